Source: an optimization exercise on an open RTL-to-GDS flow (aim: small area, a short achievable clock period and few clock cycles per item). Production flows keep margins and buffers that such runs may drop. RTL that was checked went through simulation tests only; none was proved equivalent to the original. The runs stand in the order in which they began. Some may have run side by side, so a run need not build on the results above it, and the first need not be the original design. The series may have gaps, and a smaller design here may also do less where the tests do not look. No functional check of the RTL was part of runs 5 to 11, 13, 14, 16 to 21 and 28.

[flow/run.sh]
#!/bin/bash
# synth_recipe.tcl (not shown) runs the flow's synth.tcl, then flattens the netlist and writes it again
# the make line also repeats each setting of config.mk as NAME=value (left out here)
make -C /OpenROAD-flow-scripts/flow DESIGN_CONFIG=/design/flow/config.mk WORK_HOME=/design/flow/orfs CLKGATE_MAP_FILE= SYNTH_SCRIPT=/design/flow/synth_recipe.tcl finish
[flow/config.mk]
export PLATFORM = sky130hd
export DESIGN_NAME = julia_render
export DESIGN_NICKNAME = julia_render
export VERILOG_FILES = /design/flow/design.v
export SDC_FILE = /design/flow/constraint.sdc
export NUM_CORES = 4
export LEC_CHECK = 0
export CAP_MARGIN = 20
export CORE_MARGIN = 2
export CORE_UTILIZATION = 40
export SLEW_MARGIN = 20
[flow/constraint.sdc]
create_clock -name core_clock -period 12.0 [get_ports {clock}]
set_input_delay 2.4000 -clock core_clock [delete_from_list [all_inputs] [get_ports {clock}]]
set_output_delay 2.4000 -clock core_clock [all_outputs]
set_load 0.01 [all_outputs]
[flow/design.v]
module julia_render #(
    parameter int H_PIXELS = 64,
    parameter int V_PIXELS = 48,
    parameter int MAX_ITER = 255,
    parameter int FRAC     = 14
) (
    input  logic               clock,
    input  logic               reset,
    input  logic               valid,
    input  logic signed [17:0] c_real,
    input  logic signed [17:0] c_comp,
    input  logic signed [17:0] x,
    input  logic signed [17:0] y,
    input  logic signed [17:0] scale,
    output logic [18:0]        wr_addr,
    output logic [7:0]         wr_data,
    output logic               wr_en,
    input  logic               wr_ready,
    output logic               busy,
    output logic               done
);
    localparam int CW = (H_PIXELS > 1) ? $clog2(H_PIXELS) : 1;
    localparam int RW = (V_PIXELS > 1) ? $clog2(V_PIXELS) : 1;
    localparam logic [CW-1:0] COL_LAST = CW'(H_PIXELS - 1);
    localparam logic [RW-1:0] ROW_LAST = RW'(V_PIXELS - 1);
    localparam logic [7:0]    ITER_CAP = 8'(MAX_ITER);
    localparam logic signed [36:0] ESC_LIMIT = 37'sd1 <<< (2 * FRAC + 2);
    typedef enum logic [2:0] {S_IDLE, S_INIT, S_ITER, S_WRITE, S_NEXT, S_DONE} state_t;
    function automatic logic signed [17:0] fx_trunc(input logic signed [36:0] v);
        fx_trunc = 18'(v >>> FRAC);
    endfunction
    state_t             state_q, state_d;
    logic               valid_d_q;
    logic signed [17:0] c_real_q, c_real_d, c_comp_q, c_comp_d;
    logic signed [17:0] x_q, x_d, scale_q, scale_d;
    logic signed [17:0] zr0_q, zr0_d, zi0_q, zi0_d;
    logic signed [17:0] zr_q, zr_d, zi_q, zi_d;
    logic [CW-1:0]      col_q, col_d;
    logic [RW-1:0]      row_q, row_d;
    logic [18:0]        addr_q, addr_d;
    logic [7:0]         iter_q, iter_d, count_q, count_d;
    logic               busy_q, busy_d, done_q, done_d;
    logic signed [35:0] zr_sq, zi_sq, zri;
    logic signed [36:0] mag, diff, twice;
    logic               escape, start;
    assign zr_sq  = zr_q * zr_q;
    assign zi_sq  = zi_q * zi_q;
    assign zri    = zr_q * zi_q;
    assign mag    = $signed({zr_sq[35], zr_sq}) + $signed({zi_sq[35], zi_sq});
    assign diff   = $signed({zr_sq[35], zr_sq}) - $signed({zi_sq[35], zi_sq});
    assign twice  = $signed({zri, 1'b0});
    assign escape = mag > ESC_LIMIT;
    assign start  = valid & ~valid_d_q;
    always_comb begin
        state_d  = state_q;
        c_real_d = c_real_q;
        c_comp_d = c_comp_q;
        x_d      = x_q;
        scale_d  = scale_q;
        zr0_d    = zr0_q;
        zi0_d    = zi0_q;
        zr_d     = zr_q;
        zi_d     = zi_q;
        col_d    = col_q;
        row_d    = row_q;
        addr_d   = addr_q;
        iter_d   = iter_q;
        count_d  = count_q;
        busy_d   = busy_q;
        done_d   = done_q;
        case (state_q)
            S_IDLE, S_DONE: begin
                if (start) begin
                    c_real_d = c_real;
                    c_comp_d = c_comp;
                    x_d      = x;
                    scale_d  = scale;
                    zr0_d    = x;
                    zi0_d    = y;
                    col_d    = '0;
                    row_d    = '0;
                    addr_d   = '0;
                    busy_d   = 1'b1;
                    done_d   = 1'b0;
                    state_d  = S_INIT;
                end
            end
            S_INIT: begin
                zr_d    = zr0_q;
                zi_d    = zi0_q;
                iter_d  = '0;
                state_d = S_ITER;
            end
            S_ITER: begin
                if (escape || iter_q == ITER_CAP) begin
                    count_d = iter_q;
                    state_d = S_WRITE;
                end else begin
                    zr_d   = fx_trunc(diff) + c_real_q;
                    zi_d   = fx_trunc(twice) + c_comp_q;
                    iter_d = iter_q + 8'd1;
                end
            end
            S_WRITE: begin
                if (wr_ready) state_d = S_NEXT;
            end
            S_NEXT: begin
                if (col_q == COL_LAST && row_q == ROW_LAST) begin
                    busy_d  = 1'b0;
                    done_d  = 1'b1;
                    state_d = S_DONE;
                end else if (col_q == COL_LAST) begin
                    col_d   = '0;
                    row_d   = row_q + 1'b1;
                    zr0_d   = x_q;
                    zi0_d   = zi0_q + scale_q;
                    addr_d  = addr_q + 19'd1;
                    state_d = S_INIT;
                end else begin
                    col_d   = col_q + 1'b1;
                    zr0_d   = zr0_q + scale_q;
                    addr_d  = addr_q + 19'd1;
                    state_d = S_INIT;
                end
            end
            default: state_d = S_IDLE;
        endcase
    end
    always_ff @(posedge clock or negedge reset) begin
        if (!reset) begin
            state_q   <= S_IDLE;
            valid_d_q <= 1'b0;
            c_real_q  <= '0;
            c_comp_q  <= '0;
            x_q       <= '0;
            scale_q   <= '0;
            zr0_q     <= '0;
            zi0_q     <= '0;
            zr_q      <= '0;
            zi_q      <= '0;
            col_q     <= '0;
            row_q     <= '0;
            addr_q    <= '0;
            iter_q    <= '0;
            count_q   <= '0;
            busy_q    <= 1'b0;
            done_q    <= 1'b0;
        end else begin
            state_q   <= state_d;
            valid_d_q <= valid;
            c_real_q  <= c_real_d;
            c_comp_q  <= c_comp_d;
            x_q       <= x_d;
            scale_q   <= scale_d;
            zr0_q     <= zr0_d;
            zi0_q     <= zi0_d;
            zr_q      <= zr_d;
            zi_q      <= zi_d;
            col_q     <= col_d;
            row_q     <= row_d;
            addr_q    <= addr_d;
            iter_q    <= iter_d;
            count_q   <= count_d;
            busy_q    <= busy_d;
            done_q    <= done_d;
        end
    end
    assign wr_en   = (state_q == S_WRITE);
    assign wr_addr = addr_q;
    assign wr_data = count_q;
    assign busy    = busy_q;
    assign done    = done_q;
endmodule
==> impl_metrics.env, run 1 <==
export IMPL_rrSetupSlack_ns=0.98
export IMPL_slowest_delay_ns=0.74
export IMPL_nets=6693
export IMPL_area_growth_pct=7.85
export IMPL_io_pins=124
export IMPL_syn_area_sq_mm=0.0465
export IMPL_cp_max_fo=38
export IMPL_post_cts_buffers=0
export IMPL_slew_violations=0
export IMPL_finalCritPeriodShare=0.918
export IMPL_portBuffers=123
export IMPL_initial_core_util=0.402
export IMPL_cp_common_cell="fa_1"
export IMPL_htree_levels=4
export IMPL_yosysWarnings=1
export IMPL_required_ns=12.39
export IMPL_synth_cells=5270
export IMPL_drcViolationCount=0
export IMPL_numCtsBuffers=17
export IMPL_timing_fmax_mhz=90.8
export IMPL_clk_pin_slew_ns=0.09
export IMPL_drive_gt1_frac=0.0338
export IMPL_vias=34930
export IMPL_clock_latency_ns=0.52
export IMPL_fill_cells=11397
export IMPL_die_area_sq_mm=0.119
export IMPL_avgSynthCellArea_sq_um=8.82
export IMPL_core_area_sq_mm=0.116
export IMPL_diodes=0
export IMPL_arrival_ns=11.41
export IMPL_r2r_start="zr_q[1]"
export IMPL_ys_flop_type="dfrtp_1"
export IMPL_worst_r2r_path_depth=35
export IMPL_hp_class="register to register"
export IMPL_path_class="register to register"
export IMPL_cts_sinks=197
export IMPL_status="complete, no violations"
export IMPL_track_usage=0.218
export IMPL_dr_pass1_iters=6
export IMPL_slew_headroom=0.236
export IMPL_cts_root_buf="clkbuf_16"
export IMPL_hold_buffers=0
export IMPL_ys_seq_elements=197
export IMPL_synth_top_area_share=0.380
export IMPL_min_delay_path_depth=2
export IMPL_viasPerCell=5.12
export IMPL_gp_congestion=0.904
export IMPL_multi_input_area_sq_mm=0.0364
export IMPL_tightest_slew_ns=1.13
export IMPL_fin_skew_ns=0.0195
export IMPL_antenna_found_initial=1
export IMPL_min_to="x_q[9]"
export IMPL_synth_distinct_cells=79
export IMPL_drt_iter0_drc=2256
export IMPL_rsz0062_at_grt="false"
export IMPL_place_area_sq_mm=0.0495
export IMPL_seq_area_sq_mm=0.00493
export IMPL_synthTopCellsByArea="fa_1 38%, ha_1 12%, dfrtp_1 11%"
export IMPL_yosysSeqAreaShare=0.106
export IMPL_die_x_um=345
export IMPL_die_h_um=345
export IMPL_final_cell_mix="1157 x inv_1, 883 x fa_1, 741 x nand2_1"
export IMPL_async_flop_share=1.00
export IMPL_grt_first_pass_wirelength_um=201000
export IMPL_cap_violations=0
export IMPL_fin_area_sq_mm=0.0501
export IMPL_hold_viol=0
export IMPL_post_drt_wl_per_cell_um=18.1
export IMPL_setup_viol_count_final=0
export IMPL_synth_top_area_cell="fa_1"
export IMPL_final_common_cell="inv_1"
export IMPL_hpwl_um=103000
export IMPL_cts_path_max_buffers=2
export IMPL_totalWireLength_um=124000
export IMPL_ant_nets=0
export IMPL_end_kind="register"
export IMPL_synth_edff_count=0
export IMPL_hp_start="x_q[9]"
export IMPL_critPathLaunchType="register"
export IMPL_num_rows=125
export IMPL_fin_tns_setup_ns=0
export IMPL_reg2reg_to="zi_q[10]"
export IMPL_post_route_util=0.433
export IMPL_cp_slowest_cell="dfrtp_1"
export IMPL_grt_max_degree=70
export IMPL_grt_ovfl_total=0
export IMPL_tritoncts="done"
export IMPL_cts_resized=0
export IMPL_grt_pass1_vias=36450
export IMPL_period_minus_slack_ns=11.02
-- worst max path at each step --
| stage | startpoint | end | slack, ns | depth (start not counted) |
|---|---|---|---|---|
| 2_1_floorplan | zr_q[3] | zr_q[17] | 2.43 | 48 |
| 4_1_cts | zr_q[5] | zr_q[17] | 1.19 | 41 |
| 3_3_place_gp | zi_q[6] | zi_q[8] | 1.35 | 28 |
| 5_1_grt | zr_q[5] | zr_q[17] | 0.37 | 41 |
| 3_5_place_dp | zr_q[5] | zr_q[17] | 1.22 | 41 |
| 6_report | zr_q[1] | zi_q[10] | 0.98 | 35 |
-- Yosys cell counts, types with 11 or more instances --
cell type / n
mux2i_1: 28
xnor2_1: 150
o22ai_1: 13
fa_1: 883
xor2_1: 81
a31oi_1: 21
mux2_2: 33
a21o_1: 60
or3_1: 15
o31ai_1: 18
nor2_1: 285
nor3_1: 61
a211oi_1: 20
a22oi_1: 14
ha_1: 429
nand2b_1: 39
clkbuf_1: 185
o21ai_0: 132
and4_1: 11
o21a_1: 24
dfrtp_1: 197
and2_1: 180
nor2b_1: 30
inv_1: 1157
nand3_1: 53
and3_1: 29
a21oi_1: 153
buf_2: 13
nand2_1: 741
nand4_1: 21
o211ai_1: 25
o21bai_1: 19
-- sequential cells by signal, indices dropped and copies added (netlist names), 18 cells and up --
register / flops
zr0_q: 18
zi_q: 18
x_q: 18
zr_q: 18
c_real_q: 18
c_comp_q: 18
zi0_q: 18
addr_q: 19
scale_q: 18
-- stage by stage --
stage / worst slack, ns / instances / hold slack [ns]
2_1_floorplan: 2.43 / 5270 / 0.440
3_3_place_gp: 1.35 / 6792 / 0.457
3_5_place_dp: 1.22 / 6792 / 0.464
4_1_cts: 1.19 / 6824 / 0.490
5_1_grt: 0.366 / 6824 / 0.509
6_report: 0.982 / 6824 / 0.488
-- cell families (layout without fill, tap and decap cells) --
family | count (synthesis) | count (layout) | share of synthesized area
and+or+nand+nor | 1507 | 1507 | 0.146
buffers and inverters | 1375 | 1405 | 0.112
adders and majority gates | 1312 | 1312 | 0.496
AOI/OAI and AO/OA | 587 | 587 | 0.0820
xor gates and xnor gates | 231 | 231 | 0.0435
DFF | 197 | 197 | 0.106
muxes | 61 | 61 | 0.0140
-- critical path, delay by kind of cell, from the launching register on --
kind / cells / cell delay (ns)
adder cells (fa/ha/maj): 8 / 3.82
AO/OA/AOI/OAI: 13 / 3.44
AND/OR/NAND/NOR: 6 / 1.47
buffers and inverters: 6 / 0.89
flip-flops: 1 / 0.74
multiplexers: 1 / 0.38
XOR/XNOR: 1 / 0.11
-- metal layers --
layer,part of all wire,track usage,wire (um)
met1,0.43,0.300,53500
met2,0.48,0.361,59400
met3,0.060,0.0276,7370
met4,0.028,0.0606,3410
met5,0,0,0
-- layout make-up --
type / instances / area share
tap: 1524 / 0.0380
clock buffer: 17 / 0.00849
clock inverter: 15 / 0.00469
sequential: 197 / 0.0984
multi-input combinational: 3698 / 0.725
timing repair buffer: 206 / 0.0376
inverter: 1167 / 0.0874
Testbench counts, summed over its fixed seeds: cycles 2,605,998, pixels 98,304.
Power of run 1 is not shown: default switching activity piles up to over one toggle a cycle in this logic, so the estimate is an artifact.
## Run 2: large edit since run 1, in outline
flow/design.v: 173 -> 2661 lines; modules unchanged: 0
  julia_render: edited, 173 -> 2661 lines, shown in part
==> module julia_render as of run 2, first 54 of 2661 lines <==
module julia_render #(
    parameter int H_PIXELS = 64,
    parameter int V_PIXELS = 48,
    parameter int MAX_ITER = 255,
    parameter int FRAC     = 14
) (
    input  logic               clock,
    input  logic               reset,
    input  logic               valid,
    input  logic signed [17:0] c_real,
    input  logic signed [17:0] c_comp,
    input  logic signed [17:0] x,
    input  logic signed [17:0] y,
    input  logic signed [17:0] scale,
    output logic [18:0]        wr_addr,
    output logic [7:0]         wr_data,
    output logic               wr_en,
    input  logic               wr_ready,
    output logic               busy,
    output logic               done
);
    logic [17:0] cr_q, ci_q, x_q, scale_q;
    logic [17:0] gr_q, gi_q;
    logic [5:0]  gcol_q, grow_q;
    logic        gdone_q;
    logic        sv_q;
    logic [17:0] zr_q, zi_q, sr_q, si_q;
    logic [7:0]  it_q;
    logic [11:0] sa_q;
    logic        ov_q;
    logic [11:0] oa_q;
    logic [7:0]  od_q;
    logic        valid_q, busy_q, done_q;
    logic [15:0] dr, di;
    assign dr = zr_q[15:0];
    assign di = zi_q[15:0];
    wire t_1;
    wire t_2;
    assign t_1 = ~(dr[15] & dr[0]) ^ (dr[1] & dr[14]);
    assign t_2 = ~(dr[15] & dr[0]) & (dr[1] & dr[14]);
    wire t_3;
    wire t_4;
    assign t_3 = (dr[0] & dr[11]) ^ (dr[1] & dr[10]);
    assign t_4 = (dr[0] & dr[11]) & (dr[1] & dr[10]);
    wire t_5;
    wire t_6;
    assign t_5 = (dr[0] & dr[12]) ^ (dr[1] & dr[11]);
    assign t_6 = (dr[0] & dr[12]) & (dr[1] & dr[11]);
    wire t_7;
    wire t_8;
    assign t_7 = (dr[0] & dr[13]) ^ (dr[1] & dr[12]) ^ (dr[2] & dr[11]);
    assign t_8 = ((dr[0] & dr[13]) & (dr[1] & dr[12])) | ((dr[2] & dr[11]) & ((dr[0] & dr[13]) ^ (dr[1] & dr[12])));
    wire t_9;
    wire t_10;
==> run 2 against run 1 <==
  * Still clean on timing, DRC and antenna
  * Wire length fell by 41%
  * Worst setup slack improved by 2.2 ns
  * First-iteration DRC count fell by 53%
  * Die area shrank 36%
  * Sequential share of layout area rose by 11 points
  * Area after synthesis down 36%
  * Clock skew shrank 0.0065 ns
  * Critical path depth decreased by 13
  * Synthesized cell count is 44% lower
  * Critical path type unchanged
  * Highest routed layer unchanged
==> impl_metrics.env, run 2 <==
export IMPL_drive_gt1_frac=0.0467
export IMPL_num_rows=100
export IMPL_hpwl_um=55500
export IMPL_tightest_slew_ns=1.02
export IMPL_fin_tns_setup_ns=0
export IMPL_synth_top_cells_by_count="612 x inv_1, 486 x fa_1, 287 x nand2_1"
export IMPL_cts_path_max_buffers=3
export IMPL_yosysWarnings=1
export IMPL_diodes=0
export IMPL_drcViolationCount=0
export IMPL_io_pins=124
export IMPL_end_kind="register"
export IMPL_slew_headroom=0.319
export IMPL_drt_iter0_drc=1071
export IMPL_synth_top_area_cell="fa_1"
export IMPL_portBuffers=116
export IMPL_fin_skew_ns=0.0130
export IMPL_required_ns=12.30
export IMPL_viasPerCell=4.97
export IMPL_grt_pass1_vias=21024
export IMPL_status="complete, no violations"
export IMPL_cap_violations=0
export IMPL_vias=19804
export IMPL_grt_max_degree=71
export IMPL_cts_resized=0
export IMPL_track_usage=0.197
export IMPL_finalCritPeriodShare=0.737
export IMPL_post_cts_buffers=0
export IMPL_cts_sinks=238
export IMPL_setup_viol_count_final=0
export IMPL_antenna_found_initial=0
export IMPL_async_flop_share=0.0252
export IMPL_slew_violations=0
export IMPL_ys_flop_type="edfxtp_1"
export IMPL_dr_pass1_iters=5
export IMPL_ant_nets=0
export IMPL_ys_seq_elements=238
export IMPL_initial_core_util=0.402
export IMPL_die_h_um=277
export IMPL_cp_max_fo=68
export IMPL_grt_ovfl_total=0
export IMPL_seq_area_sq_mm=0.00692
export IMPL_clock_latency_ns=0.56
export IMPL_core_area_sq_mm=0.0741
export IMPL_syn_area_sq_mm=0.0298
export IMPL_synth_cells=2947
export IMPL_die_area_sq_mm=0.0766
export IMPL_final_common_cell="inv_1"
export IMPL_grt_first_pass_wirelength_um=118000
export IMPL_avgSynthCellArea_sq_um=10.1
export IMPL_rsz0062_at_grt="false"
export IMPL_nets=3811
export IMPL_post_drt_wl_per_cell_um=18.2
export IMPL_totalWireLength_um=72700
export IMPL_cts_root_buf="clkbuf_16"
export IMPL_multi_input_area_sq_mm=0.0199
export IMPL_final_cell_mix="611 x inv_1, 486 x fa_1, 287 x nand2_1"
export IMPL_tritoncts="done"
export IMPL_synth_top_area_share=0.327
export IMPL_hold_buffers=0
export IMPL_synth_most_common_cell="inv_1"
export IMPL_hold_viol=0
export IMPL_gp_congestion=0.844
export IMPL_synthTopCellsByArea="fa_1 33%, edfxtp_1 21%, ha_1 9.9%"
export IMPL_path_class="register to register"
export IMPL_area_growth_pct=10.2
export IMPL_synth_distinct_cells=79
export IMPL_clk_pin_slew_ns=0.07
export IMPL_htree_levels=1
export IMPL_yosysSeqAreaShare=0.232
export IMPL_arrival_ns=9.15
export IMPL_numCtsBuffers=28
export IMPL_fill_cells=7206
export IMPL_die_x_um=277
export IMPL_timing_fmax_mhz=113
export IMPL_hp_class="register to register"
export IMPL_synth_edff_count=212
export IMPL_critPathLaunchType="register"
export IMPL_period_minus_slack_ns=8.84
run 2: cell count changes in the layout (fill, tap and decap cells not counted), moves of 70 or more:
cell and change:
nor2_1 -183, fa_1 -397, inv_1 -546, nand2_1 -454, dfrtp_1 -192, a21oi_1 -76, and2_1 +70, ha_1 -194
edfxtp_1 +212
run 2: cell type report:
class                      count  share of cell area
multi-input combinational   1956               0.609
inverter                     615              0.0705
timing repair buffer         157              0.0448
tap                          969              0.0370
clock inverter                14             0.00443
clock buffer                  37              0.0237
sequential                   238               0.211
run 2: worst paths after layout:
kind                                 to  slack, ns  cells past startpoint  startpoint
worst min register to register  oa_q[4]       0.41                      0     sa_q[4]
worst min-delay path            oa_q[4]       0.41                      0     sa_q[4]
min in group asynchronous          ov_q       2.09                      1       reset
max in group asynchronous        busy_q       9.66                      1       reset
worst max-delay path            zi_q[5]       3.16                     22    zi_q[14]
worst max register to register  zi_q[5]       3.16                     22    zi_q[14]
run 2: worst max-delay path, cell delays in order, from the launching register on:
cell	delay (ns)
edfxtp_1	0.33
buf_4	0.35
clkinv_1	0.44
nor2_1	0.26
fa_1	0.48
fa_1	0.49
fa_1	0.52
fa_1	0.64
inv_1	0.08
fa_1	0.49
fa_1	0.54
inv_1	0.04
ha_1	0.28
a21o_1	0.19
a21o_1	0.17
a21oi_1	0.21
nand2_1	0.12
o21ai_0	0.72
nor4_2	0.15
o31a_4	0.46
nor2_4	0.51
buf_4	0.66
mux2_4	0.35
run 2: logic make-up (layout without fill, tap and decap cells):
| logic type | after synthesis | in the layout | synth area share |
|---|---|---|---|
| simple gates | 797 | 797 | 0.136 |
| buf+inv | 759 | 823 | 0.0982 |
| fa+ha+maj | 721 | 721 | 0.426 |
| compound gates | 288 | 288 | 0.0625 |
| flops | 238 | 238 | 0.232 |
| xor+xnor | 120 | 120 | 0.0362 |
| mux | 23 | 23 | 0.00913 |
| other cells | 1 | 7 | 0.000126 |
run 2: metal layers:
layer	part of all wire	vias to the layer above	wire length (um)	GRT usage
li1	-	9240	-	-
met1	0.44	10044	31700	0.269
met2	0.49	439	36000	0.337
met3	0.043	81	3130	0.0191
met4	0.027	0	1930	0.0500
met5	0	-	0	0
run 2: per-stage QoR:
stage | cells | hold slack (ns) | instance area, sq um | setup WS, ns | utilization
floorplan | 2953 | 0.400 | 29800 | 4.17 | -
global placement | 3935 | 0.405 | 31900 | 3.35 | 0.430
detailed placement | 3935 | 0.405 | 31900 | 3.19 | 0.430
CTS | 3986 | 0.416 | 32800 | 3.18 | 0.443
global route | 3986 | 0.424 | 32800 | 2.70 | 0.443
finish | 3986 | 0.413 | 32800 | 3.16 | 0.443
Testbench counts for the RTL of run 2, summed over its fixed seeds: cycles 1,337,013, pixels 98,304.
Power of run 2 is left out for the same reason.
==> run 3, diff against run 2 <==
--- a/flow/design.v
+++ b/flow/design.v
@@ -24,8 +24,15 @@
     logic [5:0]  gcol_q, grow_q;
     logic        gdone_q;
-    logic        sv_q;
-    logic [17:0] zr_q, zi_q, sr_q, si_q;
-    logic [7:0]  it_q;
-    logic [11:0] sa_q;
+    logic        v0_q, p0_q;
+    logic [17:0] zr_q, zi_q, s0r_q, s0i_q;
+    logic [7:0]  it0_q;
+    logic [11:0] a0_q;
+    logic        v1_q, p1_q, in1_q, per1_q, cap1_q;
+    logic [17:0] s1r_q, s1i_q;
+    logic [7:0]  it1_q;
+    logic [11:0] a1_q;
+    logic [17:0] xha_q, xhb_q, yha_q, yhb_q;
+    logic        xc_q, yc_q, ec_q;
+    logic [15:0] eha_q, ehb_q;
     logic        ov_q;
     logic [11:0] oa_q;
@@ -2562,28 +2569,56 @@
     assign ya = {t_1255, t_1253, t_1250, t_1249, t_1246, t_1244, t_1242, t_1241, t_1238, t_1236, t_1234, t_1232, t_1230, t_1228, t_1226, t_1224, t_1222, t_1220, t_1218, t_1216, t_1214, t_1212, t_1210, t_1208, t_1206, t_1204, t_1202, t_1200, (dr[2] & di[0]), (dr[0] & di[1]), (dr[0] & di[0])};
     assign yb = {t_1254, t_1252, t_1251, t_1248, t_1247, t_1245, t_1243, t_1240, t_1239, t_1237, t_1235, t_1233, t_1231, t_1229, t_1227, t_1225, t_1223, t_1221, t_1219, t_1217, t_1215, t_1213, t_1211, t_1209, t_1207, t_1205, t_1203, t_1201, t_1199, (dr[1] & di[0]), 1'b0};
-    logic [31:0] xs, es;
-    logic [30:0] ys;
-    assign xs = xa + xb;
-    assign ys = ya + yb;
-    assign es = ea + eb;
-    logic inr, ini, escape, cap, per, fin, can_emit, emit, load, adv;
+    logic [14:0] xl;
+    logic [13:0] yl;
+    logic [16:0] el;
+    assign xl = {1'b0, xa[13:0]} + {1'b0, xb[13:0]};
+    assign yl = {1'b0, ya[12:0]} + {1'b0, yb[12:0]};
+    assign el = {1'b0, ea[15:0]} + {1'b0, eb[15:0]};
+    logic inr, ini, per, cap;
+    assign inr = (zr_q[17:15] == 3'b000) || (zr_q[17:15] == 3'b111) || (zr_q == 18'h08000);
+    assign ini = (zi_q[17:15] == 3'b000) || (zi_q[17:15] == 3'b111) || (zi_q == 18'h08000);
+    assign per = (it0_q != 8'h00) && (zr_q == s0r_q) && (zi_q == s0i_q);
+    assign cap = (it0_q == 8'hff);
+    always_ff @(posedge clock) begin
+        xha_q  <= xa[31:14];
+        xhb_q  <= xb[31:14];
+        xc_q   <= xl[14];
+        yha_q  <= ya[30:13];
+        yhb_q  <= yb[30:13];
+        yc_q   <= yl[13];
+        eha_q  <= ea[31:16];
+        ehb_q  <= eb[31:16];
+        ec_q   <= el[16];
+        in1_q  <= inr && ini;
+        per1_q <= per;
+        cap1_q <= cap;
+        it1_q  <= it0_q;
+        a1_q   <= a0_q;
+        if (it0_q[3:0] == 4'd0) begin
+            s1r_q <= zr_q;
+            s1i_q <= zi_q;
+        end else begin
+            s1r_q <= s0r_q;
+            s1i_q <= s0i_q;
+        end
+        s0r_q <= s1r_q;
+        s0i_q <= s1i_q;
+    end
     logic [17:0] zr_new, zi_new;
+    logic [15:0] es;
+    logic        escape, fin, can_emit, emit, load;
     logic [7:0]  count;
-    assign inr    = (zr_q[17:15] == 3'b000) || (zr_q[17:15] == 3'b111) || (zr_q == 18'h08000);
-    assign ini    = (zi_q[17:15] == 3'b000) || (zi_q[17:15] == 3'b111) || (zi_q == 18'h08000);
-    assign escape = !inr || !ini || !es[31];
-    assign zr_new = xs[31:14];
-    assign zi_new = ys[30:13];
-    assign cap    = (it_q == 8'hff);
-    assign per    = (it_q != 8'h00) && (zr_q == sr_q) && (zi_q == si_q);
-    assign fin    = escape || cap || per;
-    assign count  = per ? 8'hff : it_q;
+    assign zr_new = xha_q + xhb_q + {17'd0, xc_q};
+    assign zi_new = yha_q + yhb_q + {17'd0, yc_q};
+    assign es     = eha_q + ehb_q + {15'd0, ec_q};
+    assign escape = !in1_q || !es[15];
+    assign fin    = p1_q || (v1_q && (escape || cap1_q || per1_q));
+    assign count  = (v1_q && per1_q) ? 8'hff : it1_q;
     assign can_emit = !ov_q || wr_ready;
-    assign emit     = busy_q && sv_q && fin && can_emit;
-    assign adv      = busy_q && sv_q && !fin;
-    assign load     = busy_q && !gdone_q && (!sv_q || emit);
+    assign emit     = busy_q && fin && can_emit;
+    assign load     = busy_q && !gdone_q && (emit || !(v1_q || p1_q));
     logic start, finish;
     assign start  = valid && !valid_q && !busy_q;
-    assign finish = gdone_q && !sv_q && !ov_q;
+    assign finish = gdone_q && !v0_q && !p0_q && !v1_q && !p1_q && !ov_q;
     always_ff @(posedge clock or negedge reset) begin
         if (!reset) begin
@@ -2591,5 +2626,8 @@
             busy_q  <= 1'b0;
             done_q  <= 1'b0;
-            sv_q    <= 1'b0;
+            v0_q    <= 1'b0;
+            p0_q    <= 1'b0;
+            v1_q    <= 1'b0;
+            p1_q    <= 1'b0;
             ov_q    <= 1'b0;
             gdone_q <= 1'b0;
@@ -2604,9 +2642,14 @@
             end
             if (!busy_q) begin
-                sv_q    <= 1'b0;
+                v0_q    <= 1'b0;
+                p0_q    <= 1'b0;
+                v1_q    <= 1'b0;
+                p1_q    <= 1'b0;
                 gdone_q <= 1'b0;
             end else begin
-                if (load) sv_q <= 1'b1;
-                else if (emit) sv_q <= 1'b0;
+                v1_q <= v0_q;
+                p1_q <= p0_q;
+                v0_q <= load || (v1_q && !fin);
+                p0_q <= fin && !can_emit;
                 if (load && gcol_q == 6'd63 && grow_q == 6'd47) gdone_q <= 1'b1;
             end
@@ -2635,20 +2678,17 @@
             gcol_q <= gcol_q + 6'd1;
         end
-        if (it_q[3:0] == 4'd0) begin
-            sr_q <= zr_q;
-            si_q <= zi_q;
-        end
         if (load) begin
-            zr_q <= gr_q;
-            zi_q <= gi_q;
-            it_q <= 8'd0;
-            sa_q <= {grow_q, gcol_q};
-        end else if (adv) begin
-            zr_q <= zr_new;
-            zi_q <= zi_new;
-            it_q <= it_q + 8'd1;
+            zr_q  <= gr_q;
+            zi_q  <= gi_q;
+            it0_q <= 8'd0;
+            a0_q  <= {grow_q, gcol_q};
+        end else begin
+            zr_q  <= zr_new;
+            zi_q  <= zi_new;
+            it0_q <= fin ? count : it1_q + 8'd1;
+            a0_q  <= a1_q;
         end
         if (emit) begin
-            oa_q <= sa_q;
+            oa_q <= a1_q;
             od_q <= count;
         end
==> run 3 against run 2 <==
  * Utilization is 1.1 points higher
  * First-iteration DRC count rose by 18%
  * Highest routed layer unchanged
  * Non-clock buffer count did not move
  * Register-to-register slack improved by 4.1 ns
  * Critical path type unchanged
  * Still clean
  * Via count rose by 8.6%
  * Final area grew 13%
==> impl_metrics.env, run 3 <==
export IMPL_fin_skew_ns=0.0411
export IMPL_tightest_slew_ns=1.00
export IMPL_gp_congestion=0.833
export IMPL_synth_top_area_cell="fa_1"
export IMPL_cp_cell_sequence="buf_4, and2_1, fa_1, fa_1, inv_1, fa_1, ha_1, fa_1, fa_1, inv_1, ha_1, a21oi_1, nand2_1, a21oi_1, o21ai_0"
export IMPL_syn_area_sq_mm=0.0331
export IMPL_rsz0062_at_grt="false"
export IMPL_cp_max_fo=26
export IMPL_synth_edff_count=128
export IMPL_status="complete, no violations"
export IMPL_dp_cells=4328
export IMPL_yosysSeqAreaShare=0.286
export IMPL_cp_common_cell="fa_1"
export IMPL_synth_cells=3248
export IMPL_required_ns=12.48
export IMPL_rrSetupSlack_ns=7.21
export IMPL_totalWireLength_um=80500
export IMPL_die_h_um=292
export IMPL_clock_latency_ns=0.62
export IMPL_vias=21516
export IMPL_antenna_found_initial=1
export IMPL_multi_input_area_sq_mm=0.0207
export IMPL_reg2reg_to="ec_q"
export IMPL_critPathLaunchType="register"
export IMPL_r2r_start="zr_q[3]"
export IMPL_synth_distinct_cells=73
export IMPL_path_class="register to register"
export IMPL_setup_viol_count_final=0
export IMPL_htree_levels=2
export IMPL_cts_root_buf="clkbuf_16"
export IMPL_io_pins=124
export IMPL_drt_iter0_drc=1261
export IMPL_min_to="s0i_q[4]"
export IMPL_fin_area_sq_mm=0.0372
export IMPL_synth_top_cells_by_count="629 x inv_1, 490 x fa_1, 303 x and2_1"
export IMPL_slew_headroom=0.333
export IMPL_period_minus_slack_ns=4.79
export IMPL_place_area_sq_mm=0.0354
export IMPL_hold_buffers=0
export IMPL_nets=4126
export IMPL_initial_core_util=0.404
export IMPL_fill_cells=7813
export IMPL_end_kind="register"
export IMPL_min_delay_path_depth=0
export IMPL_finalCritPeriodShare=0.399
export IMPL_slew_violations=0
export IMPL_core_area_sq_mm=0.0820
export IMPL_dp_worst_setup_slack_ns=6.90
export IMPL_post_drt_wl_per_cell_um=18.2
export IMPL_hp_start="s1i_q[4]"
export IMPL_clk_pin_slew_ns=0.06
export IMPL_ant_nets=0
export IMPL_hold_viol=0
export IMPL_seq_area_sq_mm=0.00948
export IMPL_hpwl_um=58900
export IMPL_cts_path_max_buffers=3
export IMPL_die_area_sq_mm=0.0851
export IMPL_tritoncts="done"
export IMPL_cp_slowest_cell="fa_1"
export IMPL_fin_tns_setup_ns=0
export IMPL_area_growth_pct=12.3
export IMPL_numCtsBuffers=49
export IMPL_synth_top_area_share=0.296
export IMPL_avgSynthCellArea_sq_um=10.2
export IMPL_grt_max_degree=61
export IMPL_hp_class="register to register"
export IMPL_async_flop_share=0.0221
export IMPL_dr_pass1_iters=5
export IMPL_post_layout_nonfiller_instances=4421
export IMPL_final_common_cell="inv_1"
export IMPL_grt_ovfl_total=0
export IMPL_viasPerCell=4.87
export IMPL_drive_gt1_frac=0.0621
export IMPL_cap_violations=0
export IMPL_final_cell_mix="628 x inv_1, 490 x fa_1, 303 x and2_1"
export IMPL_worst_r2r_path_depth=15
export IMPL_cts_resized=0
export IMPL_cts_sinks=407
export IMPL_slowest_delay_ns=0.54
export IMPL_portBuffers=116
export IMPL_timing_fmax_mhz=209
export IMPL_track_usage=0.195
export IMPL_num_rows=105
export IMPL_ys_flop_type="dfxtp_1"
export IMPL_post_cts_buffers=0
export IMPL_synthTopCellsByArea="fa_1 30%, dfxtp_1 16%, edfxtp_1 12%"
export IMPL_grt_first_pass_wirelength_um=129000
export IMPL_setup_slack_ns=7.21
export IMPL_ys_seq_elements=407
export IMPL_synth_most_common_cell="inv_1"
export IMPL_yosysWarnings=1
export IMPL_arrival_ns=5.27
export IMPL_die_x_um=292
export IMPL_grt_pass1_vias=23034
export IMPL_drcViolationCount=0
[run 3: worst max-delay path by stage]
stage                         from        to  slack, ns  cells after the start
final                      zr_q[3]      ec_q       7.21                     15
after CTS                  zr_q[5]      ec_q       7.16                     16
after global routing       zr_q[3]      ec_q       6.94                     15
after global placement    wr_ready  zr_q[17]       6.94                      9
after floorplan           wr_ready   gr_q[0]       7.27                      5
after detailed placement  wr_ready  zr_q[17]       6.90                      9
[run 3: layer usage]
layer | part of all wire | GRT usage | vias up
li1 | - | - | 10168
met1 | 0.44 | 0.266 | 10793
met2 | 0.48 | 0.331 | 466
met3 | 0.053 | 0.0282 | 89
met4 | 0.017 | 0.0406 | 0
met5 | 0 | 0 | -
[run 3: stage by stage]
step	util	hold WS, ns
floorplan	-	0.310
global placement	0.431	0.309
detailed placement	0.431	0.312
global route	0.454	0.324
finish	0.454	0.323
CTS	0.454	0.317
[run 3: cell type report]
type | instances | share of cell area
clock buffers | 62 | 0.0374
repair buffers | 157 | 0.0395
multi-input cells | 2056 | 0.556
diodes | 1 | 0.0000673
flip-flops and latches | 407 | 0.255
clock inverters | 30 | 0.0121
inverters | 638 | 0.0644
well taps | 1070 | 0.0360
[run 3: cell families (layout without fill, tap and decap cells)]
logic type,after synthesis,after routing,synth area share
and+or+nand+nor,872,872,0.136
other,1,8,0.000113
muxes,56,56,0.0187
buffers and inverters,791,887,0.0908
xor gates and xnor gates,104,104,0.0275
DFF,407,407,0.286
AOI/OAI and AO/OA,294,294,0.0568
adders and majority gates,723,723,0.384
[run 3: worst max-delay path, delay by kind of cell (launching register included)]
kind	cells	cell delay [ns]
AO/OA/AOI/OAI	3	0.39
adder cells (fa/ha/maj)	7	3.01
buffers and inverters	3	0.48
flip-flops	1	0.52
AND/OR/NAND/NOR	2	0.27
Testbench counts for the RTL of run 3, summed over its fixed seeds: cycles 1,337,047, pixels 98,304.
Power of run 3 is left out for the same reason.
==> run 4, diff against run 3 <==
==> flow/flow/run.sh (new file) <==
#!/bin/bash
set -euo pipefail
bash standard.sh SETUP_SLACK_MARGIN=8 finish > standard_make.log 2>&1
==> flow/standard.sh (new file) <==
#!/bin/bash
# synth_recipe.tcl (not shown) runs the flow's synth.tcl, then flattens the netlist and writes it again
# the make line also repeats each setting of config.mk as NAME=value (left out here)
make -C /OpenROAD-flow-scripts/flow DESIGN_CONFIG=/design/flow/config.mk WORK_HOME=/design/flow/orfs CLKGATE_MAP_FILE= SYNTH_SCRIPT=/design/flow/synth_recipe.tcl "${@:-finish}"
removed: flow/run.sh
==> run 4 against run 3 <==
  * Still clean
  * Sequential share of layout area fell by 1.3 points
  * First-iteration DRC count rose by 26%
  * Hold slack got worse by 0.024 ns
==> impl_metrics.env, run 4 <==
export IMPL_status="complete, no violations"
export IMPL_io_pins=124
export IMPL_totalWireLength_um=92200
export IMPL_grt_ovfl_total=0
export IMPL_r2r_start="zi_q[7]"
export IMPL_hpwl_um=58500
export IMPL_dr_pass1_iters=7
export IMPL_final_common_cell="inv_1"
export IMPL_drt_iter0_drc=1584
export IMPL_cp_top_family="adder cells"
export IMPL_grt_max_degree=62
export IMPL_synth_top_cells_by_count="629 x inv_1, 490 x fa_1, 303 x and2_1"
export IMPL_cp_common_cell="fa_1"
export IMPL_cts_path_max_buffers=3
export IMPL_critPathLaunchType="register"
export IMPL_core_area_sq_mm=0.0820
export IMPL_worst_r2r_path_depth=18
export IMPL_grt_first_pass_wirelength_um=142000
export IMPL_required_ns=12.51
export IMPL_hp_start="s1r_q[11]"
export IMPL_fin_skew_ns=0.0419
export IMPL_nets=4250
export IMPL_synth_top_area_cell="fa_1"
export IMPL_viasPerCell=5.01
export IMPL_gp_congestion=0.803
export IMPL_synth_most_common_cell="inv_1"
export IMPL_reg2reg_to="ec_q"
export IMPL_min_delay_path_depth=0
export IMPL_yosysWarnings=1
export IMPL_grt_pass1_vias=24312
export IMPL_critical_path_startpoint="zi_q[7]"
export IMPL_drive_gt1_frac=0.143
export IMPL_cp_max_fo=10
export IMPL_whs_ns=0.299
export IMPL_track_usage=0.220
export IMPL_clock_latency_ns=0.63
export IMPL_synth_cells=3248
export IMPL_area_growth_pct=19.7
export IMPL_path_class="register to register"
export IMPL_vias=22781
export IMPL_cap_violations=0
export IMPL_rsz0062_at_grt="true"
export IMPL_synth_top_area_share=0.296
export IMPL_ant_nets=0
export IMPL_finalCritPeriodShare=0.357
export IMPL_tritoncts="done"
export IMPL_die_x_um=292
export IMPL_post_drt_wl_per_cell_um=20.3
export IMPL_clk_pin_slew_ns=0.06
export IMPL_fin_tns_setup_ns=0
export IMPL_synth_edff_count=128
export IMPL_cp_depth=18
export IMPL_slew_violations=0
export IMPL_antenna_found_initial=3
export IMPL_fill_cells=7569
export IMPL_synth_distinct_cells=73
export IMPL_cp_cell_sequence="buf_12, clkinv_2, nor2_1, ha_1, inv_1, fa_1, fa_1, inv_1, fa_1, inv_2, fa_1, inv_1, ha_1, a21o_1, a21oi_2, nand2_1, a21oi_2, o21ai_1"
export IMPL_dp_worst_setup_slack_ns=7.03
export IMPL_hold_viol=0
export IMPL_numCtsBuffers=48
export IMPL_end_kind="register"
export IMPL_slew_headroom=0.354
export IMPL_ys_flop_type="dfxtp_1"
export IMPL_num_rows=105
export IMPL_yosysSeqAreaShare=0.286
export IMPL_timing_fmax_mhz=234
export IMPL_portBuffers=116
export IMPL_die_h_um=292
export IMPL_rrSetupSlack_ns=7.72
export IMPL_initial_core_util=0.404
export IMPL_arrival_ns=4.79
export IMPL_setup_viol_count_final=0
export IMPL_final_cell_mix="598 x inv_1, 436 x fa_1, 296 x and2_1"
export IMPL_cts_sinks=407
export IMPL_avgSynthCellArea_sq_um=10.2
export IMPL_ys_seq_elements=407
export IMPL_async_flop_share=0.0221
export IMPL_period_minus_slack_ns=4.28
export IMPL_setup_slack_ns=7.72
export IMPL_slowest_delay_ns=0.60
export IMPL_htree_levels=2
export IMPL_drcViolationCount=0
export IMPL_cts_root_buf="clkbuf_16"
export IMPL_synthTopCellsByArea="fa_1 30%, dfxtp_1 16%, edfxtp_1 12%"
export IMPL_critPathCapture="ec_q"
export IMPL_tightest_slew_ns=0.960
export IMPL_syn_area_sq_mm=0.0331
export IMPL_cp_slowest_cell="fa_1"
export IMPL_die_area_sq_mm=0.0851
export IMPL_hp_class="register to register"
export IMPL_path_buf_inv=6
export IMPL_hold_buffers=0
run 4: metrics by stage:
stage	util	area, sq um	cells
2_1_floorplan	-	33800	3254
3_3_place_gp	0.432	35400	4326
3_5_place_dp	0.432	35400	4326
4_1_cts	0.478	39200	4531
5_1_grt	0.484	39600	4543
6_report	0.484	39600	4544
run 4: what timing repair did:
action / 4_1_cts / 5_1_grt
setup buffers: 93 / 9
setup endpoints to repair: 130 / 99
resized for setup: 192 / 101
cloned: 22 / 3
pin swaps: 38 / 46
run 4: how the worst min path moves through the flow:
stage / end / slack (ns)
floorplan: a1_q[0] / 0.31
global placement: s0r_q[1] / 0.31
detailed placement: s0r_q[2] / 0.31
CTS: s0r_q[11] / 0.29
global route: s0r_q[11] / 0.30
finish: s0r_q[11] / 0.30
run 4: worst reg2reg max path, cell delays in order (launching register included):
cell	delay, ns
dfxtp_2	0.37
buf_12	0.14
clkinv_2	0.26
nor2_1	0.19
ha_1	0.16
inv_1	0.06
fa_1	0.42
fa_1	0.60
inv_1	0.08
fa_1	0.51
inv_2	0.04
fa_1	0.52
inv_1	0.04
ha_1	0.17
a21o_1	0.19
a21oi_2	0.15
nand2_1	0.08
a21oi_2	0.12
o21ai_1	0.06
run 4: area by class of cell:
type / instances / area, sq um / share of cell area
multi-input combinational: 2056 / 21100 / 0.532
sequential: 407 / 9580 / 0.242
tap: 1070 / 1340 / 0.0338
clock buffer: 62 / 1340 / 0.0338
clock inverter: 28 / 372 / 0.00937
timing repair buffer: 282 / 3480 / 0.0879
inverter: 638 / 2450 / 0.0617
antenna: 1 / 2.50 / 0.0000631
run 4: routing by layer:
layer	wire length, um	GRT usage	vias to the layer above
met5	26	0	-
met4	4600	0.0997	4
met3	6250	0.0434	220
met2	43400	0.361	727
met1	37900	0.281	11395
li1	-	-	10435
run 4: cells by family after synthesis:
kind of cell	after synthesis	synth area share
adder cells (fa/ha/maj)	723	0.384
multiplexers	56	0.0187
AO/OA/AOI/OAI	294	0.0568
flip-flops	407	0.286
buffers and inverters	791	0.0908
XOR/XNOR	104	0.0275
AND/OR/NAND/NOR	872	0.136
other	1	0.000113
Power of run 4 is left out for the same reason.
--- run 5: outline of the changes from run 4 ---
flow/design.v: 2701 -> 2640 lines; modules unchanged: 0
  julia_render: edited, 2701 -> 2640 lines, shown in part
==> module julia_render, changes in run 5, first 29 of 3170 lines <==
@@ -32,10 +32,8 @@
     logic [7:0]  it1_q;
     logic [11:0] a1_q;
-    logic [17:0] xha_q, xhb_q, yha_q, yhb_q;
-    logic        xc_q, yc_q, ec_q;
-    logic [15:0] eha_q, ehb_q;
-    logic        ov_q;
-    logic [11:0] oa_q;
-    logic [7:0]  od_q;
+    logic [30:0] ya_q, yb_q;
+    logic        ov_q, kv_q;
+    logic [11:0] oa_q, ka_q;
+    logic [7:0]  od_q, kd_q;
     logic        valid_q, busy_q, done_q;
     logic [15:0] dr, di;
@@ -466,7 +464,4 @@
     assign t_211 = ~(dr[15] & dr[14]) ^ dr[15];
     assign t_212 = ~(dr[15] & dr[14]) & dr[15];
-    wire [31:0] rsa, rsb;
-    assign rsa = {1'b1, t_211, t_209, t_207, t_204, t_203, t_200, t_199, t_197, t_194, t_192, t_190, t_188, t_186, t_184, t_182, t_180, t_178, t_176, t_174, t_172, t_170, t_168, t_166, t_164, t_162, t_160, dr[2], (dr[0] & dr[2]), (dr[0] & dr[1]), 1'b0, dr[0]};
-    assign rsb = {t_212, t_210, t_208, t_206, t_205, t_202, t_201, t_198, t_196, t_195, t_193, t_191, t_189, t_187, t_185, t_183, t_181, t_179, t_177, t_175, t_173, t_171, t_169, t_167, t_165, t_163, t_161, t_159, 1'b0, dr[1], 1'b0, 1'b0};
     wire t_213;
     wire t_214;
@@ -893,1686 +888,699 @@
     assign t_423 = ~(di[15] & di[14]) ^ di[15];
     assign t_424 = ~(di[15] & di[14]) & di[15];
-    wire [31:0] isa, isb;
-    assign isa = {1'b1, t_423, t_421, t_419, t_416, t_415, t_412, t_411, t_409, t_406, t_404, t_402, t_400, t_398, t_396, t_394, t_392, t_390, t_388, t_386, t_384, t_382, t_380, t_378, t_376, t_374, t_372, di[2], (di[0] & di[2]), (di[0] & di[1]), 1'b0, di[0]};
-    assign isb = {t_424, t_422, t_420, t_418, t_417, t_414, t_413, t_410, t_408, t_407, t_405, t_403, t_401, t_399, t_397, t_395, t_393, t_391, t_389, t_387, t_385, t_383, t_381, t_379, t_377, t_375, t_373, t_371, 1'b0, di[1], 1'b0, 1'b0};
removed: flow/flow/run.sh
removed: flow/standard.sh
==> flow/run.sh (new file) <==
#!/bin/bash
# synth_recipe.tcl (not shown) runs the flow's synth.tcl, then flattens the netlist and writes it again
# the make line also repeats each setting of config.mk as NAME=value (left out here)
make -C /OpenROAD-flow-scripts/flow DESIGN_CONFIG=/design/flow/config.mk WORK_HOME=/design/flow/orfs CLKGATE_MAP_FILE= SYNTH_SCRIPT=/design/flow/synth_recipe.tcl finish
==> run 5 against run 4 <==
  * Still clean on timing, DRC and antenna
  * Fmax is 28% lower
  * Non-clock buffer count is 123 lower
  * Final area is 3.5% lower
  * Global-route usage is 2.1 points lower
  * Register-to-register slack worse by 1.7 ns
  * Utilization is 2.7 points lower
  * Hold slack better by 0.019 ns
  * Area after synthesis is 2.1% higher
  * Critical path depth is 5 lower
  * Highest routed layer is now met4
==> impl_metrics.env, run 5 <==
export IMPL_status="complete, no violations"
export IMPL_post_cts_buffers=0
export IMPL_wl_met2_um=41000
export IMPL_initial_core_util=0.404
export IMPL_hold_buffers=0
export IMPL_drt_met1_wl_um=37700
export IMPL_io_pins=124
export IMPL_hold_viol=0
export IMPL_slew_headroom=0.340
export IMPL_avgSynthCellArea_sq_um=10.4
export IMPL_gp_congestion=0.848
export IMPL_fill_cells=7885
export IMPL_cts_path_max_buffers=3
export IMPL_cp_max_fo=94
export IMPL_cts_root_buf="clkbuf_16"
export IMPL_drcViolationCount=0
export IMPL_yosysWarnings=1
export IMPL_tightest_slew_ns=0.990
export IMPL_ant_nets=0
export IMPL_synth_distinct_cells=70
export IMPL_post_drt_wl_per_cell_um=18.8
export IMPL_cts_sinks=499
export IMPL_async_flop_share=0.0200
export IMPL_grt_pass1_vias=23363
export IMPL_ys_seq_elements=499
export IMPL_antenna_found_initial=0
export IMPL_numCtsBuffers=57
export IMPL_top_layer_used="met4"
export IMPL_grt_ovfl_total=0
export IMPL_arrival_ns=6.23
export IMPL_cp_cell_sequence="fa_1, inv_1, fa_1, inv_1, ha_1, o211a_1, a221oi_1, o211ai_1, a211oi_2, mux2i_4, buf_4, nand3_2, nand2_1"
export IMPL_clock_latency_ns=0.66
export IMPL_track_usage=0.199
export IMPL_synthTopCellsByArea="fa_1 22%, dfxtp_1 21%, edfxtp_1 11%"
export IMPL_dr_pass1_iters=5
export IMPL_synth_most_common_cell="inv_1"
export IMPL_hpwl_um=61200
export IMPL_critPathLaunchType="register"
export IMPL_cts_resized=0
export IMPL_dr_wl_met3_um=4040
export IMPL_num_rows=106
export IMPL_timing_fmax_mhz=168
export IMPL_clk_pin_slew_ns=0.06
export IMPL_ys_flop_type="dfxtp_1"
export IMPL_fin_tns_setup_ns=0
export IMPL_period_minus_slack_ns=5.96
export IMPL_yosysSeqAreaShare=0.335
export IMPL_path_class="register to register"
export IMPL_htree_levels=2
export IMPL_nets=4036
export IMPL_whs_ns=0.318
export IMPL_top_regs="ya_q: 31 flops, yb_q: 30 flops"
export IMPL_seq_area_sq_mm=0.0113
export IMPL_largest_register_ffs=31
export IMPL_synth_top_area_cell="fa_1"
export IMPL_synth_top_area_share=0.221
export IMPL_final_common_cell="inv_1"
export IMPL_synth_edff_count=128
export IMPL_place_area_sq_mm=0.0361
export IMPL_die_area_sq_mm=0.0869
export IMPL_drt_iter0_drc=1455
export IMPL_hp_class="register to register"
export IMPL_vias=22452
export IMPL_multi_input_area_sq_mm=0.0198
export IMPL_totalWireLength_um=84700
export IMPL_die_h_um=295
export IMPL_slew_violations=0
export IMPL_regMostFlops="ya_q"
export IMPL_grt_first_pass_wirelength_um=133000
export IMPL_end_kind="register"
export IMPL_core_area_sq_mm=0.0837
export IMPL_fin_skew_ns=0.0490
export IMPL_cap_violations=0
export IMPL_synth_cells=3260
export IMPL_drive_gt1_frac=0.0733
export IMPL_final_cell_mix="560 x inv_1, 374 x fa_1, 352 x dfxtp_1"
export IMPL_die_x_um=295
export IMPL_synth_top_cells_by_count="561 x inv_1, 374 x fa_1, 361 x dfxtp_1"
export IMPL_path_buf_inv=3
export IMPL_area_growth_pct=13.1
export IMPL_slowest_delay_ns=0.75
export IMPL_rrSetupSlack_ns=6.04
export IMPL_syn_area_sq_mm=0.0338
export IMPL_cp_top_family="compound AO/OA/AOI/OAI gates"
export IMPL_viasPerCell=4.98
export IMPL_required_ns=12.28
export IMPL_portBuffers=116
export IMPL_cp_slowest_cell="nand2_1"
export IMPL_finalCritPeriodShare=0.496
export IMPL_setup_viol_count_final=0
export IMPL_fin_area_sq_mm=0.0382
export IMPL_rsz0062_at_grt="false"
export IMPL_tritoncts="done"
export IMPL_grt_max_degree=95
[run 5: changes by cell type after synthesis, moves of 16 or more]
| cell | change |
|---|---|
| and2_1 | -169 |
| fa_1 | -116 |
| a22oi_1 | +105 |
| xnor2_1 | +103 |
| dfxtp_1 | +91 |
| nand2_1 | -76 |
| inv_1 | -68 |
| mux2_2 | +33 |
| o21ai_0 | +33 |
| xor2_1 | +33 |
| buf_1 | +18 |
| a21oi_1 | +16 |
[run 5: per-layer routing]
layer,vias to the layer above,GRT usage
met5,-,0
met3,104,0.0250
met2,560,0.341
met4,0,0.0458
li1,10607,-
met1,11181,0.267
[run 5: kinds of logic (layout without fill, tap and decap cells)]
logic type	count (synthesis)	in the layout	share of synthesized area
adder cells (fa/ha/maj)	620	620	0.312
flip-flops	499	499	0.335
other	1	9	0.000111
AO/OA/AOI/OAI	464	464	0.0886
buffers and inverters	729	834	0.0821
multiplexers	86	86	0.0286
AND/OR/NAND/NOR	621	621	0.0913
XOR/XNOR	240	240	0.0622
[run 5: cell type report]
type / instances / area share
well taps: 1134 / 0.0371
flip-flops and latches: 499 / 0.296
diodes: 2 / 0.000131
multi-input cells: 2038 / 0.517
clock inverters: 26 / 0.00939
repair buffers: 159 / 0.0388
inverters: 567 / 0.0557
clock buffers: 82 / 0.0457
[run 5: worst paths after layout]
check | from | endpoint | cells after the start
max | rs5_0_q | gi_q[7] | 13
min | s1r_q[15] | s0r_q[15] | 0
max reg2reg | rs5_0_q | gi_q[7] | 13
min reg2reg | s1r_q[15] | s0r_q[15] | 0
max in group asynchronous | reset | busy_q | 1
min in group asynchronous | reset | kv_q | 1
[run 5: through the flow]
| stage | worst slack (ns) | cells | utilization |
|---|---|---|---|
| final | 6.04 | 4507 | 0.457 |
| after global routing | 5.68 | 4505 | 0.457 |
| after CTS | 5.89 | 4505 | 0.457 |
| after detailed placement | 5.86 | 4397 | 0.432 |
| after global placement | 5.93 | 4397 | 0.432 |
| after floorplan | 7.54 | 3266 | - |
Power of run 5 is left out for the same reason.
==> run 6, diff against run 5 <==
--- a/flow/design.v
+++ b/flow/design.v
@@ -888,699 +888,907 @@
     assign t_423 = ~(di[15] & di[14]) ^ di[15];
     assign t_424 = ~(di[15] & di[14]) & di[15];
-    wire bon0, boo0, bot0;
-    assign bon0 = di[1];
-    assign boo0 = di[0] ^ 1'b0;
-    assign bot0 = (di[1] & ~di[0] & ~1'b0) | (~di[1] & di[0] & 1'b0);
-    wire [16:0] bop0;
-    assign bop0[0] = ((boo0 & dr[0]) | (bot0 & 1'b0)) ^ bon0;
-    assign bop0[1] = ((boo0 & dr[1]) | (bot0 & dr[0])) ^ bon0;
-    assign bop0[2] = ((boo0 & dr[2]) | (bot0 & dr[1])) ^ bon0;
-    assign bop0[3] = ((boo0 & dr[3]) | (bot0 & dr[2])) ^ bon0;
-    assign bop0[4] = ((boo0 & dr[4]) | (bot0 & dr[3])) ^ bon0;
-    assign bop0[5] = ((boo0 & dr[5]) | (bot0 & dr[4])) ^ bon0;
-    assign bop0[6] = ((boo0 & dr[6]) | (bot0 & dr[5])) ^ bon0;
-    assign bop0[7] = ((boo0 & dr[7]) | (bot0 & dr[6])) ^ bon0;
-    assign bop0[8] = ((boo0 & dr[8]) | (bot0 & dr[7])) ^ bon0;
-    assign bop0[9] = ((boo0 & dr[9]) | (bot0 & dr[8])) ^ bon0;
-    assign bop0[10] = ((boo0 & dr[10]) | (bot0 & dr[9])) ^ bon0;
-    assign bop0[11] = ((boo0 & dr[11]) | (bot0 & dr[10])) ^ bon0;
-    assign bop0[12] = ((boo0 & dr[12]) | (bot0 & dr[11])) ^ bon0;
-    assign bop0[13] = ((boo0 & dr[13]) | (bot0 & dr[12])) ^ bon0;
-    assign bop0[14] = ((boo0 & dr[14]) | (bot0 & dr[13])) ^ bon0;
-    assign bop0[15] = ((boo0 & dr[15]) | (bot0 & dr[14])) ^ bon0;
-    assign bop0[16] = ((boo0 & dr[15]) | (bot0 & dr[15])) ^ bon0;
-    wire bon1, boo1, bot1;
-    assign bon1 = di[3];
-    assign boo1 = di[2] ^ di[1];
-    assign bot1 = (di[3] & ~di[2] & ~di[1]) | (~di[3] & di[2] & di[1]);
-    wire [16:0] bop1;
-    assign bop1[0] = ((boo1 & dr[0]) | (bot1 & 1'b0)) ^ bon1;
-    assign bop1[1] = ((boo1 & dr[1]) | (bot1 & dr[0])) ^ bon1;
-    assign bop1[2] = ((boo1 & dr[2]) | (bot1 & dr[1])) ^ bon1;
-    assign bop1[3] = ((boo1 & dr[3]) | (bot1 & dr[2])) ^ bon1;
-    assign bop1[4] = ((boo1 & dr[4]) | (bot1 & dr[3])) ^ bon1;
-    assign bop1[5] = ((boo1 & dr[5]) | (bot1 & dr[4])) ^ bon1;
-    assign bop1[6] = ((boo1 & dr[6]) | (bot1 & dr[5])) ^ bon1;
-    assign bop1[7] = ((boo1 & dr[7]) | (bot1 & dr[6])) ^ bon1;
-    assign bop1[8] = ((boo1 & dr[8]) | (bot1 & dr[7])) ^ bon1;
-    assign bop1[9] = ((boo1 & dr[9]) | (bot1 & dr[8])) ^ bon1;
-    assign bop1[10] = ((boo1 & dr[10]) | (bot1 & dr[9])) ^ bon1;
-    assign bop1[11] = ((boo1 & dr[11]) | (bot1 & dr[10])) ^ bon1;
-    assign bop1[12] = ((boo1 & dr[12]) | (bot1 & dr[11])) ^ bon1;
-    assign bop1[13] = ((boo1 & dr[13]) | (bot1 & dr[12])) ^ bon1;
-    assign bop1[14] = ((boo1 & dr[14]) | (bot1 & dr[13])) ^ bon1;
-    assign bop1[15] = ((boo1 & dr[15]) | (bot1 & dr[14])) ^ bon1;
-    assign bop1[16] = ((boo1 & dr[15]) | (bot1 & dr[15])) ^ bon1;
-    wire bon2, boo2, bot2;
-    assign bon2 = di[5];
-    assign boo2 = di[4] ^ di[3];
-    assign bot2 = (di[5] & ~di[4] & ~di[3]) | (~di[5] & di[4] & di[3]);
-    wire [16:0] bop2;
-    assign bop2[0] = ((boo2 & dr[0]) | (bot2 & 1'b0)) ^ bon2;
-    assign bop2[1] = ((boo2 & dr[1]) | (bot2 & dr[0])) ^ bon2;
-    assign bop2[2] = ((boo2 & dr[2]) | (bot2 & dr[1])) ^ bon2;
-    assign bop2[3] = ((boo2 & dr[3]) | (bot2 & dr[2])) ^ bon2;
-    assign bop2[4] = ((boo2 & dr[4]) | (bot2 & dr[3])) ^ bon2;
-    assign bop2[5] = ((boo2 & dr[5]) | (bot2 & dr[4])) ^ bon2;
-    assign bop2[6] = ((boo2 & dr[6]) | (bot2 & dr[5])) ^ bon2;
-    assign bop2[7] = ((boo2 & dr[7]) | (bot2 & dr[6])) ^ bon2;
-    assign bop2[8] = ((boo2 & dr[8]) | (bot2 & dr[7])) ^ bon2;
-    assign bop2[9] = ((boo2 & dr[9]) | (bot2 & dr[8])) ^ bon2;
-    assign bop2[10] = ((boo2 & dr[10]) | (bot2 & dr[9])) ^ bon2;
-    assign bop2[11] = ((boo2 & dr[11]) | (bot2 & dr[10])) ^ bon2;
-    assign bop2[12] = ((boo2 & dr[12]) | (bot2 & dr[11])) ^ bon2;
-    assign bop2[13] = ((boo2 & dr[13]) | (bot2 & dr[12])) ^ bon2;
-    assign bop2[14] = ((boo2 & dr[14]) | (bot2 & dr[13])) ^ bon2;
-    assign bop2[15] = ((boo2 & dr[15]) | (bot2 & dr[14])) ^ bon2;
-    assign bop2[16] = ((boo2 & dr[15]) | (bot2 & dr[15])) ^ bon2;
-    wire bon3, boo3, bot3;
-    assign bon3 = di[7];
-    assign boo3 = di[6] ^ di[5];
-    assign bot3 = (di[7] & ~di[6] & ~di[5]) | (~di[7] & di[6] & di[5]);
-    wire [16:0] bop3;
-    assign bop3[0] = ((boo3 & dr[0]) | (bot3 & 1'b0)) ^ bon3;
-    assign bop3[1] = ((boo3 & dr[1]) | (bot3 & dr[0])) ^ bon3;
-    assign bop3[2] = ((boo3 & dr[2]) | (bot3 & dr[1])) ^ bon3;
-    assign bop3[3] = ((boo3 & dr[3]) | (bot3 & dr[2])) ^ bon3;
-    assign bop3[4] = ((boo3 & dr[4]) | (bot3 & dr[3])) ^ bon3;
-    assign bop3[5] = ((boo3 & dr[5]) | (bot3 & dr[4])) ^ bon3;
-    assign bop3[6] = ((boo3 & dr[6]) | (bot3 & dr[5])) ^ bon3;
-    assign bop3[7] = ((boo3 & dr[7]) | (bot3 & dr[6])) ^ bon3;
-    assign bop3[8] = ((boo3 & dr[8]) | (bot3 & dr[7])) ^ bon3;
-    assign bop3[9] = ((boo3 & dr[9]) | (bot3 & dr[8])) ^ bon3;
-    assign bop3[10] = ((boo3 & dr[10]) | (bot3 & dr[9])) ^ bon3;
-    assign bop3[11] = ((boo3 & dr[11]) | (bot3 & dr[10])) ^ bon3;
-    assign bop3[12] = ((boo3 & dr[12]) | (bot3 & dr[11])) ^ bon3;
-    assign bop3[13] = ((boo3 & dr[13]) | (bot3 & dr[12])) ^ bon3;
-    assign bop3[14] = ((boo3 & dr[14]) | (bot3 & dr[13])) ^ bon3;
-    assign bop3[15] = ((boo3 & dr[15]) | (bot3 & dr[14])) ^ bon3;
-    assign bop3[16] = ((boo3 & dr[15]) | (bot3 & dr[15])) ^ bon3;
-    wire bon4, boo4, bot4;
-    assign bon4 = di[9];
-    assign boo4 = di[8] ^ di[7];
-    assign bot4 = (di[9] & ~di[8] & ~di[7]) | (~di[9] & di[8] & di[7]);
-    wire [16:0] bop4;
-    assign bop4[0] = ((boo4 & dr[0]) | (bot4 & 1'b0)) ^ bon4;
-    assign bop4[1] = ((boo4 & dr[1]) | (bot4 & dr[0])) ^ bon4;
-    assign bop4[2] = ((boo4 & dr[2]) | (bot4 & dr[1])) ^ bon4;
-    assign bop4[3] = ((boo4 & dr[3]) | (bot4 & dr[2])) ^ bon4;
-    assign bop4[4] = ((boo4 & dr[4]) | (bot4 & dr[3])) ^ bon4;
-    assign bop4[5] = ((boo4 & dr[5]) | (bot4 & dr[4])) ^ bon4;
-    assign bop4[6] = ((boo4 & dr[6]) | (bot4 & dr[5])) ^ bon4;
-    assign bop4[7] = ((boo4 & dr[7]) | (bot4 & dr[6])) ^ bon4;
-    assign bop4[8] = ((boo4 & dr[8]) | (bot4 & dr[7])) ^ bon4;
-    assign bop4[9] = ((boo4 & dr[9]) | (bot4 & dr[8])) ^ bon4;
-    assign bop4[10] = ((boo4 & dr[10]) | (bot4 & dr[9])) ^ bon4;
-    assign bop4[11] = ((boo4 & dr[11]) | (bot4 & dr[10])) ^ bon4;
-    assign bop4[12] = ((boo4 & dr[12]) | (bot4 & dr[11])) ^ bon4;
-    assign bop4[13] = ((boo4 & dr[13]) | (bot4 & dr[12])) ^ bon4;
-    assign bop4[14] = ((boo4 & dr[14]) | (bot4 & dr[13])) ^ bon4;
-    assign bop4[15] = ((boo4 & dr[15]) | (bot4 & dr[14])) ^ bon4;
-    assign bop4[16] = ((boo4 & dr[15]) | (bot4 & dr[15])) ^ bon4;
-    wire bon5, boo5, bot5;
-    assign bon5 = di[11];
-    assign boo5 = di[10] ^ di[9];
-    assign bot5 = (di[11] & ~di[10] & ~di[9]) | (~di[11] & di[10] & di[9]);
-    wire [16:0] bop5;
-    assign bop5[0] = ((boo5 & dr[0]) | (bot5 & 1'b0)) ^ bon5;
-    assign bop5[1] = ((boo5 & dr[1]) | (bot5 & dr[0])) ^ bon5;
-    assign bop5[2] = ((boo5 & dr[2]) | (bot5 & dr[1])) ^ bon5;
-    assign bop5[3] = ((boo5 & dr[3]) | (bot5 & dr[2])) ^ bon5;
-    assign bop5[4] = ((boo5 & dr[4]) | (bot5 & dr[3])) ^ bon5;
-    assign bop5[5] = ((boo5 & dr[5]) | (bot5 & dr[4])) ^ bon5;
-    assign bop5[6] = ((boo5 & dr[6]) | (bot5 & dr[5])) ^ bon5;
-    assign bop5[7] = ((boo5 & dr[7]) | (bot5 & dr[6])) ^ bon5;
-    assign bop5[8] = ((boo5 & dr[8]) | (bot5 & dr[7])) ^ bon5;
-    assign bop5[9] = ((boo5 & dr[9]) | (bot5 & dr[8])) ^ bon5;
-    assign bop5[10] = ((boo5 & dr[10]) | (bot5 & dr[9])) ^ bon5;
-    assign bop5[11] = ((boo5 & dr[11]) | (bot5 & dr[10])) ^ bon5;
-    assign bop5[12] = ((boo5 & dr[12]) | (bot5 & dr[11])) ^ bon5;
-    assign bop5[13] = ((boo5 & dr[13]) | (bot5 & dr[12])) ^ bon5;
-    assign bop5[14] = ((boo5 & dr[14]) | (bot5 & dr[13])) ^ bon5;
-    assign bop5[15] = ((boo5 & dr[15]) | (bot5 & dr[14])) ^ bon5;
-    assign bop5[16] = ((boo5 & dr[15]) | (bot5 & dr[15])) ^ bon5;
-    wire bon6, boo6, bot6;
-    assign bon6 = di[13];
-    assign boo6 = di[12] ^ di[11];
-    assign bot6 = (di[13] & ~di[12] & ~di[11]) | (~di[13] & di[12] & di[11]);
-    wire [16:0] bop6;
-    assign bop6[0] = ((boo6 & dr[0]) | (bot6 & 1'b0)) ^ bon6;
-    assign bop6[1] = ((boo6 & dr[1]) | (bot6 & dr[0])) ^ bon6;
-    assign bop6[2] = ((boo6 & dr[2]) | (bot6 & dr[1])) ^ bon6;
-    assign bop6[3] = ((boo6 & dr[3]) | (bot6 & dr[2])) ^ bon6;
-    assign bop6[4] = ((boo6 & dr[4]) | (bot6 & dr[3])) ^ bon6;
-    assign bop6[5] = ((boo6 & dr[5]) | (bot6 & dr[4])) ^ bon6;
-    assign bop6[6] = ((boo6 & dr[6]) | (bot6 & dr[5])) ^ bon6;
-    assign bop6[7] = ((boo6 & dr[7]) | (bot6 & dr[6])) ^ bon6;
-    assign bop6[8] = ((boo6 & dr[8]) | (bot6 & dr[7])) ^ bon6;
-    assign bop6[9] = ((boo6 & dr[9]) | (bot6 & dr[8])) ^ bon6;
-    assign bop6[10] = ((boo6 & dr[10]) | (bot6 & dr[9])) ^ bon6;
-    assign bop6[11] = ((boo6 & dr[11]) | (bot6 & dr[10])) ^ bon6;
-    assign bop6[12] = ((boo6 & dr[12]) | (bot6 & dr[11])) ^ bon6;
-    assign bop6[13] = ((boo6 & dr[13]) | (bot6 & dr[12])) ^ bon6;
-    assign bop6[14] = ((boo6 & dr[14]) | (bot6 & dr[13])) ^ bon6;
-    assign bop6[15] = ((boo6 & dr[15]) | (bot6 & dr[14])) ^ bon6;
-    assign bop6[16] = ((boo6 & dr[15]) | (bot6 & dr[15])) ^ bon6;
-    wire bon7, boo7, bot7;
-    assign bon7 = di[15];
-    assign boo7 = di[14] ^ di[13];
-    assign bot7 = (di[15] & ~di[14] & ~di[13]) | (~di[15] & di[14] & di[13]);
-    wire [16:0] bop7;
-    assign bop7[0] = ((boo7 & dr[0]) | (bot7 & 1'b0)) ^ bon7;
-    assign bop7[1] = ((boo7 & dr[1]) | (bot7 & dr[0])) ^ bon7;
-    assign bop7[2] = ((boo7 & dr[2]) | (bot7 & dr[1])) ^ bon7;
-    assign bop7[3] = ((boo7 & dr[3]) | (bot7 & dr[2])) ^ bon7;
-    assign bop7[4] = ((boo7 & dr[4]) | (bot7 & dr[3])) ^ bon7;
-    assign bop7[5] = ((boo7 & dr[5]) | (bot7 & dr[4])) ^ bon7;
-    assign bop7[6] = ((boo7 & dr[6]) | (bot7 & dr[5])) ^ bon7;
-    assign bop7[7] = ((boo7 & dr[7]) | (bot7 & dr[6])) ^ bon7;
-    assign bop7[8] = ((boo7 & dr[8]) | (bot7 & dr[7])) ^ bon7;
-    assign bop7[9] = ((boo7 & dr[9]) | (bot7 & dr[8])) ^ bon7;
-    assign bop7[10] = ((boo7 & dr[10]) | (bot7 & dr[9])) ^ bon7;
-    assign bop7[11] = ((boo7 & dr[11]) | (bot7 & dr[10])) ^ bon7;
-    assign bop7[12] = ((boo7 & dr[12]) | (bot7 & dr[11])) ^ bon7;
-    assign bop7[13] = ((boo7 & dr[13]) | (bot7 & dr[12])) ^ bon7;
-    assign bop7[14] = ((boo7 & dr[14]) | (bot7 & dr[13])) ^ bon7;
-    assign bop7[15] = ((boo7 & dr[15]) | (bot7 & dr[14])) ^ bon7;
-    assign bop7[16] = ((boo7 & dr[15]) | (bot7 & dr[15])) ^ bon7;
     wire t_425;
     wire t_426;
-    assign t_425 = ci_q[1] ^ bop0[14];
-    assign t_426 = ci_q[1] & bop0[14];
+    assign t_425 = ci_q[0] ^ (dr[0] & di[13]) ^ (dr[1] & di[12]);
+    assign t_426 = (ci_q[0] & (dr[0] & di[13])) | ((dr[1] & di[12]) & (ci_q[0] ^ (dr[0] & di[13])));
     wire t_427;
     wire t_428;
-    assign t_427 = ci_q[2] ^ bop0[15];
-    assign t_428 = ci_q[2] & bop0[15];
+    assign t_427 = ci_q[1] ^ (dr[0] & di[14]) ^ (dr[1] & di[13]);
+    assign t_428 = (ci_q[1] & (dr[0] & di[14])) | ((dr[1] & di[13]) & (ci_q[1] ^ (dr[0] & di[14])));
     wire t_429;
     wire t_430;
-    assign t_429 = 1'b1 ^ ci_q[3] ^ ~bop0[16];
-    assign t_430 = (1'b1 & ci_q[3]) | (~bop0[16] & (1'b1 ^ ci_q[3]));
+    assign t_429 = (dr[2] & di[12]) ^ (dr[3] & di[11]) ^ (dr[4] & di[10]);
+    assign t_430 = ((dr[2] & di[12]) & (dr[3] & di[11])) | ((dr[4] & di[10]) & ((dr[2] & di[12]) ^ (dr[3] & di[11])));
     wire t_431;
     wire t_432;
-    assign t_431 = 1'b1 ^ ci_q[4];
-    assign t_432 = 1'b1 & ci_q[4];
+    assign t_431 = ci_q[2] ^ (dr[1] & di[14]) ^ (dr[2] & di[13]);
+    assign t_432 = (ci_q[2] & (dr[1] & di[14])) | ((dr[2] & di[13]) & (ci_q[2] ^ (dr[1] & di[14])));
     wire t_433;
     wire t_434;
-    assign t_433 = bop0[10] ^ bop1[8];
-    assign t_434 = bop0[10] & bop1[8];
+    assign t_433 = (dr[3] & di[12]) ^ (dr[4] & di[11]) ^ (dr[5] & di[10]);
+    assign t_434 = ((dr[3] & di[12]) & (dr[4] & di[11])) | ((dr[5] & di[10]) & ((dr[3] & di[12]) ^ (dr[4] & di[11])));
     wire t_435;
     wire t_436;
-    assign t_435 = bop0[11] ^ bop1[9];
-    assign t_436 = bop0[11] & bop1[9];
+    assign t_435 = (dr[6] & di[9]) ^ (dr[7] & di[8]) ^ (dr[8] & di[7]);
+    assign t_436 = ((dr[6] & di[9]) & (dr[7] & di[8])) | ((dr[8] & di[7]) & ((dr[6] & di[9]) ^ (dr[7] & di[8])));
     wire t_437;
     wire t_438;
-    assign t_437 = bop0[12] ^ bop1[10] ^ bop2[8];
-    assign t_438 = (bop0[12] & bop1[10]) | (bop2[8] & (bop0[12] ^ bop1[10]));
+    assign t_437 = 1'b1 ^ ci_q[3] ^ (dr[2] & di[14]);
+    assign t_438 = (1'b1 & ci_q[3]) | ((dr[2] & di[14]) & (1'b1 ^ ci_q[3]));
     wire t_439;
     wire t_440;
-    assign t_439 = bop3[6] ^ bop4[4];
-    assign t_440 = bop3[6] & bop4[4];
+    assign t_439 = (dr[3] & di[13]) ^ (dr[4] & di[12]) ^ (dr[5] & di[11]);
+    assign t_440 = ((dr[3] & di[13]) & (dr[4] & di[12])) | ((dr[5] & di[11]) & ((dr[3] & di[13]) ^ (dr[4] & di[12])));
     wire t_441;
     wire t_442;
-    assign t_441 = ci_q[0] ^ bop0[13] ^ bop1[11];
-    assign t_442 = (ci_q[0] & bop0[13]) | (bop1[11] & (ci_q[0] ^ bop0[13]));
+    assign t_441 = (dr[6] & di[10]) ^ (dr[7] & di[9]) ^ (dr[8] & di[8]);
+    assign t_442 = ((dr[6] & di[10]) & (dr[7] & di[9])) | ((dr[8] & di[8]) & ((dr[6] & di[10]) ^ (dr[7] & di[9])));
     wire t_443;
     wire t_444;
-    assign t_443 = bop2[9] ^ bop3[7] ^ bop4[5];
-    assign t_444 = (bop2[9] & bop3[7]) | (bop4[5] & (bop2[9] ^ bop3[7]));
+    assign t_443 = (dr[9] & di[7]) ^ (dr[10] & di[6]);
+    assign t_444 = (dr[9] & di[7]) & (dr[10] & di[6]);
     wire t_445;
     wire t_446;
-    assign t_445 = bop1[12] ^ bop2[10] ^ bop3[8];
-    assign t_446 = (bop1[12] & bop2[10]) | (bop3[8] & (bop1[12] ^ bop2[10]));
+    assign t_445 = ci_q[4] ^ (dr[3] & di[14]) ^ (dr[4] & di[13]);
+    assign t_446 = (ci_q[4] & (dr[3] & di[14])) | ((dr[4] & di[13]) & (ci_q[4] ^ (dr[3] & di[14])));
     wire t_447;
     wire t_448;
-    assign t_447 = bop4[6] ^ bop5[4] ^ bop6[2];
-    assign t_448 = (bop4[6] & bop5[4]) | (bop6[2] & (bop4[6] ^ bop5[4]));
+    assign t_447 = (dr[5] & di[12]) ^ (dr[6] & di[11]) ^ (dr[7] & di[10]);
+    assign t_448 = ((dr[5] & di[12]) & (dr[6] & di[11])) | ((dr[7] & di[10]) & ((dr[5] & di[12]) ^ (dr[6] & di[11])));
     wire t_449;
     wire t_450;
-    assign t_449 = bop7[0] ^ bon7;
-    assign t_450 = bop7[0] & bon7;
+    assign t_449 = (dr[8] & di[9]) ^ (dr[9] & di[8]) ^ (dr[10] & di[7]);
+    assign t_450 = ((dr[8] & di[9]) & (dr[9] & di[8])) | ((dr[10] & di[7]) & ((dr[8] & di[9]) ^ (dr[9] & di[8])));
     wire t_451;
     wire t_452;
-    assign t_451 = bop1[13] ^ bop2[11] ^ bop3[9];
-    assign t_452 = (bop1[13] & bop2[11]) | (bop3[9] & (bop1[13] ^ bop2[11]));
+    assign t_451 = ci_q[5] ^ (dr[4] & di[14]) ^ (dr[5] & di[13]);
+    assign t_452 = (ci_q[5] & (dr[4] & di[14])) | ((dr[5] & di[13]) & (ci_q[5] ^ (dr[4] & di[14])));
     wire t_453;
     wire t_454;
-    assign t_453 = bop4[7] ^ bop5[5] ^ bop6[3];
-    assign t_454 = (bop4[7] & bop5[5]) | (bop6[3] & (bop4[7] ^ bop5[5]));
+    assign t_453 = (dr[6] & di[12]) ^ (dr[7] & di[11]) ^ (dr[8] & di[10]);
+    assign t_454 = ((dr[6] & di[12]) & (dr[7] & di[11])) | ((dr[8] & di[10]) & ((dr[6] & di[12]) ^ (dr[7] & di[11])));
     wire t_455;
     wire t_456;
-    assign t_455 = bop7[1] ^ t_426 ^ t_427;
-    assign t_456 = (bop7[1] & t_426) | (t_427 & (bop7[1] ^ t_426));
+    assign t_455 = ci_q[6] ^ (dr[5] & di[14]) ^ (dr[6] & di[13]);
+    assign t_456 = (ci_q[6] & (dr[5] & di[14])) | ((dr[6] & di[13]) & (ci_q[6] ^ (dr[5] & di[14])));
     wire t_457;
     wire t_458;
-    assign t_457 = bop1[14] ^ bop2[12] ^ bop3[10];
-    assign t_458 = (bop1[14] & bop2[12]) | (bop3[10] & (bop1[14] ^ bop2[12]));
+    assign t_457 = (dr[0] & di[9]) ^ (dr[1] & di[8]);
+    assign t_458 = (dr[0] & di[9]) & (dr[1] & di[8]);
     wire t_459;
     wire t_460;
-    assign t_459 = bop4[8] ^ bop5[6] ^ bop6[4];
-    assign t_460 = (bop4[8] & bop5[6]) | (bop6[4] & (bop4[8] ^ bop5[6]));
+    assign t_459 = (dr[0] & di[10]) ^ (dr[1] & di[9]) ^ (dr[2] & di[8]);
+    assign t_460 = ((dr[0] & di[10]) & (dr[1] & di[9])) | ((dr[2] & di[8]) & ((dr[0] & di[10]) ^ (dr[1] & di[9])));
     wire t_461;
     wire t_462;
-    assign t_461 = bop7[2] ^ t_428 ^ t_429;
-    assign t_462 = (bop7[2] & t_428) | (t_429 & (bop7[2] ^ t_428));
+    assign t_461 = (dr[3] & di[7]) ^ (dr[4] & di[6]);
+    assign t_462 = (dr[3] & di[7]) & (dr[4] & di[6]);
     wire t_463;
     wire t_464;
-    assign t_463 = bop1[15] ^ bop2[13] ^ bop3[11];
-    assign t_464 = (bop1[15] & bop2[13]) | (bop3[11] & (bop1[15] ^ bop2[13]));
+    assign t_463 = (dr[0] & di[11]) ^ (dr[1] & di[10]) ^ (dr[2] & di[9]);
+    assign t_464 = ((dr[0] & di[11]) & (dr[1] & di[10])) | ((dr[2] & di[9]) & ((dr[0] & di[11]) ^ (dr[1] & di[10])));
     wire t_465;
     wire t_466;
-    assign t_465 = bop4[9] ^ bop5[7] ^ bop6[5];
-    assign t_466 = (bop4[9] & bop5[7]) | (bop6[5] & (bop4[9] ^ bop5[7]));
+    assign t_465 = (dr[3] & di[8]) ^ (dr[4] & di[7]) ^ (dr[5] & di[6]);
+    assign t_466 = ((dr[3] & di[8]) & (dr[4] & di[7])) | ((dr[5] & di[6]) & ((dr[3] & di[8]) ^ (dr[4] & di[7])));
     wire t_467;
     wire t_468;
-    assign t_467 = bop7[3] ^ t_431 ^ t_430;
-    assign t_468 = (bop7[3] & t_431) | (t_430 & (bop7[3] ^ t_431));
+    assign t_467 = (dr[6] & di[5]) ^ (dr[7] & di[4]);
+    assign t_468 = (dr[6] & di[5]) & (dr[7] & di[4]);
     wire t_469;
     wire t_470;
-    assign t_469 = ci_q[5] ^ ~bop1[16] ^ bop2[14];
-    assign t_470 = (ci_q[5] & ~bop1[16]) | (bop2[14] & (ci_q[5] ^ ~bop1[16]));
+    assign t_469 = (dr[0] & di[12]) ^ (dr[1] & di[11]) ^ (dr[2] & di[10]);
+    assign t_470 = ((dr[0] & di[12]) & (dr[1] & di[11])) | ((dr[2] & di[10]) & ((dr[0] & di[12]) ^ (dr[1] & di[11])));
     wire t_471;
     wire t_472;
-    assign t_471 = bop3[12] ^ bop4[10] ^ bop5[8];
-    assign t_472 = (bop3[12] & bop4[10]) | (bop5[8] & (bop3[12] ^ bop4[10]));
+    assign t_471 = (dr[3] & di[9]) ^ (dr[4] & di[8]) ^ (dr[5] & di[7]);
+    assign t_472 = ((dr[3] & di[9]) & (dr[4] & di[8])) | ((dr[5] & di[7]) & ((dr[3] & di[9]) ^ (dr[4] & di[8])));
     wire t_473;
     wire t_474;
-    assign t_473 = bop6[6] ^ bop7[4] ^ t_432;
-    assign t_474 = (bop6[6] & bop7[4]) | (t_432 & (bop6[6] ^ bop7[4]));
+    assign t_473 = (dr[6] & di[6]) ^ (dr[7] & di[5]) ^ (dr[8] & di[4]);
+    assign t_474 = ((dr[6] & di[6]) & (dr[7] & di[5])) | ((dr[8] & di[4]) & ((dr[6] & di[6]) ^ (dr[7] & di[5])));
     wire t_475;
     wire t_476;
-    assign t_475 = 1'b1 ^ ci_q[6] ^ bop2[15];
-    assign t_476 = (1'b1 & ci_q[6]) | (bop2[15] & (1'b1 ^ ci_q[6]));
+    assign t_475 = (dr[9] & di[3]) ^ (dr[10] & di[2]);
+    assign t_476 = (dr[9] & di[3]) & (dr[10] & di[2]);
     wire t_477;
     wire t_478;
-    assign t_477 = bop3[13] ^ bop4[11] ^ bop5[9];
-    assign t_478 = (bop3[13] & bop4[11]) | (bop5[9] & (bop3[13] ^ bop4[11]));
+    assign t_477 = (dr[2] & di[11]) ^ (dr[3] & di[10]) ^ (dr[4] & di[9]);
+    assign t_478 = ((dr[2] & di[11]) & (dr[3] & di[10])) | ((dr[4] & di[9]) & ((dr[2] & di[11]) ^ (dr[3] & di[10])));
     wire t_479;
     wire t_480;
-    assign t_479 = bop6[7] ^ bop7[5];
-    assign t_480 = bop6[7] & bop7[5];
+    assign t_479 = (dr[5] & di[8]) ^ (dr[6] & di[7]) ^ (dr[7] & di[6]);
+    assign t_480 = ((dr[5] & di[8]) & (dr[6] & di[7])) | ((dr[7] & di[6]) & ((dr[5] & di[8]) ^ (dr[6] & di[7])));
     wire t_481;
     wire t_482;
-    assign t_481 = ci_q[7] ^ ~bop2[16] ^ bop3[14];
-    assign t_482 = (ci_q[7] & ~bop2[16]) | (bop3[14] & (ci_q[7] ^ ~bop2[16]));
+    assign t_481 = (dr[8] & di[5]) ^ (dr[9] & di[4]) ^ (dr[10] & di[3]);
+    assign t_482 = ((dr[8] & di[5]) & (dr[9] & di[4])) | ((dr[10] & di[3]) & ((dr[8] & di[5]) ^ (dr[9] & di[4])));
     wire t_483;
     wire t_484;
-    assign t_483 = bop4[12] ^ bop5[10] ^ bop6[8];
-    assign t_484 = (bop4[12] & bop5[10]) | (bop6[8] & (bop4[12] ^ bop5[10]));
+    assign t_483 = (dr[11] & di[2]) ^ (dr[12] & di[1]) ^ (dr[13] & di[0]);
+    assign t_484 = ((dr[11] & di[2]) & (dr[12] & di[1])) | ((dr[13] & di[0]) & ((dr[11] & di[2]) ^ (dr[12] & di[1])));
     wire t_485;
     wire t_486;
-    assign t_485 = 1'b1 ^ ci_q[8] ^ bop3[15];
-    assign t_486 = (1'b1 & ci_q[8]) | (bop3[15] & (1'b1 ^ ci_q[8]));
+    assign t_485 = (dr[5] & di[9]) ^ (dr[6] & di[8]) ^ (dr[7] & di[7]);
+    assign t_486 = ((dr[5] & di[9]) & (dr[6] & di[8])) | ((dr[7] & di[7]) & ((dr[5] & di[9]) ^ (dr[6] & di[8])));
     wire t_487;
     wire t_488;
-    assign t_487 = bop4[13] ^ bop5[11];
-    assign t_488 = bop4[13] & bop5[11];
+    assign t_487 = (dr[8] & di[6]) ^ (dr[9] & di[5]) ^ (dr[10] & di[4]);
+    assign t_488 = ((dr[8] & di[6]) & (dr[9] & di[5])) | ((dr[10] & di[4]) & ((dr[8] & di[6]) ^ (dr[9] & di[5])));
     wire t_489;
     wire t_490;
-    assign t_489 = ci_q[9] ^ ~bop3[16] ^ bop4[14];
-    assign t_490 = (ci_q[9] & ~bop3[16]) | (bop4[14] & (ci_q[9] ^ ~bop3[16]));
+    assign t_489 = (dr[11] & di[3]) ^ (dr[12] & di[2]) ^ (dr[13] & di[1]);
+    assign t_490 = ((dr[11] & di[3]) & (dr[12] & di[2])) | ((dr[13] & di[1]) & ((dr[11] & di[3]) ^ (dr[12] & di[2])));
     wire t_491;
     wire t_492;
-    assign t_491 = 1'b1 ^ ci_q[10];
-    assign t_492 = 1'b1 & ci_q[10];
+    assign t_491 = (dr[14] & di[0]) ^ t_426 ^ t_427;
+    assign t_492 = ((dr[14] & di[0]) & t_426) | (t_427 & ((dr[14] & di[0]) ^ t_426));
     wire t_493;
     wire t_494;
-    assign t_493 = bop0[6] ^ bop1[4];
-    assign t_494 = bop0[6] & bop1[4];
+    assign t_493 = (dr[9] & di[6]) ^ (dr[10] & di[5]) ^ (dr[11] & di[4]);
+    assign t_494 = ((dr[9] & di[6]) & (dr[10] & di[5])) | ((dr[11] & di[4]) & ((dr[9] & di[6]) ^ (dr[10] & di[5])));
     wire t_495;
     wire t_496;
-    assign t_495 = bop0[7] ^ bop1[5];
-    assign t_496 = bop0[7] & bop1[5];
+    assign t_495 = (dr[12] & di[3]) ^ (dr[13] & di[2]) ^ (dr[14] & di[1]);
+    assign t_496 = ((dr[12] & di[3]) & (dr[13] & di[2])) | ((dr[14] & di[1]) & ((dr[12] & di[3]) ^ (dr[13] & di[2])));
     wire t_497;
     wire t_498;
-    assign t_497 = bop0[8] ^ bop1[6] ^ bop2[4];
-    assign t_498 = (bop0[8] & bop1[6]) | (bop2[4] & (bop0[8] ^ bop1[6]));
+    assign t_497 = ~(dr[15] & di[0]) ^ ~(di[15] & dr[0]) ^ t_428;
+    assign t_498 = (~(dr[15] & di[0]) & ~(di[15] & dr[0])) | (t_428 & (~(dr[15] & di[0]) ^ ~(di[15] & dr[0])));
     wire t_499;
     wire t_500;
-    assign t_499 = bop3[2] ^ bop4[0];
-    assign t_500 = bop3[2] & bop4[0];
+    assign t_499 = t_430 ^ t_431 ^ t_433;
+    assign t_500 = (t_430 & t_431) | (t_433 & (t_430 ^ t_431));
     wire t_501;
     wire t_502;
-    assign t_501 = bop0[9] ^ bop1[7] ^ bop2[5];
-    assign t_502 = (bop0[9] & bop1[7]) | (bop2[5] & (bop0[9] ^ bop1[7]));
+    assign t_501 = (dr[11] & di[5]) ^ (dr[12] & di[4]) ^ (dr[13] & di[3]);
+    assign t_502 = ((dr[11] & di[5]) & (dr[12] & di[4])) | ((dr[13] & di[3]) & ((dr[11] & di[5]) ^ (dr[12] & di[4])));
     wire t_503;
     wire t_504;
-    assign t_503 = bop3[3] ^ bop4[1];
-    assign t_504 = bop3[3] & bop4[1];
+    assign t_503 = (dr[14] & di[2]) ^ ~(dr[15] & di[1]) ^ ~(di[15] & dr[1]);
+    assign t_504 = ((dr[14] & di[2]) & ~(dr[15] & di[1])) | (~(di[15] & dr[1]) & ((dr[14] & di[2]) ^ ~(dr[15] & di[1])));
     wire t_505;
     wire t_506;
-    assign t_505 = bop2[6] ^ bop3[4] ^ bop4[2];
-    assign t_506 = (bop2[6] & bop3[4]) | (bop4[2] & (bop2[6] ^ bop3[4]));
+    assign t_505 = t_443 ^ t_432 ^ t_434;
+    assign t_506 = (t_443 & t_432) | (t_434 & (t_443 ^ t_432));
     wire t_507;
     wire t_508;
-    assign t_507 = bop5[0] ^ bon5 ^ t_433;
-    assign t_508 = (bop5[0] & bon5) | (t_433 & (bop5[0] ^ bon5));
+    assign t_507 = t_436 ^ t_437 ^ t_439;
+    assign t_508 = (t_436 & t_437) | (t_439 & (t_436 ^ t_437));
     wire t_509;
     wire t_510;
-    assign t_509 = bop2[7] ^ bop3[5] ^ bop4[3];
-    assign t_510 = (bop2[7] & bop3[5]) | (bop4[3] & (bop2[7] ^ bop3[5]));
+    assign t_509 = (dr[11] & di[6]) ^ (dr[12] & di[5]) ^ (dr[13] & di[4]);
+    assign t_510 = ((dr[11] & di[6]) & (dr[12] & di[5])) | ((dr[13] & di[4]) & ((dr[11] & di[6]) ^ (dr[12] & di[5])));
     wire t_511;
     wire t_512;
-    assign t_511 = bop5[1] ^ t_434 ^ t_435;
-    assign t_512 = (bop5[1] & t_434) | (t_435 & (bop5[1] ^ t_434));
+    assign t_511 = (dr[14] & di[3]) ^ ~(dr[15] & di[2]) ^ ~(di[15] & dr[2]);
+    assign t_512 = ((dr[14] & di[3]) & ~(dr[15] & di[2])) | (~(di[15] & dr[2]) & ((dr[14] & di[3]) ^ ~(dr[15] & di[2])));
     wire t_513;
     wire t_514;
-    assign t_513 = bop5[2] ^ bop6[0] ^ bon6;
-    assign t_514 = (bop5[2] & bop6[0]) | (bon6 & (bop5[2] ^ bop6[0]));
+    assign t_513 = t_444 ^ t_438 ^ t_440;
+    assign t_514 = (t_444 & t_438) | (t_440 & (t_444 ^ t_438));
     wire t_515;
     wire t_516;
-    assign t_515 = t_436 ^ t_439 ^ t_437;
-    assign t_516 = (t_436 & t_439) | (t_437 & (t_436 ^ t_439));
+    assign t_515 = t_442 ^ t_445 ^ t_447;
+    assign t_516 = (t_442 & t_445) | (t_447 & (t_442 ^ t_445));
     wire t_517;
     wire t_518;
-    assign t_517 = bop5[3] ^ bop6[1] ^ t_440;
-    assign t_518 = (bop5[3] & bop6[1]) | (t_440 & (bop5[3] ^ bop6[1]));
+    assign t_517 = (dr[9] & di[9]) ^ (dr[10] & di[8]) ^ (dr[11] & di[7]);
+    assign t_518 = ((dr[9] & di[9]) & (dr[10] & di[8])) | ((dr[11] & di[7]) & ((dr[9] & di[9]) ^ (dr[10] & di[8])));
     wire t_519;
     wire t_520;
-    assign t_519 = t_438 ^ t_441 ^ t_443;
-    assign t_520 = (t_438 & t_441) | (t_443 & (t_438 ^ t_441));
+    assign t_519 = (dr[12] & di[6]) ^ (dr[13] & di[5]) ^ (dr[14] & di[4]);
+    assign t_520 = ((dr[12] & di[6]) & (dr[13] & di[5])) | ((dr[14] & di[4]) & ((dr[12] & di[6]) ^ (dr[13] & di[5])));
     wire t_521;
     wire t_522;
-    assign t_521 = t_449 ^ t_425 ^ t_442;
-    assign t_522 = (t_449 & t_425) | (t_442 & (t_449 ^ t_425));
+    assign t_521 = ~(dr[15] & di[3]) ^ ~(di[15] & dr[3]) ^ t_446;
+    assign t_522 = (~(dr[15] & di[3]) & ~(di[15] & dr[3])) | (t_446 & (~(dr[15] & di[3]) ^ ~(di[15] & dr[3])));
     wire t_523;
     wire t_524;
-    assign t_523 = t_444 ^ t_445 ^ t_447;
-    assign t_524 = (t_444 & t_445) | (t_447 & (t_444 ^ t_445));
+    assign t_523 = t_448 ^ t_450 ^ t_451;
+    assign t_524 = (t_448 & t_450) | (t_451 & (t_448 ^ t_450));
     wire t_525;
     wire t_526;
-    assign t_525 = t_450 ^ t_446 ^ t_448;
-    assign t_526 = (t_450 & t_446) | (t_448 & (t_450 ^ t_446));
+    assign t_525 = (dr[7] & di[12]) ^ (dr[8] & di[11]) ^ (dr[9] & di[10]);
+    assign t_526 = ((dr[7] & di[12]) & (dr[8] & di[11])) | ((dr[9] & di[10]) & ((dr[7] & di[12]) ^ (dr[8] & di[11])));
     wire t_527;
     wire t_528;
-    assign t_527 = t_451 ^ t_453 ^ t_455;
-    assign t_528 = (t_451 & t_453) | (t_455 & (t_451 ^ t_453));
+    assign t_527 = (dr[10] & di[9]) ^ (dr[11] & di[8]) ^ (dr[12] & di[7]);
+    assign t_528 = ((dr[10] & di[9]) & (dr[11] & di[8])) | ((dr[12] & di[7]) & ((dr[10] & di[9]) ^ (dr[11] & di[8])));
     wire t_529;
     wire t_530;
-    assign t_529 = t_452 ^ t_454 ^ t_457;
-    assign t_530 = (t_452 & t_454) | (t_457 & (t_452 ^ t_454));
+    assign t_529 = (dr[13] & di[6]) ^ (dr[14] & di[5]) ^ ~(dr[15] & di[4]);
+    assign t_530 = ((dr[13] & di[6]) & (dr[14] & di[5])) | (~(dr[15] & di[4]) & ((dr[13] & di[6]) ^ (dr[14] & di[5])));
     wire t_531;
     wire t_532;
-    assign t_531 = t_459 ^ t_456 ^ t_461;
-    assign t_532 = (t_459 & t_456) | (t_461 & (t_459 ^ t_456));
+    assign t_531 = ~(di[15] & dr[4]) ^ t_452 ^ t_454;
+    assign t_532 = (~(di[15] & dr[4]) & t_452) | (t_454 & (~(di[15] & dr[4]) ^ t_452));
     wire t_533;
     wire t_534;
-    assign t_533 = t_458 ^ t_460 ^ t_463;
-    assign t_534 = (t_458 & t_460) | (t_463 & (t_458 ^ t_460));
+    assign t_533 = ci_q[7] ^ (dr[6] & di[14]) ^ (dr[7] & di[13]);
+    assign t_534 = (ci_q[7] & (dr[6] & di[14])) | ((dr[7] & di[13]) & (ci_q[7] ^ (dr[6] & di[14])));
     wire t_535;
     wire t_536;
-    assign t_535 = t_465 ^ t_462 ^ t_467;
-    assign t_536 = (t_465 & t_462) | (t_467 & (t_465 ^ t_462));
+    assign t_535 = (dr[8] & di[12]) ^ (dr[9] & di[11]) ^ (dr[10] & di[10]);
+    assign t_536 = ((dr[8] & di[12]) & (dr[9] & di[11])) | ((dr[10] & di[10]) & ((dr[8] & di[12]) ^ (dr[9] & di[11])));
     wire t_537;
     wire t_538;
-    assign t_537 = t_464 ^ t_466 ^ t_469;
-    assign t_538 = (t_464 & t_466) | (t_469 & (t_464 ^ t_466));
+    assign t_537 = (dr[11] & di[9]) ^ (dr[12] & di[8]) ^ (dr[13] & di[7]);
+    assign t_538 = ((dr[11] & di[9]) & (dr[12] & di[8])) | ((dr[13] & di[7]) & ((dr[11] & di[9]) ^ (dr[12] & di[8])));
     wire t_539;
     wire t_540;
-    assign t_539 = t_471 ^ t_473 ^ t_468;
-    assign t_540 = (t_471 & t_473) | (t_468 & (t_471 ^ t_473));
+    assign t_539 = (dr[14] & di[6]) ^ ~(dr[15] & di[5]) ^ ~(di[15] & dr[5]);
+    assign t_540 = ((dr[14] & di[6]) & ~(dr[15] & di[5])) | (~(di[15] & dr[5]) & ((dr[14] & di[6]) ^ ~(dr[15] & di[5])));
     wire t_541;
     wire t_542;
-    assign t_541 = t_479 ^ t_470 ^ t_472;
-    assign t_542 = (t_479 & t_470) | (t_472 & (t_479 ^ t_470));
+    assign t_541 = ci_q[8] ^ (dr[7] & di[14]) ^ (dr[8] & di[13]);
+    assign t_542 = (ci_q[8] & (dr[7] & di[14])) | ((dr[8] & di[13]) & (ci_q[8] ^ (dr[7] & di[14])));
     wire t_543;
     wire t_544;
-    assign t_543 = t_475 ^ t_477 ^ t_474;
-    assign t_544 = (t_475 & t_477) | (t_474 & (t_475 ^ t_477));
+    assign t_543 = (dr[9] & di[12]) ^ (dr[10] & di[11]) ^ (dr[11] & di[10]);
+    assign t_544 = ((dr[9] & di[12]) & (dr[10] & di[11])) | ((dr[11] & di[10]) & ((dr[9] & di[12]) ^ (dr[10] & di[11])));
     wire t_545;
     wire t_546;
-    assign t_545 = bop7[6] ^ t_480 ^ t_476;
-    assign t_546 = (bop7[6] & t_480) | (t_476 & (bop7[6] ^ t_480));
+    assign t_545 = (dr[12] & di[9]) ^ (dr[13] & di[8]) ^ (dr[14] & di[7]);
+    assign t_546 = ((dr[12] & di[9]) & (dr[13] & di[8])) | ((dr[14] & di[7]) & ((dr[12] & di[9]) ^ (dr[13] & di[8])));
     wire t_547;
     wire t_548;
-    assign t_547 = t_478 ^ t_481 ^ t_483;
-    assign t_548 = (t_478 & t_481) | (t_483 & (t_478 ^ t_481));
+    assign t_547 = ci_q[9] ^ (dr[8] & di[14]) ^ (dr[9] & di[13]);
+    assign t_548 = (ci_q[9] & (dr[8] & di[14])) | ((dr[9] & di[13]) & (ci_q[9] ^ (dr[8] & di[14])));
     wire t_549;
     wire t_550;
-    assign t_549 = bop6[9] ^ bop7[7] ^ t_487;
-    assign t_550 = (bop6[9] & bop7[7]) | (t_487 & (bop6[9] ^ bop7[7]));
+    assign t_549 = (dr[10] & di[12]) ^ (dr[11] & di[11]) ^ (dr[12] & di[10]);
+    assign t_550 = ((dr[10] & di[12]) & (dr[11] & di[11])) | ((dr[12] & di[10]) & ((dr[10] & di[12]) ^ (dr[11] & di[11])));
     wire t_551;
     wire t_552;
-    assign t_551 = t_482 ^ t_484 ^ t_485;
-    assign t_552 = (t_482 & t_484) | (t_485 & (t_482 ^ t_484));
+    assign t_551 = ci_q[10] ^ (dr[9] & di[14]) ^ (dr[10] & di[13]);
+    assign t_552 = (ci_q[10] & (dr[9] & di[14])) | ((dr[10] & di[13]) & (ci_q[10] ^ (dr[9] & di[14])));
     wire t_553;
     wire t_554;
-    assign t_553 = bop5[12] ^ bop6[10] ^ bop7[8];
-    assign t_554 = (bop5[12] & bop6[10]) | (bop7[8] & (bop5[12] ^ bop6[10]));
+    assign t_553 = (dr[0] & di[6]) ^ (dr[1] & di[5]);
+    assign t_554 = (dr[0] & di[6]) & (dr[1] & di[5]);
     wire t_555;
     wire t_556;
-    assign t_555 = t_488 ^ t_486 ^ t_489;
-    assign t_556 = (t_488 & t_486) | (t_489 & (t_488 ^ t_486));
+    assign t_555 = (dr[0] & di[7]) ^ (dr[1] & di[6]) ^ (dr[2] & di[5]);
+    assign t_556 = ((dr[0] & di[7]) & (dr[1] & di[6])) | ((dr[2] & di[5]) & ((dr[0] & di[7]) ^ (dr[1] & di[6])));
     wire t_557;
     wire t_558;
-    assign t_557 = bop4[15] ^ bop5[13] ^ bop6[11];
-    assign t_558 = (bop4[15] & bop5[13]) | (bop6[11] & (bop4[15] ^ bop5[13]));
+    assign t_557 = (dr[3] & di[4]) ^ (dr[4] & di[3]);
+    assign t_558 = (dr[3] & di[4]) & (dr[4] & di[3]);
     wire t_559;
     wire t_560;
-    assign t_559 = bop7[9] ^ t_491 ^ t_490;
-    assign t_560 = (bop7[9] & t_491) | (t_490 & (bop7[9] ^ t_491));
+    assign t_559 = (dr[0] & di[8]) ^ (dr[1] & di[7]) ^ (dr[2] & di[6]);
+    assign t_560 = ((dr[0] & di[8]) & (dr[1] & di[7])) | ((dr[2] & di[6]) & ((dr[0] & di[8]) ^ (dr[1] & di[7])));
     wire t_561;
     wire t_562;
-    assign t_561 = ci_q[11] ^ ~bop4[16] ^ bop5[14];
-    assign t_562 = (ci_q[11] & ~bop4[16]) | (bop5[14] & (ci_q[11] ^ ~bop4[16]));
+    assign t_561 = (dr[3] & di[5]) ^ (dr[4] & di[4]) ^ (dr[5] & di[3]);
+    assign t_562 = ((dr[3] & di[5]) & (dr[4] & di[4])) | ((dr[5] & di[3]) & ((dr[3] & di[5]) ^ (dr[4] & di[4])));
     wire t_563;
     wire t_564;
-    assign t_563 = bop6[12] ^ bop7[10] ^ t_492;
-    assign t_564 = (bop6[12] & bop7[10]) | (t_492 & (bop6[12] ^ bop7[10]));
+    assign t_563 = (dr[6] & di[2]) ^ (dr[7] & di[1]);
+    assign t_564 = (dr[6] & di[2]) & (dr[7] & di[1]);
     wire t_565;
     wire t_566;
-    assign t_565 = 1'b1 ^ ci_q[12] ^ bop5[15];
-    assign t_566 = (1'b1 & ci_q[12]) | (bop5[15] & (1'b1 ^ ci_q[12]));
+    assign t_565 = (dr[2] & di[7]) ^ (dr[3] & di[6]) ^ (dr[4] & di[5]);
+    assign t_566 = ((dr[2] & di[7]) & (dr[3] & di[6])) | ((dr[4] & di[5]) & ((dr[2] & di[7]) ^ (dr[3] & di[6])));
     wire t_567;
     wire t_568;
-    assign t_567 = bop6[13] ^ bop7[11];
-    assign t_568 = bop6[13] & bop7[11];
+    assign t_567 = (dr[5] & di[4]) ^ (dr[6] & di[3]) ^ (dr[7] & di[2]);
+    assign t_568 = ((dr[5] & di[4]) & (dr[6] & di[3])) | ((dr[7] & di[2]) & ((dr[5] & di[4]) ^ (dr[6] & di[3])));
     wire t_569;
     wire t_570;
-    assign t_569 = ci_q[13] ^ ~bop5[16] ^ bop6[14];
-    assign t_570 = (ci_q[13] & ~bop5[16]) | (bop6[14] & (ci_q[13] ^ ~bop5[16]));
+    assign t_569 = (dr[8] & di[1]) ^ (dr[9] & di[0]) ^ t_457;
+    assign t_570 = ((dr[8] & di[1]) & (dr[9] & di[0])) | (t_457 & ((dr[8] & di[1]) ^ (dr[9] & di[0])));
     wire t_571;
     wire t_572;
-    assign t_571 = 1'b1 ^ ci_q[14];
-    assign t_572 = 1'b1 & ci_q[14];
+    assign t_571 = (dr[5] & di[5]) ^ (dr[6] & di[4]) ^ (dr[7] & di[3]);
+    assign t_572 = ((dr[5] & di[5]) & (dr[6] & di[4])) | ((dr[7] & di[3]) & ((dr[5] & di[5]) ^ (dr[6] & di[4])));
     wire t_573;
     wire t_574;
-    assign t_573 = bop0[4] ^ bop1[2];
-    assign t_574 = bop0[4] & bop1[2];
+    assign t_573 = (dr[8] & di[2]) ^ (dr[9] & di[1]) ^ (dr[10] & di[0]);
+    assign t_574 = ((dr[8] & di[2]) & (dr[9] & di[1])) | ((dr[10] & di[0]) & ((dr[8] & di[2]) ^ (dr[9] & di[1])));
     wire t_575;
     wire t_576;
-    assign t_575 = bop0[5] ^ bop1[3];
-    assign t_576 = bop0[5] & bop1[3];
+    assign t_575 = t_458 ^ t_461 ^ t_459;
+    assign t_576 = (t_458 & t_461) | (t_459 & (t_458 ^ t_461));
     wire t_577;
     wire t_578;
-    assign t_577 = bop2[2] ^ bop3[0] ^ bon3;
-    assign t_578 = (bop2[2] & bop3[0]) | (bon3 & (bop2[2] ^ bop3[0]));
+    assign t_577 = (dr[8] & di[3]) ^ (dr[9] & di[2]) ^ (dr[10] & di[1]);
+    assign t_578 = ((dr[8] & di[3]) & (dr[9] & di[2])) | ((dr[10] & di[1]) & ((dr[8] & di[3]) ^ (dr[9] & di[2])));
     wire t_579;
     wire t_580;
-    assign t_579 = bop2[3] ^ bop3[1] ^ t_494;
-    assign t_580 = (bop2[3] & bop3[1]) | (t_494 & (bop2[3] ^ bop3[1]));
+    assign t_579 = (dr[11] & di[0]) ^ t_462 ^ t_467;
+    assign t_580 = ((dr[11] & di[0]) & t_462) | (t_467 & ((dr[11] & di[0]) ^ t_462));
     wire t_581;
     wire t_582;
-    assign t_581 = bon4 ^ t_496 ^ t_499;
-    assign t_582 = (bon4 & t_496) | (t_499 & (bon4 ^ t_496));
+    assign t_581 = t_460 ^ t_463 ^ t_465;
+    assign t_582 = (t_460 & t_463) | (t_465 & (t_460 ^ t_463));
     wire t_583;
     wire t_584;
-    assign t_583 = t_500 ^ t_503 ^ t_498;
-    assign t_584 = (t_500 & t_503) | (t_498 & (t_500 ^ t_503));
+    assign t_583 = (dr[11] & di[1]) ^ (dr[12] & di[0]) ^ t_468;
+    assign t_584 = ((dr[11] & di[1]) & (dr[12] & di[0])) | (t_468 & ((dr[11] & di[1]) ^ (dr[12] & di[0])));
     wire t_585;
     wire t_586;
-    assign t_585 = t_504 ^ t_502 ^ t_505;
-    assign t_586 = (t_504 & t_502) | (t_505 & (t_504 ^ t_502));
+    assign t_585 = t_475 ^ t_464 ^ t_466;
+    assign t_586 = (t_475 & t_464) | (t_466 & (t_475 ^ t_464));
     wire t_587;
     wire t_588;
-    assign t_587 = t_506 ^ t_509 ^ t_508;
-    assign t_588 = (t_506 & t_509) | (t_508 & (t_506 ^ t_509));
+    assign t_587 = t_469 ^ t_471 ^ t_473;
+    assign t_588 = (t_469 & t_471) | (t_473 & (t_469 ^ t_471));
     wire t_589;
     wire t_590;
-    assign t_589 = t_510 ^ t_513 ^ t_512;
-    assign t_590 = (t_510 & t_513) | (t_512 & (t_510 ^ t_513));
+    assign t_589 = t_476 ^ t_470 ^ t_472;
+    assign t_590 = (t_476 & t_470) | (t_472 & (t_476 ^ t_470));
     wire t_591;
     wire t_592;
-    assign t_591 = t_514 ^ t_517 ^ t_516;
-    assign t_592 = (t_514 & t_517) | (t_516 & (t_514 ^ t_517));
+    assign t_591 = t_474 ^ t_477 ^ t_479;
+    assign t_592 = (t_474 & t_477) | (t_479 & (t_474 ^ t_477));
     wire t_593;
     wire t_594;
-    assign t_593 = t_518 ^ t_520 ^ t_521;
-    assign t_594 = (t_518 & t_520) | (t_521 & (t_518 ^ t_520));
+    assign t_593 = t_481 ^ t_483 ^ t_425;
+    assign t_594 = (t_481 & t_483) | (t_425 & (t_481 ^ t_483));
     wire t_595;
     wire t_596;
-    assign t_595 = t_522 ^ t_524 ^ t_525;
-    assign t_596 = (t_522 & t_524) | (t_525 & (t_522 ^ t_524));
+    assign t_595 = t_478 ^ t_480 ^ t_482;
+    assign t_596 = (t_478 & t_480) | (t_482 & (t_478 ^ t_480));
     wire t_597;
     wire t_598;
-    assign t_597 = t_526 ^ t_529 ^ t_528;
-    assign t_598 = (t_526 & t_529) | (t_528 & (t_526 ^ t_529));
+    assign t_597 = t_484 ^ t_485 ^ t_487;
+    assign t_598 = (t_484 & t_485) | (t_487 & (t_484 ^ t_485));
     wire t_599;
     wire t_600;
-    assign t_599 = t_530 ^ t_533 ^ t_532;
-    assign t_600 = (t_530 & t_533) | (t_532 & (t_530 ^ t_533));
+    assign t_599 = t_489 ^ t_429 ^ t_491;
+    assign t_600 = (t_489 & t_429) | (t_491 & (t_489 ^ t_429));
     wire t_601;
     wire t_602;
-    assign t_601 = t_534 ^ t_537 ^ t_536;
-    assign t_602 = (t_534 & t_537) | (t_536 & (t_534 ^ t_537));
+    assign t_601 = t_486 ^ t_488 ^ t_490;
+    assign t_602 = (t_486 & t_488) | (t_490 & (t_486 ^ t_488));
     wire t_603;
     wire t_604;
-    assign t_603 = t_538 ^ t_541 ^ t_543;
-    assign t_604 = (t_538 & t_541) | (t_543 & (t_538 ^ t_541));
+    assign t_603 = t_493 ^ t_495 ^ t_435;
+    assign t_604 = (t_493 & t_495) | (t_435 & (t_493 ^ t_495));
     wire t_605;
     wire t_606;
-    assign t_605 = t_542 ^ t_545 ^ t_544;
-    assign t_606 = (t_542 & t_545) | (t_544 & (t_542 ^ t_545));
+    assign t_605 = t_492 ^ t_497 ^ t_499;
+    assign t_606 = (t_492 & t_497) | (t_499 & (t_492 ^ t_497));
     wire t_607;
     wire t_608;
-    assign t_607 = t_549 ^ t_546 ^ t_548;
-    assign t_608 = (t_549 & t_546) | (t_548 & (t_549 ^ t_546));
+    assign t_607 = t_494 ^ t_496 ^ t_501;
+    assign t_608 = (t_494 & t_496) | (t_501 & (t_494 ^ t_496));
     wire t_609;
     wire t_610;
-    assign t_609 = t_553 ^ t_550 ^ t_552;
-    assign t_610 = (t_553 & t_550) | (t_552 & (t_553 ^ t_550));
+    assign t_609 = t_503 ^ t_441 ^ t_498;
+    assign t_610 = (t_503 & t_441) | (t_498 & (t_503 ^ t_441));
     wire t_611;
     wire t_612;
-    assign t_611 = t_554 ^ t_557 ^ t_556;
-    assign t_612 = (t_554 & t_557) | (t_556 & (t_554 ^ t_557));
+    assign t_611 = t_500 ^ t_505 ^ t_507;
+    assign t_612 = (t_500 & t_505) | (t_507 & (t_500 ^ t_505));
     wire t_613;
     wire t_614;
-    assign t_613 = t_558 ^ t_561 ^ t_563;
-    assign t_614 = (t_558 & t_561) | (t_563 & (t_558 ^ t_561));
+    assign t_613 = t_502 ^ t_504 ^ t_509;
+    assign t_614 = (t_502 & t_504) | (t_509 & (t_502 ^ t_504));
     wire t_615;
     wire t_616;
-    assign t_615 = t_567 ^ t_562 ^ t_565;
-    assign t_616 = (t_567 & t_562) | (t_565 & (t_567 ^ t_562));
+    assign t_615 = t_511 ^ t_449 ^ t_506;
+    assign t_616 = (t_511 & t_449) | (t_506 & (t_511 ^ t_449));
     wire t_617;
     wire t_618;
-    assign t_617 = bop7[12] ^ t_568 ^ t_566;
-    assign t_618 = (bop7[12] & t_568) | (t_566 & (bop7[12] ^ t_568));
+    assign t_617 = t_508 ^ t_513 ^ t_515;
+    assign t_618 = (t_508 & t_513) | (t_515 & (t_508 ^ t_513));
     wire t_619;
     wire t_620;
-    assign t_619 = bop6[15] ^ bop7[13] ^ t_571;
-    assign t_620 = (bop6[15] & bop7[13]) | (t_571 & (bop6[15] ^ bop7[13]));
+    assign t_619 = t_510 ^ t_512 ^ t_517;
+    assign t_620 = (t_510 & t_512) | (t_517 & (t_510 ^ t_512));
     wire t_621;
     wire t_622;
-    assign t_621 = ci_q[15] ^ ~bop6[16] ^ bop7[14];
-    assign t_622 = (ci_q[15] & ~bop6[16]) | (bop7[14] & (ci_q[15] ^ ~bop6[16]));
+    assign t_621 = t_519 ^ t_453 ^ t_514;
+    assign t_622 = (t_519 & t_453) | (t_514 & (t_519 ^ t_453));
     wire t_623;
     wire t_624;
-    assign t_623 = 1'b1 ^ ci_q[16];
-    assign t_624 = 1'b1 & ci_q[16];
+    assign t_623 = t_516 ^ t_521 ^ t_523;
+    assign t_624 = (t_516 & t_521) | (t_523 & (t_516 ^ t_521));
     wire t_625;
     wire t_626;
-    assign t_625 = bop0[2] ^ bop1[0];
-    assign t_626 = bop0[2] & bop1[0];
+    assign t_625 = t_518 ^ t_520 ^ t_525;
+    assign t_626 = (t_518 & t_520) | (t_525 & (t_518 ^ t_520));
     wire t_627;
     wire t_628;
-    assign t_627 = bop0[3] ^ bop1[1];
-    assign t_628 = bop0[3] & bop1[1];
+    assign t_627 = t_527 ^ t_529 ^ t_455;
+    assign t_628 = (t_527 & t_529) | (t_455 & (t_527 ^ t_529));
     wire t_629;
     wire t_630;
-    assign t_629 = bop2[0] ^ bon2 ^ t_573;
-    assign t_630 = (bop2[0] & bon2) | (t_573 & (bop2[0] ^ bon2));
+    assign t_629 = t_522 ^ t_524 ^ t_531;
+    assign t_630 = (t_522 & t_524) | (t_531 & (t_522 ^ t_524));
     wire t_631;
     wire t_632;
-    assign t_631 = bop2[1] ^ t_574 ^ t_575;
-    assign t_632 = (bop2[1] & t_574) | (t_575 & (bop2[1] ^ t_574));
+    assign t_631 = t_526 ^ t_528 ^ t_530;
+    assign t_632 = (t_526 & t_528) | (t_530 & (t_526 ^ t_528));
     wire t_633;
     wire t_634;
-    assign t_633 = t_576 ^ t_493 ^ t_577;
-    assign t_634 = (t_576 & t_493) | (t_577 & (t_576 ^ t_493));
+    assign t_633 = t_456 ^ t_533 ^ t_535;
+    assign t_634 = (t_456 & t_533) | (t_535 & (t_456 ^ t_533));
     wire t_635;
     wire t_636;
-    assign t_635 = t_495 ^ t_578 ^ t_579;
-    assign t_636 = (t_495 & t_578) | (t_579 & (t_495 ^ t_578));
+    assign t_635 = t_537 ^ t_539 ^ t_532;
+    assign t_636 = (t_537 & t_539) | (t_532 & (t_537 ^ t_539));
     wire t_637;
     wire t_638;
-    assign t_637 = t_497 ^ t_580 ^ t_581;
-    assign t_638 = (t_497 & t_580) | (t_581 & (t_497 ^ t_580));
+    assign t_637 = ~(dr[15] & di[6]) ^ ~(di[15] & dr[6]) ^ t_534;
+    assign t_638 = (~(dr[15] & di[6]) & ~(di[15] & dr[6])) | (t_534 & (~(dr[15] & di[6]) ^ ~(di[15] & dr[6])));
     wire t_639;
     wire t_640;
-    assign t_639 = t_501 ^ t_582 ^ t_583;
-    assign t_640 = (t_501 & t_582) | (t_583 & (t_501 ^ t_582));
+    assign t_639 = t_536 ^ t_538 ^ t_540;
+    assign t_640 = (t_536 & t_538) | (t_540 & (t_536 ^ t_538));
     wire t_641;
     wire t_642;
-    assign t_641 = t_507 ^ t_584 ^ t_585;
-    assign t_642 = (t_507 & t_584) | (t_585 & (t_507 ^ t_584));
+    assign t_641 = t_541 ^ t_543 ^ t_545;
+    assign t_642 = (t_541 & t_543) | (t_545 & (t_541 ^ t_543));
     wire t_643;
     wire t_644;
-    assign t_643 = t_511 ^ t_586 ^ t_587;
-    assign t_644 = (t_511 & t_586) | (t_587 & (t_511 ^ t_586));
+    assign t_643 = (dr[13] & di[9]) ^ (dr[14] & di[8]) ^ ~(dr[15] & di[7]);
+    assign t_644 = ((dr[13] & di[9]) & (dr[14] & di[8])) | (~(dr[15] & di[7]) & ((dr[13] & di[9]) ^ (dr[14] & di[8])));
     wire t_645;
     wire t_646;
-    assign t_645 = t_515 ^ t_588 ^ t_589;
-    assign t_646 = (t_515 & t_588) | (t_589 & (t_515 ^ t_588));
+    assign t_645 = ~(di[15] & dr[7]) ^ t_542 ^ t_544;
+    assign t_646 = (~(di[15] & dr[7]) & t_542) | (t_544 & (~(di[15] & dr[7]) ^ t_542));
     wire t_647;
     wire t_648;
-    assign t_647 = t_519 ^ t_590 ^ t_591;
-    assign t_648 = (t_519 & t_590) | (t_591 & (t_519 ^ t_590));
+    assign t_647 = t_546 ^ t_547 ^ t_549;
+    assign t_648 = (t_546 & t_547) | (t_549 & (t_546 ^ t_547));
     wire t_649;
     wire t_650;
-    assign t_649 = t_523 ^ t_592 ^ t_593;
-    assign t_650 = (t_523 & t_592) | (t_593 & (t_523 ^ t_592));
+    assign t_649 = (dr[11] & di[12]) ^ (dr[12] & di[11]) ^ (dr[13] & di[10]);
+    assign t_650 = ((dr[11] & di[12]) & (dr[12] & di[11])) | ((dr[13] & di[10]) & ((dr[11] & di[12]) ^ (dr[12] & di[11])));
     wire t_651;
     wire t_652;
-    assign t_651 = t_527 ^ t_594 ^ t_595;
-    assign t_652 = (t_527 & t_594) | (t_595 & (t_527 ^ t_594));
+    assign t_651 = (dr[14] & di[9]) ^ ~(dr[15] & di[8]) ^ ~(di[15] & dr[8]);
+    assign t_652 = ((dr[14] & di[9]) & ~(dr[15] & di[8])) | (~(di[15] & dr[8]) & ((dr[14] & di[9]) ^ ~(dr[15] & di[8])));
     wire t_653;
     wire t_654;
-    assign t_653 = t_596 ^ t_531 ^ t_597;
-    assign t_654 = (t_596 & t_531) | (t_597 & (t_596 ^ t_531));
+    assign t_653 = t_548 ^ t_550 ^ t_551;
+    assign t_654 = (t_548 & t_550) | (t_551 & (t_548 ^ t_550));
     wire t_655;
     wire t_656;
-    assign t_655 = t_535 ^ t_598 ^ t_599;
-    assign t_656 = (t_535 & t_598) | (t_599 & (t_535 ^ t_598));
+    assign t_655 = ci_q[11] ^ (dr[10] & di[14]) ^ (dr[11] & di[13]);
+    assign t_656 = (ci_q[11] & (dr[10] & di[14])) | ((dr[11] & di[13]) & (ci_q[11] ^ (dr[10] & di[14])));
     wire t_657;
     wire t_658;
-    assign t_657 = t_539 ^ t_600 ^ t_601;
-    assign t_658 = (t_539 & t_600) | (t_601 & (t_539 ^ t_600));
+    assign t_657 = (dr[12] & di[12]) ^ (dr[13] & di[11]) ^ (dr[14] & di[10]);
+    assign t_658 = ((dr[12] & di[12]) & (dr[13] & di[11])) | ((dr[14] & di[10]) & ((dr[12] & di[12]) ^ (dr[13] & di[11])));
     wire t_659;
     wire t_660;
-    assign t_659 = t_540 ^ t_603 ^ t_602;
-    assign t_660 = (t_540 & t_603) | (t_602 & (t_540 ^ t_603));
+    assign t_659 = ~(dr[15] & di[9]) ^ ~(di[15] & dr[9]) ^ t_552;
+    assign t_660 = (~(dr[15] & di[9]) & ~(di[15] & dr[9])) | (t_552 & (~(dr[15] & di[9]) ^ ~(di[15] & dr[9])));
     wire t_661;
     wire t_662;
-    assign t_661 = t_547 ^ t_604 ^ t_605;
-    assign t_662 = (t_547 & t_604) | (t_605 & (t_547 ^ t_604));
+    assign t_661 = ci_q[12] ^ (dr[11] & di[14]) ^ (dr[12] & di[13]);
+    assign t_662 = (ci_q[12] & (dr[11] & di[14])) | ((dr[12] & di[13]) & (ci_q[12] ^ (dr[11] & di[14])));
     wire t_663;
     wire t_664;
-    assign t_663 = t_551 ^ t_606 ^ t_607;
-    assign t_664 = (t_551 & t_606) | (t_607 & (t_551 ^ t_606));
+    assign t_663 = (dr[13] & di[12]) ^ (dr[14] & di[11]) ^ ~(dr[15] & di[10]);
+    assign t_664 = ((dr[13] & di[12]) & (dr[14] & di[11])) | (~(dr[15] & di[10]) & ((dr[13] & di[12]) ^ (dr[14] & di[11])));
     wire t_665;
     wire t_666;
-    assign t_665 = t_555 ^ t_608 ^ t_609;
-    assign t_666 = (t_555 & t_608) | (t_609 & (t_555 ^ t_608));
+    assign t_665 = ci_q[13] ^ (dr[12] & di[14]) ^ (dr[13] & di[13]);
+    assign t_666 = (ci_q[13] & (dr[12] & di[14])) | ((dr[13] & di[13]) & (ci_q[13] ^ (dr[12] & di[14])));
     wire t_667;
     wire t_668;
-    assign t_667 = t_559 ^ t_610 ^ t_611;
-    assign t_668 = (t_559 & t_610) | (t_611 & (t_559 ^ t_610));
+    assign t_667 = (dr[0] & di[4]) ^ (dr[1] & di[3]);
+    assign t_668 = (dr[0] & di[4]) & (dr[1] & di[3]);
     wire t_669;
     wire t_670;
-    assign t_669 = t_560 ^ t_613 ^ t_612;
-    assign t_670 = (t_560 & t_613) | (t_612 & (t_560 ^ t_613));
+    assign t_669 = (dr[0] & di[5]) ^ (dr[1] & di[4]) ^ (dr[2] & di[3]);
+    assign t_670 = ((dr[0] & di[5]) & (dr[1] & di[4])) | ((dr[2] & di[3]) & ((dr[0] & di[5]) ^ (dr[1] & di[4])));
     wire t_671;
     wire t_672;
-    assign t_671 = t_564 ^ t_615 ^ t_614;
-    assign t_672 = (t_564 & t_615) | (t_614 & (t_564 ^ t_615));
+    assign t_671 = (dr[3] & di[2]) ^ (dr[4] & di[1]);
+    assign t_672 = (dr[3] & di[2]) & (dr[4] & di[1]);
     wire t_673;
     wire t_674;
-    assign t_673 = t_569 ^ t_616 ^ t_617;
-    assign t_674 = (t_569 & t_616) | (t_617 & (t_569 ^ t_616));
+    assign t_673 = (dr[2] & di[4]) ^ (dr[3] & di[3]) ^ (dr[4] & di[2]);
+    assign t_674 = ((dr[2] & di[4]) & (dr[3] & di[3])) | ((dr[4] & di[2]) & ((dr[2] & di[4]) ^ (dr[3] & di[3])));
     wire t_675;
     wire t_676;
-    assign t_675 = t_570 ^ t_619 ^ t_618;
-    assign t_676 = (t_570 & t_619) | (t_618 & (t_570 ^ t_619));
+    assign t_675 = (dr[5] & di[1]) ^ (dr[6] & di[0]) ^ t_553;
+    assign t_676 = ((dr[5] & di[1]) & (dr[6] & di[0])) | (t_553 & ((dr[5] & di[1]) ^ (dr[6] & di[0])));
     wire t_677;
     wire t_678;
-    assign t_677 = t_572 ^ t_621 ^ t_620;
-    assign t_678 = (t_572 & t_621) | (t_620 & (t_572 ^ t_621));
+    assign t_677 = (dr[5] & di[2]) ^ (dr[6] & di[1]) ^ (dr[7] & di[0]);
+    assign t_678 = ((dr[5] & di[2]) & (dr[6] & di[1])) | ((dr[7] & di[0]) & ((dr[5] & di[2]) ^ (dr[6] & di[1])));
     wire t_679;
     wire t_680;
-    assign t_679 = bop7[15] ^ t_623 ^ t_622;
-    assign t_680 = (bop7[15] & t_623) | (t_622 & (bop7[15] ^ t_623));
+    assign t_679 = t_554 ^ t_557 ^ t_555;
+    assign t_680 = (t_554 & t_557) | (t_555 & (t_554 ^ t_557));
     wire t_681;
     wire t_682;
-    assign t_681 = ci_q[17] ^ ~bop7[16] ^ t_624;
-    assign t_682 = (ci_q[17] & ~bop7[16]) | (t_624 & (ci_q[17] ^ ~bop7[16]));
+    assign t_681 = (dr[8] & di[0]) ^ t_558 ^ t_563;
+    assign t_682 = ((dr[8] & di[0]) & t_558) | (t_563 & ((dr[8] & di[0]) ^ t_558));
+    wire t_683;
+    wire t_684;
+    assign t_683 = t_556 ^ t_559 ^ t_561;
+    assign t_684 = (t_556 & t_559) | (t_561 & (t_556 ^ t_559));
+    wire t_685;
+    wire t_686;
+    assign t_685 = t_564 ^ t_560 ^ t_562;
+    assign t_686 = (t_564 & t_560) | (t_562 & (t_564 ^ t_560));
+    wire t_687;
+    wire t_688;
+    assign t_687 = t_565 ^ t_567 ^ t_569;
+    assign t_688 = (t_565 & t_567) | (t_569 & (t_565 ^ t_567));
+    wire t_689;
+    wire t_690;
+    assign t_689 = t_566 ^ t_568 ^ t_571;
+    assign t_690 = (t_566 & t_568) | (t_571 & (t_566 ^ t_568));
+    wire t_691;
+    wire t_692;
+    assign t_691 = t_573 ^ t_570 ^ t_575;
+    assign t_692 = (t_573 & t_570) | (t_575 & (t_573 ^ t_570));
+    wire t_693;
+    wire t_694;
+    assign t_693 = t_572 ^ t_574 ^ t_577;
+    assign t_694 = (t_572 & t_574) | (t_577 & (t_572 ^ t_574));
+    wire t_695;
+    wire t_696;
+    assign t_695 = t_579 ^ t_576 ^ t_581;
+    assign t_696 = (t_579 & t_576) | (t_581 & (t_579 ^ t_576));
+    wire t_697;
+    wire t_698;
+    assign t_697 = t_578 ^ t_580 ^ t_583;
+    assign t_698 = (t_578 & t_580) | (t_583 & (t_578 ^ t_580));
+    wire t_699;
+    wire t_700;
+    assign t_699 = t_582 ^ t_585 ^ t_587;
+    assign t_700 = (t_582 & t_585) | (t_587 & (t_582 ^ t_585));
+    wire t_701;
+    wire t_702;
+    assign t_701 = t_584 ^ t_586 ^ t_588;
+    assign t_702 = (t_584 & t_586) | (t_588 & (t_584 ^ t_586));
+    wire t_703;
+    wire t_704;
+    assign t_703 = t_589 ^ t_591 ^ t_593;
+    assign t_704 = (t_589 & t_591) | (t_593 & (t_589 ^ t_591));
+    wire t_705;
+    wire t_706;
+    assign t_705 = t_590 ^ t_592 ^ t_594;
+    assign t_706 = (t_590 & t_592) | (t_594 & (t_590 ^ t_592));
+    wire t_707;
+    wire t_708;
+    assign t_707 = t_595 ^ t_597 ^ t_599;
+    assign t_708 = (t_595 & t_597) | (t_599 & (t_595 ^ t_597));
+    wire t_709;
+    wire t_710;
+    assign t_709 = t_596 ^ t_598 ^ t_601;
+    assign t_710 = (t_596 & t_598) | (t_601 & (t_596 ^ t_598));
+    wire t_711;
+    wire t_712;
+    assign t_711 = t_603 ^ t_600 ^ t_605;
+    assign t_712 = (t_603 & t_600) | (t_605 & (t_603 ^ t_600));
+    wire t_713;
+    wire t_714;
+    assign t_713 = t_602 ^ t_604 ^ t_607;
+    assign t_714 = (t_602 & t_604) | (t_607 & (t_602 ^ t_604));
+    wire t_715;
+    wire t_716;
+    assign t_715 = t_609 ^ t_606 ^ t_611;
+    assign t_716 = (t_609 & t_606) | (t_611 & (t_609 ^ t_606));
+    wire t_717;
+    wire t_718;
+    assign t_717 = t_608 ^ t_613 ^ t_610;
+    assign t_718 = (t_608 & t_613) | (t_610 & (t_608 ^ t_613));
+    wire t_719;
+    wire t_720;
+    assign t_719 = t_615 ^ t_612 ^ t_617;
+    assign t_720 = (t_615 & t_612) | (t_617 & (t_615 ^ t_612));
+    wire t_721;
+    wire t_722;
+    assign t_721 = t_614 ^ t_619 ^ t_616;
+    assign t_722 = (t_614 & t_619) | (t_616 & (t_614 ^ t_619));
+    wire t_723;
+    wire t_724;
+    assign t_723 = t_621 ^ t_618 ^ t_623;
+    assign t_724 = (t_621 & t_618) | (t_623 & (t_621 ^ t_618));
+    wire t_725;
+    wire t_726;
+    assign t_725 = t_620 ^ t_625 ^ t_627;
+    assign t_726 = (t_620 & t_625) | (t_627 & (t_620 ^ t_625));
+    wire t_727;
+    wire t_728;
+    assign t_727 = t_622 ^ t_624 ^ t_629;
+    assign t_728 = (t_622 & t_624) | (t_629 & (t_622 ^ t_624));
+    wire t_729;
+    wire t_730;
+    assign t_729 = t_626 ^ t_628 ^ t_631;
+    assign t_730 = (t_626 & t_628) | (t_631 & (t_626 ^ t_628));
+    wire t_731;
+    wire t_732;
+    assign t_731 = t_633 ^ t_630 ^ t_635;
+    assign t_732 = (t_633 & t_630) | (t_635 & (t_633 ^ t_630));
+    wire t_733;
+    wire t_734;
+    assign t_733 = t_632 ^ t_634 ^ t_637;
+    assign t_734 = (t_632 & t_634) | (t_637 & (t_632 ^ t_634));
+    wire t_735;
+    wire t_736;
+    assign t_735 = t_639 ^ t_641 ^ t_636;
+    assign t_736 = (t_639 & t_641) | (t_636 & (t_639 ^ t_641));
+    wire t_737;
+    wire t_738;
+    assign t_737 = t_643 ^ t_638 ^ t_640;
+    assign t_738 = (t_643 & t_638) | (t_640 & (t_643 ^ t_638));
+    wire t_739;
+    wire t_740;
+    assign t_739 = t_642 ^ t_645 ^ t_647;
+    assign t_740 = (t_642 & t_645) | (t_647 & (t_642 ^ t_645));
+    wire t_741;
+    wire t_742;
+    assign t_741 = t_644 ^ t_649 ^ t_651;
+    assign t_742 = (t_644 & t_649) | (t_651 & (t_644 ^ t_649));
+    wire t_743;
+    wire t_744;
+    assign t_743 = t_646 ^ t_648 ^ t_653;
+    assign t_744 = (t_646 & t_648) | (t_653 & (t_646 ^ t_648));
+    wire t_745;
+    wire t_746;
+    assign t_745 = t_650 ^ t_652 ^ t_655;
+    assign t_746 = (t_650 & t_652) | (t_655 & (t_650 ^ t_652));
+    wire t_747;
+    wire t_748;
+    assign t_747 = t_657 ^ t_654 ^ t_659;
+    assign t_748 = (t_657 & t_654) | (t_659 & (t_657 ^ t_654));
+    wire t_749;
+    wire t_750;
+    assign t_749 = ~(di[15] & dr[10]) ^ t_656 ^ t_658;
+    assign t_750 = (~(di[15] & dr[10]) & t_656) | (t_658 & (~(di[15] & dr[10]) ^ t_656));
+    wire t_751;
+    wire t_752;
+    assign t_751 = t_661 ^ t_663 ^ t_660;
+    assign t_752 = (t_661 & t_663) | (t_660 & (t_661 ^ t_663));
+    wire t_753;
+    wire t_754;
+    assign t_753 = (dr[14] & di[12]) ^ ~(dr[15] & di[11]) ^ ~(di[15] & dr[11]);
+    assign t_754 = ((dr[14] & di[12]) & ~(dr[15] & di[11])) | (~(di[15] & dr[11]) & ((dr[14] & di[12]) ^ ~(dr[15] & di[11])));
+    wire t_755;
+    wire t_756;
+    assign t_755 = t_662 ^ t_664 ^ t_665;
+    assign t_756 = (t_662 & t_664) | (t_665 & (t_662 ^ t_664));
+    wire t_757;
+    wire t_758;
+    assign t_757 = ci_q[14] ^ (dr[13] & di[14]) ^ (dr[14] & di[13]);
+    assign t_758 = (ci_q[14] & (dr[13] & di[14])) | ((dr[14] & di[13]) & (ci_q[14] ^ (dr[13] & di[14])));
+    wire t_759;
+    wire t_760;
+    assign t_759 = ~(dr[15] & di[12]) ^ ~(di[15] & dr[12]) ^ t_666;
+    assign t_760 = (~(dr[15] & di[12]) & ~(di[15] & dr[12])) | (t_666 & (~(dr[15] & di[12]) ^ ~(di[15] & dr[12])));
+    wire t_761;
+    wire t_762;
+    assign t_761 = ci_q[15] ^ (dr[14] & di[14]) ^ ~(dr[15] & di[13]);
+    assign t_762 = (ci_q[15] & (dr[14] & di[14])) | (~(dr[15] & di[13]) & (ci_q[15] ^ (dr[14] & di[14])));
+    wire t_763;
+    wire t_764;
+    assign t_763 = (dr[0] & di[3]) ^ (dr[1] & di[2]);
+    assign t_764 = (dr[0] & di[3]) & (dr[1] & di[2]);
+    wire t_765;
+    wire t_766;
+    assign t_765 = (dr[2] & di[2]) ^ (dr[3] & di[1]) ^ (dr[4] & di[0]);
+    assign t_766 = ((dr[2] & di[2]) & (dr[3] & di[1])) | ((dr[4] & di[0]) & ((dr[2] & di[2]) ^ (dr[3] & di[1])));
+    wire t_767;
+    wire t_768;
+    assign t_767 = (dr[5] & di[0]) ^ t_668 ^ t_671;
+    assign t_768 = ((dr[5] & di[0]) & t_668) | (t_671 & ((dr[5] & di[0]) ^ t_668));
+    wire t_769;
+    wire t_770;
+    assign t_769 = t_672 ^ t_670 ^ t_673;
+    assign t_770 = (t_672 & t_670) | (t_673 & (t_672 ^ t_670));
+    wire t_771;
+    wire t_772;
+    assign t_771 = t_674 ^ t_677 ^ t_676;
+    assign t_772 = (t_674 & t_677) | (t_676 & (t_674 ^ t_677));
+    wire t_773;
+    wire t_774;
+    assign t_773 = t_678 ^ t_681 ^ t_680;
+    assign t_774 = (t_678 & t_681) | (t_680 & (t_678 ^ t_681));
+    wire t_775;
+    wire t_776;
+    assign t_775 = t_682 ^ t_684 ^ t_685;
+    assign t_776 = (t_682 & t_684) | (t_685 & (t_682 ^ t_684));
+    wire t_777;
+    wire t_778;
+    assign t_777 = t_686 ^ t_689 ^ t_688;
+    assign t_778 = (t_686 & t_689) | (t_688 & (t_686 ^ t_689));
+    wire t_779;
+    wire t_780;
+    assign t_779 = t_690 ^ t_693 ^ t_692;
+    assign t_780 = (t_690 & t_693) | (t_692 & (t_690 ^ t_693));
+    wire t_781;
+    wire t_782;
+    assign t_781 = t_694 ^ t_697 ^ t_696;
+    assign t_782 = (t_694 & t_697) | (t_696 & (t_694 ^ t_697));
+    wire t_783;
+    wire t_784;
+    assign t_783 = t_698 ^ t_700 ^ t_701;
+    assign t_784 = (t_698 & t_700) | (t_701 & (t_698 ^ t_700));
+    wire t_785;
+    wire t_786;
+    assign t_785 = t_702 ^ t_704 ^ t_705;
+    assign t_786 = (t_702 & t_704) | (t_705 & (t_702 ^ t_704));
+    wire t_787;
+    wire t_788;
+    assign t_787 = t_706 ^ t_709 ^ t_708;
+    assign t_788 = (t_706 & t_709) | (t_708 & (t_706 ^ t_709));
+    wire t_789;
+    wire t_790;
+    assign t_789 = t_710 ^ t_713 ^ t_712;
+    assign t_790 = (t_710 & t_713) | (t_712 & (t_710 ^ t_713));
+    wire t_791;
+    wire t_792;
+    assign t_791 = t_714 ^ t_717 ^ t_716;
+    assign t_792 = (t_714 & t_717) | (t_716 & (t_714 ^ t_717));
+    wire t_793;
+    wire t_794;
+    assign t_793 = t_718 ^ t_721 ^ t_720;
+    assign t_794 = (t_718 & t_721) | (t_720 & (t_718 ^ t_721));
+    wire t_795;
+    wire t_796;
+    assign t_795 = t_725 ^ t_722 ^ t_724;
+    assign t_796 = (t_725 & t_722) | (t_724 & (t_725 ^ t_722));
+    wire t_797;
+    wire t_798;
+    assign t_797 = t_726 ^ t_729 ^ t_728;
+    assign t_798 = (t_726 & t_729) | (t_728 & (t_726 ^ t_729));
+    wire t_799;
+    wire t_800;
+    assign t_799 = t_730 ^ t_733 ^ t_732;
+    assign t_800 = (t_730 & t_733) | (t_732 & (t_730 ^ t_733));
+    wire t_801;
+    wire t_802;
+    assign t_801 = t_734 ^ t_737 ^ t_739;
+    assign t_802 = (t_734 & t_737) | (t_739 & (t_734 ^ t_737));
+    wire t_803;
+    wire t_804;
+    assign t_803 = t_741 ^ t_738 ^ t_740;
+    assign t_804 = (t_741 & t_738) | (t_740 & (t_741 ^ t_738));
+    wire t_805;
+    wire t_806;
+    assign t_805 = t_742 ^ t_745 ^ t_744;
+    assign t_806 = (t_742 & t_745) | (t_744 & (t_742 ^ t_745));
+    wire t_807;
+    wire t_808;
+    assign t_807 = t_746 ^ t_749 ^ t_748;
+    assign t_808 = (t_746 & t_749) | (t_748 & (t_746 ^ t_749));
+    wire t_809;
+    wire t_810;
+    assign t_809 = t_753 ^ t_750 ^ t_755;
+    assign t_810 = (t_753 & t_750) | (t_755 & (t_753 ^ t_750));
+    wire t_811;
+    wire t_812;
+    assign t_811 = t_754 ^ t_757 ^ t_756;
+    assign t_812 = (t_754 & t_757) | (t_756 & (t_754 ^ t_757));
+    wire t_813;
+    wire t_814;
+    assign t_813 = ~(di[15] & dr[13]) ^ t_758 ^ t_761;
+    assign t_814 = (~(di[15] & dr[13]) & t_758) | (t_761 & (~(di[15] & dr[13]) ^ t_758));
+    wire t_815;
+    wire t_816;
+    assign t_815 = ci_q[16] ^ ~(dr[15] & di[14]) ^ ~(di[15] & dr[14]);
+    assign t_816 = (ci_q[16] & ~(dr[15] & di[14])) | (~(di[15] & dr[14]) & (ci_q[16] ^ ~(dr[15] & di[14])));
+    wire t_817;
+    wire t_818;
+    assign t_817 = (dr[0] & di[2]) ^ (dr[1] & di[1]);
+    assign t_818 = (dr[0] & di[2]) & (dr[1] & di[1]);
+    wire t_819;
+    wire t_820;
+    assign t_819 = (dr[2] & di[1]) ^ (dr[3] & di[0]) ^ t_763;
+    assign t_820 = ((dr[2] & di[1]) & (dr[3] & di[0])) | (t_763 & ((dr[2] & di[1]) ^ (dr[3] & di[0])));
+    wire t_821;
+    wire t_822;
+    assign t_821 = t_764 ^ t_667 ^ t_765;
+    assign t_822 = (t_764 & t_667) | (t_765 & (t_764 ^ t_667));
+    wire t_823;
+    wire t_824;
+    assign t_823 = t_766 ^ t_669 ^ t_767;
+    assign t_824 = (t_766 & t_669) | (t_767 & (t_766 ^ t_669));
+    wire t_825;
+    wire t_826;
+    assign t_825 = t_768 ^ t_675 ^ t_769;
+    assign t_826 = (t_768 & t_675) | (t_769 & (t_768 ^ t_675));
+    wire t_827;
+    wire t_828;
+    assign t_827 = t_770 ^ t_679 ^ t_771;
+    assign t_828 = (t_770 & t_679) | (t_771 & (t_770 ^ t_679));
+    wire t_829;
+    wire t_830;
+    assign t_829 = t_683 ^ t_772 ^ t_773;
+    assign t_830 = (t_683 & t_772) | (t_773 & (t_683 ^ t_772));
+    wire t_831;
+    wire t_832;
+    assign t_831 = t_687 ^ t_774 ^ t_775;
+    assign t_832 = (t_687 & t_774) | (t_775 & (t_687 ^ t_774));
+    wire t_833;
+    wire t_834;
+    assign t_833 = t_776 ^ t_691 ^ t_777;
+    assign t_834 = (t_776 & t_691) | (t_777 & (t_776 ^ t_691));
+    wire t_835;
+    wire t_836;
+    assign t_835 = t_695 ^ t_778 ^ t_779;
+    assign t_836 = (t_695 & t_778) | (t_779 & (t_695 ^ t_778));
+    wire t_837;
+    wire t_838;
+    assign t_837 = t_699 ^ t_780 ^ t_781;
+    assign t_838 = (t_699 & t_780) | (t_781 & (t_699 ^ t_780));
+    wire t_839;
+    wire t_840;
+    assign t_839 = t_703 ^ t_782 ^ t_783;
+    assign t_840 = (t_703 & t_782) | (t_783 & (t_703 ^ t_782));
+    wire t_841;
+    wire t_842;
+    assign t_841 = t_784 ^ t_785 ^ t_707;
+    assign t_842 = (t_784 & t_785) | (t_707 & (t_784 ^ t_785));
+    wire t_843;
+    wire t_844;
+    assign t_843 = t_786 ^ t_711 ^ t_787;
+    assign t_844 = (t_786 & t_711) | (t_787 & (t_786 ^ t_711));
+    wire t_845;
+    wire t_846;
+    assign t_845 = t_715 ^ t_788 ^ t_789;
+    assign t_846 = (t_715 & t_788) | (t_789 & (t_715 ^ t_788));
+    wire t_847;
+    wire t_848;
+    assign t_847 = t_719 ^ t_790 ^ t_791;
+    assign t_848 = (t_719 & t_790) | (t_791 & (t_719 ^ t_790));
+    wire t_849;
+    wire t_850;
+    assign t_849 = t_723 ^ t_792 ^ t_793;
+    assign t_850 = (t_723 & t_792) | (t_793 & (t_723 ^ t_792));
+    wire t_851;
+    wire t_852;
+    assign t_851 = t_727 ^ t_794 ^ t_795;
+    assign t_852 = (t_727 & t_794) | (t_795 & (t_727 ^ t_794));
+    wire t_853;
+    wire t_854;
+    assign t_853 = t_731 ^ t_796 ^ t_797;
+    assign t_854 = (t_731 & t_796) | (t_797 & (t_731 ^ t_796));
+    wire t_855;
+    wire t_856;
+    assign t_855 = t_735 ^ t_798 ^ t_799;
+    assign t_856 = (t_735 & t_798) | (t_799 & (t_735 ^ t_798));
+    wire t_857;
+    wire t_858;
+    assign t_857 = t_736 ^ t_801 ^ t_800;
+    assign t_858 = (t_736 & t_801) | (t_800 & (t_736 ^ t_801));
+    wire t_859;
+    wire t_860;
+    assign t_859 = t_743 ^ t_802 ^ t_803;
+    assign t_860 = (t_743 & t_802) | (t_803 & (t_743 ^ t_802));
+    wire t_861;
+    wire t_862;
+    assign t_861 = t_747 ^ t_804 ^ t_805;
+    assign t_862 = (t_747 & t_804) | (t_805 & (t_747 ^ t_804));
+    wire t_863;
+    wire t_864;
+    assign t_863 = t_751 ^ t_806 ^ t_807;
+    assign t_864 = (t_751 & t_806) | (t_807 & (t_751 ^ t_806));
+    wire t_865;
+    wire t_866;
+    assign t_865 = t_752 ^ t_809 ^ t_808;
+    assign t_866 = (t_752 & t_809) | (t_808 & (t_752 ^ t_809));
+    wire t_867;
+    wire t_868;
+    assign t_867 = t_759 ^ t_810 ^ t_811;
+    assign t_868 = (t_759 & t_810) | (t_811 & (t_759 ^ t_810));
+    wire t_869;
+    wire t_870;
+    assign t_869 = t_760 ^ t_813 ^ t_812;
+    assign t_870 = (t_760 & t_813) | (t_812 & (t_760 ^ t_813));
+    wire t_871;
+    wire t_872;
+    assign t_871 = t_762 ^ t_815 ^ t_814;
+    assign t_872 = (t_762 & t_815) | (t_814 & (t_762 ^ t_815));
+    wire t_873;
+    wire t_874;
+    assign t_873 = ci_q[17] ^ (dr[15] & di[15]) ^ t_816;
+    assign t_874 = (ci_q[17] & (dr[15] & di[15])) | (t_816 & (ci_q[17] ^ (dr[15] & di[15])));
     wire [30:0] ya, yb;
-    assign ya = {t_681, t_679, t_677, t_674, t_673, t_671, t_668, t_666, t_664, t_662, t_661, t_658, t_656, t_654, t_652, t_650, t_648, t_646, t_644, t_642, t_640, t_638, t_636, t_634, t_632, t_630, t_628, t_626, bon1, bop0[1], bon0};
-    assign yb = {t_680, t_678, t_676, t_675, t_672, t_670, t_669, t_667, t_665, t_663, t_660, t_659, t_657, t_655, t_653, t_651, t_649, t_647, t_645, t_643, t_641, t_639, t_637, t_635, t_633, t_631, t_629, t_627, t_625, 1'b0, bop0[0]};
+    assign ya = {t_873, t_871, t_868, t_867, t_864, t_862, t_860, t_859, t_856, t_854, t_852, t_850, t_848, t_846, t_844, t_842, t_840, t_838, t_836, t_834, t_832, t_830, t_828, t_826, t_824, t_822, t_820, t_818, (dr[2] & di[0]), (dr[0] & di[1]), (dr[0] & di[0])};
+    assign yb = {t_872, t_870, t_869, t_866, t_865, t_863, t_861, t_858, t_857, t_855, t_853, t_851, t_849, t_847, t_845, t_843, t_841, t_839, t_837, t_835, t_833, t_831, t_829, t_827, t_825, t_823, t_821, t_819, t_817, (dr[1] & di[0]), 1'b0};
     logic inr, ini, per, cap;
     assign inr = (zr_q[17:15] == 3'b000) || (zr_q[17:15] == 3'b111) || (zr_q == 18'h08000);
==> run 6 against run 5 <==
  * Via count down 0.12%
  * First-iteration DRC count down 26%
  * Worst setup slack worse by 0.28 ns
  * Sequential cell count did not move
  * Utilization decreased by 0.62 points
  * Sequential share of layout area down 1.1 points
  * Synthesized cell count grew 5.4%
  * Critical path depth rose by 2
==> impl_metrics.env, run 6 <==
export IMPL_yosysWarnings=1
export IMPL_timing_fmax_mhz=160
export IMPL_clk_pin_slew_ns=0.06
export IMPL_synth_most_common_cell="inv_1"
export IMPL_slew_violations=0
export IMPL_dr_pass1_iters=5
export IMPL_cp_max_fo=74
export IMPL_required_ns=12.27
export IMPL_numCtsBuffers=55
export IMPL_die_area_sq_mm=0.0911
export IMPL_portBuffers=116
export IMPL_reg2reg_to="gr_q[1]"
export IMPL_critPathLaunchType="register"
export IMPL_area_growth_pct=11.9
export IMPL_rrSetupSlack_ns=5.76
export IMPL_hold_viol=0
export IMPL_post_drt_wl_per_cell_um=17.6
export IMPL_clock_latency_ns=0.66
export IMPL_drive_gt1_frac=0.0614
export IMPL_drt_iter0_drc=1072
export IMPL_top_regs="ya_q: 30 flops, yb_q: 30 flops"
export IMPL_syn_area_sq_mm=0.0355
export IMPL_cts_path_max_buffers=3
export IMPL_grt_pass1_vias=23954
export IMPL_num_rows=109
export IMPL_fin_tns_setup_ns=0
export IMPL_synth_cells=3436
export IMPL_min_delay_path_depth=0
export IMPL_final_common_cell="inv_1"
export IMPL_hp_class="register to register"
export IMPL_viasPerCell=4.77
export IMPL_vias=22424
export IMPL_ant_nets=0
export IMPL_cts_sinks=499
export IMPL_antenna_found_initial=0
export IMPL_end_kind="register"
export IMPL_min_to="s0i_q[4]"
export IMPL_status="complete, no violations"
export IMPL_final_cell_mix="694 x inv_1, 486 x fa_1, 378 x and2_1"
export IMPL_fin_skew_ns=0.0846
export IMPL_die_h_um=302
export IMPL_rsz0062_at_grt="false"
export IMPL_ys_seq_elements=499
export IMPL_ys_flop_type="dfxtp_1"
export IMPL_arrival_ns=6.50
export IMPL_setup_viol_count_final=0
export IMPL_hpwl_um=60300
export IMPL_grt_ovfl_total=0
export IMPL_core_area_sq_mm=0.0881
export IMPL_grt_max_degree=75
export IMPL_finalCritPeriodShare=0.520
export IMPL_drcViolationCount=0
export IMPL_nets=4299
export IMPL_synth_top_area_cell="fa_1"
export IMPL_cts_root_buf="clkbuf_16"
export IMPL_avgSynthCellArea_sq_um=10.3
export IMPL_synth_distinct_cells=81
export IMPL_cts_resized=0
export IMPL_tritoncts="done"
export IMPL_path_class="register to register"
export IMPL_period_minus_slack_ns=6.24
export IMPL_die_x_um=302
export IMPL_io_pins=124
export IMPL_track_usage=0.189
export IMPL_hold_buffers=0
export IMPL_grt_first_pass_wirelength_um=133000
export IMPL_synth_top_area_share=0.274
export IMPL_synthTopCellsByArea="fa_1 27%, dfxtp_1 20%, edfxtp_1 11%"
export IMPL_initial_core_util=0.403
export IMPL_gp_congestion=0.821
export IMPL_cap_violations=0
export IMPL_hp_start="s1i_q[4]"
export IMPL_post_cts_buffers=0
export IMPL_slew_headroom=0.344
export IMPL_r2r_start="rs27_0_q"
export IMPL_htree_levels=2
export IMPL_totalWireLength_um=82600
export IMPL_yosysSeqAreaShare=0.319
export IMPL_synth_edff_count=128
export IMPL_async_flop_share=0.0200
export IMPL_synth_top_cells_by_count="695 x inv_1, 486 x fa_1, 378 x and2_1"
export IMPL_tightest_slew_ns=0.984
export IMPL_worst_r2r_path_depth=15
[run 6: changes by cell type in the layout (fill, tap and decap cells not counted), moves of 18 or more]
cell	change
a21oi_1	-25
a22oi_1	-104
and2_1	+244
fa_1	+112
ha_1	-18
inv_1	+134
mux2_2	-23
nand2_1	+65
nor2_1	-26
o21ai_0	-20
xnor2_1	-103
xor2_1	-35
[run 6: through the flow]
stage          instance area [sq um]  std cells   util  hold WS, ns  setup slack [ns]
5_1_grt                        39700       4700  0.451        0.257              5.28
2_1_floorplan                  35500       3442      -        0.310              6.74
3_3_place_gp                   37700       4599  0.428        0.310              5.78
6_report                       39700       4701  0.451        0.255              5.76
4_1_cts                        39700       4700  0.451        0.249              5.64
3_5_place_dp                   37700       4599  0.428        0.312              5.67
[run 6: worst max path at each step]
| stage | to | startpoint | slack, ns | cells after the start |
|---|---|---|---|---|
| floorplan | gi_q[0] | rs12_0_q | 6.74 | 15 |
| global placement | gr_q[2] | rs7_0_q | 5.78 | 16 |
| detailed placement | gr_q[3] | rs27_0_q | 5.67 | 15 |
| CTS | gr_q[1] | rs27_0_q | 5.64 | 15 |
| global route | gr_q[1] | rs7_0_q | 5.28 | 16 |
| finish | gr_q[1] | rs27_0_q | 5.76 | 15 |
[run 6: cell type report]
type	instances	area (sq um)
Antenna cell	1	2.50
Clock buffer	71	1570
Clock inverter	30	405
Fill cell	8450	48400
Inverter	696	2620
Multi-Input combinational cell	2088	20900
Sequential cell	499	11300
Tap cell	1165	1460
Timing Repair Buffer	151	1420
[run 6: kinds of logic after synthesis]
family	Yosys count	synth area share
and+or+nand+nor	882	0.131
DFF	499	0.319
AOI/OAI and AO/OA	317	0.0567
xor gates and xnor gates	102	0.0252
adders and majority gates	714	0.355
buffers and inverters	855	0.0924
other	1	0.000106
muxes	66	0.0210
[run 6: critical path, stage by stage (launching register included)]
cell and delay, ns:
dfxtp_1 0.31, inv_1 0.07, fa_1 0.43, ha_1 0.31, fa_1 0.54, inv_1 0.04, ha_1 0.30, a21o_1 0.18
a21o_1 0.16, a21oi_1 0.36, o211ai_1 0.21, a21oi_4 0.30, mux2i_4 0.67, buf_4 0.63, nand2_2 0.49, nand2_1 0.79
[run 6: metal layers]
layer,vias to the layer above,GRT usage,wire [um]
met5,-,0,0
met4,0,0.0475,1920
met3,116,0.0284,3790
met2,408,0.325,40400
met1,11247,0.248,36500
li1,10653,-,-
Power of run 6 is left out for the same reason.
## Run 7: large edit since run 6, in outline
flow/design.v: 2848 -> 2632 lines; modules unchanged: 0
  julia_render: edited, 2848 -> 2632 lines, shown in part
==> module julia_render, changes in run 7, first 50 of 4052 lines <==
@@ -20,9 +20,9 @@
     output logic               done
 );
-    logic [17:0] cr_q, ci_q, x_q, scale_q;
+    logic [17:0] cr_q, ci_q, scale_q;
     logic [17:0] gr_q, gi_q;
     logic [5:0]  gcol_q, grow_q;
-    logic        gdone_q;
-    logic        v0_q, p0_q;
+    logic        gdir_q, gdone_q;
+    logic        v0_q, f0_q;
     logic [17:0] zr_q, zi_q, s0r_q, s0i_q;
     logic [7:0]  it0_q;
@@ -37,343 +37,355 @@
     logic [7:0]  od_q, kd_q;
     logic        valid_q, busy_q, done_q;
+    logic        emit, load, act;
+    logic [17:0] zr, zi;
+    logic [7:0]  it;
+    logic [11:0] ad;
+    logic        emit_q, load_q;
+    assign emit = emit_q;
+    assign load = load_q;
+    assign act  = load || v0_q;
+    assign zr   = load ? gr_q : zr_q;
+    assign zi   = load ? gi_q : zi_q;
+    assign it   = load ? 8'd0 : it0_q;
+    assign ad   = load ? {grow_q, gcol_q ^ {6{gdir_q}}} : a0_q;
     logic [15:0] dr, di;
-    assign dr = zr_q[15:0];
-    assign di = zi_q[15:0];
+    assign dr = zr[15:0];
+    assign di = zi[15:0];
     wire t_1;
     wire t_2;
-    assign t_1 = ~(dr[15] & dr[0]) ^ (dr[1] & dr[14]);
-    assign t_2 = ~(dr[15] & dr[0]) & (dr[1] & dr[14]);
+    assign t_1 = (dr[0] & dr[11]) ^ (dr[1] & dr[10]);
+    assign t_2 = (dr[0] & dr[11]) & (dr[1] & dr[10]);
     wire t_3;
     wire t_4;
-    assign t_3 = (dr[0] & dr[11]) ^ (dr[1] & dr[10]);
-    assign t_4 = (dr[0] & dr[11]) & (dr[1] & dr[10]);
+    assign t_3 = (dr[0] & dr[12]) ^ (dr[1] & dr[11]);
+    assign t_4 = (dr[0] & dr[12]) & (dr[1] & dr[11]);
     wire t_5;
     wire t_6;
-    assign t_5 = (dr[0] & dr[12]) ^ (dr[1] & dr[11]);
-    assign t_6 = (dr[0] & dr[12]) & (dr[1] & dr[11]);
+    assign t_5 = (dr[0] & dr[13]) ^ (dr[1] & dr[12]) ^ (dr[2] & dr[11]);
==> run 7 against run 6 <==
  * Hold slack better by 0.046 ns
  * Via count down 0.66%
  * Final area down 4.2%
  * Clock skew down 0.047 ns
  * First-iteration DRC count up 27%
  * Critical path type unchanged
==> impl_metrics.env, run 7 <==
export IMPL_status="complete, no violations"
export IMPL_period_minus_slack_ns=6.06
export IMPL_nets=4097
export IMPL_regMostFlops="ya_q"
export IMPL_slew_headroom=0.248
export IMPL_end_kind="register"
export IMPL_clk_pin_slew_ns=0.06
export IMPL_synth_top_area_cell="fa_1"
export IMPL_final_common_cell="inv_1"
export IMPL_htree_levels=2
export IMPL_drive_gt1_frac=0.0710
export IMPL_setup_viol_count_final=0
export IMPL_final_cell_mix="574 x inv_1, 414 x fa_1, 362 x dfxtp_1"
export IMPL_gp_congestion=0.867
export IMPL_synth_edff_count=110
export IMPL_cp_cell_sequence="buf_4, mux2i_4, buf_4, inv_1, ha_1, a22oi_1, xnor2_1, fa_1, inv_1, fa_1, inv_1, fa_1, inv_1, fa_1"
export IMPL_ys_seq_elements=484
export IMPL_fill_cells=7873
export IMPL_path_class="register to register"
export IMPL_synthTopCellsByArea="fa_1 25%, dfxtp_1 21%, edfxtp_1 9.8%"
export IMPL_grt_pass1_vias=22867
export IMPL_drcViolationCount=0
export IMPL_drt_iter0_drc=1360
export IMPL_r2r_start="load_q"
export IMPL_ant_nets=0
export IMPL_cts_resized=0
export IMPL_fin_skew_ns=0.0379
export IMPL_die_h_um=294
export IMPL_arrival_ns=6.55
export IMPL_core_area_sq_mm=0.0836
export IMPL_diodes=0
export IMPL_cp_max_fo=40
export IMPL_grt_first_pass_wirelength_um=130000
export IMPL_slew_violations=0
export IMPL_tritoncts="done"
export IMPL_post_route_util=0.455
export IMPL_synth_top_area_share=0.246
export IMPL_portBuffers=116
export IMPL_top_regs="ya_q: 31 flops, yb_q: 30 flops"
export IMPL_yosysWarnings=1
export IMPL_area_growth_pct=12.9
export IMPL_hold_buffers=0
export IMPL_post_drt_wl_per_cell_um=18.5
export IMPL_cts_root_buf="clkbuf_16"
export IMPL_async_flop_share=0.0248
export IMPL_hpwl_um=62000
export IMPL_critPathLaunchType="register"
export IMPL_largest_register_ffs=31
export IMPL_post_cts_buffers=0
export IMPL_syn_area_sq_mm=0.0337
export IMPL_dp_cells=4359
export IMPL_tightest_slew_ns=1.12
export IMPL_rsz0062_at_grt="false"
export IMPL_cap_violations=0
export IMPL_clock_latency_ns=0.65
export IMPL_totalWireLength_um=82700
export IMPL_hold_viol=0
export IMPL_slowest_delay_ns=0.85
export IMPL_io_pins=124
export IMPL_yosysSeqAreaShare=0.322
export IMPL_die_area_sq_mm=0.0866
export IMPL_required_ns=12.50
export IMPL_antenna_found_initial=0
export IMPL_synth_most_common_cell="inv_1"
export IMPL_synth_cells=3257
export IMPL_cts_sinks=484
export IMPL_grt_max_degree=74
export IMPL_avgSynthCellArea_sq_um=10.3
export IMPL_fin_tns_setup_ns=0
export IMPL_die_x_um=294
export IMPL_synth_distinct_cells=75
export IMPL_initial_core_util=0.403
export IMPL_hp_class="register to register"
export IMPL_viasPerCell=4.99
export IMPL_grt_ovfl_total=0
export IMPL_hp_start="s1i_q[10]"
export IMPL_vias=22275
export IMPL_num_rows=106
export IMPL_numCtsBuffers=55
export IMPL_post_layout_nonfiller_instances=4462
export IMPL_critical_path_startpoint="load_q"
export IMPL_timing_fmax_mhz=165
export IMPL_cts_path_max_buffers=3
export IMPL_dr_pass1_iters=5
export IMPL_ys_flop_type="dfxtp_1"
export IMPL_track_usage=0.196
export IMPL_synth_top_cells_by_count="575 x inv_1, 414 x fa_1, 362 x dfxtp_1"
export IMPL_finalCritPeriodShare=0.505
export IMPL_cp_slowest_cell="ha_1"
export IMPL_place_area_sq_mm=0.0360
export IMPL_fin_area_sq_mm=0.0380
[run 7: logic make-up after synthesis]
logic type,share of synthesized area
buffers and inverters,0.0832
adders and majority gates,0.340
and+or+nand+nor,0.0784
DFF,0.322
AOI/OAI and AO/OA,0.0767
xor gates and xnor gates,0.0665
muxes,0.0331
other,0.000111
[run 7: area by class of cell]
class | instances | area (sq um) | share of cell area
flip-flops and latches | 484 | 10900 | 0.285
clock buffers | 71 | 1550 | 0.0407
repair buffers | 158 | 1480 | 0.0388
inverters | 584 | 2190 | 0.0576
well taps | 1080 | 1350 | 0.0355
clock inverters | 32 | 442 | 0.0116
multi-input cells | 2053 | 20200 | 0.530
[run 7: worst max-delay path: cells and delay by family, from the launching register on]
kind	cells	cell delay [ns]
DFF	1	0.75
muxes	1	0.33
buffers and inverters	6	1.82
AOI/OAI and AO/OA	1	0.22
adders and majority gates	5	2.57
xor gates and xnor gates	1	0.20
[run 7: layer usage]
layer  GRT usage  vias to the layer above  routed length (um)
met4      0.0806                        0                3690
met3      0.0352                      155                5420
li1            -                    10479                   -
met5           0                        -                   0
met2       0.311                      661               38100
met1       0.265                    10980               35500
[run 7: per-stage QoR]
stage / hold WS, ns / worst slack (ns)
2_1_floorplan: 0.310 / 7.29
3_3_place_gp: 0.310 / 6.05
3_5_place_dp: 0.312 / 5.99
4_1_cts: 0.317 / 5.96
5_1_grt: 0.320 / 5.61
6_report: 0.301 / 5.94
[run 7: final timing paths]
kind                             end  slack, ns  cells after the start
max                         yb_q[19]       5.94                     14
min                        s0i_q[10]       0.30                      0
max reg2reg                 yb_q[19]       5.94                     14
min reg2reg                s0i_q[10]       0.30                      0
max in group asynchronous     load_q       9.45                      1
min in group asynchronous    valid_q       2.14                      1
Power of run 7 is left out for the same reason.
==> run 8, diff against run 7 <==
--- a/flow/design.v
+++ b/flow/design.v
@@ -36,5 +36,5 @@
     logic [11:0] oa_q, ka_q;
     logic [7:0]  od_q, kd_q;
-    logic        valid_q, busy_q, done_q;
+    logic        valid_q, busy_q, run_q, done_q;
     logic        emit, load, act;
     logic [17:0] zr, zi;
@@ -2535,5 +2535,5 @@
     assign fin    = v1_q && (escape || cap1_q || per1_q);
     logic start, finish, free, f0n, v0n, kvn, gdonen;
-    assign start  = valid && !valid_q && !busy_q;
+    assign start  = valid && !valid_q && !run_q;
     assign f0n    = fin || p1_q;
     assign v0n    = v1_q && !fin;
@@ -2546,4 +2546,5 @@
             valid_q <= 1'b0;
             busy_q  <= 1'b0;
+            run_q   <= 1'b0;
             done_q  <= 1'b0;
             v0_q    <= 1'b0;
@@ -2558,12 +2559,13 @@
         end else begin
             valid_q <= valid;
+            busy_q  <= start || (run_q && !finish);
             if (start) begin
-                busy_q <= 1'b1;
+                run_q  <= 1'b1;
                 done_q <= 1'b0;
-            end else if (busy_q && finish) begin
-                busy_q <= 1'b0;
+            end else if (run_q && finish) begin
+                run_q  <= 1'b0;
                 done_q <= 1'b1;
             end
-            if (!busy_q) begin
+            if (!run_q) begin
                 v0_q    <= 1'b0;
                 f0_q    <= 1'b0;
@@ -2591,5 +2593,5 @@
     end
     always_ff @(posedge clock) begin
-        if (!busy_q) begin
+        if (!run_q) begin
             cr_q    <= c_real;
             ci_q    <= c_comp;
==> flow/flow/run.sh (new file) <==
#!/bin/bash
set -euo pipefail
bash standard.sh SETUP_SLACK_MARGIN=8.5 finish > standard_make.log 2>&1
==> flow/standard.sh (new file) <==
#!/bin/bash
# synth_recipe.tcl (not shown) runs the flow's synth.tcl, then flattens the netlist and writes it again
# the make line also repeats each setting of config.mk as NAME=value (left out here)
make -C /OpenROAD-flow-scripts/flow DESIGN_CONFIG=/design/flow/config.mk WORK_HOME=/design/flow/orfs CLKGATE_MAP_FILE= SYNTH_SCRIPT=/design/flow/synth_recipe.tcl "${@:-finish}"
removed: flow/run.sh
==> run 8 against run 7 <==
  * Still clean
  * Global-route usage increased by 4.7 points
  * Clock skew increased by 0.012 ns
  * Sequential share of layout area decreased by 3.9 points
  * Critical path depth increased by 3
  * Synthesized cell count increased by 0.46%
  * Area after synthesis increased by 0.49%
  * First-iteration DRC count increased by 57%
  * Fmax increased by 39%
  * Wire length increased by 29%
  * Final area increased by 17%
==> impl_metrics.env, run 8 <==
export IMPL_gp_congestion=0.872
export IMPL_arrival_ns=4.86
export IMPL_cp_max_fo=6
export IMPL_hp_start="s1i_q[13]"
export IMPL_grt_max_degree=74
export IMPL_yosysSeqAreaShare=0.321
export IMPL_async_flop_share=0.0268
export IMPL_clock_latency_ns=0.66
export IMPL_htree_levels=2
export IMPL_path_class="register to register"
export IMPL_synth_top_cells_by_count="584 x inv_1, 414 x fa_1, 362 x dfxtp_1"
export IMPL_drive_gt1_frac=0.298
export IMPL_vias=25187
export IMPL_rrSetupSlack_ns=7.65
export IMPL_fin_tns_setup_ns=0
export IMPL_end_kind="register"
export IMPL_synthTopCellsByArea="fa_1 24%, dfxtp_1 21%, edfxtp_1 9.8%"
export IMPL_grt_pass1_vias=25861
export IMPL_cap_violations=0
export IMPL_clk_pin_slew_ns=0.06
export IMPL_reg2reg_to="yb_q[18]"
export IMPL_hold_buffers=0
export IMPL_path_buf_inv=8
export IMPL_dr_pass1_iters=5
export IMPL_synth_most_common_cell="inv_1"
export IMPL_synth_edff_count=110
export IMPL_io_pins=124
export IMPL_tightest_slew_ns=0.971
export IMPL_drt_iter0_drc=2136
export IMPL_portBuffers=116
export IMPL_status="complete, no violations"
export IMPL_seq_area_sq_mm=0.0110
export IMPL_die_area_sq_mm=0.0870
export IMPL_drcViolationCount=0
export IMPL_yosysWarnings=1
export IMPL_timing_fmax_mhz=230
export IMPL_rsz0062_at_grt="true"
export IMPL_cp_depth=17
export IMPL_period_minus_slack_ns=4.35
export IMPL_critical_path_startpoint="load_q"
export IMPL_nets=4432
export IMPL_tritoncts="done"
export IMPL_num_rows=106
export IMPL_totalWireLength_um=107000
export IMPL_cp_top_family="adder cells"
export IMPL_fin_area_sq_mm=0.0447
export IMPL_setup_viol_count_final=0
export IMPL_hp_class="register to register"
export IMPL_fill_cells=7078
export IMPL_track_usage=0.243
export IMPL_cts_path_max_buffers=3
export IMPL_slew_headroom=0.353
export IMPL_ys_flop_type="dfxtp_1"
export IMPL_avgSynthCellArea_sq_um=10.4
export IMPL_grt_ovfl_total=0
export IMPL_cp_slowest_cell="fa_1"
export IMPL_synth_distinct_cells=74
export IMPL_largest_register_ffs=31
export IMPL_fin_skew_ns=0.0497
export IMPL_die_h_um=295
export IMPL_cp_cell_sequence="buf_12, buf_12, mux2i_4, buf_8, nand2_2, o21ai_4, buf_6, buf_4, a22oi_2, xnor2_2, fa_1, inv_1, fa_2, inv_2, fa_1, inv_1, fa_2"
export IMPL_ys_seq_elements=485
export IMPL_area_growth_pct=31.9
export IMPL_core_area_sq_mm=0.0837
export IMPL_antenna_found_initial=3
export IMPL_cts_sinks=485
export IMPL_slew_violations=0
export IMPL_critPathLaunchType="register"
export IMPL_required_ns=12.51
export IMPL_finalCritPeriodShare=0.362
export IMPL_synth_top_area_cell="fa_1"
export IMPL_place_area_sq_mm=0.0368
export IMPL_initial_core_util=0.405
export IMPL_post_drt_wl_per_cell_um=22.0
export IMPL_regMostFlops="ya_q"
export IMPL_grt_first_pass_wirelength_um=157000
export IMPL_min_to="s0i_q[13]"
export IMPL_top_regs="ya_q: 31 flops, yb_q: 30 flops"
export IMPL_viasPerCell=5.19
export IMPL_multi_input_area_sq_mm=0.0228
export IMPL_r2r_start="load_q"
export IMPL_synth_cells=3272
export IMPL_synth_top_area_share=0.245
export IMPL_hpwl_um=67700
export IMPL_cts_root_buf="clkbuf_16"
export IMPL_ant_nets=0
export IMPL_syn_area_sq_mm=0.0339
export IMPL_worst_r2r_path_depth=17
export IMPL_final_cell_mix="472 x inv_1, 309 x fa_1, 309 x dfxtp_1"
export IMPL_min_delay_path_depth=0
export IMPL_slowest_delay_ns=0.56
export IMPL_final_common_cell="inv_1"
export IMPL_numCtsBuffers=55
export IMPL_die_x_um=295
export IMPL_hold_viol=0
## run 8: worst max-delay path by stage
stage               end  slack (ns)
2_1_floorplan  yb_q[14]        7.97
6_report       yb_q[18]        7.65
3_5_place_dp   yb_q[17]        6.51
5_1_grt        yb_q[15]        7.60
3_3_place_gp   yb_q[19]        6.40
4_1_cts        yb_q[17]        7.86
## run 8: cells by family (layout without fill, tap and decap cells)
| kind of cell | after synthesis | in the layout | share of synthesized area |
|---|---|---|---|
| mux | 106 | 108 | 0.0345 |
| xor+xnor | 259 | 259 | 0.0670 |
| fa+ha+maj | 668 | 668 | 0.338 |
| buf+inv | 738 | 1174 | 0.0840 |
| flops | 485 | 485 | 0.321 |
| compound gates | 421 | 421 | 0.0783 |
| simple gates | 594 | 595 | 0.0767 |
| other cells | 1 | 11 | 0.000111 |
## run 8: cell type report
class                           instances  area share
Clock buffer                           85      0.0363
Antenna cell                            4    0.000224
Timing Repair inverter                  4    0.000924
Sequential cell                       485       0.246
Multi-Input combinational cell       2058       0.511
Clock inverter                         18     0.00580
Timing Repair Buffer                  474       0.115
Inverter                              593      0.0534
Tap cell                             1134      0.0318
## run 8: per-layer routing
layer,global-route usage,share of wire,routed length [um],vias to the layer above
met3,0.0536,0.092,9840,361
met1,0.319,0.40,43100,12479
met4,0.121,0.058,6210,2
li1,-,-,-,11222
met5,0,0.00046,49,-
met2,0.380,0.44,47500,1123
## run 8: per-stage QoR
| step | std cells | util | hold WS [ns] | setup slack [ns] |
|---|---|---|---|---|
| 2_1_floorplan | 3278 | - | 0.310 | 7.97 |
| 3_3_place_gp | 4424 | 0.439 | 0.310 | 6.40 |
| 3_5_place_dp | 4425 | 0.439 | 0.312 | 6.51 |
| 4_1_cts | 4766 | 0.513 | 0.304 | 7.86 |
| 5_1_grt | 4851 | 0.534 | 0.325 | 7.60 |
| 6_report | 4855 | 0.534 | 0.313 | 7.65 |
## run 8: what timing repair did
| action | 4_1_cts | 5_1_grt |
|---|---|---|
| setup buffers | 213 | 79 |
| endpoints found under the setup margin | 200 | 136 |
| gates resized for setup | 623 | 255 |
| cloned | 25 | 6 |
| pin swaps | 157 | 188 |
Power of run 8 is left out for the same reason.
==> run 9, diff against run 8 <==
==> flow/run.sh (new file) <==
#!/bin/bash
# synth_recipe.tcl (not shown) runs the flow's synth.tcl, then flattens the netlist and writes it again
# the make line also repeats each setting of config.mk as NAME=value (left out here)
make -C /OpenROAD-flow-scripts/flow DESIGN_CONFIG=/design/flow/config.mk WORK_HOME=/design/flow/orfs CLKGATE_MAP_FILE= SYNTH_SCRIPT=/design/flow/synth_recipe.tcl finish
--- a/flow/config.mk
+++ b/flow/config.mk
@@ -6,6 +6,6 @@
 export NUM_CORES = 4
 export LEC_CHECK = 0
-export CAP_MARGIN = 20
+export CAP_MARGIN = 50
 export CORE_MARGIN = 2
 export CORE_UTILIZATION = 40
-export SLEW_MARGIN = 20
+export SLEW_MARGIN = 75
removed: flow/flow/run.sh
removed: flow/standard.sh
==> run 9 against run 8 <==
  * Global-route usage is 4.0 points lower
  * Sequential cell count did not move
  * Via count decreased by 9.8%
  * Worst setup slack worse by 0.98 ns
  * Hold slack improved by 0.0055 ns
  * Final cell count fell by 6.1%
  * Wire length fell by 19%
  * First-iteration DRC count fell by 19%
  * Non-clock buffer count fell by 286
  * Synthesized cell count stayed put
  * Critical path type unchanged
  * Highest routed layer is now met4
==> impl_metrics.env, run 9 <==
export IMPL_status="complete, no violations"
export IMPL_regMostFlops="ya_q"
export IMPL_tritoncts="done"
export IMPL_grt_max_degree=64
export IMPL_yosysSeqAreaShare=0.321
export IMPL_initial_core_util=0.405
export IMPL_rsz0062_at_grt="false"
export IMPL_track_usage=0.204
export IMPL_cts_resized=0
export IMPL_ys_flop_type="dfxtp_1"
export IMPL_cap_violations=0
export IMPL_hp_class="register to register"
export IMPL_yosysWarnings=1
export IMPL_vias=22716
export IMPL_cts_path_max_buffers=3
export IMPL_portBuffers=116
export IMPL_cts_sinks=485
export IMPL_grt_first_pass_wirelength_um=136000
export IMPL_cp_max_fo=20
export IMPL_htree_levels=2
export IMPL_arrival_ns=5.84
export IMPL_die_area_sq_mm=0.0870
export IMPL_largest_register_ffs=31
export IMPL_core_area_sq_mm=0.0837
export IMPL_end_kind="register"
export IMPL_critPathLaunchType="register"
export IMPL_drt_iter0_drc=1726
export IMPL_hold_viol=0
export IMPL_io_pins=124
export IMPL_syn_area_sq_mm=0.0339
export IMPL_fin_skew_ns=0.0381
export IMPL_path_class="register to register"
export IMPL_antenna_found_initial=1
export IMPL_finalCritPeriodShare=0.444
export IMPL_top_regs="ya_q: 31 flops, yb_q: 30 flops"
export IMPL_ant_nets=0
export IMPL_slowest_delay_ns=0.52
export IMPL_synth_top_cells_by_count="584 x inv_1, 414 x fa_1, 362 x dfxtp_1"
export IMPL_cts_root_buf="clkbuf_16"
export IMPL_synth_top_area_cell="fa_1"
export IMPL_drcViolationCount=0
export IMPL_timing_fmax_mhz=188
export IMPL_diodes=0
export IMPL_viasPerCell=4.98
export IMPL_async_flop_share=0.0268
export IMPL_cp_slowest_cell="dfrtp_4"
export IMPL_die_x_um=295
export IMPL_final_cell_mix="572 x inv_1, 414 x fa_1, 361 x dfxtp_1"
export IMPL_final_common_cell="inv_1"
export IMPL_synth_edff_count=110
export IMPL_nets=4140
export IMPL_hpwl_um=63700
export IMPL_ys_seq_elements=485
export IMPL_required_ns=12.52
export IMPL_num_rows=106
export IMPL_post_drt_wl_per_cell_um=18.9
export IMPL_setup_viol_count_final=0
export IMPL_avgSynthCellArea_sq_um=10.4
export IMPL_numCtsBuffers=56
export IMPL_drive_gt1_frac=0.104
export IMPL_hold_buffers=0
export IMPL_gp_congestion=0.874
export IMPL_period_minus_slack_ns=5.33
export IMPL_die_h_um=295
export IMPL_clock_latency_ns=0.65
export IMPL_area_growth_pct=16.0
export IMPL_grt_ovfl_total=0
export IMPL_synth_distinct_cells=74
export IMPL_clk_pin_slew_ns=0.07
export IMPL_grt_pass1_vias=23848
export IMPL_synthTopCellsByArea="fa_1 24%, dfxtp_1 21%, edfxtp_1 9.8%"
export IMPL_totalWireLength_um=86200
export IMPL_cp_cell_sequence="buf_8, buf_8, buf_8, buf_8, mux2i_2, buf_4, inv_1, nand3_1, nand2_4, a22o_1, xnor2_1, inv_1, fa_1, fa_1, inv_1, fa_1, inv_1, fa_1"
export IMPL_post_cts_buffers=0
export IMPL_synth_cells=3272
export IMPL_synth_top_area_share=0.245
export IMPL_dr_pass1_iters=5
export IMPL_slew_violations=0
export IMPL_synth_most_common_cell="inv_1"
export IMPL_fin_tns_setup_ns=0
==> run 9: final timing paths <==
kind                       startpoint       end  slack (ns)  cells past startpoint
min in group asynchronous       reset   valid_q        1.59                      1
min reg2reg                  s1r_q[7]  s0r_q[7]        0.32                      0
max                            load_q  yb_q[20]        6.67                     18
max in group asynchronous       reset      kv_q       10.20                      1
max reg2reg                    load_q  yb_q[20]        6.67                     18
min                          s1r_q[7]  s0r_q[7]        0.32                      0
==> run 9: cell type report <==
type                    count  area (sq um)
clock buffers              72          1650
clock inverters            33           434
fillers                  7817         44400
inverters                 593          2280
multi-input cells        2055         20800
flip-flops and latches    485         10900
well taps                1134          1420
repair buffers            188          1790
==> run 9: per-stage QoR <==
stage / setup slack, ns / hold WS, ns / cell area [sq um] / std cells / utilization
after global placement: 6.11 / 0.310 / 36300 / 4426 / 0.434
after floorplan: 7.37 / 0.310 / 33900 / 3278 / -
after CTS: 6.60 / 0.319 / 39100 / 4557 / 0.467
after global routing: 6.52 / 0.322 / 39300 / 4560 / 0.470
after detailed placement: 6.69 / 0.312 / 37000 / 4452 / 0.443
final: 6.67 / 0.318 / 39300 / 4560 / 0.470
==> run 9: critical path: cells and delay by family (launching register included) <==
family          cells  cell delay, ns
buf+inv             9            1.62
compound gates      1            0.26
xor+xnor            1            0.29
flops               1            0.52
mux                 1            0.40
fa+ha+maj           4            1.68
simple gates        2            0.37
==> run 9: kinds of logic (layout without fill, tap and decap cells) <==
logic type / count (synthesis) / in the layout / synth area share
simple gates: 594 / 594 / 0.0767
fa+ha+maj: 668 / 668 / 0.338
other cells: 1 / 7 / 0.000111
flops: 485 / 485 / 0.321
compound gates: 421 / 421 / 0.0783
xor+xnor: 259 / 259 / 0.0670
buf+inv: 738 / 886 / 0.0840
mux: 106 / 106 / 0.0345
==> run 9: routing by layer <==
metal	GRT usage	wire length (um)	share of wire	up-vias
li1	-	-	-	10618
met1	0.268	36500	0.42	11203
met2	0.340	40900	0.47	727
met3	0.0273	4960	0.058	168
met4	0.0801	3810	0.044	0
met5	0	0	0	-
Power of run 9 is left out for the same reason.
==> run 10, diff against run 9 <==
--- a/flow/design.v
+++ b/flow/design.v
@@ -28,4 +28,5 @@
     logic [7:0]  it0_q;
     logic [11:0] a0_q;
+    logic [7:0]  bo_q, bt_q;
     logic        v1_q, p1_q, in1_q, per1_q, cap1_q;
     logic [17:0] s1r_q, s1i_q;
@@ -49,7 +50,20 @@
     assign it   = load ? 8'd0 : it0_q;
     assign ad   = load ? {grow_q, gcol_q ^ {6{gdir_q}}} : a0_q;
-    logic [15:0] dr, di;
-    assign dr = zr[15:0];
-    assign di = zi[15:0];
+    function automatic logic [15:0] booth_rec(input logic [15:0] v);
+        logic [16:0] w;
+        w = {v, 1'b0};
+        for (int k = 0; k < 8; k++) begin
+            booth_rec[k]     = w[2*k+1] ^ w[2*k];
+            booth_rec[8 + k] = (w[2*k+2] & !w[2*k+1] & !w[2*k]) || (!w[2*k+2] && w[2*k+1] && w[2*k]);
+        end
+    endfunction
+    logic [15:0] dr, di, grec;
+    logic [7:0]  bo, bt, bn;
+    assign dr   = zr[15:0];
+    assign di   = zi[15:0];
+    assign grec = booth_rec(gi_q[15:0]);
+    assign bo   = load ? grec[7:0] : bo_q;
+    assign bt   = load ? grec[15:8] : bt_q;
+    assign bn   = {di[15], di[13], di[11], di[9], di[7], di[5], di[3], di[1]};
     wire t_1;
     wire t_2;
@@ -892,332 +906,300 @@
     assign t_419 = ~(di[15] & di[14]) ^ di[15];
     assign t_420 = ~(di[15] & di[14]) & di[15];
-    wire bon0, boo0, bot0;
-    assign bon0 = di[1];
-    assign boo0 = di[0] ^ 1'b0;
-    assign bot0 = (di[1] & ~di[0] & ~1'b0) | (~di[1] & di[0] & 1'b0);
-    wire [16:0] bop0;
-    assign bop0[0] = ((boo0 & dr[0]) | (bot0 & 1'b0)) ^ bon0;
-    assign bop0[1] = ((boo0 & dr[1]) | (bot0 & dr[0])) ^ bon0;
-    assign bop0[2] = ((boo0 & dr[2]) | (bot0 & dr[1])) ^ bon0;
-    assign bop0[3] = ((boo0 & dr[3]) | (bot0 & dr[2])) ^ bon0;
-    assign bop0[4] = ((boo0 & dr[4]) | (bot0 & dr[3])) ^ bon0;
-    assign bop0[5] = ((boo0 & dr[5]) | (bot0 & dr[4])) ^ bon0;
-    assign bop0[6] = ((boo0 & dr[6]) | (bot0 & dr[5])) ^ bon0;
-    assign bop0[7] = ((boo0 & dr[7]) | (bot0 & dr[6])) ^ bon0;
-    assign bop0[8] = ((boo0 & dr[8]) | (bot0 & dr[7])) ^ bon0;
-    assign bop0[9] = ((boo0 & dr[9]) | (bot0 & dr[8])) ^ bon0;
-    assign bop0[10] = ((boo0 & dr[10]) | (bot0 & dr[9])) ^ bon0;
-    assign bop0[11] = ((boo0 & dr[11]) | (bot0 & dr[10])) ^ bon0;
-    assign bop0[12] = ((boo0 & dr[12]) | (bot0 & dr[11])) ^ bon0;
-    assign bop0[13] = ((boo0 & dr[13]) | (bot0 & dr[12])) ^ bon0;
-    assign bop0[14] = ((boo0 & dr[14]) | (bot0 & dr[13])) ^ bon0;
-    assign bop0[15] = ((boo0 & dr[15]) | (bot0 & dr[14])) ^ bon0;
-    assign bop0[16] = ((boo0 & dr[15]) | (bot0 & dr[15])) ^ bon0;
-    wire bon1, boo1, bot1;
-    assign bon1 = di[3];
-    assign boo1 = di[2] ^ di[1];
-    assign bot1 = (di[3] & ~di[2] & ~di[1]) | (~di[3] & di[2] & di[1]);
-    wire [16:0] bop1;
-    assign bop1[0] = ((boo1 & dr[0]) | (bot1 & 1'b0)) ^ bon1;
-    assign bop1[1] = ((boo1 & dr[1]) | (bot1 & dr[0])) ^ bon1;
-    assign bop1[2] = ((boo1 & dr[2]) | (bot1 & dr[1])) ^ bon1;
-    assign bop1[3] = ((boo1 & dr[3]) | (bot1 & dr[2])) ^ bon1;
-    assign bop1[4] = ((boo1 & dr[4]) | (bot1 & dr[3])) ^ bon1;
-    assign bop1[5] = ((boo1 & dr[5]) | (bot1 & dr[4])) ^ bon1;
-    assign bop1[6] = ((boo1 & dr[6]) | (bot1 & dr[5])) ^ bon1;
-    assign bop1[7] = ((boo1 & dr[7]) | (bot1 & dr[6])) ^ bon1;
-    assign bop1[8] = ((boo1 & dr[8]) | (bot1 & dr[7])) ^ bon1;
-    assign bop1[9] = ((boo1 & dr[9]) | (bot1 & dr[8])) ^ bon1;
-    assign bop1[10] = ((boo1 & dr[10]) | (bot1 & dr[9])) ^ bon1;
-    assign bop1[11] = ((boo1 & dr[11]) | (bot1 & dr[10])) ^ bon1;
-    assign bop1[12] = ((boo1 & dr[12]) | (bot1 & dr[11])) ^ bon1;
-    assign bop1[13] = ((boo1 & dr[13]) | (bot1 & dr[12])) ^ bon1;
-    assign bop1[14] = ((boo1 & dr[14]) | (bot1 & dr[13])) ^ bon1;
-    assign bop1[15] = ((boo1 & dr[15]) | (bot1 & dr[14])) ^ bon1;
-    assign bop1[16] = ((boo1 & dr[15]) | (bot1 & dr[15])) ^ bon1;
-    wire bon2, boo2, bot2;
-    assign bon2 = di[5];
-    assign boo2 = di[4] ^ di[3];
-    assign bot2 = (di[5] & ~di[4] & ~di[3]) | (~di[5] & di[4] & di[3]);
-    wire [16:0] bop2;
-    assign bop2[0] = ((boo2 & dr[0]) | (bot2 & 1'b0)) ^ bon2;
-    assign bop2[1] = ((boo2 & dr[1]) | (bot2 & dr[0])) ^ bon2;
-    assign bop2[2] = ((boo2 & dr[2]) | (bot2 & dr[1])) ^ bon2;
-    assign bop2[3] = ((boo2 & dr[3]) | (bot2 & dr[2])) ^ bon2;
-    assign bop2[4] = ((boo2 & dr[4]) | (bot2 & dr[3])) ^ bon2;
-    assign bop2[5] = ((boo2 & dr[5]) | (bot2 & dr[4])) ^ bon2;
-    assign bop2[6] = ((boo2 & dr[6]) | (bot2 & dr[5])) ^ bon2;
-    assign bop2[7] = ((boo2 & dr[7]) | (bot2 & dr[6])) ^ bon2;
-    assign bop2[8] = ((boo2 & dr[8]) | (bot2 & dr[7])) ^ bon2;
-    assign bop2[9] = ((boo2 & dr[9]) | (bot2 & dr[8])) ^ bon2;
-    assign bop2[10] = ((boo2 & dr[10]) | (bot2 & dr[9])) ^ bon2;
-    assign bop2[11] = ((boo2 & dr[11]) | (bot2 & dr[10])) ^ bon2;
-    assign bop2[12] = ((boo2 & dr[12]) | (bot2 & dr[11])) ^ bon2;
-    assign bop2[13] = ((boo2 & dr[13]) | (bot2 & dr[12])) ^ bon2;
-    assign bop2[14] = ((boo2 & dr[14]) | (bot2 & dr[13])) ^ bon2;
-    assign bop2[15] = ((boo2 & dr[15]) | (bot2 & dr[14])) ^ bon2;
-    assign bop2[16] = ((boo2 & dr[15]) | (bot2 & dr[15])) ^ bon2;
-    wire bon3, boo3, bot3;
-    assign bon3 = di[7];
-    assign boo3 = di[6] ^ di[5];
-    assign bot3 = (di[7] & ~di[6] & ~di[5]) | (~di[7] & di[6] & di[5]);
-    wire [16:0] bop3;
-    assign bop3[0] = ((boo3 & dr[0]) | (bot3 & 1'b0)) ^ bon3;
-    assign bop3[1] = ((boo3 & dr[1]) | (bot3 & dr[0])) ^ bon3;
-    assign bop3[2] = ((boo3 & dr[2]) | (bot3 & dr[1])) ^ bon3;
-    assign bop3[3] = ((boo3 & dr[3]) | (bot3 & dr[2])) ^ bon3;
-    assign bop3[4] = ((boo3 & dr[4]) | (bot3 & dr[3])) ^ bon3;
-    assign bop3[5] = ((boo3 & dr[5]) | (bot3 & dr[4])) ^ bon3;
-    assign bop3[6] = ((boo3 & dr[6]) | (bot3 & dr[5])) ^ bon3;
-    assign bop3[7] = ((boo3 & dr[7]) | (bot3 & dr[6])) ^ bon3;
-    assign bop3[8] = ((boo3 & dr[8]) | (bot3 & dr[7])) ^ bon3;
-    assign bop3[9] = ((boo3 & dr[9]) | (bot3 & dr[8])) ^ bon3;
-    assign bop3[10] = ((boo3 & dr[10]) | (bot3 & dr[9])) ^ bon3;
-    assign bop3[11] = ((boo3 & dr[11]) | (bot3 & dr[10])) ^ bon3;
-    assign bop3[12] = ((boo3 & dr[12]) | (bot3 & dr[11])) ^ bon3;
-    assign bop3[13] = ((boo3 & dr[13]) | (bot3 & dr[12])) ^ bon3;
-    assign bop3[14] = ((boo3 & dr[14]) | (bot3 & dr[13])) ^ bon3;
-    assign bop3[15] = ((boo3 & dr[15]) | (bot3 & dr[14])) ^ bon3;
-    assign bop3[16] = ((boo3 & dr[15]) | (bot3 & dr[15])) ^ bon3;
-    wire bon4, boo4, bot4;
-    assign bon4 = di[9];
-    assign boo4 = di[8] ^ di[7];
-    assign bot4 = (di[9] & ~di[8] & ~di[7]) | (~di[9] & di[8] & di[7]);
-    wire [16:0] bop4;
-    assign bop4[0] = ((boo4 & dr[0]) | (bot4 & 1'b0)) ^ bon4;
-    assign bop4[1] = ((boo4 & dr[1]) | (bot4 & dr[0])) ^ bon4;
-    assign bop4[2] = ((boo4 & dr[2]) | (bot4 & dr[1])) ^ bon4;
-    assign bop4[3] = ((boo4 & dr[3]) | (bot4 & dr[2])) ^ bon4;
-    assign bop4[4] = ((boo4 & dr[4]) | (bot4 & dr[3])) ^ bon4;
-    assign bop4[5] = ((boo4 & dr[5]) | (bot4 & dr[4])) ^ bon4;
-    assign bop4[6] = ((boo4 & dr[6]) | (bot4 & dr[5])) ^ bon4;
-    assign bop4[7] = ((boo4 & dr[7]) | (bot4 & dr[6])) ^ bon4;
-    assign bop4[8] = ((boo4 & dr[8]) | (bot4 & dr[7])) ^ bon4;
-    assign bop4[9] = ((boo4 & dr[9]) | (bot4 & dr[8])) ^ bon4;
-    assign bop4[10] = ((boo4 & dr[10]) | (bot4 & dr[9])) ^ bon4;
-    assign bop4[11] = ((boo4 & dr[11]) | (bot4 & dr[10])) ^ bon4;
-    assign bop4[12] = ((boo4 & dr[12]) | (bot4 & dr[11])) ^ bon4;
-    assign bop4[13] = ((boo4 & dr[13]) | (bot4 & dr[12])) ^ bon4;
-    assign bop4[14] = ((boo4 & dr[14]) | (bot4 & dr[13])) ^ bon4;
-    assign bop4[15] = ((boo4 & dr[15]) | (bot4 & dr[14])) ^ bon4;
-    assign bop4[16] = ((boo4 & dr[15]) | (bot4 & dr[15])) ^ bon4;
-    wire bon5, boo5, bot5;
-    assign bon5 = di[11];
-    assign boo5 = di[10] ^ di[9];
-    assign bot5 = (di[11] & ~di[10] & ~di[9]) | (~di[11] & di[10] & di[9]);
-    wire [16:0] bop5;
-    assign bop5[0] = ((boo5 & dr[0]) | (bot5 & 1'b0)) ^ bon5;
-    assign bop5[1] = ((boo5 & dr[1]) | (bot5 & dr[0])) ^ bon5;
-    assign bop5[2] = ((boo5 & dr[2]) | (bot5 & dr[1])) ^ bon5;
-    assign bop5[3] = ((boo5 & dr[3]) | (bot5 & dr[2])) ^ bon5;
-    assign bop5[4] = ((boo5 & dr[4]) | (bot5 & dr[3])) ^ bon5;
-    assign bop5[5] = ((boo5 & dr[5]) | (bot5 & dr[4])) ^ bon5;
-    assign bop5[6] = ((boo5 & dr[6]) | (bot5 & dr[5])) ^ bon5;
-    assign bop5[7] = ((boo5 & dr[7]) | (bot5 & dr[6])) ^ bon5;
-    assign bop5[8] = ((boo5 & dr[8]) | (bot5 & dr[7])) ^ bon5;
-    assign bop5[9] = ((boo5 & dr[9]) | (bot5 & dr[8])) ^ bon5;
-    assign bop5[10] = ((boo5 & dr[10]) | (bot5 & dr[9])) ^ bon5;
-    assign bop5[11] = ((boo5 & dr[11]) | (bot5 & dr[10])) ^ bon5;
-    assign bop5[12] = ((boo5 & dr[12]) | (bot5 & dr[11])) ^ bon5;
-    assign bop5[13] = ((boo5 & dr[13]) | (bot5 & dr[12])) ^ bon5;
-    assign bop5[14] = ((boo5 & dr[14]) | (bot5 & dr[13])) ^ bon5;
-    assign bop5[15] = ((boo5 & dr[15]) | (bot5 & dr[14])) ^ bon5;
-    assign bop5[16] = ((boo5 & dr[15]) | (bot5 & dr[15])) ^ bon5;
-    wire bon6, boo6, bot6;
-    assign bon6 = di[13];
-    assign boo6 = di[12] ^ di[11];
-    assign bot6 = (di[13] & ~di[12] & ~di[11]) | (~di[13] & di[12] & di[11]);
-    wire [16:0] bop6;
-    assign bop6[0] = ((boo6 & dr[0]) | (bot6 & 1'b0)) ^ bon6;
-    assign bop6[1] = ((boo6 & dr[1]) | (bot6 & dr[0])) ^ bon6;
-    assign bop6[2] = ((boo6 & dr[2]) | (bot6 & dr[1])) ^ bon6;
-    assign bop6[3] = ((boo6 & dr[3]) | (bot6 & dr[2])) ^ bon6;
-    assign bop6[4] = ((boo6 & dr[4]) | (bot6 & dr[3])) ^ bon6;
-    assign bop6[5] = ((boo6 & dr[5]) | (bot6 & dr[4])) ^ bon6;
-    assign bop6[6] = ((boo6 & dr[6]) | (bot6 & dr[5])) ^ bon6;
-    assign bop6[7] = ((boo6 & dr[7]) | (bot6 & dr[6])) ^ bon6;
-    assign bop6[8] = ((boo6 & dr[8]) | (bot6 & dr[7])) ^ bon6;
-    assign bop6[9] = ((boo6 & dr[9]) | (bot6 & dr[8])) ^ bon6;
-    assign bop6[10] = ((boo6 & dr[10]) | (bot6 & dr[9])) ^ bon6;
-    assign bop6[11] = ((boo6 & dr[11]) | (bot6 & dr[10])) ^ bon6;
-    assign bop6[12] = ((boo6 & dr[12]) | (bot6 & dr[11])) ^ bon6;
-    assign bop6[13] = ((boo6 & dr[13]) | (bot6 & dr[12])) ^ bon6;
-    assign bop6[14] = ((boo6 & dr[14]) | (bot6 & dr[13])) ^ bon6;
-    assign bop6[15] = ((boo6 & dr[15]) | (bot6 & dr[14])) ^ bon6;
-    assign bop6[16] = ((boo6 & dr[15]) | (bot6 & dr[15])) ^ bon6;
-    wire bon7, boo7, bot7;
-    assign bon7 = di[15];
-    assign boo7 = di[14] ^ di[13];
-    assign bot7 = (di[15] & ~di[14] & ~di[13]) | (~di[15] & di[14] & di[13]);
-    wire [16:0] bop7;
-    assign bop7[0] = ((boo7 & dr[0]) | (bot7 & 1'b0)) ^ bon7;
-    assign bop7[1] = ((boo7 & dr[1]) | (bot7 & dr[0])) ^ bon7;
-    assign bop7[2] = ((boo7 & dr[2]) | (bot7 & dr[1])) ^ bon7;
-    assign bop7[3] = ((boo7 & dr[3]) | (bot7 & dr[2])) ^ bon7;
-    assign bop7[4] = ((boo7 & dr[4]) | (bot7 & dr[3])) ^ bon7;
-    assign bop7[5] = ((boo7 & dr[5]) | (bot7 & dr[4])) ^ bon7;
-    assign bop7[6] = ((boo7 & dr[6]) | (bot7 & dr[5])) ^ bon7;
-    assign bop7[7] = ((boo7 & dr[7]) | (bot7 & dr[6])) ^ bon7;
-    assign bop7[8] = ((boo7 & dr[8]) | (bot7 & dr[7])) ^ bon7;
-    assign bop7[9] = ((boo7 & dr[9]) | (bot7 & dr[8])) ^ bon7;
-    assign bop7[10] = ((boo7 & dr[10]) | (bot7 & dr[9])) ^ bon7;
-    assign bop7[11] = ((boo7 & dr[11]) | (bot7 & dr[10])) ^ bon7;
-    assign bop7[12] = ((boo7 & dr[12]) | (bot7 & dr[11])) ^ bon7;
-    assign bop7[13] = ((boo7 & dr[13]) | (bot7 & dr[12])) ^ bon7;
-    assign bop7[14] = ((boo7 & dr[14]) | (bot7 & dr[13])) ^ bon7;
-    assign bop7[15] = ((boo7 & dr[15]) | (bot7 & dr[14])) ^ bon7;
-    assign bop7[16] = ((boo7 & dr[15]) | (bot7 & dr[15])) ^ bon7;
+    wire [16:0] bp0;
+    assign bp0[0] = ((bo[0] & dr[0]) | (bt[0] & 1'b0)) ^ bn[0];
+    assign bp0[1] = ((bo[0] & dr[1]) | (bt[0] & dr[0])) ^ bn[0];
+    assign bp0[2] = ((bo[0] & dr[2]) | (bt[0] & dr[1])) ^ bn[0];
+    assign bp0[3] = ((bo[0] & dr[3]) | (bt[0] & dr[2])) ^ bn[0];
+    assign bp0[4] = ((bo[0] & dr[4]) | (bt[0] & dr[3])) ^ bn[0];
+    assign bp0[5] = ((bo[0] & dr[5]) | (bt[0] & dr[4])) ^ bn[0];
+    assign bp0[6] = ((bo[0] & dr[6]) | (bt[0] & dr[5])) ^ bn[0];
+    assign bp0[7] = ((bo[0] & dr[7]) | (bt[0] & dr[6])) ^ bn[0];
+    assign bp0[8] = ((bo[0] & dr[8]) | (bt[0] & dr[7])) ^ bn[0];
+    assign bp0[9] = ((bo[0] & dr[9]) | (bt[0] & dr[8])) ^ bn[0];
+    assign bp0[10] = ((bo[0] & dr[10]) | (bt[0] & dr[9])) ^ bn[0];
+    assign bp0[11] = ((bo[0] & dr[11]) | (bt[0] & dr[10])) ^ bn[0];
+    assign bp0[12] = ((bo[0] & dr[12]) | (bt[0] & dr[11])) ^ bn[0];
+    assign bp0[13] = ((bo[0] & dr[13]) | (bt[0] & dr[12])) ^ bn[0];
+    assign bp0[14] = ((bo[0] & dr[14]) | (bt[0] & dr[13])) ^ bn[0];
+    assign bp0[15] = ((bo[0] & dr[15]) | (bt[0] & dr[14])) ^ bn[0];
+    assign bp0[16] = ((bo[0] & dr[15]) | (bt[0] & dr[15])) ^ bn[0];
+    wire [16:0] bp1;
+    assign bp1[0] = ((bo[1] & dr[0]) | (bt[1] & 1'b0)) ^ bn[1];
+    assign bp1[1] = ((bo[1] & dr[1]) | (bt[1] & dr[0])) ^ bn[1];
+    assign bp1[2] = ((bo[1] & dr[2]) | (bt[1] & dr[1])) ^ bn[1];
+    assign bp1[3] = ((bo[1] & dr[3]) | (bt[1] & dr[2])) ^ bn[1];
+    assign bp1[4] = ((bo[1] & dr[4]) | (bt[1] & dr[3])) ^ bn[1];
+    assign bp1[5] = ((bo[1] & dr[5]) | (bt[1] & dr[4])) ^ bn[1];
+    assign bp1[6] = ((bo[1] & dr[6]) | (bt[1] & dr[5])) ^ bn[1];
+    assign bp1[7] = ((bo[1] & dr[7]) | (bt[1] & dr[6])) ^ bn[1];
+    assign bp1[8] = ((bo[1] & dr[8]) | (bt[1] & dr[7])) ^ bn[1];
+    assign bp1[9] = ((bo[1] & dr[9]) | (bt[1] & dr[8])) ^ bn[1];
+    assign bp1[10] = ((bo[1] & dr[10]) | (bt[1] & dr[9])) ^ bn[1];
+    assign bp1[11] = ((bo[1] & dr[11]) | (bt[1] & dr[10])) ^ bn[1];
+    assign bp1[12] = ((bo[1] & dr[12]) | (bt[1] & dr[11])) ^ bn[1];
+    assign bp1[13] = ((bo[1] & dr[13]) | (bt[1] & dr[12])) ^ bn[1];
+    assign bp1[14] = ((bo[1] & dr[14]) | (bt[1] & dr[13])) ^ bn[1];
+    assign bp1[15] = ((bo[1] & dr[15]) | (bt[1] & dr[14])) ^ bn[1];
+    assign bp1[16] = ((bo[1] & dr[15]) | (bt[1] & dr[15])) ^ bn[1];
+    wire [16:0] bp2;
+    assign bp2[0] = ((bo[2] & dr[0]) | (bt[2] & 1'b0)) ^ bn[2];
+    assign bp2[1] = ((bo[2] & dr[1]) | (bt[2] & dr[0])) ^ bn[2];
+    assign bp2[2] = ((bo[2] & dr[2]) | (bt[2] & dr[1])) ^ bn[2];
+    assign bp2[3] = ((bo[2] & dr[3]) | (bt[2] & dr[2])) ^ bn[2];
+    assign bp2[4] = ((bo[2] & dr[4]) | (bt[2] & dr[3])) ^ bn[2];
+    assign bp2[5] = ((bo[2] & dr[5]) | (bt[2] & dr[4])) ^ bn[2];
+    assign bp2[6] = ((bo[2] & dr[6]) | (bt[2] & dr[5])) ^ bn[2];
+    assign bp2[7] = ((bo[2] & dr[7]) | (bt[2] & dr[6])) ^ bn[2];
+    assign bp2[8] = ((bo[2] & dr[8]) | (bt[2] & dr[7])) ^ bn[2];
+    assign bp2[9] = ((bo[2] & dr[9]) | (bt[2] & dr[8])) ^ bn[2];
+    assign bp2[10] = ((bo[2] & dr[10]) | (bt[2] & dr[9])) ^ bn[2];
+    assign bp2[11] = ((bo[2] & dr[11]) | (bt[2] & dr[10])) ^ bn[2];
+    assign bp2[12] = ((bo[2] & dr[12]) | (bt[2] & dr[11])) ^ bn[2];
+    assign bp2[13] = ((bo[2] & dr[13]) | (bt[2] & dr[12])) ^ bn[2];
+    assign bp2[14] = ((bo[2] & dr[14]) | (bt[2] & dr[13])) ^ bn[2];
+    assign bp2[15] = ((bo[2] & dr[15]) | (bt[2] & dr[14])) ^ bn[2];
+    assign bp2[16] = ((bo[2] & dr[15]) | (bt[2] & dr[15])) ^ bn[2];
+    wire [16:0] bp3;
+    assign bp3[0] = ((bo[3] & dr[0]) | (bt[3] & 1'b0)) ^ bn[3];
+    assign bp3[1] = ((bo[3] & dr[1]) | (bt[3] & dr[0])) ^ bn[3];
+    assign bp3[2] = ((bo[3] & dr[2]) | (bt[3] & dr[1])) ^ bn[3];
+    assign bp3[3] = ((bo[3] & dr[3]) | (bt[3] & dr[2])) ^ bn[3];
+    assign bp3[4] = ((bo[3] & dr[4]) | (bt[3] & dr[3])) ^ bn[3];
+    assign bp3[5] = ((bo[3] & dr[5]) | (bt[3] & dr[4])) ^ bn[3];
+    assign bp3[6] = ((bo[3] & dr[6]) | (bt[3] & dr[5])) ^ bn[3];
+    assign bp3[7] = ((bo[3] & dr[7]) | (bt[3] & dr[6])) ^ bn[3];
+    assign bp3[8] = ((bo[3] & dr[8]) | (bt[3] & dr[7])) ^ bn[3];
+    assign bp3[9] = ((bo[3] & dr[9]) | (bt[3] & dr[8])) ^ bn[3];
+    assign bp3[10] = ((bo[3] & dr[10]) | (bt[3] & dr[9])) ^ bn[3];
+    assign bp3[11] = ((bo[3] & dr[11]) | (bt[3] & dr[10])) ^ bn[3];
+    assign bp3[12] = ((bo[3] & dr[12]) | (bt[3] & dr[11])) ^ bn[3];
+    assign bp3[13] = ((bo[3] & dr[13]) | (bt[3] & dr[12])) ^ bn[3];
+    assign bp3[14] = ((bo[3] & dr[14]) | (bt[3] & dr[13])) ^ bn[3];
+    assign bp3[15] = ((bo[3] & dr[15]) | (bt[3] & dr[14])) ^ bn[3];
+    assign bp3[16] = ((bo[3] & dr[15]) | (bt[3] & dr[15])) ^ bn[3];
+    wire [16:0] bp4;
+    assign bp4[0] = ((bo[4] & dr[0]) | (bt[4] & 1'b0)) ^ bn[4];
+    assign bp4[1] = ((bo[4] & dr[1]) | (bt[4] & dr[0])) ^ bn[4];
+    assign bp4[2] = ((bo[4] & dr[2]) | (bt[4] & dr[1])) ^ bn[4];
+    assign bp4[3] = ((bo[4] & dr[3]) | (bt[4] & dr[2])) ^ bn[4];
+    assign bp4[4] = ((bo[4] & dr[4]) | (bt[4] & dr[3])) ^ bn[4];
+    assign bp4[5] = ((bo[4] & dr[5]) | (bt[4] & dr[4])) ^ bn[4];
+    assign bp4[6] = ((bo[4] & dr[6]) | (bt[4] & dr[5])) ^ bn[4];
+    assign bp4[7] = ((bo[4] & dr[7]) | (bt[4] & dr[6])) ^ bn[4];
+    assign bp4[8] = ((bo[4] & dr[8]) | (bt[4] & dr[7])) ^ bn[4];
+    assign bp4[9] = ((bo[4] & dr[9]) | (bt[4] & dr[8])) ^ bn[4];
+    assign bp4[10] = ((bo[4] & dr[10]) | (bt[4] & dr[9])) ^ bn[4];
+    assign bp4[11] = ((bo[4] & dr[11]) | (bt[4] & dr[10])) ^ bn[4];
+    assign bp4[12] = ((bo[4] & dr[12]) | (bt[4] & dr[11])) ^ bn[4];
+    assign bp4[13] = ((bo[4] & dr[13]) | (bt[4] & dr[12])) ^ bn[4];
+    assign bp4[14] = ((bo[4] & dr[14]) | (bt[4] & dr[13])) ^ bn[4];
+    assign bp4[15] = ((bo[4] & dr[15]) | (bt[4] & dr[14])) ^ bn[4];
+    assign bp4[16] = ((bo[4] & dr[15]) | (bt[4] & dr[15])) ^ bn[4];
+    wire [16:0] bp5;
+    assign bp5[0] = ((bo[5] & dr[0]) | (bt[5] & 1'b0)) ^ bn[5];
+    assign bp5[1] = ((bo[5] & dr[1]) | (bt[5] & dr[0])) ^ bn[5];
+    assign bp5[2] = ((bo[5] & dr[2]) | (bt[5] & dr[1])) ^ bn[5];
+    assign bp5[3] = ((bo[5] & dr[3]) | (bt[5] & dr[2])) ^ bn[5];
+    assign bp5[4] = ((bo[5] & dr[4]) | (bt[5] & dr[3])) ^ bn[5];
+    assign bp5[5] = ((bo[5] & dr[5]) | (bt[5] & dr[4])) ^ bn[5];
+    assign bp5[6] = ((bo[5] & dr[6]) | (bt[5] & dr[5])) ^ bn[5];
+    assign bp5[7] = ((bo[5] & dr[7]) | (bt[5] & dr[6])) ^ bn[5];
+    assign bp5[8] = ((bo[5] & dr[8]) | (bt[5] & dr[7])) ^ bn[5];
+    assign bp5[9] = ((bo[5] & dr[9]) | (bt[5] & dr[8])) ^ bn[5];
+    assign bp5[10] = ((bo[5] & dr[10]) | (bt[5] & dr[9])) ^ bn[5];
+    assign bp5[11] = ((bo[5] & dr[11]) | (bt[5] & dr[10])) ^ bn[5];
+    assign bp5[12] = ((bo[5] & dr[12]) | (bt[5] & dr[11])) ^ bn[5];
+    assign bp5[13] = ((bo[5] & dr[13]) | (bt[5] & dr[12])) ^ bn[5];
+    assign bp5[14] = ((bo[5] & dr[14]) | (bt[5] & dr[13])) ^ bn[5];
+    assign bp5[15] = ((bo[5] & dr[15]) | (bt[5] & dr[14])) ^ bn[5];
+    assign bp5[16] = ((bo[5] & dr[15]) | (bt[5] & dr[15])) ^ bn[5];
+    wire [16:0] bp6;
+    assign bp6[0] = ((bo[6] & dr[0]) | (bt[6] & 1'b0)) ^ bn[6];
+    assign bp6[1] = ((bo[6] & dr[1]) | (bt[6] & dr[0])) ^ bn[6];
+    assign bp6[2] = ((bo[6] & dr[2]) | (bt[6] & dr[1])) ^ bn[6];
+    assign bp6[3] = ((bo[6] & dr[3]) | (bt[6] & dr[2])) ^ bn[6];
+    assign bp6[4] = ((bo[6] & dr[4]) | (bt[6] & dr[3])) ^ bn[6];
+    assign bp6[5] = ((bo[6] & dr[5]) | (bt[6] & dr[4])) ^ bn[6];
+    assign bp6[6] = ((bo[6] & dr[6]) | (bt[6] & dr[5])) ^ bn[6];
+    assign bp6[7] = ((bo[6] & dr[7]) | (bt[6] & dr[6])) ^ bn[6];
+    assign bp6[8] = ((bo[6] & dr[8]) | (bt[6] & dr[7])) ^ bn[6];
+    assign bp6[9] = ((bo[6] & dr[9]) | (bt[6] & dr[8])) ^ bn[6];
+    assign bp6[10] = ((bo[6] & dr[10]) | (bt[6] & dr[9])) ^ bn[6];
+    assign bp6[11] = ((bo[6] & dr[11]) | (bt[6] & dr[10])) ^ bn[6];
+    assign bp6[12] = ((bo[6] & dr[12]) | (bt[6] & dr[11])) ^ bn[6];
+    assign bp6[13] = ((bo[6] & dr[13]) | (bt[6] & dr[12])) ^ bn[6];
+    assign bp6[14] = ((bo[6] & dr[14]) | (bt[6] & dr[13])) ^ bn[6];
+    assign bp6[15] = ((bo[6] & dr[15]) | (bt[6] & dr[14])) ^ bn[6];
+    assign bp6[16] = ((bo[6] & dr[15]) | (bt[6] & dr[15])) ^ bn[6];
+    wire [16:0] bp7;
+    assign bp7[0] = ((bo[7] & dr[0]) | (bt[7] & 1'b0)) ^ bn[7];
+    assign bp7[1] = ((bo[7] & dr[1]) | (bt[7] & dr[0])) ^ bn[7];
+    assign bp7[2] = ((bo[7] & dr[2]) | (bt[7] & dr[1])) ^ bn[7];
+    assign bp7[3] = ((bo[7] & dr[3]) | (bt[7] & dr[2])) ^ bn[7];
+    assign bp7[4] = ((bo[7] & dr[4]) | (bt[7] & dr[3])) ^ bn[7];
+    assign bp7[5] = ((bo[7] & dr[5]) | (bt[7] & dr[4])) ^ bn[7];
+    assign bp7[6] = ((bo[7] & dr[6]) | (bt[7] & dr[5])) ^ bn[7];
+    assign bp7[7] = ((bo[7] & dr[7]) | (bt[7] & dr[6])) ^ bn[7];
+    assign bp7[8] = ((bo[7] & dr[8]) | (bt[7] & dr[7])) ^ bn[7];
+    assign bp7[9] = ((bo[7] & dr[9]) | (bt[7] & dr[8])) ^ bn[7];
+    assign bp7[10] = ((bo[7] & dr[10]) | (bt[7] & dr[9])) ^ bn[7];
+    assign bp7[11] = ((bo[7] & dr[11]) | (bt[7] & dr[10])) ^ bn[7];
+    assign bp7[12] = ((bo[7] & dr[12]) | (bt[7] & dr[11])) ^ bn[7];
+    assign bp7[13] = ((bo[7] & dr[13]) | (bt[7] & dr[12])) ^ bn[7];
+    assign bp7[14] = ((bo[7] & dr[14]) | (bt[7] & dr[13])) ^ bn[7];
+    assign bp7[15] = ((bo[7] & dr[15]) | (bt[7] & dr[14])) ^ bn[7];
+    assign bp7[16] = ((bo[7] & dr[15]) | (bt[7] & dr[15])) ^ bn[7];
     wire t_421;
     wire t_422;
-    assign t_421 = bop0[10] ^ bop1[8];
-    assign t_422 = bop0[10] & bop1[8];
+    assign t_421 = bp0[10] ^ bp1[8];
+    assign t_422 = bp0[10] & bp1[8];
     wire t_423;
     wire t_424;
-    assign t_423 = bop0[11] ^ bop1[9];
-    assign t_424 = bop0[11] & bop1[9];
+    assign t_423 = bp0[11] ^ bp1[9];
+    assign t_424 = bp0[11] & bp1[9];
     wire t_425;
     wire t_426;
-    assign t_425 = bop0[12] ^ bop1[10] ^ bop2[8];
-    assign t_426 = (bop0[12] & bop1[10]) | (bop2[8] & (bop0[12] ^ bop1[10]));
+    assign t_425 = bp0[12] ^ bp1[10] ^ bp2[8];
+    assign t_426 = (bp0[12] & bp1[10]) | (bp2[8] & (bp0[12] ^ bp1[10]));
     wire t_427;
     wire t_428;
-    assign t_427 = bop3[6] ^ bop4[4];
-    assign t_428 = bop3[6] & bop4[4];
+    assign t_427 = bp3[6] ^ bp4[4];
+    assign t_428 = bp3[6] & bp4[4];
     wire t_429;
     wire t_430;
-    assign t_429 = bop0[13] ^ bop1[11] ^ bop2[9];
-    assign t_430 = (bop0[13] & bop1[11]) | (bop2[9] & (bop0[13] ^ bop1[11]));
+    assign t_429 = bp0[13] ^ bp1[11] ^ bp2[9];
+    assign t_430 = (bp0[13] & bp1[11]) | (bp2[9] & (bp0[13] ^ bp1[11]));
     wire t_431;
     wire t_432;
-    assign t_431 = bop3[7] ^ bop4[5];
-    assign t_432 = bop3[7] & bop4[5];
+    assign t_431 = bp3[7] ^ bp4[5];
+    assign t_432 = bp3[7] & bp4[5];
     wire t_433;
     wire t_434;
-    assign t_433 = bop0[14] ^ bop1[12] ^ bop2[10];
-    assign t_434 = (bop0[14] & bop1[12]) | (bop2[10] & (bop0[14] ^ bop1[12]));
+    assign t_433 = bp0[14] ^ bp1[12] ^ bp2[10];
+    assign t_434 = (bp0[14] & bp1[12]) | (bp2[10] & (bp0[14] ^ bp1[12]));
     wire t_435;
     wire t_436;
-    assign t_435 = bop3[8] ^ bop4[6] ^ bop5[4];
-    assign t_436 = (bop3[8] & bop4[6]) | (bop5[4] & (bop3[8] ^ bop4[6]));
+    assign t_435 = bp3[8] ^ bp4[6] ^ bp5[4];
+    assign t_436 = (bp3[8] & bp4[6]) | (bp5[4] & (bp3[8] ^ bp4[6]));
     wire t_437;
     wire t_438;
-    assign t_437 = bop6[2] ^ bop7[0];
-    assign t_438 = bop6[2] & bop7[0];
+    assign t_437 = bp6[2] ^ bp7[0];
+    assign t_438 = bp6[2] & bp7[0];
     wire t_439;
     wire t_440;
-    assign t_439 = bop0[15] ^ bop1[13] ^ bop2[11];
-    assign t_440 = (bop0[15] & bop1[13]) | (bop2[11] & (bop0[15] ^ bop1[13]));
+    assign t_439 = bp0[15] ^ bp1[13] ^ bp2[11];
+    assign t_440 = (bp0[15] & bp1[13]) | (bp2[11] & (bp0[15] ^ bp1[13]));
     wire t_441;
     wire t_442;
-    assign t_441 = bop3[9] ^ bop4[7] ^ bop5[5];
-    assign t_442 = (bop3[9] & bop4[7]) | (bop5[5] & (bop3[9] ^ bop4[7]));
+    assign t_441 = bp3[9] ^ bp4[7] ^ bp5[5];
+    assign t_442 = (bp3[9] & bp4[7]) | (bp5[5] & (bp3[9] ^ bp4[7]));
     wire t_443;
     wire t_444;
-    assign t_443 = bop6[3] ^ bop7[1];
-    assign t_444 = bop6[3] & bop7[1];
+    assign t_443 = bp6[3] ^ bp7[1];
+    assign t_444 = bp6[3] & bp7[1];
     wire t_445;
     wire t_446;
-    assign t_445 = bop0[16] ^ bop1[14] ^ bop2[12];
-    assign t_446 = (bop0[16] & bop1[14]) | (bop2[12] & (bop0[16] ^ bop1[14]));
+    assign t_445 = bp0[16] ^ bp1[14] ^ bp2[12];
+    assign t_446 = (bp0[16] & bp1[14]) | (bp2[12] & (bp0[16] ^ bp1[14]));
     wire t_447;
     wire t_448;
-    assign t_447 = bop3[10] ^ bop4[8] ^ bop5[6];
-    assign t_448 = (bop3[10] & bop4[8]) | (bop5[6] & (bop3[10] ^ bop4[8]));
+    assign t_447 = bp3[10] ^ bp4[8] ^ bp5[6];
+    assign t_448 = (bp3[10] & bp4[8]) | (bp5[6] & (bp3[10] ^ bp4[8]));
     wire t_449;
     wire t_450;
-    assign t_449 = bop6[4] ^ bop7[2];
-    assign t_450 = bop6[4] & bop7[2];
+    assign t_449 = bp6[4] ^ bp7[2];
+    assign t_450 = bp6[4] & bp7[2];
     wire t_451;
     wire t_452;
-    assign t_451 = ~bop1[15] ^ bop2[13] ^ bop3[11];
-    assign t_452 = (~bop1[15] & bop2[13]) | (bop3[11] & (~bop1[15] ^ bop2[13]));
+    assign t_451 = ~bp1[15] ^ bp2[13] ^ bp3[11];
+    assign t_452 = (~bp1[15] & bp2[13]) | (bp3[11] & (~bp1[15] ^ bp2[13]));
     wire t_453;
     wire t_454;
-    assign t_453 = bop4[9] ^ bop5[7] ^ bop6[5];
-    assign t_454 = (bop4[9] & bop5[7]) | (bop6[5] & (bop4[9] ^ bop5[7]));
+    assign t_453 = bp4[9] ^ bp5[7] ^ bp6[5];
+    assign t_454 = (bp4[9] & bp5[7]) | (bp6[5] & (bp4[9] ^ bp5[7]));
     wire t_455;
     wire t_456;
-    assign t_455 = bop7[3] ^ ~bop0[16];
-    assign t_456 = bop7[3] & ~bop0[16];
+    assign t_455 = bp7[3] ^ ~bp0[16];
+    assign t_456 = bp7[3] & ~bp0[16];
     wire t_457;
     wire t_458;
-    assign t_457 = ~bop1[16] ^ bop2[14] ^ bop3[12];
-    assign t_458 = (~bop1[16] & bop2[14]) | (bop3[12] & (~bop1[16] ^ bop2[14]));
+    assign t_457 = ~bp1[16] ^ bp2[14] ^ bp3[12];
+    assign t_458 = (~bp1[16] & bp2[14]) | (bp3[12] & (~bp1[16] ^ bp2[14]));
     wire t_459;
     wire t_460;
-    assign t_459 = bop4[10] ^ bop5[8] ^ bop6[6];
-    assign t_460 = (bop4[10] & bop5[8]) | (bop6[6] & (bop4[10] ^ bop5[8]));
+    assign t_459 = bp4[10] ^ bp5[8] ^ bp6[6];
+    assign t_460 = (bp4[10] & bp5[8]) | (bp6[6] & (bp4[10] ^ bp5[8]));
     wire t_461;
     wire t_462;
-    assign t_461 = bop7[4] ^ bop1[15];
-    assign t_462 = bop7[4] & bop1[15];
+    assign t_461 = bp7[4] ^ bp1[15];
+    assign t_462 = bp7[4] & bp1[15];
     wire t_463;
     wire t_464;
-    assign t_463 = ~bop2[15] ^ bop3[13] ^ bop4[11];
-    assign t_464 = (~bop2[15] & bop3[13]) | (bop4[11] & (~bop2[15] ^ bop3[13]));
+    assign t_463 = ~bp2[15] ^ bp3[13] ^ bp4[11];
+    assign t_464 = (~bp2[15] & bp3[13]) | (bp4[11] & (~bp2[15] ^ bp3[13]));
     wire t_465;
     wire t_466;
-    assign t_465 = bop5[9] ^ bop6[7];
-    assign t_466 = bop5[9] & bop6[7];
+    assign t_465 = bp5[9] ^ bp6[7];
+    assign t_466 = bp5[9] & bp6[7];
     wire t_467;
     wire t_468;
-    assign t_467 = ~bop2[16] ^ bop3[14] ^ bop4[12];
-    assign t_468 = (~bop2[16] & bop3[14]) | (bop4[12] & (~bop2[16] ^ bop3[14]));
+    assign t_467 = ~bp2[16] ^ bp3[14] ^ bp4[12];
+    assign t_468 = (~bp2[16] & bp3[14]) | (bp4[12] & (~bp2[16] ^ bp3[14]));
     wire t_469;
     wire t_470;
-    assign t_469 = bop5[10] ^ bop6[8];
-    assign t_470 = bop5[10] & bop6[8];
+    assign t_469 = bp5[10] ^ bp6[8];
+    assign t_470 = bp5[10] & bp6[8];
     wire t_471;
     wire t_472;
-    assign t_471 = ~bop3[15] ^ bop4[13];
-    assign t_472 = ~bop3[15] & bop4[13];
+    assign t_471 = ~bp3[15] ^ bp4[13];
+    assign t_472 = ~bp3[15] & bp4[13];
     wire t_473;
     wire t_474;
-    assign t_473 = ~bop3[16] ^ bop4[14];
-    assign t_474 = ~bop3[16] & bop4[14];
+    assign t_473 = ~bp3[16] ^ bp4[14];
+    assign t_474 = ~bp3[16] & bp4[14];
     wire t_475;
     wire t_476;
-    assign t_475 = bop0[6] ^ bop1[4];
-    assign t_476 = bop0[6] & bop1[4];
+    assign t_475 = bp0[6] ^ bp1[4];
+    assign t_476 = bp0[6] & bp1[4];
     wire t_477;
     wire t_478;
-    assign t_477 = bop0[7] ^ bop1[5];
-    assign t_478 = bop0[7] & bop1[5];
+    assign t_477 = bp0[7] ^ bp1[5];
+    assign t_478 = bp0[7] & bp1[5];
     wire t_479;
     wire t_480;
-    assign t_479 = bop0[8] ^ bop1[6] ^ bop2[4];
-    assign t_480 = (bop0[8] & bop1[6]) | (bop2[4] & (bop0[8] ^ bop1[6]));
+    assign t_479 = bp0[8] ^ bp1[6] ^ bp2[4];
+    assign t_480 = (bp0[8] & bp1[6]) | (bp2[4] & (bp0[8] ^ bp1[6]));
     wire t_481;
     wire t_482;
-    assign t_481 = bop3[2] ^ bop4[0];
-    assign t_482 = bop3[2] & bop4[0];
+    assign t_481 = bp3[2] ^ bp4[0];
+    assign t_482 = bp3[2] & bp4[0];
     wire t_483;
     wire t_484;
-    assign t_483 = bop0[9] ^ bop1[7] ^ bop2[5];
-    assign t_484 = (bop0[9] & bop1[7]) | (bop2[5] & (bop0[9] ^ bop1[7]));
+    assign t_483 = bp0[9] ^ bp1[7] ^ bp2[5];
+    assign t_484 = (bp0[9] & bp1[7]) | (bp2[5] & (bp0[9] ^ bp1[7]));
     wire t_485;
     wire t_486;
-    assign t_485 = bop3[3] ^ bop4[1];
-    assign t_486 = bop3[3] & bop4[1];
+    assign t_485 = bp3[3] ^ bp4[1];
+    assign t_486 = bp3[3] & bp4[1];
     wire t_487;
     wire t_488;
-    assign t_487 = bop2[6] ^ bop3[4] ^ bop4[2];
-    assign t_488 = (bop2[6] & bop3[4]) | (bop4[2] & (bop2[6] ^ bop3[4]));
+    assign t_487 = bp2[6] ^ bp3[4] ^ bp4[2];
+    assign t_488 = (bp2[6] & bp3[4]) | (bp4[2] & (bp2[6] ^ bp3[4]));
     wire t_489;
     wire t_490;
-    assign t_489 = bop5[0] ^ bon5 ^ t_421;
-    assign t_490 = (bop5[0] & bon5) | (t_421 & (bop5[0] ^ bon5));
+    assign t_489 = bp5[0] ^ bn[5] ^ t_421;
+    assign t_490 = (bp5[0] & bn[5]) | (t_421 & (bp5[0] ^ bn[5]));
     wire t_491;
     wire t_492;
-    assign t_491 = bop2[7] ^ bop3[5] ^ bop4[3];
-    assign t_492 = (bop2[7] & bop3[5]) | (bop4[3] & (bop2[7] ^ bop3[5]));
+    assign t_491 = bp2[7] ^ bp3[5] ^ bp4[3];
+    assign t_492 = (bp2[7] & bp3[5]) | (bp4[3] & (bp2[7] ^ bp3[5]));
     wire t_493;
     wire t_494;
-    assign t_493 = bop5[1] ^ t_422 ^ t_423;
-    assign t_494 = (bop5[1] & t_422) | (t_423 & (bop5[1] ^ t_422));
+    assign t_493 = bp5[1] ^ t_422 ^ t_423;
+    assign t_494 = (bp5[1] & t_422) | (t_423 & (bp5[1] ^ t_422));
     wire t_495;
     wire t_496;
-    assign t_495 = bop5[2] ^ bop6[0] ^ bon6;
-    assign t_496 = (bop5[2] & bop6[0]) | (bon6 & (bop5[2] ^ bop6[0]));
+    assign t_495 = bp5[2] ^ bp6[0] ^ bn[6];
+    assign t_496 = (bp5[2] & bp6[0]) | (bn[6] & (bp5[2] ^ bp6[0]));
     wire t_497;
     wire t_498;
@@ -1226,6 +1208,6 @@
     wire t_499;
     wire t_500;
-    assign t_499 = bop5[3] ^ bop6[1] ^ t_428;
-    assign t_500 = (bop5[3] & bop6[1]) | (t_428 & (bop5[3] ^ bop6[1]));
+    assign t_499 = bp5[3] ^ bp6[1] ^ t_428;
+    assign t_500 = (bp5[3] & bp6[1]) | (t_428 & (bp5[3] ^ bp6[1]));
     wire t_501;
     wire t_502;
@@ -1234,6 +1216,6 @@
     wire t_503;
     wire t_504;
-    assign t_503 = bon7 ^ t_432 ^ t_437;
-    assign t_504 = (bon7 & t_432) | (t_437 & (bon7 ^ t_432));
+    assign t_503 = bn[7] ^ t_432 ^ t_437;
+    assign t_504 = (bn[7] & t_432) | (t_437 & (bn[7] ^ t_432));
     wire t_505;
     wire t_506;
@@ -1274,6 +1256,6 @@
     wire t_523;
     wire t_524;
-    assign t_523 = bop7[5] ^ t_462 ^ t_465;
-    assign t_524 = (bop7[5] & t_462) | (t_465 & (bop7[5] ^ t_462));
+    assign t_523 = bp7[5] ^ t_462 ^ t_465;
+    assign t_524 = (bp7[5] & t_462) | (t_465 & (bp7[5] ^ t_462));
     wire t_525;
     wire t_526;
@@ -1282,6 +1264,6 @@
     wire t_527;
     wire t_528;
-    assign t_527 = bop7[6] ^ bop2[15] ^ t_466;
-    assign t_528 = (bop7[6] & bop2[15]) | (t_466 & (bop7[6] ^ bop2[15]));
+    assign t_527 = bp7[6] ^ bp2[15] ^ t_466;
+    assign t_528 = (bp7[6] & bp2[15]) | (t_466 & (bp7[6] ^ bp2[15]));
     wire t_529;
     wire t_530;
@@ -1290,6 +1272,6 @@
     wire t_531;
     wire t_532;
-    assign t_531 = bop5[11] ^ bop6[9] ^ bop7[7];
-    assign t_532 = (bop5[11] & bop6[9]) | (bop7[7] & (bop5[11] ^ bop6[9]));
+    assign t_531 = bp5[11] ^ bp6[9] ^ bp7[7];
+    assign t_532 = (bp5[11] & bp6[9]) | (bp7[7] & (bp5[11] ^ bp6[9]));
     wire t_533;
     wire t_534;
@@ -1298,54 +1280,54 @@
     wire t_535;
     wire t_536;
-    assign t_535 = bop5[12] ^ bop6[10] ^ bop7[8];
-    assign t_536 = (bop5[12] & bop6[10]) | (bop7[8] & (bop5[12] ^ bop6[10]));
+    assign t_535 = bp5[12] ^ bp6[10] ^ bp7[8];
+    assign t_536 = (bp5[12] & bp6[10]) | (bp7[8] & (bp5[12] ^ bp6[10]));
     wire t_537;
     wire t_538;
-    assign t_537 = bop3[15] ^ t_472 ^ t_473;
-    assign t_538 = (bop3[15] & t_472) | (t_473 & (bop3[15] ^ t_472));
+    assign t_537 = bp3[15] ^ t_472 ^ t_473;
+    assign t_538 = (bp3[15] & t_472) | (t_473 & (bp3[15] ^ t_472));
     wire t_539;
     wire t_540;
-    assign t_539 = ~bop4[15] ^ bop5[13] ^ bop6[11];
-    assign t_540 = (~bop4[15] & bop5[13]) | (bop6[11] & (~bop4[15] ^ bop5[13]));
+    assign t_539 = ~bp4[15] ^ bp5[13] ^ bp6[11];
+    assign t_540 = (~bp4[15] & bp5[13]) | (bp6[11] & (~bp4[15] ^ bp5[13]));
     wire t_541;
     wire t_542;
-    assign t_541 = bop7[9] ^ t_474;
-    assign t_542 = bop7[9] & t_474;
+    assign t_541 = bp7[9] ^ t_474;
+    assign t_542 = bp7[9] & t_474;
     wire t_543;
     wire t_544;
-    assign t_543 = ~bop4[16] ^ bop5[14] ^ bop6[12];
-    assign t_544 = (~bop4[16] & bop5[14]) | (bop6[12] & (~bop4[16] ^ bop5[14]));
+    assign t_543 = ~bp4[16] ^ bp5[14] ^ bp6[12];
+    assign t_544 = (~bp4[16] & bp5[14]) | (bp6[12] & (~bp4[16] ^ bp5[14]));
     wire t_545;
     wire t_546;
-    assign t_545 = bop7[10] ^ bop4[15];
-    assign t_546 = bop7[10] & bop4[15];
+    assign t_545 = bp7[10] ^ bp4[15];
+    assign t_546 = bp7[10] & bp4[15];
     wire t_547;
     wire t_548;
-    assign t_547 = ~bop5[15] ^ bop6[13];
-    assign t_548 = ~bop5[15] & bop6[13];
+    assign t_547 = ~bp5[15] ^ bp6[13];
+    assign t_548 = ~bp5[15] & bp6[13];
     wire t_549;
     wire t_550;
-    assign t_549 = ~bop5[16] ^ bop6[14];
-    assign t_550 = ~bop5[16] & bop6[14];
+    assign t_549 = ~bp5[16] ^ bp6[14];
+    assign t_550 = ~bp5[16] & bp6[14];
     wire t_551;
     wire t_552;
-    assign t_551 = bop0[4] ^ bop1[2];
-    assign t_552 = bop0[4] & bop1[2];
+    assign t_551 = bp0[4] ^ bp1[2];
+    assign t_552 = bp0[4] & bp1[2];
     wire t_553;
     wire t_554;
-    assign t_553 = bop0[5] ^ bop1[3];
-    assign t_554 = bop0[5] & bop1[3];
+    assign t_553 = bp0[5] ^ bp1[3];
+    assign t_554 = bp0[5] & bp1[3];
     wire t_555;
     wire t_556;
-    assign t_555 = bop2[2] ^ bop3[0] ^ bon3;
-    assign t_556 = (bop2[2] & bop3[0]) | (bon3 & (bop2[2] ^ bop3[0]));
+    assign t_555 = bp2[2] ^ bp3[0] ^ bn[3];
+    assign t_556 = (bp2[2] & bp3[0]) | (bn[3] & (bp2[2] ^ bp3[0]));
     wire t_557;
     wire t_558;
-    assign t_557 = bop2[3] ^ bop3[1] ^ t_476;
-    assign t_558 = (bop2[3] & bop3[1]) | (t_476 & (bop2[3] ^ bop3[1]));
+    assign t_557 = bp2[3] ^ bp3[1] ^ t_476;
+    assign t_558 = (bp2[3] & bp3[1]) | (t_476 & (bp2[3] ^ bp3[1]));
     wire t_559;
     wire t_560;
-    assign t_559 = bon4 ^ t_478 ^ t_481;
-    assign t_560 = (bon4 & t_478) | (t_481 & (bon4 ^ t_478));
+    assign t_559 = bn[4] ^ t_478 ^ t_481;
+    assign t_560 = (bn[4] & t_478) | (t_481 & (bn[4] ^ t_478));
     wire t_561;
     wire t_562;
@@ -1414,34 +1396,34 @@
     wire t_593;
     wire t_594;
-    assign t_593 = bop7[11] ^ t_546 ^ t_547;
-    assign t_594 = (bop7[11] & t_546) | (t_547 & (bop7[11] ^ t_546));
+    assign t_593 = bp7[11] ^ t_546 ^ t_547;
+    assign t_594 = (bp7[11] & t_546) | (t_547 & (bp7[11] ^ t_546));
     wire t_595;
     wire t_596;
-    assign t_595 = bop7[12] ^ bop5[15] ^ t_548;
-    assign t_596 = (bop7[12] & bop5[15]) | (t_548 & (bop7[12] ^ bop5[15]));
+    assign t_595 = bp7[12] ^ bp5[15] ^ t_548;
+    assign t_596 = (bp7[12] & bp5[15]) | (t_548 & (bp7[12] ^ bp5[15]));
     wire t_597;
     wire t_598;
-    assign t_597 = ~bop6[15] ^ bop7[13];
-    assign t_598 = ~bop6[15] & bop7[13];
+    assign t_597 = ~bp6[15] ^ bp7[13];
+    assign t_598 = ~bp6[15] & bp7[13];
     wire t_599;
     wire t_600;
-    assign t_599 = ~bop6[16] ^ bop7[14];
-    assign t_600 = ~bop6[16] & bop7[14];
+    assign t_599 = ~bp6[16] ^ bp7[14];
+    assign t_600 = ~bp6[16] & bp7[14];
     wire t_601;
     wire t_602;
-    assign t_601 = bop0[2] ^ bop1[0];
-    assign t_602 = bop0[2] & bop1[0];
+    assign t_601 = bp0[2] ^ bp1[0];
+    assign t_602 = bp0[2] & bp1[0];
     wire t_603;
     wire t_604;
-    assign t_603 = bop0[3] ^ bop1[1];
-    assign t_604 = bop0[3] & bop1[1];
+    assign t_603 = bp0[3] ^ bp1[1];
+    assign t_604 = bp0[3] & bp1[1];
     wire t_605;
     wire t_606;
-    assign t_605 = bop2[0] ^ bon2 ^ t_551;
-    assign t_606 = (bop2[0] & bon2) | (t_551 & (bop2[0] ^ bon2));
+    assign t_605 = bp2[0] ^ bn[2] ^ t_551;
+    assign t_606 = (bp2[0] & bn[2]) | (t_551 & (bp2[0] ^ bn[2]));
     wire t_607;
     wire t_608;
-    assign t_607 = bop2[1] ^ t_552 ^ t_553;
-    assign t_608 = (bop2[1] & t_552) | (t_553 & (bop2[1] ^ t_552));
+    assign t_607 = bp2[1] ^ t_552 ^ t_553;
+    assign t_608 = (bp2[1] & t_552) | (t_553 & (bp2[1] ^ t_552));
     wire t_609;
     wire t_610;
@@ -1534,17 +1516,17 @@
     wire t_653;
     wire t_654;
-    assign t_653 = bop6[15] ^ t_598 ^ t_599;
-    assign t_654 = (bop6[15] & t_598) | (t_599 & (bop6[15] ^ t_598));
+    assign t_653 = bp6[15] ^ t_598 ^ t_599;
+    assign t_654 = (bp6[15] & t_598) | (t_599 & (bp6[15] ^ t_598));
     wire t_655;
     wire t_656;
-    assign t_655 = ~bop7[15] ^ t_600;
-    assign t_656 = ~bop7[15] & t_600;
+    assign t_655 = ~bp7[15] ^ t_600;
+    assign t_656 = ~bp7[15] & t_600;
     wire t_657;
     wire t_658;
-    assign t_657 = ~bop7[16] ^ bop7[15];
-    assign t_658 = ~bop7[16] & bop7[15];
+    assign t_657 = ~bp7[16] ^ bp7[15];
+    assign t_658 = ~bp7[16] & bp7[15];
     wire [30:0] ya, yb;
-    assign ya = {t_657, t_655, t_653, t_650, t_649, t_646, t_645, t_643, t_640, t_638, t_636, t_634, t_632, t_630, t_628, t_626, t_624, t_622, t_620, t_618, t_616, t_614, t_612, t_610, t_608, t_606, t_604, t_602, bon1, bop0[1], bon0};
-    assign yb = {t_656, t_654, t_652, t_651, t_648, t_647, t_644, t_642, t_641, t_639, t_637, t_635, t_633, t_631, t_629, t_627, t_625, t_623, t_621, t_619, t_617, t_615, t_613, t_611, t_609, t_607, t_605, t_603, t_601, 1'b0, bop0[0]};
+    assign ya = {t_657, t_655, t_653, t_650, t_649, t_646, t_645, t_643, t_640, t_638, t_636, t_634, t_632, t_630, t_628, t_626, t_624, t_622, t_620, t_618, t_616, t_614, t_612, t_610, t_608, t_606, t_604, t_602, bn[1], bp0[1], bn[0]};
+    assign yb = {t_656, t_654, t_652, t_651, t_648, t_647, t_644, t_642, t_641, t_639, t_637, t_635, t_633, t_631, t_629, t_627, t_625, t_623, t_621, t_619, t_617, t_615, t_613, t_611, t_609, t_607, t_605, t_603, t_601, 1'b0, bp0[0]};
     logic inr, ini, per, cap;
     assign inr = (zr[17:15] == 3'b000) || (zr[17:15] == 3'b111) || (zr == 18'h08000);
@@ -2614,4 +2596,5 @@
         zr_q <= xs[31:14];
         zi_q <= ys[30:13];
+        {bt_q, bo_q} <= booth_rec(ys[28:13]);
         a0_q <= a1_q;
         if (fin && per1_q) it0_q <= 8'hff;
==> flow/flow/run.sh (new file) <==
#!/bin/bash
set -euo pipefail
bash standard.sh SETUP_SLACK_MARGIN=8.5 TNS_END_PERCENT=5 finish > standard_make.log 2>&1
==> flow/standard.sh (new file) <==
#!/bin/bash
# synth_recipe.tcl (not shown) runs the flow's synth.tcl, then flattens the netlist and writes it again
# the make line also repeats each setting of config.mk as NAME=value (left out here)
make -C /OpenROAD-flow-scripts/flow DESIGN_CONFIG=/design/flow/config.mk WORK_HOME=/design/flow/orfs CLKGATE_MAP_FILE= SYNTH_SCRIPT=/design/flow/synth_recipe.tcl "${@:-finish}"
--- a/flow/config.mk
+++ b/flow/config.mk
@@ -6,6 +6,6 @@
 export NUM_CORES = 4
 export LEC_CHECK = 0
-export CAP_MARGIN = 50
+export CAP_MARGIN = 20
 export CORE_MARGIN = 2
 export CORE_UTILIZATION = 40
-export SLEW_MARGIN = 75
+export SLEW_MARGIN = 20
removed: flow/run.sh
==> run 10 against run 9 <==
  * Critical endpoint is now it0_q[3]
  * Sequential cell count increased by 15
  * Area after synthesis grew 2.3%
  * Wire length is 4.0% higher
  * Global-route usage increased by 0.064 points
  * Non-clock buffer count rose by 103
  * Clock skew fell by 0.012 ns
  * Still clean
  * Hold slack gained 0.0029 ns
  * Final cell count rose by 3.9%
  * Final area increased by 6.3%
  * Sequential share of layout area shrank 0.84 points
  * Utilization up 1.9 points
  * Worst setup slack improved by 0.82 ns
==> impl_metrics.env, run 10 <==
export IMPL_critical_path_startpoint="rs17_0_q"
export IMPL_drive_gt1_frac=0.147
export IMPL_top_regs="ya_q: 31 flops, yb_q: 30 flops"
export IMPL_async_flop_share=0.0260
export IMPL_ant_nets=0
export IMPL_die_h_um=298
export IMPL_die_x_um=298
export IMPL_synth_edff_count=110
export IMPL_synthTopCellsByArea="fa_1 24%, dfxtp_1 22%, edfxtp_1 9.5%"
export IMPL_track_usage=0.204
export IMPL_drcViolationCount=0
export IMPL_numCtsBuffers=57
export IMPL_final_cell_mix="555 x inv_1, 405 x fa_1, 352 x dfxtp_1"
export IMPL_ys_flop_type="dfxtp_1"
export IMPL_slew_headroom=0.310
export IMPL_post_drt_wl_per_cell_um=18.9
export IMPL_tightest_slew_ns=1.02
export IMPL_totalWireLength_um=89600
export IMPL_synth_cells=3324
export IMPL_end_kind="register"
export IMPL_grt_pass1_vias=24543
export IMPL_cts_path_max_buffers=3
export IMPL_reg2reg_to="it0_q[3]"
export IMPL_synth_top_area_share=0.239
export IMPL_area_growth_pct=20.5
export IMPL_yosysSeqAreaShare=0.322
export IMPL_initial_core_util=0.405
export IMPL_die_area_sq_mm=0.0890
export IMPL_arrival_ns=5.03
export IMPL_htree_levels=2
export IMPL_grt_ovfl_total=0
export IMPL_ys_seq_elements=500
export IMPL_rrSetupSlack_ns=7.50
export IMPL_portBuffers=116
export IMPL_path_class="register to register"
export IMPL_grt_first_pass_wirelength_um=141000
export IMPL_clock_latency_ns=0.64
export IMPL_period_minus_slack_ns=4.50
export IMPL_r2r_start="rs17_0_q"
export IMPL_yosysWarnings=1
export IMPL_dr_pass1_iters=5
export IMPL_setup_viol_count_final=0
export IMPL_hpwl_um=62800
export IMPL_place_area_sq_mm=0.0374
export IMPL_regMostFlops="ya_q"
export IMPL_cap_violations=0
export IMPL_cts_root_buf="clkbuf_16"
export IMPL_core_area_sq_mm=0.0855
export IMPL_rsz0062_at_grt="true"
export IMPL_drt_iter0_drc=1627
export IMPL_cp_max_fo=6
export IMPL_hp_class="register to register"
export IMPL_avgSynthCellArea_sq_um=10.4
export IMPL_largest_register_ffs=31
export IMPL_hold_viol=0
export IMPL_worst_r2r_path_depth=15
export IMPL_critPathLaunchType="register"
export IMPL_clk_pin_slew_ns=0.07
export IMPL_synth_top_cells_by_count="575 x inv_1, 414 x fa_1, 377 x dfxtp_1"
export IMPL_antenna_found_initial=1
export IMPL_finalCritPeriodShare=0.375
export IMPL_cts_sinks=500
export IMPL_synth_distinct_cells=80
export IMPL_fin_tns_setup_ns=0
export IMPL_gp_congestion=0.836
export IMPL_viasPerCell=5.02
export IMPL_vias=23773
export IMPL_synth_most_common_cell="inv_1"
export IMPL_io_pins=124
export IMPL_fin_area_sq_mm=0.0418
export IMPL_status="complete, no violations"
export IMPL_timing_fmax_mhz=222
export IMPL_slew_violations=0
export IMPL_synth_top_area_cell="fa_1"
export IMPL_critPathCapture="it0_q[3]"
export IMPL_required_ns=12.52
export IMPL_grt_max_degree=74
export IMPL_tritoncts="done"
export IMPL_fin_skew_ns=0.0262
export IMPL_num_rows=107
export IMPL_final_common_cell="inv_1"
export IMPL_syn_area_sq_mm=0.0347
export IMPL_nets=4293
-- run 10: cell types whose count changed in the layout (fill, tap and decap cells not counted), sizes merged, moves of 11 or more --
cell and change:
xnor2 +31, and3 +13, inv -21, a31oi +12
mux2 +15, mux2i -11, buf +99, dfxtp +15
a21o +11, a21oi -37, a22oi +50, o22ai -30
-- run 10: cell families after synthesis --
logic type / count (synthesis) / synth area share
xor+xnor: 297 / 0.0750
flops: 500 / 0.322
fa+ha+maj: 658 / 0.327
other cells: 1 / 0.000108
simple gates: 617 / 0.0822
compound gates: 418 / 0.0802
mux: 105 / 0.0328
buf+inv: 728 / 0.0803
-- run 10: layout make-up --
class	instances	area, sq um
inverter	584	2260
clock inverter	38	562
timing repair buffer	291	3120
multi-input combinational	2107	21600
sequential	500	11200
tap	1144	1430
timing repair inverter	1	5.00
clock buffer	70	1610
fill	7717	43800
antenna	2	5.00
-- run 10: worst min-delay path by stage --
stage                     startpoint         to  slack, ns  cells after the start
after floorplan              a1_q[0]    a0_q[0]       0.31                      0
after global placement      s1r_q[6]   s0r_q[6]       0.31                      0
after detailed placement   s1i_q[15]  s0i_q[15]       0.31                      0
after CTS                   s1i_q[1]   s0i_q[1]       0.31                      0
after global routing        s1i_q[1]   s0i_q[1]       0.32                      0
final                      s1i_q[10]  s0i_q[10]       0.32                      0
-- run 10: what timing repair did --
action / CTS / global route
pin swaps: 21 / 18
setup buffers: 127 / 6
gates cloned: 14 / 0
hold buffers: 0 / 0
endpoints found under the setup margin: 210 / 168
resized for setup: 106 / 54
-- run 10: critical path, stage by stage (launching register included) --
cell and delay [ns]:
dfxtp_2 0.33, fa_2 0.38, inv_2 0.06, fa_1 0.40, fa_1 0.55, ha_4 0.22
and3_4 0.18, a221o_1 0.40, a221oi_2 0.31, o31a_2 0.21, o21ai_4 0.13, or4b_4 0.52
a31oi_4 0.28, buf_12 0.15, nand4_1 0.11, mux2i_1 0.15
-- run 10: per-layer routing --
layer,track usage,vias to the layer above,share of wire
met5,0,-,0
met3,0.0398,154,0.067
met2,0.338,739,0.47
li1,-,11072,-
met1,0.265,11808,0.42
met4,0.0766,0,0.040
-- run 10: per-stage QoR --
step                cells  worst slack, ns  utilization  hold slack, ns
global placement     4480             6.64        0.437           0.310
floorplan            3330             7.94            -           0.310
global route         4735             7.36        0.488           0.322
detailed placement   4480             6.58        0.437           0.312
CTS                  4729             7.39        0.485           0.308
finish               4737             7.50        0.488           0.321
Power of run 10 is left out for the same reason.
==> run 11, diff against run 10 <==
==> flow/run.sh (new file) <==
#!/bin/bash
# synth_recipe.tcl (not shown) runs the flow's synth.tcl, then flattens the netlist and writes it again
# the make line also repeats each setting of config.mk as NAME=value (left out here)
make -C /OpenROAD-flow-scripts/flow DESIGN_CONFIG=/design/flow/config.mk WORK_HOME=/design/flow/orfs CLKGATE_MAP_FILE= SYNTH_SCRIPT=/design/flow/synth_recipe.tcl finish
removed: flow/flow/run.sh
removed: flow/standard.sh
==> run 11 against run 10 <==
  * Largest cell class unchanged
  * Critical path depth is 5 lower
  * Hold slack worse by 0.0088 ns
  * Fmax is 18% lower
  * Area after synthesis stayed put
  * Global-route usage is 1.2 points lower
  * Sequential share of layout area is 1.7 points higher
  * Synthesized cell count stayed put
  * Clock-buffer cell count is 10 higher
  * Non-clock buffer count is 128 lower
  * Worst setup slack worse by 0.99 ns
  * Final cell count is 2.9% lower
==> impl_metrics.env, run 11 <==
export IMPL_dr_pass1_iters=5
export IMPL_place_area_sq_mm=0.0371
export IMPL_finalCritPeriodShare=0.458
export IMPL_ant_nets=0
export IMPL_portBuffers=116
export IMPL_arrival_ns=6.01
export IMPL_fin_tns_setup_ns=0
export IMPL_setup_viol_count_final=0
export IMPL_synth_most_common_cell="inv_1"
export IMPL_cts_root_buf="clkbuf_16"
export IMPL_synthAdderAreaFrac=0.327
export IMPL_avgSynthCellArea_sq_um=10.4
export IMPL_io_pins=124
export IMPL_synthMuxAreaShare=0.0328
export IMPL_drcViolationCount=0
export IMPL_cp_top_family="adder cells"
export IMPL_reg2reg_to="is22_1_q"
export IMPL_diodes=0
export IMPL_cts_sinks=500
export IMPL_timing_fmax_mhz=182
export IMPL_synth_top_cells_by_count="575 x inv_1, 414 x fa_1, 377 x dfxtp_1"
export IMPL_min_delay_path_depth=0
export IMPL_path_class="register to register"
export IMPL_synth_distinct_cells=80
export IMPL_track_usage=0.192
export IMPL_rsz0062_at_grt="false"
export IMPL_core_area_sq_mm=0.0855
export IMPL_clk_pin_slew_ns=0.07
export IMPL_regMostFlops="ya_q"
export IMPL_die_h_um=298
export IMPL_synth_cells=3324
export IMPL_grt_pass1_vias=23676
export IMPL_hpwl_um=62200
export IMPL_die_area_sq_mm=0.0890
export IMPL_numCtsBuffers=56
export IMPL_tightest_slew_ns=1.16
export IMPL_final_common_cell="inv_1"
export IMPL_yosysSeqAreaShare=0.322
export IMPL_gp_congestion=0.845
export IMPL_cp_max_fo=54
export IMPL_drive_gt1_frac=0.0779
export IMPL_cp_slowest_cell="dfrtp_4"
export IMPL_area_growth_pct=13.0
export IMPL_synth_top_area_cell="fa_1"
export IMPL_tritoncts="done"
export IMPL_yosys_area_share_simple=0.0822
export IMPL_htree_levels=2
export IMPL_post_layout_nonfiller_instances=4599
export IMPL_fill_cells=8018
export IMPL_cts_resized=0
export IMPL_critPathLaunchType="register"
export IMPL_rrSetupSlack_ns=6.51
export IMPL_synth_xor_area_frac=0.0750
export IMPL_synth_top_area_share=0.239
export IMPL_antenna_found_initial=1
export IMPL_min_to="s0i_q[17]"
export IMPL_largest_register_ffs=31
export IMPL_synth_compound_area_frac=0.0802
export IMPL_num_rows=107
export IMPL_hold_buffers=0
export IMPL_fin_area_sq_mm=0.0392
export IMPL_cts_path_max_buffers=3
export IMPL_die_x_um=298
export IMPL_cp_cell_sequence="buf_4, mux2_2, inv_1, or2_2, ha_1, fa_1, inv_1, fa_1, inv_1, fa_1"
export IMPL_grt_ovfl_total=0
export IMPL_end_kind="register"
export IMPL_vias=22732
export IMPL_hp_class="register to register"
export IMPL_hold_viol=0
export IMPL_slowest_delay_ns=0.88
export IMPL_drt_iter0_drc=1523
export IMPL_period_minus_slack_ns=5.49
export IMPL_worst_r2r_path_depth=10
export IMPL_seq_area_sq_mm=0.0112
export IMPL_dp_cells=4492
export IMPL_slew_violations=0
export IMPL_cap_violations=0
export IMPL_required_ns=12.52
export IMPL_syn_area_sq_mm=0.0347
export IMPL_final_cell_mix="574 x inv_1, 414 x fa_1, 377 x dfxtp_1"
export IMPL_nets=4158
export IMPL_viasPerCell=4.94
export IMPL_initial_core_util=0.405
export IMPL_post_drt_wl_per_cell_um=18.1
export IMPL_ys_flop_type="dfxtp_1"
export IMPL_r2r_start="load_q"
export IMPL_grt_max_degree=74
export IMPL_multi_input_area_sq_mm=0.0208
export IMPL_ys_seq_elements=500
export IMPL_fin_skew_ns=0.0213
export IMPL_synth_comb_area_leader="adder cells"
export IMPL_synthTopCellsByArea="fa_1 24%, dfxtp_1 22%, edfxtp_1 9.5%"
export IMPL_async_flop_share=0.0260
export IMPL_slew_headroom=0.205
export IMPL_totalWireLength_um=83300
export IMPL_yosysWarnings=1
export IMPL_path_buf_inv=4
export IMPL_grt_first_pass_wirelength_um=134000
export IMPL_hp_start="s1i_q[17]"
export IMPL_top_regs="ya_q: 31 flops, yb_q: 30 flops"
export IMPL_status="complete, no violations"
export IMPL_post_cts_buffers=0
export IMPL_synth_edff_count=110
export IMPL_clock_latency_ns=0.64
==> run 11: cell counts after synthesis <==
No cell type changed its count.
==> run 11: cell families after synthesis <==
group / count (synthesis)
buffers and inverters: 728
adders and majority gates: 658
and+or+nand+nor: 617
DFF: 500
AOI/OAI and AO/OA: 418
xor gates and xnor gates: 297
muxes: 105
other: 1
==> run 11: per-layer routing <==
layer | vias up | wire length [um] | GRT usage
met5 | - | 7 | 0
met4 | 2 | 2780 | 0.0632
met3 | 123 | 5090 | 0.0315
met2 | 612 | 39800 | 0.320
met1 | 11238 | 35700 | 0.255
li1 | 10757 | - | -
==> run 11: how the worst max path moves through the flow <==
stage,endpoint,slack [ns],from,depth (start not counted)
3_3_place_gp,yb_q[18],6.55,load_q,11
4_1_cts,yb_q[19],6.47,load_q,11
3_5_place_dp,yb_q[15],6.50,load_q,11
5_1_grt,is22_1_q,6.28,load_q,10
2_1_floorplan,it0_q[5],7.79,rs27_0_q,17
6_report,is22_1_q,6.51,load_q,10
==> run 11: cell type report <==
cell class | instances | area share
multi-input combinational | 2102 | 0.532
sequential | 500 | 0.285
inverter | 584 | 0.0560
clock buffer | 80 | 0.0436
timing repair buffer | 163 | 0.0391
tap | 1144 | 0.0365
clock inverter | 26 | 0.00776
==> run 11: metrics by stage <==
stage | setup WS [ns] | hold slack, ns | util
after detailed placement | 6.50 | 0.312 | 0.434
after global placement | 6.55 | 0.310 | 0.434
final | 6.51 | 0.312 | 0.458
after CTS | 6.47 | 0.307 | 0.458
after floorplan | 7.79 | 0.310 | -
after global routing | 6.28 | 0.308 | 0.458
==> run 11: worst register-to-register path: stages (launching register included) <==
cell and delay (ns):
dfrtp_4 0.88, buf_4 0.81, mux2_2 0.85, inv_1 0.58, or2_2 0.45, ha_1 0.31
fa_1 0.50, inv_1 0.05, fa_1 0.47, inv_1 0.05, fa_1 0.43
Power of run 11 is left out for the same reason.
==> run 12: too many edits to list; what changed since run 11 <==
flow/design.v: 2617 -> 2504 lines; modules unchanged: 0
  julia_render: edited, 2617 -> 2504 lines, shown in part
==> module julia_render, changes in run 12, first 51 of 3045 lines <==
@@ -24,46 +24,23 @@
     logic [5:0]  gcol_q, grow_q;
     logic        gdir_q, gdone_q;
-    logic        v0_q, f0_q;
+    logic        v0_q, p0_q;
     logic [17:0] zr_q, zi_q, s0r_q, s0i_q;
     logic [7:0]  it0_q;
     logic [11:0] a0_q;
-    logic [7:0]  bo_q, bt_q;
     logic        v1_q, p1_q, in1_q, per1_q, cap1_q;
     logic [17:0] s1r_q, s1i_q;
     logic [7:0]  it1_q;
     logic [11:0] a1_q;
+    logic [17:0] xha_q, xhb_q;
+    logic        xc_q;
     logic [30:0] ya_q, yb_q;
-    logic        ov_q, kv_q;
-    logic [11:0] oa_q, ka_q;
-    logic [7:0]  od_q, kd_q;
+    logic [31:0] ea_q, eb_q;
+    logic        ov_q;
+    logic [11:0] oa_q;
+    logic [7:0]  od_q;
     logic        valid_q, busy_q, run_q, done_q;
-    logic        emit, load, act;
-    logic [17:0] zr, zi;
-    logic [7:0]  it;
-    logic [11:0] ad;
-    logic        emit_q, load_q;
-    assign emit = emit_q;
-    assign load = load_q;
-    assign act  = load || v0_q;
-    assign zr   = load ? gr_q : zr_q;
-    assign zi   = load ? gi_q : zi_q;
-    assign it   = load ? 8'd0 : it0_q;
-    assign ad   = load ? {grow_q, gcol_q ^ {6{gdir_q}}} : a0_q;
-    function automatic logic [15:0] booth_rec(input logic [15:0] v);
-        logic [16:0] w;
-        w = {v, 1'b0};
-        for (int k = 0; k < 8; k++) begin
-            booth_rec[k]     = w[2*k+1] ^ w[2*k];
-            booth_rec[8 + k] = (w[2*k+2] & !w[2*k+1] & !w[2*k]) || (!w[2*k+2] && w[2*k+1] && w[2*k]);
-        end
-    endfunction
-    logic [15:0] dr, di, grec;
-    logic [7:0]  bo, bt, bn;
-    assign dr   = zr[15:0];
-    assign di   = zi[15:0];
-    assign grec = booth_rec(gi_q[15:0]);
-    assign bo   = load ? grec[7:0] : bo_q;
-    assign bt   = load ? grec[15:8] : bt_q;
==> run 12 against run 11 <==
  * Still clean
  * Fmax is 7.6% higher
  * Wire length is 3.0% lower
  * Final cell count is 6.7% lower
  * Area after synthesis is 5.8% lower
  * Clock-buffer cell count is 10 lower
  * Critical path depth is 6 higher
  * Sequential cell count is 56 lower
  * Final area is 6.1% lower
  * Worst setup slack better by 0.39 ns
  * Via count is 4.7% lower
  * Register-to-register slack better by 0.39 ns
  * Highest routed layer is now met4
==> impl_metrics.env, run 12 <==
export IMPL_drt_iter0_drc=1286
export IMPL_post_cts_buffers=0
export IMPL_die_h_um=290
export IMPL_synth_distinct_cells=73
export IMPL_cp_max_fo=40
export IMPL_antenna_found_initial=2
export IMPL_place_area_sq_mm=0.0349
export IMPL_clock_latency_ns=0.64
export IMPL_num_rows=104
export IMPL_post_drt_wl_per_cell_um=18.8
export IMPL_drcViolationCount=0
export IMPL_critPathLaunchType="register"
export IMPL_rsz0062_at_grt="false"
export IMPL_path_buf_inv=5
export IMPL_numCtsBuffers=53
export IMPL_slowest_delay_ns=0.66
export IMPL_arrival_ns=5.57
export IMPL_fin_skew_ns=0.0615
export IMPL_synth_cells=3123
export IMPL_rrSetupSlack_ns=6.90
export IMPL_required_ns=12.46
export IMPL_nets=3928
export IMPL_reg2reg_to="xc_q"
export IMPL_end_kind="register"
export IMPL_worst_r2r_path_depth=16
export IMPL_cp_cell_sequence="buf_4, clkinv_1, nor2_1, fa_1, inv_1, fa_1, fa_1, inv_1, fa_1, inv_1, fa_1, ha_1, nand2_1, a21oi_1, a221oi_1, o21ai_0"
export IMPL_cap_violations=0
export IMPL_synth_top_cells_by_count="526 x inv_1, 402 x fa_1, 324 x dfxtp_1"
export IMPL_final_cell_mix="526 x inv_1, 402 x fa_1, 318 x dfxtp_1"
export IMPL_synth_edff_count=110
export IMPL_cp_common_cell="fa_1"
export IMPL_cts_sinks=444
export IMPL_clk_pin_slew_ns=0.06
export IMPL_cts_path_max_buffers=3
export IMPL_track_usage=0.199
export IMPL_portBuffers=116
export IMPL_fin_tns_setup_ns=0
export IMPL_fin_area_sq_mm=0.0368
export IMPL_hpwl_um=59800
export IMPL_async_flop_share=0.0225
export IMPL_synthTopCellsByArea="fa_1 25%, dfxtp_1 20%, edfxtp_1 10%"
export IMPL_grt_pass1_vias=22807
export IMPL_grt_ovfl_total=0
export IMPL_fill_cells=7705
export IMPL_whs_ns=0.281
export IMPL_path_class="register to register"
export IMPL_gp_congestion=0.849
export IMPL_min_delay_path_depth=0
export IMPL_io_pins=124
export IMPL_ys_flop_type="dfxtp_1"
export IMPL_initial_core_util=0.405
export IMPL_grt_first_pass_wirelength_um=128000
export IMPL_hold_viol=0
export IMPL_slew_violations=0
export IMPL_diodes=0
export IMPL_synth_top_area_share=0.246
export IMPL_yosysSeqAreaShare=0.308
export IMPL_cts_root_buf="clkbuf_16"
export IMPL_timing_fmax_mhz=196
export IMPL_tightest_slew_ns=1.16
export IMPL_cts_resized=0
export IMPL_grt_max_degree=72
export IMPL_status="complete, no violations"
export IMPL_dr_wl_met3_um=4450
export IMPL_post_route_util=0.456
export IMPL_ys_seq_elements=444
export IMPL_setup_viol_count_final=0
export IMPL_synth_most_common_cell="inv_1"
export IMPL_hold_buffers=0
export IMPL_viasPerCell=5.05
export IMPL_yosysWarnings=1
export IMPL_top_regs="eb_q: 32 flops, ya_q: 31 flops"
export IMPL_cp_slowest_cell="clkinv_1"
export IMPL_die_area_sq_mm=0.0839
export IMPL_drt_met1_wl_um=35000
export IMPL_period_minus_slack_ns=5.10
export IMPL_ant_nets=0
export IMPL_drive_gt1_frac=0.0724
export IMPL_hp_class="register to register"
export IMPL_regMostFlops="eb_q"
export IMPL_vias=21667
export IMPL_finalCritPeriodShare=0.425
export IMPL_wl_met2_um=39400
export IMPL_htree_levels=2
export IMPL_dr_pass1_iters=5
export IMPL_hp_start="s1i_q[5]"
export IMPL_top_layer_used="met4"
export IMPL_largest_register_ffs=32
export IMPL_final_common_cell="inv_1"
export IMPL_core_area_sq_mm=0.0807
export IMPL_area_growth_pct=12.7
export IMPL_totalWireLength_um=80800
export IMPL_syn_area_sq_mm=0.0326
export IMPL_r2r_start="zi_q[1]"
export IMPL_synth_top_area_cell="fa_1"
export IMPL_slew_headroom=0.225
export IMPL_die_x_um=290
export IMPL_avgSynthCellArea_sq_um=10.5
export IMPL_min_to="s0i_q[5]"
export IMPL_cp_top_family="adder cells"
export IMPL_tritoncts="done"
## run 12: cell types whose count changed after synthesis, moves of 30 or more
| cell | change |
|---|---|
| xnor2_1 | -80 |
| and2_1 | +83 |
| xor2_1 | +37 |
| dfxtp_1 | -53 |
| inv_1 | -49 |
| nor2_1 | -164 |
| nand2_1 | +40 |
| clkbuf_1 | +30 |
## run 12: final cells by class
class	instances	area, sq um	area share
Clock inverter	28	345	0.00939
Inverter	534	2010	0.0545
Sequential cell	444	10000	0.273
Multi-Input combinational cell	1996	20000	0.544
Clock buffer	70	1530	0.0417
Timing Repair Buffer	161	1500	0.0407
Tap cell	1060	1330	0.0360
## run 12: logic make-up (layout without fill, tap and decap cells)
group           Yosys count  count (layout)  share of synthesized area
compound gates          434             434                     0.0897
xor+xnor                254             254                     0.0681
fa+ha+maj               644             644                      0.339
buf+inv                 689             793                     0.0802
flops                   444             444                      0.308
mux                      82              82                     0.0277
other cells               1               7                   0.000115
simple gates            575             575                     0.0873
## run 12: worst reg2reg max path, delay by kind of cell, from the launching register on
family          cells  cell delay [ns]
buf+inv             5             1.27
flops               1             0.31
compound gates      3             0.41
simple gates        2             0.40
fa+ha+maj           6             2.56
## run 12: how the worst max path moves through the flow
| stage | to | cells after the start | slack, ns | from |
|---|---|---|---|---|
| 5_1_grt | xc_q | 16 | 6.48 | zi_q[1] |
| 3_5_place_dp | xc_q | 16 | 6.91 | zi_q[1] |
| 6_report | xc_q | 16 | 6.90 | zi_q[1] |
| 3_3_place_gp | gr_q[0] | 6 | 6.98 | wr_ready |
| 4_1_cts | xc_q | 16 | 6.84 | zi_q[1] |
| 2_1_floorplan | xc_q | 18 | 7.04 | zr_q[2] |
## run 12: through the flow
step / setup WS [ns] / instances
finish: 6.90 / 4293
CTS: 6.84 / 4293
global route: 6.48 / 4293
floorplan: 7.04 / 3129
global placement: 6.98 / 4195
detailed placement: 6.91 / 4195
## run 12: metal layers
| metal | track usage | vias up |
|---|---|---|
| li1 | - | 10205 |
| met4 | 0.0526 | 0 |
| met2 | 0.337 | 575 |
| met1 | 0.265 | 10768 |
| met5 | 0 | - |
| met3 | 0.0305 | 119 |
Testbench counts for the RTL of run 12, summed over its fixed seeds: cycles 1,337,049, pixels 98,304.
Power of run 12 is left out for the same reason.
==> run 13, diff against run 12 <==
--- a/flow/design.v
+++ b/flow/design.v
@@ -34,6 +34,7 @@
     logic [17:0] xha_q, xhb_q;
     logic        xc_q;
-    logic [30:0] ya_q, yb_q;
-    logic [31:0] ea_q, eb_q;
+    logic [17:0] yha_q, yhb_q;
+    logic        yc_q, ec_q;
+    logic [15:0] eha_q, ehb_q;
     logic        ov_q;
     logic [11:0] oa_q;
@@ -2375,5 +2376,9 @@
     assign yb = {t_1068, t_1067, t_1064, t_1063, t_1060, t_1058, t_1057, t_1055, t_1053, t_1050, t_1049, t_1047, t_1045, t_1043, t_1041, t_1039, t_1037, t_1035, t_1033, t_1031, t_1029, t_1027, t_1025, t_1023, t_1021, t_1019, t_1017, t_1015, t_1013, 1'b0, bop0[0]};
     logic [14:0] xl;
+    logic [13:0] yl;
+    logic [16:0] el;
     assign xl = {1'b0, xa[13:0]} + {1'b0, xb[13:0]};
+    assign yl = {1'b0, ya[12:0]} + {1'b0, yb[12:0]};
+    assign el = {1'b0, ea[15:0]} + {1'b0, eb[15:0]};
     logic inr, ini, per, cap;
     assign inr = (zr_q[17:15] == 3'b000) || (zr_q[17:15] == 3'b111) || (zr_q == 18'h08000);
@@ -2385,8 +2390,10 @@
         xhb_q  <= xb[31:14];
         xc_q   <= xl[14];
-        ya_q   <= ya;
-        yb_q   <= yb;
-        ea_q   <= ea;
-        eb_q   <= eb;
+        yha_q  <= ya[30:13];
+        yhb_q  <= yb[30:13];
+        yc_q   <= yl[13];
+        eha_q  <= ea[31:16];
+        ehb_q  <= eb[31:16];
+        ec_q   <= el[16];
         in1_q  <= inr && ini;
         per1_q <= per;
@@ -2405,13 +2412,11 @@
     end
     logic [17:0] zr_new, zi_new;
-    logic [30:0] ys;
-    logic [31:0] es;
+    logic [15:0] es;
     logic        escape, fin, can_emit, emit, load;
     logic [7:0]  count;
     assign zr_new = xha_q + xhb_q + {17'd0, xc_q};
-    assign ys     = ya_q + yb_q;
-    assign zi_new = ys[30:13];
-    assign es     = ea_q + eb_q;
-    assign escape = !in1_q || !es[31];
+    assign zi_new = yha_q + yhb_q + {17'd0, yc_q};
+    assign es     = eha_q + ehb_q + {15'd0, ec_q};
+    assign escape = !in1_q || !es[15];
     assign fin    = p1_q || (v1_q && (escape || cap1_q || per1_q));
     assign count  = (v1_q && per1_q) ? 8'hff : it1_q;
==> flow/flow/run.sh (new file) <==
#!/bin/bash
set -euo pipefail
bash standard.sh SETUP_SLACK_MARGIN=8.5 finish > standard_make.log 2>&1
==> flow/standard.sh (new file) <==
#!/bin/bash
# synth_recipe.tcl (not shown) runs the flow's synth.tcl, then flattens the netlist and writes it again
# the make line also repeats each setting of config.mk as NAME=value (left out here)
make -C /OpenROAD-flow-scripts/flow DESIGN_CONFIG=/design/flow/config.mk WORK_HOME=/design/flow/orfs CLKGATE_MAP_FILE= SYNTH_SCRIPT=/design/flow/synth_recipe.tcl "${@:-finish}"
removed: flow/run.sh
==> run 13 against run 12 <==
  * Still clean on timing, DRC and antenna
  * Worst setup slack better by 0.65 ns
  * Sequential cell count shrank 53
  * Register-to-register slack improved by 0.65 ns
  * Global-route usage up 2.0 points
  * Die area fell by 3.4%
  * Synthesized cell count fell by 1.0%
  * Fmax grew 15%
  * Critical path depth grew 2
  * Final area grew 6.1%
==> impl_metrics.env, run 13 <==
export IMPL_slew_violations=0
export IMPL_r2r_start="zr_q[4]"
export IMPL_finalCritPeriodShare=0.371
export IMPL_cp_slowest_cell="fa_1"
export IMPL_nets=4041
export IMPL_fin_tns_setup_ns=0
export IMPL_arrival_ns=4.93
export IMPL_clock_latency_ns=0.62
export IMPL_cp_depth=18
export IMPL_post_drt_wl_per_cell_um=20.3
export IMPL_hp_start="s1i_q[1]"
export IMPL_numCtsBuffers=48
export IMPL_synth_top_area_share=0.256
export IMPL_cts_root_buf="clkbuf_16"
export IMPL_antenna_found_initial=1
export IMPL_yosysSeqAreaShare=0.285
export IMPL_timing_fmax_mhz=224
export IMPL_synth_most_common_cell="inv_1"
export IMPL_synth_cells=3091
export IMPL_synth_edff_count=110
export IMPL_ys_flop_type="dfxtp_1"
export IMPL_drcViolationCount=0
export IMPL_synth_top_area_cell="fa_1"
export IMPL_hold_buffers=0
export IMPL_async_flop_share=0.0256
export IMPL_die_h_um=285
export IMPL_reg2reg_to="ec_q"
export IMPL_yosysWarnings=1
export IMPL_fin_skew_ns=0.0294
export IMPL_critical_path_startpoint="zr_q[4]"
export IMPL_cap_violations=0
export IMPL_worst_r2r_path_depth=18
export IMPL_grt_pass1_vias=23273
export IMPL_setup_viol_count_final=0
export IMPL_track_usage=0.218
export IMPL_final_common_cell="inv_1"
export IMPL_cp_common_cell="fa_1"
export IMPL_die_area_sq_mm=0.0811
export IMPL_rsz0062_at_grt="true"
export IMPL_avgSynthCellArea_sq_um=10.2
export IMPL_status="complete, no violations"
export IMPL_hpwl_um=58200
export IMPL_drive_gt1_frac=0.244
export IMPL_portBuffers=116
export IMPL_grt_first_pass_wirelength_um=137000
export IMPL_tightest_slew_ns=1.01
export IMPL_synth_top_cells_by_count="533 x inv_1, 404 x fa_1, 271 x dfxtp_1"
export IMPL_dr_pass1_iters=6
export IMPL_final_cell_mix="435 x inv_1, 245 x fa_1, 241 x dfxtp_1"
export IMPL_tritoncts="done"
export IMPL_rrSetupSlack_ns=7.54
export IMPL_critPathLaunchType="register"
export IMPL_end_kind="register"
export IMPL_cts_path_max_buffers=3
export IMPL_slowest_delay_ns=0.54
export IMPL_cp_max_fo=6
export IMPL_initial_core_util=0.406
export IMPL_grt_ovfl_total=0
export IMPL_vias=22465
export IMPL_syn_area_sq_mm=0.0315
export IMPL_clk_pin_slew_ns=0.06
export IMPL_min_to="s0i_q[1]"
export IMPL_path_class="register to register"
export IMPL_period_minus_slack_ns=4.46
export IMPL_hp_class="register to register"
export IMPL_min_delay_path_depth=0
export IMPL_ys_seq_elements=391
export IMPL_ant_nets=0
export IMPL_grt_max_degree=59
export IMPL_path_buf_inv=4
export IMPL_io_pins=124
export IMPL_viasPerCell=5.12
export IMPL_drt_iter0_drc=1632
export IMPL_synth_distinct_cells=76
export IMPL_die_x_um=285
export IMPL_hold_viol=0
export IMPL_synthTopCellsByArea="fa_1 26%, dfxtp_1 17%, edfxtp_1 10%"
export IMPL_totalWireLength_um=89000
export IMPL_cp_top_family="adder cells"
export IMPL_cp_cell_sequence="buf_12, buf_12, and2_4, ha_4, inv_2, fa_1, fa_1, fa_2, fa_1, inv_2, fa_1, ha_4, a21oi_2, nor2b_1, o21ai_1, nand2b_1, a21oi_2, nand2_1"
export IMPL_core_area_sq_mm=0.0777
export IMPL_cts_sinks=391
export IMPL_area_growth_pct=23.8
export IMPL_num_rows=102
export IMPL_slew_headroom=0.322
export IMPL_htree_levels=2
export IMPL_gp_congestion=0.842
export IMPL_required_ns=12.47
run 13: cells by family after synthesis:
logic type / synth area share
mux: 0.0254
compound gates: 0.0862
simple gates: 0.0938
fa+ha+maj: 0.351
other cells: 0.000119
buf+inv: 0.0855
flops: 0.285
xor+xnor: 0.0730
run 13: how the worst max path moves through the flow:
stage	endpoint	slack, ns
after floorplan	ec_q	7.61
after global placement	ec_q	6.99
after detailed placement	ec_q	6.88
after CTS	ec_q	7.52
after global routing	ec_q	7.38
final	ec_q	7.54
run 13: through the flow:
stage          instances  hold slack [ns]  setup slack (ns)  cell area [sq um]  utilization
2_1_floorplan       3097            0.310              7.61              32700            -
3_3_place_gp        4118            0.310              6.99              34000        0.438
3_5_place_dp        4118            0.312              6.88              34000        0.438
4_1_cts             4343            0.306              7.52              38200        0.492
5_1_grt             4382            0.320              7.38              39000        0.502
6_report            4384            0.316              7.54              39000        0.502
run 13: what timing repair did:
| item | in CTS | in global routing |
|---|---|---|
| gates resized for setup | 442 | 126 |
| gates cloned | 19 | 6 |
| setup buffers | 118 | 33 |
| pin swaps | 97 | 104 |
| endpoints found under the setup margin | 245 | 160 |
run 13: routing by layer:
metal,track usage,wire length (um),part of all wire
met5,0,11,0.00012
met4,0.0654,3090,0.035
met3,0.0309,5110,0.057
met2,0.367,42900,0.48
met1,0.292,37900,0.43
run 13: cell type report:
class / instances / area [sq um]
repair buffers: 317 / 3660
diodes: 2 / 5.00
clock inverters: 14 / 148
inverters: 538 / 2130
multi-input cells: 2008 / 21200
flip-flops and latches: 391 / 9090
well taps: 1040 / 1300
fillers: 6944 / 38700
clock buffers: 74 / 1510
Power of run 13 is left out for the same reason.
==> run 14, diff against run 13 <==
==> flow/flow/run.sh (replaced) <==
#!/bin/bash
set -euo pipefail
bash standard.sh SETUP_SLACK_MARGIN=8 finish > standard_make.log 2>&1
==> run 14 against run 13 <==
  * Still clean
  * First-iteration DRC count shrank 5.0%
  * Worst setup slack gained 0.029 ns
  * Final area shrank 1.3%
  * Die area is the same
  * Register-to-register slack gained 0.03 ns
  * Utilization shrank 0.67 points
  * Via count shrank 0.93%
  * Synthesized cell count is the same
  * Wire length shrank 2.0%
  * Clock skew shrank 0.0064 ns
  * Fmax grew 0.66%
  * Critical path type unchanged
  * Highest routed layer is now met4
==> impl_metrics.env, run 14 <==
export IMPL_status="complete, no violations"
export IMPL_avgSynthCellArea_sq_um=10.2
export IMPL_cts_path_max_buffers=3
export IMPL_grt_first_pass_wirelength_um=134000
export IMPL_grt_max_degree=59
export IMPL_initial_core_util=0.406
export IMPL_path_class="register to register"
export IMPL_min_delay_path_depth=0
export IMPL_ys_flop_type="dfxtp_1"
export IMPL_slowest_delay_ns=0.52
export IMPL_worst_r2r_path_depth=18
export IMPL_die_x_um=285
export IMPL_cp_max_fo=5
export IMPL_multi_input_area_sq_mm=0.0207
export IMPL_syn_area_sq_mm=0.0315
export IMPL_yosysWarnings=1
export IMPL_num_rows=102
export IMPL_portBuffers=116
export IMPL_gp_congestion=0.842
export IMPL_final_common_cell="inv_1"
export IMPL_fin_skew_ns=0.0230
export IMPL_required_ns=12.49
export IMPL_drt_iter0_drc=1550
export IMPL_synthTopCellsByArea="fa_1 26%, dfxtp_1 17%, edfxtp_1 10%"
export IMPL_die_h_um=285
export IMPL_die_area_sq_mm=0.0811
export IMPL_synth_top_area_cell="fa_1"
export IMPL_timing_fmax_mhz=226
export IMPL_dp_worst_setup_slack_ns=6.70
export IMPL_end_kind="register"
export IMPL_slew_headroom=0.324
export IMPL_hp_class="register to register"
export IMPL_track_usage=0.215
export IMPL_drcViolationCount=0
export IMPL_fill_cells=7046
export IMPL_cp_common_cell="fa_1"
export IMPL_synth_top_area_share=0.256
export IMPL_totalWireLength_um=87200
export IMPL_ys_seq_elements=391
export IMPL_setup_viol_count_final=0
export IMPL_nets=4023
export IMPL_cts_sinks=391
export IMPL_arrival_ns=4.92
export IMPL_synth_cells=3091
export IMPL_post_drt_wl_per_cell_um=20.0
export IMPL_area_growth_pct=22.1
export IMPL_yosysSeqAreaShare=0.285
export IMPL_slew_violations=0
export IMPL_period_minus_slack_ns=4.43
export IMPL_synth_distinct_cells=76
export IMPL_ant_nets=0
export IMPL_synth_top_cells_by_count="533 x inv_1, 404 x fa_1, 271 x dfxtp_1"
export IMPL_grt_ovfl_total=0
export IMPL_cp_slowest_cell="fa_1"
export IMPL_async_flop_share=0.0256
export IMPL_hpwl_um=58000
export IMPL_cts_root_buf="clkbuf_16"
export IMPL_fin_tns_setup_ns=0
export IMPL_clock_latency_ns=0.61
export IMPL_synth_edff_count=110
export IMPL_critPathLaunchType="register"
export IMPL_antenna_found_initial=0
export IMPL_rsz0062_at_grt="true"
export IMPL_io_pins=124
export IMPL_setup_slack_ns=7.57
export IMPL_core_area_sq_mm=0.0777
export IMPL_hold_viol=0
export IMPL_tightest_slew_ns=1.00
export IMPL_finalCritPeriodShare=0.369
export IMPL_cp_cell_sequence="buf_12, and2_1, fa_1, fa_1, inv_2, fa_1, fa_2, inv_2, fa_1, inv_1, fa_1, inv_1, ha_1, nor2b_1, o21ai_1, nand2b_1, a21oi_1, nand2_1"
export IMPL_dr_pass1_iters=6
export IMPL_htree_levels=2
export IMPL_cap_violations=0
export IMPL_grt_pass1_vias=22966
export IMPL_vias=22256
export IMPL_hold_buffers=0
export IMPL_diodes=0
export IMPL_viasPerCell=5.10
export IMPL_numCtsBuffers=47
export IMPL_final_cell_mix="487 x inv_1, 312 x fa_1, 243 x dfxtp_1"
export IMPL_synth_most_common_cell="inv_1"
export IMPL_drive_gt1_frac=0.187
export IMPL_clk_pin_slew_ns=0.06
export IMPL_tritoncts="done"
export IMPL_seq_area_sq_mm=0.00907
run 14: cell counts after synthesis:
Identical to the previous run, type by type.
run 14: kinds of logic after synthesis:
logic type      after synthesis  share of synthesized area
compound gates              408                     0.0862
buf+inv                     702                     0.0855
simple gates                611                     0.0938
xor+xnor                    263                     0.0730
fa+ha+maj                   643                      0.351
flops                       391                      0.285
mux                          72                     0.0254
other cells                   1                   0.000119
run 14: through the flow:
stage	hold WS (ns)	utilization	cell area, sq um	cells
3_5_place_dp	0.312	0.436	33900	4125
6_report	0.310	0.496	38500	4365
4_1_cts	0.320	0.484	37600	4323
2_1_floorplan	0.310	-	32300	3097
5_1_grt	0.322	0.496	38500	4365
3_3_place_gp	0.310	0.436	33900	4125
run 14: layout make-up:
cell class | count | share of cell area
multi-input combinational | 2004 | 0.538
sequential | 391 | 0.236
timing repair buffer | 304 | 0.0948
inverter | 538 | 0.0555
clock buffer | 62 | 0.0349
tap | 1040 | 0.0338
clock inverter | 26 | 0.00728
run 14: timing repair:
action / in CTS / in global routing
gates resized for setup: 233 / 141
endpoints found under the setup margin: 162 / 89
pin swaps: 55 / 74
setup buffers: 93 / 37
gates cloned: 17 / 5
run 14: worst max-delay path, delay by kind of cell, from the launching register on:
kind            cells  cell delay [ns]
compound gates      2             0.26
fa+ha+maj           7             2.94
buf+inv             5             0.31
flops               1             0.35
simple gates        4             0.44
run 14: path summary, 6_finish.rpt:
kind | from | end | slack, ns
setup / recovery | zr_q[8] | ec_q | 7.57
hold / removal | s1i_q[14] | s0i_q[14] | 0.31
setup reg to reg | zr_q[8] | ec_q | 7.57
hold reg to reg | s1i_q[14] | s0i_q[14] | 0.31
max in group asynchronous | reset | run_q | 9.51
min in group asynchronous | reset | valid_q | 2.12
run 14: per-layer routing:
layer | part of all wire | global-route usage | vias up | routed length (um)
met5 | 0 | 0 | - | 0
met4 | 0.036 | 0.0682 | 0 | 3100
met3 | 0.068 | 0.0366 | 159 | 5900
met2 | 0.48 | 0.358 | 724 | 41500
met1 | 0.42 | 0.285 | 11097 | 36700
li1 | - | - | 10276 | -
Power of run 14 is left out for the same reason.
==> run 15, diff against run 14 <==
--- a/flow/design.v
+++ b/flow/design.v
@@ -34,7 +34,6 @@
     logic [17:0] xha_q, xhb_q;
     logic        xc_q;
-    logic [17:0] yha_q, yhb_q;
-    logic        yc_q, ec_q;
-    logic [15:0] eha_q, ehb_q;
+    logic [30:0] ya_q, yb_q;
+    logic [31:0] ea_q, eb_q;
     logic        ov_q;
     logic [11:0] oa_q;
@@ -2376,9 +2375,5 @@
     assign yb = {t_1068, t_1067, t_1064, t_1063, t_1060, t_1058, t_1057, t_1055, t_1053, t_1050, t_1049, t_1047, t_1045, t_1043, t_1041, t_1039, t_1037, t_1035, t_1033, t_1031, t_1029, t_1027, t_1025, t_1023, t_1021, t_1019, t_1017, t_1015, t_1013, 1'b0, bop0[0]};
     logic [14:0] xl;
-    logic [13:0] yl;
-    logic [16:0] el;
     assign xl = {1'b0, xa[13:0]} + {1'b0, xb[13:0]};
-    assign yl = {1'b0, ya[12:0]} + {1'b0, yb[12:0]};
-    assign el = {1'b0, ea[15:0]} + {1'b0, eb[15:0]};
     logic inr, ini, per, cap;
     assign inr = (zr_q[17:15] == 3'b000) || (zr_q[17:15] == 3'b111) || (zr_q == 18'h08000);
@@ -2390,10 +2385,8 @@
         xhb_q  <= xb[31:14];
         xc_q   <= xl[14];
-        yha_q  <= ya[30:13];
-        yhb_q  <= yb[30:13];
-        yc_q   <= yl[13];
-        eha_q  <= ea[31:16];
-        ehb_q  <= eb[31:16];
-        ec_q   <= el[16];
+        ya_q   <= ya;
+        yb_q   <= yb;
+        ea_q   <= ea;
+        eb_q   <= eb;
         in1_q  <= inr && ini;
         per1_q <= per;
@@ -2412,11 +2405,13 @@
     end
     logic [17:0] zr_new, zi_new;
-    logic [15:0] es;
+    logic [30:0] ys;
+    logic [31:0] es;
     logic        escape, fin, can_emit, emit, load;
     logic [7:0]  count;
     assign zr_new = xha_q + xhb_q + {17'd0, xc_q};
-    assign zi_new = yha_q + yhb_q + {17'd0, yc_q};
-    assign es     = eha_q + ehb_q + {15'd0, ec_q};
-    assign escape = !in1_q || !es[15];
+    assign ys     = ya_q + yb_q;
+    assign zi_new = ys[30:13];
+    assign es     = ea_q + eb_q;
+    assign escape = !in1_q || !es[31];
     assign fin    = p1_q || (v1_q && (escape || cap1_q || per1_q));
     assign count  = (v1_q && per1_q) ? 8'hff : it1_q;
==> run 15 against run 14 <==
  * Still clean
  * Synthesized cell count increased by 1.0%
  * Register-to-register slack improved by 0.17 ns
  * Clock-buffer cell count grew 4
  * Clock skew is 0.016 ns higher
  * Wire length is 1.4% higher
  * Utilization fell by 0.84 points
  * Global-route usage fell by 0.28 points
  * Hold slack improved by 0.0018 ns
  * First-iteration DRC count fell by 9.5%
  * Die area up 3.5%
  * Final area up 2.1%
  * Critical endpoint is now xc_q
  * Largest cell class unchanged
==> impl_metrics.env, run 15 <==
export IMPL_drive_gt1_frac=0.165
export IMPL_worst_r2r_path_depth=17
export IMPL_synthTopCellsByArea="fa_1 25%, dfxtp_1 20%, edfxtp_1 10%"
export IMPL_place_area_sq_mm=0.0351
export IMPL_cts_root_buf="clkbuf_16"
export IMPL_synth_distinct_cells=73
export IMPL_post_drt_wl_per_cell_um=20.0
export IMPL_grt_pass1_vias=23432
export IMPL_avgSynthCellArea_sq_um=10.5
export IMPL_tritoncts="done"
export IMPL_dr_pass1_iters=6
export IMPL_arrival_ns=4.74
export IMPL_nets=4052
export IMPL_grt_first_pass_wirelength_um=136000
export IMPL_antenna_found_initial=3
export IMPL_critPathLaunchType="register"
export IMPL_io_pins=124
export IMPL_synth_edff_count=110
export IMPL_ant_nets=0
export IMPL_synth_top_area_cell="fa_1"
export IMPL_diodes=0
export IMPL_clk_pin_slew_ns=0.06
export IMPL_hold_buffers=0
export IMPL_portBuffers=116
export IMPL_fin_tns_setup_ns=0
export IMPL_totalWireLength_um=88400
export IMPL_rrSetupSlack_ns=7.74
export IMPL_fin_skew_ns=0.0388
export IMPL_yosysSeqAreaShare=0.308
export IMPL_min_to="s0i_q[14]"
export IMPL_die_h_um=290
export IMPL_grt_ovfl_total=0
export IMPL_htree_levels=2
export IMPL_initial_core_util=0.405
export IMPL_drt_iter0_drc=1402
export IMPL_cts_sinks=444
export IMPL_track_usage=0.212
export IMPL_end_kind="register"
export IMPL_final_common_cell="inv_1"
export IMPL_hold_viol=0
export IMPL_hpwl_um=60000
export IMPL_vias=22605
export IMPL_core_area_sq_mm=0.0807
export IMPL_required_ns=12.49
export IMPL_die_area_sq_mm=0.0839
export IMPL_synth_top_area_share=0.246
export IMPL_die_x_um=290
export IMPL_hp_class="register to register"
export IMPL_cap_violations=0
export IMPL_status="complete, no violations"
export IMPL_fin_area_sq_mm=0.0393
export IMPL_yosysWarnings=1
export IMPL_viasPerCell=5.12
export IMPL_min_delay_path_depth=0
export IMPL_async_flop_share=0.0225
export IMPL_setup_viol_count_final=0
export IMPL_period_minus_slack_ns=4.26
export IMPL_grt_max_degree=62
export IMPL_slew_headroom=0.347
export IMPL_gp_congestion=0.828
export IMPL_final_cell_mix="490 x inv_1, 323 x fa_1, 295 x dfxtp_1"
export IMPL_reg2reg_to="xc_q"
export IMPL_largest_register_ffs=32
export IMPL_top_regs="eb_q: 32 flops, ya_q: 31 flops"
export IMPL_finalCritPeriodShare=0.355
export IMPL_path_class="register to register"
export IMPL_ys_seq_elements=444
export IMPL_drcViolationCount=0
export IMPL_syn_area_sq_mm=0.0326
export IMPL_cts_path_max_buffers=3
export IMPL_ys_flop_type="dfxtp_1"
export IMPL_num_rows=104
export IMPL_synth_top_cells_by_count="526 x inv_1, 402 x fa_1, 324 x dfxtp_1"
export IMPL_r2r_start="zr_q[0]"
export IMPL_tightest_slew_ns=0.971
export IMPL_synth_cells=3123
export IMPL_timing_fmax_mhz=235
export IMPL_clock_latency_ns=0.64
export IMPL_cp_max_fo=5
export IMPL_synth_most_common_cell="inv_1"
export IMPL_rsz0062_at_grt="true"
export IMPL_regMostFlops="eb_q"
export IMPL_hp_start="s1i_q[14]"
export IMPL_area_growth_pct=20.4
export IMPL_numCtsBuffers=53
export IMPL_slew_violations=0
[run 15: cell types whose count changed in the layout (fill, tap and decap cells not counted), moves of 13 or more]
cell	delta
a21o_1	+15
dfxtp_1	+52
fa_2	-13
ha_1	+20
ha_4	-14
nand2_1	-27
nor2_1	-17
xor2_1	-16
[run 15: cell type report]
cell class / instances / area [sq um]
clock inverters: 32 / 400
multi-input cells: 1998 / 20500
inverters: 534 / 2160
well taps: 1060 / 1330
flip-flops and latches: 444 / 10100
fillers: 7302 / 41400
clock buffers: 66 / 1500
repair buffers: 283 / 3300
[run 15: worst max path at each step]
stage / start / to / depth (start not counted)
global route: zi_q[8] / xc_q / 17
detailed placement: wr_ready / zr_q[1] / 7
finish: zr_q[0] / xc_q / 17
global placement: wr_ready / zr_q[1] / 7
floorplan: zr_q[7] / xc_q / 16
CTS: zr_q[7] / xc_q / 15
[run 15: critical path, cell delays in order (launching register included)]
cell	delay [ns]
dfxtp_4	0.38
clkinvlp_4	0.17
buf_6	0.12
nor2_1	0.04
ha_1	0.20
fa_1	0.50
inv_1	0.05
fa_1	0.50
inv_2	0.06
ha_4	0.15
fa_1	0.52
inv_1	0.05
fa_1	0.47
inv_1	0.04
ha_2	0.17
or3_1	0.36
a221oi_2	0.23
o21ai_1	0.08
[run 15: metal layers]
layer | wire [um] | track usage
met1 | 37300 | 0.282
met2 | 42800 | 0.358
met3 | 5430 | 0.0295
met4 | 2850 | 0.0674
met5 | 0 | 0
[run 15: metrics by stage]
step	utilization	hold slack [ns]	std cells	worst slack [ns]
after global routing	0.487	0.319	4417	7.59
final	0.487	0.312	4417	7.74
after global placement	0.435	0.310	4190	6.57
after floorplan	-	0.310	3129	7.81
after detailed placement	0.435	0.312	4190	6.52
after CTS	0.480	0.309	4380	7.71
[run 15: cell families after synthesis]
family          after synthesis  share of synthesized area
mux                          82                     0.0277
flops                       444                      0.308
compound gates              434                     0.0897
buf+inv                     689                     0.0802
fa+ha+maj                   644                      0.339
other cells                   1                   0.000115
xor+xnor                    254                     0.0681
simple gates                575                     0.0873
[run 15: repair_timing]
action / in CTS / in global routing
pin swaps: 48 / 52
cloned: 14 / 7
resized for setup: 209 / 62
setup buffers: 78 / 30
endpoints found under the setup margin: 188 / 114
endpoints found under the hold margin: 0 / 0
Testbench counts for the RTL of run 15, summed over its fixed seeds: cycles 1,337,049, pixels 98,304.
Power of run 15 is left out for the same reason.
==> run 16, diff against run 15 <==
--- a/flow/design.v
+++ b/flow/design.v
@@ -32,6 +32,5 @@
     logic [7:0]  it1_q;
     logic [11:0] a1_q;
-    logic [17:0] xha_q, xhb_q;
-    logic        xc_q;
+    logic [31:0] xa_q, xb_q;
     logic [30:0] ya_q, yb_q;
     logic [31:0] ea_q, eb_q;
@@ -2374,6 +2373,7 @@
     assign ya = {t_1069, t_1066, t_1065, t_1062, t_1061, t_1059, t_1056, t_1054, t_1052, t_1051, t_1048, t_1046, t_1044, t_1042, t_1040, t_1038, t_1036, t_1034, t_1032, t_1030, t_1028, t_1026, t_1024, t_1022, t_1020, t_1018, t_1016, t_1014, bon1, bop0[1], bon0};
     assign yb = {t_1068, t_1067, t_1064, t_1063, t_1060, t_1058, t_1057, t_1055, t_1053, t_1050, t_1049, t_1047, t_1045, t_1043, t_1041, t_1039, t_1037, t_1035, t_1033, t_1031, t_1029, t_1027, t_1025, t_1023, t_1021, t_1019, t_1017, t_1015, t_1013, 1'b0, bop0[0]};
-    logic [14:0] xl;
-    assign xl = {1'b0, xa[13:0]} + {1'b0, xb[13:0]};
+    localparam logic [63:0] MUL3 = 64'b1001001001001001001001001001001001001001001001001001001001001001;
+    logic save;
+    assign save = (it0_q[1:0] == 2'd0) && MUL3[it0_q[7:2]];
     logic inr, ini, per, cap;
     assign inr = (zr_q[17:15] == 3'b000) || (zr_q[17:15] == 3'b111) || (zr_q == 18'h08000);
@@ -2382,7 +2382,6 @@
     assign cap = (it0_q == 8'hff);
     always_ff @(posedge clock) begin
-        xha_q  <= xa[31:14];
-        xhb_q  <= xb[31:14];
-        xc_q   <= xl[14];
+        xa_q   <= xa;
+        xb_q   <= xb;
         ya_q   <= ya;
         yb_q   <= yb;
@@ -2394,5 +2393,5 @@
         it1_q  <= it0_q;
         a1_q   <= a0_q;
-        if (it0_q[3:0] == 4'd0) begin
+        if (save) begin
             s1r_q <= zr_q;
             s1i_q <= zi_q;
@@ -2405,9 +2404,11 @@
     end
     logic [17:0] zr_new, zi_new;
+    logic [31:0] xs;
     logic [30:0] ys;
     logic [31:0] es;
     logic        escape, fin, can_emit, emit, load;
     logic [7:0]  count;
-    assign zr_new = xha_q + xhb_q + {17'd0, xc_q};
+    assign xs     = xa_q + xb_q;
+    assign zr_new = xs[31:14];
     assign ys     = ya_q + yb_q;
     assign zi_new = ys[30:13];
==> run 16 against run 15 <==
  * Area after synthesis rose by 1.2%
  * Critical path type unchanged
  * Still clean on timing, DRC and antenna
  * Wire length grew 3.5%
  * Global-route usage grew 0.23 points
==> impl_metrics.env, run 16 <==
export IMPL_grt_max_degree=61
export IMPL_path_class="register to register"
export IMPL_rrSetupSlack_ns=7.79
export IMPL_setup_viol_count_final=0
export IMPL_dr_pass1_iters=6
export IMPL_cp_cell_sequence="buf_12, clkinvlp_4, nor2_4, fa_1, fa_2, fa_2, fa_2, inv_2, fa_2, inv_2, fa_1, inv_1, fa_2"
export IMPL_die_h_um=291
export IMPL_ant_nets=0
export IMPL_largest_register_ffs=32
export IMPL_tritoncts="done"
export IMPL_portBuffers=116
export IMPL_arrival_ns=4.67
export IMPL_nets=4099
export IMPL_drt_iter0_drc=1631
export IMPL_slowest_delay_ns=0.57
export IMPL_final_cell_mix="466 x inv_1, 322 x dfxtp_1, 312 x fa_1"
export IMPL_top_layer_used="met5"
export IMPL_vias=23106
export IMPL_drive_gt1_frac=0.154
export IMPL_clock_latency_ns=0.65
export IMPL_synth_edff_count=110
export IMPL_diodes=0
export IMPL_tightest_slew_ns=0.731
export IMPL_regMostFlops="eb_q"
export IMPL_avgSynthCellArea_sq_um=10.4
export IMPL_num_rows=105
export IMPL_hold_viol=0
export IMPL_synth_most_common_cell="inv_1"
export IMPL_async_flop_share=0.0214
export IMPL_drt_met1_wl_um=37800
export IMPL_seq_area_sq_mm=0.0106
export IMPL_hp_class="register to register"
export IMPL_die_x_um=291
export IMPL_viasPerCell=5.16
export IMPL_initial_core_util=0.403
export IMPL_cts_path_max_buffers=3
export IMPL_cp_slowest_cell="fa_2"
export IMPL_htree_levels=2
export IMPL_slew_headroom=0.509
export IMPL_multi_input_area_sq_mm=0.0204
export IMPL_dr_wl_met3_um=7100
export IMPL_grt_ovfl_total=0
export IMPL_ys_flop_type="dfxtp_1"
export IMPL_period_minus_slack_ns=4.21
export IMPL_numCtsBuffers=55
export IMPL_slew_violations=0
export IMPL_critPathLaunchType="register"
export IMPL_gp_congestion=0.832
export IMPL_clk_pin_slew_ns=0.06
export IMPL_synth_top_area_cell="fa_1"
export IMPL_io_pins=124
export IMPL_synthTopCellsByArea="fa_1 24%, dfxtp_1 21%, edfxtp_1 10%"
export IMPL_grt_first_pass_wirelength_um=140000
export IMPL_synth_cells=3177
export IMPL_synth_distinct_cells=77
export IMPL_totalWireLength_um=91500
export IMPL_setup_slack_ns=7.79
export IMPL_hpwl_um=60800
export IMPL_dp_worst_setup_slack_ns=6.82
export IMPL_post_drt_wl_per_cell_um=20.5
export IMPL_top_regs="eb_q: 32 flops, xa_q: 31 flops, ya_q: 31 flops"
export IMPL_cp_top_family="adder cells"
export IMPL_antenna_found_initial=2
export IMPL_wl_met2_um=43600
export IMPL_syn_area_sq_mm=0.0330
export IMPL_synth_top_area_share=0.242
export IMPL_die_area_sq_mm=0.0849
export IMPL_area_growth_pct=20.4
export IMPL_timing_fmax_mhz=238
export IMPL_required_ns=12.46
export IMPL_cp_common_cell="fa_2"
export IMPL_ys_seq_elements=467
export IMPL_synth_top_cells_by_count="505 x inv_1, 400 x fa_1, 347 x dfxtp_1"
export IMPL_grt_pass1_vias=23743
export IMPL_path_buf_inv=5
export IMPL_core_area_sq_mm=0.0820
export IMPL_whs_ns=0.323
export IMPL_cap_violations=0
export IMPL_fin_tns_setup_ns=0
export IMPL_finalCritPeriodShare=0.351
export IMPL_end_kind="register"
export IMPL_fin_skew_ns=0.0784
export IMPL_yosysSeqAreaShare=0.318
export IMPL_status="complete, no violations"
export IMPL_cp_max_fo=6
export IMPL_final_common_cell="inv_1"
export IMPL_track_usage=0.214
export IMPL_fill_cells=7455
export IMPL_yosysWarnings=1
export IMPL_drcViolationCount=0
export IMPL_cts_sinks=467
export IMPL_cts_root_buf="clkbuf_16"
export IMPL_rsz0062_at_grt="true"
[run 16: path summary, 6_finish.rpt]
path                            from        end  cells after the start
setup reg to reg             zr_q[4]   eb_q[22]                     13
min in group asynchronous      reset       ov_q                      1
hold reg to reg            s1i_q[15]  s0i_q[15]                      0
setup / recovery             zr_q[4]   eb_q[22]                     13
max in group asynchronous      reset      run_q                      1
hold / removal             s1i_q[15]  s0i_q[15]                      0
[run 16: final cells by class]
cell class,instances,area share
clock inverters,20,0.00604
repair buffers,278,0.0845
well taps,1070,0.0337
inverters,518,0.0517
clock buffers,83,0.0445
multi-input cells,2038,0.514
flip-flops and latches,467,0.266
[run 16: metrics by stage]
stage	instances	util	cell area, sq um
after detailed placement	4246	0.431	35300
after CTS	4436	0.477	39100
after global placement	4246	0.431	35300
after global routing	4474	0.485	39800
after floorplan	3183	-	33500
final	4474	0.485	39800
[run 16: cells by family after synthesis]
kind of cell             after synthesis  share of synthesized area
buffers and inverters                679                     0.0790
other                                  1                   0.000113
adder cells (fa/ha/maj)              647                      0.336
multiplexers                          57                     0.0190
flip-flops                           467                      0.318
XOR/XNOR                             266                     0.0705
AO/OA/AOI/OAI                        447                     0.0897
AND/OR/NAND/NOR                      613                     0.0881
[run 16: worst register-to-register path: cells and delay by family, from the launching register on]
family / cells / cell delay [ns]
adder cells (fa/ha/maj): 7 / 2.94
buffers and inverters: 5 / 0.54
flip-flops: 1 / 0.36
AND/OR/NAND/NOR: 1 / 0.19
[run 16: what timing repair did]
item                       in CTS  in global routing
resized for setup             195                 98
setup buffers                  71                 32
setup endpoints to repair     166                136
pin swaps                      38                 51
hold buffers                    0                  0
gates cloned                   16                  6
[run 16: per-layer routing]
metal,global-route usage,up-vias
li1,-,10600
met5,0,-
met1,0.282,11439
met2,0.357,890
met3,0.0392,173
met4,0.0688,4
Power of run 16 is left out for the same reason.
==> run 17, diff against run 16 <==
==> flow/flow/run.sh (replaced) <==
#!/bin/bash
set -euo pipefail
bash standard.sh SETUP_SLACK_MARGIN=8.3 finish > standard_make.log 2>&1
==> run 17 against run 16 <==
  * Worst setup slack gained 0.053 ns
  * Utilization grew 1.7 points
  * Sequential cell count is the same
  * Clock skew shrank 0.048 ns
  * Wire length grew 6.9%
  * Final cell count grew 1.5%
  * Clock-buffer cell count shrank 8
  * Fmax grew 1.3%
  * First-iteration DRC count grew 17%
  * Synthesized cell count is the same
  * Via count grew 2.8%
  * Critical path type unchanged
  * Critical endpoint is now eb_q[23]
==> impl_metrics.env, run 17 <==
export IMPL_status="complete, no violations"
export IMPL_critPathLaunchType="register"
export IMPL_hpwl_um=61600
export IMPL_synth_cells=3177
export IMPL_post_route_util=0.503
export IMPL_synthTopCellsByArea="fa_1 24%, dfxtp_1 21%, edfxtp_1 10%"
export IMPL_grt_first_pass_wirelength_um=148000
export IMPL_gp_congestion=0.842
export IMPL_regMostFlops="eb_q"
export IMPL_syn_area_sq_mm=0.0330
export IMPL_period_minus_slack_ns=4.16
export IMPL_synth_edff_count=110
export IMPL_arrival_ns=4.65
export IMPL_cp_slowest_cell="fa_2"
export IMPL_diodes=0
export IMPL_ant_nets=0
export IMPL_multi_input_area_sq_mm=0.0209
export IMPL_yosysWarnings=1
export IMPL_timing_fmax_mhz=241
export IMPL_synth_comb_area_leader="adder cells"
export IMPL_viasPerCell=5.23
export IMPL_grt_ovfl_total=0
export IMPL_synthMuxAreaShare=0.0190
export IMPL_rsz0062_at_grt="true"
export IMPL_synth_top_cells_by_count="505 x inv_1, 400 x fa_1, 347 x dfxtp_1"
export IMPL_io_pins=124
export IMPL_vias=23754
export IMPL_htree_levels=2
export IMPL_cts_path_max_buffers=3
export IMPL_synth_distinct_cells=77
export IMPL_clk_pin_slew_ns=0.07
export IMPL_finalCritPeriodShare=0.346
export IMPL_core_area_sq_mm=0.0820
export IMPL_synth_compound_area_frac=0.0897
export IMPL_top_regs="eb_q: 32 flops, xa_q: 31 flops, ya_q: 31 flops"
export IMPL_slew_headroom=0.473
export IMPL_cp_common_cell="fa_2"
export IMPL_dp_cells=4245
export IMPL_ys_seq_elements=467
export IMPL_synth_top_area_share=0.242
export IMPL_cp_top_family="adder cells"
export IMPL_yosys_area_share_simple=0.0881
export IMPL_cts_sinks=467
export IMPL_portBuffers=116
export IMPL_tightest_slew_ns=0.785
export IMPL_tritoncts="done"
export IMPL_synthAdderAreaFrac=0.336
export IMPL_post_layout_nonfiller_instances=4543
export IMPL_cts_root_buf="clkbuf_16"
export IMPL_dr_pass1_iters=5
export IMPL_die_x_um=291
export IMPL_path_buf_inv=6
export IMPL_initial_core_util=0.403
export IMPL_setup_viol_count_final=0
export IMPL_clock_latency_ns=0.64
export IMPL_largest_register_ffs=32
export IMPL_slew_violations=0
export IMPL_end_kind="register"
export IMPL_post_drt_wl_per_cell_um=21.5
export IMPL_grt_pass1_vias=24421
export IMPL_final_cell_mix="441 x inv_1, 316 x dfxtp_1, 269 x fa_1"
export IMPL_grt_max_degree=61
export IMPL_num_rows=105
export IMPL_drive_gt1_frac=0.213
export IMPL_drt_iter0_drc=1906
export IMPL_die_area_sq_mm=0.0849
export IMPL_synth_xor_area_frac=0.0705
export IMPL_seq_area_sq_mm=0.0106
export IMPL_totalWireLength_um=97800
export IMPL_setup_slack_ns=7.84
export IMPL_area_growth_pct=24.7
export IMPL_fin_skew_ns=0.0307
export IMPL_async_flop_share=0.0214
export IMPL_fin_tns_setup_ns=0
export IMPL_avgSynthCellArea_sq_um=10.4
export IMPL_cp_max_fo=4
export IMPL_antenna_found_initial=3
export IMPL_slowest_delay_ns=0.58
export IMPL_fill_cells=7342
export IMPL_nets=4168
export IMPL_cap_violations=0
export IMPL_numCtsBuffers=55
export IMPL_cp_cell_sequence="buf_12, clkinvlp_4, nor2_2, ha_2, inv_1, fa_1, fa_2, fa_2, inv_2, fa_2, inv_2, fa_1, inv_2, fa_2"
export IMPL_dp_worst_setup_slack_ns=6.81
export IMPL_track_usage=0.229
export IMPL_final_common_cell="inv_1"
export IMPL_synth_top_area_cell="fa_1"
export IMPL_yosysSeqAreaShare=0.318
export IMPL_required_ns=12.50
export IMPL_path_class="register to register"
export IMPL_hold_viol=0
export IMPL_drcViolationCount=0
export IMPL_hp_class="register to register"
export IMPL_synth_most_common_cell="inv_1"
export IMPL_die_h_um=291
export IMPL_ys_flop_type="dfxtp_1"
==> run 17: changes by cell type in the layout (fill, tap and decap cells not counted), sizes merged, moves of 3 or more <==
| cell | previous run | this run |
|---|---|---|
| bufinv | 3 | 7 |
| bufbuf | 15 | 22 |
| inv | 500 | 503 |
| clkdlybuf4s50 | 114 | 92 |
| clkdlybuf4s15 | 0 | 19 |
| clkbuf | 87 | 77 |
| buf | 143 | 209 |
==> run 17: what timing repair did <==
action / CTS / global route
hold buffers: 0 / 0
setup buffers: 122 / 43
cloned: 26 / 4
gates resized for setup: 323 / 163
endpoints found under the setup margin: 266 / 178
pin swaps: 75 / 71
==> run 17: area by class of cell <==
| type | count | area share |
|---|---|---|
| Tap cell | 1070 | 0.0325 |
| Clock buffer | 75 | 0.0404 |
| Timing Repair inverter | 1 | 0.000273 |
| Timing Repair Buffer | 344 | 0.101 |
| Sequential cell | 467 | 0.257 |
| Inverter | 518 | 0.0519 |
| Multi-Input combinational cell | 2040 | 0.508 |
| Clock inverter | 28 | 0.00926 |
==> run 17: stage by stage <==
stage / instance area (sq um) / hold WS [ns]
6_report: 41200 / 0.326
5_1_grt: 41200 / 0.322
4_1_cts: 40300 / 0.323
3_5_place_dp: 35500 / 0.312
3_3_place_gp: 35500 / 0.310
2_1_floorplan: 33800 / 0.310
==> run 17: worst register-to-register path: stages (launching register included) <==
cell	delay (ns)
dfxtp_4	0.37
buf_12	0.13
clkinvlp_4	0.23
nor2_2	0.19
ha_2	0.17
inv_1	0.05
fa_1	0.51
fa_2	0.45
fa_2	0.58
inv_2	0.04
fa_2	0.32
inv_2	0.06
fa_1	0.42
inv_2	0.07
fa_2	0.41
==> run 17: cells by family after synthesis <==
| group | after synthesis |
|---|---|
| simple gates | 613 |
| buf+inv | 679 |
| mux | 57 |
| xor+xnor | 266 |
| flops | 467 |
| compound gates | 447 |
| other cells | 1 |
| fa+ha+maj | 647 |
==> run 17: per-layer routing <==
metal  GRT usage  vias up  part of all wire
met5           0        -           0.00015
met4      0.0767        2             0.039
li1            -    10776                 -
met3      0.0408      211             0.074
met2       0.379      932              0.47
met1       0.302    11833              0.41
==> run 17: path summary, 6_finish.rpt <==
| path | slack [ns] | from | cells past startpoint | endpoint |
|---|---|---|---|---|
| max | 7.84 | zr_q[6] | 14 | eb_q[23] |
| min | 0.33 | a0_q[3] | 0 | a1_q[3] |
| max reg2reg | 7.84 | zr_q[6] | 14 | eb_q[23] |
| min reg2reg | 0.33 | a0_q[3] | 0 | a1_q[3] |
| max in group asynchronous | 9.56 | reset | 1 | run_q |
| min in group asynchronous | 2.08 | reset | 1 | v0_q |
Power of run 17 is left out for the same reason.
--- run 18: outline of the changes from run 17 ---
flow/design.v: 2505 -> 2204 lines; modules unchanged: 0
  julia_render: edited, 2505 -> 2204 lines, shown in part
==> module julia_render, changes in run 18, first 52 of 2011 lines <==
@@ -35,7 +35,7 @@
     logic [30:0] ya_q, yb_q;
     logic [31:0] ea_q, eb_q;
-    logic        ov_q;
-    logic [11:0] oa_q;
-    logic [7:0]  od_q;
+    logic        ov_q, kv_q;
+    logic [11:0] oa_q, ka_q;
+    logic [7:0]  od_q, kd_q;
     logic        valid_q, busy_q, run_q, done_q;
     logic [15:0] dr, di;
@@ -890,764 +890,520 @@
     wire t_421;
     wire t_422;
-    assign t_421 = rsa[2] ^ rsb[2];
-    assign t_422 = rsa[2] & rsb[2];
+    assign t_421 = rsa[0] ^ rsb[0];
+    assign t_422 = rsa[0] & rsb[0];
     wire t_423;
     wire t_424;
-    assign t_423 = rsa[3] ^ rsb[3];
-    assign t_424 = rsa[3] & rsb[3];
+    assign t_423 = rsa[1] ^ rsb[1] ^ ~isa[1];
+    assign t_424 = (rsa[1] & rsb[1]) | (~isa[1] & (rsa[1] ^ rsb[1]));
     wire t_425;
     wire t_426;
-    assign t_425 = rsa[4] ^ rsb[4];
-    assign t_426 = rsa[4] & rsb[4];
+    assign t_425 = rsa[2] ^ rsb[2] ^ ~isa[2];
+    assign t_426 = (rsa[2] & rsb[2]) | (~isa[2] & (rsa[2] ^ rsb[2]));
     wire t_427;
     wire t_428;
-    assign t_427 = rsa[5] ^ rsb[5];
-    assign t_428 = rsa[5] & rsb[5];
+    assign t_427 = rsa[3] ^ rsb[3] ^ ~isa[3];
+    assign t_428 = (rsa[3] & rsb[3]) | (~isa[3] & (rsa[3] ^ rsb[3]));
     wire t_429;
     wire t_430;
-    assign t_429 = rsa[6] ^ rsb[6];
-    assign t_430 = rsa[6] & rsb[6];
+    assign t_429 = rsa[4] ^ rsb[4] ^ ~isa[4];
+    assign t_430 = (rsa[4] & rsb[4]) | (~isa[4] & (rsa[4] ^ rsb[4]));
     wire t_431;
     wire t_432;
-    assign t_431 = rsa[7] ^ rsb[7];
-    assign t_432 = rsa[7] & rsb[7];
+    assign t_431 = rsa[5] ^ rsb[5] ^ ~isa[5];
+    assign t_432 = (rsa[5] & rsb[5]) | (~isa[5] & (rsa[5] ^ rsb[5]));
     wire t_433;
     wire t_434;
-    assign t_433 = rsa[8] ^ rsb[8];
-    assign t_434 = rsa[8] & rsb[8];
==> run 18 against run 17 <==
  * Worst setup slack better by 0.23 ns
  * Clock-buffer cell count up 2
  * Critical endpoint is now eb_q[19]
  * Clock skew up 0.049 ns
  * Highest routed layer is now met4
  * Final cell count up 1.5%
  * Still clean on timing, DRC and antenna
  * Area after synthesis up 1.8%
  * Sequential share of layout area up 1.2 points
  * Via count down 1.7%
==> impl_metrics.env, run 18 <==
export IMPL_status="complete, no violations"
export IMPL_cts_root_buf="clkbuf_16"
export IMPL_totalWireLength_um=90600
export IMPL_viasPerCell=5.06
export IMPL_hp_start="s1r_q[6]"
export IMPL_period_minus_slack_ns=3.93
export IMPL_portBuffers=116
export IMPL_die_x_um=294
export IMPL_ys_seq_elements=487
export IMPL_hold_viol=0
export IMPL_dp_worst_setup_slack_ns=6.95
export IMPL_reg2reg_to="eb_q[19]"
export IMPL_area_growth_pct=21.3
export IMPL_drcViolationCount=0
export IMPL_synth_top_cells_by_count="536 x inv_1, 377 x fa_1, 366 x dfxtp_1"
export IMPL_cp_max_fo=5
export IMPL_post_layout_nonfiller_instances=4610
export IMPL_tightest_slew_ns=1.07
export IMPL_dp_cells=4340
export IMPL_required_ns=12.48
export IMPL_fin_tns_setup_ns=0
export IMPL_synth_most_common_cell="inv_1"
export IMPL_hpwl_um=60100
export IMPL_min_to="s0r_q[6]"
export IMPL_post_drt_wl_per_cell_um=19.7
export IMPL_nets=4233
export IMPL_antenna_found_initial=2
export IMPL_cp_top_family="adder cells"
export IMPL_slowest_delay_ns=0.55
export IMPL_dr_pass1_iters=5
export IMPL_yosysWarnings=1
export IMPL_slew_headroom=0.280
export IMPL_path_class="register to register"
export IMPL_ant_nets=0
export IMPL_slew_violations=0
export IMPL_final_cell_mix="480 x inv_1, 337 x dfxtp_1, 304 x fa_1"
export IMPL_timing_fmax_mhz=255
export IMPL_async_flop_share=0.0226
export IMPL_tritoncts="done"
export IMPL_rsz0062_at_grt="true"
export IMPL_final_common_cell="inv_1"
export IMPL_hp_class="register to register"
export IMPL_cap_violations=0
export IMPL_cp_cell_sequence="buf_12, clkinvlp_4, buf_6, nor2_4, fa_1, inv_1, fa_2, fa_2, fa_2, fa_1, inv_2, fa_1, inv_1"
export IMPL_io_pins=124
export IMPL_drt_iter0_drc=1597
export IMPL_arrival_ns=4.41
export IMPL_avgSynthCellArea_sq_um=10.3
export IMPL_gp_congestion=0.857
export IMPL_numCtsBuffers=55
export IMPL_clk_pin_slew_ns=0.06
export IMPL_synth_cells=3263
export IMPL_clock_latency_ns=0.66
export IMPL_end_kind="register"
export IMPL_path_buf_inv=6
export IMPL_synth_top_area_cell="fa_1"
export IMPL_grt_ovfl_total=0
export IMPL_synth_distinct_cells=69
export IMPL_synthTopCellsByArea="fa_1 22%, dfxtp_1 22%, ha_1 10%"
export IMPL_fin_skew_ns=0.0799
export IMPL_grt_first_pass_wirelength_um=137000
export IMPL_setup_slack_ns=8.07
export IMPL_syn_area_sq_mm=0.0337
export IMPL_ys_flop_type="dfxtp_1"
export IMPL_worst_r2r_path_depth=13
export IMPL_synth_top_area_share=0.224
export IMPL_cp_slowest_cell="fa_2"
export IMPL_grt_pass1_vias=23673
export IMPL_fill_cells=7518
export IMPL_track_usage=0.208
export IMPL_top_regs="xa_q: 31 flops, xb_q: 31 flops, ya_q: 31 flops"
export IMPL_synth_edff_count=110
export IMPL_drive_gt1_frac=0.186
export IMPL_vias=23339
export IMPL_core_area_sq_mm=0.0834
export IMPL_htree_levels=2
export IMPL_num_rows=106
export IMPL_setup_viol_count_final=0
export IMPL_critPathLaunchType="register"
export IMPL_yosysSeqAreaShare=0.324
export IMPL_rrSetupSlack_ns=8.07
export IMPL_min_delay_path_depth=0
export IMPL_cts_path_max_buffers=3
export IMPL_grt_max_degree=80
export IMPL_finalCritPeriodShare=0.327
export IMPL_die_area_sq_mm=0.0865
export IMPL_cts_sinks=487
export IMPL_initial_core_util=0.403
export IMPL_r2r_start="zr_q[11]"
export IMPL_die_h_um=294
[run 18: area by class of cell]
| class | count | area, sq um | share of cell area |
|---|---|---|---|
| well taps | 1080 | 1350 | 0.0331 |
| flip-flops and latches | 487 | 11000 | 0.270 |
| repair buffers | 320 | 3530 | 0.0865 |
| clock inverters | 27 | 365 | 0.00895 |
| multi-input cells | 2069 | 20800 | 0.509 |
| repair inverters | 2 | 15.0 | 0.000368 |
| diodes | 1 | 2.50 | 0.0000613 |
| inverters | 547 | 2220 | 0.0545 |
| clock buffers | 77 | 1540 | 0.0378 |
[run 18: kinds of logic after synthesis]
family                     count (synthesis)  synth area share
buffers and inverters                    714            0.0811
adders and majority gates                657             0.328
and+or+nand+nor                          620            0.0863
DFF                                      487             0.324
AOI/OAI and AO/OA                        444            0.0866
xor gates and xnor gates                 270            0.0703
muxes                                     70            0.0232
other                                      1          0.000111
[run 18: per-layer routing]
layer  wire (um)  vias to the layer above  part of all wire  global-route usage
li1            -                    10865                 -                   -
met1       37800                    11552              0.42               0.271
met2       41900                      747              0.46               0.332
met3        7200                      175             0.079              0.0506
met4        3700                        0             0.041              0.0831
met5           0                        -                 0                   0
[run 18: worst max-delay path by stage]
stage	cells past startpoint	endpoint	slack (ns)	startpoint
finish	13	eb_q[19]	8.07	zr_q[11]
global route	13	eb_q[19]	7.98	zr_q[11]
CTS	13	eb_q[19]	8.05	zr_q[11]
detailed placement	12	gi_q[2]	6.95	eb_q[11]
global placement	12	yb_q[18]	7.04	zi_q[2]
floorplan	12	eb_q[16]	8.18	zr_q[2]
[run 18: through the flow]
stage / instance area (sq um) / utilization / hold WS (ns)
after detailed placement: 35900 / 0.431 / 0.312
final: 40800 / 0.489 / 0.306
after global routing: 40800 / 0.489 / 0.314
after CTS: 39700 / 0.476 / 0.306
after global placement: 35900 / 0.431 / 0.310
after floorplan: 34100 / - / 0.310
[run 18: timing repair]
item                       in CTS  in global routing
hold endpoints to repair        0                  0
setup endpoints to repair     234                150
pin swaps                      33                 90
hold buffers                    0                  0
setup buffers                  81                 60
cloned                         17                  7
gates resized for setup       293                186
Power of run 18 is left out for the same reason.
==> run 19, diff against run 18 <==
--- a/flow/design.v
+++ b/flow/design.v
@@ -23,5 +23,27 @@
     logic [17:0] gr_q, gi_q;
     logic [5:0]  gcol_q, grow_q;
-    logic        gdir_q, gdone_q;
+    logic        gdir_q, gdone_q, lq_q;
+    logic [17:0] gsr, gsi, ger, gei;
+    logic [5:0]  gscol, gsrow, gecol, gerow;
+    logic        gsdir, gedir;
+    always_comb begin
+        gsr   = gr_q;
+        gsi   = gi_q;
+        gsrow = grow_q;
+        gsdir = gdir_q;
+        gscol = gcol_q + 6'd1;
+        if (gcol_q == 6'd63) begin
+            gsi   = gi_q + scale_q;
+            gsrow = grow_q + 6'd1;
+            gsdir = !gdir_q;
+        end else begin
+            gsr   = gr_q + (scale_q ^ {18{gdir_q}}) + {17'd0, gdir_q};
+        end
+    end
+    assign ger   = lq_q ? gsr : gr_q;
+    assign gei   = lq_q ? gsi : gi_q;
+    assign gecol = lq_q ? gscol : gcol_q;
+    assign gerow = lq_q ? gsrow : grow_q;
+    assign gedir = lq_q ? gsdir : gdir_q;
     logic        v0_q, p0_q;
     logic [17:0] zr_q, zi_q, s0r_q, s0i_q;
@@ -2126,4 +2148,5 @@
             kv_q    <= 1'b0;
             gdone_q <= 1'b0;
+            lq_q    <= 1'b0;
         end else begin
             valid_q <= valid;
@@ -2142,4 +2165,6 @@
                 p1_q    <= 1'b0;
                 gdone_q <= 1'b0;
+                lq_q    <= 1'b0;
+            lq_q    <= 1'b0;
             end else begin
                 v1_q <= v0_q;
@@ -2147,5 +2172,6 @@
                 v0_q <= load || (v1_q && !fin);
                 p0_q <= fin && !can_emit;
-                if (load && gcol_q == 6'd63 && grow_q == 6'd47) gdone_q <= 1'b1;
+                lq_q <= load;
+                if (load && gecol == 6'd63 && gerow == 6'd47) gdone_q <= 1'b1;
             end
             if (free) begin
@@ -2167,19 +2193,16 @@
             grow_q  <= '0;
             gdir_q  <= 1'b0;
-        end else if (load) begin
-            if (gcol_q == 6'd63) begin
-                gi_q   <= gi_q + scale_q;
-                grow_q <= grow_q + 6'd1;
-                gdir_q <= !gdir_q;
-            end else begin
-                gr_q   <= gr_q + (scale_q ^ {18{gdir_q}}) + {17'd0, gdir_q};
-            end
-            gcol_q <= gcol_q + 6'd1;
+        end else if (lq_q) begin
+            gr_q   <= gsr;
+            gi_q   <= gsi;
+            gcol_q <= gscol;
+            grow_q <= gsrow;
+            gdir_q <= gsdir;
         end
         if (load) begin
-            zr_q  <= gr_q;
-            zi_q  <= gi_q;
+            zr_q  <= ger;
+            zi_q  <= gei;
             it0_q <= 8'd0;
-            a0_q  <= {grow_q, gcol_q ^ {6{gdir_q}}};
+            a0_q  <= {gerow, gecol ^ {6{gedir}}};
         end else begin
             zr_q  <= zr_new;
==> flow/flow/run.sh (replaced) <==
#!/bin/bash
set -euo pipefail
bash standard.sh SETUP_SLACK_MARGIN=8 finish > standard_make.log 2>&1
==> run 19 against run 18 <==
  * Global-route usage down 0.55 points
  * Critical path depth unchanged
  * Critical endpoint is now eb_q[17]
  * Still clean on timing, DRC and antenna
  * Non-clock buffer count down 107
  * Sequential share of layout area up 0.093 points
  * Fmax down 0.22%
  * Utilization down 2.1 points
  * Largest cell class unchanged
==> impl_metrics.env, run 19 <==
export IMPL_totalWireLength_um=87800
export IMPL_final_cell_mix="518 x inv_1, 387 x dfxtp_1, 362 x fa_1"
export IMPL_critical_path_startpoint="zr_q[15]"
export IMPL_slowest_delay_ns=0.53
export IMPL_synth_top_area_share=0.238
export IMPL_finalCritPeriodShare=0.328
export IMPL_critPathLaunchType="register"
export IMPL_async_flop_share=0.0246
export IMPL_yosys_area_share_simple=0.0936
export IMPL_end_kind="register"
export IMPL_cp_common_cell="fa_1"
export IMPL_ys_seq_elements=488
export IMPL_avgSynthCellArea_sq_um=10.1
export IMPL_yosysWarnings=1
export IMPL_synthAdderAreaFrac=0.327
export IMPL_synth_top_area_cell="dfxtp_1"
export IMPL_hold_buffers=0
export IMPL_hold_viol=0
export IMPL_drt_iter0_drc=1743
export IMPL_synth_distinct_cells=79
export IMPL_ys_flop_type="dfxtp_1"
export IMPL_cp_max_fo=6
export IMPL_htree_levels=2
export IMPL_syn_area_sq_mm=0.0338
export IMPL_grt_pass1_vias=23297
export IMPL_slew_headroom=0.337
export IMPL_timing_fmax_mhz=254
export IMPL_vias=23306
export IMPL_cts_path_max_buffers=3
export IMPL_tightest_slew_ns=0.994
export IMPL_post_layout_nonfiller_instances=4645
export IMPL_post_route_util=0.468
export IMPL_portBuffers=116
export IMPL_dp_cells=4484
export IMPL_r2r_start="zr_q[15]"
export IMPL_die_h_um=295
export IMPL_diodes=0
export IMPL_synth_comb_area_leader="adder cells"
export IMPL_arrival_ns=4.49
export IMPL_cts_sinks=488
export IMPL_nets=4217
export IMPL_dr_pass1_iters=6
export IMPL_ant_nets=0
export IMPL_hp_class="register to register"
export IMPL_synth_cells=3359
export IMPL_core_area_sq_mm=0.0837
export IMPL_grt_max_degree=59
export IMPL_synthTopCellsByArea="dfxtp_1 24%, fa_1 22%, ha_1 10%"
export IMPL_track_usage=0.203
export IMPL_cp_cell_sequence="buf_12, buf_12, nand2_1, inv_1, fa_1, inv_1, fa_1, fa_1, fa_2, fa_1, inv_1, fa_1, inv_1"
export IMPL_die_x_um=295
export IMPL_area_growth_pct=15.9
export IMPL_grt_first_pass_wirelength_um=136000
export IMPL_post_drt_wl_per_cell_um=18.9
export IMPL_synth_most_common_cell="inv_1"
export IMPL_final_common_cell="inv_1"
export IMPL_synth_compound_area_frac=0.0960
export IMPL_setup_viol_count_final=0
export IMPL_fin_skew_ns=0.0543
export IMPL_gp_congestion=0.878
export IMPL_yosysSeqAreaShare=0.312
export IMPL_numCtsBuffers=55
export IMPL_drive_gt1_frac=0.0900
export IMPL_tritoncts="done"
export IMPL_antenna_found_initial=1
export IMPL_required_ns=12.55
export IMPL_num_rows=106
export IMPL_synth_top_cells_by_count="532 x inv_1, 402 x dfxtp_1, 377 x fa_1"
export IMPL_viasPerCell=5.02
export IMPL_io_pins=124
export IMPL_path_class="register to register"
export IMPL_hp_start="s1i_q[7]"
export IMPL_period_minus_slack_ns=3.94
export IMPL_fin_tns_setup_ns=0
export IMPL_top_regs="xa_q: 31 flops, xb_q: 31 flops, ya_q: 31 flops"
export IMPL_synthMuxAreaShare=0.0219
export IMPL_status="complete, no violations"
export IMPL_fin_area_sq_mm=0.0392
export IMPL_synth_xor_area_frac=0.0689
export IMPL_grt_ovfl_total=0
export IMPL_cap_violations=0
export IMPL_drcViolationCount=0
export IMPL_cp_slowest_cell="fa_1"
export IMPL_slew_violations=0
export IMPL_cts_root_buf="clkbuf_16"
export IMPL_place_area_sq_mm=0.0361
export IMPL_hpwl_um=64000
export IMPL_clock_latency_ns=0.66
export IMPL_clk_pin_slew_ns=0.06
export IMPL_initial_core_util=0.404
export IMPL_die_area_sq_mm=0.0869
export IMPL_synth_edff_count=74
export IMPL_rsz0062_at_grt="true"
[run 19: cell count changes in the layout (fill, tap and decap cells not counted), moves of 40 or more]
cell / previous run / this run
nor2_1: 127 / 196
inv_2: 42 / 2
fa_1: 304 / 362
fa_2: 73 / 15
buf_4: 124 / 63
dfxtp_1: 337 / 387
a21oi_1: 89 / 150
[run 19: routing by layer]
layer / vias to the layer above / wire [um] / global-route usage
met5: - / 0 / 0
met1: 11527 / 42600 / 0.301
met2: 645 / 39000 / 0.316
li1: 11021 / - / -
met4: 0 / 1600 / 0.0429
met3: 113 / 4660 / 0.0232
[run 19: critical path, delay by kind of cell (launching register included)]
kind                     cells  cell delay, ns
flip-flops                   1            0.35
AND/OR/NAND/NOR              1            0.10
buffers and inverters        6            0.50
adder cells (fa/ha/maj)      6            2.93
[run 19: cell families after synthesis]
family                     Yosys count
buffers and inverters              717
and+or+nand+nor                    662
adders and majority gates          657
AOI/OAI and AO/OA                  499
DFF                                488
xor gates and xnor gates           266
muxes                               69
other                                1
[run 19: final timing paths]
check                           endpoint  slack (ns)  cells past startpoint
max in group asynchronous          run_q        9.41                      1
worst max-delay path            eb_q[17]        8.06                     13
worst max register to register  eb_q[17]        8.06                     13
worst min register to register  s0i_q[7]        0.29                      0
worst min-delay path            s0i_q[7]        0.29                      0
min in group asynchronous           lq_q        2.12                      1
[run 19: what timing repair did]
| action | 4_1_cts | 5_1_grt |
|---|---|---|
| endpoints found under the setup margin | 107 | 59 |
| setup buffers | 26 | 26 |
| resized for setup | 59 | 98 |
| pin swaps | 1 | 10 |
| hold endpoints to repair | 0 | 0 |
| gates cloned | 1 | 6 |
[run 19: layout make-up]
class	count	area (sq um)
Timing Repair inverter	2	10.0
Inverter	546	2140
Clock inverter	37	563
Clock buffer	65	1510
Tap cell	1134	1420
Timing Repair Buffer	213	2240
Fill cell	7722	44500
Multi-Input combinational cell	2160	20700
Sequential cell	488	10600
[run 19: metrics by stage]
step,hold slack (ns),worst slack (ns)
2_1_floorplan,0.310,8.00
3_3_place_gp,0.310,7.47
3_5_place_dp,0.312,7.49
4_1_cts,0.279,7.99
5_1_grt,0.297,7.92
6_report,0.285,8.06
Power of run 19 is left out for the same reason.
## Run 20: large edit since run 19, in outline
flow/design.v: 2227 -> 2896 lines; modules unchanged: 0
  julia_render: edited, 2227 -> 2896 lines, shown in part
==> module julia_render, changes in run 20, first 28 of 2903 lines <==
@@ -54,7 +54,4 @@
     logic [7:0]  it1_q;
     logic [11:0] a1_q;
-    logic [31:0] xa_q, xb_q;
-    logic [30:0] ya_q, yb_q;
-    logic [31:0] ea_q, eb_q;
     logic        ov_q, kv_q;
     logic [11:0] oa_q, ka_q;
@@ -484,7 +481,4 @@
     assign t_209 = ~(dr[15] & dr[14]) ^ dr[15];
     assign t_210 = ~(dr[15] & dr[14]) & dr[15];
-    wire [31:0] rsa, rsb;
-    assign rsa = {1'b1, t_209, t_207, t_205, t_202, t_201, t_198, t_197, t_195, t_192, t_190, t_188, t_186, t_184, t_182, t_180, t_178, t_176, t_174, t_172, t_170, t_168, t_166, t_164, t_162, t_160, t_158, dr[2], (dr[0] & dr[2]), (dr[0] & dr[1]), 1'b0, dr[0]};
-    assign rsb = {t_210, t_208, t_206, t_204, t_203, t_200, t_199, t_196, t_194, t_193, t_191, t_189, t_187, t_185, t_183, t_181, t_179, t_177, t_175, t_173, t_171, t_169, t_167, t_165, t_163, t_161, t_159, t_157, 1'b0, dr[1], 1'b0, 1'b0};
     wire t_211;
     wire t_212;
@@ -907,1180 +901,952 @@
     assign t_419 = ~(di[15] & di[14]) ^ di[15];
     assign t_420 = ~(di[15] & di[14]) & di[15];
-    wire [31:0] isa, isb;
-    assign isa = {1'b1, t_419, t_417, t_415, t_412, t_411, t_408, t_407, t_405, t_402, t_400, t_398, t_396, t_394, t_392, t_390, t_388, t_386, t_384, t_382, t_380, t_378, t_376, t_374, t_372, t_370, t_368, di[2], (di[0] & di[2]), (di[0] & di[1]), 1'b0, di[0]};
-    assign isb = {t_420, t_418, t_416, t_414, t_413, t_410, t_409, t_406, t_404, t_403, t_401, t_399, t_397, t_395, t_393, t_391, t_389, t_387, t_385, t_383, t_381, t_379, t_377, t_375, t_373, t_371, t_369, t_367, 1'b0, di[1], 1'b0, 1'b0};
+    wire bon0, boo0, bot0;
+    assign bon0 = di[1];
+    assign boo0 = di[0] ^ 1'b0;
+    assign bot0 = (di[1] & ~di[0] & ~1'b0) | (~di[1] & di[0] & 1'b0);
+    wire [16:0] bop0;
+    assign bop0[0] = ((boo0 & dr[0]) | (bot0 & 1'b0)) ^ bon0;
==> run 20 against run 19 <==
  * Critical path depth up 5
  * Still clean
  * Fmax down 11%
  * Hold slack better by 0.035 ns
  * Final area up 2.9%
  * Wire length up 4.8%
  * Highest routed layer unchanged
  * Largest cell class unchanged
  * Worst setup slack worse by 0.51 ns
  * Utilization up 0.30 points
  * Via count up 0.53%
  * Die area up 2.4%
  * Clock skew up 0.012 ns
  * Sequential cell count up 22
==> impl_metrics.env, run 20 <==
export IMPL_status="complete, no violations"
export IMPL_hp_class="register to register"
export IMPL_timing_fmax_mhz=225
export IMPL_place_area_sq_mm=0.0371
export IMPL_track_usage=0.207
export IMPL_cap_violations=0
export IMPL_cts_sinks=510
export IMPL_slew_headroom=0.345
export IMPL_ant_nets=0
export IMPL_drt_iter0_drc=1406
export IMPL_cp_top_family="adder cells"
export IMPL_fin_area_sq_mm=0.0403
export IMPL_avgSynthCellArea_sq_um=10.2
export IMPL_initial_core_util=0.405
export IMPL_final_common_cell="inv_1"
export IMPL_die_area_sq_mm=0.0890
export IMPL_yosysSeqAreaShare=0.318
export IMPL_synth_top_area_share=0.245
export IMPL_cp_cell_sequence="inv_2, fa_2, fa_1, inv_1, fa_1, inv_2, ha_4, nand4_1, nor3_4, a221oi_4, a211oi_4, o2bb2ai_4, mux2i_4, nor4_4, buf_6, buf_16, buf_16, mux2_4"
export IMPL_grt_max_degree=80
export IMPL_ys_flop_type="dfxtp_1"
export IMPL_synth_cells=3414
export IMPL_tritoncts="done"
export IMPL_slowest_delay_ns=0.49
export IMPL_drcViolationCount=0
export IMPL_fin_tns_setup_ns=0
export IMPL_cp_max_fo=7
export IMPL_die_x_um=298
export IMPL_synth_top_area_cell="dfxtp_1"
export IMPL_cp_slowest_cell="fa_1"
export IMPL_slew_violations=0
export IMPL_multi_input_area_sq_mm=0.0213
export IMPL_path_buf_inv=6
export IMPL_synth_distinct_cells=73
export IMPL_required_ns=12.56
export IMPL_grt_ovfl_total=0
export IMPL_synth_edff_count=74
export IMPL_setup_viol_count_final=0
export IMPL_fin_skew_ns=0.0664
export IMPL_async_flop_share=0.0235
export IMPL_htree_levels=2
export IMPL_seq_area_sq_mm=0.0111
export IMPL_syn_area_sq_mm=0.0347
export IMPL_totalWireLength_um=92000
export IMPL_critPathLaunchType="register"
export IMPL_fill_cells=7881
export IMPL_hpwl_um=64700
export IMPL_synth_top_cells_by_count="624 x inv_1, 424 x dfxtp_1, 408 x fa_1"
export IMPL_io_pins=124
export IMPL_diodes=0
export IMPL_path_class="register to register"
export IMPL_nets=4266
export IMPL_area_growth_pct=16.4
export IMPL_vias=23429
export IMPL_finalCritPeriodShare=0.370
export IMPL_num_rows=107
export IMPL_numCtsBuffers=56
export IMPL_grt_pass1_vias=24224
export IMPL_viasPerCell=4.98
export IMPL_synthTopCellsByArea="dfxtp_1 24%, fa_1 24%, ha_1 8.9%"
export IMPL_hold_viol=0
export IMPL_rsz0062_at_grt="true"
export IMPL_clock_latency_ns=0.67
export IMPL_antenna_found_initial=1
export IMPL_core_area_sq_mm=0.0855
export IMPL_cts_root_buf="clkbuf_16"
export IMPL_ys_seq_elements=510
export IMPL_gp_congestion=0.832
export IMPL_grt_first_pass_wirelength_um=142000
export IMPL_drive_gt1_frac=0.109
export IMPL_portBuffers=116
export IMPL_post_layout_nonfiller_instances=4709
export IMPL_tightest_slew_ns=0.982
export IMPL_end_kind="register"
export IMPL_yosysWarnings=1
export IMPL_dr_pass1_iters=7
export IMPL_post_drt_wl_per_cell_um=19.5
export IMPL_period_minus_slack_ns=4.44
export IMPL_dp_cells=4557
export IMPL_clk_pin_slew_ns=0.07
export IMPL_final_cell_mix="615 x inv_1, 401 x fa_1, 394 x dfxtp_1"
export IMPL_arrival_ns=5.01
export IMPL_die_h_um=298
export IMPL_synth_most_common_cell="inv_1"
export IMPL_cts_path_max_buffers=3
run 20: cell types whose count changed after synthesis, moves of 16 or more:
cell / change
xnor2_1: +19
inv_1: +92
ha_1: -34
mux2_2: +21
nand2_1: -17
nor2_1: -16
dfxtp_1: +22
fa_1: +31
run 20: final timing paths:
| kind | from | depth (start not counted) | end | slack (ns) |
|---|---|---|---|---|
| min in group asynchronous | reset | 1 | lq_q | 2.11 |
| setup reg to reg | rs11_0_q | 18 | a0_q[8] | 7.56 |
| setup / recovery | rs11_0_q | 18 | a0_q[8] | 7.56 |
| max in group asynchronous | reset | 1 | run_q | 9.46 |
| hold / removal | s1i_q[8] | 0 | s0i_q[8] | 0.32 |
| hold reg to reg | s1i_q[8] | 0 | s0i_q[8] | 0.32 |
run 20: per-stage QoR:
stage          worst slack [ns]   util  hold WS (ns)
2_1_floorplan              7.99      -         0.310
5_1_grt                    7.39  0.472         0.328
3_5_place_dp               6.50  0.433         0.312
6_report                   7.56  0.472         0.321
3_3_place_gp               6.55  0.433         0.310
4_1_cts                    7.52  0.465         0.324
run 20: logic make-up (layout without fill, tap and decap cells):
kind of cell | after synthesis | count (layout) | share of synthesized area
buffers and inverters | 802 | 946 | 0.0880
adders and majority gates | 654 | 654 | 0.324
and+or+nand+nor | 617 | 617 | 0.0868
DFF | 510 | 510 | 0.318
AOI/OAI and AO/OA | 478 | 479 | 0.0895
xor gates and xnor gates | 271 | 271 | 0.0685
muxes | 81 | 81 | 0.0251
other | 1 | 7 | 0.000108
run 20: repair_timing:
item | 4_1_cts | 5_1_grt
setup buffers | 29 | 8
hold buffers | 0 | 0
setup endpoints to repair | 72 | 74
endpoints found under the hold margin | 0 | 0
pin swaps | 36 | 35
gates cloned | 5 | 5
resized for setup | 82 | 98
run 20: area by class of cell:
class,count,area share
clock buffer,68,0.0379
clock inverter,37,0.0113
inverter,631,0.0589
multi-input combinational,2109,0.529
sequential,510,0.274
tap,1144,0.0355
timing repair buffer,210,0.0537
run 20: worst register-to-register path: stages, from the launching register on:
cell and delay (ns):
dfxtp_2 0.34, inv_2 0.05, fa_2 0.38, fa_1 0.48, inv_1 0.05, fa_1 0.49, inv_2 0.05, ha_4 0.26
nand4_1 0.19, nor3_4 0.30, a221oi_4 0.11, a211oi_4 0.34, o2bb2ai_4 0.15, mux2i_4 0.23, nor4_4 0.19, buf_6 0.17
buf_16 0.14, buf_16 0.18, mux2_4 0.32
run 20: metal layers:
metal	GRT usage	vias up	wire length, um	part of all wire
met2	0.325	638	41700	0.45
met4	0.0541	0	2010	0.022
met1	0.298	11685	43200	0.47
met3	0.0306	115	5130	0.056
li1	-	10991	-	-
met5	0	-	0	0
Power of run 20 is left out for the same reason.
## Run 21: large edit since run 20, in outline
flow/design.v: 2896 -> 2115 lines; modules unchanged: 0
  julia_render: edited, 2896 -> 2115 lines, shown in part
==> module julia_render, changes in run 21, first 33 of 2791 lines <==
@@ -54,4 +54,7 @@
     logic [7:0]  it1_q;
     logic [11:0] a1_q;
+    logic [31:0] xa_q, xb_q;
+    logic [30:0] ya_q, yb_q, yc_q;
+    logic [31:0] ea_q, eb_q;
     logic        ov_q, kv_q;
     logic [11:0] oa_q, ka_q;
@@ -481,4 +484,7 @@
     assign t_209 = ~(dr[15] & dr[14]) ^ dr[15];
     assign t_210 = ~(dr[15] & dr[14]) & dr[15];
+    wire [31:0] rsa, rsb;
+    assign rsa = {1'b1, t_209, t_207, t_205, t_202, t_201, t_198, t_197, t_195, t_192, t_190, t_188, t_186, t_184, t_182, t_180, t_178, t_176, t_174, t_172, t_170, t_168, t_166, t_164, t_162, t_160, t_158, dr[2], (dr[0] & dr[2]), (dr[0] & dr[1]), 1'b0, dr[0]};
+    assign rsb = {t_210, t_208, t_206, t_204, t_203, t_200, t_199, t_196, t_194, t_193, t_191, t_189, t_187, t_185, t_183, t_181, t_179, t_177, t_175, t_173, t_171, t_169, t_167, t_165, t_163, t_161, t_159, t_157, 1'b0, dr[1], 1'b0, 1'b0};
     wire t_211;
     wire t_212;
@@ -901,952 +907,1067 @@
     assign t_419 = ~(di[15] & di[14]) ^ di[15];
     assign t_420 = ~(di[15] & di[14]) & di[15];
-    wire bon0, boo0, bot0;
-    assign bon0 = di[1];
-    assign boo0 = di[0] ^ 1'b0;
-    assign bot0 = (di[1] & ~di[0] & ~1'b0) | (~di[1] & di[0] & 1'b0);
-    wire [16:0] bop0;
-    assign bop0[0] = ((boo0 & dr[0]) | (bot0 & 1'b0)) ^ bon0;
-    assign bop0[1] = ((boo0 & dr[1]) | (bot0 & dr[0])) ^ bon0;
-    assign bop0[2] = ((boo0 & dr[2]) | (bot0 & dr[1])) ^ bon0;
-    assign bop0[3] = ((boo0 & dr[3]) | (bot0 & dr[2])) ^ bon0;
-    assign bop0[4] = ((boo0 & dr[4]) | (bot0 & dr[3])) ^ bon0;
-    assign bop0[5] = ((boo0 & dr[5]) | (bot0 & dr[4])) ^ bon0;
-    assign bop0[6] = ((boo0 & dr[6]) | (bot0 & dr[5])) ^ bon0;
-    assign bop0[7] = ((boo0 & dr[7]) | (bot0 & dr[6])) ^ bon0;
-    assign bop0[8] = ((boo0 & dr[8]) | (bot0 & dr[7])) ^ bon0;
==> run 21 against run 20 <==
  * Still clean on timing, DRC and antenna
  * Area after synthesis is 1.3% lower
  * Register-to-register slack better by 0.41 ns
  * Critical path depth is 7 lower
  * Final area is 1.5% lower
  * Global-route usage hardly changed
  * Sequential cell count is 4 higher
  * Wire length is 2.5% lower
  * First-iteration DRC count is 0.64% higher
  * Clock skew is 0.0012 ns lower
  * Worst setup slack better by 0.41 ns
  * Final cell count is 1.1% lower
  * Sequential share of layout area is 0.61 points higher
==> impl_metrics.env, run 21 <==
export IMPL_required_ns=12.55
export IMPL_tritoncts="done"
export IMPL_cp_max_fo=9
export IMPL_area_growth_pct=16.2
export IMPL_tightest_slew_ns=0.987
export IMPL_numCtsBuffers=58
export IMPL_cap_violations=0
export IMPL_top_regs="xa_q: 31 flops, xb_q: 31 flops, ya_q: 31 flops"
export IMPL_synthTopCellsByArea="dfxtp_1 25%, fa_1 22%, ha_1 10%"
export IMPL_diodes=0
export IMPL_totalWireLength_um=89800
export IMPL_num_rows=107
export IMPL_vias=23263
export IMPL_timing_fmax_mhz=248
export IMPL_grt_max_degree=79
export IMPL_drcViolationCount=0
export IMPL_critPathLaunchType="register"
export IMPL_path_class="register to register"
export IMPL_end_kind="register"
export IMPL_cp_slowest_cell="fa_2"
export IMPL_period_minus_slack_ns=4.03
export IMPL_slew_violations=0
export IMPL_arrival_ns=4.59
export IMPL_initial_core_util=0.403
export IMPL_hpwl_um=63900
export IMPL_synth_most_common_cell="inv_1"
export IMPL_final_common_cell="inv_1"
export IMPL_post_route_util=0.468
export IMPL_htree_levels=2
export IMPL_hold_buffers=0
export IMPL_cts_sinks=514
export IMPL_portBuffers=116
export IMPL_rsz0062_at_grt="true"
export IMPL_cp_cell_sequence="buf_12, clkinvlp_4, nor2_4, fa_1, fa_2, fa_2, fa_2, fa_1, inv_1, fa_1, inv_1"
export IMPL_gp_congestion=0.844
export IMPL_cts_path_max_buffers=3
export IMPL_die_area_sq_mm=0.0878
export IMPL_dp_worst_setup_slack_ns=7.49
export IMPL_setup_viol_count_final=0
export IMPL_die_x_um=296
export IMPL_synth_top_cells_by_count="502 x inv_1, 428 x dfxtp_1, 380 x fa_1"
export IMPL_ant_nets=0
export IMPL_ys_seq_elements=514
export IMPL_hold_viol=0
export IMPL_drt_iter0_drc=1415
export IMPL_drive_gt1_frac=0.0897
export IMPL_final_cell_mix="489 x inv_1, 414 x dfxtp_1, 361 x fa_1"
export IMPL_yosysWarnings=1
export IMPL_slowest_delay_ns=0.61
export IMPL_synth_distinct_cells=72
export IMPL_antenna_found_initial=1
export IMPL_io_pins=124
export IMPL_place_area_sq_mm=0.0365
export IMPL_grt_pass1_vias=24169
export IMPL_async_flop_share=0.0233
export IMPL_core_area_sq_mm=0.0849
export IMPL_avgSynthCellArea_sq_um=10.2
export IMPL_status="complete, no violations"
export IMPL_hp_class="register to register"
export IMPL_ys_flop_type="dfxtp_1"
export IMPL_synth_top_area_cell="dfxtp_1"
export IMPL_dr_pass1_iters=5
export IMPL_setup_slack_ns=7.97
export IMPL_clock_latency_ns=0.67
export IMPL_slew_headroom=0.332
export IMPL_finalCritPeriodShare=0.336
export IMPL_clk_pin_slew_ns=0.06
export IMPL_die_h_um=296
export IMPL_track_usage=0.207
export IMPL_viasPerCell=5.00
export IMPL_yosysSeqAreaShare=0.324
export IMPL_cts_root_buf="clkbuf_16"
export IMPL_post_drt_wl_per_cell_um=19.3
export IMPL_fin_tns_setup_ns=0
export IMPL_synth_top_area_share=0.251
export IMPL_grt_first_pass_wirelength_um=139000
export IMPL_grt_ovfl_total=0
export IMPL_fin_area_sq_mm=0.0397
export IMPL_fin_skew_ns=0.0652
export IMPL_synth_cells=3356
export IMPL_syn_area_sq_mm=0.0342
export IMPL_nets=4213
export IMPL_synth_edff_count=74
[run 21: final timing paths]
check | startpoint | end | slack (ns) | depth (start not counted)
worst min-delay path | s1r_q[8] | s0r_q[8] | 0.31 | 0
worst min register to register | s1r_q[8] | s0r_q[8] | 0.31 | 0
max in group asynchronous | reset | run_q | 9.47 | 1
worst max register to register | zr_q[15] | eb_q[19] | 7.97 | 11
worst max-delay path | zr_q[15] | eb_q[19] | 7.97 | 11
min in group asynchronous | reset | valid_q | 2.10 | 1
[run 21: logic make-up after synthesis]
logic type      Yosys count  share of synthesized area
xor+xnor                271                     0.0694
flops                   514                      0.324
fa+ha+maj               655                      0.323
other cells               1                   0.000110
mux                      68                     0.0213
simple gates            654                     0.0904
buf+inv                 685                     0.0767
compound gates          508                     0.0947
[run 21: per-stage QoR]
stage	std cells	hold slack [ns]
after floorplan	3362	0.310
after detailed placement	4495	0.312
final	4656	0.311
after global routing	4656	0.315
after global placement	4495	0.310
after CTS	4634	0.305
[run 21: what timing repair did]
action                     CTS  global route
pin swaps                    5            15
setup buffers               26            18
setup endpoints to repair  119            52
gates cloned                 5             4
gates resized for setup     83            94
[run 21: layer usage]
layer / wire length [um] / up-vias / GRT usage
li1: - / 11020 / -
met1: 40700 / 11499 / 0.282
met2: 40600 / 623 / 0.330
met3: 6020 / 121 / 0.0434
met4: 2460 / 0 / 0.0634
met5: 0 / - / 0
[run 21: critical path, delay by kind of cell, from the launching register on]
family	cells	cell delay [ns]
buffers and inverters	4	0.47
DFF	1	0.40
and+or+nand+nor	1	0.16
adders and majority gates	6	2.89
[run 21: final cells by class]
| type | instances | area [sq um] |
|---|---|---|
| Inverter | 512 | 2040 |
| Clock inverter | 31 | 400 |
| Fill cell | 8012 | 45100 |
| Multi-Input combinational cell | 2163 | 20700 |
| Clock buffer | 77 | 1680 |
| Tap cell | 1144 | 1430 |
| Timing Repair Buffer | 215 | 2390 |
| Sequential cell | 514 | 11100 |
Power of run 21 is left out for the same reason.
==> run 22, diff against run 21 <==
--- a/flow/design.v
+++ b/flow/design.v
@@ -23,27 +23,5 @@
     logic [17:0] gr_q, gi_q;
     logic [5:0]  gcol_q, grow_q;
-    logic        gdir_q, gdone_q, lq_q;
-    logic [17:0] gsr, gsi, ger, gei;
-    logic [5:0]  gscol, gsrow, gecol, gerow;
-    logic        gsdir, gedir;
-    always_comb begin
-        gsr   = gr_q;
-        gsi   = gi_q;
-        gsrow = grow_q;
-        gsdir = gdir_q;
-        gscol = gcol_q + 6'd1;
-        if (gcol_q == 6'd63) begin
-            gsi   = gi_q + scale_q;
-            gsrow = grow_q + 6'd1;
-            gsdir = !gdir_q;
-        end else begin
-            gsr   = gr_q + (scale_q ^ {18{gdir_q}}) + {17'd0, gdir_q};
-        end
-    end
-    assign ger   = lq_q ? gsr : gr_q;
-    assign gei   = lq_q ? gsi : gi_q;
-    assign gecol = lq_q ? gscol : gcol_q;
-    assign gerow = lq_q ? gsrow : grow_q;
-    assign gedir = lq_q ? gsdir : gdir_q;
+    logic        gdir_q, gdone_q;
     logic        v0_q, p0_q;
     logic [17:0] zr_q, zi_q, s0r_q, s0i_q;
@@ -55,9 +33,9 @@
     logic [11:0] a1_q;
     logic [31:0] xa_q, xb_q;
-    logic [30:0] ya_q, yb_q, yc_q;
+    logic [30:0] ya_q, yb_q;
     logic [31:0] ea_q, eb_q;
-    logic        ov_q, kv_q;
-    logic [11:0] oa_q, ka_q;
-    logic [7:0]  od_q, kd_q;
+    logic        ov_q;
+    logic [11:0] oa_q;
+    logic [7:0]  od_q;
     logic        valid_q, busy_q, run_q, done_q;
     logic [15:0] dr, di;
@@ -1964,10 +1942,123 @@
     assign t_855 = ~bop6[16] ^ bop7[14];
     assign t_856 = ~bop6[16] & bop7[14];
-    wire [30:0] ya;
-    assign ya = {bop7[15], ~bop7[15], bop6[15], t_806, t_805, t_800, t_799, t_794, t_790, t_789, t_785, t_781, t_777, t_773, t_769, t_765, t_761, t_757, t_753, t_749, t_745, t_739, t_735, t_733, t_731, bop2[1], bon2, bop0[3], bon1, bop0[1], bon0};
-    wire [30:0] yb;
-    assign yb = {~bop7[16], t_856, t_854, t_853, t_850, t_849, t_846, t_845, t_843, t_840, t_838, t_836, t_834, t_832, t_830, t_828, t_826, t_824, t_822, t_820, t_818, t_816, t_814, t_812, t_810, t_808, bop2[0], bop1[1], bop0[2], 1'b0, bop0[0]};
-    wire [30:0] yc;
-    assign yc = {1'b0, 1'b0, t_855, t_852, t_851, t_848, t_847, t_844, t_842, t_841, t_839, t_837, t_835, t_833, t_831, t_829, t_827, t_825, t_823, t_821, t_819, t_817, t_815, t_813, t_811, t_809, t_807, 1'b0, bop1[0], 1'b0, 1'b0};
+    wire t_857;
+    wire t_858;
+    assign t_857 = bop0[2] ^ bop1[0];
+    assign t_858 = bop0[2] & bop1[0];
+    wire t_859;
+    wire t_860;
+    assign t_859 = bop0[3] ^ bop1[1];
+    assign t_860 = bop0[3] & bop1[1];
+    wire t_861;
+    wire t_862;
+    assign t_861 = bop2[0] ^ bon2 ^ t_807;
+    assign t_862 = (bop2[0] & bon2) | (t_807 & (bop2[0] ^ bon2));
+    wire t_863;
+    wire t_864;
+    assign t_863 = bop2[1] ^ t_808 ^ t_809;
+    assign t_864 = (bop2[1] & t_808) | (t_809 & (bop2[1] ^ t_808));
+    wire t_865;
+    wire t_866;
+    assign t_865 = t_810 ^ t_731 ^ t_811;
+    assign t_866 = (t_810 & t_731) | (t_811 & (t_810 ^ t_731));
+    wire t_867;
+    wire t_868;
+    assign t_867 = t_733 ^ t_812 ^ t_813;
+    assign t_868 = (t_733 & t_812) | (t_813 & (t_733 ^ t_812));
+    wire t_869;
+    wire t_870;
+    assign t_869 = t_735 ^ t_814 ^ t_815;
+    assign t_870 = (t_735 & t_814) | (t_815 & (t_735 ^ t_814));
+    wire t_871;
+    wire t_872;
+    assign t_871 = t_739 ^ t_816 ^ t_817;
+    assign t_872 = (t_739 & t_816) | (t_817 & (t_739 ^ t_816));
+    wire t_873;
+    wire t_874;
+    assign t_873 = t_745 ^ t_818 ^ t_819;
+    assign t_874 = (t_745 & t_818) | (t_819 & (t_745 ^ t_818));
+    wire t_875;
+    wire t_876;
+    assign t_875 = t_749 ^ t_820 ^ t_821;
+    assign t_876 = (t_749 & t_820) | (t_821 & (t_749 ^ t_820));
+    wire t_877;
+    wire t_878;
+    assign t_877 = t_753 ^ t_822 ^ t_823;
+    assign t_878 = (t_753 & t_822) | (t_823 & (t_753 ^ t_822));
+    wire t_879;
+    wire t_880;
+    assign t_879 = t_757 ^ t_824 ^ t_825;
+    assign t_880 = (t_757 & t_824) | (t_825 & (t_757 ^ t_824));
+    wire t_881;
+    wire t_882;
+    assign t_881 = t_761 ^ t_826 ^ t_827;
+    assign t_882 = (t_761 & t_826) | (t_827 & (t_761 ^ t_826));
+    wire t_883;
+    wire t_884;
+    assign t_883 = t_765 ^ t_828 ^ t_829;
+    assign t_884 = (t_765 & t_828) | (t_829 & (t_765 ^ t_828));
+    wire t_885;
+    wire t_886;
+    assign t_885 = t_769 ^ t_830 ^ t_831;
+    assign t_886 = (t_769 & t_830) | (t_831 & (t_769 ^ t_830));
+    wire t_887;
+    wire t_888;
+    assign t_887 = t_773 ^ t_832 ^ t_833;
+    assign t_888 = (t_773 & t_832) | (t_833 & (t_773 ^ t_832));
+    wire t_889;
+    wire t_890;
+    assign t_889 = t_777 ^ t_834 ^ t_835;
+    assign t_890 = (t_777 & t_834) | (t_835 & (t_777 ^ t_834));
+    wire t_891;
+    wire t_892;
+    assign t_891 = t_781 ^ t_836 ^ t_837;
+    assign t_892 = (t_781 & t_836) | (t_837 & (t_781 ^ t_836));
+    wire t_893;
+    wire t_894;
+    assign t_893 = t_785 ^ t_838 ^ t_839;
+    assign t_894 = (t_785 & t_838) | (t_839 & (t_785 ^ t_838));
+    wire t_895;
+    wire t_896;
+    assign t_895 = t_789 ^ t_840 ^ t_841;
+    assign t_896 = (t_789 & t_840) | (t_841 & (t_789 ^ t_840));
+    wire t_897;
+    wire t_898;
+    assign t_897 = t_790 ^ t_843 ^ t_842;
+    assign t_898 = (t_790 & t_843) | (t_842 & (t_790 ^ t_843));
+    wire t_899;
+    wire t_900;
+    assign t_899 = t_794 ^ t_845 ^ t_844;
+    assign t_900 = (t_794 & t_845) | (t_844 & (t_794 ^ t_845));
+    wire t_901;
+    wire t_902;
+    assign t_901 = t_799 ^ t_846 ^ t_847;
+    assign t_902 = (t_799 & t_846) | (t_847 & (t_799 ^ t_846));
+    wire t_903;
+    wire t_904;
+    assign t_903 = t_800 ^ t_849 ^ t_848;
+    assign t_904 = (t_800 & t_849) | (t_848 & (t_800 ^ t_849));
+    wire t_905;
+    wire t_906;
+    assign t_905 = t_805 ^ t_850 ^ t_851;
+    assign t_906 = (t_805 & t_850) | (t_851 & (t_805 ^ t_850));
+    wire t_907;
+    wire t_908;
+    assign t_907 = t_853 ^ t_806 ^ t_852;
+    assign t_908 = (t_853 & t_806) | (t_852 & (t_853 ^ t_806));
+    wire t_909;
+    wire t_910;
+    assign t_909 = bop6[15] ^ t_854 ^ t_855;
+    assign t_910 = (bop6[15] & t_854) | (t_855 & (bop6[15] ^ t_854));
+    wire t_911;
+    wire t_912;
+    assign t_911 = ~bop7[15] ^ t_856;
+    assign t_912 = ~bop7[15] & t_856;
+    wire t_913;
+    wire t_914;
+    assign t_913 = ~bop7[16] ^ bop7[15];
+    assign t_914 = ~bop7[16] & bop7[15];
+    wire [30:0] ya, yb;
+    assign ya = {t_913, t_911, t_909, t_906, t_905, t_902, t_901, t_899, t_896, t_894, t_892, t_890, t_888, t_886, t_884, t_882, t_880, t_878, t_876, t_874, t_872, t_870, t_868, t_866, t_864, t_862, t_860, t_858, bon1, bop0[1], bon0};
+    assign yb = {t_912, t_910, t_908, t_907, t_904, t_903, t_900, t_898, t_897, t_895, t_893, t_891, t_889, t_887, t_885, t_883, t_881, t_879, t_877, t_875, t_873, t_871, t_869, t_867, t_865, t_863, t_861, t_859, t_857, 1'b0, bop0[0]};
     localparam logic [63:0] MUL3 = 64'b1001001001001001001001001001001001001001001001001001001001001001;
     logic save;
@@ -1983,5 +2074,4 @@
         ya_q   <= ya;
         yb_q   <= yb;
-        yc_q   <= yc;
         ea_q   <= ea;
         eb_q   <= eb;
@@ -2009,5 +2099,5 @@
     assign xs     = xa_q + xb_q + {cr_q, 14'd2};
     assign zr_new = xs[31:14];
-    assign ys     = ya_q + yb_q + yc_q + {ci_q, 13'd0};
+    assign ys     = ya_q + yb_q + {ci_q, 13'd0};
     assign zi_new = ys[30:13];
     assign es     = ea_q + eb_q + 32'hbfff_ffff;
@@ -2015,12 +2105,10 @@
     assign fin    = p1_q || (v1_q && (escape || cap1_q || per1_q));
     assign count  = (v1_q && per1_q) ? 8'hff : it1_q;
-    assign can_emit = !kv_q;
+    assign can_emit = !ov_q || wr_ready;
     assign emit     = run_q && fin && can_emit;
     assign load     = run_q && !gdone_q && (emit || !(v1_q || p1_q));
     logic start, finish;
     assign start  = valid && !valid_q && !run_q;
-    assign finish = gdone_q && !v0_q && !p0_q && !v1_q && !p1_q && !ov_q && !kv_q;
-    logic free;
-    assign free   = !ov_q || wr_ready;
+    assign finish = gdone_q && !v0_q && !p0_q && !v1_q && !p1_q && !ov_q;
     always_ff @(posedge clock or negedge reset) begin
         if (!reset) begin
@@ -2034,7 +2122,5 @@
             p1_q    <= 1'b0;
             ov_q    <= 1'b0;
-            kv_q    <= 1'b0;
             gdone_q <= 1'b0;
-            lq_q    <= 1'b0;
         end else begin
             valid_q <= valid;
@@ -2053,6 +2139,4 @@
                 p1_q    <= 1'b0;
                 gdone_q <= 1'b0;
-                lq_q    <= 1'b0;
-            lq_q    <= 1'b0;
             end else begin
                 v1_q <= v0_q;
@@ -2060,13 +2144,8 @@
                 v0_q <= load || (v1_q && !fin);
                 p0_q <= fin && !can_emit;
-                lq_q <= load;
-                if (load && gecol == 6'd63 && gerow == 6'd47) gdone_q <= 1'b1;
-            end
-            if (free) begin
-                ov_q <= kv_q || emit;
-                kv_q <= kv_q && emit;
-            end else if (emit) begin
-                kv_q <= 1'b1;
+                if (load && gcol_q == 6'd63 && grow_q == 6'd47) gdone_q <= 1'b1;
             end
+            if (emit) ov_q <= 1'b1;
+            else if (wr_ready) ov_q <= 1'b0;
         end
     end
@@ -2081,16 +2160,19 @@
             grow_q  <= '0;
             gdir_q  <= 1'b0;
-        end else if (lq_q) begin
-            gr_q   <= gsr;
-            gi_q   <= gsi;
-            gcol_q <= gscol;
-            grow_q <= gsrow;
-            gdir_q <= gsdir;
+        end else if (load) begin
+            if (gcol_q == 6'd63) begin
+                gi_q   <= gi_q + scale_q;
+                grow_q <= grow_q + 6'd1;
+                gdir_q <= !gdir_q;
+            end else begin
+                gr_q   <= gr_q + (scale_q ^ {18{gdir_q}}) + {17'd0, gdir_q};
+            end
+            gcol_q <= gcol_q + 6'd1;
         end
         if (load) begin
-            zr_q  <= ger;
-            zi_q  <= gei;
+            zr_q  <= gr_q;
+            zi_q  <= gi_q;
             it0_q <= 8'd0;
-            a0_q  <= {gerow, gecol ^ {6{gedir}}};
+            a0_q  <= {grow_q, gcol_q ^ {6{gdir_q}}};
         end else begin
             zr_q  <= zr_new;
@@ -2099,11 +2181,7 @@
             a0_q  <= a1_q;
         end
-        if (free) begin
-            oa_q <= kv_q ? ka_q : a1_q;
-            od_q <= kv_q ? kd_q : count;
-        end
-        if (!kv_q) begin
-            ka_q <= a1_q;
-            kd_q <= count;
+        if (emit) begin
+            oa_q <= a1_q;
+            od_q <= count;
         end
     end
==> run 22 against run 21 <==
  * Die area decreased by 3.6%
  * First-iteration DRC count decreased by 2.5%
  * Register-to-register slack improved by 0.10 ns
  * Wire length decreased by 4.6%
  * Clock skew decreased by 0.033 ns
  * Worst setup slack improved by 0.092 ns
  * Non-clock buffer count increased by 8
  * Hold slack got worse by 0.013 ns
  * Critical path type is now register to output port
  * Clock-buffer cell count decreased by 2
  * Still clean on timing, DRC and antenna
  * Largest cell class unchanged
==> impl_metrics.env, run 22 <==
export IMPL_period_minus_slack_ns=3.94
export IMPL_slew_violations=0
export IMPL_slowest_delay_ns=0.54
export IMPL_arrival_ns=1.54
export IMPL_tritoncts="done"
export IMPL_io_pins=124
export IMPL_timing_fmax_mhz=254
export IMPL_finalCritPeriodShare=0.329
export IMPL_hp_class="register to register"
export IMPL_avgSynthCellArea_sq_um=10.3
export IMPL_die_area_sq_mm=0.0847
export IMPL_synth_top_area_cell="fa_1"
export IMPL_grt_ovfl_total=0
export IMPL_setup_viol_count_final=0
export IMPL_num_rows=105
export IMPL_diodes=0
export IMPL_hold_viol=0
export IMPL_viasPerCell=5.04
export IMPL_ys_flop_type="dfxtp_1"
export IMPL_synth_most_common_cell="inv_1"
export IMPL_synth_top_area_share=0.229
export IMPL_async_flop_share=0.0215
export IMPL_tightest_slew_ns=0.883
export IMPL_rsz0062_at_grt="true"
export IMPL_final_cell_mix="525 x inv_1, 362 x fa_1, 327 x dfxtp_1"
export IMPL_drt_iter0_drc=1379
export IMPL_dp_cells=4278
export IMPL_grt_first_pass_wirelength_um=133000
export IMPL_clock_latency_ns=0.64
export IMPL_synth_distinct_cells=74
export IMPL_drcViolationCount=0
export IMPL_synthTopCellsByArea="fa_1 23%, dfxtp_1 21%, ha_1 11%"
export IMPL_syn_area_sq_mm=0.0330
export IMPL_vias=22422
export IMPL_portBuffers=116
export IMPL_dr_pass1_iters=6
export IMPL_final_common_cell="inv_1"
export IMPL_ys_seq_elements=466
export IMPL_clk_pin_slew_ns=0.06
export IMPL_rrSetupSlack_ns=8.07
export IMPL_cts_root_buf="clkbuf_16"
export IMPL_cap_violations=0
export IMPL_grt_max_degree=66
export IMPL_required_ns=9.60
export IMPL_die_x_um=291
export IMPL_synth_cells=3206
export IMPL_post_drt_wl_per_cell_um=19.3
export IMPL_cp_cell_sequence="clkdlybuf4s50_1"
export IMPL_fill_cells=7596
export IMPL_cp_top_family="buffers and inverters"
export IMPL_post_layout_nonfiller_instances=4449
export IMPL_synth_edff_count=110
export IMPL_fin_tns_setup_ns=0
export IMPL_grt_pass1_vias=23056
export IMPL_numCtsBuffers=55
export IMPL_ant_nets=0
export IMPL_initial_core_util=0.403
export IMPL_htree_levels=2
export IMPL_hpwl_um=59600
export IMPL_totalWireLength_um=85700
export IMPL_top_regs="xa_q: 31 flops, xb_q: 31 flops, ya_q: 31 flops"
export IMPL_path_buf_inv=1
export IMPL_status="complete, no violations"
export IMPL_nets=4084
export IMPL_yosysSeqAreaShare=0.318
export IMPL_cts_path_max_buffers=3
export IMPL_fin_skew_ns=0.0320
export IMPL_gp_congestion=0.875
export IMPL_slew_headroom=0.405
export IMPL_yosysWarnings=1
export IMPL_cp_max_fo=2
export IMPL_cp_slowest_cell="clkdlybuf4s50_1"
export IMPL_critPathLaunchType="register"
export IMPL_area_growth_pct=16.9
export IMPL_die_h_um=291
export IMPL_path_class="register to output port"
export IMPL_cts_sinks=466
export IMPL_antenna_found_initial=3
export IMPL_end_kind="output port"
export IMPL_core_area_sq_mm=0.0818
export IMPL_track_usage=0.202
export IMPL_drive_gt1_frac=0.101
export IMPL_synth_top_cells_by_count="539 x inv_1, 377 x fa_1, 346 x dfxtp_1"
run 22: cell count changes in the layout (fill, tap and decap cells not counted), moves of 10 or more:
| cell | previous run | this run |
|---|---|---|
| xor2_1 | 106 | 96 |
| a21oi_1 | 153 | 101 |
| dfxtp_1 | 414 | 327 |
| a211oi_1 | 21 | 9 |
| nor2_1 | 208 | 139 |
| mux2i_1 | 29 | 14 |
| inv_1 | 489 | 525 |
| edfxtp_1 | 74 | 110 |
| nand2_1 | 175 | 199 |
run 22: through the flow:
step | hold WS (ns) | utilization | instance area (sq um) | setup WS (ns)
floorplan | 0.310 | - | 33000 | 8.00
global placement | 0.310 | 0.430 | 35200 | 6.54
detailed placement | 0.312 | 0.430 | 35200 | 7.15
CTS | 0.306 | 0.465 | 38000 | 7.98
global route | 0.311 | 0.471 | 38500 | 7.95
finish | 0.298 | 0.471 | 38500 | 8.06
run 22: final timing paths:
check | startpoint | end | depth (start not counted)
max reg2reg | zr_q[15] | eb_q[21] | 11
max | ov_q | wr_en | 1
max in group asynchronous | reset | run_q | 1
min in group asynchronous | reset | busy_q | 1
min reg2reg | s1i_q[5] | s0i_q[5] | 0
min | s1i_q[5] | s0i_q[5] | 0
run 22: final cells by class:
class | count | area, sq um | share of cell area
Multi-Input combinational cell | 2035 | 20000 | 0.519
Sequential cell | 466 | 10500 | 0.273
Timing Repair Buffer | 223 | 2500 | 0.0650
Inverter | 551 | 2170 | 0.0564
Clock buffer | 75 | 1610 | 0.0417
Tap cell | 1070 | 1340 | 0.0348
Clock inverter | 28 | 353 | 0.00916
Timing Repair inverter | 1 | 5.00 | 0.000130
run 22: logic make-up after synthesis:
| logic type | Yosys count | share of synthesized area |
|---|---|---|
| AOI/OAI and AO/OA | 445 | 0.0893 |
| xor gates and xnor gates | 263 | 0.0699 |
| adders and majority gates | 657 | 0.335 |
| buffers and inverters | 713 | 0.0826 |
| DFF | 466 | 0.318 |
| muxes | 50 | 0.0166 |
| other | 1 | 0.000114 |
| and+or+nand+nor | 611 | 0.0881 |
run 22: routing by layer:
metal | share of wire | GRT usage | wire (um)
met5 | 0.00011 | 0 | 9
met4 | 0.025 | 0.0526 | 2120
met3 | 0.055 | 0.0244 | 4740
met2 | 0.48 | 0.339 | 40900
met1 | 0.44 | 0.276 | 37900
run 22: repair_timing:
| action | in CTS | in global routing |
|---|---|---|
| endpoints found under the setup margin | 189 | 144 |
| setup buffers | 37 | 17 |
| pin swaps | 12 | 19 |
| gates cloned | 9 | 5 |
| hold buffers | 0 | 0 |
| resized for setup | 95 | 66 |
Testbench counts for the RTL of run 22, summed over its fixed seeds: cycles 1,323,491, pixels 98,304.
Power of run 22 is left out for the same reason.
==> run 23, diff against run 22 <==
--- a/flow/config.mk
+++ b/flow/config.mk
@@ -8,4 +8,4 @@
 export CAP_MARGIN = 20
 export CORE_MARGIN = 2
-export CORE_UTILIZATION = 40
+export CORE_UTILIZATION = 60
 export SLEW_MARGIN = 20
==> run 23 against run 22 <==
  * Die area decreased by 33%
  * Clock skew decreased by 0.0033 ns
  * Synthesized cell count unchanged
  * Critical path depth unchanged
  * Sequential share of layout area increased by 0.50 points
  * Fmax decreased by 0.11%
  * Utilization increased by 23 points
  * Via count increased by 2.0%
  * Clock-buffer cell count decreased by 1
  * Global-route usage increased by 10 points
  * Area after synthesis unchanged
  * Non-clock buffer count decreased by 11
==> impl_metrics.env, run 23 <==
export IMPL_status="complete, no violations"
export IMPL_slew_headroom=0.429
export IMPL_dr_pass1_iters=6
export IMPL_end_kind="output port"
export IMPL_clk_pin_slew_ns=0.07
export IMPL_grt_first_pass_wirelength_um=133000
export IMPL_fill_cells=4067
export IMPL_cts_path_max_buffers=3
export IMPL_tritoncts="done"
export IMPL_synth_top_area_share=0.229
export IMPL_htree_levels=2
export IMPL_timing_fmax_mhz=253
export IMPL_slew_violations=0
export IMPL_final_cell_mix="527 x inv_1, 361 x fa_1, 324 x dfxtp_1"
export IMPL_drt_iter0_drc=1843
export IMPL_hp_class="register to register"
export IMPL_hold_buffers=0
export IMPL_antenna_found_initial=1
export IMPL_ys_flop_type="dfxtp_1"
export IMPL_cp_depth=1
export IMPL_syn_area_sq_mm=0.0330
export IMPL_synth_edff_count=110
export IMPL_path_buf_inv=1
export IMPL_critical_path_startpoint="done_q"
export IMPL_hold_viol=0
export IMPL_synth_most_common_cell="inv_1"
export IMPL_clock_latency_ns=0.64
export IMPL_worst_r2r_path_depth=11
export IMPL_yosysWarnings=1
export IMPL_area_growth_pct=14.9
export IMPL_die_h_um=238
export IMPL_vias=22872
export IMPL_final_common_cell="inv_1"
export IMPL_cts_sinks=466
export IMPL_async_flop_share=0.0215
export IMPL_path_class="register to output port"
export IMPL_synth_distinct_cells=74
export IMPL_io_pins=124
export IMPL_tightest_slew_ns=0.857
export IMPL_ys_seq_elements=466
export IMPL_viasPerCell=5.64
export IMPL_rrSetupSlack_ns=8.08
export IMPL_cts_root_buf="clkbuf_16"
export IMPL_synth_cells=3206
export IMPL_fin_skew_ns=0.0287
export IMPL_portBuffers=116
export IMPL_initial_core_util=0.610
export IMPL_critPathLaunchType="register"
export IMPL_rsz0062_at_grt="true"
export IMPL_drcViolationCount=0
export IMPL_cp_max_fo=2
export IMPL_grt_ovfl_total=0
export IMPL_synthTopCellsByArea="fa_1 23%, dfxtp_1 21%, ha_1 11%"
export IMPL_cap_violations=0
export IMPL_seq_area_sq_mm=0.0105
export IMPL_avgSynthCellArea_sq_um=10.3
export IMPL_fin_tns_setup_ns=0
export IMPL_grt_max_degree=68
export IMPL_nets=4066
export IMPL_cp_cell_sequence="clkdlybuf4s50_1"
export IMPL_track_usage=0.306
export IMPL_cp_top_family="buffers and inverters"
export IMPL_slowest_delay_ns=0.55
export IMPL_synth_top_cells_by_count="539 x inv_1, 377 x fa_1, 346 x dfxtp_1"
export IMPL_drive_gt1_frac=0.0965
export IMPL_yosysSeqAreaShare=0.318
export IMPL_multi_input_area_sq_mm=0.0200
export IMPL_wl_met2_um=41300
export IMPL_r2r_start="zi_q[1]"
export IMPL_numCtsBuffers=50
export IMPL_gp_congestion=0.866
export IMPL_die_area_sq_mm=0.0568
export IMPL_core_area_sq_mm=0.0540
export IMPL_dr_wl_met3_um=6210
export IMPL_grt_pass1_vias=23752
export IMPL_critPathCapture="done"
export IMPL_drt_met1_wl_um=36300
export IMPL_num_rows=85
export IMPL_top_regs="xa_q: 31 flops, xb_q: 31 flops, ya_q: 31 flops"
export IMPL_totalWireLength_um=87000
export IMPL_synth_top_area_cell="fa_1"
export IMPL_cp_slowest_cell="clkdlybuf4s50_1"
export IMPL_required_ns=9.60
export IMPL_ant_nets=0
export IMPL_setup_viol_count_final=0
export IMPL_finalCritPeriodShare=0.329
export IMPL_top_layer_used="met4"
export IMPL_reg2reg_to="xb_q[16]"
export IMPL_hpwl_um=59900
export IMPL_post_drt_wl_per_cell_um=21.4
export IMPL_arrival_ns=1.55
export IMPL_period_minus_slack_ns=3.95
export IMPL_die_x_um=238
-- run 23: cell counts after synthesis --
No cell type changed its count.
-- run 23: cells by family (layout without fill, tap and decap cells) --
group	Yosys count	after routing	share of synthesized area
compound gates	445	445	0.0893
simple gates	611	612	0.0881
xor+xnor	263	263	0.0699
other cells	1	9	0.000114
flops	466	466	0.318
mux	50	50	0.0166
fa+ha+maj	657	657	0.335
buf+inv	713	856	0.0826
-- run 23: what timing repair did --
| item | in CTS | in global routing |
|---|---|---|
| pin swaps | 6 | 10 |
| setup buffers | 30 | 15 |
| gates resized for setup | 114 | 73 |
| cloned | 3 | 10 |
| endpoints found under the setup margin | 227 | 103 |
-- run 23: area by class of cell --
class	count	share of cell area
repair buffers	212	0.0659
multi-input cells	2034	0.528
clock buffers	74	0.0414
flip-flops and latches	466	0.278
diodes	2	0.000132
clock inverters	19	0.00532
inverters	551	0.0574
well taps	696	0.0230
-- run 23: through the flow --
stage | setup slack [ns] | hold slack [ns] | util | cells | instance area [sq um]
finish | 8.05 | 0.300 | 0.701 | 4054 | 37900
detailed placement | 6.50 | 0.312 | 0.642 | 3901 | 34700
global placement | 6.34 | 0.312 | 0.642 | 3901 | 34700
floorplan | 8.00 | 0.310 | - | 3212 | 33000
CTS | 7.87 | 0.292 | 0.689 | 4027 | 37200
global route | 7.97 | 0.298 | 0.701 | 4053 | 37900
-- run 23: how the worst min path moves through the flow --
stage               startpoint   endpoint  slack [ns]  depth (start not counted)
floorplan              a0_q[0]    a1_q[0]        0.31                          0
global placement      s1i_q[6]   s0i_q[6]        0.31                          0
detailed placement    s1i_q[0]   s0i_q[0]        0.31                          0
CTS                  s1i_q[17]  s0i_q[17]        0.29                          0
global route         s1i_q[16]  s0i_q[16]        0.30                          0
finish               s1i_q[16]  s0i_q[16]        0.30                          0
-- run 23: per-layer routing --
metal,vias to the layer above,track usage
li1,10440,-
met1,11349,0.419
met2,898,0.505
met3,185,0.0440
met4,0,0.0975
met5,-,0
Power of run 23 is left out for the same reason.
==> run 24, diff against run 23 <==
--- a/flow/design.v
+++ b/flow/design.v
@@ -32,7 +32,8 @@
     logic [7:0]  it1_q;
     logic [11:0] a1_q;
-    logic [31:0] xa_q, xb_q;
-    logic [30:0] ya_q, yb_q;
-    logic [31:0] ea_q, eb_q;
+    logic [23:0] xa_q, xb_q, ea_q, eb_q;
+    logic [22:0] ya_q, yb_q;
+    logic [1:0]  xk_q, ek_q;
+    logic        yk_q;
     logic        ov_q;
     logic [11:0] oa_q;
@@ -2061,4 +2062,9 @@
     assign ya = {t_913, t_911, t_909, t_906, t_905, t_902, t_901, t_899, t_896, t_894, t_892, t_890, t_888, t_886, t_884, t_882, t_880, t_878, t_876, t_874, t_872, t_870, t_868, t_866, t_864, t_862, t_860, t_858, bon1, bop0[1], bon0};
     assign yb = {t_912, t_910, t_908, t_907, t_904, t_903, t_900, t_898, t_897, t_895, t_893, t_891, t_889, t_887, t_885, t_883, t_881, t_879, t_877, t_875, t_873, t_871, t_869, t_867, t_865, t_863, t_861, t_859, t_857, 1'b0, bop0[0]};
+    logic [9:0] xl, el;
+    logic [8:0] yl;
+    assign xl = {2'b0, xa[7:0]} + {2'b0, xb[7:0]} + 10'd2;
+    assign yl = {1'b0, ya[7:0]} + {1'b0, yb[7:0]};
+    assign el = {2'b0, ea[7:0]} + {2'b0, eb[7:0]} + 10'hff;
     localparam logic [63:0] MUL3 = 64'b1001001001001001001001001001001001001001001001001001001001001001;
     logic save;
@@ -2070,10 +2076,13 @@
     assign cap = (it0_q == 8'hff);
     always_ff @(posedge clock) begin
-        xa_q   <= xa;
-        xb_q   <= xb;
-        ya_q   <= ya;
-        yb_q   <= yb;
-        ea_q   <= ea;
-        eb_q   <= eb;
+        xa_q   <= xa[31:8];
+        xb_q   <= xb[31:8];
+        xk_q   <= xl[9:8];
+        ya_q   <= ya[30:8];
+        yb_q   <= yb[30:8];
+        yk_q   <= yl[8];
+        ea_q   <= ea[31:8];
+        eb_q   <= eb[31:8];
+        ek_q   <= el[9:8];
         in1_q  <= inr && ini;
         per1_q <= per;
@@ -2092,15 +2101,14 @@
     end
     logic [17:0] zr_new, zi_new;
-    logic [31:0] xs;
-    logic [30:0] ys;
-    logic [31:0] es;
+    logic [23:0] xs, es;
+    logic [22:0] ys;
     logic        escape, fin, can_emit, emit, load;
     logic [7:0]  count;
-    assign xs     = xa_q + xb_q + {cr_q, 14'd2};
-    assign zr_new = xs[31:14];
-    assign ys     = ya_q + yb_q + {ci_q, 13'd0};
-    assign zi_new = ys[30:13];
-    assign es     = ea_q + eb_q + 32'hbfff_ffff;
-    assign escape = !in1_q || !es[31];
+    assign xs     = xa_q + xb_q + {cr_q, 6'd0} + {22'd0, xk_q};
+    assign zr_new = xs[23:6];
+    assign ys     = ya_q + yb_q + {ci_q, 5'd0} + {22'd0, yk_q};
+    assign zi_new = ys[22:5];
+    assign es     = ea_q + eb_q + 24'hbf_ffff + {22'd0, ek_q};
+    assign escape = !in1_q || !es[23];
     assign fin    = p1_q || (v1_q && (escape || cap1_q || per1_q));
     assign count  = (v1_q && per1_q) ? 8'hff : it1_q;
--- a/flow/config.mk
+++ b/flow/config.mk
@@ -8,4 +8,4 @@
 export CAP_MARGIN = 20
 export CORE_MARGIN = 2
-export CORE_UTILIZATION = 60
+export CORE_UTILIZATION = 40
 export SLEW_MARGIN = 20
==> run 24 against run 23 <==
  * Synthesized cell count grew 0.44%
  * Still clean on timing, DRC and antenna
  * Critical path depth stayed put
  * Non-clock buffer count grew 20
  * Via count decreased by 1.5%
  * Sequential share of layout area fell by 2.0 points
==> impl_metrics.env, run 24 <==
export IMPL_status="complete, no violations"
export IMPL_ant_nets=0
export IMPL_fill_cells=7485
export IMPL_tritoncts="done"
export IMPL_setup_viol_count_final=0
export IMPL_hp_start="s1r_q[1]"
export IMPL_drive_gt1_frac=0.103
export IMPL_cts_sinks=430
export IMPL_viasPerCell=5.07
export IMPL_portBuffers=116
export IMPL_clock_latency_ns=0.62
export IMPL_synthMuxAreaShare=0.0154
export IMPL_final_cell_mix="523 x inv_1, 357 x fa_1, 294 x dfxtp_1"
export IMPL_num_rows=104
export IMPL_path_buf_inv=1
export IMPL_gp_congestion=0.861
export IMPL_cp_slowest_cell="clkdlybuf4s50_1"
export IMPL_multi_input_area_sq_mm=0.0203
export IMPL_min_to="s0r_q[1]"
export IMPL_cts_path_max_buffers=3
export IMPL_nets=4099
export IMPL_synth_most_common_cell="inv_1"
export IMPL_avgSynthCellArea_sq_um=10.1
export IMPL_area_growth_pct=16.9
export IMPL_hold_viol=0
export IMPL_tightest_slew_ns=0.820
export IMPL_die_h_um=289
export IMPL_post_drt_wl_per_cell_um=19.0
export IMPL_rrSetupSlack_ns=8.09
export IMPL_synth_top_area_cell="fa_1"
export IMPL_final_common_cell="inv_1"
export IMPL_diodes=0
export IMPL_htree_levels=2
export IMPL_fin_tns_setup_ns=0
export IMPL_synth_edff_count=110
export IMPL_drt_iter0_drc=1577
export IMPL_cts_root_buf="clkbuf_16"
export IMPL_die_area_sq_mm=0.0835
export IMPL_fin_skew_ns=0.0382
export IMPL_synth_xor_area_frac=0.0663
export IMPL_synthAdderAreaFrac=0.342
export IMPL_required_ns=9.60
export IMPL_numCtsBuffers=49
export IMPL_slowest_delay_ns=0.55
export IMPL_critPathLaunchType="register"
export IMPL_grt_first_pass_wirelength_um=129000
export IMPL_slew_violations=0
export IMPL_ys_seq_elements=430
export IMPL_hp_class="register to register"
export IMPL_ys_flop_type="dfxtp_1"
export IMPL_arrival_ns=1.53
export IMPL_min_delay_path_depth=0
export IMPL_async_flop_share=0.0233
export IMPL_grt_pass1_vias=22600
export IMPL_period_minus_slack_ns=3.93
export IMPL_synth_comb_area_leader="adder cells"
export IMPL_core_area_sq_mm=0.0804
export IMPL_initial_core_util=0.404
export IMPL_track_usage=0.201
export IMPL_synth_compound_area_frac=0.0940
export IMPL_synth_top_area_share=0.232
export IMPL_reg2reg_to="eb_q[10]"
export IMPL_rsz0062_at_grt="true"
export IMPL_syn_area_sq_mm=0.0325
export IMPL_synth_top_cells_by_count="539 x inv_1, 377 x fa_1, 310 x dfxtp_1"
export IMPL_worst_r2r_path_depth=13
export IMPL_end_kind="output port"
export IMPL_die_x_um=289
export IMPL_synth_distinct_cells=74
export IMPL_totalWireLength_um=84400
export IMPL_dp_worst_setup_slack_ns=6.75
export IMPL_cap_violations=0
export IMPL_seq_area_sq_mm=0.00980
export IMPL_dr_pass1_iters=7
export IMPL_hpwl_um=58500
export IMPL_finalCritPeriodShare=0.327
export IMPL_timing_fmax_mhz=255
export IMPL_cp_top_family="buffers and inverters"
export IMPL_clk_pin_slew_ns=0.07
export IMPL_vias=22519
export IMPL_path_class="register to output port"
export IMPL_cp_cell_sequence="clkdlybuf4s50_1"
export IMPL_drcViolationCount=0
export IMPL_cp_max_fo=1
export IMPL_antenna_found_initial=0
export IMPL_slew_headroom=0.446
export IMPL_yosysSeqAreaShare=0.300
export IMPL_io_pins=124
export IMPL_setup_slack_ns=8.07
export IMPL_grt_max_degree=64
export IMPL_synthTopCellsByArea="fa_1 23%, dfxtp_1 19%, ha_1 11%"
export IMPL_r2r_start="zr_q[11]"
export IMPL_yosysWarnings=1
export IMPL_synth_cells=3220
export IMPL_yosys_area_share_simple=0.0974
export IMPL_grt_ovfl_total=0
## run 24: worst max path at each step
stage                  start          to  slack, ns  depth (start not counted)
global route        zr_q[10]     eb_q[6]       7.98                         13
finish               oa_q[1]  wr_addr[1]       8.07                          1
floorplan           wr_ready     gr_q[0]       7.60                          9
global placement    wr_ready   grow_q[4]       6.76                          9
detailed placement  wr_ready   grow_q[4]       6.75                          9
CTS                  zi_q[1]    yb_q[10]       7.92                         11
## run 24: cell type report
| class | instances | share of cell area |
|---|---|---|
| clock buffer | 70 | 0.0385 |
| clock inverter | 20 | 0.00646 |
| inverter | 551 | 0.0568 |
| multi-input combinational | 2077 | 0.533 |
| sequential | 430 | 0.258 |
| tap | 1060 | 0.0349 |
| timing repair buffer | 232 | 0.0716 |
| timing repair inverter | 2 | 0.000264 |
## run 24: timing repair
item                                   CTS  global route
resized for setup                      110           102
hold buffers                             0             0
endpoints found under the hold margin    0             0
setup buffers                           37            23
gates cloned                             7             9
pin swaps                               13            12
setup endpoints to repair              201            64
## run 24: per-layer routing
metal | routed length (um) | vias to the layer above | track usage
met4 | 2360 | 0 | 0.0613
met1 | 38100 | 11150 | 0.281
met3 | 4850 | 131 | 0.0252
met2 | 39100 | 633 | 0.326
met5 | 0 | - | 0
li1 | - | 10605 | -
## run 24: cell families after synthesis
group                    count (synthesis)
adder cells (fa/ha/maj)                662
AND/OR/NAND/NOR                        654
buffers and inverters                  719
AO/OA/AOI/OAI                          463
other                                    1
multiplexers                            45
XOR/XNOR                               246
flip-flops                             430
## run 24: through the flow
step,utilization,std cells,instance area (sq um),hold WS [ns]
floorplan,-,3226,32600,0.310
global placement,0.431,4276,34700,0.310
detailed placement,0.431,4276,34700,0.312
CTS,0.464,4410,37300,0.320
global route,0.472,4442,38000,0.329
finish,0.472,4442,38000,0.322
Testbench counts for the RTL of run 24, summed over its fixed seeds: cycles 1,323,491, pixels 98,304.
Power of run 24 is left out for the same reason.
==> run 25, diff against run 24 <==
--- a/flow/config.mk
+++ b/flow/config.mk
@@ -8,4 +8,4 @@
 export CAP_MARGIN = 20
 export CORE_MARGIN = 2
-export CORE_UTILIZATION = 40
+export CORE_UTILIZATION = 60
 export SLEW_MARGIN = 20
==> run 25 against run 24 <==
  * Still clean
  * Register-to-register slack worse by 0.04 ns
  * Largest cell class unchanged
  * Utilization grew 22 points
  * Critical endpoint is now gi_q[4]
  * Die area is 33% lower
  * Global-route usage is 10 points higher
  * Hold slack better by 0.0030 ns
  * Wire length rose by 1.2%
  * Clock-buffer cell count shrank 6
  * Synthesized cell count unchanged
  * Via count increased by 1.8%
==> impl_metrics.env, run 25 <==
export IMPL_status="complete, no violations"
export IMPL_final_cell_mix="526 x inv_1, 359 x fa_1, 293 x dfxtp_1"
export IMPL_hold_buffers=0
export IMPL_end_kind="register"
export IMPL_cp_max_fo=5
export IMPL_io_pins=124
export IMPL_grt_max_degree=58
export IMPL_cp_top_family="simple AND/OR/NAND/NOR gates"
export IMPL_hold_viol=0
export IMPL_tritoncts="done"
export IMPL_portBuffers=116
export IMPL_final_common_cell="inv_1"
export IMPL_yosysWarnings=1
export IMPL_critPathLaunchType="input port"
export IMPL_grt_pass1_vias=23904
export IMPL_diodes=0
export IMPL_initial_core_util=0.605
export IMPL_required_ns=12.32
export IMPL_fin_skew_ns=0.0252
export IMPL_avgSynthCellArea_sq_um=10.1
export IMPL_cp_slowest_cell="or3_1"
export IMPL_synth_distinct_cells=74
export IMPL_async_flop_share=0.0233
export IMPL_cts_root_buf="clkbuf_16"
export IMPL_period_minus_slack_ns=3.96
export IMPL_arrival_ns=4.29
export IMPL_num_rows=85
export IMPL_gp_congestion=0.875
export IMPL_timing_fmax_mhz=252
export IMPL_finalCritPeriodShare=0.330
export IMPL_totalWireLength_um=85400
export IMPL_clk_pin_slew_ns=0.06
export IMPL_synthTopCellsByArea="fa_1 23%, dfxtp_1 19%, ha_1 11%"
export IMPL_tightest_slew_ns=1.05
export IMPL_slew_violations=0
export IMPL_cts_sinks=430
export IMPL_die_area_sq_mm=0.0560
export IMPL_drcViolationCount=0
export IMPL_synth_edff_count=110
export IMPL_die_x_um=237
export IMPL_synth_top_area_share=0.232
export IMPL_place_area_sq_mm=0.0343
export IMPL_cts_path_max_buffers=3
export IMPL_fin_area_sq_mm=0.0374
export IMPL_htree_levels=2
export IMPL_grt_first_pass_wirelength_um=132000
export IMPL_ant_nets=0
export IMPL_grt_ovfl_total=0
export IMPL_track_usage=0.305
export IMPL_synth_top_cells_by_count="539 x inv_1, 377 x fa_1, 310 x dfxtp_1"
export IMPL_slew_headroom=0.297
export IMPL_hpwl_um=60200
export IMPL_ys_flop_type="dfxtp_1"
export IMPL_synth_top_area_cell="fa_1"
export IMPL_ys_seq_elements=430
export IMPL_numCtsBuffers=48
export IMPL_hp_class="register to register"
export IMPL_fin_tns_setup_ns=0
export IMPL_slowest_delay_ns=0.33
export IMPL_cp_cell_sequence="dlygate4sd2_1, nand2b_4, nor2_1, or3_1, a41o_4, or2_4, buf_12, o21ai_4, buf_6, bufbuf_16"
export IMPL_dr_pass1_iters=6
export IMPL_post_drt_wl_per_cell_um=20.9
export IMPL_drt_iter0_drc=1644
export IMPL_die_h_um=237
export IMPL_path_class="input port to register"
export IMPL_vias=22923
export IMPL_synth_cells=3220
export IMPL_post_route_util=0.696
export IMPL_path_buf_inv=4
export IMPL_drive_gt1_frac=0.100
export IMPL_antenna_found_initial=0
export IMPL_cap_violations=0
export IMPL_rsz0062_at_grt="true"
export IMPL_nets=4105
export IMPL_setup_viol_count_final=0
export IMPL_whs_ns=0.325
export IMPL_core_area_sq_mm=0.0537
export IMPL_clock_latency_ns=0.62
export IMPL_area_growth_pct=15.2
export IMPL_viasPerCell=5.61
export IMPL_yosysSeqAreaShare=0.300
export IMPL_synth_most_common_cell="inv_1"
export IMPL_syn_area_sq_mm=0.0325
==> run 25: cell counts after synthesis <==
No cell type changed its count.
==> run 25: per-stage QoR <==
stage                     instances  worst slack (ns)
after floorplan                3226              7.60
after global placement         3913              6.42
after detailed placement       3913              6.41
after CTS                      4049              8.00
after global routing           4083              7.95
final                          4083              8.04
==> run 25: per-layer routing <==
| layer | global-route usage | up-vias | part of all wire |
|---|---|---|---|
| met1 | 0.427 | 11312 | 0.43 |
| met2 | 0.500 | 825 | 0.47 |
| li1 | - | 10606 | - |
| met3 | 0.0392 | 180 | 0.069 |
| met4 | 0.0930 | 0 | 0.035 |
| met5 | 0 | - | 0 |
==> run 25: cells by family (layout without fill, tap and decap cells) <==
kind of cell             count (synthesis)  count (layout)  share of synthesized area
other                                    1               7                   0.000115
multiplexers                            45              45                     0.0154
flip-flops                             430             430                      0.300
buffers and inverters                  719             878                     0.0842
AND/OR/NAND/NOR                        654             656                     0.0974
adder cells (fa/ha/maj)                662             662                      0.342
AO/OA/AOI/OAI                          463             463                     0.0940
XOR/XNOR                               246             246                     0.0663
==> run 25: layout make-up <==
| cell class | instances | area [sq um] |
|---|---|---|
| Sequential cell | 430 | 9810 |
| Clock inverter | 24 | 248 |
| Timing Repair Buffer | 238 | 2700 |
| Tap cell | 696 | 871 |
| Multi-Input combinational cell | 2079 | 20300 |
| Timing Repair inverter | 1 | 7.51 |
| Fill cell | 4105 | 16300 |
| Clock buffer | 64 | 1340 |
| Inverter | 551 | 2160 |
==> run 25: repair_timing <==
item / in CTS / in global routing
setup buffers: 40 / 27
setup endpoints to repair: 202 / 81
cloned: 8 / 7
resized for setup: 113 / 91
pin swaps: 7 / 17
==> run 25: final timing paths <==
check / startpoint / slack [ns] / cells after the start / to
max: wr_ready / 8.04 / 10 / gi_q[4]
min: s1i_q[5] / 0.33 / 0 / s0i_q[5]
max reg2reg: zr_q[15] / 8.05 / 12 / eb_q[11]
min reg2reg: s1i_q[5] / 0.33 / 0 / s0i_q[5]
max in group asynchronous: reset / 9.56 / 1 / run_q
min in group asynchronous: reset / 2.10 / 1 / done_q
Power of run 25 is left out for the same reason.
==> run 26, diff against run 25 <==
==> flow/flow/run.sh (replaced) <==
#!/bin/bash
set -euo pipefail
bash standard.sh SETUP_SLACK_MARGIN=8 "BUFFER_PORTS_ARGS=-buffer_cell sky130_fd_sc_hd__buf_1" finish > standard_make.log 2>&1
==> run 26 against run 25 <==
  * Critical endpoint is now gi_q[10]
  * Via count is 0.55% higher
  * Global-route usage grew 0.15 points
  * Fmax is 0.78% higher
  * Register-to-register slack improved by 0.03 ns
  * Final cell count shrank 0.27%
  * Clock skew shrank 0.0013 ns
  * Final area fell by 2.3%
  * Sequential share of layout area is 0.63 points higher
  * Still clean on timing, DRC and antenna
  * Wire length up 0.98%
  * Non-clock buffer count decreased by 13
  * Worst setup slack better by 0.031 ns
==> impl_metrics.env, run 26 <==
export IMPL_status="complete, no violations"
export IMPL_min_to="s0r_q[8]"
export IMPL_end_kind="register"
export IMPL_multi_input_area_sq_mm=0.0203
export IMPL_fin_skew_ns=0.0239
export IMPL_synth_top_area_share=0.232
export IMPL_drt_iter0_drc=1755
export IMPL_fin_tns_setup_ns=0
export IMPL_tritoncts="done"
export IMPL_clk_pin_slew_ns=0.06
export IMPL_seq_area_sq_mm=0.00982
export IMPL_critPathLaunchType="input port"
export IMPL_wl_met2_um=40500
export IMPL_period_minus_slack_ns=3.93
export IMPL_die_h_um=237
export IMPL_drt_met1_wl_um=36300
export IMPL_ant_nets=0
export IMPL_yosysSeqAreaShare=0.300
export IMPL_grt_max_degree=75
export IMPL_tightest_slew_ns=1.05
export IMPL_grt_first_pass_wirelength_um=132000
export IMPL_synth_edff_count=110
export IMPL_cp_max_fo=34
export IMPL_dr_wl_met3_um=6120
export IMPL_nets=4091
export IMPL_synth_cells=3220
export IMPL_viasPerCell=5.66
export IMPL_drcViolationCount=0
export IMPL_vias=23048
export IMPL_portBuffers=116
export IMPL_final_common_cell="inv_1"
export IMPL_numCtsBuffers=48
export IMPL_finalCritPeriodShare=0.328
export IMPL_die_x_um=237
export IMPL_area_growth_pct=12.5
export IMPL_drive_gt1_frac=0.101
export IMPL_antenna_found_initial=1
export IMPL_fill_cells=4242
export IMPL_grt_pass1_vias=23680
export IMPL_hp_class="register to register"
export IMPL_totalWireLength_um=86300
export IMPL_setup_viol_count_final=0
export IMPL_ys_seq_elements=430
export IMPL_die_area_sq_mm=0.0560
export IMPL_dr_pass1_iters=7
export IMPL_avgSynthCellArea_sq_um=10.1
export IMPL_hold_viol=0
export IMPL_hpwl_um=61200
export IMPL_htree_levels=2
export IMPL_grt_ovfl_total=0
export IMPL_arrival_ns=4.24
export IMPL_slew_headroom=0.302
export IMPL_io_pins=124
export IMPL_timing_fmax_mhz=254
export IMPL_cts_sinks=430
export IMPL_yosysWarnings=1
export IMPL_async_flop_share=0.0233
export IMPL_rrSetupSlack_ns=8.08
export IMPL_synth_distinct_cells=74
export IMPL_final_cell_mix="525 x inv_1, 355 x fa_1, 292 x dfxtp_1"
export IMPL_required_ns=12.31
export IMPL_rsz0062_at_grt="true"
export IMPL_synth_top_area_cell="fa_1"
export IMPL_min_delay_path_depth=0
export IMPL_synth_most_common_cell="inv_1"
export IMPL_hp_start="s1r_q[8]"
export IMPL_synthTopCellsByArea="fa_1 23%, dfxtp_1 19%, ha_1 11%"
export IMPL_cts_path_max_buffers=3
export IMPL_top_layer_used="met4"
export IMPL_reg2reg_to="eb_q[10]"
export IMPL_initial_core_util=0.605
export IMPL_clock_latency_ns=0.62
export IMPL_cap_violations=0
export IMPL_cts_root_buf="clkbuf_16"
export IMPL_worst_r2r_path_depth=11
export IMPL_path_class="input port to register"
export IMPL_gp_congestion=0.866
export IMPL_num_rows=85
export IMPL_track_usage=0.307
export IMPL_slew_violations=0
export IMPL_r2r_start="zr_q[1]"
export IMPL_ys_flop_type="dfxtp_1"
export IMPL_post_drt_wl_per_cell_um=21.2
export IMPL_core_area_sq_mm=0.0537
export IMPL_synth_top_cells_by_count="539 x inv_1, 377 x fa_1, 310 x dfxtp_1"
export IMPL_syn_area_sq_mm=0.0325
## run 26: per-layer routing
layer / vias up / track usage
met5: - / 0
met4: 0 / 0.106
met3: 185 / 0.0401
met2: 856 / 0.505
met1: 11430 / 0.421
li1: 10577 / -
## run 26: metrics by stage
step                       util  setup WS (ns)  hold slack [ns]  cell area, sq um  std cells
after floorplan               -           7.60            0.310             32600       3226
after global placement    0.624           6.80            0.311             33500       3909
after detailed placement  0.624           6.72            0.312             33500       3909
after CTS                 0.668           8.00            0.314             35900       4038
after global routing      0.681           7.90            0.329             36600       4072
final                     0.681           8.07            0.313             36600       4072
## run 26: cell families (layout without fill, tap and decap cells)
logic type	count (synthesis)	count (layout)	share of synthesized area
and+or+nand+nor	654	656	0.0974
adders and majority gates	662	662	0.342
AOI/OAI and AO/OA	463	463	0.0940
muxes	45	45	0.0154
buffers and inverters	719	866	0.0842
xor gates and xnor gates	246	246	0.0663
other	1	8	0.000115
DFF	430	430	0.300
## run 26: how the worst max path moves through the flow
stage / startpoint / end / slack (ns) / cells past startpoint
2_1_floorplan: wr_ready / gr_q[0] / 7.60 / 9
3_3_place_gp: wr_ready / gi_q[0] / 6.80 / 8
3_5_place_dp: wr_ready / gi_q[2] / 6.72 / 8
4_1_cts: zr_q[8] / eb_q[13] / 8.00 / 13
5_1_grt: zr_q[0] / ek_q[0] / 7.90 / 17
6_report: wr_ready / gi_q[10] / 8.07 / 9
## run 26: final cells by class
cell class,count,area share
Clock buffer,64,0.0373
Inverter,551,0.0596
Clock inverter,26,0.00798
Tap cell,696,0.0238
Sequential cell,430,0.269
Timing Repair Buffer,225,0.0487
Antenna cell,1,0.0000685
Multi-Input combinational cell,2079,0.554
## run 26: worst max-delay path: stages
cell      delay [ns]
buf_1           0.08
nand2b_4        0.13
nor2_1          0.04
or3_1           0.32
a41o_2          0.36
or2_4           0.30
buf_6           0.19
o21ai_4         0.19
buf_12          0.19
## run 26: repair_timing
item,4_1_cts,5_1_grt
resized for setup,109,96
setup buffers,35,25
hold endpoints to repair,0,0
pin swaps,7,22
hold buffers,0,0
gates cloned,4,8
endpoints found under the setup margin,204,134
Power of run 26 is left out for the same reason.
==> run 27, diff against run 26 <==
==> flow/flow/run.sh (replaced) <==
#!/bin/bash
set -euo pipefail
bash standard.sh SETUP_SLACK_MARGIN=8.15 "BUFFER_PORTS_ARGS=-buffer_cell sky130_fd_sc_hd__buf_1" finish > standard_make.log 2>&1
==> run 27 against run 26 <==
  * Wire length rose by 4.3%
  * Final cell count rose by 1.3%
  * Area after synthesis did not move
  * Fmax rose by 1.0%
  * Worst setup slack improved by 0.040 ns
  * Utilization rose by 1.8 points
  * Via count rose by 2.7%
  * Synthesized cell count did not move
  * Clock-buffer cell count did not move
  * Register-to-register slack improved by 0.03 ns
  * Sequential cell count did not move
  * Non-clock buffer count rose by 49
  * Highest routed layer is now met5
==> impl_metrics.env, run 27 <==
export IMPL_status="complete, no violations"
export IMPL_slew_violations=0
export IMPL_timing_fmax_mhz=257
export IMPL_nets=4142
export IMPL_end_kind="register"
export IMPL_slew_headroom=0.280
export IMPL_path_class="register to register"
export IMPL_hp_class="register to register"
export IMPL_totalWireLength_um=90000
export IMPL_hold_buffers=0
export IMPL_die_h_um=237
export IMPL_grt_first_pass_wirelength_um=137000
export IMPL_drive_gt1_frac=0.131
export IMPL_tightest_slew_ns=1.08
export IMPL_rrSetupSlack_ns=8.11
export IMPL_portBuffers=116
export IMPL_tritoncts="done"
export IMPL_numCtsBuffers=48
export IMPL_num_rows=85
export IMPL_cp_max_fo=8
export IMPL_reg2reg_to="eb_q[10]"
export IMPL_avgSynthCellArea_sq_um=10.1
export IMPL_yosysWarnings=1
export IMPL_dp_cells=3912
export IMPL_cap_violations=0
export IMPL_setup_viol_count_final=0
export IMPL_grt_ovfl_total=0
export IMPL_post_layout_nonfiller_instances=4124
export IMPL_antenna_found_initial=2
export IMPL_async_flop_share=0.0233
export IMPL_synthTopCellsByArea="fa_1 23%, dfxtp_1 19%, ha_1 11%"
export IMPL_track_usage=0.320
export IMPL_period_minus_slack_ns=3.89
export IMPL_die_x_um=237
export IMPL_critical_path_startpoint="zr_q[14]"
export IMPL_area_growth_pct=15.5
export IMPL_vias=23678
export IMPL_fin_tns_setup_ns=0
export IMPL_seq_area_sq_mm=0.00983
export IMPL_required_ns=12.51
export IMPL_grt_pass1_vias=24588
export IMPL_io_pins=124
export IMPL_ys_seq_elements=430
export IMPL_synth_edff_count=110
export IMPL_synth_top_cells_by_count="539 x inv_1, 377 x fa_1, 310 x dfxtp_1"
export IMPL_cts_sinks=430
export IMPL_yosysSeqAreaShare=0.300
export IMPL_core_area_sq_mm=0.0537
export IMPL_arrival_ns=4.40
export IMPL_synth_most_common_cell="inv_1"
export IMPL_drcViolationCount=0
export IMPL_grt_max_degree=61
export IMPL_cts_path_max_buffers=3
export IMPL_r2r_start="zr_q[14]"
export IMPL_finalCritPeriodShare=0.324
export IMPL_multi_input_area_sq_mm=0.0204
export IMPL_viasPerCell=5.74
export IMPL_synth_cells=3220
export IMPL_hold_viol=0
export IMPL_htree_levels=2
export IMPL_initial_core_util=0.605
export IMPL_rsz0062_at_grt="true"
export IMPL_final_cell_mix="513 x inv_1, 332 x fa_1, 287 x dfxtp_1"
export IMPL_synth_top_area_cell="fa_1"
export IMPL_clock_latency_ns=0.62
export IMPL_dr_pass1_iters=6
export IMPL_clk_pin_slew_ns=0.06
export IMPL_gp_congestion=0.869
export IMPL_ant_nets=0
export IMPL_cts_root_buf="clkbuf_16"
export IMPL_synth_distinct_cells=74
export IMPL_die_area_sq_mm=0.0560
export IMPL_fill_cells=4149
export IMPL_critPathLaunchType="register"
export IMPL_hpwl_um=60400
export IMPL_critPathCapture="eb_q[10]"
export IMPL_post_drt_wl_per_cell_um=21.8
export IMPL_fin_skew_ns=0.0344
export IMPL_ys_flop_type="dfxtp_1"
export IMPL_drt_iter0_drc=1939
export IMPL_synth_top_area_share=0.232
export IMPL_final_common_cell="inv_1"
export IMPL_worst_r2r_path_depth=12
export IMPL_syn_area_sq_mm=0.0325
-- run 27: final cells by class --
cell class | instances | share of cell area
clock buffers | 64 | 0.0372
repair buffers | 274 | 0.0670
flip-flops and latches | 430 | 0.262
repair inverters | 3 | 0.000534
diodes | 2 | 0.000133
well taps | 696 | 0.0232
inverters | 551 | 0.0588
multi-input cells | 2078 | 0.545
clock inverters | 26 | 0.00617
-- run 27: kinds of logic (layout without fill, tap and decap cells) --
group	Yosys count	in the layout	synth area share
buf+inv	719	918	0.0842
simple gates	654	655	0.0974
mux	45	45	0.0154
fa+ha+maj	662	662	0.342
other cells	1	9	0.000115
compound gates	463	463	0.0940
xor+xnor	246	246	0.0663
flops	430	430	0.300
-- run 27: critical path: stages (launching register included) --
cell	delay (ns)
dfxtp_4	0.35
buf_12	0.14
clkinvlp_4	0.15
nor2_4	0.05
fa_2	0.54
inv_2	0.04
fa_2	0.36
fa_1	0.54
fa_2	0.46
buf_4	0.15
fa_1	0.42
fa_1	0.52
inv_1	0.04
-- run 27: worst min-delay path by stage --
stage,startpoint,to,slack [ns],cells past startpoint
2_1_floorplan,a0_q[0],a1_q[0],0.31,0
3_3_place_gp,s1r_q[15],s0r_q[15],0.31,0
3_5_place_dp,s1r_q[14],s0r_q[14],0.31,0
4_1_cts,s1r_q[6],s0r_q[6],0.31,0
5_1_grt,s1r_q[6],s0r_q[6],0.31,0
6_report,s1r_q[6],s0r_q[6],0.30,0
-- run 27: what timing repair did --
| action | 4_1_cts | 5_1_grt |
|---|---|---|
| resized for setup | 187 | 103 |
| cloned | 15 | 10 |
| pin swaps | 21 | 40 |
| endpoints found under the setup margin | 219 | 108 |
| setup buffers | 52 | 43 |
-- run 27: routing by layer --
layer  up-vias  GRT usage  share of wire
met2       936      0.524           0.46
met1     11823      0.426           0.41
met5         -          0        0.00014
li1      10687          -              -
met3       230     0.0582          0.079
met4         2      0.117          0.043
-- run 27: stage by stage --
step / setup WS (ns) / hold WS, ns / area (sq um) / utilization
5_1_grt: 8.02 / 0.315 / 37500 / 0.698
3_5_place_dp: 6.76 / 0.313 / 33600 / 0.625
2_1_floorplan: 7.60 / 0.310 / 32800 / -
4_1_cts: 8.13 / 0.307 / 36700 / 0.683
3_3_place_gp: 6.82 / 0.311 / 33600 / 0.625
6_report: 8.11 / 0.303 / 37500 / 0.698
Power of run 27 is left out for the same reason.
==> run 28, diff against run 27 <==
--- a/flow/design.v
+++ b/flow/design.v
@@ -36,7 +36,7 @@
     logic [1:0]  xk_q, ek_q;
     logic        yk_q;
-    logic        ov_q;
-    logic [11:0] oa_q;
-    logic [7:0]  od_q;
+    logic        ov_q, kv_q;
+    logic [11:0] oa_q, ka_q;
+    logic [7:0]  od_q, kd_q;
     logic        valid_q, busy_q, run_q, done_q;
     logic [15:0] dr, di;
@@ -2113,10 +2113,12 @@
     assign fin    = p1_q || (v1_q && (escape || cap1_q || per1_q));
     assign count  = (v1_q && per1_q) ? 8'hff : it1_q;
-    assign can_emit = !ov_q || wr_ready;
+    assign can_emit = !kv_q;
     assign emit     = run_q && fin && can_emit;
     assign load     = run_q && !gdone_q && (emit || !(v1_q || p1_q));
     logic start, finish;
     assign start  = valid && !valid_q && !run_q;
-    assign finish = gdone_q && !v0_q && !p0_q && !v1_q && !p1_q && !ov_q;
+    assign finish = gdone_q && !v0_q && !p0_q && !v1_q && !p1_q && !ov_q && !kv_q;
+    logic free;
+    assign free   = !ov_q || wr_ready;
     always_ff @(posedge clock or negedge reset) begin
         if (!reset) begin
@@ -2130,4 +2132,5 @@
             p1_q    <= 1'b0;
             ov_q    <= 1'b0;
+            kv_q    <= 1'b0;
             gdone_q <= 1'b0;
         end else begin
@@ -2154,6 +2157,10 @@
                 if (load && gcol_q == 6'd63 && grow_q == 6'd47) gdone_q <= 1'b1;
             end
-            if (emit) ov_q <= 1'b1;
-            else if (wr_ready) ov_q <= 1'b0;
+            if (free) begin
+                ov_q <= kv_q || emit;
+                kv_q <= kv_q && emit;
+            end else if (emit) begin
+                kv_q <= 1'b1;
+            end
         end
     end
@@ -2189,7 +2196,11 @@
             a0_q  <= a1_q;
         end
-        if (emit) begin
-            oa_q <= a1_q;
-            od_q <= count;
+        if (free) begin
+            oa_q <= kv_q ? ka_q : a1_q;
+            od_q <= kv_q ? kd_q : count;
+        end
+        if (!kv_q) begin
+            ka_q <= a1_q;
+            kd_q <= count;
         end
     end
==> run 28 against run 27 <==
  * Critical path depth unchanged
  * Fmax is 0.45% higher
  * Utilization rose by 0.18 points
  * Clock skew is 0.0023 ns higher
  * Synthesized cell count down 0.96%
  * Die area increased by 1.1%
  * Worst setup slack better by 0.017 ns
  * Sequential share of layout area increased by 0.93 points
  * Non-clock buffer count fell by 6
  * Largest cell class unchanged
==> impl_metrics.env, run 28 <==
export IMPL_status="complete, no violations"
export IMPL_portBuffers=116
export IMPL_initial_core_util=0.608
export IMPL_gp_congestion=0.920
export IMPL_drt_iter0_drc=1719
export IMPL_drive_gt1_frac=0.135
export IMPL_arrival_ns=4.38
export IMPL_clk_pin_slew_ns=0.06
export IMPL_synth_top_area_cell="fa_1"
export IMPL_num_rows=85
export IMPL_rsz0062_at_grt="true"
export IMPL_timing_fmax_mhz=258
export IMPL_totalWireLength_um=87900
export IMPL_critPathLaunchType="register"
export IMPL_synth_distinct_cells=76
export IMPL_synth_cells=3189
export IMPL_synth_top_area_share=0.230
export IMPL_synth_top_cells_by_count="529 x inv_1, 377 x fa_1, 330 x dfxtp_1"
export IMPL_end_kind="register"
export IMPL_synth_most_common_cell="inv_1"
export IMPL_die_area_sq_mm=0.0566
export IMPL_final_common_cell="inv_1"
export IMPL_grt_pass1_vias=23913
export IMPL_tightest_slew_ns=0.827
export IMPL_vias=22986
export IMPL_hold_viol=0
export IMPL_ys_seq_elements=451
export IMPL_ys_flop_type="dfxtp_1"
export IMPL_drcViolationCount=0
export IMPL_synth_edff_count=110
export IMPL_grt_max_degree=72
export IMPL_numCtsBuffers=51
export IMPL_hpwl_um=58900
export IMPL_hold_buffers=0
export IMPL_die_h_um=238
export IMPL_grt_ovfl_total=0
export IMPL_syn_area_sq_mm=0.0329
export IMPL_viasPerCell=5.62
export IMPL_fin_skew_ns=0.0367
export IMPL_clock_latency_ns=0.63
export IMPL_cts_sinks=451
export IMPL_yosysWarnings=1
export IMPL_path_class="register to register"
export IMPL_finalCritPeriodShare=0.323
export IMPL_post_drt_wl_per_cell_um=21.5
export IMPL_htree_levels=2
export IMPL_io_pins=124
export IMPL_antenna_found_initial=1
export IMPL_required_ns=12.51
export IMPL_slew_violations=0
export IMPL_fin_tns_setup_ns=0
export IMPL_synthAdderAreaFrac=0.338
export IMPL_cts_path_max_buffers=3
export IMPL_track_usage=0.310
export IMPL_cts_root_buf="clkbuf_16"
export IMPL_die_x_um=238
export IMPL_period_minus_slack_ns=3.87
export IMPL_rrSetupSlack_ns=8.13
export IMPL_async_flop_share=0.0244
export IMPL_synthMuxAreaShare=0.0244
export IMPL_synth_comb_area_leader="adder cells"
export IMPL_avgSynthCellArea_sq_um=10.3
export IMPL_area_growth_pct=15.1
export IMPL_ant_nets=0
export IMPL_hp_class="register to register"
export IMPL_slew_headroom=0.441
export IMPL_yosysSeqAreaShare=0.310
export IMPL_cp_max_fo=4
export IMPL_yosys_area_share_simple=0.0887
export IMPL_grt_first_pass_wirelength_um=134000
export IMPL_setup_viol_count_final=0
export IMPL_nets=4110
export IMPL_final_cell_mix="503 x inv_1, 344 x fa_1, 307 x dfxtp_1"
export IMPL_synth_compound_area_frac=0.0858
export IMPL_tritoncts="done"
export IMPL_core_area_sq_mm=0.0540
export IMPL_synthTopCellsByArea="fa_1 23%, dfxtp_1 20%, ha_1 11%"
export IMPL_cap_violations=0
export IMPL_synth_xor_area_frac=0.0706
export IMPL_dr_pass1_iters=6
[run 28: cell types whose count changed in the layout (fill, tap and decap cells not counted), moves of 9 or more]
cell	before	now
nand2_1	209	186
fa_2	45	33
o21ai_0	81	104
xnor2_1	192	169
mux2_2	36	63
a21oi_1	98	86
dfxtp_1	287	307
o31ai_1	24	15
nor3_1	42	29
inv_1	513	503
fa_1	332	344
xor2_1	53	94
[run 28: final timing paths]
| path | cells after the start | start | end |
|---|---|---|---|
| worst min register to register | 0 | s1r_q[0] | s0r_q[0] |
| worst max-delay path | 12 | zr_q[15] | eb_q[13] |
| worst max register to register | 12 | zr_q[15] | eb_q[13] |
| max in group asynchronous | 1 | reset | kv_q |
| worst min-delay path | 0 | s1r_q[0] | s0r_q[0] |
| min in group asynchronous | 1 | reset | busy_q |
[run 28: critical path, stage by stage (launching register included)]
cell and delay [ns]:
dfxtp_4 0.36, buf_12 0.12, clkinvlp_4 0.09, buf_12 0.15, nor2_4 0.08, fa_1 0.44
fa_2 0.39, fa_1 0.58, fa_2 0.46, fa_1 0.52, inv_2 0.05, fa_1 0.47
inv_1 0.04
[run 28: cell families after synthesis]
| logic type | Yosys count |
|---|---|
| xor gates and xnor gates | 265 |
| muxes | 71 |
| and+or+nand+nor | 602 |
| AOI/OAI and AO/OA | 431 |
| buffers and inverters | 706 |
| DFF | 451 |
| adders and majority gates | 662 |
| other | 1 |
[run 28: stage by stage]
stage / std cells / worst slack (ns) / utilization / cell area, sq um / hold WS (ns)
after floorplan: 3195 / 8.13 / - / 33000 / 0.310
after global placement: 3882 / 7.26 / 0.627 / 33900 / 0.311
after detailed placement: 3882 / 7.09 / 0.627 / 33900 / 0.312
after CTS: 4046 / 8.07 / 0.686 / 37000 / 0.308
after global routing: 4090 / 8.01 / 0.700 / 37800 / 0.327
final: 4091 / 8.13 / 0.700 / 37800 / 0.319
[run 28: area by class of cell]
type | instances | area, sq um
Timing Repair Buffer | 268 | 2390
Multi-Input combinational cell | 2039 | 20400
Fill cell | 4105 | 16200
Clock inverter | 20 | 264
Clock buffer | 73 | 1470
Tap cell | 696 | 871
Inverter | 541 | 2170
Sequential cell | 451 | 10300
Antenna cell | 1 | 2.50
Timing Repair inverter | 2 | 12.5
[run 28: layer usage]
| metal | vias up | global-route usage | share of wire |
|---|---|---|---|
| met4 | 0 | 0.124 | 0.047 |
| met3 | 237 | 0.0512 | 0.078 |
| li1 | 10517 | - | - |
| met1 | 11346 | 0.409 | 0.41 |
| met5 | - | 0 | 0 |
| met2 | 886 | 0.513 | 0.47 |
[run 28: timing repair]
item | in CTS | in global routing
setup endpoints to repair | 184 | 114
gates resized for setup | 185 | 92
setup buffers | 57 | 36
pin swaps | 25 | 41
gates cloned | 14 | 8
Power of run 28 is left out for the same reason.
==> run 29, diff against run 28 <==
--- a/flow/design.v
+++ b/flow/design.v
@@ -36,7 +36,7 @@
     logic [1:0]  xk_q, ek_q;
     logic        yk_q;
-    logic        ov_q, kv_q;
-    logic [11:0] oa_q, ka_q;
-    logic [7:0]  od_q, kd_q;
+    logic        ov_q;
+    logic [11:0] oa_q;
+    logic [7:0]  od_q;
     logic        valid_q, busy_q, run_q, done_q;
     logic [15:0] dr, di;
@@ -2113,12 +2113,10 @@
     assign fin    = p1_q || (v1_q && (escape || cap1_q || per1_q));
     assign count  = (v1_q && per1_q) ? 8'hff : it1_q;
-    assign can_emit = !kv_q;
+    assign can_emit = !ov_q || wr_ready;
     assign emit     = run_q && fin && can_emit;
     assign load     = run_q && !gdone_q && (emit || !(v1_q || p1_q));
     logic start, finish;
     assign start  = valid && !valid_q && !run_q;
-    assign finish = gdone_q && !v0_q && !p0_q && !v1_q && !p1_q && !ov_q && !kv_q;
-    logic free;
-    assign free   = !ov_q || wr_ready;
+    assign finish = gdone_q && !v0_q && !p0_q && !v1_q && !p1_q && !ov_q;
     always_ff @(posedge clock or negedge reset) begin
         if (!reset) begin
@@ -2132,5 +2130,4 @@
             p1_q    <= 1'b0;
             ov_q    <= 1'b0;
-            kv_q    <= 1'b0;
             gdone_q <= 1'b0;
         end else begin
@@ -2157,10 +2154,6 @@
                 if (load && gcol_q == 6'd63 && grow_q == 6'd47) gdone_q <= 1'b1;
             end
-            if (free) begin
-                ov_q <= kv_q || emit;
-                kv_q <= kv_q && emit;
-            end else if (emit) begin
-                kv_q <= 1'b1;
-            end
+            if (emit) ov_q <= 1'b1;
+            else if (wr_ready) ov_q <= 1'b0;
         end
     end
@@ -2196,11 +2189,7 @@
             a0_q  <= a1_q;
         end
-        if (free) begin
-            oa_q <= kv_q ? ka_q : a1_q;
-            od_q <= kv_q ? kd_q : count;
-        end
-        if (!kv_q) begin
-            ka_q <= a1_q;
-            kd_q <= count;
+        if (emit) begin
+            oa_q <= a1_q;
+            od_q <= count;
         end
     end
==> flow/flow/run.sh (replaced) <==
#!/bin/bash
set -euo pipefail
bash standard.sh SETUP_SLACK_MARGIN=8 "BUFFER_PORTS_ARGS=-buffer_cell sky130_fd_sc_hd__buf_1" finish > standard_make.log 2>&1
--- a/flow/config.mk
+++ b/flow/config.mk
@@ -9,3 +9,5 @@
 export CORE_MARGIN = 2
 export CORE_UTILIZATION = 60
+export CTS_BUF_LIST = sky130_fd_sc_hd__clkbuf_4 sky130_fd_sc_hd__clkbuf_8
+export CTS_CLUSTER_SIZE = 30
 export SLEW_MARGIN = 20
==> run 29 against run 28 <==
  * Hold slack improved by 0.0012 ns
  * Non-clock buffer count fell by 47
  * Synthesized cell count rose by 0.97%
  * Largest cell class unchanged
  * Global-route usage fell by 0.15 points
  * Worst setup slack got worse by 0.091 ns
  * Final area fell by 3.3%
==> impl_metrics.env, run 29 <==
export IMPL_drive_gt1_frac=0.114
export IMPL_synth_top_area_share=0.232
export IMPL_clk_pin_slew_ns=0.06
export IMPL_core_area_sq_mm=0.0537
export IMPL_viasPerCell=5.65
export IMPL_avgSynthCellArea_sq_um=10.1
export IMPL_setup_viol_count_final=0
export IMPL_cts_path_max_buffers=3
export IMPL_slew_headroom=0.295
export IMPL_numCtsBuffers=74
export IMPL_io_pins=124
export IMPL_whs_ns=0.320
export IMPL_final_common_cell="inv_1"
export IMPL_ys_flop_type="dfxtp_1"
export IMPL_grt_first_pass_wirelength_um=132000
export IMPL_portBuffers=116
export IMPL_cp_max_fo=4
export IMPL_end_kind="register"
export IMPL_totalWireLength_um=86600
export IMPL_cts_root_buf="clkbuf_8"
export IMPL_drt_iter0_drc=1632
export IMPL_hold_buffers=0
export IMPL_antenna_found_initial=3
export IMPL_hpwl_um=61200
export IMPL_synth_cells=3220
export IMPL_drcViolationCount=0
export IMPL_yosysSeqAreaShare=0.300
export IMPL_die_area_sq_mm=0.0560
export IMPL_area_growth_pct=12.6
export IMPL_synthTopCellsByArea="fa_1 23%, dfxtp_1 19%, ha_1 11%"
export IMPL_status="complete, no violations"
export IMPL_tightest_slew_ns=1.06
export IMPL_fin_tns_setup_ns=0
export IMPL_synth_top_cells_by_count="539 x inv_1, 377 x fa_1, 310 x dfxtp_1"
export IMPL_hp_class="register to register"
export IMPL_yosysWarnings=1
export IMPL_dr_pass1_iters=5
export IMPL_gp_congestion=0.866
export IMPL_cts_sinks=430
export IMPL_period_minus_slack_ns=3.96
export IMPL_fin_skew_ns=0.0449
export IMPL_async_flop_share=0.0233
export IMPL_finalCritPeriodShare=0.330
export IMPL_cap_violations=0
export IMPL_initial_core_util=0.605
export IMPL_synth_most_common_cell="inv_1"
export IMPL_critPathLaunchType="register"
export IMPL_grt_max_degree=75
export IMPL_die_x_um=237
export IMPL_ys_seq_elements=430
export IMPL_grt_pass1_vias=24022
export IMPL_synth_distinct_cells=74
export IMPL_vias=23240
export IMPL_fill_cells=4320
export IMPL_rsz0062_at_grt="true"
export IMPL_hold_viol=0
export IMPL_htree_levels=3
export IMPL_die_h_um=237
export IMPL_post_route_util=0.681
export IMPL_post_drt_wl_per_cell_um=21.0
export IMPL_tritoncts="done"
export IMPL_nets=4113
export IMPL_syn_area_sq_mm=0.0325
export IMPL_timing_fmax_mhz=252
export IMPL_clock_latency_ns=0.67
export IMPL_synth_top_area_cell="fa_1"
export IMPL_final_cell_mix="525 x inv_1, 359 x fa_1, 293 x dfxtp_1"
export IMPL_required_ns=12.55
export IMPL_slew_violations=0
export IMPL_path_class="register to register"
export IMPL_num_rows=85
export IMPL_grt_ovfl_total=0
export IMPL_arrival_ns=4.52
export IMPL_track_usage=0.308
export IMPL_synth_edff_count=110
export IMPL_ant_nets=0
==> run 29: cell count changes after synthesis, moves of 11 or more <==
cell     delta
dfxtp_1    -20
a21oi_1    +11
mux2_2     -27
nor3_1     +13
o21ai_0    -13
xor2_1     -42
xnor2_1    +23
nand2_1    +15
==> run 29: metrics by stage <==
step	setup slack (ns)	cells	instance area, sq um
finish	8.04	4115	36600
global route	7.92	4115	36600
CTS	7.99	4082	35900
detailed placement	6.72	3909	33500
global placement	6.80	3909	33500
floorplan	7.60	3226	32600
==> run 29: kinds of logic after synthesis <==
group           synth area share
flops                      0.300
xor+xnor                  0.0663
compound gates            0.0940
simple gates              0.0974
buf+inv                   0.0842
other cells             0.000115
mux                       0.0154
fa+ha+maj                  0.342
==> run 29: final timing paths <==
| path | from | to | slack (ns) | depth (start not counted) |
|---|---|---|---|---|
| worst max-delay path | zr_q[15] | eb_q[9] | 8.04 | 13 |
| worst min-delay path | a0_q[11] | a1_q[11] | 0.32 | 0 |
| worst max register to register | zr_q[15] | eb_q[9] | 8.04 | 13 |
| worst min register to register | a0_q[11] | a1_q[11] | 0.32 | 0 |
| max in group asynchronous | reset | run_q | 9.92 | 1 |
| min in group asynchronous | reset | p1_q | 1.68 | 1 |
==> run 29: layout make-up <==
class | count | area (sq um) | area share
flip-flops and latches | 430 | 9810 | 0.268
diodes | 2 | 5.00 | 0.000137
multi-input cells | 2079 | 20300 | 0.554
repair buffers | 221 | 1740 | 0.0475
inverters | 551 | 2170 | 0.0594
clock inverters | 22 | 238 | 0.00650
clock buffers | 114 | 1460 | 0.0398
well taps | 696 | 871 | 0.0238
==> run 29: timing repair <==
item                                    CTS  global route
cloned                                    4             7
pin swaps                                 9            13
setup buffers                            33            24
endpoints found under the setup margin  203           130
gates resized for setup                 110            89
==> run 29: critical path: stages (launching register included) <==
cell	delay, ns
dfxtp_4	0.35
buf_12	0.13
buf_4	0.16
nand2_2	0.08
inv_1	0.06
fa_2	0.55
inv_1	0.06
fa_2	0.36
fa_1	0.52
fa_2	0.48
fa_1	0.52
inv_1	0.07
fa_1	0.48
inv_1	0.04
==> run 29: routing by layer <==
layer	track usage	wire length (um)	vias to the layer above
met5	0	16	-
met4	0.114	3250	2
met3	0.0505	5990	201
met2	0.501	40400	826
met1	0.419	36900	11569
li1	-	-	10642
Testbench counts for the RTL of run 29, summed over its fixed seeds: cycles 1,323,491, pixels 98,304.
Power of run 29 is left out for the same reason.
==> run 30, diff against run 29 <==
--- a/flow/config.mk
+++ b/flow/config.mk
@@ -10,4 +10,3 @@
 export CORE_UTILIZATION = 60
 export CTS_BUF_LIST = sky130_fd_sc_hd__clkbuf_4 sky130_fd_sc_hd__clkbuf_8
-export CTS_CLUSTER_SIZE = 30
 export SLEW_MARGIN = 20
==> run 30 against run 29 <==
  * Still clean on timing, DRC and antenna
  * Fmax unchanged
  * Hold slack unchanged
  * Critical path depth did not move
  * First-iteration DRC count unchanged
  * Clock-buffer cell count did not move
  * Largest cell class unchanged
  * Non-clock buffer count is the same
==> impl_metrics.env, run 30 <==
export IMPL_cap_violations=0
export IMPL_global_route_usage_met2=0.501
export IMPL_syn_area_sq_mm=0.0325
export IMPL_die_h_um=237
export IMPL_synth_edff_count=110
export IMPL_hold_viol=0
export IMPL_synth_top_area_share=0.232
export IMPL_fin_skew_ns=0.0449
export IMPL_grt_most_used_layer="met2"
export IMPL_async_flop_share=0.0233
export IMPL_ant_nets=0
export IMPL_die_area_sq_mm=0.0560
export IMPL_num_rows=85
export IMPL_seq_area_sq_mm=0.00981
export IMPL_yosysSeqAreaShare=0.300
export IMPL_hpwl_um=61200
export IMPL_cp_common_cell="inv_1"
export IMPL_area_growth_pct=12.6
export IMPL_die_x_um=237
export IMPL_cts_root_buf="clkbuf_8"
export IMPL_nets=4113
export IMPL_ys_seq_elements=430
export IMPL_synthTopCellsByArea="fa_1 23%, dfxtp_1 19%, ha_1 11%"
export IMPL_track_usage=0.308
export IMPL_viasPerCell=5.65
export IMPL_clk_pin_slew_ns=0.06
export IMPL_clock_latency_ns=0.67
export IMPL_tritoncts="done"
export IMPL_finalCritPeriodShare=0.330
export IMPL_synth_distinct_cells=74
export IMPL_io_pins=124
export IMPL_multi_input_area_sq_mm=0.0203
export IMPL_synth_top_area_cell="fa_1"
export IMPL_rsz0062_at_grt="true"
export IMPL_slowest_delay_ns=0.55
export IMPL_grt_ovfl_total=0
export IMPL_slew_violations=0
export IMPL_status="complete, no violations"
export IMPL_drive_gt1_frac=0.114
export IMPL_gp_congestion=0.866
export IMPL_post_drt_wl_per_cell_um=21.0
export IMPL_antenna_found_initial=3
export IMPL_synth_cells=3220
export IMPL_drt_iter0_drc=1632
export IMPL_period_minus_slack_ns=3.96
export IMPL_synth_most_common_cell="inv_1"
export IMPL_drcViolationCount=0
export IMPL_cp_slowest_cell="fa_2"
export IMPL_grt_max_degree=75
export IMPL_slew_headroom=0.295
export IMPL_path_class="register to register"
export IMPL_required_ns=12.55
export IMPL_htree_levels=3
export IMPL_gr_usage_met3=0.0505
export IMPL_core_area_sq_mm=0.0537
export IMPL_post_route_util=0.681
export IMPL_synth_top_cells_by_count="539 x inv_1, 377 x fa_1, 310 x dfxtp_1"
export IMPL_cp_max_fo=4
export IMPL_tightest_slew_ns=1.06
export IMPL_hp_class="register to register"
export IMPL_initial_core_util=0.605
export IMPL_grt_first_pass_wirelength_um=132000
export IMPL_hold_buffers=0
export IMPL_setup_viol_count_final=0
export IMPL_end_kind="register"
export IMPL_cts_path_max_buffers=3
export IMPL_ys_flop_type="dfxtp_1"
export IMPL_fill_cells=4320
export IMPL_yosysWarnings=1
export IMPL_cp_cell_sequence="buf_12, buf_4, nand2_2, inv_1, fa_2, inv_1, fa_2, fa_1, fa_2, fa_1, inv_1, fa_1, inv_1"
export IMPL_totalWireLength_um=86600
export IMPL_arrival_ns=4.52
export IMPL_portBuffers=116
export IMPL_setup_slack_ns=8.04
export IMPL_avgSynthCellArea_sq_um=10.1
export IMPL_grt_pass1_vias=24022
export IMPL_final_cell_mix="525 x inv_1, 359 x fa_1, 293 x dfxtp_1"
export IMPL_dr_pass1_iters=5
export IMPL_use_met1=0.419
export IMPL_timing_fmax_mhz=252
export IMPL_numCtsBuffers=74
export IMPL_whs_ns=0.320
export IMPL_fin_tns_setup_ns=0
export IMPL_critPathLaunchType="register"
export IMPL_dp_worst_setup_slack_ns=6.72
export IMPL_cts_sinks=430
export IMPL_final_common_cell="inv_1"
export IMPL_vias=23240
==> run 30: layer usage <==
| metal | routed length [um] | vias up |
|---|---|---|
| li1 | - | 10642 |
| met1 | 36900 | 11569 |
| met2 | 40400 | 826 |
| met3 | 5990 | 201 |
| met4 | 3250 | 2 |
| met5 | 16 | - |
==> run 30: cell families after synthesis <==
family,count (synthesis),synth area share
buffers and inverters,719,0.0842
multiplexers,45,0.0154
XOR/XNOR,246,0.0663
AO/OA/AOI/OAI,463,0.0940
adder cells (fa/ha/maj),662,0.342
AND/OR/NAND/NOR,654,0.0974
other,1,0.000115
flip-flops,430,0.300
==> run 30: timing repair <==
action                                  4_1_cts  5_1_grt
resized for setup                           110       89
pin swaps                                     9       13
endpoints found under the setup margin      203      130
setup buffers                                33       24
cloned                                        4        7
==> run 30: worst paths after layout <==
kind,startpoint,endpoint,slack (ns),cells past startpoint
min reg2reg,a0_q[11],a1_q[11],0.32,0
min,a0_q[11],a1_q[11],0.32,0
max in group asynchronous,reset,run_q,9.92,1
max,zr_q[15],eb_q[9],8.04,13
min in group asynchronous,reset,p1_q,1.68,1
max reg2reg,zr_q[15],eb_q[9],8.04,13
==> run 30: final cells by class <==
| class | instances | area share |
|---|---|---|
| tap | 696 | 0.0238 |
| inverter | 551 | 0.0594 |
| clock buffer | 114 | 0.0398 |
| antenna | 2 | 0.000137 |
| sequential | 430 | 0.268 |
| timing repair buffer | 221 | 0.0475 |
| multi-input combinational | 2079 | 0.554 |
| clock inverter | 22 | 0.00650 |
==> run 30: per-stage QoR <==
step | cells | area, sq um
2_1_floorplan | 3226 | 32600
3_3_place_gp | 3909 | 33500
3_5_place_dp | 3909 | 33500
4_1_cts | 4082 | 35900
5_1_grt | 4115 | 36600
6_report | 4115 | 36600
==> run 30: critical path, delay by kind of cell, from the launching register on <==
kind | cells | cell delay, ns
buffers and inverters | 6 | 0.52
DFF | 1 | 0.35
adders and majority gates | 6 | 2.91
and+or+nand+nor | 1 | 0.08
Power of run 30 is left out for the same reason.
==> run 31, diff against run 30 <==
--- a/flow/config.mk
+++ b/flow/config.mk
@@ -9,4 +9,4 @@
 export CORE_MARGIN = 2
 export CORE_UTILIZATION = 60
-export CTS_BUF_LIST = sky130_fd_sc_hd__clkbuf_4 sky130_fd_sc_hd__clkbuf_8
+export PLACE_DENSITY = 0.75
 export SLEW_MARGIN = 20
==> run 31 against run 30 <==
  * Area after synthesis did not move
  * Final cell count decreased by 0.85%
  * Sequential cell count unchanged
  * First-iteration DRC count grew 37%
  * Clock skew grew 0.0028 ns
  * Largest cell class unchanged
==> impl_metrics.env, run 31 <==
export IMPL_multi_input_area_sq_mm=0.0202
export IMPL_drt_iter0_drc=2233
export IMPL_synth_edff_count=110
export IMPL_setup_viol_count_final=0
export IMPL_min_to="s0i_q[14]"
export IMPL_synth_top_area_cell="fa_1"
export IMPL_portBuffers=116
export IMPL_seq_area_sq_mm=0.00981
export IMPL_cts_root_buf="clkbuf_16"
export IMPL_grt_max_degree=64
export IMPL_hp_class="register to register"
export IMPL_post_route_util=0.684
export IMPL_synth_cells=3220
export IMPL_numCtsBuffers=49
export IMPL_dr_pass1_iters=6
export IMPL_cts_sinks=430
export IMPL_synth_top_cells_by_count="539 x inv_1, 377 x fa_1, 310 x dfxtp_1"
export IMPL_yosysWarnings=1
export IMPL_die_h_um=237
export IMPL_tightest_slew_ns=1.07
export IMPL_period_minus_slack_ns=3.95
export IMPL_grt_first_pass_wirelength_um=130000
export IMPL_arrival_ns=4.45
export IMPL_ys_flop_type="dfxtp_1"
export IMPL_hp_start="s1i_q[14]"
export IMPL_timing_fmax_mhz=253
export IMPL_fin_skew_ns=0.0477
export IMPL_tritoncts="done"
export IMPL_gp_congestion=0.886
export IMPL_track_usage=0.298
export IMPL_clock_latency_ns=0.64
export IMPL_cp_common_cell="fa_1"
export IMPL_core_area_sq_mm=0.0537
export IMPL_ys_seq_elements=430
export IMPL_cts_path_max_buffers=3
export IMPL_slowest_delay_ns=0.52
export IMPL_critPathLaunchType="register"
export IMPL_syn_area_sq_mm=0.0325
export IMPL_synth_most_common_cell="inv_1"
export IMPL_avgSynthCellArea_sq_um=10.1
export IMPL_post_drt_wl_per_cell_um=20.9
export IMPL_ant_nets=0
export IMPL_grt_pass1_vias=24507
export IMPL_cap_violations=0
export IMPL_io_pins=124
export IMPL_r2r_start="zr_q[10]"
export IMPL_antenna_found_initial=1
export IMPL_num_rows=85
export IMPL_synth_top_area_share=0.232
export IMPL_end_kind="register"
export IMPL_min_delay_path_depth=0
export IMPL_cp_slowest_cell="fa_1"
export IMPL_post_layout_nonfiller_instances=4080
export IMPL_htree_levels=2
export IMPL_die_x_um=237
export IMPL_drcViolationCount=0
export IMPL_reg2reg_to="eb_q[7]"
export IMPL_path_buf_inv=7
export IMPL_clk_pin_slew_ns=0.06
export IMPL_finalCritPeriodShare=0.329
export IMPL_fin_tns_setup_ns=0
export IMPL_slew_violations=0
export IMPL_hold_buffers=0
export IMPL_rsz0062_at_grt="true"
export IMPL_worst_r2r_path_depth=14
export IMPL_vias=23579
export IMPL_synth_distinct_cells=74
export IMPL_totalWireLength_um=85100
export IMPL_status="complete, no violations"
export IMPL_viasPerCell=5.78
export IMPL_area_growth_pct=13.2
export IMPL_cp_cell_sequence="buf_12, clkinvlp_4, buf_4, buf_4, nor2_1, ha_1, fa_1, inv_1, fa_1, fa_2, fa_1, inv_1, fa_1, inv_1"
export IMPL_final_common_cell="inv_1"
export IMPL_die_area_sq_mm=0.0560
export IMPL_slew_headroom=0.284
export IMPL_cp_max_fo=13
export IMPL_grt_ovfl_total=0
export IMPL_initial_core_util=0.605
export IMPL_final_cell_mix="526 x inv_1, 364 x fa_1, 291 x dfxtp_1"
export IMPL_fill_cells=3907
export IMPL_drive_gt1_frac=0.0999
export IMPL_dp_cells=3910
export IMPL_synthTopCellsByArea="fa_1 23%, dfxtp_1 19%, ha_1 11%"
export IMPL_rrSetupSlack_ns=8.05
export IMPL_hold_viol=0
export IMPL_nets=4098
export IMPL_required_ns=12.50
export IMPL_async_flop_share=0.0233
export IMPL_path_class="register to register"
export IMPL_cp_top_family="adder cells"
export IMPL_hpwl_um=58000
export IMPL_yosysSeqAreaShare=0.300
-- run 31: timing repair --
| action | 4_1_cts | 5_1_grt |
|---|---|---|
| pin swaps | 4 | 16 |
| setup buffers | 25 | 35 |
| setup endpoints to repair | 193 | 129 |
| cloned | 5 | 12 |
| gates resized for setup | 94 | 98 |
-- run 31: worst max-delay path by stage --
stage	slack, ns	cells after the start	from	endpoint
floorplan	7.60	9	wr_ready	gr_q[0]
global placement	6.87	8	wr_ready	gi_q[1]
detailed placement	6.84	8	wr_ready	gi_q[0]
CTS	7.97	14	eb_q[8]	gi_q[6]
global route	7.96	14	zr_q[10]	eb_q[7]
finish	8.05	14	zr_q[10]	eb_q[7]
-- run 31: logic make-up (layout without fill, tap and decap cells) --
group | after synthesis | count (layout) | share of synthesized area
buf+inv | 719 | 874 | 0.0842
fa+ha+maj | 662 | 662 | 0.342
simple gates | 654 | 656 | 0.0974
compound gates | 463 | 463 | 0.0940
flops | 430 | 430 | 0.300
xor+xnor | 246 | 246 | 0.0663
mux | 45 | 45 | 0.0154
other cells | 1 | 8 | 0.000115
-- run 31: worst register-to-register path: stages, from the launching register on --
cell and delay [ns]:
dfxtp_4 0.36, buf_12 0.17, clkinvlp_4 0.16, buf_4 0.18
buf_4 0.13, nor2_1 0.12, ha_1 0.26, fa_1 0.40
inv_1 0.08, fa_1 0.43, fa_2 0.47, fa_1 0.52
inv_1 0.07, fa_1 0.47, inv_1 0.03
-- run 31: through the flow --
step	hold WS, ns	cell area, sq um	worst slack, ns
6_report	0.312	36800	8.05
5_1_grt	0.333	36800	7.96
4_1_cts	0.314	35900	7.97
3_5_place_dp	0.312	33500	6.84
3_3_place_gp	0.311	33500	6.87
2_1_floorplan	0.310	32600	7.60
-- run 31: area by class of cell --
cell class / instances / share of cell area
timing repair buffer: 230 / 0.0519
sequential: 430 / 0.267
tap: 696 / 0.0237
clock inverter: 25 / 0.00807
antenna: 1 / 0.0000681
multi-input combinational: 2079 / 0.550
inverter: 551 / 0.0595
timing repair inverter: 1 / 0.000136
clock buffer: 67 / 0.0395
-- run 31: routing by layer --
metal,vias to the layer above,share of wire,track usage
li1,10598,-,-
met1,11604,0.39,0.382
met2,1108,0.47,0.494
met3,269,0.089,0.0621
met4,0,0.049,0.119
met5,-,0,0
Power of run 31 is left out for the same reason.
==> run 32, diff against run 31 <==
--- a/flow/config.mk
+++ b/flow/config.mk
@@ -8,5 +8,4 @@
 export CAP_MARGIN = 20
 export CORE_MARGIN = 2
-export CORE_UTILIZATION = 60
-export PLACE_DENSITY = 0.75
+export CORE_UTILIZATION = 70
 export SLEW_MARGIN = 20
==> run 32 against run 31 <==
  * Still clean on timing, DRC and antenna
  * Critical path depth down 2
  * Hold slack improved by 0.013 ns
  * Global-route usage up 5.9 points
  * Sequential share of layout area grew 0.39 points
  * Register-to-register slack barely moved
  * Wire length decreased by 0.49%
  * Fmax is 0.24% lower
  * Final area decreased by 1.5%
  * Non-clock buffer count decreased by 20
  * First-iteration DRC count shrank 6.4%
  * Largest cell class unchanged
==> impl_metrics.env, run 32 <==
export IMPL_cp_common_cell="fa_1"
export IMPL_critical_path_startpoint="zr_q[11]"
export IMPL_drcViolationCount=0
export IMPL_die_h_um=219
export IMPL_cp_slowest_cell="fa_2"
export IMPL_ys_seq_elements=430
export IMPL_critPathLaunchType="register"
export IMPL_multi_input_area_sq_mm=0.0202
export IMPL_fin_tns_setup_ns=0
export IMPL_path_buf_inv=5
export IMPL_rsz0062_at_grt="true"
export IMPL_required_ns=12.49
export IMPL_clk_pin_slew_ns=0.06
export IMPL_yosysWarnings=1
export IMPL_hpwl_um=58800
export IMPL_die_area_sq_mm=0.0481
export IMPL_setup_viol_count_final=0
export IMPL_viasPerCell=5.98
export IMPL_cp_cell_sequence="buf_12, clkinvlp_4, nor2_4, fa_1, fa_2, inv_2, fa_1, fa_2, buf_4, fa_1, fa_1, inv_1"
export IMPL_io_pins=124
export IMPL_timing_fmax_mhz=253
export IMPL_htree_levels=2
export IMPL_cts_path_max_buffers=3
export IMPL_final_common_cell="inv_1"
export IMPL_yosysSeqAreaShare=0.300
export IMPL_gp_congestion=0.883
export IMPL_grt_ovfl_total=0
export IMPL_whs_ns=0.326
export IMPL_dp_cells=3813
export IMPL_clock_latency_ns=0.61
export IMPL_grt_max_degree=58
export IMPL_synth_top_area_cell="fa_1"
export IMPL_grt_first_pass_wirelength_um=131000
export IMPL_cts_root_buf="clkbuf_16"
export IMPL_antenna_found_initial=0
export IMPL_synthTopCellsByArea="fa_1 23%, dfxtp_1 19%, ha_1 11%"
export IMPL_diodes=0
export IMPL_slowest_delay_ns=0.52
export IMPL_core_area_sq_mm=0.0456
export IMPL_cp_top_family="adder cells"
export IMPL_area_growth_pct=11.5
export IMPL_arrival_ns=4.45
export IMPL_cts_sinks=430
export IMPL_post_layout_nonfiller_instances=3958
export IMPL_drt_iter0_drc=2090
export IMPL_avgSynthCellArea_sq_um=10.1
export IMPL_initial_core_util=0.713
export IMPL_track_usage=0.357
export IMPL_final_cell_mix="523 x inv_1, 357 x fa_1, 294 x dfxtp_1"
export IMPL_cap_violations=0
export IMPL_synth_top_cells_by_count="539 x inv_1, 377 x fa_1, 310 x dfxtp_1"
export IMPL_hp_start="a0_q[11]"
export IMPL_finalCritPeriodShare=0.330
export IMPL_fill_cells=2912
export IMPL_post_drt_wl_per_cell_um=21.4
export IMPL_synth_cells=3220
export IMPL_fin_skew_ns=0.0271
export IMPL_tritoncts="done"
export IMPL_grt_pass1_vias=24433
export IMPL_dr_pass1_iters=6
export IMPL_synth_distinct_cells=74
export IMPL_tightest_slew_ns=1.10
export IMPL_ys_flop_type="dfxtp_1"
export IMPL_path_class="register to register"
export IMPL_status="complete, no violations"
export IMPL_nets=4075
export IMPL_drive_gt1_frac=0.0920
export IMPL_num_rows=78
export IMPL_ant_nets=0
export IMPL_synth_edff_count=110
export IMPL_die_x_um=219
export IMPL_r2r_start="zr_q[11]"
export IMPL_slew_headroom=0.266
export IMPL_synth_top_area_share=0.232
export IMPL_cp_max_fo=6
export IMPL_async_flop_share=0.0233
export IMPL_period_minus_slack_ns=3.96
export IMPL_syn_area_sq_mm=0.0325
export IMPL_synth_most_common_cell="inv_1"
export IMPL_hold_viol=0
export IMPL_seq_area_sq_mm=0.00981
export IMPL_vias=23672
export IMPL_hp_class="register to register"
export IMPL_numCtsBuffers=47
export IMPL_end_kind="register"
export IMPL_portBuffers=116
export IMPL_slew_violations=0
export IMPL_totalWireLength_um=84700
==> run 32: final timing paths <==
path	to	slack, ns	depth (start not counted)
max in group asynchronous	run_q	9.85	1
min in group asynchronous	ov_q	1.76	1
hold / removal	a1_q[11]	0.33	0
setup / recovery	eb_q[8]	8.04	12
hold reg to reg	a1_q[11]	0.33	0
setup reg to reg	eb_q[8]	8.04	12
==> run 32: timing repair <==
action,4_1_cts,5_1_grt
setup endpoints to repair,205,129
resized for setup,96,101
hold buffers,0,0
cloned,4,7
setup buffers,26,20
pin swaps,4,18
==> run 32: through the flow <==
stage                     worst slack, ns  utilization  area, sq um
after floorplan                      7.60            -        32600
after global routing                 7.90        0.794        36200
after CTS                            7.98        0.781        35600
after detailed placement             6.82        0.732        33400
final                                8.04        0.794        36200
after global placement               6.88        0.732        33400
==> run 32: metal layers <==
metal,vias to the layer above,share of wire,GRT usage
met1,11625,0.40,0.478
li1,10547,-,-
met3,282,0.088,0.0565
met2,1218,0.47,0.578
met5,-,0,0
met4,0,0.046,0.154
==> run 32: cell type report <==
type | count | area share
clock inverters | 24 | 0.00743
inverters | 551 | 0.0596
repair buffers | 210 | 0.0460
repair inverters | 1 | 0.000138
clock buffers | 64 | 0.0361
well taps | 600 | 0.0207
flip-flops and latches | 430 | 0.271
multi-input cells | 2078 | 0.559
==> run 32: kinds of logic after synthesis <==
| group | after synthesis | synth area share |
|---|---|---|
| and+or+nand+nor | 654 | 0.0974 |
| xor gates and xnor gates | 246 | 0.0663 |
| DFF | 430 | 0.300 |
| buffers and inverters | 719 | 0.0842 |
| adders and majority gates | 662 | 0.342 |
| muxes | 45 | 0.0154 |
| other | 1 | 0.000115 |
| AOI/OAI and AO/OA | 463 | 0.0940 |
==> run 32: worst reg2reg max path, cell delays in order (launching register included) <==
cell and delay (ns):
dfxtp_4 0.37, buf_12 0.12, clkinvlp_4 0.21, nor2_4 0.18
fa_1 0.45, fa_2 0.35, inv_2 0.07, fa_1 0.45
fa_2 0.52, buf_4 0.16, fa_1 0.42, fa_1 0.52
inv_1 0.04
Power of run 32 is left out for the same reason.

-- separate check: timing with driven ports --
The flow's constraints put no driver on any port. The routed layouts listed below were extracted and timed again, unchanged, in two steps. Step 1 (the two cells are an assumption about what drives the block):
set clk [get_ports {clock}]
set_driving_cell -lib_cell sky130_fd_sc_hd__clkbuf_16 $clk
set_driving_cell -lib_cell sky130_fd_sc_hd__buf_2 [delete_from_list [all_inputs] $clk]
Step 2 moves the port delays by t, midway between the first and last clock arrival at a register: inputs arrive t later, outputs are due t later. That takes back most of the time a late clock gives input paths. Slacks: ideal ports / drivers / drivers and shift; pairs: ideal ports / drivers.
| run | shift t [ns] | setup WS [ns] | hold WS [ns] | worst setup path after step 2 | slew at the worst register clock pin (ns) |
|---|---|---|---|---|---|
| run 1 | 0.571 | 0.982 / 0.982 / 0.982 | 0.488 / 0.488 / 0.488 | register to register | 0.10 / 0.10 |
| run 2 | 0.611 | 3.157 / 3.157 / 3.157 | 0.413 / 0.413 / 0.413 | register to register | 0.07 / 0.07 |
| run 3 | 0.663 | 7.209 / 7.209 / 6.891 | 0.323 / 0.323 / 0.323 | input to register | 0.07 / 0.07 |
| run 4 | 0.674 | 7.718 / 7.718 / 7.412 | 0.299 / 0.299 / 0.299 | input to register | 0.07 / 0.07 |
| run 5 | 0.706 | 6.043 / 6.043 / 6.043 | 0.318 / 0.318 / 0.318 | register to register | 0.07 / 0.07 |
| run 6 | 0.685 | 5.763 / 5.763 / 5.763 | 0.255 / 0.255 / 0.255 | register to register | 0.07 / 0.07 |
| run 7 | 0.694 | 5.942 / 5.942 / 5.942 | 0.301 / 0.301 / 0.301 | register to register | 0.07 / 0.07 |
| run 8 | 0.700 | 7.652 / 7.652 / 7.652 | 0.313 / 0.313 / 0.313 | register to register | 0.07 / 0.07 |
| run 9 | 0.692 | 6.672 / 6.672 / 6.672 | 0.318 / 0.318 / 0.318 | register to register | 0.07 / 0.07 |
| run 10 | 0.693 | 7.496 / 7.496 / 7.496 | 0.321 / 0.321 / 0.321 | register to register | 0.07 / 0.07 |
| run 11 | 0.692 | 6.507 / 6.507 / 6.507 | 0.312 / 0.312 / 0.312 | register to register | 0.07 / 0.07 |
| run 12 | 0.676 | 6.896 / 6.896 / 6.896 | 0.281 / 0.281 / 0.281 | register to register | 0.07 / 0.07 |
| run 13 | 0.663 | 7.544 / 7.544 / 7.544 | 0.316 / 0.316 / 0.316 | register to register | 0.06 / 0.06 |
| run 14 | 0.663 | 7.573 / 7.573 / 7.471 | 0.310 / 0.310 / 0.310 | input to register | 0.07 / 0.07 |
| run 15 | 0.687 | 7.744 / 7.744 / 7.445 | 0.312 / 0.312 / 0.312 | input to register | 0.07 / 0.07 |
| run 16 | 0.681 | 7.792 / 7.792 / 7.392 | 0.323 / 0.323 / 0.323 | input to register | 0.07 / 0.07 |
| run 17 | 0.695 | 7.844 / 7.844 / 7.782 | 0.326 / 0.326 / 0.326 | input to register | 0.07 / 0.07 |
| run 18 | 0.689 | 8.072 / 8.072 / 8.072 | 0.306 / 0.306 / 0.306 | register to register | 0.07 / 0.07 |
| run 19 | 0.697 | 8.064 / 8.006 / 8.064 | 0.285 / 0.285 / 0.285 | register to register | 0.07 / 0.07 |
| run 20 | 0.703 | 7.556 / 7.556 / 7.556 | 0.321 / 0.321 / 0.321 | register to register | 0.07 / 0.07 |
| run 21 | 0.709 | 7.965 / 7.965 / 7.965 | 0.311 / 0.311 / 0.311 | register to register | 0.07 / 0.07 |
| run 22 | 0.681 | 8.058 / 7.996 / 7.523 | 0.298 / 0.298 / 0.298 | input to register | 0.07 / 0.07 |
| run 23 | 0.686 | 8.053 / 7.991 / 7.561 | 0.300 / 0.300 / 0.300 | input to register | 0.07 / 0.07 |
| run 24 | 0.664 | 8.075 / 8.015 / 7.436 | 0.322 / 0.322 / 0.322 | input to register | 0.07 / 0.07 |
| run 25 | 0.673 | 8.039 / 8.006 / 7.406 | 0.325 / 0.325 / 0.325 | input to register | 0.07 / 0.07 |
| run 26 | 0.671 | 8.069 / 8.077 / 7.438 | 0.313 / 0.313 / 0.313 | input to register | 0.06 / 0.06 |
| run 27 | 0.668 | 8.110 / 8.110 / 7.542 | 0.303 / 0.303 / 0.303 | input to register | 0.07 / 0.07 |
| run 28 | 0.672 | 8.127 / 8.127 / 8.127 | 0.319 / 0.319 / 0.319 | register to register | 0.07 / 0.07 |
| run 29 | 0.713 | 8.036 / 8.036 / 7.421 | 0.320 / 0.320 / 0.320 | input to register | 0.07 / 0.07 |
| run 30 | 0.713 | 8.036 / 8.036 / 7.421 | 0.320 / 0.320 / 0.320 | input to register | 0.07 / 0.07 |
| run 31 | 0.672 | 8.052 / 8.052 / 7.444 | 0.312 / 0.312 / 0.312 | input to register | 0.07 / 0.07 |
| run 32 | 0.655 | 8.043 / 8.043 / 7.532 | 0.326 / 0.326 / 0.326 | input to register | 0.07 / 0.07 |
After both steps setup and hold are still met in every run listed. For run 24, which loses most, drivers alone change the setup slack by -0.060 ns; drivers and shift together by -0.639 ns.
